This design comes from an exercise in tuning for small area, a short achievable clock period and few clock cycles per item on the open sky130 flow, not from production work. Where RTL was checked, it was by simulation tests only, not by an equivalence proof against the original. The runs stand in the order in which they began. Some may have run side by side, so a run need not build on the results above it, and the first need not be the original design. Not every run is shown, and edits may drop behaviour that the tests do not exercise. Function not checked in runs 1 to 4 and 6: the RTL went through the layout flow alone.

==> design/flow/design.v <==
`default_nettype none
package afu_pkg;
	localparam int XW = 16;
	typedef enum logic [2:0] {
		MODE_SIG      = 3'd0,
		MODE_SIG_DER  = 3'd1,
		MODE_TANH     = 3'd2,
		MODE_TANH_DER = 3'd3,
		MODE_IDENT    = 3'd4,
		MODE_ONE      = 3'd5
	} afu_mode_t;
endpackage
`default_nettype wire
`default_nettype none
import afu_pkg::*;
module afu_index (
	input  wire logic                 use_tanh,
	input  wire logic signed [XW-1:0] x,
	output logic              [8:0]   k
);
	logic [8:0] field;
	assign field = use_tanh ? x[14:6] : {x[15], x[14:7]};
	assign k = (field ^ {9{x[15]}}) + 9'(x[15]);
endmodule
`default_nettype wire
`default_nettype none
module afu_rom (
	input  wire logic [8:0]  k,
	output logic      [12:0] d
);
	always_comb begin
		case (k)
			9'd0: d = 13'h0000;
			9'd1: d = 13'h0080;
			9'd2: d = 13'h0100;
			9'd3: d = 13'h0180;
			9'd4: d = 13'h0200;
			9'd5: d = 13'h027f;
			9'd6: d = 13'h02fe;
			9'd7: d = 13'h037c;
			9'd8: d = 13'h03fb;
			9'd9: d = 13'h0478;
			9'd10: d = 13'h04f6;
			9'd11: d = 13'h0573;
			9'd12: d = 13'h05ef;
			9'd13: d = 13'h066a;
			9'd14: d = 13'h06e4;
			9'd15: d = 13'h075e;
			9'd16: d = 13'h07d7;
			9'd17: d = 13'h084f;
			9'd18: d = 13'h08c6;
			9'd19: d = 13'h093b;
			9'd20: d = 13'h09b0;
			9'd21: d = 13'h0a24;
			9'd22: d = 13'h0a97;
			9'd23: d = 13'h0b08;
			9'd24: d = 13'h0b78;
			9'd25: d = 13'h0be7;
			9'd26: d = 13'h0c54;
			9'd27: d = 13'h0cc0;
			9'd28: d = 13'h0d2c;
			9'd29: d = 13'h0d96;
			9'd30: d = 13'h0dfe;
			9'd31: d = 13'h0e64;
			9'd32: d = 13'h0eca;
			9'd33: d = 13'h0f2e;
			9'd34: d = 13'h0f90;
			9'd35: d = 13'h0ff2;
			9'd36: d = 13'h1050;
			9'd37: d = 13'h10af;
			9'd38: d = 13'h110b;
			9'd39: d = 13'h1166;
			9'd40: d = 13'h11c0;
			9'd41: d = 13'h1218;
			9'd42: d = 13'h126e;
			9'd43: d = 13'h12c3;
			9'd44: d = 13'h1316;
			9'd45: d = 13'h1368;
			9'd46: d = 13'h13b8;
			9'd47: d = 13'h1407;
			9'd48: d = 13'h1454;
			9'd49: d = 13'h149f;
			9'd50: d = 13'h14e8;
			9'd51: d = 13'h1532;
			9'd52: d = 13'h1578;
			9'd53: d = 13'h15bf;
			9'd54: d = 13'h1603;
			9'd55: d = 13'h1646;
			9'd56: d = 13'h1687;
			9'd57: d = 13'h16c7;
			9'd58: d = 13'h1704;
			9'd59: d = 13'h1742;
			9'd60: d = 13'h177e;
			9'd61: d = 13'h17b8;
			9'd62: d = 13'h17f0;
			9'd63: d = 13'h1828;
			9'd64: d = 13'h185f;
			9'd65: d = 13'h1894;
			9'd66: d = 13'h18c8;
			9'd67: d = 13'h18fb;
			9'd68: d = 13'h192c;
			9'd69: d = 13'h195c;
			9'd70: d = 13'h198c;
			9'd71: d = 13'h19ba;
			9'd72: d = 13'h19e6;
			9'd73: d = 13'h1a12;
			9'd74: d = 13'h1a3c;
			9'd75: d = 13'h1a66;
			9'd76: d = 13'h1a8e;
			9'd77: d = 13'h1ab6;
			9'd78: d = 13'h1adc;
			9'd79: d = 13'h1b00;
			9'd80: d = 13'h1b26;
			9'd81: d = 13'h1b48;
			9'd82: d = 13'h1b6c;
			9'd83: d = 13'h1b8c;
			9'd84: d = 13'h1bae;
			9'd85: d = 13'h1bce;
			9'd86: d = 13'h1bec;
			9'd87: d = 13'h1c0b;
			9'd88: d = 13'h1c28;
			9'd89: d = 13'h1c44;
			9'd90: d = 13'h1c60;
			9'd91: d = 13'h1c7b;
			9'd92: d = 13'h1c96;
			9'd93: d = 13'h1caf;
			9'd94: d = 13'h1cc8;
			9'd95: d = 13'h1ce0;
			9'd96: d = 13'h1cf7;
			9'd97: d = 13'h1d0e;
			9'd98: d = 13'h1d24;
			9'd99: d = 13'h1d3a;
			9'd100: d = 13'h1d4f;
			9'd101: d = 13'h1d63;
			9'd102: d = 13'h1d77;
			9'd103: d = 13'h1d8a;
			9'd104: d = 13'h1d9c;
			9'd105: d = 13'h1daf;
			9'd106: d = 13'h1dc0;
			9'd107: d = 13'h1dd2;
			9'd108: d = 13'h1de2;
			9'd109: d = 13'h1df3;
			9'd110: d = 13'h1e02;
			9'd111: d = 13'h1e10;
			9'd112: d = 13'h1e20;
			9'd113: d = 13'h1e2f;
			9'd114: d = 13'h1e3c;
			9'd115: d = 13'h1e4a;
			9'd116: d = 13'h1e57;
			9'd117: d = 13'h1e64;
			9'd118: d = 13'h1e70;
			9'd119: d = 13'h1e7c;
			9'd120: d = 13'h1e88;
			9'd121: d = 13'h1e93;
			9'd122: d = 13'h1e9e;
			9'd123: d = 13'h1ea8;
			9'd124: d = 13'h1eb3;
			9'd125: d = 13'h1ebc;
			9'd126: d = 13'h1ec7;
			9'd127: d = 13'h1ed0;
			9'd128: d = 13'h1eda;
			9'd129: d = 13'h1ee3;
			9'd130: d = 13'h1eeb;
			9'd131: d = 13'h1ef4;
			9'd132: d = 13'h1efc;
			9'd133: d = 13'h1f04;
			9'd134: d = 13'h1f0b;
			9'd135: d = 13'h1f13;
			9'd136: d = 13'h1f1a;
			9'd137: d = 13'h1f20;
			9'd138: d = 13'h1f28;
			9'd139: d = 13'h1f2e;
			9'd140: d = 13'h1f34;
			9'd141: d = 13'h1f3b;
			9'd142: d = 13'h1f40;
			9'd143: d = 13'h1f47;
			9'd144: d = 13'h1f4c;
			9'd145: d = 13'h1f52;
			9'd146: d = 13'h1f57;
			9'd147: d = 13'h1f5c;
			9'd148: d = 13'h1f60;
			9'd149: d = 13'h1f66;
			9'd150: d = 13'h1f6b;
			9'd151: d = 13'h1f70;
			9'd152: d = 13'h1f74;
			9'd153: d = 13'h1f78;
			9'd154: d = 13'h1f7c;
			9'd155: d = 13'h1f80;
			9'd156: d = 13'h1f84;
			9'd157: d = 13'h1f88;
			9'd158: d = 13'h1f8c;
			9'd159: d = 13'h1f8f;
			9'd160: d = 13'h1f93;
			9'd161: d = 13'h1f96;
			9'd162: d = 13'h1f98;
			9'd163: d = 13'h1f9c;
			9'd164: d = 13'h1fa0;
			9'd165: d = 13'h1fa3;
			9'd166: d = 13'h1fa4;
			9'd167: d = 13'h1fa8;
			9'd168: d = 13'h1fab;
			9'd169: d = 13'h1fae;
			9'd170: d = 13'h1fb0;
			9'd171: d = 13'h1fb3;
			9'd172: d = 13'h1fb4;
			9'd173: d = 13'h1fb7;
			9'd174: d = 13'h1fba;
			9'd175: d = 13'h1fbc;
			9'd176: d = 13'h1fbe;
			9'd177: d = 13'h1fc0;
			9'd178: d = 13'h1fc2;
			9'd179: d = 13'h1fc4;
			9'd180: d = 13'h1fc6;
			9'd181: d = 13'h1fc7;
			9'd182: d = 13'h1fc8;
			9'd183: d = 13'h1fcb;
			9'd184: d = 13'h1fcc;
			9'd185: d = 13'h1fce;
			9'd186: d = 13'h1fd0;
			9'd187: d = 13'h1fd0;
			9'd188: d = 13'h1fd3;
			9'd189: d = 13'h1fd4;
			9'd190: d = 13'h1fd4;
			9'd191: d = 13'h1fd7;
			9'd192: d = 13'h1fd8;
			9'd193: d = 13'h1fd8;
			9'd194: d = 13'h1fda;
			9'd195: d = 13'h1fdc;
			9'd196: d = 13'h1fdc;
			9'd197: d = 13'h1fde;
			9'd198: d = 13'h1fdf;
			9'd199: d = 13'h1fe0;
			9'd200: d = 13'h1fe0;
			9'd201: d = 13'h1fe2;
			9'd202: d = 13'h1fe3;
			9'd203: d = 13'h1fe4;
			9'd204: d = 13'h1fe4;
			9'd205: d = 13'h1fe4;
			9'd206: d = 13'h1fe6;
			9'd207: d = 13'h1fe7;
			9'd208: d = 13'h1fe8;
			9'd209: d = 13'h1fe8;
			9'd210: d = 13'h1fe8;
			9'd211: d = 13'h1fea;
			9'd212: d = 13'h1feb;
			9'd213: d = 13'h1feb;
			9'd214: d = 13'h1fec;
			9'd215: d = 13'h1fec;
			9'd216: d = 13'h1fec;
			9'd217: d = 13'h1fee;
			9'd218: d = 13'h1fee;
			9'd219: d = 13'h1fef;
			9'd220: d = 13'h1ff0;
			9'd221: d = 13'h1ff0;
			9'd222: d = 13'h1ff0;
			9'd223: d = 13'h1ff0;
			9'd224: d = 13'h1ff2;
			9'd225: d = 13'h1ff2;
			9'd226: d = 13'h1ff2;
			9'd227: d = 13'h1ff3;
			9'd228: d = 13'h1ff3;
			9'd229: d = 13'h1ff4;
			9'd230: d = 13'h1ff4;
			9'd231: d = 13'h1ff4;
			9'd232: d = 13'h1ff4;
			9'd233: d = 13'h1ff4;
			9'd234: d = 13'h1ff6;
			9'd235: d = 13'h1ff6;
			9'd236: d = 13'h1ff6;
			9'd237: d = 13'h1ff7;
			9'd238: d = 13'h1ff7;
			9'd239: d = 13'h1ff7;
			9'd240: d = 13'h1ff7;
			9'd241: d = 13'h1ff8;
			9'd242: d = 13'h1ff8;
			9'd243: d = 13'h1ff8;
			9'd244: d = 13'h1ff8;
			9'd245: d = 13'h1ff8;
			9'd246: d = 13'h1ff8;
			9'd247: d = 13'h1ff8;
			9'd248: d = 13'h1ff8;
			9'd249: d = 13'h1ffa;
			9'd250: d = 13'h1ffa;
			9'd251: d = 13'h1ffa;
			9'd252: d = 13'h1ffa;
			9'd253: d = 13'h1ffa;
			9'd254: d = 13'h1ffb;
			9'd255: d = 13'h1ffb;
			9'd256: d = 13'h1ffb;
			default: d = 13'h0000;
		endcase
	end
endmodule
`default_nettype wire
module afu_der_tree (
	input  wire logic [15:0] x,
	input  wire logic        sd,
	output logic      [27:0] a,
	output logic      [27:0] b
);
	logic        s;
	logic [13:0] w;
	assign s = x[15];
	assign w = x[13:0] ^ {14{s}};
	logic t1;
	logic t2;
	logic t3;
	logic t4;
	logic t5;
	logic t6;
	logic t7;
	logic t8;
	logic t9;
	logic t10;
	logic t11;
	logic t12;
	logic t13;
	logic t14;
	logic t15;
	logic t16;
	logic t17;
	logic t18;
	logic t19;
	logic t20;
	logic t21;
	logic t22;
	logic t23;
	logic t24;
	logic t25;
	logic t26;
	logic t27;
	logic t28;
	logic t29;
	logic t30;
	logic t31;
	logic t32;
	logic t33;
	logic t34;
	logic t35;
	logic t36;
	logic t37;
	logic t38;
	logic t39;
	logic t40;
	logic t41;
	logic t42;
	logic t43;
	logic t44;
	logic t45;
	logic t46;
	logic t47;
	logic t48;
	logic t49;
	logic t50;
	logic t51;
	logic t52;
	logic t53;
	logic t54;
	logic t55;
	logic t56;
	logic t57;
	logic t58;
	logic t59;
	logic t60;
	logic t61;
	logic t62;
	logic t63;
	logic t64;
	logic t65;
	logic t66;
	logic t67;
	logic t68;
	logic t69;
	logic t70;
	logic t71;
	logic t72;
	logic t73;
	logic t74;
	logic t75;
	logic t76;
	logic t77;
	logic t78;
	logic t79;
	logic t80;
	logic t81;
	logic t82;
	logic t83;
	logic t84;
	logic t85;
	logic t86;
	logic t87;
	logic t88;
	logic t89;
	logic t90;
	logic t91;
	logic t92;
	logic t93;
	logic t94;
	logic t95;
	logic t96;
	logic t97;
	logic t98;
	logic t99;
	logic t100;
	logic t101;
	logic t102;
	logic t103;
	logic t104;
	logic t105;
	logic t106;
	logic t107;
	logic t108;
	logic t109;
	logic t110;
	logic t111;
	logic t112;
	logic t113;
	logic t114;
	logic t115;
	logic t116;
	logic t117;
	logic t118;
	logic t119;
	logic t120;
	logic t121;
	logic t122;
	logic t123;
	logic t124;
	logic t125;
	logic t126;
	logic t127;
	logic t128;
	logic t129;
	logic t130;
	logic t131;
	logic t132;
	logic t133;
	logic t134;
	logic t135;
	logic t136;
	logic t137;
	logic t138;
	logic t139;
	logic t140;
	logic t141;
	logic t142;
	logic t143;
	logic t144;
	logic t145;
	logic t146;
	logic t147;
	logic t148;
	logic t149;
	logic t150;
	logic t151;
	logic t152;
	logic t153;
	logic t154;
	logic t155;
	logic t156;
	logic t157;
	logic t158;
	logic t159;
	logic t160;
	logic t161;
	logic t162;
	logic t163;
	logic t164;
	logic t165;
	logic t166;
	logic t167;
	logic t168;
	logic t169;
	logic t170;
	logic t171;
	logic t172;
	logic t173;
	logic t174;
	logic t175;
	logic t176;
	logic t177;
	logic t178;
	logic t179;
	logic t180;
	logic t181;
	logic t182;
	logic t183;
	logic t184;
	logic t185;
	logic t186;
	logic t187;
	logic t188;
	logic t189;
	logic t190;
	logic t191;
	logic t192;
	logic t193;
	logic t194;
	logic t195;
	logic t196;
	logic t197;
	logic t198;
	logic t199;
	logic t200;
	logic t201;
	logic t202;
	logic t203;
	logic t204;
	logic t205;
	logic t206;
	logic t207;
	logic t208;
	logic t209;
	logic t210;
	logic t211;
	logic t212;
	logic t213;
	logic t214;
	logic t215;
	logic t216;
	logic t217;
	logic t218;
	logic t219;
	logic t220;
	logic t221;
	logic t222;
	logic t223;
	logic t224;
	logic t225;
	logic t226;
	logic t227;
	logic t228;
	logic t229;
	logic t230;
	logic t231;
	logic t232;
	logic t233;
	logic t234;
	logic t235;
	logic t236;
	logic t237;
	logic t238;
	assign t1 = (w[0] & w[13]) ^ (w[1] & w[12]) ^ (w[2] & w[11]);
	assign t2 = ((w[0] & w[13]) & (w[1] & w[12])) | ((w[0] & w[13]) & (w[2] & w[11])) | ((w[1] & w[12]) & (w[2] & w[11]));
	assign t3 = (w[0] & w[7]) ^ (w[1] & w[6]);
	assign t4 = (w[0] & w[7]) & (w[1] & w[6]);
	assign t5 = (w[0] & w[8]) ^ (w[1] & w[7]);
	assign t6 = (w[0] & w[8]) & (w[1] & w[7]);
	assign t7 = (w[0] & w[9]) ^ (w[1] & w[8]) ^ (w[2] & w[7]);
	assign t8 = ((w[0] & w[9]) & (w[1] & w[8])) | ((w[0] & w[9]) & (w[2] & w[7])) | ((w[1] & w[8]) & (w[2] & w[7]));
	assign t9 = (w[3] & w[6]) ^ (w[4] & w[5]);
	assign t10 = (w[3] & w[6]) & (w[4] & w[5]);
	assign t11 = (w[0] & w[10]) ^ (w[1] & w[9]) ^ (w[2] & w[8]);
	assign t12 = ((w[0] & w[10]) & (w[1] & w[9])) | ((w[0] & w[10]) & (w[2] & w[8])) | ((w[1] & w[9]) & (w[2] & w[8]));
	assign t13 = (w[3] & w[7]) ^ (w[4] & w[6]);
	assign t14 = (w[3] & w[7]) & (w[4] & w[6]);
	assign t15 = (w[0] & w[11]) ^ (w[1] & w[10]) ^ (w[2] & w[9]);
	assign t16 = ((w[0] & w[11]) & (w[1] & w[10])) | ((w[0] & w[11]) & (w[2] & w[9])) | ((w[1] & w[10]) & (w[2] & w[9]));
	assign t17 = (w[3] & w[8]) ^ (w[4] & w[7]) ^ (w[5] & w[6]);
	assign t18 = ((w[3] & w[8]) & (w[4] & w[7])) | ((w[3] & w[8]) & (w[5] & w[6])) | ((w[4] & w[7]) & (w[5] & w[6]));
	assign t19 = w[6] ^ (s & w[11]);
	assign t20 = w[6] & (s & w[11]);
	assign t21 = (w[0] & w[12]) ^ (w[1] & w[11]) ^ (w[2] & w[10]);
	assign t22 = ((w[0] & w[12]) & (w[1] & w[11])) | ((w[0] & w[12]) & (w[2] & w[10])) | ((w[1] & w[11]) & (w[2] & w[10]));
	assign t23 = (w[3] & w[9]) ^ (w[4] & w[8]) ^ (w[5] & w[7]);
	assign t24 = ((w[3] & w[9]) & (w[4] & w[8])) | ((w[3] & w[9]) & (w[5] & w[7])) | ((w[4] & w[8]) & (w[5] & w[7]));
	assign t25 = (s & w[12]) ^ (sd & ~x[1]) ^ ~sd;
	assign t26 = ((s & w[12]) & (sd & ~x[1])) | ((s & w[12]) & ~sd) | ((sd & ~x[1]) & ~sd);
	assign t27 = t1 ^ (w[3] & w[10]) ^ (w[4] & w[9]);
	assign t28 = (t1 & (w[3] & w[10])) | (t1 & (w[4] & w[9])) | ((w[3] & w[10]) & (w[4] & w[9]));
	assign t29 = (w[5] & w[8]) ^ (w[6] & w[7]) ^ w[7];
	assign t30 = ((w[5] & w[8]) & (w[6] & w[7])) | ((w[5] & w[8]) & w[7]) | ((w[6] & w[7]) & w[7]);
	assign t31 = (s & w[13]) ^ (sd & ~x[2]) ^ ~sd;
	assign t32 = ((s & w[13]) & (sd & ~x[2])) | ((s & w[13]) & ~sd) | ((sd & ~x[2]) & ~sd);
	assign t33 = t2 ^ (w[1] & w[13]) ^ (w[2] & w[12]);
	assign t34 = (t2 & (w[1] & w[13])) | (t2 & (w[2] & w[12])) | ((w[1] & w[13]) & (w[2] & w[12]));
	assign t35 = (w[3] & w[11]) ^ (w[4] & w[10]) ^ (w[5] & w[9]);
	assign t36 = ((w[3] & w[11]) & (w[4] & w[10])) | ((w[3] & w[11]) & (w[5] & w[9])) | ((w[4] & w[10]) & (w[5] & w[9]));
	assign t37 = (w[6] & w[8]) ^ (sd & ~x[3]) ^ ~sd;
	assign t38 = ((w[6] & w[8]) & (sd & ~x[3])) | ((w[6] & w[8]) & ~sd) | ((sd & ~x[3]) & ~sd);
	assign t39 = (w[2] & w[13]) ^ (w[3] & w[12]) ^ (w[4] & w[11]);
	assign t40 = ((w[2] & w[13]) & (w[3] & w[12])) | ((w[2] & w[13]) & (w[4] & w[11])) | ((w[3] & w[12]) & (w[4] & w[11]));
	assign t41 = (w[5] & w[10]) ^ (w[6] & w[9]) ^ (w[7] & w[8]);
	assign t42 = ((w[5] & w[10]) & (w[6] & w[9])) | ((w[5] & w[10]) & (w[7] & w[8])) | ((w[6] & w[9]) & (w[7] & w[8]));
	assign t43 = w[8] ^ (sd & ~x[4]) ^ ~sd;
	assign t44 = (w[8] & (sd & ~x[4])) | (w[8] & ~sd) | ((sd & ~x[4]) & ~sd);
	assign t45 = (w[3] & w[13]) ^ (w[4] & w[12]) ^ (w[5] & w[11]);
	assign t46 = ((w[3] & w[13]) & (w[4] & w[12])) | ((w[3] & w[13]) & (w[5] & w[11])) | ((w[4] & w[12]) & (w[5] & w[11]));
	assign t47 = (w[6] & w[10]) ^ (w[7] & w[9]) ^ (sd & ~x[5]);
	assign t48 = ((w[6] & w[10]) & (w[7] & w[9])) | ((w[6] & w[10]) & (sd & ~x[5])) | ((w[7] & w[9]) & (sd & ~x[5]));
	assign t49 = (w[4] & w[13]) ^ (w[5] & w[12]) ^ (w[6] & w[11]);
	assign t50 = ((w[4] & w[13]) & (w[5] & w[12])) | ((w[4] & w[13]) & (w[6] & w[11])) | ((w[5] & w[12]) & (w[6] & w[11]));
	assign t51 = (w[7] & w[10]) ^ (w[8] & w[9]) ^ w[9];
	assign t52 = ((w[7] & w[10]) & (w[8] & w[9])) | ((w[7] & w[10]) & w[9]) | ((w[8] & w[9]) & w[9]);
	assign t53 = (w[5] & w[13]) ^ (w[6] & w[12]) ^ (w[7] & w[11]);
	assign t54 = ((w[5] & w[13]) & (w[6] & w[12])) | ((w[5] & w[13]) & (w[7] & w[11])) | ((w[6] & w[12]) & (w[7] & w[11]));
	assign t55 = (w[6] & w[13]) ^ (w[7] & w[12]) ^ (w[8] & w[11]);
	assign t56 = ((w[6] & w[13]) & (w[7] & w[12])) | ((w[6] & w[13]) & (w[8] & w[11])) | ((w[7] & w[12]) & (w[8] & w[11]));
	assign t57 = (w[0] & w[3]) ^ (w[1] & w[2]);
	assign t58 = (w[0] & w[3]) & (w[1] & w[2]);
	assign t59 = (w[0] & w[4]) ^ (w[1] & w[3]);
	assign t60 = (w[0] & w[4]) & (w[1] & w[3]);
	assign t61 = (w[0] & w[5]) ^ (w[1] & w[4]) ^ (w[2] & w[3]);
	assign t62 = ((w[0] & w[5]) & (w[1] & w[4])) | ((w[0] & w[5]) & (w[2] & w[3])) | ((w[1] & w[4]) & (w[2] & w[3]));
	assign t63 = w[3] ^ (s & w[5]);
	assign t64 = w[3] & (s & w[5]);
	assign t65 = (w[0] & w[6]) ^ (w[1] & w[5]) ^ (w[2] & w[4]);
	assign t66 = ((w[0] & w[6]) & (w[1] & w[5])) | ((w[0] & w[6]) & (w[2] & w[4])) | ((w[1] & w[5]) & (w[2] & w[4]));
	assign t67 = (s & w[6]) ^ 1'b1;
	assign t68 = (s & w[6]) & 1'b1;
	assign t69 = t3 ^ (w[2] & w[5]) ^ (w[3] & w[4]);
	assign t70 = (t3 & (w[2] & w[5])) | (t3 & (w[3] & w[4])) | ((w[2] & w[5]) & (w[3] & w[4]));
	assign t71 = w[4] ^ (s & w[7]) ^ 1'b1;
	assign t72 = (w[4] & (s & w[7])) | (w[4] & 1'b1) | ((s & w[7]) & 1'b1);
	assign t73 = t4 ^ t5 ^ (w[2] & w[6]);
	assign t74 = (t4 & t5) | (t4 & (w[2] & w[6])) | (t5 & (w[2] & w[6]));
	assign t75 = (w[3] & w[5]) ^ (s & w[8]) ^ 1'b1;
	assign t76 = ((w[3] & w[5]) & (s & w[8])) | ((w[3] & w[5]) & 1'b1) | ((s & w[8]) & 1'b1);
	assign t77 = t6 ^ t7 ^ t9;
	assign t78 = (t6 & t7) | (t6 & t9) | (t7 & t9);
	assign t79 = w[5] ^ (s & w[9]) ^ 1'b1;
	assign t80 = (w[5] & (s & w[9])) | (w[5] & 1'b1) | ((s & w[9]) & 1'b1);
	assign t81 = t8 ^ t10 ^ t11;
	assign t82 = (t8 & t10) | (t8 & t11) | (t10 & t11);
	assign t83 = t13 ^ (s & w[10]) ^ 1'b1;
	assign t84 = (t13 & (s & w[10])) | (t13 & 1'b1) | ((s & w[10]) & 1'b1);
	assign t85 = t12 ^ t14 ^ t15;
	assign t86 = (t12 & t14) | (t12 & t15) | (t14 & t15);
	assign t87 = t17 ^ t19 ^ (sd & ~x[0]);
	assign t88 = (t17 & t19) | (t17 & (sd & ~x[0])) | (t19 & (sd & ~x[0]));
	assign t89 = t16 ^ t18 ^ t20;
	assign t90 = (t16 & t18) | (t16 & t20) | (t18 & t20);
	assign t91 = t21 ^ t23 ^ t25;
	assign t92 = (t21 & t23) | (t21 & t25) | (t23 & t25);
	assign t93 = t22 ^ t24 ^ t26;
	assign t94 = (t22 & t24) | (t22 & t26) | (t24 & t26);
	assign t95 = t27 ^ t29 ^ t31;
	assign t96 = (t27 & t29) | (t27 & t31) | (t29 & t31);
	assign t97 = t28 ^ t30 ^ t32;
	assign t98 = (t28 & t30) | (t28 & t32) | (t30 & t32);
	assign t99 = t33 ^ t35 ^ t37;
	assign t100 = (t33 & t35) | (t33 & t37) | (t35 & t37);
	assign t101 = t34 ^ t36 ^ t38;
	assign t102 = (t34 & t36) | (t34 & t38) | (t36 & t38);
	assign t103 = t39 ^ t41 ^ t43;
	assign t104 = (t39 & t41) | (t39 & t43) | (t41 & t43);
	assign t105 = t40 ^ t42 ^ t44;
	assign t106 = (t40 & t42) | (t40 & t44) | (t42 & t44);
	assign t107 = t45 ^ t47 ^ ~sd;
	assign t108 = (t45 & t47) | (t45 & ~sd) | (t47 & ~sd);
	assign t109 = t46 ^ t48 ^ t49;
	assign t110 = (t46 & t48) | (t46 & t49) | (t48 & t49);
	assign t111 = t51 ^ (sd & ~x[6]) ^ ~sd;
	assign t112 = (t51 & (sd & ~x[6])) | (t51 & ~sd) | ((sd & ~x[6]) & ~sd);
	assign t113 = t50 ^ t52 ^ t53;
	assign t114 = (t50 & t52) | (t50 & t53) | (t52 & t53);
	assign t115 = (w[8] & w[10]) ^ (sd & ~x[7]) ^ ~sd;
	assign t116 = ((w[8] & w[10]) & (sd & ~x[7])) | ((w[8] & w[10]) & ~sd) | ((sd & ~x[7]) & ~sd);
	assign t117 = t54 ^ t55 ^ (w[9] & w[10]);
	assign t118 = (t54 & t55) | (t54 & (w[9] & w[10])) | (t55 & (w[9] & w[10]));
	assign t119 = w[10] ^ (sd & ~x[8]) ^ ~sd;
	assign t120 = (w[10] & (sd & ~x[8])) | (w[10] & ~sd) | ((sd & ~x[8]) & ~sd);
	assign t121 = t56 ^ (w[7] & w[13]) ^ (w[8] & w[12]);
	assign t122 = (t56 & (w[7] & w[13])) | (t56 & (w[8] & w[12])) | ((w[7] & w[13]) & (w[8] & w[12]));
	assign t123 = (w[9] & w[11]) ^ (sd & ~x[9]) ^ ~sd;
	assign t124 = ((w[9] & w[11]) & (sd & ~x[9])) | ((w[9] & w[11]) & ~sd) | ((sd & ~x[9]) & ~sd);
	assign t125 = (w[8] & w[13]) ^ (w[9] & w[12]) ^ (w[10] & w[11]);
	assign t126 = ((w[8] & w[13]) & (w[9] & w[12])) | ((w[8] & w[13]) & (w[10] & w[11])) | ((w[9] & w[12]) & (w[10] & w[11]));
	assign t127 = w[11] ^ (sd & ~x[10]) ^ ~sd;
	assign t128 = (w[11] & (sd & ~x[10])) | (w[11] & ~sd) | ((sd & ~x[10]) & ~sd);
	assign t129 = (w[9] & w[13]) ^ (w[10] & w[12]) ^ (sd & ~x[11]);
	assign t130 = ((w[9] & w[13]) & (w[10] & w[12])) | ((w[9] & w[13]) & (sd & ~x[11])) | ((w[10] & w[12]) & (sd & ~x[11]));
	assign t131 = (w[10] & w[13]) ^ (w[11] & w[12]);
	assign t132 = (w[10] & w[13]) & (w[11] & w[12]);
	assign t133 = (w[0] & w[1]) ^ w[1];
	assign t134 = (w[0] & w[1]) & w[1];
	assign t135 = (w[0] & w[2]) ^ (s & w[2]);
	assign t136 = (w[0] & w[2]) & (s & w[2]);
	assign t137 = t57 ^ w[2] ^ (s & w[3]);
	assign t138 = (t57 & w[2]) | (t57 & (s & w[3])) | (w[2] & (s & w[3]));
	assign t139 = t58 ^ t59 ^ (s & w[4]);
	assign t140 = (t58 & t59) | (t58 & (s & w[4])) | (t59 & (s & w[4]));
	assign t141 = t60 ^ t61 ^ t63;
	assign t142 = (t60 & t61) | (t60 & t63) | (t61 & t63);
	assign t143 = t62 ^ t64 ^ t65;
	assign t144 = (t62 & t64) | (t62 & t65) | (t64 & t65);
	assign t145 = t66 ^ t68 ^ t69;
	assign t146 = (t66 & t68) | (t66 & t69) | (t68 & t69);
	assign t147 = t70 ^ t72 ^ t73;
	assign t148 = (t70 & t72) | (t70 & t73) | (t72 & t73);
	assign t149 = t74 ^ t76 ^ t77;
	assign t150 = (t74 & t76) | (t74 & t77) | (t76 & t77);
	assign t151 = t78 ^ t80 ^ t81;
	assign t152 = (t78 & t80) | (t78 & t81) | (t80 & t81);
	assign t153 = t82 ^ t84 ^ t85;
	assign t154 = (t82 & t84) | (t82 & t85) | (t84 & t85);
	assign t155 = t86 ^ t88 ^ t89;
	assign t156 = (t86 & t88) | (t86 & t89) | (t88 & t89);
	assign t157 = t90 ^ t92 ^ t93;
	assign t158 = (t90 & t92) | (t90 & t93) | (t92 & t93);
	assign t159 = t94 ^ t96 ^ t97;
	assign t160 = (t94 & t96) | (t94 & t97) | (t96 & t97);
	assign t161 = t98 ^ t100 ^ t101;
	assign t162 = (t98 & t100) | (t98 & t101) | (t100 & t101);
	assign t163 = t102 ^ t104 ^ t105;
	assign t164 = (t102 & t104) | (t102 & t105) | (t104 & t105);
	assign t165 = t106 ^ t108 ^ t109;
	assign t166 = (t106 & t108) | (t106 & t109) | (t108 & t109);
	assign t167 = t110 ^ t112 ^ t113;
	assign t168 = (t110 & t112) | (t110 & t113) | (t112 & t113);
	assign t169 = t114 ^ t116 ^ t117;
	assign t170 = (t114 & t116) | (t114 & t117) | (t116 & t117);
	assign t171 = t118 ^ t120 ^ t121;
	assign t172 = (t118 & t120) | (t118 & t121) | (t120 & t121);
	assign t173 = t122 ^ t124 ^ t125;
	assign t174 = (t122 & t124) | (t122 & t125) | (t124 & t125);
	assign t175 = t126 ^ t128 ^ t129;
	assign t176 = (t126 & t128) | (t126 & t129) | (t128 & t129);
	assign t177 = t130 ^ t131 ^ w[12];
	assign t178 = (t130 & t131) | (t130 & w[12]) | (t131 & w[12]);
	assign t179 = t132 ^ (w[11] & w[13]) ^ (sd & ~x[13]);
	assign t180 = (t132 & (w[11] & w[13])) | (t132 & (sd & ~x[13])) | ((w[11] & w[13]) & (sd & ~x[13]));
	assign t181 = (w[12] & w[13]) ^ w[13] ^ (sd & ~x[14]);
	assign t182 = ((w[12] & w[13]) & w[13]) | ((w[12] & w[13]) & (sd & ~x[14])) | (w[13] & (sd & ~x[14]));
	assign t183 = w[0] ^ s;
	assign t184 = w[0] & s;
	assign t185 = (s & w[0]) ^ 1'b1;
	assign t186 = (s & w[0]) & 1'b1;
	assign t187 = t133 ^ (s & w[1]) ^ 1'b1;
	assign t188 = (t133 & (s & w[1])) | (t133 & 1'b1) | ((s & w[1]) & 1'b1);
	assign t189 = t134 ^ t135 ^ 1'b1;
	assign t190 = (t134 & t135) | (t134 & 1'b1) | (t135 & 1'b1);
	assign t191 = t136 ^ t137 ^ 1'b1;
	assign t192 = (t136 & t137) | (t136 & 1'b1) | (t137 & 1'b1);
	assign t193 = t138 ^ t139 ^ 1'b1;
	assign t194 = (t138 & t139) | (t138 & 1'b1) | (t139 & 1'b1);
	assign t195 = t140 ^ t141 ^ 1'b1;
	assign t196 = (t140 & t141) | (t140 & 1'b1) | (t141 & 1'b1);
	assign t197 = t142 ^ t143 ^ t67;
	assign t198 = (t142 & t143) | (t142 & t67) | (t143 & t67);
	assign t199 = t144 ^ t145 ^ t71;
	assign t200 = (t144 & t145) | (t144 & t71) | (t145 & t71);
	assign t201 = t146 ^ t147 ^ t75;
	assign t202 = (t146 & t147) | (t146 & t75) | (t147 & t75);
	assign t203 = t148 ^ t149 ^ t79;
	assign t204 = (t148 & t149) | (t148 & t79) | (t149 & t79);
	assign t205 = t150 ^ t151 ^ t83;
	assign t206 = (t150 & t151) | (t150 & t83) | (t151 & t83);
	assign t207 = t152 ^ t153 ^ t87;
	assign t208 = (t152 & t153) | (t152 & t87) | (t153 & t87);
	assign t209 = t154 ^ t155 ^ t91;
	assign t210 = (t154 & t155) | (t154 & t91) | (t155 & t91);
	assign t211 = t156 ^ t157 ^ t95;
	assign t212 = (t156 & t157) | (t156 & t95) | (t157 & t95);
	assign t213 = t158 ^ t159 ^ t99;
	assign t214 = (t158 & t159) | (t158 & t99) | (t159 & t99);
	assign t215 = t160 ^ t161 ^ t103;
	assign t216 = (t160 & t161) | (t160 & t103) | (t161 & t103);
	assign t217 = t162 ^ t163 ^ t107;
	assign t218 = (t162 & t163) | (t162 & t107) | (t163 & t107);
	assign t219 = t164 ^ t165 ^ t111;
	assign t220 = (t164 & t165) | (t164 & t111) | (t165 & t111);
	assign t221 = t166 ^ t167 ^ t115;
	assign t222 = (t166 & t167) | (t166 & t115) | (t167 & t115);
	assign t223 = t168 ^ t169 ^ t119;
	assign t224 = (t168 & t169) | (t168 & t119) | (t169 & t119);
	assign t225 = t170 ^ t171 ^ t123;
	assign t226 = (t170 & t171) | (t170 & t123) | (t171 & t123);
	assign t227 = t172 ^ t173 ^ t127;
	assign t228 = (t172 & t173) | (t172 & t127) | (t173 & t127);
	assign t229 = t174 ^ t175 ^ ~sd;
	assign t230 = (t174 & t175) | (t174 & ~sd) | (t175 & ~sd);
	assign t231 = t176 ^ t177 ^ (sd & ~x[12]);
	assign t232 = (t176 & t177) | (t176 & (sd & ~x[12])) | (t177 & (sd & ~x[12]));
	assign t233 = t178 ^ t179 ^ ~sd;
	assign t234 = (t178 & t179) | (t178 & ~sd) | (t179 & ~sd);
	assign t235 = t180 ^ t181 ^ ~sd;
	assign t236 = (t180 & t181) | (t180 & ~sd) | (t181 & ~sd);
	assign t237 = t182 ^ (sd & ~x[15]) ^ ~sd;
	assign t238 = (t182 & (sd & ~x[15])) | (t182 & ~sd) | ((sd & ~x[15]) & ~sd);
	assign a = {t236, t234, t232, t230, t228, t226, t224, t222, t220, t218, t216, t214, t212, t210, t208, t206, t204, t202, t200, t198, t196, t194, t192, t190, t188, t186, t184, t183};
	assign b = {t237, t235, t233, t231, t229, t227, t225, t223, t221, t219, t217, t215, t213, t211, t209, t207, t205, t203, t201, t199, t197, t195, t193, t191, t189, t187, t185, ~sd};
endmodule
`default_nettype wire
`default_nettype none
import afu_pkg::*;
module activation_function_unit (
	input  wire logic                 clk,
	input  wire logic                 arst_n,
	input  wire logic                 item_valid,
	output logic                      item_stall,
	input  wire logic signed [XW-1:0] x_in,
	input  wire logic                 last_in,
	output logic                      result_valid,
	input  wire logic                 result_stall,
	output logic signed [XW-1:0]      y_out,
	output logic                      last_out,
	input  wire logic                 cfg_valid,
	output logic                      cfg_ready,
	input  wire logic [2:0]           cfg_data
);
	logic [2:0]           mode_q;
	logic                 en, ld1, acc;
	logic                 sk_v;
	logic signed [XW-1:0] sk_x;
	logic                 sk_l;
	logic [2:0]           sk_m;
	logic                 v1;
	logic signed [XW-1:0] x1;
	logic                 l1;
	logic [2:0]           m1;
	logic                 ov;
	logic signed [XW-1:0] y_q;
	logic                 l_q;
	logic                 neg;
	logic [8:0]           k;
	logic [12:0]          tab;
	logic [10:0]          pp;
	logic [15:0]          sig_y;
	logic [12:0]          tanh_m;
	logic [15:0]          tanh_y;
	logic                 sd;
	logic [27:0]          kk, rr, ta, tb;
	logic                 sat;
	logic [15:0]          der_y;
	logic signed [XW-1:0] y_nxt;
	assign en = !(ov && result_stall);
	assign ld1 = en || !v1;
	assign acc = item_valid && !sk_v;
	assign item_stall = sk_v;
	assign cfg_ready = 1'b1;
	assign result_valid = ov;
	assign y_out = y_q;
	assign last_out = l_q;
	assign neg = x1[15];
	afu_index u_index (
		.use_tanh(m1 == MODE_TANH),
		.x       (x1),
		.k       (k)
	);
	afu_rom u_rom (
		.k(k),
		.d(tab)
	);
	always_comb begin
		pp = tab[12:2];
		sig_y = {4'b0, !neg, (pp ^ {11{neg}}) + 11'(tab[0] ^ neg)};
		tanh_m = {1'b0, tab[12:1]};
		tanh_y = 16'($signed((tanh_m ^ {13{neg}}) + 13'(neg)));
		if (x1[15:14] == 2'b01 && x1[13:0] != 14'd0)
			tanh_y = 16'sd4096;
		else if (x1[15:14] == 2'b10)
			tanh_y = -16'sd4096;
	end
	always_comb begin
		sd = (m1 == MODE_SIG_DER);
		rr = ~ta + ~tb;
		if (sd)
			sat = (x1 >= 16'sd13813) || (x1 <= -16'sd9717);
		else
			sat = (x1 >= 16'sd12289) || (x1 <= -16'sd12289);
		der_y = sat ? 16'h8000 : rr[27:12];
	end
	afu_der_tree u_der (
		.x (x1),
		.sd(m1 == MODE_SIG_DER),
		.a (ta),
		.b (tb)
	);
	always_comb begin
		case (m1)
			MODE_SIG:                    y_nxt = sig_y;
			MODE_SIG_DER, MODE_TANH_DER: y_nxt = der_y;
			MODE_TANH:                   y_nxt = tanh_y;
			MODE_IDENT:                  y_nxt = x1;
			MODE_ONE:                    y_nxt = 16'sd4096;
			default:                     y_nxt = '0;
		endcase
	end
	always_ff @(posedge clk or negedge arst_n) begin
		if (!arst_n) begin
			mode_q <= 3'(MODE_SIG);
			sk_v <= 1'b0;
			v1 <= 1'b0;
			ov <= 1'b0;
		end else begin
			if (cfg_valid)
				mode_q <= cfg_data;
			if (ld1) begin
				v1 <= sk_v || acc;
				sk_v <= 1'b0;
			end else if (acc) begin
				sk_v <= 1'b1;
			end
			if (en)
				ov <= v1;
		end
	end
	always_ff @(posedge clk) begin
		if (!sk_v) begin
			sk_x <= x_in;
			sk_l <= last_in;
			sk_m <= mode_q;
		end
		if (ld1) begin
			x1 <= sk_v ? sk_x : x_in;
			l1 <= sk_v ? sk_l : last_in;
			m1 <= sk_v ? sk_m : mode_q;
		end
		if (en) begin
			y_q <= y_nxt;
			l_q <= l1;
		end
	end
endmodule
`default_nettype wire
==> design/flow/run.sh <==
#!/bin/bash
# synth_recipe.tcl (not shown) runs the flow's synth.tcl, then flattens the netlist and writes it again
# the make line also repeats each setting of config.mk as NAME=value (left out here)
make -C /OpenROAD-flow-scripts/flow DESIGN_CONFIG=/design/flow/config.mk WORK_HOME=/design/flow/orfs CLKGATE_MAP_FILE= SYNTH_SCRIPT=/design/flow/synth_recipe.tcl finish
==> design/flow/config.mk <==
export PLATFORM = sky130hd
export DESIGN_NAME = activation_function_unit
export DESIGN_NICKNAME = activation_function_unit
export VERILOG_FILES = /design/flow/design.v
export SDC_FILE = /design/flow/constraint.sdc
export NUM_CORES = 4
export LEC_CHECK = 0
export CAP_MARGIN = 20
export CORE_MARGIN = 2
export CORE_UTILIZATION = 40
export SLEW_MARGIN = 20
export SYNTH_MEMORY_MAX_BITS = 20000
==> design/flow/constraint.sdc <==
create_clock -name core_clock -period 12.0 [get_ports {clk}]
set_input_delay 2.4000 -clock core_clock [delete_from_list [all_inputs] [get_ports {clk}]]
set_output_delay 2.4000 -clock core_clock [all_outputs]
set_load 0.01 [all_outputs]
==> flow_metrics.py, run 1 <==
metrics = {
    "status": {
        "status": "complete, no violations",
    },
    "floorplanning": {
        "initial_core_util": 0.407,
        "ios": 45,
        "die_x_um": 172,
        "coreArea_um2": 27900,
        "dieArea_um2": 29700,
        "die_h_um": 172,
        "rows": 61,
    },
    "logic_synthesis": {
        "synth_area_um2": 11300,
        "synth_seq_cells": 63,
        "synth_ff_type": "edfxtp_1",
        "synth_cell_types": 110,
        "synth_cells": 1392,
        "yosysWarnings": 2,
        "synth_area_per_cell_um2": 8.15,
        "synth_seq_area_share": 0.146,
        "synth-edff-count": 37,
        "synthArstFlopShare": 0.0952,
        "syn-num-nets": 1590,
    },
    "worst_hold_path": {
        "whs_path_depth": 0,
        "min_to": "l_q",
        "hold_path.class": "reg -> reg",
        "hp-start": "l1",
    },
    "sta": {
        "skew_ns": 0.00973,
        "setup_tns_ns": 0,
        "final_hold_viol_count": 0,
        "max_slew_margin": 0.340,
        "finalSetupViolCount": 0,
        "min_period_ns": 7.58,
        "clock.fmax_mhz": 132,
        "rsz0062_at_grt": "no",
        "slew_viol_final": 0,
        "period_share": 0.632,
        "worstMarginPinSlew_ns": 0.986,
    },
    "finish": {
        "drive_gt1_frac": 0.0939,
        "n_fill_cell": 2798,
        "area_growth_pct": 8.23,
        "antenna_cells": 0,
        "layout.nets": 1556,
    },
    "critical_path": {
        "cp_slowest_cell": "edfxtp_1",
        "r2r_cells": 24,
        "cp_top_family": "compound AO/OA/AOI/OAI gates",
        "cp_max_fo": 18,
        "path_cells": "inv_1 > ha_1 > or2_2 > fa_1 > fa_1 > fa_1 > inv_1 > fa_1 > inv_1 > ha_1 > a21o_1 > a21o_1 > a21o_1 > a21oi_1 > o21ai_0 > a221o_1 > a21o_1 > a21o_1 > a21oi_1 > o21ai_0 > a211oi_1 > xnor2_1 > a21oi_1 > a211o_1",
        "path_buf_inv": 3,
        "cp-start-kind": "flip-flop",
        "rr_startpoint": "x1[9]",
        "path_common_cell": "a21o_1",
        "cpPeakStageDelay_ns": 0.75,
        "rr_endpoint": "y_q[15]",
        "arrival_ns": 7.67,
        "rrSetupSlack_ns": 4.42,
        "cp.required_ns": 12.09,
        "path_class": "reg -> reg",
        "critPathCaptureType": "flip-flop",
    },
    "global_routing": {
        "grt_pass1_vias": 10600,
        "grt_pass1_wl_mm": 58.9,
        "antenna_found_initial": 2,
        "grt_max_degree": 80,
        "grt_remaining_overflow": 0,
        "track_usage": 0.256,
    },
    "clocking": {
        "cts_made_buffers": 9,
        "cts_tree": "done",
        "cts-resized-gates": 0,
        "root_buffer": "clkbuf_16",
        "cts.path.max_buffers": 2,
        "clk_pin_slew_worst_paths_ns": 0.06,
        "holdBufCountCts": 0,
        "htree_levels": 3,
        "cts_setup_buffers": 0,
        "clkSinkCount": 63,
        "clkLatencyLatePin_ns": 0.34,
    },
    "routing": {
        "first_pass_iters": 7,
        "totalWireLength_mm": 37.3,
        "drc": 0,
        "antenna_left": 0,
        "route.vias.total": 10700,
        "drt-initial-drc-count": 1268,
        "viasPerCell": 6.17,
        "wl_per_cell_um": 21.4,
    },
    "run": {
        "drv_cap": 0,
    },
    "placement": {
        "place_congestion": 0.953,
        "io_buffers": 43,
        "place_hpwl_mm": 27.7,
    },
}
## flip-flops by register name, indices dropped and copies added (netlist names)
signal  count
l1          1
l_q         1
m1          3
mode_q      3
ov          1
sk_l        1
sk_m        3
sk_v        1
sk_x       16
v1          1
x1         16
y_q        16
## metal layers
metal,part of all wire,vias to the layer above,GRT usage
met2,0.43,583,0.383
met3,0.10,111,0.0737
met1,0.43,5180,0.350
met4,0.034,4,0.0943
li1,-,4862,-
met5,0.00080,-,0
## stage by stage
step	instance area [um^2]	std cells	utilization	setup slack, ns	hold slack, ns
finish	12300	1741	0.441	4.42	0.425
global route	12300	1741	0.441	3.87	0.438
CTS	12300	1740	0.440	4.48	0.424
detailed placement	12000	1724	0.430	4.49	0.412
global placement	12000	1724	0.430	4.58	0.407
floorplan	11300	1392	-	4.21	0.400
## cell families after synthesis
kind of cell / synth area share
DFF: 0.146
AOI/OAI and AO/OA: 0.224
muxes: 0.0400
adders and majority gates: 0.252
buffers and inverters: 0.0866
xor gates and xnor gates: 0.0636
and+or+nand+nor: 0.187
other: 0.000331
## cell type report
type | count | area (um^2) | area share
inverters | 139 | 522 | 0.0425
multi-input cells | 1085 | 8760 | 0.714
well taps | 378 | 473 | 0.0385
flip-flops and latches | 63 | 1660 | 0.135
clock buffers | 9 | 225 | 0.0183
repair buffers | 60 | 562 | 0.0458
clock inverters | 7 | 71.3 | 0.00581
## layout by cell type (no fill, tap or decap), types with 11 or more instances in the layout
cell type,Yosys,layout
inv_1,136,136
a311oi_1,11,11
o22ai_1,16,16
or2_2,33,33
edfxtp_1,37,37
buf_4,7,16
a21oi_1,70,70
nor2_1,145,145
dfxtp_1,20,20
a31oi_1,19,19
ha_1,81,81
nor3_1,37,37
fa_1,92,92
xnor2_1,45,43
o21ai_0,69,69
xor2_1,23,22
o211ai_1,25,25
nand4_1,12,12
clkdlybuf4s50_1,0,43
mux2_2,23,23
a211oi_1,19,19
o221ai_1,12,12
nand2_1,100,100
nand3_1,22,22
nand2b_1,13,13
mux2i_1,15,15
## how the worst max path moves through the flow
stage,from,to,slack (ns),depth (start not counted)
after floorplan,x1[15],y_q[13],4.21,26
after global placement,x1[15],y_q[14],4.58,24
after CTS,x1[9],y_q[15],4.48,24
final,x1[9],y_q[15],4.42,24
after global routing,x1[15],y_q[15],3.87,24
after detailed placement,x1[9],y_q[15],4.49,24
## worst register-to-register path, stage by stage (launching register included)
cell,delay [ns]
edfxtp_1,0.75
inv_1,0.17
ha_1,0.52
or2_2,0.38
fa_1,0.57
fa_1,0.45
fa_1,0.49
inv_1,0.05
fa_1,0.49
inv_1,0.04
ha_1,0.31
a21o_1,0.17
a21o_1,0.17
a21o_1,0.18
a21oi_1,0.12
o21ai_0,0.28
a221o_1,0.44
a21o_1,0.22
a21o_1,0.20
a21oi_1,0.24
o21ai_0,0.22
a211oi_1,0.32
xnor2_1,0.16
a21oi_1,0.09
a211o_1,0.28
## synthesized netlist by cell type (all sizes together) (12+ instances only)
library cell / instances / area (um^2)
buf: 43 / 228
a211oi: 19 / 143
or2: 35 / 221
a21oi: 72 / 375
ha: 81 / 1010
fa: 92 / 1840
nor2: 147 / 557
xor2: 25 / 234
mux2i: 15 / 150
nand2b: 13 / 81.3
edfxtp: 37 / 1110
mux2: 23 / 259
clkbuf: 62 / 233
xnor2: 48 / 465
o221ai: 13 / 120
a31oi: 19 / 119
nand3: 22 / 110
inv: 138 / 518
o211ai: 25 / 188
o22ai: 17 / 113
nand2: 101 / 382
dfxtp: 20 / 400
o21ai: 73 / 369
nand4: 12 / 75.1
nor3: 37 / 185
Power of run 1 is not shown: default switching activity piles up to over one toggle a cycle in this logic, so the estimate is an artifact.
==> inputs of run 2 (changes only) <==
--- a/design/flow/design.v
+++ b/design/flow/design.v
@@ -24,273 +24,1219 @@
 endmodule
 `default_nettype wire
-`default_nettype none
-module afu_rom (
-	input  wire logic [8:0]  k,
-	output logic      [12:0] d
-);
-	always_comb begin
-		case (k)
-			9'd0: d = 13'h0000;
-			9'd1: d = 13'h0080;
-			9'd2: d = 13'h0100;
-			9'd3: d = 13'h0180;
-			9'd4: d = 13'h0200;
-			9'd5: d = 13'h027f;
-			9'd6: d = 13'h02fe;
-			9'd7: d = 13'h037c;
-			9'd8: d = 13'h03fb;
-			9'd9: d = 13'h0478;
-			9'd10: d = 13'h04f6;
-			9'd11: d = 13'h0573;
-			9'd12: d = 13'h05ef;
-			9'd13: d = 13'h066a;
-			9'd14: d = 13'h06e4;
-			9'd15: d = 13'h075e;
-			9'd16: d = 13'h07d7;
-			9'd17: d = 13'h084f;
-			9'd18: d = 13'h08c6;
-			9'd19: d = 13'h093b;
-			9'd20: d = 13'h09b0;
-			9'd21: d = 13'h0a24;
-			9'd22: d = 13'h0a97;
-			9'd23: d = 13'h0b08;
-			9'd24: d = 13'h0b78;
-			9'd25: d = 13'h0be7;
-			9'd26: d = 13'h0c54;
-			9'd27: d = 13'h0cc0;
-			9'd28: d = 13'h0d2c;
-			9'd29: d = 13'h0d96;
-			9'd30: d = 13'h0dfe;
-			9'd31: d = 13'h0e64;
-			9'd32: d = 13'h0eca;
-			9'd33: d = 13'h0f2e;
-			9'd34: d = 13'h0f90;
-			9'd35: d = 13'h0ff2;
-			9'd36: d = 13'h1050;
-			9'd37: d = 13'h10af;
-			9'd38: d = 13'h110b;
-			9'd39: d = 13'h1166;
-			9'd40: d = 13'h11c0;
-			9'd41: d = 13'h1218;
-			9'd42: d = 13'h126e;
-			9'd43: d = 13'h12c3;
-			9'd44: d = 13'h1316;
-			9'd45: d = 13'h1368;
-			9'd46: d = 13'h13b8;
-			9'd47: d = 13'h1407;
-			9'd48: d = 13'h1454;
-			9'd49: d = 13'h149f;
-			9'd50: d = 13'h14e8;
-			9'd51: d = 13'h1532;
-			9'd52: d = 13'h1578;
-			9'd53: d = 13'h15bf;
-			9'd54: d = 13'h1603;
-			9'd55: d = 13'h1646;
-			9'd56: d = 13'h1687;
-			9'd57: d = 13'h16c7;
-			9'd58: d = 13'h1704;
-			9'd59: d = 13'h1742;
-			9'd60: d = 13'h177e;
-			9'd61: d = 13'h17b8;
-			9'd62: d = 13'h17f0;
-			9'd63: d = 13'h1828;
-			9'd64: d = 13'h185f;
-			9'd65: d = 13'h1894;
-			9'd66: d = 13'h18c8;
-			9'd67: d = 13'h18fb;
-			9'd68: d = 13'h192c;
-			9'd69: d = 13'h195c;
-			9'd70: d = 13'h198c;
-			9'd71: d = 13'h19ba;
-			9'd72: d = 13'h19e6;
-			9'd73: d = 13'h1a12;
-			9'd74: d = 13'h1a3c;
-			9'd75: d = 13'h1a66;
-			9'd76: d = 13'h1a8e;
-			9'd77: d = 13'h1ab6;
-			9'd78: d = 13'h1adc;
-			9'd79: d = 13'h1b00;
-			9'd80: d = 13'h1b26;
-			9'd81: d = 13'h1b48;
-			9'd82: d = 13'h1b6c;
-			9'd83: d = 13'h1b8c;
-			9'd84: d = 13'h1bae;
-			9'd85: d = 13'h1bce;
-			9'd86: d = 13'h1bec;
-			9'd87: d = 13'h1c0b;
-			9'd88: d = 13'h1c28;
-			9'd89: d = 13'h1c44;
-			9'd90: d = 13'h1c60;
-			9'd91: d = 13'h1c7b;
-			9'd92: d = 13'h1c96;
-			9'd93: d = 13'h1caf;
-			9'd94: d = 13'h1cc8;
-			9'd95: d = 13'h1ce0;
-			9'd96: d = 13'h1cf7;
-			9'd97: d = 13'h1d0e;
-			9'd98: d = 13'h1d24;
-			9'd99: d = 13'h1d3a;
-			9'd100: d = 13'h1d4f;
-			9'd101: d = 13'h1d63;
-			9'd102: d = 13'h1d77;
-			9'd103: d = 13'h1d8a;
-			9'd104: d = 13'h1d9c;
-			9'd105: d = 13'h1daf;
-			9'd106: d = 13'h1dc0;
-			9'd107: d = 13'h1dd2;
-			9'd108: d = 13'h1de2;
-			9'd109: d = 13'h1df3;
-			9'd110: d = 13'h1e02;
-			9'd111: d = 13'h1e10;
-			9'd112: d = 13'h1e20;
-			9'd113: d = 13'h1e2f;
-			9'd114: d = 13'h1e3c;
-			9'd115: d = 13'h1e4a;
-			9'd116: d = 13'h1e57;
-			9'd117: d = 13'h1e64;
-			9'd118: d = 13'h1e70;
-			9'd119: d = 13'h1e7c;
-			9'd120: d = 13'h1e88;
-			9'd121: d = 13'h1e93;
-			9'd122: d = 13'h1e9e;
-			9'd123: d = 13'h1ea8;
-			9'd124: d = 13'h1eb3;
-			9'd125: d = 13'h1ebc;
-			9'd126: d = 13'h1ec7;
-			9'd127: d = 13'h1ed0;
-			9'd128: d = 13'h1eda;
-			9'd129: d = 13'h1ee3;
-			9'd130: d = 13'h1eeb;
-			9'd131: d = 13'h1ef4;
-			9'd132: d = 13'h1efc;
-			9'd133: d = 13'h1f04;
-			9'd134: d = 13'h1f0b;
-			9'd135: d = 13'h1f13;
-			9'd136: d = 13'h1f1a;
-			9'd137: d = 13'h1f20;
-			9'd138: d = 13'h1f28;
-			9'd139: d = 13'h1f2e;
-			9'd140: d = 13'h1f34;
-			9'd141: d = 13'h1f3b;
-			9'd142: d = 13'h1f40;
-			9'd143: d = 13'h1f47;
-			9'd144: d = 13'h1f4c;
-			9'd145: d = 13'h1f52;
-			9'd146: d = 13'h1f57;
-			9'd147: d = 13'h1f5c;
-			9'd148: d = 13'h1f60;
-			9'd149: d = 13'h1f66;
-			9'd150: d = 13'h1f6b;
-			9'd151: d = 13'h1f70;
-			9'd152: d = 13'h1f74;
-			9'd153: d = 13'h1f78;
-			9'd154: d = 13'h1f7c;
-			9'd155: d = 13'h1f80;
-			9'd156: d = 13'h1f84;
-			9'd157: d = 13'h1f88;
-			9'd158: d = 13'h1f8c;
-			9'd159: d = 13'h1f8f;
-			9'd160: d = 13'h1f93;
-			9'd161: d = 13'h1f96;
-			9'd162: d = 13'h1f98;
-			9'd163: d = 13'h1f9c;
-			9'd164: d = 13'h1fa0;
-			9'd165: d = 13'h1fa3;
-			9'd166: d = 13'h1fa4;
-			9'd167: d = 13'h1fa8;
-			9'd168: d = 13'h1fab;
-			9'd169: d = 13'h1fae;
-			9'd170: d = 13'h1fb0;
-			9'd171: d = 13'h1fb3;
-			9'd172: d = 13'h1fb4;
-			9'd173: d = 13'h1fb7;
-			9'd174: d = 13'h1fba;
-			9'd175: d = 13'h1fbc;
-			9'd176: d = 13'h1fbe;
-			9'd177: d = 13'h1fc0;
-			9'd178: d = 13'h1fc2;
-			9'd179: d = 13'h1fc4;
-			9'd180: d = 13'h1fc6;
-			9'd181: d = 13'h1fc7;
-			9'd182: d = 13'h1fc8;
-			9'd183: d = 13'h1fcb;
-			9'd184: d = 13'h1fcc;
-			9'd185: d = 13'h1fce;
-			9'd186: d = 13'h1fd0;
-			9'd187: d = 13'h1fd0;
-			9'd188: d = 13'h1fd3;
-			9'd189: d = 13'h1fd4;
-			9'd190: d = 13'h1fd4;
-			9'd191: d = 13'h1fd7;
-			9'd192: d = 13'h1fd8;
-			9'd193: d = 13'h1fd8;
-			9'd194: d = 13'h1fda;
-			9'd195: d = 13'h1fdc;
-			9'd196: d = 13'h1fdc;
-			9'd197: d = 13'h1fde;
-			9'd198: d = 13'h1fdf;
-			9'd199: d = 13'h1fe0;
-			9'd200: d = 13'h1fe0;
-			9'd201: d = 13'h1fe2;
-			9'd202: d = 13'h1fe3;
-			9'd203: d = 13'h1fe4;
-			9'd204: d = 13'h1fe4;
-			9'd205: d = 13'h1fe4;
-			9'd206: d = 13'h1fe6;
-			9'd207: d = 13'h1fe7;
-			9'd208: d = 13'h1fe8;
-			9'd209: d = 13'h1fe8;
-			9'd210: d = 13'h1fe8;
-			9'd211: d = 13'h1fea;
-			9'd212: d = 13'h1feb;
-			9'd213: d = 13'h1feb;
-			9'd214: d = 13'h1fec;
-			9'd215: d = 13'h1fec;
-			9'd216: d = 13'h1fec;
-			9'd217: d = 13'h1fee;
-			9'd218: d = 13'h1fee;
-			9'd219: d = 13'h1fef;
-			9'd220: d = 13'h1ff0;
-			9'd221: d = 13'h1ff0;
-			9'd222: d = 13'h1ff0;
-			9'd223: d = 13'h1ff0;
-			9'd224: d = 13'h1ff2;
-			9'd225: d = 13'h1ff2;
-			9'd226: d = 13'h1ff2;
-			9'd227: d = 13'h1ff3;
-			9'd228: d = 13'h1ff3;
-			9'd229: d = 13'h1ff4;
-			9'd230: d = 13'h1ff4;
-			9'd231: d = 13'h1ff4;
-			9'd232: d = 13'h1ff4;
-			9'd233: d = 13'h1ff4;
-			9'd234: d = 13'h1ff6;
-			9'd235: d = 13'h1ff6;
-			9'd236: d = 13'h1ff6;
-			9'd237: d = 13'h1ff7;
-			9'd238: d = 13'h1ff7;
-			9'd239: d = 13'h1ff7;
-			9'd240: d = 13'h1ff7;
-			9'd241: d = 13'h1ff8;
-			9'd242: d = 13'h1ff8;
-			9'd243: d = 13'h1ff8;
-			9'd244: d = 13'h1ff8;
-			9'd245: d = 13'h1ff8;
-			9'd246: d = 13'h1ff8;
-			9'd247: d = 13'h1ff8;
-			9'd248: d = 13'h1ff8;
-			9'd249: d = 13'h1ffa;
-			9'd250: d = 13'h1ffa;
-			9'd251: d = 13'h1ffa;
-			9'd252: d = 13'h1ffa;
-			9'd253: d = 13'h1ffa;
-			9'd254: d = 13'h1ffb;
-			9'd255: d = 13'h1ffb;
-			9'd256: d = 13'h1ffb;
-			default: d = 13'h0000;
-		endcase
-	end
+module afu_rom(k, d);
+  input [8:0] k;
+  wire [8:0] k;
+  output [12:0] d;
+  wire [12:0] d;
+  wire _0000_;
+  wire _0001_;
+  wire _0002_;
+  wire _0003_;
+  wire _0004_;
+  wire _0005_;
+  wire _0006_;
+  wire _0007_;
+  wire _0008_;
+  wire _0009_;
+  wire _0010_;
+  wire _0011_;
+  wire _0012_;
+  wire _0013_;
+  wire _0014_;
+  wire _0015_;
+  wire _0016_;
+  wire _0017_;
+  wire _0018_;
+  wire _0019_;
+  wire _0020_;
+  wire _0021_;
+  wire _0022_;
+  wire _0023_;
+  wire _0024_;
+  wire _0025_;
+  wire _0026_;
+  wire _0027_;
+  wire _0028_;
+  wire _0029_;
+  wire _0030_;
+  wire _0031_;
+  wire _0032_;
+  wire _0033_;
+  wire _0034_;
+  wire _0035_;
+  wire _0036_;
+  wire _0037_;
+  wire _0038_;
+  wire _0039_;
+  wire _0040_;
+  wire _0041_;
+  wire _0042_;
+  wire _0043_;
+  wire _0044_;
+  wire _0045_;
+  wire _0046_;
+  wire _0047_;
+  wire _0048_;
+  wire _0049_;
+  wire _0050_;
+  wire _0051_;
+  wire _0052_;
+  wire _0053_;
+  wire _0054_;
+  wire _0055_;
+  wire _0056_;
+  wire _0057_;
+  wire _0058_;
+  wire _0059_;
+  wire _0060_;
+  wire _0061_;
+  wire _0062_;
+  wire _0063_;
+  wire _0064_;
+  wire _0065_;
+  wire _0066_;
+  wire _0067_;
+  wire _0068_;
+  wire _0069_;
+  wire _0070_;
+  wire _0071_;
+  wire _0072_;
+  wire _0073_;
+  wire _0074_;
+  wire _0075_;
+  wire _0076_;
+  wire _0077_;
+  wire _0078_;
+  wire _0079_;
+  wire _0080_;
+  wire _0081_;
+  wire _0082_;
+  wire _0083_;
+  wire _0084_;
+  wire _0085_;
+  wire _0086_;
+  wire _0087_;
+  wire _0088_;
+  wire _0089_;
+  wire _0090_;
+  wire _0091_;
+  wire _0092_;
+  wire _0093_;
+  wire _0094_;
+  wire _0095_;
+  wire _0096_;
+  wire _0097_;
+  wire _0098_;
+  wire _0099_;
+  wire _0100_;
+  wire _0101_;
+  wire _0102_;
+  wire _0103_;
+  wire _0104_;
+  wire _0105_;
+  wire _0106_;
+  wire _0107_;
+  wire _0108_;
+  wire _0109_;
+  wire _0110_;
+  wire _0111_;
+  wire _0112_;
+  wire _0113_;
+  wire _0114_;
+  wire _0115_;
+  wire _0116_;
+  wire _0117_;
+  wire _0118_;
+  wire _0119_;
+  wire _0120_;
+  wire _0121_;
+  wire _0122_;
+  wire _0123_;
+  wire _0124_;
+  wire _0125_;
+  wire _0126_;
+  wire _0127_;
+  wire _0128_;
+  wire _0129_;
+  wire _0130_;
+  wire _0131_;
+  wire _0132_;
+  wire _0133_;
+  wire _0134_;
+  wire _0135_;
+  wire _0136_;
+  wire _0137_;
+  wire _0138_;
+  wire _0139_;
+  wire _0140_;
+  wire _0141_;
+  wire _0142_;
+  wire _0143_;
+  wire _0144_;
+  wire _0145_;
+  wire _0146_;
+  wire _0147_;
+  wire _0148_;
+  wire _0149_;
+  wire _0150_;
+  wire _0151_;
+  wire _0152_;
+  wire _0153_;
+  wire _0154_;
+  wire _0155_;
+  wire _0156_;
+  wire _0157_;
+  wire _0158_;
+  wire _0159_;
+  wire _0160_;
+  wire _0161_;
+  wire _0162_;
+  wire _0163_;
+  wire _0164_;
+  wire _0165_;
+  wire _0166_;
+  wire _0167_;
+  wire _0168_;
+  wire _0169_;
+  wire _0170_;
+  wire _0171_;
+  wire _0172_;
+  wire _0173_;
+  wire _0174_;
+  wire _0175_;
+  wire _0176_;
+  wire _0177_;
+  wire _0178_;
+  wire _0179_;
+  wire _0180_;
+  wire _0181_;
+  wire _0182_;
+  wire _0183_;
+  wire _0184_;
+  wire _0185_;
+  wire _0186_;
+  wire _0187_;
+  wire _0188_;
+  wire _0189_;
+  wire _0190_;
+  wire _0191_;
+  wire _0192_;
+  wire _0193_;
+  wire _0194_;
+  wire _0195_;
+  wire _0196_;
+  wire _0197_;
+  wire _0198_;
+  wire _0199_;
+  wire _0200_;
+  wire _0201_;
+  wire _0202_;
+  wire _0203_;
+  wire _0204_;
+  wire _0205_;
+  wire _0206_;
+  wire _0207_;
+  wire _0208_;
+  wire _0209_;
+  wire _0210_;
+  wire _0211_;
+  wire _0212_;
+  wire _0213_;
+  wire _0214_;
+  wire _0215_;
+  wire _0216_;
+  wire _0217_;
+  wire _0218_;
+  wire _0219_;
+  wire _0220_;
+  wire _0221_;
+  wire _0222_;
+  wire _0223_;
+  wire _0224_;
+  wire _0225_;
+  wire _0226_;
+  wire _0227_;
+  wire _0228_;
+  wire _0229_;
+  wire _0230_;
+  wire _0231_;
+  wire _0232_;
+  wire _0233_;
+  wire _0234_;
+  wire _0235_;
+  wire _0236_;
+  wire _0237_;
+  wire _0238_;
+  wire _0239_;
+  wire _0240_;
+  wire _0241_;
+  wire _0242_;
+  wire _0243_;
+  wire _0244_;
+  wire _0245_;
+  wire _0246_;
+  wire _0247_;
+  wire _0248_;
+  wire _0249_;
+  wire _0250_;
+  wire _0251_;
+  wire _0252_;
+  wire _0253_;
+  wire _0254_;
+  wire _0255_;
+  wire _0256_;
+  wire _0257_;
+  wire _0258_;
+  wire _0259_;
+  wire _0260_;
+  wire _0261_;
+  wire _0262_;
+  wire _0263_;
+  wire _0264_;
+  wire _0265_;
+  wire _0266_;
+  wire _0267_;
+  wire _0268_;
+  wire _0269_;
+  wire _0270_;
+  wire _0271_;
+  wire _0272_;
+  wire _0273_;
+  wire _0274_;
+  wire _0275_;
+  wire _0276_;
+  wire _0277_;
+  wire _0278_;
+  wire _0279_;
+  wire _0280_;
+  wire _0281_;
+  wire _0282_;
+  wire _0283_;
+  wire _0284_;
+  wire _0285_;
+  wire _0286_;
+  wire _0287_;
+  wire _0288_;
+  wire _0289_;
+  wire _0290_;
+  wire _0291_;
+  wire _0292_;
+  wire _0293_;
+  wire _0294_;
+  wire _0295_;
+  wire _0296_;
+  wire _0297_;
+  wire _0298_;
+  wire _0299_;
+  wire _0300_;
+  wire _0301_;
+  wire _0302_;
+  wire _0303_;
+  wire _0304_;
+  wire _0305_;
+  wire _0306_;
+  wire _0307_;
+  wire _0308_;
+  wire _0309_;
+  wire _0310_;
+  wire _0311_;
+  wire _0312_;
+  wire _0313_;
+  wire _0314_;
+  wire _0315_;
+  wire _0316_;
+  wire _0317_;
+  wire _0318_;
+  wire _0319_;
+  wire _0320_;
+  wire _0321_;
+  wire _0322_;
+  wire _0323_;
+  wire _0324_;
+  wire _0325_;
+  wire _0326_;
+  wire _0327_;
+  wire _0328_;
+  wire _0329_;
+  wire _0330_;
+  wire _0331_;
+  wire _0332_;
+  wire _0333_;
+  wire _0334_;
+  wire _0335_;
+  wire _0336_;
+  wire _0337_;
+  wire _0338_;
+  wire _0339_;
+  wire _0340_;
+  wire _0341_;
+  wire _0342_;
+  wire _0343_;
+  wire _0344_;
+  wire _0345_;
+  wire _0346_;
+  wire _0347_;
+  wire _0348_;
+  wire _0349_;
+  wire _0350_;
+  wire _0351_;
+  wire _0352_;
+  wire _0353_;
+  wire _0354_;
+  wire _0355_;
+  wire _0356_;
+  wire _0357_;
+  wire _0358_;
+  wire _0359_;
+  wire _0360_;
+  wire _0361_;
+  wire _0362_;
+  wire _0363_;
+  wire _0364_;
+  wire _0365_;
+  wire _0366_;
+  wire _0367_;
+  wire _0368_;
+  wire _0369_;
+  wire _0370_;
+  wire _0371_;
+  wire _0372_;
+  wire _0373_;
+  wire _0374_;
+  wire _0375_;
+  wire _0376_;
+  wire _0377_;
+  wire _0378_;
+  wire _0379_;
+  wire _0380_;
+  wire _0381_;
+  wire _0382_;
+  wire _0383_;
+  wire _0384_;
+  wire _0385_;
+  wire _0386_;
+  wire _0387_;
+  wire _0388_;
+  wire _0389_;
+  wire _0390_;
+  wire _0391_;
+  wire _0392_;
+  wire _0393_;
+  wire _0394_;
+  wire _0395_;
+  wire _0396_;
+  wire _0397_;
+  wire _0398_;
+  wire _0399_;
+  wire _0400_;
+  wire _0401_;
+  wire _0402_;
+  wire _0403_;
+  wire _0404_;
+  wire _0405_;
+  wire _0406_;
+  wire _0407_;
+  wire _0408_;
+  wire _0409_;
+  wire _0410_;
+  wire _0411_;
+  wire _0412_;
+  wire _0413_;
+  wire _0414_;
+  wire _0415_;
+  wire _0416_;
+  wire _0417_;
+  wire _0418_;
+  wire _0419_;
+  wire _0420_;
+  wire _0421_;
+  wire _0422_;
+  wire _0423_;
+  wire _0424_;
+  wire _0425_;
+  wire _0426_;
+  wire _0427_;
+  wire _0428_;
+  wire _0429_;
+  wire _0430_;
+  wire _0431_;
+  wire _0432_;
+  wire _0433_;
+  wire _0434_;
+  wire _0435_;
+  wire _0436_;
+  wire _0437_;
+  wire _0438_;
+  wire _0439_;
+  wire _0440_;
+  wire _0441_;
+  wire _0442_;
+  wire _0443_;
+  wire _0444_;
+  wire _0445_;
+  wire _0446_;
+  wire _0447_;
+  wire _0448_;
+  wire _0449_;
+  wire _0450_;
+  wire _0451_;
+  wire _0452_;
+  wire _0453_;
+  wire _0454_;
+  wire _0455_;
+  wire _0456_;
+  wire _0457_;
+  wire _0458_;
+  wire _0459_;
+  wire _0460_;
+  wire _0461_;
+  wire _0462_;
+  wire _0463_;
+  wire _0464_;
+  wire _0465_;
+  wire _0466_;
+  wire _0467_;
+  wire _0468_;
+  wire _0469_;
+  wire _0470_;
+  wire _0471_;
+  wire _0472_;
+  wire _0473_;
+  wire _0474_;
+  wire _0475_;
+  wire _0476_;
+  wire _0477_;
+  wire _0478_;
+  wire _0479_;
+  wire _0480_;
+  wire _0481_;
+  wire _0482_;
+  wire _0483_;
+  wire _0484_;
+  wire _0485_;
+  wire _0486_;
+  wire _0487_;
+  wire _0488_;
+  wire _0489_;
+  wire _0490_;
+  wire _0491_;
+  wire _0492_;
+  wire _0493_;
+  wire _0494_;
+  wire _0495_;
+  wire _0496_;
+  wire _0497_;
+  wire _0498_;
+  wire _0499_;
+  wire _0500_;
+  wire _0501_;
+  wire _0502_;
+  wire _0503_;
+  wire _0504_;
+  wire _0505_;
+  wire _0506_;
+  wire _0507_;
+  wire _0508_;
+  wire _0509_;
+  wire _0510_;
+  wire _0511_;
+  wire _0512_;
+  wire _0513_;
+  wire _0514_;
+  wire _0515_;
+  wire _0516_;
+  wire _0517_;
+  wire _0518_;
+  wire _0519_;
+  wire _0520_;
+  wire _0521_;
+  wire _0522_;
+  wire _0523_;
+  wire _0524_;
+  wire _0525_;
+  wire _0526_;
+  wire _0527_;
+  wire _0528_;
+  wire _0529_;
+  wire _0530_;
+  wire _0531_;
+  wire _0532_;
+  wire _0533_;
+  wire _0534_;
+  wire _0535_;
+  wire _0536_;
+  wire _0537_;
+  wire _0538_;
+  wire _0539_;
+  wire _0540_;
+  wire _0541_;
+  wire _0542_;
+  wire _0543_;
+  wire _0544_;
+  wire _0545_;
+  wire _0546_;
+  wire _0547_;
+  wire _0548_;
+  wire _0549_;
+  wire _0550_;
+  wire _0551_;
+  wire _0552_;
+  wire _0553_;
+  wire _0554_;
+  wire _0555_;
+  wire _0556_;
+  wire _0557_;
+  wire _0558_;
+  wire _0559_;
+  wire _0560_;
+  wire _0561_;
+  wire _0562_;
+  wire _0563_;
+  wire _0564_;
+  wire _0565_;
+  wire _0566_;
+  wire _0567_;
+  wire _0568_;
+  wire _0569_;
+  wire _0570_;
+  wire _0571_;
+  wire _0572_;
+  wire _0573_;
+  wire _0574_;
+  wire _0575_;
+  wire _0576_;
+  wire _0577_;
+  wire _0578_;
+  wire _0579_;
+  wire _0580_;
+  wire _0581_;
+  wire _0582_;
+  wire _0583_;
+  wire _0584_;
+  wire _0585_;
+  wire _0586_;
+  wire _0587_;
+  wire _0588_;
+  wire _0589_;
+  wire _0590_;
+  wire _0591_;
+  wire _0592_;
+  wire _0593_;
+  wire _0594_;
+  wire _0595_;
+  wire _0596_;
+  wire _0597_;
+  assign _0127_ = ~k[3];
+  assign _0138_ = ~k[4];
+  assign _0149_ = k[3] | k[2];
+  assign _0160_ = ~(k[1] | k[0]);
+  assign _0170_ = k[1] | k[2];
+  assign _0181_ = k[0] | k[3];
+  assign _0192_ = _0170_ | _0181_;
+  assign _0203_ = ~(k[4] & _0192_);
+  assign _0214_ = k[5] | _0203_;
+  assign _0225_ = k[1] & k[0];
+  assign _0235_ = k[3] & k[2];
+  assign _0246_ = ~(k[3] & k[2]);
+  assign _0257_ = k[0] & k[3];
+  assign _0268_ = ~(k[0] & k[3]);
+  assign _0279_ = k[1] & k[2];
+  assign _0290_ = ~(k[1] & k[2]);
+  assign _0300_ = ~(_0225_ & _0235_);
+  assign _0311_ = k[4] & _0300_;
+  assign _0322_ = ~(_0138_ & _0149_);
+  assign _0333_ = k[5] & _0322_;
+  assign _0344_ = _0311_ | ~(_0333_);
+  assign _0354_ = ~(k[6] | k[7]);
+  assign _0365_ = _0344_ & _0354_;
+  assign _0376_ = _0214_ & _0365_;
+  assign _0387_ = k[8] | _0376_;
+  assign _0398_ = k[4] | _0149_;
+  assign _0409_ = ~(k[6] | k[5]);
+  assign _0419_ = _0409_ & ~(k[7]);
+  assign _0430_ = k[8] & _0160_;
+  assign _0441_ = ~(_0419_ & _0430_);
+  assign _0452_ = _0398_ | _0441_;
+  assign d[11] = ~(_0387_ & _0452_);
+  assign _0473_ = ~(k[0] & _0279_);
+  assign _0484_ = _0127_ & _0290_;
+  assign _0494_ = ~(_0127_ & _0473_);
+  assign _0505_ = k[4] & _0494_;
+  assign _0516_ = ~(k[5] | _0505_);
+  assign _0527_ = _0516_ | ~(k[6]);
+  assign _0538_ = k[3] | ~(k[0]);
+  assign _0549_ = k[4] & _0538_;
+  assign _0560_ = ~(k[1] & k[3]);
+  assign _0563_ = k[3] & _0170_;
+  assign _0564_ = ~(k[3] ^ _0170_);
+  assign _0565_ = ~(_0549_ & _0564_);
+  assign _0566_ = _0268_ & _0560_;
+  assign _0567_ = ~(_0246_ & _0566_);
+  assign _0568_ = ~(_0138_ & _0567_);
+  assign _0569_ = ~(_0565_ & _0568_);
+  assign _0570_ = ~(_0409_ & _0569_);
+  assign _0571_ = k[5] & ~(k[6]);
+  assign _0572_ = _0138_ & _0571_;
+  assign _0573_ = k[5] & ~(k[4]);
+  assign _0574_ = _0300_ ? _0333_ : _0572_;
+  assign _0575_ = ~(k[7] | _0574_);
+  assign _0576_ = _0570_ & _0575_;
+  assign _0577_ = _0527_ & _0576_;
+  assign _0578_ = k[8] | _0577_;
+  assign d[10] = ~(_0452_ & _0578_);
+  assign _0579_ = k[4] | _0567_;
+  assign _0580_ = ~(_0516_ & _0579_);
+  assign _0581_ = ~(k[3] & _0279_);
+  assign _0582_ = ~(_0138_ & _0581_);
+  assign _0583_ = k[5] & _0582_;
+  assign _0584_ = ~(k[7] | _0583_);
+  assign _0585_ = _0580_ & _0584_;
+  assign _0586_ = _0354_ | _0585_;
+  assign _0587_ = ~(k[0] & k[2]);
+  assign _0588_ = k[2] & ~(_0160_);
+  assign _0589_ = ~(k[2] ^ _0160_);
+  assign _0590_ = k[3] & _0589_;
+  assign _0591_ = _0322_ | _0590_;
+  assign _0592_ = ~(_0127_ & _0589_);
+  assign _0593_ = ~(_0473_ & _0563_);
+  assign _0594_ = k[4] & _0592_;
+  assign _0595_ = ~(_0593_ & _0594_);
+  assign _0596_ = ~(_0591_ & _0595_);
+  assign _0597_ = ~(_0409_ & _0596_);
+  assign _0000_ = _0484_ | ~(_0311_);
+  assign _0001_ = k[0] ? _0290_ : _0170_;
+  assign _0002_ = _0473_ & ~(_0568_);
+  assign _0003_ = _0398_ & ~(_0002_);
+  assign _0004_ = ~(_0000_ & _0003_);
+  assign _0005_ = ~(_0571_ & _0004_);
+  assign _0006_ = _0597_ & _0005_;
+  assign _0007_ = _0586_ & _0006_;
+  assign _0008_ = k[8] | _0007_;
+  assign d[9] = ~(_0452_ & _0008_);
+  assign _0009_ = ~(_0516_ & _0003_);
+  assign _0010_ = _0192_ & _0581_;
+  assign _0011_ = ~(_0573_ & _0010_);
+  assign _0012_ = ~(_0009_ & _0011_);
+  assign _0013_ = ~(k[6] & _0012_);
+  assign _0014_ = ~(k[2] | _0225_);
+  assign _0015_ = _0127_ & ~(_0014_);
+  assign _0016_ = _0014_ | ~(_0484_);
+  assign _0017_ = _0138_ | _0016_;
+  assign _0018_ = _0138_ | _0593_;
+  assign _0019_ = k[2] | ~(k[0]);
+  assign _0020_ = k[0] | ~(k[2]);
+  assign _0021_ = ~(k[1] & _0020_);
+  assign _0022_ = k[2] | _0160_;
+  assign _0023_ = _0225_ | ~(_0022_);
+  assign _0024_ = ~(k[3] & _0023_);
+  assign _0025_ = _0127_ & _0019_;
+  assign _0026_ = k[1] | ~(k[2]);
+  assign _0027_ = k[1] | ~(_0025_);
+  assign _0028_ = _0138_ & _0027_;
+  assign _0029_ = ~(_0024_ & _0028_);
+  assign _0030_ = _0018_ & _0029_;
+  assign _0031_ = ~(_0017_ & _0030_);
+  assign _0032_ = ~(_0571_ & _0031_);
+  assign _0033_ = k[0] | ~(k[1]);
+  assign _0034_ = k[1] | ~(k[0]);
+  assign _0035_ = ~(k[3] & _0034_);
+  assign _0036_ = ~(_0160_ | _0225_);
+  assign _0037_ = k[3] | _0021_;
+  assign _0038_ = _0138_ & _0037_;
+  assign _0039_ = k[3] ? _0036_ : _0021_;
+  assign _0040_ = ~(_0138_ & _0039_);
+  assign _0041_ = ~(_0127_ & _0036_);
+  assign _0042_ = _0560_ | ~(_0020_);
+  assign _0043_ = ~(_0041_ & _0042_);
+  assign _0044_ = ~(k[4] & _0043_);
+  assign _0045_ = _0409_ & _0044_;
+  assign _0046_ = _0040_ & _0045_;
+  assign _0047_ = ~(k[7] | _0046_);
+  assign _0048_ = _0032_ & _0047_;
+  assign _0049_ = _0013_ & _0048_;
+  assign _0050_ = k[1] | _0181_;
+  assign _0051_ = k[3] | _0588_;
+  assign _0052_ = k[4] | _0051_;
+  assign _0053_ = k[7] & _0409_;
+  assign _0054_ = _0052_ | ~(_0053_);
+  assign _0055_ = k[8] | ~(_0054_);
+  assign _0056_ = _0049_ | _0055_;
+  assign d[8] = ~(_0452_ & _0056_);
+  assign _0057_ = ~(k[2] & _0036_);
+  assign _0058_ = k[2] ? _0036_ : k[0];
+  assign _0059_ = _0127_ | _0058_;
+  assign _0060_ = ~(_0549_ & _0059_);
+  assign _0061_ = k[0] | _0290_;
+  assign _0062_ = _0025_ & _0061_;
+  assign _0063_ = _0138_ & ~(_0062_);
+  assign _0064_ = ~(_0268_ & _0063_);
+  assign _0065_ = ~(_0060_ & _0064_);
+  assign _0066_ = ~(_0563_ & _0057_);
+  assign _0067_ = k[2] | _0033_;
+  assign _0068_ = _0127_ & _0067_;
+  assign _0069_ = ~(_0034_ & _0068_);
+  assign _0070_ = k[4] & _0066_;
+  assign _0071_ = ~(_0069_ & _0070_);
+  assign _0072_ = ~(k[3] & _0036_);
+  assign _0073_ = k[2] | ~(_0034_);
+  assign _0074_ = k[2] | _0036_;
+  assign _0075_ = k[3] & _0074_;
+  assign _0076_ = ~(_0061_ & _0075_);
+  assign _0077_ = k[1] | _0587_;
+  assign _0078_ = _0127_ & _0077_;
+  assign _0079_ = _0073_ & _0078_;
+  assign _0080_ = _0138_ & ~(_0079_);
+  assign _0081_ = ~(_0076_ & _0080_);
+  assign _0082_ = ~(_0071_ & _0081_);
+  assign _0083_ = k[5] ? _0082_ : _0065_;
+  assign _0084_ = k[5] & _0354_;
+  assign _0085_ = ~(_0354_ & _0083_);
+  assign _0086_ = k[6] & ~(k[7]);
+  assign _0087_ = k[3] & k[4];
+  assign _0088_ = _0138_ ? _0581_ : k[3];
+  assign _0089_ = _0181_ | ~(_0170_);
+  assign _0090_ = ~(k[4] & _0235_);
+  assign _0091_ = k[4] & _0473_;
+  assign _0092_ = ~(_0015_ & _0091_);
+  assign _0093_ = k[5] | ~(_0090_);
+  assign _0094_ = _0092_ & ~(_0093_);
+  assign _0095_ = ~(_0029_ & _0094_);
+  assign _0096_ = ~(_0127_ & _0001_);
+  assign _0097_ = ~(_0088_ & _0096_);
+  assign _0098_ = ~(k[5] & _0097_);
+  assign _0099_ = _0086_ & _0098_;
+  assign _0100_ = ~(_0095_ & _0099_);
+  assign _0101_ = _0050_ & ~(_0322_);
+  assign _0102_ = ~(k[3] & _0225_);
+  assign _0103_ = _0127_ | _0014_;
+  assign _0104_ = ~_0103_;
+  assign _0105_ = k[4] & _0246_;
+  assign _0106_ = _0102_ & _0105_;
+  assign _0107_ = _0101_ | _0106_;
+  assign _0108_ = ~(_0409_ & _0107_);
+  assign _0109_ = ~(k[7] & _0108_);
+  assign _0110_ = _0100_ & _0109_;
+  assign _0111_ = _0085_ & _0110_;
+  assign _0112_ = k[8] | _0111_;
+  assign d[7] = ~(_0452_ & _0112_);
+  assign _0113_ = ~(_0246_ & _0036_);
+  assign _0114_ = ~(_0560_ & _0113_);
+  assign _0115_ = k[4] & _0114_;
+  assign _0116_ = ~(k[5] | _0115_);
+  assign _0117_ = ~(_0081_ & _0116_);
+  assign _0118_ = ~(_0127_ & _0023_);
+  assign _0119_ = k[1] ^ k[2];
+  assign _0120_ = k[3] & ~(_0119_);
+  assign _0121_ = _0138_ & ~(_0120_);
+  assign _0122_ = ~(_0118_ & _0121_);
+  assign _0123_ = k[5] & _0290_;
+  assign _0124_ = _0123_ & ~(_0015_);
+  assign _0125_ = _0573_ | _0124_;
+  assign _0126_ = ~(_0122_ & _0125_);
+  assign _0128_ = _0117_ & _0126_;
+  assign _0129_ = ~(k[6] & _0128_);
+  assign _0130_ = ~(_0246_ & _0035_);
+  assign _0131_ = ~(k[2] & _0034_);
+  assign _0132_ = ~(_0130_ & _0131_);
+  assign _0133_ = k[3] | _0036_;
+  assign _0134_ = ~(_0132_ & _0133_);
+  assign _0135_ = ~(_0573_ & _0134_);
+  assign _0136_ = ~(_0127_ & _0058_);
+  assign _0137_ = ~(_0019_ & _0020_);
+  assign _0139_ = k[3] & ~(_0137_);
+  assign _0140_ = k[4] & ~(_0139_);
+  assign _0141_ = _0571_ & _0136_;
+  assign _0142_ = _0140_ & _0141_;
+  assign _0143_ = k[4] & _0026_;
+  assign _0144_ = _0143_ & ~(_0015_);
+  assign _0145_ = ~(_0101_ | _0144_);
+  assign _0146_ = k[5] | _0145_;
+  assign _0147_ = _0135_ & _0146_;
+  assign _0148_ = k[6] | _0147_;
+  assign _0150_ = ~(k[7] | _0142_);
+  assign _0151_ = _0148_ & _0150_;
+  assign _0152_ = ~(_0129_ & _0151_);
+  assign _0153_ = ~(_0203_ & _0571_);
+  assign _0154_ = k[4] ? _0104_ : _0581_;
+  assign _0155_ = _0409_ & _0154_;
+  assign _0156_ = ~(_0052_ & _0155_);
+  assign _0157_ = ~(_0153_ & _0156_);
+  assign _0158_ = k[7] & _0157_;
+  assign _0159_ = ~(k[8] | _0158_);
+  assign _0161_ = ~(_0152_ & _0159_);
+  assign d[6] = ~(_0452_ & _0161_);
+  assign _0162_ = k[2] | ~(_0225_);
+  assign _0163_ = _0036_ | ~(k[2]);
+  assign _0164_ = ~(_0162_ & _0163_);
+  assign _0165_ = ~(_0127_ & _0164_);
+  assign _0166_ = ~(_0132_ & _0165_);
+  assign _0167_ = ~(_0138_ & _0166_);
+  assign _0168_ = k[3] & _0587_;
+  assign _0169_ = ~(_0073_ & _0168_);
+  assign _0171_ = ~(_0549_ & _0169_);
+  assign _0172_ = ~(_0167_ & _0171_);
+  assign _0173_ = k[6] & ~(k[5]);
+  assign _0174_ = ~(_0172_ & _0173_);
+  assign _0175_ = ~(_0300_ & _0101_);
+  assign _0176_ = ~(_0563_ & _0131_);
+  assign _0177_ = _0127_ & _0026_;
+  assign _0178_ = ~(_0162_ & _0177_);
+  assign _0179_ = k[4] & _0178_;
+  assign _0180_ = ~(_0176_ & _0179_);
+  assign _0182_ = ~(_0175_ & _0180_);
+  assign _0183_ = ~(_0409_ & _0182_);
+  assign _0184_ = ~(_0563_ & _0036_);
+  assign _0185_ = _0138_ & _0538_;
+  assign _0186_ = ~(_0184_ & _0185_);
+  assign _0187_ = ~(_0170_ & _0484_);
+  assign _0188_ = ~(_0105_ & _0187_);
+  assign _0189_ = _0571_ & _0188_;
+  assign _0190_ = ~(_0186_ & _0189_);
+  assign _0191_ = _0183_ & _0190_;
+  assign _0193_ = k[0] | _0026_;
+  assign _0194_ = k[2] ? _0160_ : _0225_;
+  assign _0195_ = k[3] | _0194_;
+  assign _0196_ = _0279_ | _0103_;
+  assign _0197_ = ~(_0195_ & _0196_);
+  assign _0198_ = k[4] & k[5];
+  assign _0199_ = ~(_0197_ & _0198_);
+  assign _0200_ = k[2] ? _0036_ : _0034_;
+  assign _0201_ = k[3] | _0200_;
+  assign _0202_ = ~(_0026_ & _0130_);
+  assign _0204_ = _0201_ & _0202_;
+  assign _0205_ = ~(_0573_ & _0204_);
+  assign _0206_ = ~(_0199_ & _0205_);
+  assign _0207_ = ~(k[6] & _0206_);
+  assign _0208_ = _0191_ & _0207_;
+  assign _0209_ = _0174_ & _0208_;
+  assign _0210_ = k[7] | _0209_;
+  assign _0211_ = k[3] & ~(_0034_);
+  assign _0212_ = _0589_ | _0211_;
+  assign _0213_ = ~(_0138_ & _0212_);
+  assign _0215_ = k[4] & _0149_;
+  assign _0216_ = ~(_0149_ & _0106_);
+  assign _0217_ = ~(_0213_ & _0216_);
+  assign _0218_ = ~(k[5] & _0398_);
+  assign _0219_ = ~(_0192_ & _0198_);
+  assign _0220_ = k[5] ? _0398_ : _0217_;
+  assign _0221_ = _0219_ & _0220_;
+  assign _0222_ = k[6] | _0221_;
+  assign _0223_ = _0138_ & ~(_0494_);
+  assign _0224_ = ~(_0173_ & _0223_);
+  assign _0226_ = k[7] & _0224_;
+  assign _0227_ = ~(_0222_ & _0226_);
+  assign _0228_ = _0210_ & _0227_;
+  assign _0229_ = k[8] | _0228_;
+  assign d[5] = ~(_0452_ & _0229_);
+  assign _0230_ = ~(k[1] & _0019_);
+  assign _0231_ = k[1] & _0019_;
+  assign _0232_ = _0020_ & _0230_;
+  assign _0233_ = k[3] | _0232_;
+  assign _0234_ = ~(_0076_ & _0233_);
+  assign _0236_ = ~(_0198_ & _0234_);
+  assign _0237_ = ~(_0087_ & _0194_);
+  assign _0238_ = ~(_0020_ & _0068_);
+  assign _0239_ = ~(_0072_ & _0238_);
+  assign _0240_ = ~(_0138_ & _0239_);
+  assign _0241_ = _0237_ & _0240_;
+  assign _0242_ = k[5] | _0241_;
+  assign _0243_ = _0127_ & _0074_;
+  assign _0244_ = ~(_0061_ & _0243_);
+  assign _0245_ = ~(_0074_ & _0168_);
+  assign _0247_ = _0573_ & _0245_;
+  assign _0248_ = ~(_0244_ & _0247_);
+  assign _0249_ = _0236_ & _0248_;
+  assign _0250_ = ~(_0242_ & _0249_);
+  assign _0251_ = ~(_0086_ & _0250_);
+  assign _0252_ = k[4] | _0114_;
+  assign _0253_ = k[3] | _0023_;
+  assign _0254_ = ~(_0106_ & _0253_);
+  assign _0255_ = _0252_ & _0254_;
+  assign _0256_ = k[5] | _0255_;
+  assign _0258_ = ~(_0203_ & _0333_);
+  assign _0259_ = k[5] & _0563_;
+  assign _0260_ = ~(k[6] | _0259_);
+  assign _0261_ = _0258_ & _0260_;
+  assign _0262_ = ~(_0256_ & _0261_);
+  assign _0263_ = ~(_0090_ & _0173_);
+  assign _0264_ = _0223_ | _0263_;
+  assign _0265_ = k[7] & _0264_;
+  assign _0266_ = ~(_0262_ & _0265_);
+  assign _0267_ = _0225_ | _0246_;
+  assign _0269_ = ~(_0101_ & _0267_);
+  assign _0270_ = _0127_ & _0587_;
+  assign _0271_ = _0034_ & _0270_;
+  assign _0272_ = ~(_0067_ & _0271_);
+  assign _0273_ = k[3] & _0163_;
+  assign _0274_ = ~(_0019_ & _0273_);
+  assign _0275_ = ~(_0272_ & _0274_);
+  assign _0276_ = ~(k[4] & _0275_);
+  assign _0277_ = ~(_0269_ & _0276_);
+  assign _0278_ = ~(_0419_ & _0277_);
+  assign _0280_ = ~(_0127_ & _0230_);
+  assign _0281_ = ~(_0267_ & _0280_);
+  assign _0282_ = ~(_0119_ & _0270_);
+  assign _0283_ = ~(_0169_ & _0282_);
+  assign _0284_ = _0138_ ? _0283_ : _0281_;
+  assign _0285_ = ~(_0084_ & _0284_);
+  assign _0286_ = _0278_ & _0285_;
+  assign _0287_ = _0266_ & _0286_;
+  assign _0288_ = _0251_ & _0287_;
+  assign _0289_ = k[8] | _0288_;
+  assign d[4] = ~(_0452_ & _0289_);
+  assign _0291_ = _0057_ & _0075_;
+  assign _0292_ = _0203_ | _0291_;
+  assign _0293_ = _0170_ | ~(_0181_);
+  assign _0294_ = _0138_ & _0268_;
+  assign _0295_ = ~(_0293_ & _0294_);
+  assign _0296_ = _0292_ & _0295_;
+  assign _0297_ = k[5] | _0296_;
+  assign _0298_ = ~(_0118_ & _0132_);
+  assign _0299_ = ~(_0198_ & _0298_);
+  assign _0301_ = _0025_ & _0163_;
+  assign _0302_ = _0563_ | ~(_0573_);
+  assign _0303_ = _0301_ | _0302_;
+  assign _0304_ = _0299_ & _0303_;
+  assign _0305_ = ~(_0297_ & _0304_);
+  assign _0306_ = ~(_0086_ & _0305_);
+  assign _0307_ = ~(_0181_ & _0132_);
+  assign _0308_ = ~(_0138_ & _0307_);
+  assign _0309_ = _0036_ | ~(_0168_);
+  assign _0310_ = k[4] & _0244_;
+  assign _0312_ = ~(_0309_ & _0310_);
+  assign _0313_ = ~(_0308_ & _0312_);
+  assign _0314_ = ~(_0053_ & _0313_);
+  assign _0315_ = ~(_0484_ & _0074_);
+  assign _0316_ = ~(_0235_ & _0033_);
+  assign _0317_ = ~(_0315_ & _0316_);
+  assign _0318_ = _0149_ & ~(_0033_);
+  assign _0319_ = _0149_ ? _0033_ : k[1];
+  assign _0320_ = ~(_0034_ & _0319_);
+  assign _0321_ = _0138_ ? _0320_ : _0317_;
+  assign _0323_ = ~(_0084_ & _0321_);
+  assign _0324_ = _0563_ | ~(_0101_);
+  assign _0325_ = ~(_0138_ & _0316_);
+  assign _0326_ = ~(_0022_ & _0168_);
+  assign _0327_ = k[4] & ~(_0026_);
+  assign _0328_ = _0549_ | _0327_;
+  assign _0329_ = ~(_0326_ & _0328_);
+  assign _0330_ = ~(_0325_ & _0329_);
+  assign _0331_ = ~(_0324_ & _0330_);
+  assign _0332_ = ~(_0419_ & _0331_);
+  assign _0334_ = ~(_0037_ & _0121_);
+  assign _0335_ = _0170_ | ~(_0538_);
+  assign _0336_ = ~(_0127_ & _0279_);
+  assign _0337_ = k[4] & _0336_;
+  assign _0338_ = ~(_0335_ & _0337_);
+  assign _0339_ = k[5] & _0338_;
+  assign _0340_ = ~(_0334_ & _0339_);
+  assign _0341_ = _0494_ & ~(_0105_);
+  assign _0342_ = k[5] ? _0203_ : _0341_;
+  assign _0343_ = k[6] ? _0342_ : _0340_;
+  assign _0345_ = _0343_ | ~(k[7]);
+  assign _0346_ = _0332_ & _0345_;
+  assign _0347_ = _0323_ & _0346_;
+  assign _0348_ = _0314_ & _0347_;
+  assign _0349_ = _0306_ & _0348_;
+  assign _0350_ = k[8] | _0349_;
+  assign d[3] = ~(_0452_ & _0350_);
+  assign _0351_ = ~(_0074_ & _0177_);
+  assign _0352_ = ~(_0119_ & _0168_);
+  assign _0353_ = k[4] & _0352_;
+  assign _0355_ = ~(_0351_ & _0353_);
+  assign _0356_ = _0202_ | ~(_0587_);
+  assign _0357_ = ~(_0063_ & _0356_);
+  assign _0358_ = _0355_ & _0357_;
+  assign _0359_ = ~(k[3] & _0164_);
+  assign _0360_ = _0016_ & _0359_;
+  assign _0361_ = _0257_ & _0290_;
+  assign _0362_ = _0079_ | _0361_;
+  assign _0363_ = k[4] ? _0362_ : _0360_;
+  assign _0364_ = k[5] ? _0358_ : _0363_;
+  assign _0366_ = k[6] | _0364_;
+  assign _0367_ = k[6] & _0203_;
+  assign _0368_ = _0052_ & _0367_;
+  assign _0369_ = _0173_ | _0368_;
+  assign _0370_ = _0290_ | _0538_;
+  assign _0371_ = _0138_ & ~(_0014_);
+  assign _0372_ = ~(_0370_ & _0371_);
+  assign _0373_ = _0105_ & ~(_0484_);
+  assign _0374_ = ~(k[5] | _0373_);
+  assign _0375_ = ~(_0372_ & _0374_);
+  assign _0377_ = ~(_0369_ & _0375_);
+  assign _0378_ = k[7] & _0377_;
+  assign _0379_ = ~(_0366_ & _0378_);
+  assign _0380_ = ~(_0184_ & _0310_);
+  assign _0381_ = _0170_ & _0181_;
+  assign _0382_ = ~(_0138_ & _0381_);
+  assign _0383_ = ~(_0380_ & _0382_);
+  assign _0384_ = ~(_0086_ & _0383_);
+  assign _0385_ = ~(_0067_ & _0273_);
+  assign _0386_ = _0138_ & ~(_0271_);
+  assign _0388_ = ~(_0385_ & _0386_);
+  assign _0389_ = _0160_ | _0246_;
+  assign _0390_ = _0089_ & _0389_;
+  assign _0391_ = _0162_ & _0390_;
+  assign _0392_ = ~(k[4] & _0391_);
+  assign _0393_ = _0354_ & _0388_;
+  assign _0394_ = ~(_0392_ & _0393_);
+  assign _0395_ = ~(_0384_ & _0394_);
+  assign _0396_ = ~(k[5] & _0395_);
+  assign _0397_ = _0127_ | _0074_;
+  assign _0399_ = k[4] & _0397_;
+  assign _0400_ = ~(_0165_ & _0399_);
+  assign _0401_ = ~(k[3] & _0232_);
+  assign _0402_ = ~(_0101_ & _0401_);
+  assign _0403_ = _0354_ & _0402_;
+  assign _0404_ = ~(_0400_ & _0403_);
+  assign _0405_ = _0538_ | _0119_;
+  assign _0406_ = k[4] & _0405_;
+  assign _0407_ = ~(_0202_ & _0406_);
+  assign _0408_ = _0268_ | _0119_;
+  assign _0410_ = ~(_0038_ & _0408_);
+  assign _0411_ = _0086_ & _0407_;
+  assign _0412_ = ~(_0410_ & _0411_);
+  assign _0413_ = _0404_ & _0412_;
+  assign _0414_ = ~(k[5] | _0413_);
+  assign _0415_ = ~(k[8] | _0414_);
+  assign _0416_ = _0396_ & _0415_;
+  assign d[2] = _0379_ & _0416_;
+  assign _0417_ = ~(_0026_ & _0075_);
+  assign _0418_ = _0041_ | ~(_0170_);
+  assign _0420_ = _0417_ & _0418_;
+  assign _0421_ = _0022_ | ~(_0087_);
+  assign _0422_ = _0138_ ? _0420_ : _0016_;
+  assign _0423_ = _0421_ & _0422_;
+  assign _0424_ = k[5] | _0423_;
+  assign _0425_ = _0203_ | _0567_;
+  assign _0426_ = k[5] & _0425_;
+  assign _0427_ = ~(_0324_ & _0426_);
+  assign _0428_ = k[6] & _0427_;
+  assign _0429_ = ~(_0424_ & _0428_);
+  assign _0431_ = k[3] & ~(_0200_);
+  assign _0432_ = _0062_ | _0431_;
+  assign _0433_ = ~(_0198_ & _0432_);
+  assign _0434_ = ~(k[3] & _0137_);
+  assign _0435_ = ~(k[1] & _0434_);
+  assign _0436_ = _0573_ & _0193_;
+  assign _0437_ = ~(_0435_ & _0436_);
+  assign _0438_ = ~(_0433_ & _0437_);
+  assign _0439_ = k[6] | _0438_;
+  assign _0440_ = ~(_0429_ & _0439_);
+  assign _0442_ = ~(_0016_ & _0245_);
+  assign _0443_ = ~(_0138_ & _0442_);
+  assign _0444_ = ~(_0311_ & _0041_);
+  assign _0445_ = _0409_ & _0444_;
+  assign _0446_ = ~(_0443_ & _0445_);
+  assign _0447_ = k[7] & _0446_;
+  assign _0448_ = ~(_0440_ & _0447_);
+  assign _0449_ = ~(_0061_ & _0130_);
+  assign _0450_ = k[3] | _0057_;
+  assign _0451_ = _0449_ & _0450_;
+  assign _0453_ = ~(_0138_ & _0451_);
+  assign _0454_ = _0061_ & _0215_;
+  assign _0455_ = _0454_ & ~(_0211_);
+  assign _0456_ = ~(k[5] | _0455_);
+  assign _0457_ = ~(_0453_ & _0456_);
+  assign _0458_ = ~(_0566_ & _0051_);
+  assign _0459_ = ~(_0019_ & _0458_);
+  assign _0460_ = ~(_0198_ & _0459_);
+  assign _0461_ = _0573_ & ~(_0066_);
+  assign _0462_ = ~(_0068_ & _0436_);
+  assign _0463_ = _0354_ & _0462_;
+  assign _0464_ = _0463_ & ~(_0461_);
+  assign _0465_ = _0460_ & _0464_;
+  assign _0466_ = ~(_0457_ & _0465_);
+  assign _0467_ = ~(_0484_ & _0137_);
+  assign _0468_ = ~(_0245_ & _0467_);
+  assign _0469_ = ~(_0198_ & _0468_);
+  assign _0470_ = ~(_0025_ & _0033_);
+  assign _0471_ = k[4] & _0470_;
+  assign _0472_ = ~(_0196_ & _0471_);
+  assign _0474_ = ~(_0138_ & _0036_);
+  assign _0475_ = ~(_0322_ & _0474_);
+  assign _0476_ = ~(k[5] | _0475_);
+  assign _0477_ = k[3] ? _0231_ : _0473_;
+  assign _0478_ = ~(_0475_ & _0477_);
+  assign _0479_ = ~(_0472_ & _0478_);
+  assign _0480_ = k[5] | _0479_;
+  assign _0481_ = ~(_0026_ & _0139_);
+  assign _0482_ = k[3] | _0067_;
+  assign _0483_ = _0573_ & _0482_;
+  assign _0485_ = ~(_0481_ & _0483_);
+  assign _0486_ = _0086_ & _0485_;
+  assign _0487_ = _0480_ & _0486_;
+  assign _0488_ = _0469_ & _0487_;
+  assign _0489_ = ~(k[8] | _0488_);
+  assign _0490_ = _0466_ & _0489_;
+  assign _0491_ = ~(_0448_ & _0490_);
+  assign d[1] = ~(_0452_ & _0491_);
+  assign _0492_ = _0127_ ? _0194_ : _0588_;
+  assign _0493_ = _0246_ ? _0318_ : _0225_;
+  assign _0495_ = k[5] ? _0492_ : _0493_;
+  assign _0496_ = k[4] | _0495_;
+  assign _0497_ = _0010_ | ~(k[5]);
+  assign _0498_ = ~(_0026_ & _0102_);
+  assign _0499_ = ~(k[5] | _0235_);
+  assign _0500_ = ~(_0498_ & _0499_);
+  assign _0501_ = k[4] & _0500_;
+  assign _0502_ = ~(_0497_ & _0501_);
+  assign _0503_ = _0496_ & _0502_;
+  assign _0504_ = ~(k[6] & _0503_);
+  assign _0506_ = ~(k[0] & _0235_);
+  assign _0507_ = _0138_ & _0506_;
+  assign _0508_ = ~(_0351_ & _0507_);
+  assign _0509_ = k[3] | _0033_;
+  assign _0510_ = ~(_0311_ & _0509_);
+  assign _0511_ = ~(_0508_ & _0510_);
+  assign _0512_ = k[5] | _0511_;
+  assign _0513_ = k[2] & _0198_;
+  assign _0514_ = _0072_ & _0513_;
+  assign _0515_ = ~(_0181_ & _0514_);
+  assign _0517_ = ~(_0560_ & _0137_);
+  assign _0518_ = _0573_ & _0230_;
+  assign _0519_ = ~(_0517_ & _0518_);
+  assign _0520_ = _0515_ & _0519_;
+  assign _0521_ = _0512_ & _0520_;
+  assign _0522_ = k[6] | _0521_;
+  assign _0523_ = k[7] & _0522_;
+  assign _0524_ = ~(_0504_ & _0523_);
+  assign _0525_ = _0538_ | _0026_;
+  assign _0526_ = _0309_ & _0525_;
+  assign _0528_ = k[2] ^ _0033_;
+  assign _0529_ = ~(_0138_ & _0526_);
+  assign _0530_ = ~(_0035_ & _0528_);
+  assign _0531_ = k[4] & _0530_;
+  assign _0532_ = ~(k[5] | _0531_);
+  assign _0533_ = ~(_0529_ & _0532_);
+  assign _0534_ = _0102_ & _0450_;
+  assign _0535_ = _0534_ | ~(_0573_);
+  assign _0536_ = _0246_ & _0198_;
+  assign _0537_ = _0021_ & _0536_;
+  assign _0539_ = _0050_ & _0537_;
+  assign _0540_ = ~(k[6] | _0539_);
+  assign _0541_ = _0535_ & _0540_;
+  assign _0542_ = ~(_0533_ & _0541_);
+  assign _0543_ = ~(_0257_ & _0119_);
+  assign _0544_ = k[4] & _0370_;
+  assign _0545_ = ~(_0543_ & _0544_);
+  assign _0546_ = ~(_0476_ & _0545_);
+  assign _0547_ = _0573_ & _0035_;
+  assign _0548_ = ~(_0118_ & _0547_);
+  assign _0550_ = ~(k[1] & _0246_);
+  assign _0551_ = _0137_ & _0198_;
+  assign _0552_ = ~(_0550_ & _0551_);
+  assign _0553_ = k[6] & _0552_;
+  assign _0554_ = _0548_ & _0553_;
+  assign _0555_ = ~(_0546_ & _0554_);
+  assign _0556_ = _0542_ & _0555_;
+  assign _0557_ = k[7] | _0556_;
+  assign _0558_ = ~(_0524_ & _0557_);
+  assign _0559_ = k[8] | _0558_;
+  assign d[0] = ~(_0452_ & _0559_);
+  assign _0561_ = _0354_ & _0218_;
+  assign _0562_ = k[8] | _0561_;
+  assign d[12] = ~(_0452_ & _0562_);
 endmodule
-`default_nettype wire
 module afu_der_tree (
 	input  wire logic [15:0] x,
@@ -782,5 +1728,4 @@
 	assign b = {t237, t235, t233, t231, t229, t227, t225, t223, t221, t219, t217, t215, t213, t211, t209, t207, t205, t203, t201, t199, t197, t195, t193, t191, t189, t187, t185, ~sd};
 endmodule
-`default_nettype wire
 `default_nettype none
 import afu_pkg::*;
@@ -801,32 +1746,34 @@
 );
 	logic [2:0]           mode_q;
-	logic                 en, ld1, acc;
-	logic                 sk_v;
-	logic signed [XW-1:0] sk_x;
-	logic                 sk_l;
-	logic [2:0]           sk_m;
+	logic                 adv, take, acc;
 	logic                 v1;
 	logic signed [XW-1:0] x1;
+	logic [8:0]           k1;
 	logic                 l1;
 	logic [2:0]           m1;
+	logic                 v2;
+	logic [XW-1:0]        a2, b2;
+	logic                 c2;
+	logic                 l2;
+	logic [XW-1:0]        y2;
 	logic                 ov;
 	logic signed [XW-1:0] y_q;
 	logic                 l_q;
+	logic                 sv;
+	logic [XW-1:0]        s_y;
+	logic                 s_l;
 	logic                 neg;
-	logic [8:0]           k;
+	logic [8:0]           k0;
 	logic [12:0]          tab;
-	logic [10:0]          pp;
-	logic [15:0]          sig_y;
 	logic [12:0]          tanh_m;
-	logic [15:0]          tanh_y;
-	logic                 sd;
-	logic [27:0]          kk, rr, ta, tb;
+	logic [27:0]          ta, tb;
+	logic [12:0]          low;
 	logic                 sat;
-	logic [15:0]          der_y;
-	logic signed [XW-1:0] y_nxt;
-	assign en = !(ov && result_stall);
-	assign ld1 = en || !v1;
-	assign acc = item_valid && !sk_v;
-	assign item_stall = sk_v;
+	logic [XW-1:0]        a1, b1;
+	logic                 c1;
+	assign adv = !sv;
+	assign take = ov && !result_stall;
+	assign acc = item_valid && adv;
+	assign item_stall = sv;
 	assign cfg_ready = 1'b1;
 	assign result_valid = ov;
@@ -835,31 +1782,12 @@
 	assign neg = x1[15];
 	afu_index u_index (
-		.use_tanh(m1 == MODE_TANH),
-		.x       (x1),
-		.k       (k)
+		.use_tanh(mode_q == MODE_TANH),
+		.x       (x_in),
+		.k       (k0)
 	);
 	afu_rom u_rom (
-		.k(k),
+		.k(k1),
 		.d(tab)
 	);
-	always_comb begin
-		pp = tab[12:2];
-		sig_y = {4'b0, !neg, (pp ^ {11{neg}}) + 11'(tab[0] ^ neg)};
-		tanh_m = {1'b0, tab[12:1]};
-		tanh_y = 16'($signed((tanh_m ^ {13{neg}}) + 13'(neg)));
-		if (x1[15:14] == 2'b01 && x1[13:0] != 14'd0)
-			tanh_y = 16'sd4096;
-		else if (x1[15:14] == 2'b10)
-			tanh_y = -16'sd4096;
-	end
-	always_comb begin
-		sd = (m1 == MODE_SIG_DER);
-		rr = ~ta + ~tb;
-		if (sd)
-			sat = (x1 >= 16'sd13813) || (x1 <= -16'sd9717);
-		else
-			sat = (x1 >= 16'sd12289) || (x1 <= -16'sd12289);
-		der_y = sat ? 16'h8000 : rr[27:12];
-	end
 	afu_der_tree u_der (
 		.x (x1),
@@ -868,47 +1796,86 @@
 		.b (tb)
 	);
+	assign low = {1'b0, ~ta[11:0]} + {1'b0, ~tb[11:0]};
 	always_comb begin
+		if (m1 == MODE_SIG_DER)
+			sat = (x1 >= 16'sd13813) || (x1 <= -16'sd9717);
+		else
+			sat = (x1 >= 16'sd12289) || (x1 <= -16'sd12289);
+		tanh_m = {1'b0, tab[12:1]};
+		a1 = '0;
+		b1 = '0;
+		c1 = 1'b0;
 		case (m1)
-			MODE_SIG:                    y_nxt = sig_y;
-			MODE_SIG_DER, MODE_TANH_DER: y_nxt = der_y;
-			MODE_TANH:                   y_nxt = tanh_y;
-			MODE_IDENT:                  y_nxt = x1;
-			MODE_ONE:                    y_nxt = 16'sd4096;
-			default:                     y_nxt = '0;
+			MODE_SIG: begin
+				a1 = {4'b0, !neg, tab[12:2] ^ {11{neg}}};
+				c1 = tab[0] ^ neg;
+			end
+			MODE_TANH: begin
+				if (x1[15:14] == 2'b01 && x1[13:0] != 14'd0)
+					a1 = 16'h1000;
+				else if (x1[15:14] == 2'b10)
+					a1 = 16'hF000;
+				else begin
+					a1 = {{3{neg}}, tanh_m ^ {13{neg}}};
+					c1 = neg;
+				end
+			end
+			MODE_SIG_DER, MODE_TANH_DER: begin
+				if (sat)
+					a1 = 16'h8000;
+				else begin
+					a1 = ~ta[27:12];
+					b1 = ~tb[27:12];
+					c1 = low[12];
+				end
+			end
+			MODE_IDENT: a1 = x1;
+			MODE_ONE:   a1 = 16'h1000;
+			default:    a1 = '0;
 		endcase
 	end
+	assign y2 = a2 + b2 + 16'(c2);
 	always_ff @(posedge clk or negedge arst_n) begin
 		if (!arst_n) begin
 			mode_q <= 3'(MODE_SIG);
-			sk_v <= 1'b0;
 			v1 <= 1'b0;
+			v2 <= 1'b0;
 			ov <= 1'b0;
+			sv <= 1'b0;
 		end else begin
 			if (cfg_valid)
 				mode_q <= cfg_data;
-			if (ld1) begin
-				v1 <= sk_v || acc;
-				sk_v <= 1'b0;
-			end else if (acc) begin
-				sk_v <= 1'b1;
+			if (adv) begin
+				v1 <= acc;
+				v2 <= v1;
+			end
+			if (sv) begin
+				if (take) begin
+					ov <= 1'b1;
+					sv <= 1'b0;
+				end
+			end else if (!ov || take) begin
+				ov <= v2;
+			end else begin
+				sv <= v2;
 			end
-			if (en)
-				ov <= v1;
 		end
 	end
 	always_ff @(posedge clk) begin
-		if (!sk_v) begin
-			sk_x <= x_in;
-			sk_l <= last_in;
-			sk_m <= mode_q;
-		end
-		if (ld1) begin
-			x1 <= sk_v ? sk_x : x_in;
-			l1 <= sk_v ? sk_l : last_in;
-			m1 <= sk_v ? sk_m : mode_q;
+		if (adv) begin
+			x1 <= x_in;
+			k1 <= k0;
+			l1 <= last_in;
+			m1 <= mode_q;
+			a2 <= a1;
+			b2 <= b1;
+			c2 <= c1;
+			l2 <= l1;
+			s_y <= y2;
+			s_l <= l2;
 		end
-		if (en) begin
-			y_q <= y_nxt;
-			l_q <= l1;
+		if (!ov || take) begin
+			y_q <= sv ? s_y : y2;
+			l_q <= sv ? s_l : l2;
 		end
 	end
==> flow_metrics.py, run 2 <==
metrics = {
    "routing": {
        "drt-initial-drc-count": 1202,
        "first_pass_iters": 6,
        "totalWireLength_mm": 32.8,
        "route.vias.total": 9770,
        "antenna_left": 0,
        "wl_per_cell_um": 19.9,
        "viasPerCell": 5.93,
        "drc": 0,
    },
    "sta": {
        "final_hold_viol_count": 0,
        "slew_viol_final": 0,
        "setup_tns_ns": 0,
        "min_period_ns": 4.79,
        "skew_ns": 0.00748,
        "period_share": 0.400,
        "rsz0062_at_grt": "no",
        "setup_ws_ns": 7.21,
        "clock.fmax_mhz": 209,
        "finalSetupViolCount": 0,
        "max_slew_margin": 0.320,
        "worstMarginPinSlew_ns": 1.02,
    },
    "critical_path": {
        "path_class": "reg -> reg",
        "critPathCaptureType": "flip-flop",
        "path_common_cell": "fa_1",
        "cp_max_fo": 39,
        "arrival_ns": 4.90,
        "cp_slowest_cell": "fa_1",
        "r2r_cells": 13,
        "path_cells": "buf_4 > ha_1 > or2_2 > fa_1 > fa_1 > fa_1 > inv_1 > fa_1 > inv_1 > ha_1 > a2111oi_0 > a21o_1 > nand3_1",
        "cpPeakStageDelay_ns": 0.55,
        "critical_path_depth": 13,
        "cp.required_ns": 12.11,
        "path_buf_inv": 3,
        "cp-start-kind": "flip-flop",
        "cp_top_family": "adder cells",
    },
    "logic_synthesis": {
        "synthTopCellsByCount": "140 x inv_1, 128 x nor2_1, 94 x fa_1",
        "synth_comb_area_leader": "adder cells",
        "synth-simple-area-share": 0.173,
        "synth_area_um2": 11400,
        "synth_fa_ha_area_frac": 0.249,
        "synth_compound_area_frac": 0.187,
        "synth_seq_area_share": 0.256,
        "synthArstFlopShare": 0.0673,
        "synth_top_area_cell": "edfxtp_1",
        "yosysMostFrequentCell": "inv_1",
        "yosysTopAreaCellShare": 0.211,
        "syn-num-nets": 1474,
        "synth_cell_types": 89,
        "synth-edff-count": 80,
        "synth_xor_area_frac": 0.0307,
        "yosysWarnings": 1,
        "synth_ff_type": "edfxtp_1",
        "ys_top_cells_by_area": "edfxtp_1 21%, fa_1 17%, ha_1 8.3%",
        "synth_cells": 1279,
        "synth_seq_cells": 104,
        "synth_area_per_cell_um2": 8.91,
        "synthMuxAreaShare": 0.0265,
    },
    "clocking": {
        "clkSinkCount": 104,
        "holdBufCountCts": 0,
        "cts-resized-gates": 0,
        "cts_setup_buffers": 0,
        "cts.path.max_buffers": 2,
        "cts_made_buffers": 9,
        "htree_levels": 3,
        "cts_tree": "done",
        "root_buffer": "clkbuf_16",
        "clkLatencyLatePin_ns": 0.36,
        "clk_pin_slew_worst_paths_ns": 0.08,
    },
    "finish": {
        "final_common_cell": "inv_1",
        "drive_gt1_frac": 0.0741,
        "layout.nets": 1459,
        "final_cells": 1648,
        "layout_common_cells": "139 x inv_1, 128 x nor2_1, 94 x fa_1, 93 x nand2_1, 80 x edfxtp_1",
        "area_growth_pct": 8.37,
    },
    "placement": {
        "place_worst_setup_slack_ns": 6.87,
        "place_congestion": 1.00,
        "place_hpwl_mm": 24.7,
        "placed_cells": 1631,
        "io_buffers": 43,
    },
    "global_routing": {
        "grt_pass1_wl_mm": 52.8,
        "track_usage": 0.221,
        "grt_pass1_vias": 9384,
        "grt_max_degree": 71,
        "antenna_found_initial": 2,
        "grt_remaining_overflow": 0,
    },
    "run": {
        "drv_cap": 0,
    },
    "floorplanning": {
        "die_x_um": 173,
        "ios": 45,
        "rows": 61,
        "coreArea_um2": 27900,
        "initial_core_util": 0.408,
        "dieArea_um2": 29900,
        "die_h_um": 173,
    },
    "worst_hold_path": {
        "hold_path.class": "reg -> reg",
        "whs_path_depth": 0,
    },
    "status": {
        "status": "complete, no violations",
    },
}
[run 2: changes by cell type after synthesis, moves of 10 or more]
cell | before | now
xnor2_1 | 45 | 26
nor2_1 | 145 | 128
o22ai_1 | 16 | 5
clkbuf_1 | 62 | 52
edfxtp_1 | 37 | 80
nor3_1 | 37 | 19
nor2b_1 | 5 | 18
mux2_2 | 23 | 9
[run 2: path summary, 6_finish.rpt]
| kind | startpoint | to | slack [ns] |
|---|---|---|---|
| min in group asynchronous | arst_n | sv | 2.39 |
| worst min register to register | l1 | l2 | 0.44 |
| worst max register to register | x1[15] | c2 | 7.21 |
| worst min-delay path | l1 | l2 | 0.44 |
| max in group asynchronous | arst_n | mode_q[1] | 9.23 |
| worst max-delay path | x1[15] | c2 | 7.21 |
[run 2: per-stage QoR]
stage          hold WS [ns]  instance area [um^2]   util
6_report              0.442                 12300  0.442
5_1_grt               0.451                 12300  0.442
4_1_cts               0.445                 12300  0.442
3_5_place_dp          0.413                 12000  0.431
3_3_place_gp          0.412                 12000  0.431
2_1_floorplan         0.400                 11400      -
[run 2: cells by family (layout without fill, tap and decap cells)]
family / count (synthesis) / count (layout)
xor+xnor: 40 / 40
other cells: 1 / 2
fa+ha+maj: 170 / 170
flops: 104 / 104
mux: 29 / 29
compound gates: 313 / 313
buf+inv: 222 / 212
simple gates: 400 / 400
[run 2: metal layers]
metal | GRT usage | wire, um | vias to the layer above
met5 | 0 | 13 | -
li1 | - | - | 4458
met2 | 0.332 | 14300 | 526
met1 | 0.322 | 14500 | 4692
met3 | 0.0438 | 2970 | 92
met4 | 0.0629 | 1040 | 2
[run 2: worst register-to-register path: cells and delay by family, from the launching register on]
kind / cells / cell delay (ns)
flip-flops: 1 / 0.33
AND/OR/NAND/NOR: 2 / 0.47
buffers and inverters: 3 / 0.50
AO/OA/AOI/OAI: 2 / 0.54
adder cells (fa/ha/maj): 6 / 2.69
[run 2: final cells by class]
class	count	area (um^2)
diodes	1	2.50
clock buffers	9	225
clock inverters	7	91.3
fillers	2772	15600
inverters	142	533
multi-input cells	953	7590
flip-flops and latches	104	2920
well taps	378	473
repair buffers	54	513
Power of run 2 is left out for the same reason.
==> inputs of run 3 (changes only) <==
--- a/design/flow/design.v
+++ b/design/flow/design.v
@@ -15,11 +15,13 @@
 import afu_pkg::*;
 module afu_index (
-	input  wire logic                 use_tanh,
-	input  wire logic signed [XW-1:0] x,
-	output logic              [8:0]   k
+	input  wire logic        use_tanh,
+	input  wire logic        s,
+	input  wire logic        x14,
+	input  wire logic [13:0] w,
+	output logic      [8:0]  k
 );
 	logic [8:0] field;
-	assign field = use_tanh ? x[14:6] : {x[15], x[14:7]};
-	assign k = (field ^ {9{x[15]}}) + 9'(x[15]);
+	assign field = use_tanh ? {x14 ^ s, w[13:6]} : {1'b0, x14 ^ s, w[13:7]};
+	assign k = field + 9'(s);
 endmodule
 `default_nettype wire
@@ -1240,13 +1242,11 @@
 endmodule
 module afu_der_tree (
-	input  wire logic [15:0] x,
+	input  wire logic [13:0] w,
+	input  wire logic        x14,
+	input  wire logic        s,
 	input  wire logic        sd,
 	output logic      [27:0] a,
 	output logic      [27:0] b
 );
-	logic        s;
-	logic [13:0] w;
-	assign s = x[15];
-	assign w = x[13:0] ^ {14{s}};
 	logic t1;
 	logic t2;
@@ -1487,244 +1487,244 @@
 	logic t237;
 	logic t238;
-	assign t1 = (w[0] & w[13]) ^ (w[1] & w[12]) ^ (w[2] & w[11]);
-	assign t2 = ((w[0] & w[13]) & (w[1] & w[12])) | ((w[0] & w[13]) & (w[2] & w[11])) | ((w[1] & w[12]) & (w[2] & w[11]));
-	assign t3 = (w[0] & w[7]) ^ (w[1] & w[6]);
-	assign t4 = (w[0] & w[7]) & (w[1] & w[6]);
-	assign t5 = (w[0] & w[8]) ^ (w[1] & w[7]);
-	assign t6 = (w[0] & w[8]) & (w[1] & w[7]);
-	assign t7 = (w[0] & w[9]) ^ (w[1] & w[8]) ^ (w[2] & w[7]);
-	assign t8 = ((w[0] & w[9]) & (w[1] & w[8])) | ((w[0] & w[9]) & (w[2] & w[7])) | ((w[1] & w[8]) & (w[2] & w[7]));
-	assign t9 = (w[3] & w[6]) ^ (w[4] & w[5]);
-	assign t10 = (w[3] & w[6]) & (w[4] & w[5]);
-	assign t11 = (w[0] & w[10]) ^ (w[1] & w[9]) ^ (w[2] & w[8]);
-	assign t12 = ((w[0] & w[10]) & (w[1] & w[9])) | ((w[0] & w[10]) & (w[2] & w[8])) | ((w[1] & w[9]) & (w[2] & w[8]));
-	assign t13 = (w[3] & w[7]) ^ (w[4] & w[6]);
-	assign t14 = (w[3] & w[7]) & (w[4] & w[6]);
-	assign t15 = (w[0] & w[11]) ^ (w[1] & w[10]) ^ (w[2] & w[9]);
-	assign t16 = ((w[0] & w[11]) & (w[1] & w[10])) | ((w[0] & w[11]) & (w[2] & w[9])) | ((w[1] & w[10]) & (w[2] & w[9]));
-	assign t17 = (w[3] & w[8]) ^ (w[4] & w[7]) ^ (w[5] & w[6]);
-	assign t18 = ((w[3] & w[8]) & (w[4] & w[7])) | ((w[3] & w[8]) & (w[5] & w[6])) | ((w[4] & w[7]) & (w[5] & w[6]));
-	assign t19 = w[6] ^ (s & w[11]);
-	assign t20 = w[6] & (s & w[11]);
-	assign t21 = (w[0] & w[12]) ^ (w[1] & w[11]) ^ (w[2] & w[10]);
-	assign t22 = ((w[0] & w[12]) & (w[1] & w[11])) | ((w[0] & w[12]) & (w[2] & w[10])) | ((w[1] & w[11]) & (w[2] & w[10]));
-	assign t23 = (w[3] & w[9]) ^ (w[4] & w[8]) ^ (w[5] & w[7]);
-	assign t24 = ((w[3] & w[9]) & (w[4] & w[8])) | ((w[3] & w[9]) & (w[5] & w[7])) | ((w[4] & w[8]) & (w[5] & w[7]));
-	assign t25 = (s & w[12]) ^ (sd & ~x[1]) ^ ~sd;
-	assign t26 = ((s & w[12]) & (sd & ~x[1])) | ((s & w[12]) & ~sd) | ((sd & ~x[1]) & ~sd);
-	assign t27 = t1 ^ (w[3] & w[10]) ^ (w[4] & w[9]);
-	assign t28 = (t1 & (w[3] & w[10])) | (t1 & (w[4] & w[9])) | ((w[3] & w[10]) & (w[4] & w[9]));
-	assign t29 = (w[5] & w[8]) ^ (w[6] & w[7]) ^ w[7];
-	assign t30 = ((w[5] & w[8]) & (w[6] & w[7])) | ((w[5] & w[8]) & w[7]) | ((w[6] & w[7]) & w[7]);
-	assign t31 = (s & w[13]) ^ (sd & ~x[2]) ^ ~sd;
-	assign t32 = ((s & w[13]) & (sd & ~x[2])) | ((s & w[13]) & ~sd) | ((sd & ~x[2]) & ~sd);
-	assign t33 = t2 ^ (w[1] & w[13]) ^ (w[2] & w[12]);
-	assign t34 = (t2 & (w[1] & w[13])) | (t2 & (w[2] & w[12])) | ((w[1] & w[13]) & (w[2] & w[12]));
-	assign t35 = (w[3] & w[11]) ^ (w[4] & w[10]) ^ (w[5] & w[9]);
-	assign t36 = ((w[3] & w[11]) & (w[4] & w[10])) | ((w[3] & w[11]) & (w[5] & w[9])) | ((w[4] & w[10]) & (w[5] & w[9]));
-	assign t37 = (w[6] & w[8]) ^ (sd & ~x[3]) ^ ~sd;
-	assign t38 = ((w[6] & w[8]) & (sd & ~x[3])) | ((w[6] & w[8]) & ~sd) | ((sd & ~x[3]) & ~sd);
-	assign t39 = (w[2] & w[13]) ^ (w[3] & w[12]) ^ (w[4] & w[11]);
-	assign t40 = ((w[2] & w[13]) & (w[3] & w[12])) | ((w[2] & w[13]) & (w[4] & w[11])) | ((w[3] & w[12]) & (w[4] & w[11]));
-	assign t41 = (w[5] & w[10]) ^ (w[6] & w[9]) ^ (w[7] & w[8]);
-	assign t42 = ((w[5] & w[10]) & (w[6] & w[9])) | ((w[5] & w[10]) & (w[7] & w[8])) | ((w[6] & w[9]) & (w[7] & w[8]));
-	assign t43 = w[8] ^ (sd & ~x[4]) ^ ~sd;
-	assign t44 = (w[8] & (sd & ~x[4])) | (w[8] & ~sd) | ((sd & ~x[4]) & ~sd);
-	assign t45 = (w[3] & w[13]) ^ (w[4] & w[12]) ^ (w[5] & w[11]);
-	assign t46 = ((w[3] & w[13]) & (w[4] & w[12])) | ((w[3] & w[13]) & (w[5] & w[11])) | ((w[4] & w[12]) & (w[5] & w[11]));
-	assign t47 = (w[6] & w[10]) ^ (w[7] & w[9]) ^ (sd & ~x[5]);
-	assign t48 = ((w[6] & w[10]) & (w[7] & w[9])) | ((w[6] & w[10]) & (sd & ~x[5])) | ((w[7] & w[9]) & (sd & ~x[5]));
-	assign t49 = (w[4] & w[13]) ^ (w[5] & w[12]) ^ (w[6] & w[11]);
-	assign t50 = ((w[4] & w[13]) & (w[5] & w[12])) | ((w[4] & w[13]) & (w[6] & w[11])) | ((w[5] & w[12]) & (w[6] & w[11]));
-	assign t51 = (w[7] & w[10]) ^ (w[8] & w[9]) ^ w[9];
-	assign t52 = ((w[7] & w[10]) & (w[8] & w[9])) | ((w[7] & w[10]) & w[9]) | ((w[8] & w[9]) & w[9]);
-	assign t53 = (w[5] & w[13]) ^ (w[6] & w[12]) ^ (w[7] & w[11]);
-	assign t54 = ((w[5] & w[13]) & (w[6] & w[12])) | ((w[5] & w[13]) & (w[7] & w[11])) | ((w[6] & w[12]) & (w[7] & w[11]));
-	assign t55 = (w[6] & w[13]) ^ (w[7] & w[12]) ^ (w[8] & w[11]);
-	assign t56 = ((w[6] & w[13]) & (w[7] & w[12])) | ((w[6] & w[13]) & (w[8] & w[11])) | ((w[7] & w[12]) & (w[8] & w[11]));
-	assign t57 = (w[0] & w[3]) ^ (w[1] & w[2]);
-	assign t58 = (w[0] & w[3]) & (w[1] & w[2]);
-	assign t59 = (w[0] & w[4]) ^ (w[1] & w[3]);
-	assign t60 = (w[0] & w[4]) & (w[1] & w[3]);
-	assign t61 = (w[0] & w[5]) ^ (w[1] & w[4]) ^ (w[2] & w[3]);
-	assign t62 = ((w[0] & w[5]) & (w[1] & w[4])) | ((w[0] & w[5]) & (w[2] & w[3])) | ((w[1] & w[4]) & (w[2] & w[3]));
-	assign t63 = w[3] ^ (s & w[5]);
-	assign t64 = w[3] & (s & w[5]);
-	assign t65 = (w[0] & w[6]) ^ (w[1] & w[5]) ^ (w[2] & w[4]);
-	assign t66 = ((w[0] & w[6]) & (w[1] & w[5])) | ((w[0] & w[6]) & (w[2] & w[4])) | ((w[1] & w[5]) & (w[2] & w[4]));
-	assign t67 = (s & w[6]) ^ 1'b1;
-	assign t68 = (s & w[6]) & 1'b1;
-	assign t69 = t3 ^ (w[2] & w[5]) ^ (w[3] & w[4]);
-	assign t70 = (t3 & (w[2] & w[5])) | (t3 & (w[3] & w[4])) | ((w[2] & w[5]) & (w[3] & w[4]));
-	assign t71 = w[4] ^ (s & w[7]) ^ 1'b1;
-	assign t72 = (w[4] & (s & w[7])) | (w[4] & 1'b1) | ((s & w[7]) & 1'b1);
-	assign t73 = t4 ^ t5 ^ (w[2] & w[6]);
-	assign t74 = (t4 & t5) | (t4 & (w[2] & w[6])) | (t5 & (w[2] & w[6]));
-	assign t75 = (w[3] & w[5]) ^ (s & w[8]) ^ 1'b1;
-	assign t76 = ((w[3] & w[5]) & (s & w[8])) | ((w[3] & w[5]) & 1'b1) | ((s & w[8]) & 1'b1);
-	assign t77 = t6 ^ t7 ^ t9;
-	assign t78 = (t6 & t7) | (t6 & t9) | (t7 & t9);
-	assign t79 = w[5] ^ (s & w[9]) ^ 1'b1;
-	assign t80 = (w[5] & (s & w[9])) | (w[5] & 1'b1) | ((s & w[9]) & 1'b1);
-	assign t81 = t8 ^ t10 ^ t11;
-	assign t82 = (t8 & t10) | (t8 & t11) | (t10 & t11);
-	assign t83 = t13 ^ (s & w[10]) ^ 1'b1;
-	assign t84 = (t13 & (s & w[10])) | (t13 & 1'b1) | ((s & w[10]) & 1'b1);
-	assign t85 = t12 ^ t14 ^ t15;
-	assign t86 = (t12 & t14) | (t12 & t15) | (t14 & t15);
-	assign t87 = t17 ^ t19 ^ (sd & ~x[0]);
-	assign t88 = (t17 & t19) | (t17 & (sd & ~x[0])) | (t19 & (sd & ~x[0]));
-	assign t89 = t16 ^ t18 ^ t20;
-	assign t90 = (t16 & t18) | (t16 & t20) | (t18 & t20);
-	assign t91 = t21 ^ t23 ^ t25;
-	assign t92 = (t21 & t23) | (t21 & t25) | (t23 & t25);
-	assign t93 = t22 ^ t24 ^ t26;
-	assign t94 = (t22 & t24) | (t22 & t26) | (t24 & t26);
-	assign t95 = t27 ^ t29 ^ t31;
-	assign t96 = (t27 & t29) | (t27 & t31) | (t29 & t31);
-	assign t97 = t28 ^ t30 ^ t32;
-	assign t98 = (t28 & t30) | (t28 & t32) | (t30 & t32);
-	assign t99 = t33 ^ t35 ^ t37;
-	assign t100 = (t33 & t35) | (t33 & t37) | (t35 & t37);
-	assign t101 = t34 ^ t36 ^ t38;
-	assign t102 = (t34 & t36) | (t34 & t38) | (t36 & t38);
-	assign t103 = t39 ^ t41 ^ t43;
-	assign t104 = (t39 & t41) | (t39 & t43) | (t41 & t43);
-	assign t105 = t40 ^ t42 ^ t44;
-	assign t106 = (t40 & t42) | (t40 & t44) | (t42 & t44);
-	assign t107 = t45 ^ t47 ^ ~sd;
-	assign t108 = (t45 & t47) | (t45 & ~sd) | (t47 & ~sd);
-	assign t109 = t46 ^ t48 ^ t49;
-	assign t110 = (t46 & t48) | (t46 & t49) | (t48 & t49);
-	assign t111 = t51 ^ (sd & ~x[6]) ^ ~sd;
-	assign t112 = (t51 & (sd & ~x[6])) | (t51 & ~sd) | ((sd & ~x[6]) & ~sd);
-	assign t113 = t50 ^ t52 ^ t53;
-	assign t114 = (t50 & t52) | (t50 & t53) | (t52 & t53);
-	assign t115 = (w[8] & w[10]) ^ (sd & ~x[7]) ^ ~sd;
-	assign t116 = ((w[8] & w[10]) & (sd & ~x[7])) | ((w[8] & w[10]) & ~sd) | ((sd & ~x[7]) & ~sd);
-	assign t117 = t54 ^ t55 ^ (w[9] & w[10]);
-	assign t118 = (t54 & t55) | (t54 & (w[9] & w[10])) | (t55 & (w[9] & w[10]));
-	assign t119 = w[10] ^ (sd & ~x[8]) ^ ~sd;
-	assign t120 = (w[10] & (sd & ~x[8])) | (w[10] & ~sd) | ((sd & ~x[8]) & ~sd);
-	assign t121 = t56 ^ (w[7] & w[13]) ^ (w[8] & w[12]);
-	assign t122 = (t56 & (w[7] & w[13])) | (t56 & (w[8] & w[12])) | ((w[7] & w[13]) & (w[8] & w[12]));
-	assign t123 = (w[9] & w[11]) ^ (sd & ~x[9]) ^ ~sd;
-	assign t124 = ((w[9] & w[11]) & (sd & ~x[9])) | ((w[9] & w[11]) & ~sd) | ((sd & ~x[9]) & ~sd);
-	assign t125 = (w[8] & w[13]) ^ (w[9] & w[12]) ^ (w[10] & w[11]);
-	assign t126 = ((w[8] & w[13]) & (w[9] & w[12])) | ((w[8] & w[13]) & (w[10] & w[11])) | ((w[9] & w[12]) & (w[10] & w[11]));
-	assign t127 = w[11] ^ (sd & ~x[10]) ^ ~sd;
-	assign t128 = (w[11] & (sd & ~x[10])) | (w[11] & ~sd) | ((sd & ~x[10]) & ~sd);
-	assign t129 = (w[9] & w[13]) ^ (w[10] & w[12]) ^ (sd & ~x[11]);
-	assign t130 = ((w[9] & w[13]) & (w[10] & w[12])) | ((w[9] & w[13]) & (sd & ~x[11])) | ((w[10] & w[12]) & (sd & ~x[11]));
-	assign t131 = (w[10] & w[13]) ^ (w[11] & w[12]);
-	assign t132 = (w[10] & w[13]) & (w[11] & w[12]);
-	assign t133 = (w[0] & w[1]) ^ w[1];
-	assign t134 = (w[0] & w[1]) & w[1];
-	assign t135 = (w[0] & w[2]) ^ (s & w[2]);
-	assign t136 = (w[0] & w[2]) & (s & w[2]);
-	assign t137 = t57 ^ w[2] ^ (s & w[3]);
-	assign t138 = (t57 & w[2]) | (t57 & (s & w[3])) | (w[2] & (s & w[3]));
-	assign t139 = t58 ^ t59 ^ (s & w[4]);
-	assign t140 = (t58 & t59) | (t58 & (s & w[4])) | (t59 & (s & w[4]));
-	assign t141 = t60 ^ t61 ^ t63;
-	assign t142 = (t60 & t61) | (t60 & t63) | (t61 & t63);
-	assign t143 = t62 ^ t64 ^ t65;
-	assign t144 = (t62 & t64) | (t62 & t65) | (t64 & t65);
-	assign t145 = t66 ^ t68 ^ t69;
-	assign t146 = (t66 & t68) | (t66 & t69) | (t68 & t69);
-	assign t147 = t70 ^ t72 ^ t73;
-	assign t148 = (t70 & t72) | (t70 & t73) | (t72 & t73);
-	assign t149 = t74 ^ t76 ^ t77;
-	assign t150 = (t74 & t76) | (t74 & t77) | (t76 & t77);
-	assign t151 = t78 ^ t80 ^ t81;
-	assign t152 = (t78 & t80) | (t78 & t81) | (t80 & t81);
-	assign t153 = t82 ^ t84 ^ t85;
-	assign t154 = (t82 & t84) | (t82 & t85) | (t84 & t85);
-	assign t155 = t86 ^ t88 ^ t89;
-	assign t156 = (t86 & t88) | (t86 & t89) | (t88 & t89);
-	assign t157 = t90 ^ t92 ^ t93;
-	assign t158 = (t90 & t92) | (t90 & t93) | (t92 & t93);
-	assign t159 = t94 ^ t96 ^ t97;
-	assign t160 = (t94 & t96) | (t94 & t97) | (t96 & t97);
-	assign t161 = t98 ^ t100 ^ t101;
-	assign t162 = (t98 & t100) | (t98 & t101) | (t100 & t101);
-	assign t163 = t102 ^ t104 ^ t105;
-	assign t164 = (t102 & t104) | (t102 & t105) | (t104 & t105);
-	assign t165 = t106 ^ t108 ^ t109;
-	assign t166 = (t106 & t108) | (t106 & t109) | (t108 & t109);
-	assign t167 = t110 ^ t112 ^ t113;
-	assign t168 = (t110 & t112) | (t110 & t113) | (t112 & t113);
-	assign t169 = t114 ^ t116 ^ t117;
-	assign t170 = (t114 & t116) | (t114 & t117) | (t116 & t117);
-	assign t171 = t118 ^ t120 ^ t121;
-	assign t172 = (t118 & t120) | (t118 & t121) | (t120 & t121);
-	assign t173 = t122 ^ t124 ^ t125;
-	assign t174 = (t122 & t124) | (t122 & t125) | (t124 & t125);
-	assign t175 = t126 ^ t128 ^ t129;
-	assign t176 = (t126 & t128) | (t126 & t129) | (t128 & t129);
-	assign t177 = t130 ^ t131 ^ w[12];
-	assign t178 = (t130 & t131) | (t130 & w[12]) | (t131 & w[12]);
-	assign t179 = t132 ^ (w[11] & w[13]) ^ (sd & ~x[13]);
-	assign t180 = (t132 & (w[11] & w[13])) | (t132 & (sd & ~x[13])) | ((w[11] & w[13]) & (sd & ~x[13]));
-	assign t181 = (w[12] & w[13]) ^ w[13] ^ (sd & ~x[14]);
-	assign t182 = ((w[12] & w[13]) & w[13]) | ((w[12] & w[13]) & (sd & ~x[14])) | (w[13] & (sd & ~x[14]));
-	assign t183 = w[0] ^ s;
-	assign t184 = w[0] & s;
-	assign t185 = (s & w[0]) ^ 1'b1;
-	assign t186 = (s & w[0]) & 1'b1;
-	assign t187 = t133 ^ (s & w[1]) ^ 1'b1;
-	assign t188 = (t133 & (s & w[1])) | (t133 & 1'b1) | ((s & w[1]) & 1'b1);
-	assign t189 = t134 ^ t135 ^ 1'b1;
-	assign t190 = (t134 & t135) | (t134 & 1'b1) | (t135 & 1'b1);
-	assign t191 = t136 ^ t137 ^ 1'b1;
-	assign t192 = (t136 & t137) | (t136 & 1'b1) | (t137 & 1'b1);
-	assign t193 = t138 ^ t139 ^ 1'b1;
-	assign t194 = (t138 & t139) | (t138 & 1'b1) | (t139 & 1'b1);
-	assign t195 = t140 ^ t141 ^ 1'b1;
-	assign t196 = (t140 & t141) | (t140 & 1'b1) | (t141 & 1'b1);
-	assign t197 = t142 ^ t143 ^ t67;
-	assign t198 = (t142 & t143) | (t142 & t67) | (t143 & t67);
-	assign t199 = t144 ^ t145 ^ t71;
-	assign t200 = (t144 & t145) | (t144 & t71) | (t145 & t71);
-	assign t201 = t146 ^ t147 ^ t75;
-	assign t202 = (t146 & t147) | (t146 & t75) | (t147 & t75);
-	assign t203 = t148 ^ t149 ^ t79;
-	assign t204 = (t148 & t149) | (t148 & t79) | (t149 & t79);
-	assign t205 = t150 ^ t151 ^ t83;
-	assign t206 = (t150 & t151) | (t150 & t83) | (t151 & t83);
-	assign t207 = t152 ^ t153 ^ t87;
-	assign t208 = (t152 & t153) | (t152 & t87) | (t153 & t87);
-	assign t209 = t154 ^ t155 ^ t91;
-	assign t210 = (t154 & t155) | (t154 & t91) | (t155 & t91);
-	assign t211 = t156 ^ t157 ^ t95;
-	assign t212 = (t156 & t157) | (t156 & t95) | (t157 & t95);
-	assign t213 = t158 ^ t159 ^ t99;
-	assign t214 = (t158 & t159) | (t158 & t99) | (t159 & t99);
-	assign t215 = t160 ^ t161 ^ t103;
-	assign t216 = (t160 & t161) | (t160 & t103) | (t161 & t103);
-	assign t217 = t162 ^ t163 ^ t107;
-	assign t218 = (t162 & t163) | (t162 & t107) | (t163 & t107);
-	assign t219 = t164 ^ t165 ^ t111;
-	assign t220 = (t164 & t165) | (t164 & t111) | (t165 & t111);
-	assign t221 = t166 ^ t167 ^ t115;
-	assign t222 = (t166 & t167) | (t166 & t115) | (t167 & t115);
-	assign t223 = t168 ^ t169 ^ t119;
-	assign t224 = (t168 & t169) | (t168 & t119) | (t169 & t119);
-	assign t225 = t170 ^ t171 ^ t123;
-	assign t226 = (t170 & t171) | (t170 & t123) | (t171 & t123);
-	assign t227 = t172 ^ t173 ^ t127;
-	assign t228 = (t172 & t173) | (t172 & t127) | (t173 & t127);
-	assign t229 = t174 ^ t175 ^ ~sd;
-	assign t230 = (t174 & t175) | (t174 & ~sd) | (t175 & ~sd);
-	assign t231 = t176 ^ t177 ^ (sd & ~x[12]);
-	assign t232 = (t176 & t177) | (t176 & (sd & ~x[12])) | (t177 & (sd & ~x[12]));
-	assign t233 = t178 ^ t179 ^ ~sd;
-	assign t234 = (t178 & t179) | (t178 & ~sd) | (t179 & ~sd);
-	assign t235 = t180 ^ t181 ^ ~sd;
-	assign t236 = (t180 & t181) | (t180 & ~sd) | (t181 & ~sd);
-	assign t237 = t182 ^ (sd & ~x[15]) ^ ~sd;
-	assign t238 = (t182 & (sd & ~x[15])) | (t182 & ~sd) | ((sd & ~x[15]) & ~sd);
-	assign a = {t236, t234, t232, t230, t228, t226, t224, t222, t220, t218, t216, t214, t212, t210, t208, t206, t204, t202, t200, t198, t196, t194, t192, t190, t188, t186, t184, t183};
-	assign b = {t237, t235, t233, t231, t229, t227, t225, t223, t221, t219, t217, t215, t213, t211, t209, t207, t205, t203, t201, t199, t197, t195, t193, t191, t189, t187, t185, ~sd};
+	assign t1 = w[0] ^ s;
+	assign t2 = w[0] & s;
+	assign t3 = 1'b1 ^ t2;
+	assign t4 = 1'b1 & t2;
+	assign t5 = 1'b1 ^ w[1] ^ (w[0] & w[1]);
+	assign t6 = (1'b1 & w[1]) | (1'b1 & (w[0] & w[1])) | (w[1] & (w[0] & w[1]));
+	assign t7 = (s & w[1]) ^ t4;
+	assign t8 = (s & w[1]) & t4;
+	assign t9 = 1'b1 ^ (w[0] & w[2]) ^ (s & w[2]);
+	assign t10 = (1'b1 & (w[0] & w[2])) | (1'b1 & (s & w[2])) | ((w[0] & w[2]) & (s & w[2]));
+	assign t11 = t8 ^ t6;
+	assign t12 = t8 & t6;
+	assign t13 = 1'b1 ^ w[2] ^ (w[0] & w[3]);
+	assign t14 = (1'b1 & w[2]) | (1'b1 & (w[0] & w[3])) | (w[2] & (w[0] & w[3]));
+	assign t15 = (w[1] & w[2]) ^ (s & w[3]) ^ t10;
+	assign t16 = ((w[1] & w[2]) & (s & w[3])) | ((w[1] & w[2]) & t10) | ((s & w[3]) & t10);
+	assign t17 = t13 ^ t12;
+	assign t18 = t13 & t12;
+	assign t19 = 1'b1 ^ (w[0] & w[4]) ^ (w[1] & w[3]);
+	assign t20 = (1'b1 & (w[0] & w[4])) | (1'b1 & (w[1] & w[3])) | ((w[0] & w[4]) & (w[1] & w[3]));
+	assign t21 = (s & w[4]) ^ t14 ^ t19;
+	assign t22 = ((s & w[4]) & t14) | ((s & w[4]) & t19) | (t14 & t19);
+	assign t23 = t16 ^ t18;
+	assign t24 = t16 & t18;
+	assign t25 = 1'b1 ^ w[3] ^ (w[0] & w[5]);
+	assign t26 = (1'b1 & w[3]) | (1'b1 & (w[0] & w[5])) | (w[3] & (w[0] & w[5]));
+	assign t27 = (w[1] & w[4]) ^ (w[2] & w[3]) ^ (s & w[5]);
+	assign t28 = ((w[1] & w[4]) & (w[2] & w[3])) | ((w[1] & w[4]) & (s & w[5])) | ((w[2] & w[3]) & (s & w[5]));
+	assign t29 = t20 ^ t25 ^ t27;
+	assign t30 = (t20 & t25) | (t20 & t27) | (t25 & t27);
+	assign t31 = t22 ^ t29;
+	assign t32 = t22 & t29;
+	assign t33 = 1'b1 ^ (w[0] & w[6]) ^ (w[1] & w[5]);
+	assign t34 = (1'b1 & (w[0] & w[6])) | (1'b1 & (w[1] & w[5])) | ((w[0] & w[6]) & (w[1] & w[5]));
+	assign t35 = (w[2] & w[4]) ^ (s & w[6]) ^ t26;
+	assign t36 = ((w[2] & w[4]) & (s & w[6])) | ((w[2] & w[4]) & t26) | ((s & w[6]) & t26);
+	assign t37 = t28 ^ t33 ^ t30;
+	assign t38 = (t28 & t33) | (t28 & t30) | (t33 & t30);
+	assign t39 = t35 ^ t32;
+	assign t40 = t35 & t32;
+	assign t41 = 1'b1 ^ w[4] ^ (w[0] & w[7]);
+	assign t42 = (1'b1 & w[4]) | (1'b1 & (w[0] & w[7])) | (w[4] & (w[0] & w[7]));
+	assign t43 = (w[1] & w[6]) ^ (w[2] & w[5]) ^ (w[3] & w[4]);
+	assign t44 = ((w[1] & w[6]) & (w[2] & w[5])) | ((w[1] & w[6]) & (w[3] & w[4])) | ((w[2] & w[5]) & (w[3] & w[4]));
+	assign t45 = (s & w[7]) ^ t34 ^ t41;
+	assign t46 = ((s & w[7]) & t34) | ((s & w[7]) & t41) | (t34 & t41);
+	assign t47 = t43 ^ t36 ^ t45;
+	assign t48 = (t43 & t36) | (t43 & t45) | (t36 & t45);
+	assign t49 = t38 ^ t40;
+	assign t50 = t38 & t40;
+	assign t51 = 1'b1 ^ (w[0] & w[8]) ^ (w[1] & w[7]);
+	assign t52 = (1'b1 & (w[0] & w[8])) | (1'b1 & (w[1] & w[7])) | ((w[0] & w[8]) & (w[1] & w[7]));
+	assign t53 = (w[2] & w[6]) ^ (w[3] & w[5]) ^ (s & w[8]);
+	assign t54 = ((w[2] & w[6]) & (w[3] & w[5])) | ((w[2] & w[6]) & (s & w[8])) | ((w[3] & w[5]) & (s & w[8]));
+	assign t55 = t42 ^ t44 ^ t51;
+	assign t56 = (t42 & t44) | (t42 & t51) | (t44 & t51);
+	assign t57 = t53 ^ t46 ^ t55;
+	assign t58 = (t53 & t46) | (t53 & t55) | (t46 & t55);
+	assign t59 = t48 ^ t57;
+	assign t60 = t48 & t57;
+	assign t61 = 1'b1 ^ w[5] ^ (w[0] & w[9]);
+	assign t62 = (1'b1 & w[5]) | (1'b1 & (w[0] & w[9])) | (w[5] & (w[0] & w[9]));
+	assign t63 = (w[1] & w[8]) ^ (w[2] & w[7]) ^ (w[3] & w[6]);
+	assign t64 = ((w[1] & w[8]) & (w[2] & w[7])) | ((w[1] & w[8]) & (w[3] & w[6])) | ((w[2] & w[7]) & (w[3] & w[6]));
+	assign t65 = (w[4] & w[5]) ^ (s & w[9]) ^ t52;
+	assign t66 = ((w[4] & w[5]) & (s & w[9])) | ((w[4] & w[5]) & t52) | ((s & w[9]) & t52);
+	assign t67 = t54 ^ t61 ^ t63;
+	assign t68 = (t54 & t61) | (t54 & t63) | (t61 & t63);
+	assign t69 = t56 ^ t65 ^ t67;
+	assign t70 = (t56 & t65) | (t56 & t67) | (t65 & t67);
+	assign t71 = t58 ^ t69;
+	assign t72 = t58 & t69;
+	assign t73 = 1'b1 ^ (w[0] & w[10]) ^ (w[1] & w[9]);
+	assign t74 = (1'b1 & (w[0] & w[10])) | (1'b1 & (w[1] & w[9])) | ((w[0] & w[10]) & (w[1] & w[9]));
+	assign t75 = (w[2] & w[8]) ^ (w[3] & w[7]) ^ (w[4] & w[6]);
+	assign t76 = ((w[2] & w[8]) & (w[3] & w[7])) | ((w[2] & w[8]) & (w[4] & w[6])) | ((w[3] & w[7]) & (w[4] & w[6]));
+	assign t77 = (s & w[10]) ^ t62 ^ t64;
+	assign t78 = ((s & w[10]) & t62) | ((s & w[10]) & t64) | (t62 & t64);
+	assign t79 = t73 ^ t75 ^ t66;
+	assign t80 = (t73 & t75) | (t73 & t66) | (t75 & t66);
+	assign t81 = t68 ^ t77 ^ t79;
+	assign t82 = (t68 & t77) | (t68 & t79) | (t77 & t79);
+	assign t83 = t70 ^ t72;
+	assign t84 = t70 & t72;
+	assign t85 = w[6] ^ (w[0] & w[11]) ^ (w[1] & w[10]);
+	assign t86 = (w[6] & (w[0] & w[11])) | (w[6] & (w[1] & w[10])) | ((w[0] & w[11]) & (w[1] & w[10]));
+	assign t87 = (w[2] & w[9]) ^ (w[3] & w[8]) ^ (w[4] & w[7]);
+	assign t88 = ((w[2] & w[9]) & (w[3] & w[8])) | ((w[2] & w[9]) & (w[4] & w[7])) | ((w[3] & w[8]) & (w[4] & w[7]));
+	assign t89 = (w[5] & w[6]) ^ (s & w[11]) ^ (sd & ~(w[0] ^ s));
+	assign t90 = ((w[5] & w[6]) & (s & w[11])) | ((w[5] & w[6]) & (sd & ~(w[0] ^ s))) | ((s & w[11]) & (sd & ~(w[0] ^ s)));
+	assign t91 = t74 ^ t76 ^ t85;
+	assign t92 = (t74 & t76) | (t74 & t85) | (t76 & t85);
+	assign t93 = t87 ^ t89 ^ t78;
+	assign t94 = (t87 & t89) | (t87 & t78) | (t89 & t78);
+	assign t95 = t91 ^ t80 ^ t93;
+	assign t96 = (t91 & t80) | (t91 & t93) | (t80 & t93);
+	assign t97 = t82 ^ t95;
+	assign t98 = t82 & t95;
+	assign t99 = ~sd ^ (w[0] & w[12]) ^ (w[1] & w[11]);
+	assign t100 = (~sd & (w[0] & w[12])) | (~sd & (w[1] & w[11])) | ((w[0] & w[12]) & (w[1] & w[11]));
+	assign t101 = (w[2] & w[10]) ^ (w[3] & w[9]) ^ (w[4] & w[8]);
+	assign t102 = ((w[2] & w[10]) & (w[3] & w[9])) | ((w[2] & w[10]) & (w[4] & w[8])) | ((w[3] & w[9]) & (w[4] & w[8]));
+	assign t103 = (w[5] & w[7]) ^ (s & w[12]) ^ (sd & ~(w[1] ^ s));
+	assign t104 = ((w[5] & w[7]) & (s & w[12])) | ((w[5] & w[7]) & (sd & ~(w[1] ^ s))) | ((s & w[12]) & (sd & ~(w[1] ^ s)));
+	assign t105 = t86 ^ t88 ^ t99;
+	assign t106 = (t86 & t88) | (t86 & t99) | (t88 & t99);
+	assign t107 = t101 ^ t90 ^ t103;
+	assign t108 = (t101 & t90) | (t101 & t103) | (t90 & t103);
+	assign t109 = t92 ^ t105 ^ t107;
+	assign t110 = (t92 & t105) | (t92 & t107) | (t105 & t107);
+	assign t111 = t94 ^ t109 ^ t96;
+	assign t112 = (t94 & t109) | (t94 & t96) | (t109 & t96);
+	assign t113 = w[7] ^ ~sd ^ (w[0] & w[13]);
+	assign t114 = (w[7] & ~sd) | (w[7] & (w[0] & w[13])) | (~sd & (w[0] & w[13]));
+	assign t115 = (w[1] & w[12]) ^ (w[2] & w[11]) ^ (w[3] & w[10]);
+	assign t116 = ((w[1] & w[12]) & (w[2] & w[11])) | ((w[1] & w[12]) & (w[3] & w[10])) | ((w[2] & w[11]) & (w[3] & w[10]));
+	assign t117 = (w[4] & w[9]) ^ (w[5] & w[8]) ^ (w[6] & w[7]);
+	assign t118 = ((w[4] & w[9]) & (w[5] & w[8])) | ((w[4] & w[9]) & (w[6] & w[7])) | ((w[5] & w[8]) & (w[6] & w[7]));
+	assign t119 = (s & w[13]) ^ (sd & ~(w[2] ^ s)) ^ t100;
+	assign t120 = ((s & w[13]) & (sd & ~(w[2] ^ s))) | ((s & w[13]) & t100) | ((sd & ~(w[2] ^ s)) & t100);
+	assign t121 = t102 ^ t113 ^ t115;
+	assign t122 = (t102 & t113) | (t102 & t115) | (t113 & t115);
+	assign t123 = t117 ^ t104 ^ t106;
+	assign t124 = (t117 & t104) | (t117 & t106) | (t104 & t106);
+	assign t125 = t119 ^ t121 ^ t108;
+	assign t126 = (t119 & t121) | (t119 & t108) | (t121 & t108);
+	assign t127 = t123 ^ t110 ^ t125;
+	assign t128 = (t123 & t110) | (t123 & t125) | (t110 & t125);
+	assign t129 = ~sd ^ (w[1] & w[13]) ^ (w[2] & w[12]);
+	assign t130 = (~sd & (w[1] & w[13])) | (~sd & (w[2] & w[12])) | ((w[1] & w[13]) & (w[2] & w[12]));
+	assign t131 = (w[3] & w[11]) ^ (w[4] & w[10]) ^ (w[5] & w[9]);
+	assign t132 = ((w[3] & w[11]) & (w[4] & w[10])) | ((w[3] & w[11]) & (w[5] & w[9])) | ((w[4] & w[10]) & (w[5] & w[9]));
+	assign t133 = (w[6] & w[8]) ^ (sd & ~(w[3] ^ s)) ^ t114;
+	assign t134 = ((w[6] & w[8]) & (sd & ~(w[3] ^ s))) | ((w[6] & w[8]) & t114) | ((sd & ~(w[3] ^ s)) & t114);
+	assign t135 = t116 ^ t118 ^ t129;
+	assign t136 = (t116 & t118) | (t116 & t129) | (t118 & t129);
+	assign t137 = t131 ^ t120 ^ t122;
+	assign t138 = (t131 & t120) | (t131 & t122) | (t120 & t122);
+	assign t139 = t133 ^ t135 ^ t124;
+	assign t140 = (t133 & t135) | (t133 & t124) | (t135 & t124);
+	assign t141 = t137 ^ t126 ^ t139;
+	assign t142 = (t137 & t126) | (t137 & t139) | (t126 & t139);
+	assign t143 = w[8] ^ ~sd ^ (w[2] & w[13]);
+	assign t144 = (w[8] & ~sd) | (w[8] & (w[2] & w[13])) | (~sd & (w[2] & w[13]));
+	assign t145 = (w[3] & w[12]) ^ (w[4] & w[11]) ^ (w[5] & w[10]);
+	assign t146 = ((w[3] & w[12]) & (w[4] & w[11])) | ((w[3] & w[12]) & (w[5] & w[10])) | ((w[4] & w[11]) & (w[5] & w[10]));
+	assign t147 = (w[6] & w[9]) ^ (w[7] & w[8]) ^ (sd & ~(w[4] ^ s));
+	assign t148 = ((w[6] & w[9]) & (w[7] & w[8])) | ((w[6] & w[9]) & (sd & ~(w[4] ^ s))) | ((w[7] & w[8]) & (sd & ~(w[4] ^ s)));
+	assign t149 = t130 ^ t132 ^ t143;
+	assign t150 = (t130 & t132) | (t130 & t143) | (t132 & t143);
+	assign t151 = t145 ^ t147 ^ t134;
+	assign t152 = (t145 & t147) | (t145 & t134) | (t147 & t134);
+	assign t153 = t136 ^ t149 ^ t138;
+	assign t154 = (t136 & t149) | (t136 & t138) | (t149 & t138);
+	assign t155 = t151 ^ t140 ^ t153;
+	assign t156 = (t151 & t140) | (t151 & t153) | (t140 & t153);
+	assign t157 = ~sd ^ (w[3] & w[13]) ^ (w[4] & w[12]);
+	assign t158 = (~sd & (w[3] & w[13])) | (~sd & (w[4] & w[12])) | ((w[3] & w[13]) & (w[4] & w[12]));
+	assign t159 = (w[5] & w[11]) ^ (w[6] & w[10]) ^ (w[7] & w[9]);
+	assign t160 = ((w[5] & w[11]) & (w[6] & w[10])) | ((w[5] & w[11]) & (w[7] & w[9])) | ((w[6] & w[10]) & (w[7] & w[9]));
+	assign t161 = (sd & ~(w[5] ^ s)) ^ t144 ^ t146;
+	assign t162 = ((sd & ~(w[5] ^ s)) & t144) | ((sd & ~(w[5] ^ s)) & t146) | (t144 & t146);
+	assign t163 = t157 ^ t159 ^ t148;
+	assign t164 = (t157 & t159) | (t157 & t148) | (t159 & t148);
+	assign t165 = t150 ^ t161 ^ t163;
+	assign t166 = (t150 & t161) | (t150 & t163) | (t161 & t163);
+	assign t167 = t152 ^ t165 ^ t154;
+	assign t168 = (t152 & t165) | (t152 & t154) | (t165 & t154);
+	assign t169 = w[9] ^ ~sd ^ (w[4] & w[13]);
+	assign t170 = (w[9] & ~sd) | (w[9] & (w[4] & w[13])) | (~sd & (w[4] & w[13]));
+	assign t171 = (w[5] & w[12]) ^ (w[6] & w[11]) ^ (w[7] & w[10]);
+	assign t172 = ((w[5] & w[12]) & (w[6] & w[11])) | ((w[5] & w[12]) & (w[7] & w[10])) | ((w[6] & w[11]) & (w[7] & w[10]));
+	assign t173 = (w[8] & w[9]) ^ (sd & ~(w[6] ^ s)) ^ t158;
+	assign t174 = ((w[8] & w[9]) & (sd & ~(w[6] ^ s))) | ((w[8] & w[9]) & t158) | ((sd & ~(w[6] ^ s)) & t158);
+	assign t175 = t160 ^ t169 ^ t171;
+	assign t176 = (t160 & t169) | (t160 & t171) | (t169 & t171);
+	assign t177 = t162 ^ t173 ^ t175;
+	assign t178 = (t162 & t173) | (t162 & t175) | (t173 & t175);
+	assign t179 = t164 ^ t177 ^ t166;
+	assign t180 = (t164 & t177) | (t164 & t166) | (t177 & t166);
+	assign t181 = ~sd ^ (w[5] & w[13]) ^ (w[6] & w[12]);
+	assign t182 = (~sd & (w[5] & w[13])) | (~sd & (w[6] & w[12])) | ((w[5] & w[13]) & (w[6] & w[12]));
+	assign t183 = (w[7] & w[11]) ^ (w[8] & w[10]) ^ (sd & ~(w[7] ^ s));
+	assign t184 = ((w[7] & w[11]) & (w[8] & w[10])) | ((w[7] & w[11]) & (sd & ~(w[7] ^ s))) | ((w[8] & w[10]) & (sd & ~(w[7] ^ s)));
+	assign t185 = t170 ^ t172 ^ t181;
+	assign t186 = (t170 & t172) | (t170 & t181) | (t172 & t181);
+	assign t187 = t183 ^ t174 ^ t176;
+	assign t188 = (t183 & t174) | (t183 & t176) | (t174 & t176);
+	assign t189 = t185 ^ t178 ^ t187;
+	assign t190 = (t185 & t178) | (t185 & t187) | (t178 & t187);
+	assign t191 = w[10] ^ ~sd ^ (w[6] & w[13]);
+	assign t192 = (w[10] & ~sd) | (w[10] & (w[6] & w[13])) | (~sd & (w[6] & w[13]));
+	assign t193 = (w[7] & w[12]) ^ (w[8] & w[11]) ^ (w[9] & w[10]);
+	assign t194 = ((w[7] & w[12]) & (w[8] & w[11])) | ((w[7] & w[12]) & (w[9] & w[10])) | ((w[8] & w[11]) & (w[9] & w[10]));
+	assign t195 = (sd & ~(w[8] ^ s)) ^ t182 ^ t191;
+	assign t196 = ((sd & ~(w[8] ^ s)) & t182) | ((sd & ~(w[8] ^ s)) & t191) | (t182 & t191);
+	assign t197 = t193 ^ t184 ^ t186;
+	assign t198 = (t193 & t184) | (t193 & t186) | (t184 & t186);
+	assign t199 = t195 ^ t188 ^ t197;
+	assign t200 = (t195 & t188) | (t195 & t197) | (t188 & t197);
+	assign t201 = ~sd ^ (w[7] & w[13]) ^ (w[8] & w[12]);
+	assign t202 = (~sd & (w[7] & w[13])) | (~sd & (w[8] & w[12])) | ((w[7] & w[13]) & (w[8] & w[12]));
+	assign t203 = (w[9] & w[11]) ^ (sd & ~(w[9] ^ s)) ^ t192;
+	assign t204 = ((w[9] & w[11]) & (sd & ~(w[9] ^ s))) | ((w[9] & w[11]) & t192) | ((sd & ~(w[9] ^ s)) & t192);
+	assign t205 = t194 ^ t201 ^ t196;
+	assign t206 = (t194 & t201) | (t194 & t196) | (t201 & t196);
+	assign t207 = t203 ^ t198 ^ t205;
+	assign t208 = (t203 & t198) | (t203 & t205) | (t198 & t205);
+	assign t209 = w[11] ^ ~sd ^ (w[8] & w[13]);
+	assign t210 = (w[11] & ~sd) | (w[11] & (w[8] & w[13])) | (~sd & (w[8] & w[13]));
+	assign t211 = (w[9] & w[12]) ^ (w[10] & w[11]) ^ (sd & ~(w[10] ^ s));
+	assign t212 = ((w[9] & w[12]) & (w[10] & w[11])) | ((w[9] & w[12]) & (sd & ~(w[10] ^ s))) | ((w[10] & w[11]) & (sd & ~(w[10] ^ s)));
+	assign t213 = t202 ^ t209 ^ t211;
+	assign t214 = (t202 & t209) | (t202 & t211) | (t209 & t211);
+	assign t215 = t204 ^ t213 ^ t206;
+	assign t216 = (t204 & t213) | (t204 & t206) | (t213 & t206);
+	assign t217 = ~sd ^ (w[9] & w[13]) ^ (w[10] & w[12]);
+	assign t218 = (~sd & (w[9] & w[13])) | (~sd & (w[10] & w[12])) | ((w[9] & w[13]) & (w[10] & w[12]));
+	assign t219 = (sd & ~(w[11] ^ s)) ^ t210 ^ t217;
+	assign t220 = ((sd & ~(w[11] ^ s)) & t210) | ((sd & ~(w[11] ^ s)) & t217) | (t210 & t217);
+	assign t221 = t212 ^ t219 ^ t214;
+	assign t222 = (t212 & t219) | (t212 & t214) | (t219 & t214);
+	assign t223 = w[12] ^ (w[10] & w[13]) ^ (w[11] & w[12]);
+	assign t224 = (w[12] & (w[10] & w[13])) | (w[12] & (w[11] & w[12])) | ((w[10] & w[13]) & (w[11] & w[12]));
+	assign t225 = (sd & ~(w[12] ^ s)) ^ t218 ^ t223;
+	assign t226 = ((sd & ~(w[12] ^ s)) & t218) | ((sd & ~(w[12] ^ s)) & t223) | (t218 & t223);
+	assign t227 = t220 ^ t225;
+	assign t228 = t220 & t225;
+	assign t229 = ~sd ^ (w[11] & w[13]) ^ (sd & ~(w[13] ^ s));
+	assign t230 = (~sd & (w[11] & w[13])) | (~sd & (sd & ~(w[13] ^ s))) | ((w[11] & w[13]) & (sd & ~(w[13] ^ s)));
+	assign t231 = t224 ^ t229 ^ t226;
+	assign t232 = (t224 & t229) | (t224 & t226) | (t229 & t226);
+	assign t233 = w[13] ^ ~sd ^ (w[12] & w[13]);
+	assign t234 = (w[13] & ~sd) | (w[13] & (w[12] & w[13])) | (~sd & (w[12] & w[13]));
+	assign t235 = (sd & ~x14) ^ t233 ^ t230;
+	assign t236 = ((sd & ~x14) & t233) | ((sd & ~x14) & t230) | (t233 & t230);
+	assign t237 = ~sd ^ (sd & ~s) ^ t234;
+	assign t238 = (~sd & (sd & ~s)) | (~sd & t234) | ((sd & ~s) & t234);
+	assign a = {t236, t232, t228, t222, t216, t208, t200, t190, t180, t168, t156, t142, t128, t112, t98, t84, t81, t60, t50, t47, t37, t24, t21, t15, t9, t5, (s & w[0]), ~sd};
+	assign b = {t237, t235, t231, t227, t221, t215, t207, t199, t189, t179, t167, t155, t141, t127, t111, t97, t83, t71, t59, t49, t39, t31, t23, t17, t11, t7, t3, t1};
 endmodule
 `default_nettype none
@@ -1748,6 +1748,8 @@
 	logic                 adv, take, acc;
 	logic                 v1;
+	logic                 s1, x14_1;
+	logic [13:0]          w1;
+	logic                 sat1, thi1, tlo1;
 	logic signed [XW-1:0] x1;
-	logic [8:0]           k1;
 	logic                 l1;
 	logic [2:0]           m1;
@@ -1760,14 +1762,15 @@
 	logic signed [XW-1:0] y_q;
 	logic                 l_q;
-	logic                 sv;
+	logic                 sv, sv_o;
+	logic                 sd1;
 	logic [XW-1:0]        s_y;
 	logic                 s_l;
 	logic                 neg;
-	logic [8:0]           k0;
+	logic [8:0]           k1;
 	logic [12:0]          tab;
 	logic [12:0]          tanh_m;
 	logic [27:0]          ta, tb;
 	logic [12:0]          low;
-	logic                 sat;
+	logic                 sat0, thi0, tlo0;
 	logic [XW-1:0]        a1, b1;
 	logic                 c1;
@@ -1775,14 +1778,17 @@
 	assign take = ov && !result_stall;
 	assign acc = item_valid && adv;
-	assign item_stall = sv;
+	assign item_stall = sv_o;
 	assign cfg_ready = 1'b1;
 	assign result_valid = ov;
 	assign y_out = y_q;
 	assign last_out = l_q;
-	assign neg = x1[15];
+	assign neg = s1;
+	assign x1 = {s1, x14_1, w1 ^ {14{s1}}};
 	afu_index u_index (
-		.use_tanh(mode_q == MODE_TANH),
-		.x       (x_in),
-		.k       (k0)
+		.use_tanh(m1 == MODE_TANH),
+		.s       (s1),
+		.x14     (x14_1),
+		.w       (w1),
+		.k       (k1)
 	);
 	afu_rom u_rom (
@@ -1791,6 +1797,8 @@
 	);
 	afu_der_tree u_der (
-		.x (x1),
-		.sd(m1 == MODE_SIG_DER),
+		.w  (w1),
+		.x14(x14_1),
+		.s  (s1),
+		.sd(sd1),
 		.a (ta),
 		.b (tb)
@@ -1798,8 +1806,12 @@
 	assign low = {1'b0, ~ta[11:0]} + {1'b0, ~tb[11:0]};
 	always_comb begin
-		if (m1 == MODE_SIG_DER)
-			sat = (x1 >= 16'sd13813) || (x1 <= -16'sd9717);
+		if (mode_q == MODE_SIG_DER)
+			sat0 = (x_in >= 16'sd13813) || (x_in <= -16'sd9717);
 		else
-			sat = (x1 >= 16'sd12289) || (x1 <= -16'sd12289);
+			sat0 = (x_in >= 16'sd12289) || (x_in <= -16'sd12289);
+		thi0 = x_in[15:14] == 2'b01 && x_in[13:0] != 14'd0;
+		tlo0 = x_in[15:14] == 2'b10;
+	end
+	always_comb begin
 		tanh_m = {1'b0, tab[12:1]};
 		a1 = '0;
@@ -1812,7 +1824,7 @@
 			end
 			MODE_TANH: begin
-				if (x1[15:14] == 2'b01 && x1[13:0] != 14'd0)
+				if (thi1)
 					a1 = 16'h1000;
-				else if (x1[15:14] == 2'b10)
+				else if (tlo1)
 					a1 = 16'hF000;
 				else begin
@@ -1822,5 +1834,5 @@
 			end
 			MODE_SIG_DER, MODE_TANH_DER: begin
-				if (sat)
+				if (sat1)
 					a1 = 16'h8000;
 				else begin
@@ -1843,4 +1855,5 @@
 			ov <= 1'b0;
 			sv <= 1'b0;
+			sv_o <= 1'b0;
 		end else begin
 			if (cfg_valid)
@@ -1854,4 +1867,5 @@
 					ov <= 1'b1;
 					sv <= 1'b0;
+					sv_o <= 1'b0;
 				end
 			end else if (!ov || take) begin
@@ -1859,4 +1873,5 @@
 			end else begin
 				sv <= v2;
+				sv_o <= v2;
 			end
 		end
@@ -1864,8 +1879,13 @@
 	always_ff @(posedge clk) begin
 		if (adv) begin
-			x1 <= x_in;
-			k1 <= k0;
+			s1 <= x_in[15];
+			x14_1 <= x_in[14];
+			w1 <= x_in[13:0] ^ {14{x_in[15]}};
+			sat1 <= sat0;
+			thi1 <= thi0;
+			tlo1 <= tlo0;
 			l1 <= last_in;
 			m1 <= mode_q;
+			sd1 <= mode_q == MODE_SIG_DER;
 			a2 <= a1;
 			b2 <= b1;
--- a/design/flow/config.mk
+++ b/design/flow/config.mk
@@ -6,7 +6,8 @@
 export NUM_CORES = 4
 export LEC_CHECK = 0
+export ABC_AREA = 1
 export CAP_MARGIN = 20
 export CORE_MARGIN = 2
-export CORE_UTILIZATION = 40
+export CORE_UTILIZATION = 60
 export SLEW_MARGIN = 20
 export SYNTH_MEMORY_MAX_BITS = 20000
==> flow_metrics.py, run 3 <==
metrics = {
    "logic_synthesis": {
        "synthArstFlopShare": 0.0800,
        "yosysTopAreaCellShare": 0.196,
        "synth_top_area_cell": "edfxtp_1",
        "synth_area_per_cell_um2": 7.50,
        "syn-num-nets": 1728,
        "synth_ff_type": "edfxtp_1",
        "yosysMostFrequentCell": "nand2_1",
        "synth_seq_area_share": 0.243,
        "synth_cells": 1532,
        "synthTopCellsByCount": "385 x nand2_1, 267 x inv_1, 135 x nand3_1",
        "yosysWarnings": 1,
        "synth_seq_cells": 100,
        "ys_top_cells_by_area": "edfxtp_1 20%, fa_1 16%, nand2_1 13%",
        "synth_cell_types": 56,
        "synth-edff-count": 75,
        "synth_area_um2": 11500,
    },
    "sta": {
        "min_period_ns": 5.05,
        "worstMarginPinSlew_ns": 1.02,
        "rsz0062_at_grt": "no",
        "finalSetupViolCount": 0,
        "setup_ws_ns": 6.95,
        "setup_tns_ns": 0,
        "clock.fmax_mhz": 198,
        "max_slew_margin": 0.322,
        "skew_ns": 0.0135,
        "final_hold_viol_count": 0,
        "slew_viol_final": 0,
        "period_share": 0.421,
    },
    "critical_path": {
        "cp-start-kind": "flip-flop",
        "crit_end": "a2[3]",
        "path_cells": "inv_1 > nand3_2 > inv_1 > nand2_1 > o21ai_0 > ha_1 > ha_1 > inv_1 > nor2_4 > nand3_1 > nand2_2 > nand3_1 > inv_1 > o21ai_0 > o21ai_0 > nand2_1 > nand3_1 > nand2_1 > nand2_1 > nand2_1 > nand3_1 > nand3_1",
        "r2r_cells": 22,
        "cpPeakStageDelay_ns": 0.69,
        "rrSetupSlack_ns": 6.95,
        "rr_startpoint": "m1[0]",
        "cp_max_fo": 39,
        "crit_path_start": "m1[0]",
        "arrival_ns": 5.17,
        "cp_slowest_cell": "nand2_2",
        "path_class": "reg -> reg",
        "critPathCaptureType": "flip-flop",
        "rr_endpoint": "a2[3]",
        "cp.required_ns": 12.12,
    },
    "floorplanning": {
        "die_h_um": 142,
        "ios": 45,
        "initial_core_util": 0.612,
        "rows": 50,
        "coreArea_um2": 18800,
        "dieArea_um2": 20300,
        "die_x_um": 142,
    },
    "routing": {
        "antenna_left": 0,
        "viasPerCell": 6.20,
        "wl_per_cell_um": 22.3,
        "drt-initial-drc-count": 1182,
        "first_pass_iters": 5,
        "route.vias.total": 11000,
        "totalWireLength_mm": 39.5,
        "drc": 0,
    },
    "clocking": {
        "cts_setup_buffers": 0,
        "root_buffer": "clkbuf_16",
        "cts_made_buffers": 9,
        "holdBufCountCts": 0,
        "clk_pin_slew_worst_paths_ns": 0.08,
        "htree_levels": 3,
        "cts_tree": "done",
        "clkSinkCount": 100,
        "clkLatencyLatePin_ns": 0.36,
        "cts-resized-gates": 0,
        "cts.path.max_buffers": 2,
    },
    "run": {
        "drv_cap": 0,
    },
    "finish": {
        "final_cells": 1773,
        "layout.nets": 1730,
        "antenna_cells": 0,
        "final_common_cell": "nand2_1",
        "drive_gt1_frac": 0.0591,
        "area_growth_pct": 6.74,
        "layout_common_cells": "384 x nand2_1, 266 x inv_1, 135 x nand3_1, 96 x nor2_1, 93 x fa_1",
    },
    "global_routing": {
        "track_usage": 0.404,
        "antenna_found_initial": 0,
        "grt_pass1_wl_mm": 61.8,
        "grt_max_degree": 48,
        "grt_pass1_vias": 11000,
        "grt_remaining_overflow": 0,
    },
    "worst_hold_path": {
        "hold_path.class": "reg -> reg",
    },
    "placement": {
        "place_hpwl_mm": 29.9,
        "place_congestion": 1.03,
        "place_worst_setup_slack_ns": 7.19,
        "placed_cells": 1757,
        "io_buffers": 43,
    },
    "status": {
        "status": "complete, no violations",
    },
}
[run 3: final cells by class]
type,count,area [um^2]
Inverter,278,1040
Clock buffer,9,225
Tap cell,234,293
Sequential cell,100,2790
Multi-Input combinational cell,1094,7320
Fill cell,1503,6500
Clock inverter,7,103
Timing Repair Buffer,51,490
[run 3: critical path, delay by kind of cell (launching register included)]
kind / cells / cell delay [ns]
buffers and inverters: 4 / 0.89
DFF: 1 / 0.43
and+or+nand+nor: 13 / 2.56
AOI/OAI and AO/OA: 3 / 0.45
adders and majority gates: 2 / 0.47
[run 3: layer usage]
layer,vias up,global-route usage,wire [um]
li1,4898,-,-
met1,5093,0.478,14200
met2,768,0.679,18900
met3,228,0.0676,3180
met4,0,0.270,3270
met5,-,0,0
[run 3: how the worst min path moves through the flow]
stage / from / to / slack [ns] / cells after the start
after floorplan: l1 / l2 / 0.40 / 0
after global placement: l1 / l2 / 0.40 / 0
after detailed placement: l1 / l2 / 0.43 / 0
after CTS: s_y[6] / s_y[6] / 0.45 / 2
after global routing: l1 / l2 / 0.47 / 0
final: s_y[6] / s_y[6] / 0.45 / 2
[run 3: metrics by stage]
stage | instance area, um^2 | utilization | hold slack (ns)
after floorplan | 11500 | - | 0.400
after global placement | 11900 | 0.636 | 0.404
after detailed placement | 11900 | 0.636 | 0.432
after CTS | 12300 | 0.654 | 0.454
after global routing | 12300 | 0.654 | 0.474
final | 12300 | 0.654 | 0.450
[run 3: cells by family after synthesis]
logic type      Yosys count  share of synthesized area
simple gates            692                      0.264
buf+inv                 338                      0.120
compound gates          206                      0.105
other cells               1                   0.000326
xor+xnor                 22                     0.0184
flops                   100                      0.243
mux                       2                    0.00196
fa+ha+maj               171                      0.247
Power of run 3 is left out for the same reason.
==> inputs of run 4 (changes only) <==
--- a/design/flow/config.mk
+++ b/design/flow/config.mk
@@ -7,7 +7,7 @@
 export LEC_CHECK = 0
 export ABC_AREA = 1
-export CAP_MARGIN = 20
+export CAP_MARGIN = 80
 export CORE_MARGIN = 2
 export CORE_UTILIZATION = 60
-export SLEW_MARGIN = 20
+export SLEW_MARGIN = 80
 export SYNTH_MEMORY_MAX_BITS = 20000
==> flow_metrics.py, run 4 <==
metrics = {
    "finish": {
        "area_growth_pct": 14.2,
        "final_common_cell": "nand2_1",
        "layout.nets": 1790,
        "multi_input_area_um2": 7630,
        "ff_latch_area_um2": 2800,
        "layout_common_cells": "377 x nand2_1, 260 x inv_1, 134 x nand3_1, 93 x fa_1, 88 x nor2_1",
        "n_fill_cell": 1292,
        "drive_gt1_frac": 0.121,
    },
    "logic_synthesis": {
        "synthTopCellsByCount": "385 x nand2_1, 267 x inv_1, 135 x nand3_1",
        "synth_area_um2": 11500,
        "yosysWarnings": 1,
        "synth_top_area_cell": "edfxtp_1",
        "synthArstFlopShare": 0.0800,
        "synth_ff_type": "edfxtp_1",
        "yosysMostFrequentCell": "nand2_1",
        "synth_area_per_cell_um2": 7.50,
        "synth_cell_types": 56,
        "yosysTopAreaCellShare": 0.196,
        "synth_seq_area_share": 0.243,
        "synth_cells": 1532,
        "ys_top_cells_by_area": "edfxtp_1 20%, fa_1 16%, nand2_1 13%",
        "synth-edff-count": 75,
        "syn-num-nets": 1728,
        "synth_seq_cells": 100,
    },
    "critical_path": {
        "critPathCaptureType": "flip-flop",
        "path_common_cell": "inv_1",
        "path_class": "reg -> reg",
        "cp_max_fo": 5,
        "rr_startpoint": "w1[4]",
        "cp-start-kind": "flip-flop",
        "cpPeakStageDelay_ns": 0.59,
        "path_cells": "buf_2 > clkdlybuf4s18_2 > clkdlybuf4s15_2 > nand2_1 > inv_1 > fa_1 > inv_1 > fa_1 > inv_1 > fa_1 > ha_1 > inv_1 > ha_1 > a21oi_1 > o21ai_0 > a21oi_1 > o21bai_1 > a22oi_1 > clkdlybuf4s50_1 > nand3_1",
        "arrival_ns": 5.33,
        "crit_path_start": "w1[4]",
        "cp_slowest_cell": "clkdlybuf4s50_1",
        "cp.required_ns": 12.13,
    },
    "global_routing": {
        "antenna_found_initial": 2,
        "grt_pass1_wl_mm": 70.2,
        "track_usage": 0.468,
        "grt_pass1_vias": 12300,
        "grt_max_degree": 39,
        "grt_remaining_overflow": 0,
    },
    "floorplanning": {
        "die_h_um": 142,
        "die_x_um": 142,
        "rows": 50,
        "dieArea_um2": 20300,
        "ios": 45,
        "initial_core_util": 0.612,
        "coreArea_um2": 18800,
    },
    "clocking": {
        "clkLatencyLatePin_ns": 0.38,
        "root_buffer": "clkbuf_16",
        "holdBufCountCts": 0,
        "cts_made_buffers": 9,
        "clkSinkCount": 100,
        "clk_pin_slew_worst_paths_ns": 0.09,
        "cts_setup_buffers": 0,
        "cts_tree": "done",
        "cts.path.max_buffers": 2,
        "htree_levels": 3,
        "cts-resized-gates": 0,
    },
    "status": {
        "status": "complete, no violations",
    },
    "worst_hold_path": {
        "hold_path.class": "reg -> reg",
        "hp-start": "l1",
    },
    "run": {
        "drv_cap": 0,
    },
    "routing": {
        "drc": 0,
        "viasPerCell": 6.89,
        "drt-initial-drc-count": 2226,
        "wl_per_cell_um": 27.5,
        "first_pass_iters": 13,
        "totalWireLength_mm": 50.5,
        "antenna_left": 0,
        "route.vias.total": 12600,
    },
    "sta": {
        "clock.fmax_mhz": 192,
        "finalSetupViolCount": 0,
        "max_slew_margin": 0.639,
        "setup_tns_ns": 0,
        "skew_ns": 0.0220,
        "worstMarginPinSlew_ns": 0.540,
        "min_period_ns": 5.20,
        "period_share": 0.434,
        "slew_viol_final": 0,
        "rsz0062_at_grt": "no",
        "final_hold_viol_count": 0,
    },
    "placement": {
        "place_congestion": 1.03,
        "io_buffers": 43,
        "place_hpwl_mm": 33.8,
    },
}
==> run 4: cell counts after synthesis <==
Identical to the previous run, type by type.
==> run 4: path summary, 6_finish.rpt <==
path	to	slack, ns	cells after the start
max reg2reg	c2	6.80	20
min reg2reg	l2	0.45	0
max	c2	6.80	20
min	l2	0.45	0
max in group asynchronous	sv	9.98	1
min in group asynchronous	ov	1.84	1
==> run 4: area by class of cell <==
type / instances / share of cell area
multi-input combinational: 1094 / 0.581
sequential: 100 / 0.213
inverter: 278 / 0.0815
timing repair buffer: 111 / 0.0778
tap: 234 / 0.0223
clock buffer: 9 / 0.0172
clock inverter: 7 / 0.00696
antenna: 1 / 0.000191
==> run 4: cells by family (layout without fill, tap and decap cells) <==
group                    count (synthesis)  after routing  share of synthesized area
multiplexers                             2              2                    0.00196
AO/OA/AOI/OAI                          206            206                      0.105
other                                    1              2                   0.000326
buffers and inverters                  338            405                      0.120
AND/OR/NAND/NOR                        692            692                      0.264
XOR/XNOR                                22             22                     0.0184
flip-flops                             100            100                      0.243
adder cells (fa/ha/maj)                171            171                      0.247
==> run 4: per-stage QoR <==
step | std cells | hold slack (ns) | area [um^2] | util | setup WS [ns]
CTS | 1827 | 0.460 | 13000 | 0.691 | 7.43
finish | 1834 | 0.449 | 13100 | 0.699 | 6.80
global placement | 1757 | 0.404 | 11900 | 0.636 | 7.21
detailed placement | 1811 | 0.411 | 12600 | 0.674 | 7.57
global route | 1833 | 0.448 | 13100 | 0.699 | 6.71
floorplan | 1532 | 0.400 | 11500 | - | 8.14
==> run 4: critical path: cells and delay by family (launching register included) <==
kind,cells,cell delay [ns]
adder cells (fa/ha/maj),5,1.83
AO/OA/AOI/OAI,5,0.79
buffers and inverters,8,1.69
flip-flops,1,0.45
AND/OR/NAND/NOR,2,0.20
==> run 4: layer usage <==
layer  up-vias  global-route usage  part of all wire
met5         -                   0            0.0018
met3       580               0.118              0.13
met4         2               0.410              0.13
met2      1370               0.763              0.43
li1       5024                   -                 -
met1      5653               0.507              0.31
Power of run 4 is left out for the same reason.
==> inputs of run 5 (changes only) <==
--- a/design/flow/design.v
+++ b/design/flow/design.v
@@ -15,13 +15,11 @@
 import afu_pkg::*;
 module afu_index (
-	input  wire logic        use_tanh,
-	input  wire logic        s,
-	input  wire logic        x14,
-	input  wire logic [13:0] w,
-	output logic      [8:0]  k
+	input  wire logic                 use_tanh,
+	input  wire logic signed [XW-1:0] x,
+	output logic              [8:0]   k
 );
 	logic [8:0] field;
-	assign field = use_tanh ? {x14 ^ s, w[13:6]} : {1'b0, x14 ^ s, w[13:7]};
-	assign k = field + 9'(s);
+	assign field = use_tanh ? x[14:6] : {x[15], x[14:7]};
+	assign k = (field ^ {9{x[15]}}) + 9'(x[15]);
 endmodule
 `default_nettype wire
@@ -1487,244 +1485,244 @@
 	logic t237;
 	logic t238;
-	assign t1 = w[0] ^ s;
-	assign t2 = w[0] & s;
-	assign t3 = 1'b1 ^ t2;
-	assign t4 = 1'b1 & t2;
-	assign t5 = 1'b1 ^ w[1] ^ (w[0] & w[1]);
-	assign t6 = (1'b1 & w[1]) | (1'b1 & (w[0] & w[1])) | (w[1] & (w[0] & w[1]));
-	assign t7 = (s & w[1]) ^ t4;
-	assign t8 = (s & w[1]) & t4;
-	assign t9 = 1'b1 ^ (w[0] & w[2]) ^ (s & w[2]);
-	assign t10 = (1'b1 & (w[0] & w[2])) | (1'b1 & (s & w[2])) | ((w[0] & w[2]) & (s & w[2]));
-	assign t11 = t8 ^ t6;
-	assign t12 = t8 & t6;
-	assign t13 = 1'b1 ^ w[2] ^ (w[0] & w[3]);
-	assign t14 = (1'b1 & w[2]) | (1'b1 & (w[0] & w[3])) | (w[2] & (w[0] & w[3]));
-	assign t15 = (w[1] & w[2]) ^ (s & w[3]) ^ t10;
-	assign t16 = ((w[1] & w[2]) & (s & w[3])) | ((w[1] & w[2]) & t10) | ((s & w[3]) & t10);
-	assign t17 = t13 ^ t12;
-	assign t18 = t13 & t12;
-	assign t19 = 1'b1 ^ (w[0] & w[4]) ^ (w[1] & w[3]);
-	assign t20 = (1'b1 & (w[0] & w[4])) | (1'b1 & (w[1] & w[3])) | ((w[0] & w[4]) & (w[1] & w[3]));
-	assign t21 = (s & w[4]) ^ t14 ^ t19;
-	assign t22 = ((s & w[4]) & t14) | ((s & w[4]) & t19) | (t14 & t19);
-	assign t23 = t16 ^ t18;
-	assign t24 = t16 & t18;
-	assign t25 = 1'b1 ^ w[3] ^ (w[0] & w[5]);
-	assign t26 = (1'b1 & w[3]) | (1'b1 & (w[0] & w[5])) | (w[3] & (w[0] & w[5]));
-	assign t27 = (w[1] & w[4]) ^ (w[2] & w[3]) ^ (s & w[5]);
-	assign t28 = ((w[1] & w[4]) & (w[2] & w[3])) | ((w[1] & w[4]) & (s & w[5])) | ((w[2] & w[3]) & (s & w[5]));
-	assign t29 = t20 ^ t25 ^ t27;
-	assign t30 = (t20 & t25) | (t20 & t27) | (t25 & t27);
-	assign t31 = t22 ^ t29;
-	assign t32 = t22 & t29;
-	assign t33 = 1'b1 ^ (w[0] & w[6]) ^ (w[1] & w[5]);
-	assign t34 = (1'b1 & (w[0] & w[6])) | (1'b1 & (w[1] & w[5])) | ((w[0] & w[6]) & (w[1] & w[5]));
-	assign t35 = (w[2] & w[4]) ^ (s & w[6]) ^ t26;
-	assign t36 = ((w[2] & w[4]) & (s & w[6])) | ((w[2] & w[4]) & t26) | ((s & w[6]) & t26);
-	assign t37 = t28 ^ t33 ^ t30;
-	assign t38 = (t28 & t33) | (t28 & t30) | (t33 & t30);
-	assign t39 = t35 ^ t32;
-	assign t40 = t35 & t32;
-	assign t41 = 1'b1 ^ w[4] ^ (w[0] & w[7]);
-	assign t42 = (1'b1 & w[4]) | (1'b1 & (w[0] & w[7])) | (w[4] & (w[0] & w[7]));
-	assign t43 = (w[1] & w[6]) ^ (w[2] & w[5]) ^ (w[3] & w[4]);
-	assign t44 = ((w[1] & w[6]) & (w[2] & w[5])) | ((w[1] & w[6]) & (w[3] & w[4])) | ((w[2] & w[5]) & (w[3] & w[4]));
-	assign t45 = (s & w[7]) ^ t34 ^ t41;
-	assign t46 = ((s & w[7]) & t34) | ((s & w[7]) & t41) | (t34 & t41);
-	assign t47 = t43 ^ t36 ^ t45;
-	assign t48 = (t43 & t36) | (t43 & t45) | (t36 & t45);
-	assign t49 = t38 ^ t40;
-	assign t50 = t38 & t40;
-	assign t51 = 1'b1 ^ (w[0] & w[8]) ^ (w[1] & w[7]);
-	assign t52 = (1'b1 & (w[0] & w[8])) | (1'b1 & (w[1] & w[7])) | ((w[0] & w[8]) & (w[1] & w[7]));
-	assign t53 = (w[2] & w[6]) ^ (w[3] & w[5]) ^ (s & w[8]);
-	assign t54 = ((w[2] & w[6]) & (w[3] & w[5])) | ((w[2] & w[6]) & (s & w[8])) | ((w[3] & w[5]) & (s & w[8]));
-	assign t55 = t42 ^ t44 ^ t51;
-	assign t56 = (t42 & t44) | (t42 & t51) | (t44 & t51);
-	assign t57 = t53 ^ t46 ^ t55;
-	assign t58 = (t53 & t46) | (t53 & t55) | (t46 & t55);
-	assign t59 = t48 ^ t57;
-	assign t60 = t48 & t57;
-	assign t61 = 1'b1 ^ w[5] ^ (w[0] & w[9]);
-	assign t62 = (1'b1 & w[5]) | (1'b1 & (w[0] & w[9])) | (w[5] & (w[0] & w[9]));
-	assign t63 = (w[1] & w[8]) ^ (w[2] & w[7]) ^ (w[3] & w[6]);
-	assign t64 = ((w[1] & w[8]) & (w[2] & w[7])) | ((w[1] & w[8]) & (w[3] & w[6])) | ((w[2] & w[7]) & (w[3] & w[6]));
-	assign t65 = (w[4] & w[5]) ^ (s & w[9]) ^ t52;
-	assign t66 = ((w[4] & w[5]) & (s & w[9])) | ((w[4] & w[5]) & t52) | ((s & w[9]) & t52);
-	assign t67 = t54 ^ t61 ^ t63;
-	assign t68 = (t54 & t61) | (t54 & t63) | (t61 & t63);
-	assign t69 = t56 ^ t65 ^ t67;
-	assign t70 = (t56 & t65) | (t56 & t67) | (t65 & t67);
-	assign t71 = t58 ^ t69;
-	assign t72 = t58 & t69;
-	assign t73 = 1'b1 ^ (w[0] & w[10]) ^ (w[1] & w[9]);
-	assign t74 = (1'b1 & (w[0] & w[10])) | (1'b1 & (w[1] & w[9])) | ((w[0] & w[10]) & (w[1] & w[9]));
-	assign t75 = (w[2] & w[8]) ^ (w[3] & w[7]) ^ (w[4] & w[6]);
-	assign t76 = ((w[2] & w[8]) & (w[3] & w[7])) | ((w[2] & w[8]) & (w[4] & w[6])) | ((w[3] & w[7]) & (w[4] & w[6]));
-	assign t77 = (s & w[10]) ^ t62 ^ t64;
-	assign t78 = ((s & w[10]) & t62) | ((s & w[10]) & t64) | (t62 & t64);
-	assign t79 = t73 ^ t75 ^ t66;
-	assign t80 = (t73 & t75) | (t73 & t66) | (t75 & t66);
-	assign t81 = t68 ^ t77 ^ t79;
-	assign t82 = (t68 & t77) | (t68 & t79) | (t77 & t79);
-	assign t83 = t70 ^ t72;
-	assign t84 = t70 & t72;
-	assign t85 = w[6] ^ (w[0] & w[11]) ^ (w[1] & w[10]);
-	assign t86 = (w[6] & (w[0] & w[11])) | (w[6] & (w[1] & w[10])) | ((w[0] & w[11]) & (w[1] & w[10]));
-	assign t87 = (w[2] & w[9]) ^ (w[3] & w[8]) ^ (w[4] & w[7]);
-	assign t88 = ((w[2] & w[9]) & (w[3] & w[8])) | ((w[2] & w[9]) & (w[4] & w[7])) | ((w[3] & w[8]) & (w[4] & w[7]));
-	assign t89 = (w[5] & w[6]) ^ (s & w[11]) ^ (sd & ~(w[0] ^ s));
-	assign t90 = ((w[5] & w[6]) & (s & w[11])) | ((w[5] & w[6]) & (sd & ~(w[0] ^ s))) | ((s & w[11]) & (sd & ~(w[0] ^ s)));
-	assign t91 = t74 ^ t76 ^ t85;
-	assign t92 = (t74 & t76) | (t74 & t85) | (t76 & t85);
-	assign t93 = t87 ^ t89 ^ t78;
-	assign t94 = (t87 & t89) | (t87 & t78) | (t89 & t78);
-	assign t95 = t91 ^ t80 ^ t93;
-	assign t96 = (t91 & t80) | (t91 & t93) | (t80 & t93);
-	assign t97 = t82 ^ t95;
-	assign t98 = t82 & t95;
-	assign t99 = ~sd ^ (w[0] & w[12]) ^ (w[1] & w[11]);
-	assign t100 = (~sd & (w[0] & w[12])) | (~sd & (w[1] & w[11])) | ((w[0] & w[12]) & (w[1] & w[11]));
-	assign t101 = (w[2] & w[10]) ^ (w[3] & w[9]) ^ (w[4] & w[8]);
-	assign t102 = ((w[2] & w[10]) & (w[3] & w[9])) | ((w[2] & w[10]) & (w[4] & w[8])) | ((w[3] & w[9]) & (w[4] & w[8]));
-	assign t103 = (w[5] & w[7]) ^ (s & w[12]) ^ (sd & ~(w[1] ^ s));
-	assign t104 = ((w[5] & w[7]) & (s & w[12])) | ((w[5] & w[7]) & (sd & ~(w[1] ^ s))) | ((s & w[12]) & (sd & ~(w[1] ^ s)));
-	assign t105 = t86 ^ t88 ^ t99;
-	assign t106 = (t86 & t88) | (t86 & t99) | (t88 & t99);
-	assign t107 = t101 ^ t90 ^ t103;
-	assign t108 = (t101 & t90) | (t101 & t103) | (t90 & t103);
-	assign t109 = t92 ^ t105 ^ t107;
-	assign t110 = (t92 & t105) | (t92 & t107) | (t105 & t107);
-	assign t111 = t94 ^ t109 ^ t96;
-	assign t112 = (t94 & t109) | (t94 & t96) | (t109 & t96);
-	assign t113 = w[7] ^ ~sd ^ (w[0] & w[13]);
-	assign t114 = (w[7] & ~sd) | (w[7] & (w[0] & w[13])) | (~sd & (w[0] & w[13]));
-	assign t115 = (w[1] & w[12]) ^ (w[2] & w[11]) ^ (w[3] & w[10]);
-	assign t116 = ((w[1] & w[12]) & (w[2] & w[11])) | ((w[1] & w[12]) & (w[3] & w[10])) | ((w[2] & w[11]) & (w[3] & w[10]));
-	assign t117 = (w[4] & w[9]) ^ (w[5] & w[8]) ^ (w[6] & w[7]);
-	assign t118 = ((w[4] & w[9]) & (w[5] & w[8])) | ((w[4] & w[9]) & (w[6] & w[7])) | ((w[5] & w[8]) & (w[6] & w[7]));
-	assign t119 = (s & w[13]) ^ (sd & ~(w[2] ^ s)) ^ t100;
-	assign t120 = ((s & w[13]) & (sd & ~(w[2] ^ s))) | ((s & w[13]) & t100) | ((sd & ~(w[2] ^ s)) & t100);
-	assign t121 = t102 ^ t113 ^ t115;
-	assign t122 = (t102 & t113) | (t102 & t115) | (t113 & t115);
-	assign t123 = t117 ^ t104 ^ t106;
-	assign t124 = (t117 & t104) | (t117 & t106) | (t104 & t106);
-	assign t125 = t119 ^ t121 ^ t108;
-	assign t126 = (t119 & t121) | (t119 & t108) | (t121 & t108);
-	assign t127 = t123 ^ t110 ^ t125;
-	assign t128 = (t123 & t110) | (t123 & t125) | (t110 & t125);
-	assign t129 = ~sd ^ (w[1] & w[13]) ^ (w[2] & w[12]);
-	assign t130 = (~sd & (w[1] & w[13])) | (~sd & (w[2] & w[12])) | ((w[1] & w[13]) & (w[2] & w[12]));
-	assign t131 = (w[3] & w[11]) ^ (w[4] & w[10]) ^ (w[5] & w[9]);
-	assign t132 = ((w[3] & w[11]) & (w[4] & w[10])) | ((w[3] & w[11]) & (w[5] & w[9])) | ((w[4] & w[10]) & (w[5] & w[9]));
-	assign t133 = (w[6] & w[8]) ^ (sd & ~(w[3] ^ s)) ^ t114;
-	assign t134 = ((w[6] & w[8]) & (sd & ~(w[3] ^ s))) | ((w[6] & w[8]) & t114) | ((sd & ~(w[3] ^ s)) & t114);
-	assign t135 = t116 ^ t118 ^ t129;
-	assign t136 = (t116 & t118) | (t116 & t129) | (t118 & t129);
-	assign t137 = t131 ^ t120 ^ t122;
-	assign t138 = (t131 & t120) | (t131 & t122) | (t120 & t122);
-	assign t139 = t133 ^ t135 ^ t124;
-	assign t140 = (t133 & t135) | (t133 & t124) | (t135 & t124);
-	assign t141 = t137 ^ t126 ^ t139;
-	assign t142 = (t137 & t126) | (t137 & t139) | (t126 & t139);
-	assign t143 = w[8] ^ ~sd ^ (w[2] & w[13]);
-	assign t144 = (w[8] & ~sd) | (w[8] & (w[2] & w[13])) | (~sd & (w[2] & w[13]));
-	assign t145 = (w[3] & w[12]) ^ (w[4] & w[11]) ^ (w[5] & w[10]);
-	assign t146 = ((w[3] & w[12]) & (w[4] & w[11])) | ((w[3] & w[12]) & (w[5] & w[10])) | ((w[4] & w[11]) & (w[5] & w[10]));
-	assign t147 = (w[6] & w[9]) ^ (w[7] & w[8]) ^ (sd & ~(w[4] ^ s));
-	assign t148 = ((w[6] & w[9]) & (w[7] & w[8])) | ((w[6] & w[9]) & (sd & ~(w[4] ^ s))) | ((w[7] & w[8]) & (sd & ~(w[4] ^ s)));
-	assign t149 = t130 ^ t132 ^ t143;
-	assign t150 = (t130 & t132) | (t130 & t143) | (t132 & t143);
-	assign t151 = t145 ^ t147 ^ t134;
-	assign t152 = (t145 & t147) | (t145 & t134) | (t147 & t134);
-	assign t153 = t136 ^ t149 ^ t138;
-	assign t154 = (t136 & t149) | (t136 & t138) | (t149 & t138);
-	assign t155 = t151 ^ t140 ^ t153;
-	assign t156 = (t151 & t140) | (t151 & t153) | (t140 & t153);
-	assign t157 = ~sd ^ (w[3] & w[13]) ^ (w[4] & w[12]);
-	assign t158 = (~sd & (w[3] & w[13])) | (~sd & (w[4] & w[12])) | ((w[3] & w[13]) & (w[4] & w[12]));
-	assign t159 = (w[5] & w[11]) ^ (w[6] & w[10]) ^ (w[7] & w[9]);
-	assign t160 = ((w[5] & w[11]) & (w[6] & w[10])) | ((w[5] & w[11]) & (w[7] & w[9])) | ((w[6] & w[10]) & (w[7] & w[9]));
-	assign t161 = (sd & ~(w[5] ^ s)) ^ t144 ^ t146;
-	assign t162 = ((sd & ~(w[5] ^ s)) & t144) | ((sd & ~(w[5] ^ s)) & t146) | (t144 & t146);
-	assign t163 = t157 ^ t159 ^ t148;
-	assign t164 = (t157 & t159) | (t157 & t148) | (t159 & t148);
-	assign t165 = t150 ^ t161 ^ t163;
-	assign t166 = (t150 & t161) | (t150 & t163) | (t161 & t163);
-	assign t167 = t152 ^ t165 ^ t154;
-	assign t168 = (t152 & t165) | (t152 & t154) | (t165 & t154);
-	assign t169 = w[9] ^ ~sd ^ (w[4] & w[13]);
-	assign t170 = (w[9] & ~sd) | (w[9] & (w[4] & w[13])) | (~sd & (w[4] & w[13]));
-	assign t171 = (w[5] & w[12]) ^ (w[6] & w[11]) ^ (w[7] & w[10]);
-	assign t172 = ((w[5] & w[12]) & (w[6] & w[11])) | ((w[5] & w[12]) & (w[7] & w[10])) | ((w[6] & w[11]) & (w[7] & w[10]));
-	assign t173 = (w[8] & w[9]) ^ (sd & ~(w[6] ^ s)) ^ t158;
-	assign t174 = ((w[8] & w[9]) & (sd & ~(w[6] ^ s))) | ((w[8] & w[9]) & t158) | ((sd & ~(w[6] ^ s)) & t158);
-	assign t175 = t160 ^ t169 ^ t171;
-	assign t176 = (t160 & t169) | (t160 & t171) | (t169 & t171);
-	assign t177 = t162 ^ t173 ^ t175;
-	assign t178 = (t162 & t173) | (t162 & t175) | (t173 & t175);
-	assign t179 = t164 ^ t177 ^ t166;
-	assign t180 = (t164 & t177) | (t164 & t166) | (t177 & t166);
-	assign t181 = ~sd ^ (w[5] & w[13]) ^ (w[6] & w[12]);
-	assign t182 = (~sd & (w[5] & w[13])) | (~sd & (w[6] & w[12])) | ((w[5] & w[13]) & (w[6] & w[12]));
-	assign t183 = (w[7] & w[11]) ^ (w[8] & w[10]) ^ (sd & ~(w[7] ^ s));
-	assign t184 = ((w[7] & w[11]) & (w[8] & w[10])) | ((w[7] & w[11]) & (sd & ~(w[7] ^ s))) | ((w[8] & w[10]) & (sd & ~(w[7] ^ s)));
-	assign t185 = t170 ^ t172 ^ t181;
-	assign t186 = (t170 & t172) | (t170 & t181) | (t172 & t181);
-	assign t187 = t183 ^ t174 ^ t176;
-	assign t188 = (t183 & t174) | (t183 & t176) | (t174 & t176);
-	assign t189 = t185 ^ t178 ^ t187;
-	assign t190 = (t185 & t178) | (t185 & t187) | (t178 & t187);
-	assign t191 = w[10] ^ ~sd ^ (w[6] & w[13]);
-	assign t192 = (w[10] & ~sd) | (w[10] & (w[6] & w[13])) | (~sd & (w[6] & w[13]));
-	assign t193 = (w[7] & w[12]) ^ (w[8] & w[11]) ^ (w[9] & w[10]);
-	assign t194 = ((w[7] & w[12]) & (w[8] & w[11])) | ((w[7] & w[12]) & (w[9] & w[10])) | ((w[8] & w[11]) & (w[9] & w[10]));
-	assign t195 = (sd & ~(w[8] ^ s)) ^ t182 ^ t191;
-	assign t196 = ((sd & ~(w[8] ^ s)) & t182) | ((sd & ~(w[8] ^ s)) & t191) | (t182 & t191);
-	assign t197 = t193 ^ t184 ^ t186;
-	assign t198 = (t193 & t184) | (t193 & t186) | (t184 & t186);
-	assign t199 = t195 ^ t188 ^ t197;
-	assign t200 = (t195 & t188) | (t195 & t197) | (t188 & t197);
-	assign t201 = ~sd ^ (w[7] & w[13]) ^ (w[8] & w[12]);
-	assign t202 = (~sd & (w[7] & w[13])) | (~sd & (w[8] & w[12])) | ((w[7] & w[13]) & (w[8] & w[12]));
-	assign t203 = (w[9] & w[11]) ^ (sd & ~(w[9] ^ s)) ^ t192;
-	assign t204 = ((w[9] & w[11]) & (sd & ~(w[9] ^ s))) | ((w[9] & w[11]) & t192) | ((sd & ~(w[9] ^ s)) & t192);
-	assign t205 = t194 ^ t201 ^ t196;
-	assign t206 = (t194 & t201) | (t194 & t196) | (t201 & t196);
-	assign t207 = t203 ^ t198 ^ t205;
-	assign t208 = (t203 & t198) | (t203 & t205) | (t198 & t205);
-	assign t209 = w[11] ^ ~sd ^ (w[8] & w[13]);
-	assign t210 = (w[11] & ~sd) | (w[11] & (w[8] & w[13])) | (~sd & (w[8] & w[13]));
-	assign t211 = (w[9] & w[12]) ^ (w[10] & w[11]) ^ (sd & ~(w[10] ^ s));
-	assign t212 = ((w[9] & w[12]) & (w[10] & w[11])) | ((w[9] & w[12]) & (sd & ~(w[10] ^ s))) | ((w[10] & w[11]) & (sd & ~(w[10] ^ s)));
-	assign t213 = t202 ^ t209 ^ t211;
-	assign t214 = (t202 & t209) | (t202 & t211) | (t209 & t211);
-	assign t215 = t204 ^ t213 ^ t206;
-	assign t216 = (t204 & t213) | (t204 & t206) | (t213 & t206);
-	assign t217 = ~sd ^ (w[9] & w[13]) ^ (w[10] & w[12]);
-	assign t218 = (~sd & (w[9] & w[13])) | (~sd & (w[10] & w[12])) | ((w[9] & w[13]) & (w[10] & w[12]));
-	assign t219 = (sd & ~(w[11] ^ s)) ^ t210 ^ t217;
-	assign t220 = ((sd & ~(w[11] ^ s)) & t210) | ((sd & ~(w[11] ^ s)) & t217) | (t210 & t217);
-	assign t221 = t212 ^ t219 ^ t214;
-	assign t222 = (t212 & t219) | (t212 & t214) | (t219 & t214);
-	assign t223 = w[12] ^ (w[10] & w[13]) ^ (w[11] & w[12]);
-	assign t224 = (w[12] & (w[10] & w[13])) | (w[12] & (w[11] & w[12])) | ((w[10] & w[13]) & (w[11] & w[12]));
-	assign t225 = (sd & ~(w[12] ^ s)) ^ t218 ^ t223;
-	assign t226 = ((sd & ~(w[12] ^ s)) & t218) | ((sd & ~(w[12] ^ s)) & t223) | (t218 & t223);
-	assign t227 = t220 ^ t225;
-	assign t228 = t220 & t225;
-	assign t229 = ~sd ^ (w[11] & w[13]) ^ (sd & ~(w[13] ^ s));
-	assign t230 = (~sd & (w[11] & w[13])) | (~sd & (sd & ~(w[13] ^ s))) | ((w[11] & w[13]) & (sd & ~(w[13] ^ s)));
-	assign t231 = t224 ^ t229 ^ t226;
-	assign t232 = (t224 & t229) | (t224 & t226) | (t229 & t226);
-	assign t233 = w[13] ^ ~sd ^ (w[12] & w[13]);
-	assign t234 = (w[13] & ~sd) | (w[13] & (w[12] & w[13])) | (~sd & (w[12] & w[13]));
-	assign t235 = (sd & ~x14) ^ t233 ^ t230;
-	assign t236 = ((sd & ~x14) & t233) | ((sd & ~x14) & t230) | (t233 & t230);
-	assign t237 = ~sd ^ (sd & ~s) ^ t234;
-	assign t238 = (~sd & (sd & ~s)) | (~sd & t234) | ((sd & ~s) & t234);
-	assign a = {t236, t232, t228, t222, t216, t208, t200, t190, t180, t168, t156, t142, t128, t112, t98, t84, t81, t60, t50, t47, t37, t24, t21, t15, t9, t5, (s & w[0]), ~sd};
-	assign b = {t237, t235, t231, t227, t221, t215, t207, t199, t189, t179, t167, t155, t141, t127, t111, t97, t83, t71, t59, t49, t39, t31, t23, t17, t11, t7, t3, t1};
+	assign t1 = (w[0] & w[13]) ^ (w[1] & w[12]) ^ (w[2] & w[11]);
+	assign t2 = ((w[0] & w[13]) & (w[1] & w[12])) | ((w[0] & w[13]) & (w[2] & w[11])) | ((w[1] & w[12]) & (w[2] & w[11]));
+	assign t3 = (w[0] & w[7]) ^ (w[1] & w[6]);
+	assign t4 = (w[0] & w[7]) & (w[1] & w[6]);
+	assign t5 = (w[0] & w[8]) ^ (w[1] & w[7]);
+	assign t6 = (w[0] & w[8]) & (w[1] & w[7]);
+	assign t7 = (w[0] & w[9]) ^ (w[1] & w[8]) ^ (w[2] & w[7]);
+	assign t8 = ((w[0] & w[9]) & (w[1] & w[8])) | ((w[0] & w[9]) & (w[2] & w[7])) | ((w[1] & w[8]) & (w[2] & w[7]));
+	assign t9 = (w[3] & w[6]) ^ (w[4] & w[5]);
+	assign t10 = (w[3] & w[6]) & (w[4] & w[5]);
+	assign t11 = (w[0] & w[10]) ^ (w[1] & w[9]) ^ (w[2] & w[8]);
+	assign t12 = ((w[0] & w[10]) & (w[1] & w[9])) | ((w[0] & w[10]) & (w[2] & w[8])) | ((w[1] & w[9]) & (w[2] & w[8]));
+	assign t13 = (w[3] & w[7]) ^ (w[4] & w[6]);
+	assign t14 = (w[3] & w[7]) & (w[4] & w[6]);
+	assign t15 = (w[0] & w[11]) ^ (w[1] & w[10]) ^ (w[2] & w[9]);
+	assign t16 = ((w[0] & w[11]) & (w[1] & w[10])) | ((w[0] & w[11]) & (w[2] & w[9])) | ((w[1] & w[10]) & (w[2] & w[9]));
+	assign t17 = (w[3] & w[8]) ^ (w[4] & w[7]) ^ (w[5] & w[6]);
+	assign t18 = ((w[3] & w[8]) & (w[4] & w[7])) | ((w[3] & w[8]) & (w[5] & w[6])) | ((w[4] & w[7]) & (w[5] & w[6]));
+	assign t19 = w[6] ^ (s & w[11]);
+	assign t20 = w[6] & (s & w[11]);
+	assign t21 = (w[0] & w[12]) ^ (w[1] & w[11]) ^ (w[2] & w[10]);
+	assign t22 = ((w[0] & w[12]) & (w[1] & w[11])) | ((w[0] & w[12]) & (w[2] & w[10])) | ((w[1] & w[11]) & (w[2] & w[10]));
+	assign t23 = (w[3] & w[9]) ^ (w[4] & w[8]) ^ (w[5] & w[7]);
+	assign t24 = ((w[3] & w[9]) & (w[4] & w[8])) | ((w[3] & w[9]) & (w[5] & w[7])) | ((w[4] & w[8]) & (w[5] & w[7]));
+	assign t25 = (s & w[12]) ^ (sd & ~(w[1] ^ s)) ^ ~sd;
+	assign t26 = ((s & w[12]) & (sd & ~(w[1] ^ s))) | ((s & w[12]) & ~sd) | ((sd & ~(w[1] ^ s)) & ~sd);
+	assign t27 = t1 ^ (w[3] & w[10]) ^ (w[4] & w[9]);
+	assign t28 = (t1 & (w[3] & w[10])) | (t1 & (w[4] & w[9])) | ((w[3] & w[10]) & (w[4] & w[9]));
+	assign t29 = (w[5] & w[8]) ^ (w[6] & w[7]) ^ w[7];
+	assign t30 = ((w[5] & w[8]) & (w[6] & w[7])) | ((w[5] & w[8]) & w[7]) | ((w[6] & w[7]) & w[7]);
+	assign t31 = (s & w[13]) ^ (sd & ~(w[2] ^ s)) ^ ~sd;
+	assign t32 = ((s & w[13]) & (sd & ~(w[2] ^ s))) | ((s & w[13]) & ~sd) | ((sd & ~(w[2] ^ s)) & ~sd);
+	assign t33 = t2 ^ (w[1] & w[13]) ^ (w[2] & w[12]);
+	assign t34 = (t2 & (w[1] & w[13])) | (t2 & (w[2] & w[12])) | ((w[1] & w[13]) & (w[2] & w[12]));
+	assign t35 = (w[3] & w[11]) ^ (w[4] & w[10]) ^ (w[5] & w[9]);
+	assign t36 = ((w[3] & w[11]) & (w[4] & w[10])) | ((w[3] & w[11]) & (w[5] & w[9])) | ((w[4] & w[10]) & (w[5] & w[9]));
+	assign t37 = (w[6] & w[8]) ^ (sd & ~(w[3] ^ s)) ^ ~sd;
+	assign t38 = ((w[6] & w[8]) & (sd & ~(w[3] ^ s))) | ((w[6] & w[8]) & ~sd) | ((sd & ~(w[3] ^ s)) & ~sd);
+	assign t39 = (w[2] & w[13]) ^ (w[3] & w[12]) ^ (w[4] & w[11]);
+	assign t40 = ((w[2] & w[13]) & (w[3] & w[12])) | ((w[2] & w[13]) & (w[4] & w[11])) | ((w[3] & w[12]) & (w[4] & w[11]));
+	assign t41 = (w[5] & w[10]) ^ (w[6] & w[9]) ^ (w[7] & w[8]);
+	assign t42 = ((w[5] & w[10]) & (w[6] & w[9])) | ((w[5] & w[10]) & (w[7] & w[8])) | ((w[6] & w[9]) & (w[7] & w[8]));
+	assign t43 = w[8] ^ (sd & ~(w[4] ^ s)) ^ ~sd;
+	assign t44 = (w[8] & (sd & ~(w[4] ^ s))) | (w[8] & ~sd) | ((sd & ~(w[4] ^ s)) & ~sd);
+	assign t45 = (w[3] & w[13]) ^ (w[4] & w[12]) ^ (w[5] & w[11]);
+	assign t46 = ((w[3] & w[13]) & (w[4] & w[12])) | ((w[3] & w[13]) & (w[5] & w[11])) | ((w[4] & w[12]) & (w[5] & w[11]));
+	assign t47 = (w[6] & w[10]) ^ (w[7] & w[9]) ^ (sd & ~(w[5] ^ s));
+	assign t48 = ((w[6] & w[10]) & (w[7] & w[9])) | ((w[6] & w[10]) & (sd & ~(w[5] ^ s))) | ((w[7] & w[9]) & (sd & ~(w[5] ^ s)));
+	assign t49 = (w[4] & w[13]) ^ (w[5] & w[12]) ^ (w[6] & w[11]);
+	assign t50 = ((w[4] & w[13]) & (w[5] & w[12])) | ((w[4] & w[13]) & (w[6] & w[11])) | ((w[5] & w[12]) & (w[6] & w[11]));
+	assign t51 = (w[7] & w[10]) ^ (w[8] & w[9]) ^ w[9];
+	assign t52 = ((w[7] & w[10]) & (w[8] & w[9])) | ((w[7] & w[10]) & w[9]) | ((w[8] & w[9]) & w[9]);
+	assign t53 = (w[5] & w[13]) ^ (w[6] & w[12]) ^ (w[7] & w[11]);
+	assign t54 = ((w[5] & w[13]) & (w[6] & w[12])) | ((w[5] & w[13]) & (w[7] & w[11])) | ((w[6] & w[12]) & (w[7] & w[11]));
+	assign t55 = (w[6] & w[13]) ^ (w[7] & w[12]) ^ (w[8] & w[11]);
+	assign t56 = ((w[6] & w[13]) & (w[7] & w[12])) | ((w[6] & w[13]) & (w[8] & w[11])) | ((w[7] & w[12]) & (w[8] & w[11]));
+	assign t57 = (w[0] & w[3]) ^ (w[1] & w[2]);
+	assign t58 = (w[0] & w[3]) & (w[1] & w[2]);
+	assign t59 = (w[0] & w[4]) ^ (w[1] & w[3]);
+	assign t60 = (w[0] & w[4]) & (w[1] & w[3]);
+	assign t61 = (w[0] & w[5]) ^ (w[1] & w[4]) ^ (w[2] & w[3]);
+	assign t62 = ((w[0] & w[5]) & (w[1] & w[4])) | ((w[0] & w[5]) & (w[2] & w[3])) | ((w[1] & w[4]) & (w[2] & w[3]));
+	assign t63 = w[3] ^ (s & w[5]);
+	assign t64 = w[3] & (s & w[5]);
+	assign t65 = (w[0] & w[6]) ^ (w[1] & w[5]) ^ (w[2] & w[4]);
+	assign t66 = ((w[0] & w[6]) & (w[1] & w[5])) | ((w[0] & w[6]) & (w[2] & w[4])) | ((w[1] & w[5]) & (w[2] & w[4]));
+	assign t67 = (s & w[6]) ^ 1'b1;
+	assign t68 = (s & w[6]) & 1'b1;
+	assign t69 = t3 ^ (w[2] & w[5]) ^ (w[3] & w[4]);
+	assign t70 = (t3 & (w[2] & w[5])) | (t3 & (w[3] & w[4])) | ((w[2] & w[5]) & (w[3] & w[4]));
+	assign t71 = w[4] ^ (s & w[7]) ^ 1'b1;
+	assign t72 = (w[4] & (s & w[7])) | (w[4] & 1'b1) | ((s & w[7]) & 1'b1);
+	assign t73 = t4 ^ t5 ^ (w[2] & w[6]);
+	assign t74 = (t4 & t5) | (t4 & (w[2] & w[6])) | (t5 & (w[2] & w[6]));
+	assign t75 = (w[3] & w[5]) ^ (s & w[8]) ^ 1'b1;
+	assign t76 = ((w[3] & w[5]) & (s & w[8])) | ((w[3] & w[5]) & 1'b1) | ((s & w[8]) & 1'b1);
+	assign t77 = t6 ^ t7 ^ t9;
+	assign t78 = (t6 & t7) | (t6 & t9) | (t7 & t9);
+	assign t79 = w[5] ^ (s & w[9]) ^ 1'b1;
+	assign t80 = (w[5] & (s & w[9])) | (w[5] & 1'b1) | ((s & w[9]) & 1'b1);
+	assign t81 = t8 ^ t10 ^ t11;
+	assign t82 = (t8 & t10) | (t8 & t11) | (t10 & t11);
+	assign t83 = t13 ^ (s & w[10]) ^ 1'b1;
+	assign t84 = (t13 & (s & w[10])) | (t13 & 1'b1) | ((s & w[10]) & 1'b1);
+	assign t85 = t12 ^ t14 ^ t15;
+	assign t86 = (t12 & t14) | (t12 & t15) | (t14 & t15);
+	assign t87 = t17 ^ t19 ^ (sd & ~(w[0] ^ s));
+	assign t88 = (t17 & t19) | (t17 & (sd & ~(w[0] ^ s))) | (t19 & (sd & ~(w[0] ^ s)));
+	assign t89 = t16 ^ t18 ^ t20;
+	assign t90 = (t16 & t18) | (t16 & t20) | (t18 & t20);
+	assign t91 = t21 ^ t23 ^ t25;
+	assign t92 = (t21 & t23) | (t21 & t25) | (t23 & t25);
+	assign t93 = t22 ^ t24 ^ t26;
+	assign t94 = (t22 & t24) | (t22 & t26) | (t24 & t26);
+	assign t95 = t27 ^ t29 ^ t31;
+	assign t96 = (t27 & t29) | (t27 & t31) | (t29 & t31);
+	assign t97 = t28 ^ t30 ^ t32;
+	assign t98 = (t28 & t30) | (t28 & t32) | (t30 & t32);
+	assign t99 = t33 ^ t35 ^ t37;
+	assign t100 = (t33 & t35) | (t33 & t37) | (t35 & t37);
+	assign t101 = t34 ^ t36 ^ t38;
+	assign t102 = (t34 & t36) | (t34 & t38) | (t36 & t38);
+	assign t103 = t39 ^ t41 ^ t43;
+	assign t104 = (t39 & t41) | (t39 & t43) | (t41 & t43);
+	assign t105 = t40 ^ t42 ^ t44;
+	assign t106 = (t40 & t42) | (t40 & t44) | (t42 & t44);
+	assign t107 = t45 ^ t47 ^ ~sd;
+	assign t108 = (t45 & t47) | (t45 & ~sd) | (t47 & ~sd);
+	assign t109 = t46 ^ t48 ^ t49;
+	assign t110 = (t46 & t48) | (t46 & t49) | (t48 & t49);
+	assign t111 = t51 ^ (sd & ~(w[6] ^ s)) ^ ~sd;
+	assign t112 = (t51 & (sd & ~(w[6] ^ s))) | (t51 & ~sd) | ((sd & ~(w[6] ^ s)) & ~sd);
+	assign t113 = t50 ^ t52 ^ t53;
+	assign t114 = (t50 & t52) | (t50 & t53) | (t52 & t53);
+	assign t115 = (w[8] & w[10]) ^ (sd & ~(w[7] ^ s)) ^ ~sd;
+	assign t116 = ((w[8] & w[10]) & (sd & ~(w[7] ^ s))) | ((w[8] & w[10]) & ~sd) | ((sd & ~(w[7] ^ s)) & ~sd);
+	assign t117 = t54 ^ t55 ^ (w[9] & w[10]);
+	assign t118 = (t54 & t55) | (t54 & (w[9] & w[10])) | (t55 & (w[9] & w[10]));
+	assign t119 = w[10] ^ (sd & ~(w[8] ^ s)) ^ ~sd;
+	assign t120 = (w[10] & (sd & ~(w[8] ^ s))) | (w[10] & ~sd) | ((sd & ~(w[8] ^ s)) & ~sd);
+	assign t121 = t56 ^ (w[7] & w[13]) ^ (w[8] & w[12]);
+	assign t122 = (t56 & (w[7] & w[13])) | (t56 & (w[8] & w[12])) | ((w[7] & w[13]) & (w[8] & w[12]));
+	assign t123 = (w[9] & w[11]) ^ (sd & ~(w[9] ^ s)) ^ ~sd;
+	assign t124 = ((w[9] & w[11]) & (sd & ~(w[9] ^ s))) | ((w[9] & w[11]) & ~sd) | ((sd & ~(w[9] ^ s)) & ~sd);
+	assign t125 = (w[8] & w[13]) ^ (w[9] & w[12]) ^ (w[10] & w[11]);
+	assign t126 = ((w[8] & w[13]) & (w[9] & w[12])) | ((w[8] & w[13]) & (w[10] & w[11])) | ((w[9] & w[12]) & (w[10] & w[11]));
+	assign t127 = w[11] ^ (sd & ~(w[10] ^ s)) ^ ~sd;
+	assign t128 = (w[11] & (sd & ~(w[10] ^ s))) | (w[11] & ~sd) | ((sd & ~(w[10] ^ s)) & ~sd);
+	assign t129 = (w[9] & w[13]) ^ (w[10] & w[12]) ^ (sd & ~(w[11] ^ s));
+	assign t130 = ((w[9] & w[13]) & (w[10] & w[12])) | ((w[9] & w[13]) & (sd & ~(w[11] ^ s))) | ((w[10] & w[12]) & (sd & ~(w[11] ^ s)));
+	assign t131 = (w[10] & w[13]) ^ (w[11] & w[12]);
+	assign t132 = (w[10] & w[13]) & (w[11] & w[12]);
+	assign t133 = (w[0] & w[1]) ^ w[1];
+	assign t134 = (w[0] & w[1]) & w[1];
+	assign t135 = (w[0] & w[2]) ^ (s & w[2]);
+	assign t136 = (w[0] & w[2]) & (s & w[2]);
+	assign t137 = t57 ^ w[2] ^ (s & w[3]);
+	assign t138 = (t57 & w[2]) | (t57 & (s & w[3])) | (w[2] & (s & w[3]));
+	assign t139 = t58 ^ t59 ^ (s & w[4]);
+	assign t140 = (t58 & t59) | (t58 & (s & w[4])) | (t59 & (s & w[4]));
+	assign t141 = t60 ^ t61 ^ t63;
+	assign t142 = (t60 & t61) | (t60 & t63) | (t61 & t63);
+	assign t143 = t62 ^ t64 ^ t65;
+	assign t144 = (t62 & t64) | (t62 & t65) | (t64 & t65);
+	assign t145 = t66 ^ t68 ^ t69;
+	assign t146 = (t66 & t68) | (t66 & t69) | (t68 & t69);
+	assign t147 = t70 ^ t72 ^ t73;
+	assign t148 = (t70 & t72) | (t70 & t73) | (t72 & t73);
+	assign t149 = t74 ^ t76 ^ t77;
+	assign t150 = (t74 & t76) | (t74 & t77) | (t76 & t77);
+	assign t151 = t78 ^ t80 ^ t81;
+	assign t152 = (t78 & t80) | (t78 & t81) | (t80 & t81);
+	assign t153 = t82 ^ t84 ^ t85;
+	assign t154 = (t82 & t84) | (t82 & t85) | (t84 & t85);
+	assign t155 = t86 ^ t88 ^ t89;
+	assign t156 = (t86 & t88) | (t86 & t89) | (t88 & t89);
+	assign t157 = t90 ^ t92 ^ t93;
+	assign t158 = (t90 & t92) | (t90 & t93) | (t92 & t93);
+	assign t159 = t94 ^ t96 ^ t97;
+	assign t160 = (t94 & t96) | (t94 & t97) | (t96 & t97);
+	assign t161 = t98 ^ t100 ^ t101;
+	assign t162 = (t98 & t100) | (t98 & t101) | (t100 & t101);
+	assign t163 = t102 ^ t104 ^ t105;
+	assign t164 = (t102 & t104) | (t102 & t105) | (t104 & t105);
+	assign t165 = t106 ^ t108 ^ t109;
+	assign t166 = (t106 & t108) | (t106 & t109) | (t108 & t109);
+	assign t167 = t110 ^ t112 ^ t113;
+	assign t168 = (t110 & t112) | (t110 & t113) | (t112 & t113);
+	assign t169 = t114 ^ t116 ^ t117;
+	assign t170 = (t114 & t116) | (t114 & t117) | (t116 & t117);
+	assign t171 = t118 ^ t120 ^ t121;
+	assign t172 = (t118 & t120) | (t118 & t121) | (t120 & t121);
+	assign t173 = t122 ^ t124 ^ t125;
+	assign t174 = (t122 & t124) | (t122 & t125) | (t124 & t125);
+	assign t175 = t126 ^ t128 ^ t129;
+	assign t176 = (t126 & t128) | (t126 & t129) | (t128 & t129);
+	assign t177 = t130 ^ t131 ^ w[12];
+	assign t178 = (t130 & t131) | (t130 & w[12]) | (t131 & w[12]);
+	assign t179 = t132 ^ (w[11] & w[13]) ^ (sd & ~(w[13] ^ s));
+	assign t180 = (t132 & (w[11] & w[13])) | (t132 & (sd & ~(w[13] ^ s))) | ((w[11] & w[13]) & (sd & ~(w[13] ^ s)));
+	assign t181 = (w[12] & w[13]) ^ w[13] ^ (sd & ~x14);
+	assign t182 = ((w[12] & w[13]) & w[13]) | ((w[12] & w[13]) & (sd & ~x14)) | (w[13] & (sd & ~x14));
+	assign t183 = w[0] ^ s;
+	assign t184 = w[0] & s;
+	assign t185 = (s & w[0]) ^ 1'b1;
+	assign t186 = (s & w[0]) & 1'b1;
+	assign t187 = t133 ^ (s & w[1]) ^ 1'b1;
+	assign t188 = (t133 & (s & w[1])) | (t133 & 1'b1) | ((s & w[1]) & 1'b1);
+	assign t189 = t134 ^ t135 ^ 1'b1;
+	assign t190 = (t134 & t135) | (t134 & 1'b1) | (t135 & 1'b1);
+	assign t191 = t136 ^ t137 ^ 1'b1;
+	assign t192 = (t136 & t137) | (t136 & 1'b1) | (t137 & 1'b1);
+	assign t193 = t138 ^ t139 ^ 1'b1;
+	assign t194 = (t138 & t139) | (t138 & 1'b1) | (t139 & 1'b1);
+	assign t195 = t140 ^ t141 ^ 1'b1;
+	assign t196 = (t140 & t141) | (t140 & 1'b1) | (t141 & 1'b1);
+	assign t197 = t142 ^ t143 ^ t67;
+	assign t198 = (t142 & t143) | (t142 & t67) | (t143 & t67);
+	assign t199 = t144 ^ t145 ^ t71;
+	assign t200 = (t144 & t145) | (t144 & t71) | (t145 & t71);
+	assign t201 = t146 ^ t147 ^ t75;
+	assign t202 = (t146 & t147) | (t146 & t75) | (t147 & t75);
+	assign t203 = t148 ^ t149 ^ t79;
+	assign t204 = (t148 & t149) | (t148 & t79) | (t149 & t79);
+	assign t205 = t150 ^ t151 ^ t83;
+	assign t206 = (t150 & t151) | (t150 & t83) | (t151 & t83);
+	assign t207 = t152 ^ t153 ^ t87;
+	assign t208 = (t152 & t153) | (t152 & t87) | (t153 & t87);
+	assign t209 = t154 ^ t155 ^ t91;
+	assign t210 = (t154 & t155) | (t154 & t91) | (t155 & t91);
+	assign t211 = t156 ^ t157 ^ t95;
+	assign t212 = (t156 & t157) | (t156 & t95) | (t157 & t95);
+	assign t213 = t158 ^ t159 ^ t99;
+	assign t214 = (t158 & t159) | (t158 & t99) | (t159 & t99);
+	assign t215 = t160 ^ t161 ^ t103;
+	assign t216 = (t160 & t161) | (t160 & t103) | (t161 & t103);
+	assign t217 = t162 ^ t163 ^ t107;
+	assign t218 = (t162 & t163) | (t162 & t107) | (t163 & t107);
+	assign t219 = t164 ^ t165 ^ t111;
+	assign t220 = (t164 & t165) | (t164 & t111) | (t165 & t111);
+	assign t221 = t166 ^ t167 ^ t115;
+	assign t222 = (t166 & t167) | (t166 & t115) | (t167 & t115);
+	assign t223 = t168 ^ t169 ^ t119;
+	assign t224 = (t168 & t169) | (t168 & t119) | (t169 & t119);
+	assign t225 = t170 ^ t171 ^ t123;
+	assign t226 = (t170 & t171) | (t170 & t123) | (t171 & t123);
+	assign t227 = t172 ^ t173 ^ t127;
+	assign t228 = (t172 & t173) | (t172 & t127) | (t173 & t127);
+	assign t229 = t174 ^ t175 ^ ~sd;
+	assign t230 = (t174 & t175) | (t174 & ~sd) | (t175 & ~sd);
+	assign t231 = t176 ^ t177 ^ (sd & ~(w[12] ^ s));
+	assign t232 = (t176 & t177) | (t176 & (sd & ~(w[12] ^ s))) | (t177 & (sd & ~(w[12] ^ s)));
+	assign t233 = t178 ^ t179 ^ ~sd;
+	assign t234 = (t178 & t179) | (t178 & ~sd) | (t179 & ~sd);
+	assign t235 = t180 ^ t181 ^ ~sd;
+	assign t236 = (t180 & t181) | (t180 & ~sd) | (t181 & ~sd);
+	assign t237 = t182 ^ (sd & ~s) ^ ~sd;
+	assign t238 = (t182 & (sd & ~s)) | (t182 & ~sd) | ((sd & ~s) & ~sd);
+	assign a = {t236, t234, t232, t230, t228, t226, t224, t222, t220, t218, t216, t214, t212, t210, t208, t206, t204, t202, t200, t198, t196, t194, t192, t190, t188, t186, t184, t183};
+	assign b = {t237, t235, t233, t231, t229, t227, t225, t223, t221, t219, t217, t215, t213, t211, t209, t207, t205, t203, t201, t199, t197, t195, t193, t191, t189, t187, t185, ~sd};
 endmodule
 `default_nettype none
@@ -1752,4 +1750,5 @@
 	logic                 sat1, thi1, tlo1;
 	logic signed [XW-1:0] x1;
+	logic [8:0]           k1;
 	logic                 l1;
 	logic [2:0]           m1;
@@ -1762,10 +1761,9 @@
 	logic signed [XW-1:0] y_q;
 	logic                 l_q;
-	logic                 sv, sv_o;
-	logic                 sd1;
+	logic                 sv;
 	logic [XW-1:0]        s_y;
 	logic                 s_l;
 	logic                 neg;
-	logic [8:0]           k1;
+	logic [8:0]           k0;
 	logic [12:0]          tab;
 	logic [12:0]          tanh_m;
@@ -1778,5 +1776,5 @@
 	assign take = ov && !result_stall;
 	assign acc = item_valid && adv;
-	assign item_stall = sv_o;
+	assign item_stall = sv;
 	assign cfg_ready = 1'b1;
 	assign result_valid = ov;
@@ -1786,9 +1784,7 @@
 	assign x1 = {s1, x14_1, w1 ^ {14{s1}}};
 	afu_index u_index (
-		.use_tanh(m1 == MODE_TANH),
-		.s       (s1),
-		.x14     (x14_1),
-		.w       (w1),
-		.k       (k1)
+		.use_tanh(mode_q == MODE_TANH),
+		.x       (x_in),
+		.k       (k0)
 	);
 	afu_rom u_rom (
@@ -1800,5 +1796,5 @@
 		.x14(x14_1),
 		.s  (s1),
-		.sd(sd1),
+		.sd(m1 == MODE_SIG_DER),
 		.a (ta),
 		.b (tb)
@@ -1855,5 +1851,4 @@
 			ov <= 1'b0;
 			sv <= 1'b0;
-			sv_o <= 1'b0;
 		end else begin
 			if (cfg_valid)
@@ -1867,5 +1862,4 @@
 					ov <= 1'b1;
 					sv <= 1'b0;
-					sv_o <= 1'b0;
 				end
 			end else if (!ov || take) begin
@@ -1873,5 +1867,4 @@
 			end else begin
 				sv <= v2;
-				sv_o <= v2;
 			end
 		end
@@ -1885,7 +1878,7 @@
 			thi1 <= thi0;
 			tlo1 <= tlo0;
+			k1 <= k0;
 			l1 <= last_in;
 			m1 <= mode_q;
-			sd1 <= mode_q == MODE_SIG_DER;
 			a2 <= a1;
 			b2 <= b1;
--- a/design/flow/config.mk
+++ b/design/flow/config.mk
@@ -7,7 +7,7 @@
 export LEC_CHECK = 0
 export ABC_AREA = 1
-export CAP_MARGIN = 80
+export CAP_MARGIN = 20
 export CORE_MARGIN = 2
 export CORE_UTILIZATION = 60
-export SLEW_MARGIN = 80
+export SLEW_MARGIN = 20
 export SYNTH_MEMORY_MAX_BITS = 20000
==> flow_metrics.py, run 5 <==
metrics = {
    "finish": {
        "final_core_util": 0.659,
        "final_common_cell": "nand2_1",
        "antenna_cells": 0,
        "area_growth_pct": 7.21,
        "layout_common_cells": "415 x nand2_1, 245 x inv_1, 110 x nand3_1, 109 x nor2_1, 93 x fa_1",
        "final_cells": 1800,
        "drive_gt1_frac": 0.0396,
        "layout.nets": 1736,
        "n_fill_cell": 1591,
    },
    "sta": {
        "rsz0062_at_grt": "no",
        "skew_ns": 0.0104,
        "setup_tns_ns": 0,
        "finalSetupViolCount": 0,
        "period_share": 0.351,
        "slew_viol_final": 0,
        "final_hold_viol_count": 0,
        "setup_ws_ns": 7.79,
        "clock.fmax_mhz": 238,
        "max_slew_margin": 0.336,
        "worstMarginPinSlew_ns": 0.996,
        "min_period_ns": 4.21,
    },
    "critical_path": {
        "path_cells": "nand2_1 > inv_1 > fa_1 > inv_1 > fa_1 > fa_1 > inv_1 > fa_1 > inv_1 > ha_1 > nand2_1 > nor2_1 > nand3_1 > o2111ai_1 > a22oi_1 > nand2_1",
        "critPathCaptureType": "flip-flop",
        "arrival_ns": 4.33,
        "path_class": "reg -> reg",
        "cp.required_ns": 12.13,
        "cp-start-kind": "flip-flop",
        "cp_slowest_cell": "edfxtp_1",
        "path_buf_inv": 4,
        "cpPeakStageDelay_ns": 0.68,
        "cp_top_family": "adder cells",
        "cp_max_fo": 16,
    },
    "clocking": {
        "clk_pin_slew_worst_paths_ns": 0.08,
        "cts_made_buffers": 9,
        "root_buffer": "clkbuf_16",
        "cts-resized-gates": 0,
        "cts.path.max_buffers": 2,
        "holdBufCountCts": 0,
        "cts_setup_buffers": 0,
        "cts_tree": "done",
        "clkSinkCount": 107,
        "clkLatencyLatePin_ns": 0.36,
        "htree_levels": 3,
    },
    "routing": {
        "antenna_left": 0,
        "totalWireLength_mm": 35.1,
        "highest_layer": "met4",
        "wl_met2_mm": 15.4,
        "first_pass_iters": 6,
        "wirelength_met1_mm": 14.2,
        "wl_met3_mm": 4.35,
        "viasPerCell": 5.91,
        "drt-initial-drc-count": 1265,
        "wl_per_cell_um": 19.5,
        "drc": 0,
        "route.vias.total": 10600,
    },
    "logic_synthesis": {
        "synth_seq_area_share": 0.260,
        "yosysWarnings": 1,
        "synth_cells": 1528,
        "ys_top_cells_by_area": "edfxtp_1 22%, fa_1 16%, nand2_1 13%",
        "synth_area_um2": 11600,
        "syn-num-nets": 1729,
        "synth_seq_cells": 107,
        "yosysTopAreaCellShare": 0.215,
        "synth_area_per_cell_um2": 7.57,
        "synth_top_area_cell": "edfxtp_1",
        "synth_cell_types": 54,
        "yosysMostFrequentCell": "nand2_1",
        "synth-edff-count": 83,
        "synth_ff_type": "edfxtp_1",
        "synthTopCellsByCount": "415 x nand2_1, 245 x inv_1, 110 x nand3_1",
        "synthArstFlopShare": 0.0654,
    },
    "floorplanning": {
        "initial_core_util": 0.615,
        "die_h_um": 143,
        "dieArea_um2": 20400,
        "rows": 50,
        "die_x_um": 143,
        "ios": 45,
        "coreArea_um2": 18800,
    },
    "run": {
        "drv_cap": 0,
    },
    "status": {
        "status": "complete, no violations",
    },
    "global_routing": {
        "grt_pass1_wl_mm": 54.9,
        "antenna_found_initial": 0,
        "track_usage": 0.356,
        "grt_pass1_vias": 10100,
        "grt_max_degree": 80,
        "grt_remaining_overflow": 0,
    },
    "placement": {
        "place_hpwl_mm": 27.2,
        "io_buffers": 43,
        "place_congestion": 1.05,
        "placed_cells": 1784,
        "place_worst_setup_slack_ns": 6.68,
    },
    "worst_hold_path": {
        "hold_path.class": "reg -> reg",
    },
}
run 5: final cells by class:
cell class                 instances  area (um^2)  share of cell area
multi-input combinational       1105         7290               0.588
sequential                       107         3010               0.242
inverter                         258          968              0.0781
timing repair buffer              54          508              0.0409
tap                              260          325              0.0262
clock buffer                       9          225              0.0182
clock inverter                     7         80.1             0.00645
run 5: through the flow:
stage	hold WS, ns	instance area (um^2)
2_1_floorplan	0.400	11600
6_report	0.427	12400
4_1_cts	0.426	12400
5_1_grt	0.436	12400
3_5_place_dp	0.405	12100
3_3_place_gp	0.406	12100
run 5: worst paths after layout:
check	from	endpoint	slack (ns)	depth (start not counted)
max	w1[9]	c2	7.79	16
min	l1	l2	0.43	0
max reg2reg	w1[9]	c2	7.79	16
min reg2reg	l1	l2	0.43	0
max in group asynchronous	arst_n	sv	9.33	1
min in group asynchronous	arst_n	v1	2.35	1
run 5: cells by family after synthesis:
group,count (synthesis),synth area share
compound gates,188,0.0927
xor+xnor,39,0.0295
fa+ha+maj,176,0.251
buf+inv,316,0.110
flops,107,0.260
mux,1,0.000973
other cells,1,0.000324
simple gates,700,0.256
run 5: layer usage:
layer | up-vias | track usage
met4 | 0 | 0.109
met1 | 4949 | 0.499
met2 | 698 | 0.541
met3 | 102 | 0.0993
met5 | - | 0
li1 | 4888 | -
Testbench counts for the RTL of run 5, summed over its fixed seeds: cycles 24,024, items 24,000.
Power of run 5 is not shown: the default activity estimate is doubtful for this run.
==> inputs of run 6 (changes only) <==
==> design/flow/design.v: back to that of run 3 <==
==> design/flow/flow/run.sh (new file) <==
#!/bin/bash
# The standard layout, with repair_timing aiming 8.4 ns below the clock
# period (the setup margin), so that it sizes and buffers the critical
# paths; the design is still laid out and signed off at the design's period
# and constraints.
set -euo pipefail
bash standard.sh SETUP_SLACK_MARGIN=8.4 finish > standard.log 2>&1
==> design/flow/standard.sh (new file) <==
#!/bin/bash
# synth_recipe.tcl (not shown) runs the flow's synth.tcl, then flattens the netlist and writes it again
# the make line also repeats each setting of config.mk as NAME=value (left out here)
make -C /OpenROAD-flow-scripts/flow DESIGN_CONFIG=/design/flow/config.mk WORK_HOME=/design/flow/orfs CLKGATE_MAP_FILE= SYNTH_SCRIPT=/design/flow/synth_recipe.tcl "${@:-finish}"
removed: design/flow/run.sh
==> flow_metrics.py, run 6 <==
metrics = {
    "sta": {
        "clock.fmax_mhz": 271,
        "slew_viol_final": 0,
        "period_share": 0.307,
        "final_hold_viol_count": 0,
        "rsz0062_at_grt": "yes",
        "max_slew_margin": 0.495,
        "skew_ns": 0.0127,
        "worstMarginPinSlew_ns": 0.756,
        "finalSetupViolCount": 0,
        "setup_tns_ns": 0,
        "min_period_ns": 3.69,
    },
    "placement": {
        "place_congestion": 1.14,
        "io_buffers": 43,
        "placed_cells": 1755,
        "place_hpwl_mm": 25.8,
    },
    "clocking": {
        "cts.path.max_buffers": 2,
        "clkSinkCount": 100,
        "cts_tree": "done",
        "cts_made_buffers": 9,
        "clk_pin_slew_worst_paths_ns": 0.07,
        "htree_levels": 3,
        "clkLatencyLatePin_ns": 0.36,
        "root_buffer": "clkbuf_16",
    },
    "critical_path": {
        "cp_top_family": "adder cells",
        "path_class": "reg -> reg",
        "critPathCaptureType": "flip-flop",
        "cp-start-kind": "flip-flop",
        "path_common_cell": "fa_1",
        "arrival_ns": 3.79,
        "path_cells": "buf_4 > inv_1 > fa_1 > fa_1 > inv_1 > fa_1 > inv_2 > fa_2 > nand2_1 > o21ai_2 > nand3b_1",
        "cpPeakStageDelay_ns": 0.55,
        "path_buf_inv": 4,
        "cp_max_fo": 9,
        "cp_slowest_cell": "edfxtp_1",
        "cp.required_ns": 12.10,
    },
    "logic_synthesis": {
        "syn-num-nets": 1728,
        "yosysMostFrequentCell": "nand2_1",
        "synthTopCellsByCount": "385 x nand2_1, 267 x inv_1, 135 x nand3_1",
        "synth_seq_area_share": 0.243,
        "yosysWarnings": 1,
        "synthArstFlopShare": 0.0800,
        "synth_ff_type": "edfxtp_1",
        "synth-edff-count": 75,
        "yosysTopAreaCellShare": 0.196,
        "ys_top_cells_by_area": "edfxtp_1 20%, fa_1 16%, nand2_1 13%",
        "synth_seq_cells": 100,
        "synth_cell_types": 56,
        "synth_area_um2": 11500,
        "synth_area_per_cell_um2": 7.50,
        "synth_top_area_cell": "edfxtp_1",
        "synth_cells": 1532,
    },
    "finish": {
        "final_cells": 1867,
        "area_growth_pct": 19.3,
        "drive_gt1_frac": 0.197,
        "layout_common_cells": "364 x nand2_1, 236 x inv_1, 122 x nand3_1, 84 x nor2_1, 84 x buf_4",
        "n_fill_cell": 1407,
        "layout.nets": 1823,
        "final_common_cell": "nand2_1",
    },
    "floorplanning": {
        "dieArea_um2": 20300,
        "ios": 45,
        "die_x_um": 142,
        "initial_core_util": 0.612,
        "rows": 50,
        "coreArea_um2": 18800,
        "die_h_um": 142,
    },
    "global_routing": {
        "grt_max_degree": 40,
        "grt_remaining_overflow": 0,
        "grt_pass1_wl_mm": 60.6,
        "grt_pass1_vias": 11300,
        "track_usage": 0.392,
        "antenna_found_initial": 2,
    },
    "routing": {
        "totalWireLength_mm": 39.8,
        "antenna_left": 0,
        "wl_per_cell_um": 21.3,
        "route.vias.total": 11600,
        "first_pass_iters": 7,
        "drt-initial-drc-count": 1788,
        "drc": 0,
        "viasPerCell": 6.21,
    },
    "run": {
        "drv_cap": 0,
    },
    "status": {
        "status": "complete, no violations",
    },
    "worst_hold_path": {
        "hold_path.class": "reg -> reg",
    },
}
## run 6: changes by cell type after synthesis, moves of 7 or more
cell	previous run	this run
edfxtp_1	83	75
buf_2	14	7
nand2_2	6	18
nand4_1	19	11
o21ai_0	74	66
inv_1	245	267
nand2_1	415	385
nor2_1	109	96
xor2_1	35	18
a21oi_1	52	61
nand3_1	110	135
o21ai_1	10	22
## run 6: repair_timing
| item | CTS | global route |
|---|---|---|
| hold buffers | 0 | 0 |
| setup buffers | 79 | 14 |
| endpoints found under the setup margin | 44 | 19 |
| resized for setup | 111 | 141 |
| cloned | 2 | 0 |
| pin swaps | 32 | 57 |
## run 6: area by class of cell
class                   count  area (um^2)  share of cell area
multi-input cells        1095         8010               0.584
flip-flops and latches    100         2790               0.204
repair buffers            143         1250              0.0913
inverters                 278         1080              0.0784
well taps                 234          293              0.0213
clock buffers               9          225              0.0164
clock inverters             7         65.1             0.00474
diodes                      1         2.50            0.000182
## run 6: worst paths after layout
| kind | startpoint | endpoint | slack [ns] | depth (start not counted) |
|---|---|---|---|---|
| max | w1[8] | a2[5] | 8.31 | 11 |
| min | l1 | l2 | 0.43 | 0 |
| max reg2reg | w1[8] | a2[5] | 8.31 | 11 |
| min reg2reg | l1 | l2 | 0.43 | 0 |
| max in group asynchronous | arst_n | sv | 9.41 | 1 |
| min in group asynchronous | arst_n | v2 | 2.31 | 1 |
## run 6: layer usage
metal  share of wire  up-vias  track usage
li1                -     5097            -
met1            0.36     5304        0.482
met2            0.44      900        0.614
met3            0.11      302       0.0888
met4           0.091        0        0.272
met5               0        -            0
## run 6: worst register-to-register path: stages, from the launching register on
cell	delay [ns]
edfxtp_1	0.55
buf_4	0.25
inv_1	0.18
fa_1	0.47
fa_1	0.52
inv_1	0.06
fa_1	0.52
inv_2	0.05
fa_2	0.39
nand2_1	0.11
o21ai_2	0.12
nand3b_1	0.20
## run 6: logic make-up (layout without fill, tap and decap cells)
kind of cell / after synthesis / after routing / share of synthesized area
xor gates and xnor gates: 22 / 22 / 0.0184
buffers and inverters: 338 / 437 / 0.120
adders and majority gates: 171 / 171 / 0.247
AOI/OAI and AO/OA: 206 / 206 / 0.105
other: 1 / 2 / 0.000326
muxes: 2 / 2 / 0.00196
and+or+nand+nor: 692 / 693 / 0.264
DFF: 100 / 100 / 0.243
## run 6: per-stage QoR
| stage | util | setup WS (ns) | area [um^2] | hold slack (ns) |
|---|---|---|---|---|
| after floorplan | - | 8.41 | 11500 | 0.400 |
| after detailed placement | 0.635 | 7.44 | 11900 | 0.422 |
| after global placement | 0.635 | 7.45 | 11900 | 0.402 |
| after CTS | 0.701 | 8.30 | 13200 | 0.441 |
| final | 0.731 | 8.31 | 13700 | 0.432 |
| after global routing | 0.731 | 8.17 | 13700 | 0.451 |
Power of run 6 is left out: the tool's default activity adds up to more than one toggle a clock period on the data nets, which glitch-free logic cannot reach.
==> inputs of run 7 (changes only) <==
--- a/design/flow/design.v
+++ b/design/flow/design.v
@@ -10,4 +10,13 @@
 		MODE_ONE      = 3'd5
 	} afu_mode_t;
+	localparam logic [3:0] OP_SIG      = 4'b0000;
+	localparam logic [3:0] OP_TANH_DER = 4'b0001;
+	localparam logic [3:0] OP_TANH     = 4'b0010;
+	localparam logic [3:0] OP_IDENT    = 4'b0011;
+	localparam logic [3:0] OP_C1000    = 4'b0100;
+	localparam logic [3:0] OP_C0000    = 4'b0101;
+	localparam logic [3:0] OP_C8000    = 4'b0110;
+	localparam logic [3:0] OP_CF000    = 4'b0111;
+	localparam logic [3:0] OP_SIG_DER  = 4'b1000;
 endpackage
 `default_nettype wire
@@ -1487,94 +1496,94 @@
 	logic t237;
 	logic t238;
-	assign t1 = w[0] ^ s;
-	assign t2 = w[0] & s;
-	assign t3 = 1'b1 ^ t2;
-	assign t4 = 1'b1 & t2;
-	assign t5 = 1'b1 ^ w[1] ^ (w[0] & w[1]);
-	assign t6 = (1'b1 & w[1]) | (1'b1 & (w[0] & w[1])) | (w[1] & (w[0] & w[1]));
-	assign t7 = (s & w[1]) ^ t4;
-	assign t8 = (s & w[1]) & t4;
-	assign t9 = 1'b1 ^ (w[0] & w[2]) ^ (s & w[2]);
-	assign t10 = (1'b1 & (w[0] & w[2])) | (1'b1 & (s & w[2])) | ((w[0] & w[2]) & (s & w[2]));
-	assign t11 = t8 ^ t6;
-	assign t12 = t8 & t6;
-	assign t13 = 1'b1 ^ w[2] ^ (w[0] & w[3]);
-	assign t14 = (1'b1 & w[2]) | (1'b1 & (w[0] & w[3])) | (w[2] & (w[0] & w[3]));
-	assign t15 = (w[1] & w[2]) ^ (s & w[3]) ^ t10;
-	assign t16 = ((w[1] & w[2]) & (s & w[3])) | ((w[1] & w[2]) & t10) | ((s & w[3]) & t10);
-	assign t17 = t13 ^ t12;
-	assign t18 = t13 & t12;
-	assign t19 = 1'b1 ^ (w[0] & w[4]) ^ (w[1] & w[3]);
-	assign t20 = (1'b1 & (w[0] & w[4])) | (1'b1 & (w[1] & w[3])) | ((w[0] & w[4]) & (w[1] & w[3]));
-	assign t21 = (s & w[4]) ^ t14 ^ t19;
-	assign t22 = ((s & w[4]) & t14) | ((s & w[4]) & t19) | (t14 & t19);
-	assign t23 = t16 ^ t18;
-	assign t24 = t16 & t18;
-	assign t25 = 1'b1 ^ w[3] ^ (w[0] & w[5]);
-	assign t26 = (1'b1 & w[3]) | (1'b1 & (w[0] & w[5])) | (w[3] & (w[0] & w[5]));
-	assign t27 = (w[1] & w[4]) ^ (w[2] & w[3]) ^ (s & w[5]);
-	assign t28 = ((w[1] & w[4]) & (w[2] & w[3])) | ((w[1] & w[4]) & (s & w[5])) | ((w[2] & w[3]) & (s & w[5]));
+	assign t1 = ~(~w[0] ^ ~s);
+	assign t2 = ~w[0] | ~s;
+	assign t3 = ~(1'b0 ^ t2);
+	assign t4 = 1'b0 | t2;
+	assign t5 = 1'b0 ^ ~w[1] ^ ~(w[0] & w[1]);
+	assign t6 = (1'b0 & ~w[1]) | (1'b0 & ~(w[0] & w[1])) | (~w[1] & ~(w[0] & w[1]));
+	assign t7 = ~(~(s & w[1]) ^ t4);
+	assign t8 = ~(s & w[1]) | t4;
+	assign t9 = 1'b0 ^ ~(w[0] & w[2]) ^ ~(s & w[2]);
+	assign t10 = (1'b0 & ~(w[0] & w[2])) | (1'b0 & ~(s & w[2])) | (~(w[0] & w[2]) & ~(s & w[2]));
+	assign t11 = ~(t8 ^ t6);
+	assign t12 = t8 | t6;
+	assign t13 = 1'b0 ^ ~w[2] ^ ~(w[0] & w[3]);
+	assign t14 = (1'b0 & ~w[2]) | (1'b0 & ~(w[0] & w[3])) | (~w[2] & ~(w[0] & w[3]));
+	assign t15 = ~(w[1] & w[2]) ^ ~(s & w[3]) ^ t10;
+	assign t16 = (~(w[1] & w[2]) & ~(s & w[3])) | (~(w[1] & w[2]) & t10) | (~(s & w[3]) & t10);
+	assign t17 = ~(t13 ^ t12);
+	assign t18 = t13 | t12;
+	assign t19 = 1'b0 ^ ~(w[0] & w[4]) ^ ~(w[1] & w[3]);
+	assign t20 = (1'b0 & ~(w[0] & w[4])) | (1'b0 & ~(w[1] & w[3])) | (~(w[0] & w[4]) & ~(w[1] & w[3]));
+	assign t21 = ~(s & w[4]) ^ t14 ^ t19;
+	assign t22 = (~(s & w[4]) & t14) | (~(s & w[4]) & t19) | (t14 & t19);
+	assign t23 = ~(t16 ^ t18);
+	assign t24 = t16 | t18;
+	assign t25 = 1'b0 ^ ~w[3] ^ ~(w[0] & w[5]);
+	assign t26 = (1'b0 & ~w[3]) | (1'b0 & ~(w[0] & w[5])) | (~w[3] & ~(w[0] & w[5]));
+	assign t27 = ~(w[1] & w[4]) ^ ~(w[2] & w[3]) ^ ~(s & w[5]);
+	assign t28 = (~(w[1] & w[4]) & ~(w[2] & w[3])) | (~(w[1] & w[4]) & ~(s & w[5])) | (~(w[2] & w[3]) & ~(s & w[5]));
 	assign t29 = t20 ^ t25 ^ t27;
 	assign t30 = (t20 & t25) | (t20 & t27) | (t25 & t27);
-	assign t31 = t22 ^ t29;
-	assign t32 = t22 & t29;
-	assign t33 = 1'b1 ^ (w[0] & w[6]) ^ (w[1] & w[5]);
-	assign t34 = (1'b1 & (w[0] & w[6])) | (1'b1 & (w[1] & w[5])) | ((w[0] & w[6]) & (w[1] & w[5]));
-	assign t35 = (w[2] & w[4]) ^ (s & w[6]) ^ t26;
-	assign t36 = ((w[2] & w[4]) & (s & w[6])) | ((w[2] & w[4]) & t26) | ((s & w[6]) & t26);
+	assign t31 = ~(t22 ^ t29);
+	assign t32 = t22 | t29;
+	assign t33 = 1'b0 ^ ~(w[0] & w[6]) ^ ~(w[1] & w[5]);
+	assign t34 = (1'b0 & ~(w[0] & w[6])) | (1'b0 & ~(w[1] & w[5])) | (~(w[0] & w[6]) & ~(w[1] & w[5]));
+	assign t35 = ~(w[2] & w[4]) ^ ~(s & w[6]) ^ t26;
+	assign t36 = (~(w[2] & w[4]) & ~(s & w[6])) | (~(w[2] & w[4]) & t26) | (~(s & w[6]) & t26);
 	assign t37 = t28 ^ t33 ^ t30;
 	assign t38 = (t28 & t33) | (t28 & t30) | (t33 & t30);
-	assign t39 = t35 ^ t32;
-	assign t40 = t35 & t32;
-	assign t41 = 1'b1 ^ w[4] ^ (w[0] & w[7]);
-	assign t42 = (1'b1 & w[4]) | (1'b1 & (w[0] & w[7])) | (w[4] & (w[0] & w[7]));
-	assign t43 = (w[1] & w[6]) ^ (w[2] & w[5]) ^ (w[3] & w[4]);
-	assign t44 = ((w[1] & w[6]) & (w[2] & w[5])) | ((w[1] & w[6]) & (w[3] & w[4])) | ((w[2] & w[5]) & (w[3] & w[4]));
-	assign t45 = (s & w[7]) ^ t34 ^ t41;
-	assign t46 = ((s & w[7]) & t34) | ((s & w[7]) & t41) | (t34 & t41);
+	assign t39 = ~(t35 ^ t32);
+	assign t40 = t35 | t32;
+	assign t41 = 1'b0 ^ ~w[4] ^ ~(w[0] & w[7]);
+	assign t42 = (1'b0 & ~w[4]) | (1'b0 & ~(w[0] & w[7])) | (~w[4] & ~(w[0] & w[7]));
+	assign t43 = ~(w[1] & w[6]) ^ ~(w[2] & w[5]) ^ ~(w[3] & w[4]);
+	assign t44 = (~(w[1] & w[6]) & ~(w[2] & w[5])) | (~(w[1] & w[6]) & ~(w[3] & w[4])) | (~(w[2] & w[5]) & ~(w[3] & w[4]));
+	assign t45 = ~(s & w[7]) ^ t34 ^ t41;
+	assign t46 = (~(s & w[7]) & t34) | (~(s & w[7]) & t41) | (t34 & t41);
 	assign t47 = t43 ^ t36 ^ t45;
 	assign t48 = (t43 & t36) | (t43 & t45) | (t36 & t45);
-	assign t49 = t38 ^ t40;
-	assign t50 = t38 & t40;
-	assign t51 = 1'b1 ^ (w[0] & w[8]) ^ (w[1] & w[7]);
-	assign t52 = (1'b1 & (w[0] & w[8])) | (1'b1 & (w[1] & w[7])) | ((w[0] & w[8]) & (w[1] & w[7]));
-	assign t53 = (w[2] & w[6]) ^ (w[3] & w[5]) ^ (s & w[8]);
-	assign t54 = ((w[2] & w[6]) & (w[3] & w[5])) | ((w[2] & w[6]) & (s & w[8])) | ((w[3] & w[5]) & (s & w[8]));
+	assign t49 = ~(t38 ^ t40);
+	assign t50 = t38 | t40;
+	assign t51 = 1'b0 ^ ~(w[0] & w[8]) ^ ~(w[1] & w[7]);
+	assign t52 = (1'b0 & ~(w[0] & w[8])) | (1'b0 & ~(w[1] & w[7])) | (~(w[0] & w[8]) & ~(w[1] & w[7]));
+	assign t53 = ~(w[2] & w[6]) ^ ~(w[3] & w[5]) ^ ~(s & w[8]);
+	assign t54 = (~(w[2] & w[6]) & ~(w[3] & w[5])) | (~(w[2] & w[6]) & ~(s & w[8])) | (~(w[3] & w[5]) & ~(s & w[8]));
 	assign t55 = t42 ^ t44 ^ t51;
 	assign t56 = (t42 & t44) | (t42 & t51) | (t44 & t51);
 	assign t57 = t53 ^ t46 ^ t55;
 	assign t58 = (t53 & t46) | (t53 & t55) | (t46 & t55);
-	assign t59 = t48 ^ t57;
-	assign t60 = t48 & t57;
-	assign t61 = 1'b1 ^ w[5] ^ (w[0] & w[9]);
-	assign t62 = (1'b1 & w[5]) | (1'b1 & (w[0] & w[9])) | (w[5] & (w[0] & w[9]));
-	assign t63 = (w[1] & w[8]) ^ (w[2] & w[7]) ^ (w[3] & w[6]);
-	assign t64 = ((w[1] & w[8]) & (w[2] & w[7])) | ((w[1] & w[8]) & (w[3] & w[6])) | ((w[2] & w[7]) & (w[3] & w[6]));
-	assign t65 = (w[4] & w[5]) ^ (s & w[9]) ^ t52;
-	assign t66 = ((w[4] & w[5]) & (s & w[9])) | ((w[4] & w[5]) & t52) | ((s & w[9]) & t52);
+	assign t59 = ~(t48 ^ t57);
+	assign t60 = t48 | t57;
+	assign t61 = 1'b0 ^ ~w[5] ^ ~(w[0] & w[9]);
+	assign t62 = (1'b0 & ~w[5]) | (1'b0 & ~(w[0] & w[9])) | (~w[5] & ~(w[0] & w[9]));
+	assign t63 = ~(w[1] & w[8]) ^ ~(w[2] & w[7]) ^ ~(w[3] & w[6]);
+	assign t64 = (~(w[1] & w[8]) & ~(w[2] & w[7])) | (~(w[1] & w[8]) & ~(w[3] & w[6])) | (~(w[2] & w[7]) & ~(w[3] & w[6]));
+	assign t65 = ~(w[4] & w[5]) ^ ~(s & w[9]) ^ t52;
+	assign t66 = (~(w[4] & w[5]) & ~(s & w[9])) | (~(w[4] & w[5]) & t52) | (~(s & w[9]) & t52);
 	assign t67 = t54 ^ t61 ^ t63;
 	assign t68 = (t54 & t61) | (t54 & t63) | (t61 & t63);
 	assign t69 = t56 ^ t65 ^ t67;
 	assign t70 = (t56 & t65) | (t56 & t67) | (t65 & t67);
-	assign t71 = t58 ^ t69;
-	assign t72 = t58 & t69;
-	assign t73 = 1'b1 ^ (w[0] & w[10]) ^ (w[1] & w[9]);
-	assign t74 = (1'b1 & (w[0] & w[10])) | (1'b1 & (w[1] & w[9])) | ((w[0] & w[10]) & (w[1] & w[9]));
-	assign t75 = (w[2] & w[8]) ^ (w[3] & w[7]) ^ (w[4] & w[6]);
-	assign t76 = ((w[2] & w[8]) & (w[3] & w[7])) | ((w[2] & w[8]) & (w[4] & w[6])) | ((w[3] & w[7]) & (w[4] & w[6]));
-	assign t77 = (s & w[10]) ^ t62 ^ t64;
-	assign t78 = ((s & w[10]) & t62) | ((s & w[10]) & t64) | (t62 & t64);
+	assign t71 = ~(t58 ^ t69);
+	assign t72 = t58 | t69;
+	assign t73 = 1'b0 ^ ~(w[0] & w[10]) ^ ~(w[1] & w[9]);
+	assign t74 = (1'b0 & ~(w[0] & w[10])) | (1'b0 & ~(w[1] & w[9])) | (~(w[0] & w[10]) & ~(w[1] & w[9]));
+	assign t75 = ~(w[2] & w[8]) ^ ~(w[3] & w[7]) ^ ~(w[4] & w[6]);
+	assign t76 = (~(w[2] & w[8]) & ~(w[3] & w[7])) | (~(w[2] & w[8]) & ~(w[4] & w[6])) | (~(w[3] & w[7]) & ~(w[4] & w[6]));
+	assign t77 = ~(s & w[10]) ^ t62 ^ t64;
+	assign t78 = (~(s & w[10]) & t62) | (~(s & w[10]) & t64) | (t62 & t64);
 	assign t79 = t73 ^ t75 ^ t66;
 	assign t80 = (t73 & t75) | (t73 & t66) | (t75 & t66);
 	assign t81 = t68 ^ t77 ^ t79;
 	assign t82 = (t68 & t77) | (t68 & t79) | (t77 & t79);
-	assign t83 = t70 ^ t72;
-	assign t84 = t70 & t72;
-	assign t85 = w[6] ^ (w[0] & w[11]) ^ (w[1] & w[10]);
-	assign t86 = (w[6] & (w[0] & w[11])) | (w[6] & (w[1] & w[10])) | ((w[0] & w[11]) & (w[1] & w[10]));
-	assign t87 = (w[2] & w[9]) ^ (w[3] & w[8]) ^ (w[4] & w[7]);
-	assign t88 = ((w[2] & w[9]) & (w[3] & w[8])) | ((w[2] & w[9]) & (w[4] & w[7])) | ((w[3] & w[8]) & (w[4] & w[7]));
-	assign t89 = (w[5] & w[6]) ^ (s & w[11]) ^ (sd & ~(w[0] ^ s));
-	assign t90 = ((w[5] & w[6]) & (s & w[11])) | ((w[5] & w[6]) & (sd & ~(w[0] ^ s))) | ((s & w[11]) & (sd & ~(w[0] ^ s)));
+	assign t83 = ~(t70 ^ t72);
+	assign t84 = t70 | t72;
+	assign t85 = ~w[6] ^ ~(w[0] & w[11]) ^ ~(w[1] & w[10]);
+	assign t86 = (~w[6] & ~(w[0] & w[11])) | (~w[6] & ~(w[1] & w[10])) | (~(w[0] & w[11]) & ~(w[1] & w[10]));
+	assign t87 = ~(w[2] & w[9]) ^ ~(w[3] & w[8]) ^ ~(w[4] & w[7]);
+	assign t88 = (~(w[2] & w[9]) & ~(w[3] & w[8])) | (~(w[2] & w[9]) & ~(w[4] & w[7])) | (~(w[3] & w[8]) & ~(w[4] & w[7]));
+	assign t89 = ~(w[5] & w[6]) ^ ~(s & w[11]) ^ ~(sd & ~(w[0] ^ s));
+	assign t90 = (~(w[5] & w[6]) & ~(s & w[11])) | (~(w[5] & w[6]) & ~(sd & ~(w[0] ^ s))) | (~(s & w[11]) & ~(sd & ~(w[0] ^ s)));
 	assign t91 = t74 ^ t76 ^ t85;
 	assign t92 = (t74 & t76) | (t74 & t85) | (t76 & t85);
@@ -1583,12 +1592,12 @@
 	assign t95 = t91 ^ t80 ^ t93;
 	assign t96 = (t91 & t80) | (t91 & t93) | (t80 & t93);
-	assign t97 = t82 ^ t95;
-	assign t98 = t82 & t95;
-	assign t99 = ~sd ^ (w[0] & w[12]) ^ (w[1] & w[11]);
-	assign t100 = (~sd & (w[0] & w[12])) | (~sd & (w[1] & w[11])) | ((w[0] & w[12]) & (w[1] & w[11]));
-	assign t101 = (w[2] & w[10]) ^ (w[3] & w[9]) ^ (w[4] & w[8]);
-	assign t102 = ((w[2] & w[10]) & (w[3] & w[9])) | ((w[2] & w[10]) & (w[4] & w[8])) | ((w[3] & w[9]) & (w[4] & w[8]));
-	assign t103 = (w[5] & w[7]) ^ (s & w[12]) ^ (sd & ~(w[1] ^ s));
-	assign t104 = ((w[5] & w[7]) & (s & w[12])) | ((w[5] & w[7]) & (sd & ~(w[1] ^ s))) | ((s & w[12]) & (sd & ~(w[1] ^ s)));
+	assign t97 = ~(t82 ^ t95);
+	assign t98 = t82 | t95;
+	assign t99 = ~~sd ^ ~(w[0] & w[12]) ^ ~(w[1] & w[11]);
+	assign t100 = (~~sd & ~(w[0] & w[12])) | (~~sd & ~(w[1] & w[11])) | (~(w[0] & w[12]) & ~(w[1] & w[11]));
+	assign t101 = ~(w[2] & w[10]) ^ ~(w[3] & w[9]) ^ ~(w[4] & w[8]);
+	assign t102 = (~(w[2] & w[10]) & ~(w[3] & w[9])) | (~(w[2] & w[10]) & ~(w[4] & w[8])) | (~(w[3] & w[9]) & ~(w[4] & w[8]));
+	assign t103 = ~(w[5] & w[7]) ^ ~(s & w[12]) ^ ~(sd & ~(w[1] ^ s));
+	assign t104 = (~(w[5] & w[7]) & ~(s & w[12])) | (~(w[5] & w[7]) & ~(sd & ~(w[1] ^ s))) | (~(s & w[12]) & ~(sd & ~(w[1] ^ s)));
 	assign t105 = t86 ^ t88 ^ t99;
 	assign t106 = (t86 & t88) | (t86 & t99) | (t88 & t99);
@@ -1599,12 +1608,12 @@
 	assign t111 = t94 ^ t109 ^ t96;
 	assign t112 = (t94 & t109) | (t94 & t96) | (t109 & t96);
-	assign t113 = w[7] ^ ~sd ^ (w[0] & w[13]);
-	assign t114 = (w[7] & ~sd) | (w[7] & (w[0] & w[13])) | (~sd & (w[0] & w[13]));
-	assign t115 = (w[1] & w[12]) ^ (w[2] & w[11]) ^ (w[3] & w[10]);
-	assign t116 = ((w[1] & w[12]) & (w[2] & w[11])) | ((w[1] & w[12]) & (w[3] & w[10])) | ((w[2] & w[11]) & (w[3] & w[10]));
-	assign t117 = (w[4] & w[9]) ^ (w[5] & w[8]) ^ (w[6] & w[7]);
-	assign t118 = ((w[4] & w[9]) & (w[5] & w[8])) | ((w[4] & w[9]) & (w[6] & w[7])) | ((w[5] & w[8]) & (w[6] & w[7]));
-	assign t119 = (s & w[13]) ^ (sd & ~(w[2] ^ s)) ^ t100;
-	assign t120 = ((s & w[13]) & (sd & ~(w[2] ^ s))) | ((s & w[13]) & t100) | ((sd & ~(w[2] ^ s)) & t100);
+	assign t113 = ~w[7] ^ ~~sd ^ ~(w[0] & w[13]);
+	assign t114 = (~w[7] & ~~sd) | (~w[7] & ~(w[0] & w[13])) | (~~sd & ~(w[0] & w[13]));
+	assign t115 = ~(w[1] & w[12]) ^ ~(w[2] & w[11]) ^ ~(w[3] & w[10]);
+	assign t116 = (~(w[1] & w[12]) & ~(w[2] & w[11])) | (~(w[1] & w[12]) & ~(w[3] & w[10])) | (~(w[2] & w[11]) & ~(w[3] & w[10]));
+	assign t117 = ~(w[4] & w[9]) ^ ~(w[5] & w[8]) ^ ~(w[6] & w[7]);
+	assign t118 = (~(w[4] & w[9]) & ~(w[5] & w[8])) | (~(w[4] & w[9]) & ~(w[6] & w[7])) | (~(w[5] & w[8]) & ~(w[6] & w[7]));
+	assign t119 = ~(s & w[13]) ^ ~(sd & ~(w[2] ^ s)) ^ t100;
+	assign t120 = (~(s & w[13]) & ~(sd & ~(w[2] ^ s))) | (~(s & w[13]) & t100) | (~(sd & ~(w[2] ^ s)) & t100);
 	assign t121 = t102 ^ t113 ^ t115;
 	assign t122 = (t102 & t113) | (t102 & t115) | (t113 & t115);
@@ -1615,10 +1624,10 @@
 	assign t127 = t123 ^ t110 ^ t125;
 	assign t128 = (t123 & t110) | (t123 & t125) | (t110 & t125);
-	assign t129 = ~sd ^ (w[1] & w[13]) ^ (w[2] & w[12]);
-	assign t130 = (~sd & (w[1] & w[13])) | (~sd & (w[2] & w[12])) | ((w[1] & w[13]) & (w[2] & w[12]));
-	assign t131 = (w[3] & w[11]) ^ (w[4] & w[10]) ^ (w[5] & w[9]);
-	assign t132 = ((w[3] & w[11]) & (w[4] & w[10])) | ((w[3] & w[11]) & (w[5] & w[9])) | ((w[4] & w[10]) & (w[5] & w[9]));
-	assign t133 = (w[6] & w[8]) ^ (sd & ~(w[3] ^ s)) ^ t114;
-	assign t134 = ((w[6] & w[8]) & (sd & ~(w[3] ^ s))) | ((w[6] & w[8]) & t114) | ((sd & ~(w[3] ^ s)) & t114);
+	assign t129 = ~~sd ^ ~(w[1] & w[13]) ^ ~(w[2] & w[12]);
+	assign t130 = (~~sd & ~(w[1] & w[13])) | (~~sd & ~(w[2] & w[12])) | (~(w[1] & w[13]) & ~(w[2] & w[12]));
+	assign t131 = ~(w[3] & w[11]) ^ ~(w[4] & w[10]) ^ ~(w[5] & w[9]);
+	assign t132 = (~(w[3] & w[11]) & ~(w[4] & w[10])) | (~(w[3] & w[11]) & ~(w[5] & w[9])) | (~(w[4] & w[10]) & ~(w[5] & w[9]));
+	assign t133 = ~(w[6] & w[8]) ^ ~(sd & ~(w[3] ^ s)) ^ t114;
+	assign t134 = (~(w[6] & w[8]) & ~(sd & ~(w[3] ^ s))) | (~(w[6] & w[8]) & t114) | (~(sd & ~(w[3] ^ s)) & t114);
 	assign t135 = t116 ^ t118 ^ t129;
 	assign t136 = (t116 & t118) | (t116 & t129) | (t118 & t129);
@@ -1629,10 +1638,10 @@
 	assign t141 = t137 ^ t126 ^ t139;
 	assign t142 = (t137 & t126) | (t137 & t139) | (t126 & t139);
-	assign t143 = w[8] ^ ~sd ^ (w[2] & w[13]);
-	assign t144 = (w[8] & ~sd) | (w[8] & (w[2] & w[13])) | (~sd & (w[2] & w[13]));
-	assign t145 = (w[3] & w[12]) ^ (w[4] & w[11]) ^ (w[5] & w[10]);
-	assign t146 = ((w[3] & w[12]) & (w[4] & w[11])) | ((w[3] & w[12]) & (w[5] & w[10])) | ((w[4] & w[11]) & (w[5] & w[10]));
-	assign t147 = (w[6] & w[9]) ^ (w[7] & w[8]) ^ (sd & ~(w[4] ^ s));
-	assign t148 = ((w[6] & w[9]) & (w[7] & w[8])) | ((w[6] & w[9]) & (sd & ~(w[4] ^ s))) | ((w[7] & w[8]) & (sd & ~(w[4] ^ s)));
+	assign t143 = ~w[8] ^ ~~sd ^ ~(w[2] & w[13]);
+	assign t144 = (~w[8] & ~~sd) | (~w[8] & ~(w[2] & w[13])) | (~~sd & ~(w[2] & w[13]));
+	assign t145 = ~(w[3] & w[12]) ^ ~(w[4] & w[11]) ^ ~(w[5] & w[10]);
+	assign t146 = (~(w[3] & w[12]) & ~(w[4] & w[11])) | (~(w[3] & w[12]) & ~(w[5] & w[10])) | (~(w[4] & w[11]) & ~(w[5] & w[10]));
+	assign t147 = ~(w[6] & w[9]) ^ ~(w[7] & w[8]) ^ ~(sd & ~(w[4] ^ s));
+	assign t148 = (~(w[6] & w[9]) & ~(w[7] & w[8])) | (~(w[6] & w[9]) & ~(sd & ~(w[4] ^ s))) | (~(w[7] & w[8]) & ~(sd & ~(w[4] ^ s)));
 	assign t149 = t130 ^ t132 ^ t143;
 	assign t150 = (t130 & t132) | (t130 & t143) | (t132 & t143);
@@ -1643,10 +1652,10 @@
 	assign t155 = t151 ^ t140 ^ t153;
 	assign t156 = (t151 & t140) | (t151 & t153) | (t140 & t153);
-	assign t157 = ~sd ^ (w[3] & w[13]) ^ (w[4] & w[12]);
-	assign t158 = (~sd & (w[3] & w[13])) | (~sd & (w[4] & w[12])) | ((w[3] & w[13]) & (w[4] & w[12]));
-	assign t159 = (w[5] & w[11]) ^ (w[6] & w[10]) ^ (w[7] & w[9]);
-	assign t160 = ((w[5] & w[11]) & (w[6] & w[10])) | ((w[5] & w[11]) & (w[7] & w[9])) | ((w[6] & w[10]) & (w[7] & w[9]));
-	assign t161 = (sd & ~(w[5] ^ s)) ^ t144 ^ t146;
-	assign t162 = ((sd & ~(w[5] ^ s)) & t144) | ((sd & ~(w[5] ^ s)) & t146) | (t144 & t146);
+	assign t157 = ~~sd ^ ~(w[3] & w[13]) ^ ~(w[4] & w[12]);
+	assign t158 = (~~sd & ~(w[3] & w[13])) | (~~sd & ~(w[4] & w[12])) | (~(w[3] & w[13]) & ~(w[4] & w[12]));
+	assign t159 = ~(w[5] & w[11]) ^ ~(w[6] & w[10]) ^ ~(w[7] & w[9]);
+	assign t160 = (~(w[5] & w[11]) & ~(w[6] & w[10])) | (~(w[5] & w[11]) & ~(w[7] & w[9])) | (~(w[6] & w[10]) & ~(w[7] & w[9]));
+	assign t161 = ~(sd & ~(w[5] ^ s)) ^ t144 ^ t146;
+	assign t162 = (~(sd & ~(w[5] ^ s)) & t144) | (~(sd & ~(w[5] ^ s)) & t146) | (t144 & t146);
 	assign t163 = t157 ^ t159 ^ t148;
 	assign t164 = (t157 & t159) | (t157 & t148) | (t159 & t148);
@@ -1655,10 +1664,10 @@
 	assign t167 = t152 ^ t165 ^ t154;
 	assign t168 = (t152 & t165) | (t152 & t154) | (t165 & t154);
-	assign t169 = w[9] ^ ~sd ^ (w[4] & w[13]);
-	assign t170 = (w[9] & ~sd) | (w[9] & (w[4] & w[13])) | (~sd & (w[4] & w[13]));
-	assign t171 = (w[5] & w[12]) ^ (w[6] & w[11]) ^ (w[7] & w[10]);
-	assign t172 = ((w[5] & w[12]) & (w[6] & w[11])) | ((w[5] & w[12]) & (w[7] & w[10])) | ((w[6] & w[11]) & (w[7] & w[10]));
-	assign t173 = (w[8] & w[9]) ^ (sd & ~(w[6] ^ s)) ^ t158;
-	assign t174 = ((w[8] & w[9]) & (sd & ~(w[6] ^ s))) | ((w[8] & w[9]) & t158) | ((sd & ~(w[6] ^ s)) & t158);
+	assign t169 = ~w[9] ^ ~~sd ^ ~(w[4] & w[13]);
+	assign t170 = (~w[9] & ~~sd) | (~w[9] & ~(w[4] & w[13])) | (~~sd & ~(w[4] & w[13]));
+	assign t171 = ~(w[5] & w[12]) ^ ~(w[6] & w[11]) ^ ~(w[7] & w[10]);
+	assign t172 = (~(w[5] & w[12]) & ~(w[6] & w[11])) | (~(w[5] & w[12]) & ~(w[7] & w[10])) | (~(w[6] & w[11]) & ~(w[7] & w[10]));
+	assign t173 = ~(w[8] & w[9]) ^ ~(sd & ~(w[6] ^ s)) ^ t158;
+	assign t174 = (~(w[8] & w[9]) & ~(sd & ~(w[6] ^ s))) | (~(w[8] & w[9]) & t158) | (~(sd & ~(w[6] ^ s)) & t158);
 	assign t175 = t160 ^ t169 ^ t171;
 	assign t176 = (t160 & t169) | (t160 & t171) | (t169 & t171);
@@ -1667,8 +1676,8 @@
 	assign t179 = t164 ^ t177 ^ t166;
 	assign t180 = (t164 & t177) | (t164 & t166) | (t177 & t166);
-	assign t181 = ~sd ^ (w[5] & w[13]) ^ (w[6] & w[12]);
-	assign t182 = (~sd & (w[5] & w[13])) | (~sd & (w[6] & w[12])) | ((w[5] & w[13]) & (w[6] & w[12]));
-	assign t183 = (w[7] & w[11]) ^ (w[8] & w[10]) ^ (sd & ~(w[7] ^ s));
-	assign t184 = ((w[7] & w[11]) & (w[8] & w[10])) | ((w[7] & w[11]) & (sd & ~(w[7] ^ s))) | ((w[8] & w[10]) & (sd & ~(w[7] ^ s)));
+	assign t181 = ~~sd ^ ~(w[5] & w[13]) ^ ~(w[6] & w[12]);
+	assign t182 = (~~sd & ~(w[5] & w[13])) | (~~sd & ~(w[6] & w[12])) | (~(w[5] & w[13]) & ~(w[6] & w[12]));
+	assign t183 = ~(w[7] & w[11]) ^ ~(w[8] & w[10]) ^ ~(sd & ~(w[7] ^ s));
+	assign t184 = (~(w[7] & w[11]) & ~(w[8] & w[10])) | (~(w[7] & w[11]) & ~(sd & ~(w[7] ^ s))) | (~(w[8] & w[10]) & ~(sd & ~(w[7] ^ s)));
 	assign t185 = t170 ^ t172 ^ t181;
 	assign t186 = (t170 & t172) | (t170 & t181) | (t172 & t181);
@@ -1677,53 +1686,53 @@
 	assign t189 = t185 ^ t178 ^ t187;
 	assign t190 = (t185 & t178) | (t185 & t187) | (t178 & t187);
-	assign t191 = w[10] ^ ~sd ^ (w[6] & w[13]);
-	assign t192 = (w[10] & ~sd) | (w[10] & (w[6] & w[13])) | (~sd & (w[6] & w[13]));
-	assign t193 = (w[7] & w[12]) ^ (w[8] & w[11]) ^ (w[9] & w[10]);
-	assign t194 = ((w[7] & w[12]) & (w[8] & w[11])) | ((w[7] & w[12]) & (w[9] & w[10])) | ((w[8] & w[11]) & (w[9] & w[10]));
-	assign t195 = (sd & ~(w[8] ^ s)) ^ t182 ^ t191;
-	assign t196 = ((sd & ~(w[8] ^ s)) & t182) | ((sd & ~(w[8] ^ s)) & t191) | (t182 & t191);
+	assign t191 = ~w[10] ^ ~~sd ^ ~(w[6] & w[13]);
+	assign t192 = (~w[10] & ~~sd) | (~w[10] & ~(w[6] & w[13])) | (~~sd & ~(w[6] & w[13]));
+	assign t193 = ~(w[7] & w[12]) ^ ~(w[8] & w[11]) ^ ~(w[9] & w[10]);
+	assign t194 = (~(w[7] & w[12]) & ~(w[8] & w[11])) | (~(w[7] & w[12]) & ~(w[9] & w[10])) | (~(w[8] & w[11]) & ~(w[9] & w[10]));
+	assign t195 = ~(sd & ~(w[8] ^ s)) ^ t182 ^ t191;
+	assign t196 = (~(sd & ~(w[8] ^ s)) & t182) | (~(sd & ~(w[8] ^ s)) & t191) | (t182 & t191);
 	assign t197 = t193 ^ t184 ^ t186;
 	assign t198 = (t193 & t184) | (t193 & t186) | (t184 & t186);
 	assign t199 = t195 ^ t188 ^ t197;
 	assign t200 = (t195 & t188) | (t195 & t197) | (t188 & t197);
-	assign t201 = ~sd ^ (w[7] & w[13]) ^ (w[8] & w[12]);
-	assign t202 = (~sd & (w[7] & w[13])) | (~sd & (w[8] & w[12])) | ((w[7] & w[13]) & (w[8] & w[12]));
-	assign t203 = (w[9] & w[11]) ^ (sd & ~(w[9] ^ s)) ^ t192;
-	assign t204 = ((w[9] & w[11]) & (sd & ~(w[9] ^ s))) | ((w[9] & w[11]) & t192) | ((sd & ~(w[9] ^ s)) & t192);
+	assign t201 = ~~sd ^ ~(w[7] & w[13]) ^ ~(w[8] & w[12]);
+	assign t202 = (~~sd & ~(w[7] & w[13])) | (~~sd & ~(w[8] & w[12])) | (~(w[7] & w[13]) & ~(w[8] & w[12]));
+	assign t203 = ~(w[9] & w[11]) ^ ~(sd & ~(w[9] ^ s)) ^ t192;
+	assign t204 = (~(w[9] & w[11]) & ~(sd & ~(w[9] ^ s))) | (~(w[9] & w[11]) & t192) | (~(sd & ~(w[9] ^ s)) & t192);
 	assign t205 = t194 ^ t201 ^ t196;
 	assign t206 = (t194 & t201) | (t194 & t196) | (t201 & t196);
 	assign t207 = t203 ^ t198 ^ t205;
 	assign t208 = (t203 & t198) | (t203 & t205) | (t198 & t205);
-	assign t209 = w[11] ^ ~sd ^ (w[8] & w[13]);
-	assign t210 = (w[11] & ~sd) | (w[11] & (w[8] & w[13])) | (~sd & (w[8] & w[13]));
-	assign t211 = (w[9] & w[12]) ^ (w[10] & w[11]) ^ (sd & ~(w[10] ^ s));
-	assign t212 = ((w[9] & w[12]) & (w[10] & w[11])) | ((w[9] & w[12]) & (sd & ~(w[10] ^ s))) | ((w[10] & w[11]) & (sd & ~(w[10] ^ s)));
+	assign t209 = ~w[11] ^ ~~sd ^ ~(w[8] & w[13]);
+	assign t210 = (~w[11] & ~~sd) | (~w[11] & ~(w[8] & w[13])) | (~~sd & ~(w[8] & w[13]));
+	assign t211 = ~(w[9] & w[12]) ^ ~(w[10] & w[11]) ^ ~(sd & ~(w[10] ^ s));
+	assign t212 = (~(w[9] & w[12]) & ~(w[10] & w[11])) | (~(w[9] & w[12]) & ~(sd & ~(w[10] ^ s))) | (~(w[10] & w[11]) & ~(sd & ~(w[10] ^ s)));
 	assign t213 = t202 ^ t209 ^ t211;
 	assign t214 = (t202 & t209) | (t202 & t211) | (t209 & t211);
 	assign t215 = t204 ^ t213 ^ t206;
 	assign t216 = (t204 & t213) | (t204 & t206) | (t213 & t206);
-	assign t217 = ~sd ^ (w[9] & w[13]) ^ (w[10] & w[12]);
-	assign t218 = (~sd & (w[9] & w[13])) | (~sd & (w[10] & w[12])) | ((w[9] & w[13]) & (w[10] & w[12]));
-	assign t219 = (sd & ~(w[11] ^ s)) ^ t210 ^ t217;
-	assign t220 = ((sd & ~(w[11] ^ s)) & t210) | ((sd & ~(w[11] ^ s)) & t217) | (t210 & t217);
+	assign t217 = ~~sd ^ ~(w[9] & w[13]) ^ ~(w[10] & w[12]);
+	assign t218 = (~~sd & ~(w[9] & w[13])) | (~~sd & ~(w[10] & w[12])) | (~(w[9] & w[13]) & ~(w[10] & w[12]));
+	assign t219 = ~(sd & ~(w[11] ^ s)) ^ t210 ^ t217;
+	assign t220 = (~(sd & ~(w[11] ^ s)) & t210) | (~(sd & ~(w[11] ^ s)) & t217) | (t210 & t217);
 	assign t221 = t212 ^ t219 ^ t214;
 	assign t222 = (t212 & t219) | (t212 & t214) | (t219 & t214);
-	assign t223 = w[12] ^ (w[10] & w[13]) ^ (w[11] & w[12]);
-	assign t224 = (w[12] & (w[10] & w[13])) | (w[12] & (w[11] & w[12])) | ((w[10] & w[13]) & (w[11] & w[12]));
-	assign t225 = (sd & ~(w[12] ^ s)) ^ t218 ^ t223;
-	assign t226 = ((sd & ~(w[12] ^ s)) & t218) | ((sd & ~(w[12] ^ s)) & t223) | (t218 & t223);
-	assign t227 = t220 ^ t225;
-	assign t228 = t220 & t225;
-	assign t229 = ~sd ^ (w[11] & w[13]) ^ (sd & ~(w[13] ^ s));
-	assign t230 = (~sd & (w[11] & w[13])) | (~sd & (sd & ~(w[13] ^ s))) | ((w[11] & w[13]) & (sd & ~(w[13] ^ s)));
+	assign t223 = ~w[12] ^ ~(w[10] & w[13]) ^ ~(w[11] & w[12]);
+	assign t224 = (~w[12] & ~(w[10] & w[13])) | (~w[12] & ~(w[11] & w[12])) | (~(w[10] & w[13]) & ~(w[11] & w[12]));
+	assign t225 = ~(sd & ~(w[12] ^ s)) ^ t218 ^ t223;
+	assign t226 = (~(sd & ~(w[12] ^ s)) & t218) | (~(sd & ~(w[12] ^ s)) & t223) | (t218 & t223);
+	assign t227 = ~(t220 ^ t225);
+	assign t228 = t220 | t225;
+	assign t229 = ~~sd ^ ~(w[11] & w[13]) ^ ~(sd & ~(w[13] ^ s));
+	assign t230 = (~~sd & ~(w[11] & w[13])) | (~~sd & ~(sd & ~(w[13] ^ s))) | (~(w[11] & w[13]) & ~(sd & ~(w[13] ^ s)));
 	assign t231 = t224 ^ t229 ^ t226;
 	assign t232 = (t224 & t229) | (t224 & t226) | (t229 & t226);
-	assign t233 = w[13] ^ ~sd ^ (w[12] & w[13]);
-	assign t234 = (w[13] & ~sd) | (w[13] & (w[12] & w[13])) | (~sd & (w[12] & w[13]));
-	assign t235 = (sd & ~x14) ^ t233 ^ t230;
-	assign t236 = ((sd & ~x14) & t233) | ((sd & ~x14) & t230) | (t233 & t230);
-	assign t237 = ~sd ^ (sd & ~s) ^ t234;
-	assign t238 = (~sd & (sd & ~s)) | (~sd & t234) | ((sd & ~s) & t234);
-	assign a = {t236, t232, t228, t222, t216, t208, t200, t190, t180, t168, t156, t142, t128, t112, t98, t84, t81, t60, t50, t47, t37, t24, t21, t15, t9, t5, (s & w[0]), ~sd};
+	assign t233 = ~w[13] ^ ~~sd ^ ~(w[12] & w[13]);
+	assign t234 = (~w[13] & ~~sd) | (~w[13] & ~(w[12] & w[13])) | (~~sd & ~(w[12] & w[13]));
+	assign t235 = ~(sd & ~x14) ^ t233 ^ t230;
+	assign t236 = (~(sd & ~x14) & t233) | (~(sd & ~x14) & t230) | (t233 & t230);
+	assign t237 = ~~sd ^ ~(sd & ~s) ^ t234;
+	assign t238 = (~~sd & ~(sd & ~s)) | (~~sd & t234) | (~(sd & ~s) & t234);
+	assign a = {t236, t232, t228, t222, t216, t208, t200, t190, t180, t168, t156, t142, t128, t112, t98, t84, t81, t60, t50, t47, t37, t24, t21, t15, t9, t5, ~(s & w[0]), ~~sd};
 	assign b = {t237, t235, t231, t227, t221, t215, t207, t199, t189, t179, t167, t155, t141, t127, t111, t97, t83, t71, t59, t49, t39, t31, t23, t17, t11, t7, t3, t1};
 endmodule
@@ -1750,8 +1759,7 @@
 	logic                 s1, x14_1;
 	logic [13:0]          w1;
-	logic                 sat1, thi1, tlo1;
 	logic signed [XW-1:0] x1;
 	logic                 l1;
-	logic [2:0]           m1;
+	logic [3:0]           op1;
 	logic                 v2;
 	logic [XW-1:0]        a2, b2;
@@ -1763,14 +1771,13 @@
 	logic                 l_q;
 	logic                 sv, sv_o;
-	logic                 sd1;
+	logic [3:0]           op0;
 	logic [XW-1:0]        s_y;
 	logic                 s_l;
 	logic                 neg;
-	logic [8:0]           k1;
+	logic [8:0]           k0, k1;
 	logic [12:0]          tab;
 	logic [12:0]          tanh_m;
 	logic [27:0]          ta, tb;
 	logic [12:0]          low;
-	logic                 sat0, thi0, tlo0;
 	logic [XW-1:0]        a1, b1;
 	logic                 c1;
@@ -1786,9 +1793,9 @@
 	assign x1 = {s1, x14_1, w1 ^ {14{s1}}};
 	afu_index u_index (
-		.use_tanh(m1 == MODE_TANH),
-		.s       (s1),
-		.x14     (x14_1),
-		.w       (w1),
-		.k       (k1)
+		.use_tanh(mode_q == MODE_TANH),
+		.s       (x_in[15]),
+		.x14     (x_in[14]),
+		.w       (x_in[13:0] ^ {14{x_in[15]}}),
+		.k       (k0)
 	);
 	afu_rom u_rom (
@@ -1800,16 +1807,21 @@
 		.x14(x14_1),
 		.s  (s1),
-		.sd(sd1),
+		.sd(op1[3]),
 		.a (ta),
 		.b (tb)
 	);
-	assign low = {1'b0, ~ta[11:0]} + {1'b0, ~tb[11:0]};
+	assign low = {1'b0, ta[11:0]} + {1'b0, tb[11:0]};
 	always_comb begin
-		if (mode_q == MODE_SIG_DER)
-			sat0 = (x_in >= 16'sd13813) || (x_in <= -16'sd9717);
-		else
-			sat0 = (x_in >= 16'sd12289) || (x_in <= -16'sd12289);
-		thi0 = x_in[15:14] == 2'b01 && x_in[13:0] != 14'd0;
-		tlo0 = x_in[15:14] == 2'b10;
+		op0 = OP_SIG;
+		case (mode_q)
+			MODE_SIG:      op0 = OP_SIG;
+			MODE_SIG_DER:  op0 = (x_in >= 16'sd13813 || x_in <= -16'sd9717) ? OP_C8000 : OP_SIG_DER;
+			MODE_TANH:     op0 = (x_in[15:14] == 2'b01 && x_in[13:0] != 14'd0) ? OP_C1000 :
+			                     (x_in[15:14] == 2'b10) ? OP_CF000 : OP_TANH;
+			MODE_TANH_DER: op0 = (x_in >= 16'sd12289 || x_in <= -16'sd12289) ? OP_C8000 : OP_TANH_DER;
+			MODE_IDENT:    op0 = OP_IDENT;
+			MODE_ONE:      op0 = OP_C1000;
+			default:       op0 = OP_C0000;
+		endcase
 	end
 	always_comb begin
@@ -1818,31 +1830,23 @@
 		b1 = '0;
 		c1 = 1'b0;
-		case (m1)
-			MODE_SIG: begin
+		case (op1)
+			OP_SIG: begin
 				a1 = {4'b0, !neg, tab[12:2] ^ {11{neg}}};
 				c1 = tab[0] ^ neg;
 			end
-			MODE_TANH: begin
-				if (thi1)
-					a1 = 16'h1000;
-				else if (tlo1)
-					a1 = 16'hF000;
-				else begin
-					a1 = {{3{neg}}, tanh_m ^ {13{neg}}};
-					c1 = neg;
-				end
+			OP_TANH: begin
+				a1 = {{3{neg}}, tanh_m ^ {13{neg}}};
+				c1 = neg;
 			end
-			MODE_SIG_DER, MODE_TANH_DER: begin
-				if (sat1)
-					a1 = 16'h8000;
-				else begin
-					a1 = ~ta[27:12];
-					b1 = ~tb[27:12];
-					c1 = low[12];
-				end
+			OP_SIG_DER, OP_TANH_DER: begin
+				a1 = ta[27:12];
+				b1 = tb[27:12];
+				c1 = low[12];
 			end
-			MODE_IDENT: a1 = x1;
-			MODE_ONE:   a1 = 16'h1000;
-			default:    a1 = '0;
+			OP_IDENT: a1 = x1;
+			OP_C1000: a1 = 16'h1000;
+			OP_C8000: a1 = 16'h8000;
+			OP_CF000: a1 = 16'hF000;
+			default:  a1 = '0;
 		endcase
 	end
@@ -1882,10 +1886,7 @@
 			x14_1 <= x_in[14];
 			w1 <= x_in[13:0] ^ {14{x_in[15]}};
-			sat1 <= sat0;
-			thi1 <= thi0;
-			tlo1 <= tlo0;
 			l1 <= last_in;
-			m1 <= mode_q;
-			sd1 <= mode_q == MODE_SIG_DER;
+			op1 <= op0;
+			k1 <= k0;
 			a2 <= a1;
 			b2 <= b1;
==> design/flow/run.sh (new file) <==
#!/bin/bash
# synth_recipe.tcl (not shown) runs the flow's synth.tcl, then flattens the netlist and writes it again
# the make line also repeats each setting of config.mk as NAME=value (left out here)
make -C /OpenROAD-flow-scripts/flow DESIGN_CONFIG=/design/flow/config.mk WORK_HOME=/design/flow/orfs CLKGATE_MAP_FILE= SYNTH_SCRIPT=/design/flow/synth_recipe.tcl finish
removed: design/flow/flow/run.sh
removed: design/flow/standard.sh
==> flow_metrics.py, run 7 <==
metrics = {
    "critical_path": {
        "rr_startpoint": "op1[3]",
        "cpPeakStageDelay_ns": 0.46,
        "arrival_ns": 4.50,
        "r2r_cells": 11,
        "critPathCaptureType": "flip-flop",
        "cp.required_ns": 12.11,
        "rrSetupSlack_ns": 7.69,
        "cp_top_family": "buffers and inverters",
        "rr_endpoint": "b2[3]",
        "cp-start-kind": "input port",
        "cp_max_fo": 20,
        "cp_slowest_cell": "clkdlybuf4s50_1",
        "path_buf_inv": 2,
        "path_cells": "clkdlybuf4s50_1 > buf_4 > xor2_1 > nand2_1 > o21ai_0 > ha_1 > ha_1 > nand4_1 > nor2_1 > nand2_1 > xor2_1",
        "path_class": "in -> reg",
    },
    "sta": {
        "rsz0062_at_grt": "no",
        "slew_viol_final": 0,
        "worstMarginPinSlew_ns": 1.03,
        "final_hold_viol_count": 0,
        "finalSetupViolCount": 0,
        "min_period_ns": 4.39,
        "setup_ws_ns": 7.61,
        "max_slew_margin": 0.311,
        "period_share": 0.366,
        "setup_tns_ns": 0,
        "clock.fmax_mhz": 228,
        "skew_ns": 0.0118,
    },
    "logic_synthesis": {
        "yosysTopAreaCellShare": 0.210,
        "yosysWarnings": 1,
        "synth_ff_type": "edfxtp_1",
        "synth_seq_cells": 106,
        "synth_seq_area_share": 0.257,
        "synthArstFlopShare": 0.0755,
        "synth_top_area_cell": "edfxtp_1",
        "syn-num-nets": 1763,
        "synthTopCellsByCount": "410 x nand2_1, 276 x inv_1, 132 x nand3_1",
        "synth-edff-count": 81,
        "ys_top_cells_by_area": "edfxtp_1 21%, fa_1 16%, nand2_1 13%",
        "yosysMostFrequentCell": "nand2_1",
        "synth_area_um2": 11600,
        "synth_area_per_cell_um2": 7.42,
        "synth_cells": 1562,
        "synth_cell_types": 49,
    },
    "clocking": {
        "cts_tree": "done",
        "clkLatencyLatePin_ns": 0.36,
        "holdBufCountCts": 0,
        "htree_levels": 3,
        "root_buffer": "clkbuf_16",
        "clk_pin_slew_worst_paths_ns": 0.08,
        "cts_made_buffers": 9,
        "clkSinkCount": 106,
        "cts.path.max_buffers": 2,
        "cts_setup_buffers": 0,
        "cts-resized-gates": 0,
    },
    "global_routing": {
        "grt_pass1_wl_mm": 51.5,
        "antenna_found_initial": 0,
        "track_usage": 0.325,
        "grt_pass1_vias": 10100,
        "grt_max_degree": 63,
        "grt_remaining_overflow": 0,
    },
    "worst_hold_path": {
        "whs_path_depth": 0,
        "hold_path.class": "reg -> reg",
        "min_to": "l2",
        "hp-start": "l1",
    },
    "finish": {
        "multi_input_area_um2": 7260,
        "antenna_cells": 0,
        "final_common_cell": "nand2_1",
        "layout_common_cells": "410 x nand2_1, 276 x inv_1, 132 x nand3_1, 119 x nor2_1, 95 x fa_1",
        "drive_gt1_frac": 0.0326,
        "final_area_um2": 12400,
        "layout.nets": 1762,
        "ff_latch_area_um2": 2970,
        "area_growth_pct": 6.99,
        "n_fill_cell": 1687,
        "final_cells": 1826,
    },
    "routing": {
        "totalWireLength_mm": 32.3,
        "antenna_left": 0,
        "drc": 0,
        "first_pass_iters": 6,
        "drt-initial-drc-count": 1143,
        "viasPerCell": 5.72,
        "route.vias.total": 10400,
        "wl_per_cell_um": 17.7,
    },
    "floorplanning": {
        "rows": 50,
        "die_h_um": 143,
        "die_x_um": 143,
        "dieArea_um2": 20400,
        "initial_core_util": 0.615,
        "coreArea_um2": 18800,
        "ios": 45,
    },
    "placement": {
        "placed_cells": 1810,
        "place_worst_setup_slack_ns": 7.27,
        "place_hpwl_mm": 24.6,
        "io_buffers": 43,
        "placed_area_um2": 12100,
        "place_congestion": 1.04,
    },
    "run": {
        "drv_cap": 0,
    },
    "status": {
        "status": "complete, no violations",
    },
}
## run 7: cells by family (layout without fill, tap and decap cells)
family	count (synthesis)	count (layout)	synth area share
buf+inv	343	347	0.116
fa+ha+maj	176	176	0.252
xor+xnor	32	32	0.0242
simple gates	719	719	0.262
flops	106	106	0.257
compound gates	185	185	0.0887
other cells	1	1	0.000324
## run 7: metal layers
metal / global-route usage / vias up / routed length [um]
li1: - / 4937 / -
met1: 0.421 / 4872 / 13000
met2: 0.540 / 508 / 15400
met3: 0.0443 / 129 / 2300
met5: 0 / - / 0
met4: 0.157 / 0 / 1680
## run 7: how the worst max path moves through the flow
stage / startpoint / endpoint / slack [ns] / depth (start not counted)
2_1_floorplan: x_in[15] / k1[8] / 7.85 / 11
3_3_place_gp: x_in[15] / op1[2] / 7.35 / 14
3_5_place_dp: x_in[15] / k1[8] / 7.27 / 11
4_1_cts: x_in[15] / k1[8] / 7.62 / 11
5_1_grt: x_in[15] / k1[8] / 7.42 / 11
6_report: x_in[15] / k1[8] / 7.61 / 11
## run 7: cell type report
cell class                      instances  area share
Clock buffer                            9      0.0182
Clock inverter                          7     0.00555
Inverter                              281      0.0851
Multi-Input combinational cell       1113       0.586
Sequential cell                       106       0.240
Tap cell                              260      0.0262
Timing Repair Buffer                   50      0.0390
## run 7: stage by stage
step,hold slack (ns),util
after floorplan,0.400,-
after global placement,0.429,0.643
after detailed placement,0.422,0.643
after CTS,0.452,0.658
after global routing,0.451,0.658
final,0.442,0.658
Testbench counts for the RTL of run 7, summed over its fixed seeds: cycles 24,024, items 24,000.
Power of run 7 is not shown: the default activity estimate is doubtful for this run.
==> inputs of run 8 (changes only) <==
==> design/flow/flow/run.sh (new file) <==
#!/bin/bash
# The standard layout, with repair_timing aiming 8.4 ns below the clock
# period (the setup margin), so that it sizes and buffers the critical
# paths; the design is still laid out and signed off at the design's period
# and constraints.
set -euo pipefail
bash standard.sh SETUP_SLACK_MARGIN=8.4 finish > standard.log 2>&1
==> design/flow/standard.sh (new file) <==
#!/bin/bash
# synth_recipe.tcl (not shown) runs the flow's synth.tcl, then flattens the netlist and writes it again
# the make line also repeats each setting of config.mk as NAME=value (left out here)
make -C /OpenROAD-flow-scripts/flow DESIGN_CONFIG=/design/flow/config.mk WORK_HOME=/design/flow/orfs CLKGATE_MAP_FILE= SYNTH_SCRIPT=/design/flow/synth_recipe.tcl "${@:-finish}"
removed: design/flow/run.sh
==> flow_metrics.py, run 8 <==
metrics = {
    "status": {
        "status": "complete, no violations",
    },
    "floorplanning": {
        "ios": 45,
        "coreArea_um2": 18800,
        "rows": 50,
        "die_x_um": 143,
        "die_h_um": 143,
        "dieArea_um2": 20400,
        "initial_core_util": 0.615,
    },
    "logic_synthesis": {
        "ys_top_cells_by_area": "edfxtp_1 21%, fa_1 16%, nand2_1 13%",
        "syn-num-nets": 1763,
        "synth_area_um2": 11600,
        "yosysMostFrequentCell": "nand2_1",
        "synth_cells": 1562,
        "synth_seq_area_share": 0.257,
        "yosysWarnings": 1,
        "synth-edff-count": 81,
        "synthArstFlopShare": 0.0755,
        "yosysTopAreaCellShare": 0.210,
        "synth_seq_cells": 106,
        "synthTopCellsByCount": "410 x nand2_1, 276 x inv_1, 132 x nand3_1",
        "synth_cell_types": 49,
        "synth_area_per_cell_um2": 7.42,
        "synth_top_area_cell": "edfxtp_1",
        "synth_ff_type": "edfxtp_1",
    },
    "finish": {
        "multi_input_area_um2": 7610,
        "area_growth_pct": 15.7,
        "drive_gt1_frac": 0.123,
        "antenna_cells": 0,
        "layout.nets": 1834,
        "n_fill_cell": 1422,
        "ff_latch_area_um2": 2970,
        "layout_common_cells": "404 x nand2_1, 262 x inv_1, 128 x nand3_1, 108 x nor2_1, 92 x fa_1",
        "final_common_cell": "nand2_1",
    },
    "routing": {
        "antenna_left": 0,
        "totalWireLength_mm": 37.2,
        "drt-initial-drc-count": 1292,
        "drc": 0,
        "route.vias.total": 11200,
        "wl_per_cell_um": 19.6,
        "viasPerCell": 5.90,
        "first_pass_iters": 6,
    },
    "critical_path": {
        "critPathCaptureType": "flip-flop",
        "cp.required_ns": 12.09,
        "cp-start-kind": "input port",
        "arrival_ns": 4.06,
        "cp_max_fo": 5,
        "r2r_cells": 17,
        "path_class": "in -> reg",
    },
    "sta": {
        "clock.fmax_mhz": 252,
        "period_share": 0.330,
        "min_period_ns": 3.96,
        "finalSetupViolCount": 0,
        "max_slew_margin": 0.322,
        "slew_viol_final": 0,
        "setup_tns_ns": 0,
        "skew_ns": 0.00897,
        "rsz0062_at_grt": "yes",
        "final_hold_viol_count": 0,
        "worstMarginPinSlew_ns": 1.02,
    },
    "clocking": {
        "cts_tree": "done",
        "htree_levels": 3,
        "cts_made_buffers": 9,
        "clk_pin_slew_worst_paths_ns": 0.08,
        "clkSinkCount": 106,
        "root_buffer": "clkbuf_16",
        "cts.path.max_buffers": 2,
        "clkLatencyLatePin_ns": 0.35,
    },
    "placement": {
        "place_hpwl_mm": 25.3,
        "place_congestion": 0.999,
        "io_buffers": 43,
    },
    "run": {
        "drv_cap": 0,
    },
    "worst_hold_path": {
        "whs_path_depth": 0,
        "hold_path.class": "reg -> reg",
    },
    "global_routing": {
        "grt_pass1_wl_mm": 55.6,
        "grt_remaining_overflow": 0,
        "track_usage": 0.354,
        "antenna_found_initial": 0,
        "grt_max_degree": 81,
        "grt_pass1_vias": 10700,
    },
}
[run 8: cell counts after synthesis]
Identical to the previous run, type by type.
[run 8: cell type report]
type	instances	area share
flip-flops and latches	106	0.222
inverters	281	0.0790
multi-input cells	1113	0.568
repair buffers	122	0.0851
well taps	260	0.0243
clock inverters	7	0.00513
clock buffers	9	0.0168
[run 8: final timing paths]
kind                       startpoint        end  slack [ns]
setup / recovery             x_in[15]      k1[8]        8.04
hold / removal                     l1         l2        0.44
setup reg to reg                w1[2]         c2        8.15
hold reg to reg                    l1         l2        0.44
max in group asynchronous      arst_n  mode_q[1]        9.24
min in group asynchronous      arst_n         sv        2.40
[run 8: critical path: stages]
cell	delay (ns)
buf_12	0.11
buf_12	0.14
xor2_2	0.18
nand2_1	0.09
o21ai_1	0.13
ha_2	0.27
ha_4	0.16
nand4_1	0.13
nor2_1	0.17
nand2_1	0.08
xor2_1	0.18
[run 8: layer usage]
metal	up-vias	global-route usage	wire, um
met4	0	0.196	2340
met3	178	0.0533	3280
met2	692	0.587	17800
met5	-	0	0
met1	5234	0.445	13800
li1	5090	-	-
[run 8: cell families after synthesis]
kind of cell,Yosys count,share of synthesized area
adder cells (fa/ha/maj),176,0.252
AND/OR/NAND/NOR,719,0.262
XOR/XNOR,32,0.0242
other,1,0.000324
AO/OA/AOI/OAI,185,0.0887
buffers and inverters,343,0.116
flip-flops,106,0.257
[run 8: what timing repair did]
action,4_1_cts,5_1_grt
resized for setup,99,72
setup endpoints to repair,51,25
pin swaps,25,36
hold buffers,0,0
gates cloned,3,0
setup buffers,44,21
[run 8: stage by stage]
step                 util  hold WS [ns]  instances  setup WS [ns]  area (um^2)
floorplan               -         0.400       1562           8.04        11700
global placement    0.646         0.404       1814           7.39        12200
detailed placement  0.646         0.413       1814           7.35        12200
CTS                 0.691         0.435       1877           8.23        13000
global route        0.712         0.446       1898           7.99        13400
finish              0.712         0.437       1898           8.04        13400
Power of run 8 is not shown: the default activity estimate is doubtful for this run.
==> inputs of run 9 (changes only) <==
--- a/design/flow/design.v
+++ b/design/flow/design.v
@@ -1775,5 +1775,5 @@
 	logic                 s_l;
 	logic                 neg;
-	logic [8:0]           k0, k1;
+	logic [8:0]           k1;
 	logic [12:0]          tab;
 	logic [12:0]          tanh_m;
@@ -1793,9 +1793,9 @@
 	assign x1 = {s1, x14_1, w1 ^ {14{s1}}};
 	afu_index u_index (
-		.use_tanh(mode_q == MODE_TANH),
-		.s       (x_in[15]),
-		.x14     (x_in[14]),
-		.w       (x_in[13:0] ^ {14{x_in[15]}}),
-		.k       (k0)
+		.use_tanh(op1[1]),
+		.s       (s1),
+		.x14     (x14_1),
+		.w       (w1),
+		.k       (k1)
 	);
 	afu_rom u_rom (
@@ -1888,5 +1888,4 @@
 			l1 <= last_in;
 			op1 <= op0;
-			k1 <= k0;
 			a2 <= a1;
 			b2 <= b1;
==> flow_metrics.py, run 9 <==
metrics = {
    "logic_synthesis": {
        "synth_area_per_cell_um2": 7.51,
        "synth_area_um2": 11500,
        "synth-edff-count": 72,
        "synthTopCellsByCount": "400 x nand2_1, 259 x inv_1, 138 x nand3_1",
        "synth_seq_cells": 97,
        "yosysWarnings": 1,
        "synth_top_area_cell": "edfxtp_1",
        "synth_ff_type": "edfxtp_1",
        "synth_cells": 1531,
        "synth_cell_types": 63,
        "synth_seq_area_share": 0.235,
        "syn-num-nets": 1728,
        "yosysMostFrequentCell": "nand2_1",
        "ys_top_cells_by_area": "edfxtp_1 19%, fa_1 17%, nand2_1 13%",
        "synthArstFlopShare": 0.0825,
        "yosysTopAreaCellShare": 0.188,
    },
    "sta": {
        "clock.fmax_mhz": 248,
        "worstMarginPinSlew_ns": 0.890,
        "rsz0062_at_grt": "yes",
        "setup_tns_ns": 0,
        "skew_ns": 0.00758,
        "max_slew_margin": 0.407,
        "period_share": 0.336,
        "finalSetupViolCount": 0,
        "final_hold_viol_count": 0,
        "min_period_ns": 4.03,
        "slew_viol_final": 0,
        "setup_ws_ns": 7.97,
    },
    "clocking": {
        "cts_tree": "done",
        "htree_levels": 3,
        "clkSinkCount": 97,
        "clk_pin_slew_worst_paths_ns": 0.07,
        "root_buffer": "clkbuf_16",
        "cts_made_buffers": 9,
        "cts.path.max_buffers": 2,
        "clkLatencyLatePin_ns": 0.36,
        "holdBufCountCts": 0,
    },
    "critical_path": {
        "path_class": "reg -> reg",
        "critPathCaptureType": "flip-flop",
        "cp_max_fo": 3,
        "cp.required_ns": 12.23,
        "arrival_ns": 4.26,
        "cp-start-kind": "flip-flop",
    },
    "finish": {
        "ff_latch_area_um2": 2700,
        "antenna_cells": 0,
        "multi_input_area_um2": 7810,
        "layout.nets": 1817,
        "final_cells": 1859,
        "area_growth_pct": 16.9,
        "final_common_cell": "nand2_1",
        "drive_gt1_frac": 0.175,
        "n_fill_cell": 1449,
        "layout_common_cells": "390 x nand2_1, 242 x inv_1, 134 x nand3_1, 88 x fa_1, 79 x nor2_1",
        "final_area_um2": 13400,
    },
    "placement": {
        "placed_area_um2": 11900,
        "placed_cells": 1757,
        "place_worst_setup_slack_ns": 7.47,
        "place_congestion": 1.10,
        "io_buffers": 43,
        "place_hpwl_mm": 27.6,
    },
    "global_routing": {
        "grt_max_degree": 65,
        "antenna_found_initial": 1,
        "grt_pass1_wl_mm": 60.4,
        "grt_pass1_vias": 10800,
        "grt_remaining_overflow": 0,
        "track_usage": 0.395,
    },
    "status": {
        "status": "complete, no violations",
    },
    "routing": {
        "wl_per_cell_um": 21.6,
        "route.vias.total": 11500,
        "totalWireLength_mm": 40.1,
        "antenna_left": 0,
        "first_pass_iters": 7,
        "viasPerCell": 6.17,
        "drc": 0,
        "drt-initial-drc-count": 1640,
    },
    "floorplanning": {
        "die_h_um": 142,
        "ios": 45,
        "die_x_um": 142,
        "rows": 50,
        "coreArea_um2": 18800,
        "dieArea_um2": 20300,
        "initial_core_util": 0.612,
    },
    "worst_hold_path": {
        "hold_path.class": "reg -> reg",
    },
    "run": {
        "drv_cap": 0,
    },
}
==> run 9: kinds of logic (layout without fill, tap and decap cells) <==
logic type	count (synthesis)	count (layout)	share of synthesized area
other cells	1	1	0.000326
compound gates	182	183	0.0952
simple gates	715	715	0.275
flops	97	97	0.235
xor+xnor	26	26	0.0214
buf+inv	338	431	0.123
fa+ha+maj	172	172	0.249
==> run 9: per-layer routing <==
metal | part of all wire | vias to the layer above | wire, um | track usage
met5 | 0 | - | 0 | 0
met4 | 0.045 | 0 | 1820 | 0.149
met3 | 0.14 | 182 | 5550 | 0.134
met2 | 0.44 | 844 | 17700 | 0.608
met1 | 0.37 | 5397 | 15000 | 0.520
li1 | - | 5056 | - | -
==> run 9: area by class of cell <==
| class | count | area share |
|---|---|---|
| Multi-Input combinational cell | 1097 | 0.581 |
| Tap cell | 234 | 0.0218 |
| Clock buffer | 10 | 0.0186 |
| Inverter | 279 | 0.0801 |
| Sequential cell | 97 | 0.201 |
| Clock inverter | 6 | 0.00577 |
| Timing Repair Buffer | 136 | 0.0912 |
==> run 9: timing repair <==
| action | 4_1_cts | 5_1_grt |
|---|---|---|
| endpoints found under the hold margin | 0 | 0 |
| gates cloned | 2 | 0 |
| setup buffers | 59 | 25 |
| endpoints found under the setup margin | 43 | 23 |
| pin swaps | 12 | 28 |
| resized for setup | 82 | 105 |
==> run 9: critical path, cell delays in order, from the launching register on <==
cell and delay, ns:
edfxtp_1 0.43, buf_6 0.16, nand2_1 0.06, inv_1 0.06
fa_1 0.52, fa_1 0.50, inv_1 0.06, fa_1 0.50
inv_1 0.06, ha_1 0.17, ha_1 0.28, inv_1 0.06
ha_4 0.28, nand4_1 0.11, a2111o_1 0.34, o2111ai_2 0.10
a22oi_1 0.12, nand2_1 0.09
==> run 9: final timing paths <==
check,from,endpoint,slack [ns],cells past startpoint
setup / recovery,w1[6],c2,7.97,17
hold / removal,s_l,s_l,0.45,2
setup reg to reg,w1[6],c2,7.97,17
hold reg to reg,s_l,s_l,0.45,2
max in group asynchronous,arst_n,v2,9.41,1
min in group asynchronous,arst_n,sv,2.32,1
==> run 9: metrics by stage <==
| step | hold slack (ns) | util |
|---|---|---|
| final | 0.451 | 0.716 |
| after global routing | 0.465 | 0.716 |
| after CTS | 0.455 | 0.687 |
| after detailed placement | 0.436 | 0.637 |
| after global placement | 0.401 | 0.636 |
| after floorplan | 0.400 | - |
Testbench counts for the RTL of run 9, summed over its fixed seeds: cycles 24,024, items 24,000.
Power of run 9 is not shown: default switching activity piles up to over one toggle a cycle in this logic, so the estimate is an artifact.
==> inputs of run 10 (changes only) <==
==> design/flow/design.v: back to that of run 5 <==
==> design/flow/run.sh (new file) <==
#!/bin/bash
# synth_recipe.tcl (not shown) runs the flow's synth.tcl, then flattens the netlist and writes it again
# the make line also repeats each setting of config.mk as NAME=value (left out here)
make -C /OpenROAD-flow-scripts/flow DESIGN_CONFIG=/design/flow/config.mk WORK_HOME=/design/flow/orfs CLKGATE_MAP_FILE= SYNTH_SCRIPT=/design/flow/synth_recipe.tcl finish
--- a/design/flow/config.mk
+++ b/design/flow/config.mk
@@ -9,5 +9,6 @@
 export CAP_MARGIN = 20
 export CORE_MARGIN = 2
-export CORE_UTILIZATION = 60
+export CORE_UTILIZATION = 70
+export CTS_BUF_LIST = sky130_fd_sc_hd__clkbuf_4 sky130_fd_sc_hd__clkbuf_8
 export SLEW_MARGIN = 20
 export SYNTH_MEMORY_MAX_BITS = 20000
removed: design/flow/flow/run.sh
removed: design/flow/standard.sh
==> flow_metrics.py, run 10 <==
metrics = {
    "status": {
        "status": "complete, no violations",
    },
    "global_routing": {
        "track_usage": 0.447,
        "grt_pass1_vias": 11400,
        "grt_remaining_overflow": 0,
        "grt_pass1_wl_mm": 60.1,
        "antenna_found_initial": 0,
        "grt_max_degree": 82,
    },
    "logic_synthesis": {
        "synth_area_um2": 11600,
        "synth_ff_type": "edfxtp_1",
        "synth_seq_area_share": 0.260,
        "synth_top_area_cell": "edfxtp_1",
        "synth_area_per_cell_um2": 7.57,
        "ys_top_cells_by_area": "edfxtp_1 22%, fa_1 16%, nand2_1 13%",
        "synth_cells": 1528,
        "synth_seq_cells": 107,
        "yosysMostFrequentCell": "nand2_1",
        "yosysWarnings": 1,
        "syn-num-nets": 1729,
        "synth_cell_types": 54,
        "synthTopCellsByCount": "415 x nand2_1, 245 x inv_1, 110 x nand3_1",
        "yosysTopAreaCellShare": 0.215,
        "synth-edff-count": 83,
        "synthArstFlopShare": 0.0654,
    },
    "worst_hold_path": {
        "whs_path_depth": 0,
        "hp-start": "mode_q[0]",
        "min_to": "m1[0]",
        "hold_path.class": "reg -> reg",
    },
    "clocking": {
        "clkSinkCount": 107,
        "clkLatencyLatePin_ns": 0.42,
        "holdBufCountCts": 0,
        "root_buffer": "clkbuf_8",
        "cts_tree": "done",
        "cts_made_buffers": 9,
        "cts.path.max_buffers": 2,
        "htree_levels": 3,
        "clk_pin_slew_worst_paths_ns": 0.11,
        "cts-resized-gates": 0,
        "cts_setup_buffers": 0,
    },
    "sta": {
        "clock.fmax_mhz": 224,
        "final_hold_viol_count": 0,
        "rsz0062_at_grt": "no",
        "max_slew_margin": 0.305,
        "period_share": 0.372,
        "skew_ns": 0.0155,
        "min_period_ns": 4.47,
        "worstMarginPinSlew_ns": 1.04,
        "setup_tns_ns": 0,
        "slew_viol_final": 0,
        "finalSetupViolCount": 0,
    },
    "floorplanning": {
        "die_h_um": 133,
        "die_x_um": 133,
        "coreArea_um2": 16300,
        "initial_core_util": 0.708,
        "ios": 45,
        "dieArea_um2": 17600,
        "rows": 47,
    },
    "critical_path": {
        "r2r_cells": 16,
        "cp_max_fo": 15,
        "path_cells": "nand2_1 > inv_1 > fa_1 > inv_1 > fa_1 > fa_1 > inv_1 > fa_1 > inv_1 > ha_1 > nand2_1 > nor2_1 > nand2_1 > o2111ai_1 > a22oi_1 > nand2_1",
        "path_buf_inv": 4,
        "cp_top_family": "adder cells",
        "rr_endpoint": "c2",
        "cpPeakStageDelay_ns": 0.86,
        "cp_slowest_cell": "edfxtp_1",
        "cp-start-kind": "flip-flop",
        "rrSetupSlack_ns": 7.53,
        "cp.required_ns": 12.18,
        "arrival_ns": 4.64,
        "rr_startpoint": "w1[2]",
        "critPathCaptureType": "flip-flop",
        "path_class": "reg -> reg",
    },
    "finish": {
        "area_growth_pct": 6.25,
        "n_fill_cell": 1147,
        "antenna_cells": 0,
        "layout_common_cells": "415 x nand2_1, 245 x inv_1, 110 x nand3_1, 108 x nor2_1, 93 x fa_1",
        "final_core_util": 0.752,
        "final_common_cell": "nand2_1",
        "layout.nets": 1736,
        "drive_gt1_frac": 0.0396,
        "ff_latch_area_um2": 3010,
        "multi_input_area_um2": 7290,
    },
    "run": {
        "drv_cap": 0,
    },
    "placement": {
        "io_buffers": 43,
        "place_congestion": 1.08,
        "place_hpwl_mm": 27.9,
    },
    "routing": {
        "viasPerCell": 6.48,
        "totalWireLength_mm": 37.9,
        "wl_per_cell_um": 21.5,
        "first_pass_iters": 10,
        "route.vias.total": 11400,
        "antenna_left": 0,
        "drc": 0,
        "drt-initial-drc-count": 1880,
    },
}
## run 10: layout make-up
type,instances,area share
Timing Repair Buffer,54,0.0417
Sequential cell,107,0.245
Multi-Input combinational cell,1105,0.593
Clock buffer,10,0.0107
Inverter,258,0.0788
Tap cell,220,0.0224
Clock inverter,6,0.00855
## run 10: worst max path at each step
stage	startpoint	end	depth (start not counted)
global placement	x_in[15]	k1[8]	9
floorplan	w1[0]	c2	17
global route	w1[7]	c2	16
detailed placement	x_in[15]	k1[8]	9
finish	w1[2]	c2	16
CTS	w1[2]	c2	16
## run 10: per-layer routing
metal,part of all wire,vias up,GRT usage
li1,-,4896,-
met1,0.33,5125,0.540
met2,0.45,1063,0.703
met3,0.14,323,0.138
met4,0.078,0,0.278
met5,0,-,0
## run 10: kinds of logic after synthesis
group           synth area share
flops                      0.260
mux                     0.000973
compound gates            0.0927
simple gates               0.256
fa+ha+maj                  0.251
other cells             0.000324
xor+xnor                  0.0295
buf+inv                    0.110
## run 10: per-stage QoR
step / std cells / setup slack, ns / area [um^2] / hold WS (ns)
final: 1760 / 7.53 / 12300 / 0.458
after global routing: 1760 / 7.47 / 12300 / 0.467
after global placement: 1744 / 7.42 / 12100 / 0.401
after CTS: 1760 / 7.72 / 12300 / 0.456
after floorplan: 1528 / 8.14 / 11600 / 0.400
after detailed placement: 1744 / 7.32 / 12100 / 0.425
## run 10: worst reg2reg max path, stage by stage, from the launching register on
cell       delay, ns
edfxtp_1        0.86
nand2_1         0.14
inv_1           0.12
fa_1            0.41
inv_1           0.09
fa_1            0.43
fa_1            0.50
inv_1           0.07
fa_1            0.51
inv_1           0.05
ha_1            0.29
nand2_1         0.10
nor2_1          0.07
nand2_1         0.07
o2111ai_1       0.20
a22oi_1         0.25
nand2_1         0.09
Testbench counts for the RTL of run 10, summed over its fixed seeds: cycles 24,024, items 24,000.
Power of run 10 is not shown: the default activity estimate is doubtful for this run.
==> inputs of run 11 (changes only) <==
--- a/design/flow/config.mk
+++ b/design/flow/config.mk
@@ -9,5 +9,5 @@
 export CAP_MARGIN = 20
 export CORE_MARGIN = 2
-export CORE_UTILIZATION = 70
+export CORE_UTILIZATION = 60
 export CTS_BUF_LIST = sky130_fd_sc_hd__clkbuf_4 sky130_fd_sc_hd__clkbuf_8
 export SLEW_MARGIN = 20
==> flow_metrics.py, run 11 <==
metrics = {
    "critical_path": {
        "path_class": "reg -> reg",
        "path_common_cell": "nand2_1",
        "cp-start-kind": "flip-flop",
        "path_buf_inv": 1,
        "path_cells": "inv_1 > ha_1 > nand2_1 > nor2_1 > a21oi_1 > o21ai_0 > nor2_1 > nor3_1 > o21ai_1 > nand2_1 > nand2_1 > nand3_1 > nand2_1",
        "cpPeakStageDelay_ns": 0.98,
        "cp.required_ns": 12.18,
        "arrival_ns": 4.39,
        "critPathCaptureType": "flip-flop",
        "cp_max_fo": 13,
        "cp_slowest_cell": "edfxtp_1",
        "cp_top_family": "simple AND/OR/NAND/NOR gates",
    },
    "clocking": {
        "clkLatencyLatePin_ns": 0.41,
        "cts_made_buffers": 9,
        "holdBufCountCts": 0,
        "cts_setup_buffers": 0,
        "cts.path.max_buffers": 2,
        "clk_pin_slew_worst_paths_ns": 0.12,
        "htree_levels": 3,
        "root_buffer": "clkbuf_8",
        "clkSinkCount": 107,
        "cts_tree": "done",
        "cts-resized-gates": 0,
    },
    "logic_synthesis": {
        "synth_seq_cells": 107,
        "synthTopCellsByCount": "415 x nand2_1, 245 x inv_1, 110 x nand3_1",
        "synth_top_area_cell": "edfxtp_1",
        "synth_cells": 1528,
        "synth_cell_types": 54,
        "synth_area_um2": 11600,
        "synth_ff_type": "edfxtp_1",
        "yosysWarnings": 1,
        "synth-edff-count": 83,
        "ys_top_cells_by_area": "edfxtp_1 22%, fa_1 16%, nand2_1 13%",
        "synthArstFlopShare": 0.0654,
        "yosysTopAreaCellShare": 0.215,
        "synth_seq_area_share": 0.260,
        "synth_area_per_cell_um2": 7.57,
        "syn-num-nets": 1729,
        "yosysMostFrequentCell": "nand2_1",
    },
    "sta": {
        "setup_tns_ns": 0,
        "worstMarginPinSlew_ns": 0.995,
        "final_hold_viol_count": 0,
        "finalSetupViolCount": 0,
        "skew_ns": 0.0189,
        "max_slew_margin": 0.336,
        "hold_slack_ns": 0.437,
        "min_period_ns": 4.21,
        "period_share": 0.351,
        "setup_ws_ns": 7.79,
        "clock.fmax_mhz": 237,
        "rsz0062_at_grt": "no",
        "slew_viol_final": 0,
    },
    "floorplanning": {
        "dieArea_um2": 20400,
        "die_x_um": 143,
        "rows": 50,
        "initial_core_util": 0.615,
        "die_h_um": 143,
        "coreArea_um2": 18800,
        "ios": 45,
    },
    "routing": {
        "viasPerCell": 5.87,
        "wl_per_cell_um": 19.4,
        "drt-initial-drc-count": 1121,
        "antenna_left": 0,
        "first_pass_iters": 6,
        "route.vias.total": 10600,
        "totalWireLength_mm": 35.0,
        "drc": 0,
    },
    "placement": {
        "place_hpwl_mm": 27.2,
        "placed_area_um2": 12100,
        "io_buffers": 43,
        "place_worst_setup_slack_ns": 6.68,
        "place_congestion": 1.05,
    },
    "global_routing": {
        "antenna_found_initial": 0,
        "grt_remaining_overflow": 0,
        "grt_pass1_vias": 10100,
        "grt_pass1_wl_mm": 54.7,
        "grt_max_degree": 80,
        "track_usage": 0.355,
    },
    "finish": {
        "drive_gt1_frac": 0.0396,
        "area_growth_pct": 6.34,
        "final_area_um2": 12300,
        "layout.nets": 1736,
        "final_common_cell": "nand2_1",
        "antenna_cells": 0,
        "layout_common_cells": "415 x nand2_1, 245 x inv_1, 110 x nand3_1, 109 x nor2_1, 93 x fa_1",
    },
    "run": {
        "drv_cap": 0,
    },
    "status": {
        "status": "complete, no violations",
    },
    "worst_hold_path": {
        "hold_path.class": "reg -> reg",
    },
}
run 11: cell counts after synthesis:
No cell type changed its count.
run 11: final timing paths:
kind	startpoint	to	slack [ns]	depth (start not counted)
max	k1[0]	c2	7.79	13
min	l1	l2	0.44	0
max reg2reg	k1[0]	c2	7.79	13
min reg2reg	l1	l2	0.44	0
max in group asynchronous	arst_n	sv	9.38	1
min in group asynchronous	arst_n	v1	2.30	1
run 11: worst reg2reg max path: cells and delay by family (launching register included):
family,cells,cell delay (ns)
buffers and inverters,1,0.48
AOI/OAI and AO/OA,3,0.44
DFF,1,0.98
and+or+nand+nor,8,1.32
adders and majority gates,1,0.76
run 11: kinds of logic after synthesis:
kind of cell	count (synthesis)	share of synthesized area
other cells	1	0.000324
fa+ha+maj	176	0.251
simple gates	700	0.256
flops	107	0.260
mux	1	0.000973
xor+xnor	39	0.0295
compound gates	188	0.0927
buf+inv	316	0.110
run 11: metrics by stage:
stage               instances   util
detailed placement       1784  0.643
floorplan                1528      -
global route             1800  0.653
CTS                      1800  0.654
global placement         1784  0.643
finish                   1800  0.653
run 11: area by class of cell:
type                            instances  area, um^2
Fill cell                            1609        6530
Clock inverter                          7        80.1
Tap cell                              260         325
Sequential cell                       107        3010
Clock buffer                            9         124
Inverter                              258         968
Timing Repair Buffer                   54         508
Multi-Input combinational cell       1105        7290
run 11: per-layer routing:
metal | part of all wire | vias to the layer above | routed length [um] | global-route usage
li1 | - | 4892 | - | -
met1 | 0.40 | 4936 | 14100 | 0.498
met2 | 0.44 | 632 | 15300 | 0.537
met3 | 0.13 | 97 | 4460 | 0.102
met4 | 0.030 | 0 | 1050 | 0.109
met5 | 0 | - | 0 | 0
Power of run 11 is not shown: the default activity estimate is doubtful for this run.

-- re-timing with driven ports --
The results above use ideal ports. As a check the final layouts listed here were re-extracted and re-timed, cells and wires unchanged.
Step 1: set_driving_cell puts a clkbuf_16 on clk and a buf_2 on each other input, an assumption about the parent block.
Step 2 also shifts input and output timing later by t, the mid clock arrival at the registers, as if the neighbouring blocks saw the same clock.
Slacks: no drivers / after step 1 / after step 2; pairs: no drivers / after step 1.
run | t (ns) | slack for setup (ns) | slew at the worst register clock pin (ns)
run 1 | 0.384 | 4.418 / 4.418 / 4.418 | 0.06 / 0.06
run 2 | 0.403 | 7.205 / 7.205 / 6.883 | 0.08 / 0.08
run 3 | 0.404 | 6.948 / 6.948 / 6.948 | 0.08 / 0.08
run 4 | 0.413 | 6.797 / 6.797 / 6.797 | 0.09 / 0.09
run 5 | 0.406 | 7.791 / 7.791 / 7.467 | 0.08 / 0.08
run 6 | 0.395 | 8.312 / 8.312 / 8.061 | 0.08 / 0.08
run 7 | 0.396 | 7.610 / 7.630 / 7.234 | 0.08 / 0.08
run 8 | 0.398 | 8.039 / 8.035 / 7.638 | 0.08 / 0.08
run 9 | 0.402 | 7.969 / 7.969 / 7.969 | 0.07 / 0.07
run 10 | 0.457 | 7.532 / 7.532 / 7.280 | 0.12 / 0.12
run 11 | 0.443 | 7.787 / 7.787 / 7.472 | 0.12 / 0.12
After both steps every run listed still meets setup and hold. For run 8, which loses most, drivers alone change the setup slack by -0.004 ns; drivers and shift together by -0.401 ns.
